From an optimization exercise on the open Yosys and OpenROAD flow, aimed at small area, a short achievable clock period and few clock cycles per item; shortcuts taken in it are not production practice. Where RTL was checked, it was by simulation tests only, not by an equivalence proof against the original. Order is by start time. A run may have started before the one above it ended, and the first run may already hold edits. Not every run is shown, and edits may drop behaviour that the tests do not exercise. Only the layout flow was run in runs 2 to 4, 7, 19, 25 to 30, 34, 42 and 45; the RTL was not checked for function there. Power is estimated from default activity; no workload was simulated.

**design/flow/design.v**
```verilog
package tadd_pkg;
    localparam int TOOLS_DEF     = 2;
    localparam int SHIFT_MAX_DEF = 15;
    localparam int CHANNELS      = 7;
    localparam logic [2:0] CH_LOC_X  = 3'd0;
    localparam logic [2:0] CH_LOC_Y  = 3'd1;
    localparam logic [2:0] CH_TILT_X = 3'd2;
    localparam logic [2:0] CH_TILT_Y = 3'd3;
    localparam logic [2:0] CH_PRESS  = 3'd4;
    localparam logic [2:0] CH_Z      = 3'd5;
    localparam logic [2:0] CH_ROT    = 3'd6;
    localparam logic [2:0] CH_UNUSED = 3'd7;
    localparam logic ACT_DELTA = 1'b0;
    localparam logic ACT_LOAD  = 1'b1;
    localparam logic REG_MAX_X = 1'b0;
    localparam logic REG_MAX_Y = 1'b1;
    localparam logic [6:0]  PRESS_BIG = 7'h40;
    localparam logic [15:0] PRESS_MAX = 16'h03ff;
    localparam logic [15:0] TILT_MAX  = 16'h007f;
    localparam logic [15:0] ROT_MAX   = 16'h0e0e;
    localparam logic [15:0] HOLD_VAL  = 16'h0009;
    localparam logic [3:0]  HOLD_CODE = 4'hf;
    typedef logic signed [2:0] shift_chg_t;
    typedef struct packed {
        logic        action;
        logic        tool;
        logic [2:0]  channel;
        logic [4:0]  raw_code;
        logic [15:0] load_value;
        logic [3:0]  load_shift;
    } item_t;
    typedef struct packed {
        logic [15:0] raw;
        logic [3:0]  shift;
        logic        hold;
    } entry_t;
    typedef struct packed {
        logic [15:0] value;
        logic [3:0]  step_out;
        logic        held;
    } result_t;
endpackage
import tadd_pkg::*;
module tadd_update
#(
    parameter int SHIFT_MAX = SHIFT_MAX_DEF
) (
    input  tadd_pkg::item_t       item,
    input  tadd_pkg::entry_t      cur,
    input  logic [15:0] max_x,
    input  logic [15:0] max_y,
    output tadd_pkg::entry_t      nxt,
    output tadd_pkg::result_t     res
);
    localparam int DW = 23;    
    localparam int SW = 25;    
    logic                 is_loc, is_tilt, is_press, is_rot;
    logic [3:0]           mag;
    logic                 neg;
    logic                 big;
    logic [6:0]           base;
    logic [DW-1:0]        delta;
    logic signed [SW-1:0] sum, sum_p;
    logic                 pin, hold_n;
    logic [15:0]          hi, clamped;
    logic [15:0]          rot_w, rot_v;
    tadd_pkg::shift_chg_t           chg;
    logic signed [5:0]    sh_sum;
    logic [3:0]           sh_adapt, sh_load;
    logic [16:0]          avg_sum;
    logic [15:0]          raw_n;
    function automatic logic signed [2:0] loc_change(input logic [3:0] mag);
        if (mag == 4'd0)
            loc_change = -3'sd2;
        else if (mag <= 4'd7)
            loc_change = -3'sd1;
        else if (mag == 4'd15)
            loc_change = 3'sd2;
        else
            loc_change = 3'sd0;
    endfunction
    function automatic logic signed [2:0] tilt_change(input logic [2:0] mag);
        case (mag)
            3'd0:    tilt_change = -3'sd3;
            3'd1:    tilt_change = -3'sd2;
            3'd2:    tilt_change = -3'sd1;
            3'd3:    tilt_change = -3'sd1;
            3'd6:    tilt_change = 3'sd1;
            3'd7:    tilt_change = 3'sd2;
            default: tilt_change = 3'sd0;
        endcase
    endfunction
    function automatic logic signed [2:0] rot_change(input logic [1:0] mag);
        case (mag)
            2'd0:    rot_change = -3'sd1;
            2'd2:    rot_change = 3'sd1;
            2'd3:    rot_change = 3'sd2;
            default: rot_change = 3'sd0;
        endcase
    endfunction
    always_comb
    begin
        is_loc   = 1'b0;
        is_tilt  = 1'b0;
        is_press = 1'b0;
        is_rot   = 1'b0;
        mag      = {1'b0, item.raw_code[2:0]};
        neg      = item.raw_code[3];
        case (item.channel)
            CH_LOC_X, CH_LOC_Y:
            begin
                is_loc = 1'b1;
                mag    = item.raw_code[3:0];
                neg    = item.raw_code[4];
            end
            CH_TILT_X, CH_TILT_Y:
                is_tilt = 1'b1;
            CH_PRESS, CH_Z:
                is_press = 1'b1;
            CH_ROT:
            begin
                is_rot = 1'b1;
                mag    = {2'b00, item.raw_code[1:0]};
                neg    = item.raw_code[2];
            end
            default:
                is_tilt = 1'b0;
        endcase
    end
    assign big   = is_press && (mag == 4'd7);
    assign base  = big ? PRESS_BIG : {3'b000, mag};
    assign delta = DW'(base) << cur.shift;
    assign sum   = neg ? $signed({9'b0, cur.raw}) - $signed({2'b0, delta})
                       : $signed({9'b0, cur.raw}) + $signed({2'b0, delta});
    always_comb
    begin
        pin    = 1'b0;
        hold_n = cur.hold;
        if (is_press)
        begin
            if (cur.hold)
            begin
                if (neg)
                    pin = 1'b1;
                else
                    hold_n = 1'b0;
            end
            else if (item.raw_code[3:0] == HOLD_CODE)
            begin
                pin    = 1'b1;
                hold_n = 1'b1;
            end
        end
    end
    assign sum_p = pin ? $signed({9'b0, HOLD_VAL}) : sum;
    always_comb
    begin
        if (is_loc)
            hi = (item.channel == CH_LOC_X) ? max_x : max_y;
        else if (is_tilt)
            hi = TILT_MAX;
        else
            hi = PRESS_MAX;
        if (sum_p < 0)
            clamped = 16'd0;
        else if (sum_p > $signed({9'b0, hi}))
            clamped = hi;
        else
            clamped = sum_p[15:0];
    end
    assign rot_w = neg ? cur.raw - delta[15:0] : cur.raw + delta[15:0];
    assign rot_v = (rot_w > ROT_MAX) ? ROT_MAX : rot_w;
    always_comb
    begin
        if (is_loc)
            chg = loc_change(mag);
        else if (is_rot)
            chg = rot_change(mag[1:0]);
        else if (big)
            chg = 3'sd0;
        else
            chg = tilt_change(mag[2:0]);
        sh_sum = $signed({2'b00, cur.shift}) + 6'(chg);
        if (sh_sum < 0)
            sh_adapt = 4'd0;
        else if (sh_sum > $signed(6'(SHIFT_MAX)))
            sh_adapt = 4'(SHIFT_MAX);
        else
            sh_adapt = sh_sum[3:0];
        sh_load = (item.load_shift > 4'(SHIFT_MAX)) ? 4'(SHIFT_MAX) : item.load_shift;
    end
    assign avg_sum = {1'b0, clamped} + {1'b0, cur.raw};
    assign raw_n   = is_rot ? rot_v : clamped;
    always_comb
    begin
        if (item.action == ACT_LOAD)
        begin
            nxt.raw   = item.load_value;
            nxt.shift = sh_load;
            nxt.hold  = cur.hold;
            res.value = item.load_value;
        end
        else
        begin
            nxt.raw   = raw_n;
            nxt.shift = sh_adapt;
            nxt.hold  = hold_n;
            res.value = is_loc ? avg_sum[16:1] : raw_n;
        end
        res.step_out = nxt.shift;
        res.held     = nxt.hold;
    end
endmodule
import tadd_pkg::*;
module tablet_adaptive_delta_decoder_unit
#(
    parameter int TOOLS     = TOOLS_DEF,
    parameter int SHIFT_MAX = SHIFT_MAX_DEF
) (
    input  logic        clk,
    input  logic        rst_n,
    input  logic        din_valid,
    output logic        din_ready,
    input  logic        din_action,
    input  logic        din_tool,
    input  logic [2:0]  din_channel,
    input  logic [4:0]  din_raw_code,
    input  logic [15:0] din_load_value,
    input  logic [3:0]  din_load_shift,
    output logic        dout_valid,
    input  logic        dout_ready,
    output logic [15:0] dout_value,
    output logic [3:0]  dout_step_out,
    output logic        dout_held,
    input  logic        psel,
    input  logic        penable,
    input  logic        pwrite,
    input  logic [2:0]  paddr,
    input  logic [31:0] pwdata,
    output logic [31:0] prdata,
    output logic        pready
);
    localparam int DEPTH   = TOOLS * CHANNELS;
    localparam int ENTRY_W = (DEPTH > 1) ? $clog2(DEPTH) : 1;
    logic [15:0] max_x_reg, max_y_reg;
    logic        cfg_wr;
    assign pready = 1'b1;
    assign cfg_wr = psel && penable && pwrite;
    assign prdata = (paddr[2] == REG_MAX_Y) ? {16'd0, max_y_reg} : {16'd0, max_x_reg};
    always_ff @(posedge clk or negedge rst_n)
    begin
        if (!rst_n)
        begin
            max_x_reg <= 16'hffff;
            max_y_reg <= 16'hffff;
        end
        else if (cfg_wr)
        begin
            if (paddr[2] == REG_MAX_X)
                max_x_reg <= pwdata[15:0];
            else
                max_y_reg <= pwdata[15:0];
        end
    end
    tadd_pkg::item_t              in_item;
    logic               in_ok;
    logic [ENTRY_W-1:0] in_entry;
    logic               in_acc;
    assign in_item  = {din_action, din_tool, din_channel, din_raw_code,
                       din_load_value, din_load_shift};
    assign in_ok    = (din_channel != CH_UNUSED) && (32'(din_tool) < TOOLS);
    assign in_entry = ENTRY_W'(din_tool) * ENTRY_W'(CHANNELS) + ENTRY_W'(din_channel);
    assign in_acc   = din_valid && din_ready;
    logic s1_valid_reg, s1_ok_reg, out_valid_reg;
    logic out_free, s1_adv;
    assign out_free   = !out_valid_reg || dout_ready;
    assign s1_adv     = s1_valid_reg && out_free;
    assign din_ready  = !s1_valid_reg || s1_adv;
    always_ff @(posedge clk or negedge rst_n)
    begin
        if (!rst_n)
        begin
            s1_valid_reg  <= 1'b0;
            s1_ok_reg     <= 1'b0;
            out_valid_reg <= 1'b0;
        end
        else
        begin
            if (din_ready)
            begin
                s1_valid_reg <= din_valid;
                s1_ok_reg    <= din_valid && in_ok;
            end
            if (out_free)
                out_valid_reg <= s1_valid_reg;
        end
    end
    tadd_pkg::item_t              s1_item_reg;
    logic [ENTRY_W-1:0] s1_entry_reg;
    always_ff @(posedge clk)
    begin
        if (in_acc)
        begin
            s1_item_reg  <= in_item;
            s1_entry_reg <= in_entry;
        end
    end
    logic [20:0]        mem [DEPTH];    
    tadd_pkg::entry_t             rd_data_reg;
    logic [DEPTH-1:0]   vld_reg;
    logic               rd_vld_reg;
    logic               rd_en, wr_en;
    tadd_pkg::entry_t             wr_data;
    assign rd_en = in_acc && in_ok;
    assign wr_en = s1_adv && s1_ok_reg;
    always_ff @(posedge clk)
    begin
        if (wr_en)
            mem[s1_entry_reg] <= wr_data;
        if (rd_en)
            rd_data_reg <= mem[in_entry];
    end
    always_ff @(posedge clk or negedge rst_n)
    begin
        if (!rst_n)
        begin
            vld_reg    <= '0;
            rd_vld_reg <= 1'b0;
        end
        else
        begin
            if (wr_en)
                vld_reg[s1_entry_reg] <= 1'b1;
            if (rd_en)
                rd_vld_reg <= vld_reg[in_entry];
        end
    end
    logic               byp_valid_reg;
    logic [ENTRY_W-1:0] byp_entry_reg;
    tadd_pkg::entry_t             byp_data_reg;
    tadd_pkg::entry_t             cur_entry;
    always_ff @(posedge clk or negedge rst_n)
    begin
        if (!rst_n)
            byp_valid_reg <= 1'b0;
        else if (wr_en)
            byp_valid_reg <= 1'b1;
    end
    always_ff @(posedge clk)
    begin
        if (wr_en)
        begin
            byp_entry_reg <= s1_entry_reg;
            byp_data_reg  <= wr_data;
        end
    end
    always_comb
    begin
        if (byp_valid_reg && (byp_entry_reg == s1_entry_reg))
            cur_entry = byp_data_reg;
        else if (rd_vld_reg)
            cur_entry = rd_data_reg;
        else
            cur_entry = '0;
    end
    tadd_pkg::result_t upd_res;
    tadd_update #(
        .SHIFT_MAX (SHIFT_MAX)
    ) u_update (
        .item  (s1_item_reg),
        .cur   (cur_entry),
        .max_x (max_x_reg),
        .max_y (max_y_reg),
        .nxt   (wr_data),
        .res   (upd_res)
    );
    tadd_pkg::result_t out_reg;
    always_ff @(posedge clk)
    begin
        if (s1_adv)
            out_reg <= s1_ok_reg ? upd_res : '0;
    end
    assign dout_valid    = out_valid_reg;
    assign dout_value    = out_reg.value;
    assign dout_step_out = out_reg.step_out;
    assign dout_held     = out_reg.held;
endmodule
```
**design/flow/run.sh**
```bash
#!/bin/bash
# synth_recipe.tcl (not shown) runs the flow's synth.tcl, then flattens the netlist and writes it again
# the make line also repeats each setting of config.mk as NAME=value (left out here)
make -C /OpenROAD-flow-scripts/flow DESIGN_CONFIG=/design/flow/config.mk WORK_HOME=/design/flow/orfs CLKGATE_MAP_FILE= SYNTH_SCRIPT=/design/flow/synth_recipe.tcl finish
```
**design/flow/config.mk**
```make
export PLATFORM = sky130hd
export DESIGN_NAME = tablet_adaptive_delta_decoder_unit
export DESIGN_NICKNAME = tablet_adaptive_delta_decoder_unit
export VERILOG_FILES = /design/flow/design.v
export SDC_FILE = /design/flow/constraint.sdc
export NUM_CORES = 4
export LEC_CHECK = 0
export CAP_MARGIN = 20
export CORE_MARGIN = 2
export CORE_UTILIZATION = 40
export SLEW_MARGIN = 20
```
**design/flow/constraint.sdc**
```tcl
create_clock -name core_clock -period 10.0 [get_ports {clk}]
set_input_delay 2.0000 -clock core_clock [delete_from_list [all_inputs] [get_ports {clk}]]
set_output_delay 2.0000 -clock core_clock [all_outputs]
set_load 0.01 [all_outputs]
```
==> impl_metrics.env, run 1 <==
export IMPL_worstPathMaxFanout=7
export IMPL_fin_ws_ns=0.588
export IMPL_ys_flop_type="edfxtp_1"
export IMPL_report_final_slew_viol_count=0
export IMPL_cts_sinks=445
export IMPL_die_width_um=245
export IMPL_start_kind="flop"
export IMPL_start_util_pct=40.4
export IMPL_syn2layout_area_growth_pct=18.8
export IMPL_placed_cells=2660
export IMPL_mostFrequentLayoutCell="edfxtp_1"
export IMPL_chipHeight_um=245
export IMPL_cts_inserted_buffers=47
export IMPL_setup_violations=0
export IMPL_final_min_period_over_clock_period_pct=94.1
export IMPL_htreeDepth=2
export IMPL_async_flop_share_pct=11.5
export IMPL_io_buffer_count=92
export IMPL_dp_hpwl_um=43300
export IMPL_fin_cells=2753
export IMPL_ys_seq_area_share_pct=56.5
export IMPL_avgViaCountPerCell=5.57
export IMPL_die_area_um2=60100
export IMPL_antenna_found_initial=1
export IMPL_wl_per_cell_um=22.7
export IMPL_netlist_area_um2=23300
export IMPL_min_period_ns=9.41
export IMPL_core_area_um2=57600
export IMPL_synth_seq_cells=445
export IMPL_worst_pin_slew_ns=1.00
export IMPL_fmax_mhz=106
export IMPL_cp_slowest_cell="edfxtp_1"
export IMPL_largest_reg_flops=294
export IMPL_end_kind="flop"
export IMPL_io_pins=128
export IMPL_synthCells=1745
export IMPL_grt_overflow=0
export IMPL_path_clk_slew_ns=0.07
export IMPL_critical_path_class="flop to flop"
export IMPL_p_leak_uw=0.0101
export IMPL_slew_headroom_pct=33.0
export IMPL_place_gp_congestion=0.952
export IMPL_final_cell_mix="edfxtp_1, nand2_1, buf_4"
export IMPL_clk_path_buf_depth=3
export IMPL_required_ns=10.35
export IMPL_grt_pass1_wl_um=94000
export IMPL_finalHoldViolCount=0
export IMPL_rows=88
export IMPL_netlist_cell_type_count=94
export IMPL_drt_iter0_drc=1156
export IMPL_avgSynthCellArea_um2=13.3
export IMPL_cap_violations=0
export IMPL_synth_enable_flop_cells=394
export IMPL_layout_nets=2124
export IMPL_grt_max_degree=57
export IMPL_drc_errors=0
export IMPL_max_stage_delay_ns=0.51
export IMPL_power_density_nw_per_um2=254
export IMPL_vias=15300
export IMPL_critPathMostFrequentCell="a21oi_1"
export IMPL_grt_pass1_vias=15400
export IMPL_holdCritPathClass="flop to flop"
export IMPL_holdWs_ns=0.466
export IMPL_yosys_warnings=2
export IMPL_drtPass1Iterations=6
export IMPL_critPathArrivalTime_ns=9.76
export IMPL_vdd_drop_max_mv=0.128
export IMPL_cts_tree="built"
export IMPL_dp_slack_ns=0.0533
export IMPL_postCtsHoldBufs=0
export IMPL_ctsRootBufferMaster="clkbuf_16"
export IMPL_fin_skew_ns=0.0487
export IMPL_routed_wl_um=62500
export IMPL_clock_latency_ns=0.62
export IMPL_drive_above_1_share_pct=24.4
export IMPL_ant_nets=0
export IMPL_status="finished clean"
export IMPL_grtUsageTotal_pct=20.8
cell type report:
type	instances	area, um2
antenna	1	2.50
inverter	74	282
sequential	445	13100
timing repair buffer	227	1960
clock inverter	22	238
clock buffer	64	1250
multi-input combinational	1155	9790
tap	765	957
fill	4993	30000
cell families (layout without fill, tap and decap cells):
kind of cell,after synthesis,after routing,share of synthesized area [%]
buf+inv,160,387,2.91
simple gates,443,443,9.20
other cells,2,18,0.0323
fa+ha+maj,102,102,5.68
flops,445,445,56.5
compound gates,355,355,10.5
xor+xnor,58,58,2.25
mux,180,180,12.9
repair_timing:
item / CTS / global route
setup buffers: 0 / 5
hold endpoints to repair: 0 / 0
endpoints found under the setup margin: 0 / 4
gates resized for setup: 0 / 34
final timing paths:
path / depth (start not counted) / slack, ns / from / endpoint
worst max-delay path: 46 / 0.59 / s1_entry_reg[3] / out_reg[18]
worst min-delay path: 1 / 0.47 / vld_reg[13] / vld_reg[13]
worst max register to register: 46 / 0.59 / s1_entry_reg[3] / out_reg[18]
worst min register to register: 1 / 0.47 / vld_reg[13] / vld_reg[13]
max in group asynchronous: 2 / 7.93 / rst_n / s1_ok_reg
min in group asynchronous: 2 / 1.58 / rst_n / vld_reg[8]
worst max-delay path: cells and delay by family (launching register included):
family	cells	cell delay, ns
fa+ha+maj	3	1.09
flops	1	0.51
simple gates	7	1.08
buf+inv	3	0.38
compound gates	31	5.83
xor+xnor	2	0.30
report_power, final:
part	internal, uW	switching (uW)
Sequential	2300	58.5
Clock	942	735
Combinational	1250	1740
Total	4500	2530
metrics by stage:
step | utilization, % | setup TNS [ns] | total power, uW | instance area, um2
floorplan | - | 0 | 4260 | 23300
detailed placement | 45.0 | 0 | 5300 | 25900
global placement | 45.0 | 0 | 5260 | 25900
CTS | 47.6 | 0 | 7000 | 27400
finish | 48.0 | 0 | 7030 | 27600
global route | 48.0 | -0.0542 | 7430 | 27600
layer usage:
layer  wire length [um]  track usage (%)  part of all wire [%]
met4               2190             6.98                   3.5
met5                  0                0                     0
met2              31200             36.0                    50
met1              26100             27.0                    42
met3               3030             2.86                   4.9
Yosys cell counts, drive strengths merged (6+ instances only):
cell     count  area share [%]
nor4        11            0.52
mux2i       13            0.56
a22o         8            0.30
xnor2       44             1.7
xor2        14            0.56
or3         11            0.30
fa           6            0.52
a211oi      24            0.80
dfrtp       19             2.0
ha          96             5.2
mux2        79             3.8
a21oi       91             2.0
dfstp       32             3.6
a21boi      11            0.36
o2111ai      6            0.30
clkbuf      53            0.86
a31oi       16            0.59
mux4        88             8.5
a22oi        9            0.29
nor2b       29            0.78
nor3        24            0.52
and2        14            0.38
and3         9            0.24
inv         73             1.2
edfxtp     394              51
or2          8            0.22
nand2b      16            0.43
o31ai        7            0.23
nand2      143             2.3
o21a        11            0.36
nand3       38            0.84
nor2       119             2.0
o21bai      18            0.58
nand4        9            0.24
buf         33            0.84
o21ai       72             1.5
a21o        23            0.74
Testbench counts, summed over its fixed seeds: cycles 24,016, items 24,000.
--- run 2: outline of the changes from run 1 ---
design/flow/design.v: 387 -> 380 lines; modules unchanged: 0
  tadd_update: edited, 170 -> 178 lines, not shown
  tablet_adaptive_delta_decoder_unit: edited, 173 -> 158 lines, shown in part
==> module tablet_adaptive_delta_decoder_unit, changes in run 2, first 44 of 210 lines <==
@@ -26,13 +26,11 @@
     output logic [31:0] prdata,
     output logic        pready
 );
-    localparam int DEPTH   = TOOLS * CHANNELS;
-    localparam int ENTRY_W = (DEPTH > 1) ? $clog2(DEPTH) : 1;
     logic [15:0] max_x_reg, max_y_reg;
     logic        cfg_wr;
     assign pready = 1'b1;
     assign cfg_wr = psel && penable && pwrite;
-    assign prdata = (paddr[2] == REG_MAX_Y) ? {16'd0, max_y_reg} : {16'd0, max_x_reg};
+    assign prdata = {16'd0, (paddr[2] == REG_MAX_Y) ? max_y_reg : max_x_reg};
     always_ff @(posedge clk or negedge rst_n)
     begin
         if (!rst_n)
@@ -48,123 +46,110 @@
                 max_y_reg <= pwdata[15:0];
         end
     end
-    tadd_pkg::item_t              in_item;
-    logic               in_ok;
-    logic [ENTRY_W-1:0] in_entry;
-    logic               in_acc;
-    assign in_item  = {din_action, din_tool, din_channel, din_raw_code,
-                       din_load_value, din_load_shift};
-    assign in_ok    = (din_channel != CH_UNUSED) && (32'(din_tool) < TOOLS);
-    assign in_entry = ENTRY_W'(din_tool) * ENTRY_W'(CHANNELS) + ENTRY_W'(din_channel);
-    assign in_acc   = din_valid && din_ready;
-    logic s1_valid_reg, s1_ok_reg, out_valid_reg;
+    logic s1_valid_reg, out_valid_reg;
     logic out_free, s1_adv;
-    assign out_free   = !out_valid_reg || dout_ready;
-    assign s1_adv     = s1_valid_reg && out_free;
-    assign din_ready  = !s1_valid_reg || s1_adv;
+    assign out_free  = !out_valid_reg || dout_ready;
+    assign s1_adv    = s1_valid_reg && out_free;
+    assign din_ready = !s1_valid_reg || out_free;
     always_ff @(posedge clk or negedge rst_n)
     begin
         if (!rst_n)
         begin
             s1_valid_reg  <= 1'b0;
-            s1_ok_reg     <= 1'b0;
             out_valid_reg <= 1'b0;
==> run 2 against run 1 <==
Net effect: critical path depth down 17; sequential power up 3%; core utilization down 1.2 points; still clean; clock power about the same.
==> impl_metrics.env, run 2 <==
export IMPL_setup_violations=0
export IMPL_routed_wl_um=56000
export IMPL_start_kind="flop"
export IMPL_antenna_found_initial=3
export IMPL_grt_pass1_wl_um=84600
export IMPL_die_width_um=238
export IMPL_async_flop_share_pct=11.5
export IMPL_combPwrFrac_pct=36.3
export IMPL_cts_inserted_buffers=47
export IMPL_vdd_drop_max_mv=0.136
export IMPL_cp_slowest_cell="nor2_1"
export IMPL_ctsRootBufferMaster="clkbuf_16"
export IMPL_ys_flop_type="edfxtp_1"
export IMPL_path_buf_inv=1
export IMPL_report_final_slew_viol_count=0
export IMPL_postCtsHoldBufs=0
export IMPL_grtUsageTotal_pct=20.1
export IMPL_vias=13600
export IMPL_yosysTopAreaCellShare_pct=52.1
export IMPL_worstReg2RegStart="s1_channel_reg[1]"
export IMPL_yosysMostFrequentCell="edfxtp_1"
export IMPL_dp_hpwl_um=38100
export IMPL_netlist_area_um2=21800
export IMPL_path_clk_slew_ns=0.06
export IMPL_wl_per_cell_um=23.5
export IMPL_critPathMostFrequentCell="nor2_1"
export IMPL_io_buffer_count=92
export IMPL_fin_skew_ns=0.0202
export IMPL_rows=85
export IMPL_p_sw_uw=2250
export IMPL_fmax_mhz=124
export IMPL_final_cell_mix="edfxtp_1, mux4_2, clkdlybuf4s50_1"
export IMPL_synth_enable_flop_cells=379
export IMPL_drive_above_1_share_pct=20.6
export IMPL_setup_tns_ns=0
export IMPL_clk_path_buf_depth=3
export IMPL_core_area_um2=53900
export IMPL_chipHeight_um=238
export IMPL_yosys_warnings=2
export IMPL_largest_reg_flops=256
export IMPL_drc_errors=0
export IMPL_synthTopCellsByCount="edfxtp_1, mux4_2, ha_1, nand2_1, nor2_1"
export IMPL_start_util_pct=40.5
export IMPL_worst_pin_slew_ns=1.09
export IMPL_finalHoldViolCount=0
export IMPL_avgSynthCellArea_um2=14.6
export IMPL_syn2layout_area_growth_pct=15.6
export IMPL_drt_iter0_drc=1137
export IMPL_htreeDepth=2
export IMPL_ant_nets=0
export IMPL_mostFrequentLayoutCell="edfxtp_1"
export IMPL_slew_headroom_pct=26.9
export IMPL_die_area_um2=56500
export IMPL_rsz0062_at_grt="false"
export IMPL_crit_family="simple AND/OR/NAND/NOR gates"
export IMPL_post_cts_buffers=0
export IMPL_grt_pass1_vias=13700
export IMPL_io_pins=128
export IMPL_fin_cells=2380
export IMPL_grt_max_degree=51
export IMPL_placed_cells=2291
export IMPL_place_gp_congestion=0.931
export IMPL_avgViaCountPerCell=5.70
export IMPL_swShare_pct=34.7
export IMPL_clockPowerShare_pct=26.2
export IMPL_ys_seq_area_share_pct=58.4
export IMPL_yosysTopAreaCell="edfxtp_1"
export IMPL_synthTopCellsByArea="edfxtp_1, mux4_2, ha_1, dfstp_2, mux2_2"
export IMPL_worstHoldStart="vld_reg[1]"
export IMPL_p_leak_uw=0.00902
export IMPL_grt_overflow=0
export IMPL_dp_slack_ns=1.94
export IMPL_max_stage_delay_ns=0.79
export IMPL_power_uw=6490
export IMPL_final_min_period_over_clock_period_pct=81.0
export IMPL_critPathArrivalTime_ns=8.35
export IMPL_p_int_uw=4240
export IMPL_drtPass1Iterations=7
export IMPL_min_period_ns=8.10
export IMPL_p_seq_share_pct=37.5
export IMPL_fin_ws_ns=1.90
export IMPL_cts_sinks=433
export IMPL_synth_seq_cells=433
export IMPL_cts_tree="built"
export IMPL_power_density_nw_per_um2=257
export IMPL_holdCritPathClass="flop to flop"
export IMPL_layout_nets=1798
export IMPL_netlist_cell_type_count=85
export IMPL_synthCells=1499
export IMPL_end_kind="flop"
export IMPL_cts_resized=0
export IMPL_startpoint="s1_channel_reg[1]"
export IMPL_clock_latency_ns=0.60
export IMPL_critical_path_class="flop to flop"
export IMPL_required_ns=10.25
export IMPL_cap_violations=0
export IMPL_status="finished clean"
export IMPL_worstPathMaxFanout=19
run 2: cell type report:
type | count | area (um2)
Timing Repair Buffer | 127 | 1180
Fill cell | 4650 | 28700
Clock inverter | 27 | 258
Inverter | 50 | 188
Multi-Input combinational cell | 985 | 8700
Sequential cell | 433 | 12800
Antenna cell | 1 | 2.50
Clock buffer | 61 | 1280
Tap cell | 696 | 871
run 2: per-layer routing:
layer  up-vias  share of wire [%]  track usage [%]
met5         -                  0                0
met4         0                3.1             7.19
met2       396                 50             34.0
met3        80                4.9             2.58
li1       6113                  -                -
met1      6968                 42             26.6
run 2: worst paths after layout:
kind,end,slack [ns],cells past startpoint
setup reg to reg,raw_mem[7][3],1.90,29
min in group asynchronous,s1_valid_reg,1.52,2
setup / recovery,raw_mem[7][3],1.90,29
hold reg to reg,vld_reg[1],0.48,1
max in group asynchronous,vld_reg[3],8.05,2
hold / removal,vld_reg[1],0.48,1
run 2: power by group through the flow:
stage	clock (uW)	sequential [uW]	combinational, uW
finish	1700	2440	2350
global route	1820	2460	2570
CTS	1750	2440	2330
detailed placement	0	2470	2310
global placement	0	2460	2270
floorplan	0	2420	1640
run 2: cell families (layout without fill, tap and decap cells):
group / count (synthesis) / after routing / synth area share (%)
adder cells (fa/ha/maj): 82 / 82 / 4.87
other: 2 / 58 / 0.0344
flip-flops: 433 / 433 / 58.4
AO/OA/AOI/OAI: 275 / 275 / 8.80
buffers and inverters: 136 / 265 / 2.77
multiplexers: 192 / 192 / 15.3
XOR/XNOR: 59 / 59 / 2.37
AND/OR/NAND/NOR: 320 / 320 / 7.45
run 2: per-stage QoR:
step	hold slack [ns]	util (%)	cell area, um2
global route	0.500	46.8	25200
CTS	0.479	46.8	25200
finish	0.480	46.8	25200
detailed placement	0.467	43.9	23700
floorplan	0.439	-	22000
global placement	0.455	43.9	23700
==> run 3: changes to the inputs <==
--- a/design/flow/config.mk
+++ b/design/flow/config.mk
@@ -5,7 +5,9 @@
 export SDC_FILE = /design/flow/constraint.sdc
 export NUM_CORES = 4
 export LEC_CHECK = 0
+export ABC_CLOCK_PERIOD_IN_PS = 4000
 export CAP_MARGIN = 20
 export CORE_MARGIN = 2
 export CORE_UTILIZATION = 40
+export SETUP_SLACK_MARGIN = 5
 export SLEW_MARGIN = 20
==> run 3 against run 2 <==
Net effect: global-route usage is 1.5 points higher; clock-buffer cell count stayed put; routed wire length is 9.6% higher; sequential cell count stayed put; synthesized area stayed put; clock power is 6% lower; final area is 9.0% higher; synthesized cell count stayed put.
==> impl_metrics.env, run 3 <==
export IMPL_status="finished clean"
export IMPL_setup_tns_ns=0
export IMPL_place_gp_congestion=0.966
export IMPL_fin_skew_ns=0.0119
export IMPL_p_leak_uw=0.00989
export IMPL_final_cell_mix="edfxtp_1, mux4_2, buf_4"
export IMPL_cts_inserted_buffers=45
export IMPL_power_uw=7580
export IMPL_utilization_pct=51.0
export IMPL_worstPathMaxFanout=8
export IMPL_setup_violations=0
export IMPL_report_final_slew_viol_count=0
export IMPL_drc_errors=0
export IMPL_cts_sinks=433
export IMPL_rr_worst_depth=27
export IMPL_holdPathStages=1
export IMPL_core_area_um2=53900
export IMPL_r2r_setup_slack_ns=3.77
export IMPL_holdPathEnd="vld_reg[10]"
export IMPL_worst_pin_slew_ns=1.17
export IMPL_die_width_um=238
export IMPL_yosys_warnings=2
export IMPL_grtUsageTotal_pct=21.6
export IMPL_ys_flop_type="edfxtp_1"
export IMPL_required_ns=10.33
export IMPL_chipHeight_um=238
export IMPL_start_kind="flop"
export IMPL_htreeDepth=2
export IMPL_worstHoldStart="vld_reg[10]"
export IMPL_avgViaCountPerCell=5.72
export IMPL_antenna_found_initial=1
export IMPL_drt_iter0_drc=1267
export IMPL_power_density_nw_per_um2=275
export IMPL_yosysMostFrequentCell="edfxtp_1"
export IMPL_ctsRootBufferMaster="clkbuf_16"
export IMPL_vias=14200
export IMPL_slew_headroom_pct=21.4
export IMPL_cap_violations=0
export IMPL_clockPowerShare_pct=21.0
export IMPL_synthTopCellsByCount="edfxtp_1, mux4_2, ha_1, nand2_1, nor2_1"
export IMPL_drive_above_1_share_pct=32.4
export IMPL_io_pins=128
export IMPL_largest_reg_flops=256
export IMPL_fmax_mhz=160
export IMPL_ant_nets=0
export IMPL_clock_latency_ns=0.58
export IMPL_routed_wl_um=61400
export IMPL_yosysTopAreaCellShare_pct=52.1
export IMPL_synth_enable_flop_cells=379
export IMPL_layout_nets=1903
export IMPL_netlist_cell_type_count=85
export IMPL_vdd_drop_max_mv=0.189
export IMPL_drtPass1Iterations=5
export IMPL_grt_max_degree=51
export IMPL_holdCritPathClass="flop to flop"
export IMPL_yosysTopAreaCell="edfxtp_1"
export IMPL_p_seq_share_pct=31.8
export IMPL_mostFrequentLayoutCell="edfxtp_1"
export IMPL_path_clk_slew_ns=0.06
export IMPL_netlist_area_um2=21800
export IMPL_rows=85
export IMPL_dp_hpwl_um=38300
export IMPL_wl_per_cell_um=24.8
export IMPL_synthTopCellsByArea="edfxtp_1, mux4_2, ha_1, dfstp_2, mux2_2"
export IMPL_p_sw_uw=2730
export IMPL_clk_path_buf_depth=3
export IMPL_r2r_end="raw_mem[2][3]"
export IMPL_combPwrFrac_pct=47.2
export IMPL_swShare_pct=36.0
export IMPL_grt_overflow=0
export IMPL_cts_tree="built"
export IMPL_final_min_period_over_clock_period_pct=62.3
export IMPL_grt_pass1_vias=14300
export IMPL_critPathArrivalTime_ns=6.56
export IMPL_dp_slack_ns=2.11
export IMPL_io_buffer_count=92
export IMPL_postCtsHoldBufs=0
export IMPL_p_int_uw=4850
export IMPL_start_util_pct=40.5
export IMPL_ys_seq_area_share_pct=58.4
export IMPL_synth_seq_cells=433
export IMPL_min_period_ns=6.23
export IMPL_grt_pass1_wl_um=90200
export IMPL_rsz0062_at_grt="true"
export IMPL_end_kind="flop"
export IMPL_avgSynthCellArea_um2=14.6
export IMPL_critical_path_class="flop to flop"
export IMPL_finalHoldViolCount=0
export IMPL_synthCells=1499
export IMPL_fin_ws_ns=3.77
export IMPL_syn2layout_area_growth_pct=26.0
export IMPL_die_area_um2=56500
export IMPL_async_flop_share_pct=11.5
==> run 3: what timing repair did <==
action,4_1_cts,5_1_grt
setup buffers,75,32
pin swaps,68,55
resized for setup,171,87
cloned,7,3
setup endpoints to repair,289,276
==> run 3: power by group through the flow <==
stage	registers [uW]	clock network (uW)	logic, uW
after floorplan	2410	0	1730
after global placement	2450	0	2340
after detailed placement	2460	0	2370
after CTS	2410	1630	3110
after global routing	2430	1700	3820
final	2410	1590	3580
==> run 3: final cells by class <==
class	instances	area [um2]
fill	4427	26400
sequential	433	12800
multi-input combinational	989	9850
timing repair buffer	228	2410
clock buffer	61	1220
tap	696	871
inverter	50	213
clock inverter	20	165
timing repair inverter	2	25.0
antenna	2	5.00
==> run 3: through the flow <==
stage / instances / cell area, um2 / hold slack [ns]
after global placement: 2280 / 23800 / 0.456
after detailed placement: 2280 / 23800 / 0.464
after global routing: 2480 / 27500 / 0.498
final: 2481 / 27500 / 0.478
after floorplan: 1554 / 22300 / 0.439
after CTS: 2443 / 26700 / 0.476
==> run 3: layer usage <==
metal	global-route usage [%]	wire length [um]	vias up
met1	28.9	25300	7238
met3	3.11	3780	104
met5	0	0	-
met4	7.47	2190	0
li1	-	-	6324
met2	36.2	30100	522
==> run 3: kinds of logic after synthesis <==
family,synth area share [%]
DFF,58.4
and+or+nand+nor,7.45
AOI/OAI and AO/OA,8.80
muxes,15.3
buffers and inverters,2.77
adders and majority gates,4.87
xor gates and xnor gates,2.37
other,0.0344
==> run 3: worst max-delay path by stage <==
stage,cells after the start,endpoint
6_report,27,raw_mem[2][3]
2_1_floorplan,34,raw_mem[0][9]
5_1_grt,32,out_reg[8]
3_5_place_dp,25,raw_mem[12][3]
3_3_place_gp,26,raw_mem[12][3]
4_1_cts,32,out_reg[8]
==> run 3: worst max-delay path, stage by stage, from the launching register on <==
cell and delay (ns):
dfxtp_4 0.41, buf_12 0.16, mux4_2 0.51, mux4_2 0.54, nor2b_4 0.19, ha_1 0.31, and4_1 0.22, and3_4 0.17
nand3_2 0.07, and3_4 0.20, a21oi_4 0.07, nor3_4 0.20, nor2_4 0.09, a211o_1 0.31, a21oi_4 0.14, inv_2 0.06
ha_4 0.26, nand4_1 0.14, nor2_2 0.16, and4_4 0.23, nand4_1 0.15, o21a_4 0.19, nor2_4 0.26, buf_12 0.15
mux2_4 0.32, a21oi_4 0.14, nor2_4 0.10, buf_12 0.18
==> run 4: too many edits to list; what changed since run 3 <==
design/flow/design.v: 380 -> 407 lines; modules unchanged: 0
  tadd_prep: new, 93 lines, not shown
  tadd_update: edited, 178 -> 81 lines, not shown
  tablet_adaptive_delta_decoder_unit: edited, 158 -> 189 lines, shown in part
==> module tablet_adaptive_delta_decoder_unit, changes in run 4, first 46 of 160 lines <==
@@ -66,32 +66,51 @@
                 out_valid_reg <= s1_valid_reg;
         end
     end
-    logic [15:0] raw_mem   [16];
-    logic [3:0]  shift_mem [16];
-    logic [1:0]  hold_mem  [2];     
-    logic [15:0] vld_reg;
-    logic        s1_action_reg, s1_tool_reg;
+    localparam int DEPTH = 14;
+    logic [15:0] raw_mem   [DEPTH];
+    logic [3:0]  shift_mem [DEPTH];
+    logic [DEPTH-1:0] hold_mem;
+    logic [DEPTH-1:0] vld_reg;
+    logic        s1_action_reg, s1_tool_reg, s1_neg_reg, s1_ovf_reg, s1_hcode_reg;
     logic [2:0]  s1_channel_reg;
-    logic [4:0]  s1_code_reg;
-    logic [15:0] s1_lval_reg;
-    logic [3:0]  s1_lshift_reg;
-    logic [3:0]  s1_sh0_reg;
-    logic [3:0]  in_entry, s1_entry;
-    logic        s1_ok;
+    logic [15:0] s1_opnd_reg;
+    logic [3:0]  s1_shift_reg;
+    logic [DEPTH-1:0] in_sel, s1_sel;
+    logic        s1_ok, s1_same;
     logic [3:0]  in_sh0;
-    logic [3:0]  shift_n;
-    assign in_entry = {din_tool, din_channel};
-    assign s1_entry = {s1_tool_reg, s1_channel_reg};
-    assign s1_ok    = (s1_channel_reg != CH_UNUSED);
+    logic [15:0] in_opnd;
+    logic        in_neg, in_ovf, in_hcode;
+    logic [3:0]  in_shift;
+    function automatic logic [DEPTH-1:0] entry_sel(input logic tool, input logic [2:0] ch);
+        for (int e = 0; e < DEPTH; e++)
+            entry_sel[e] = (tool == (e >= 7)) && (ch == 3'(e % 7));
+    endfunction
+    assign in_sel  = entry_sel(din_tool, din_channel);
+    assign s1_sel  = entry_sel(s1_tool_reg, s1_channel_reg);
+    assign s1_ok   = (s1_channel_reg != CH_UNUSED);
+    assign s1_same = s1_valid_reg && (s1_tool_reg == din_tool) && (s1_channel_reg == din_channel);
     always_comb
     begin
-        if (s1_valid_reg && (s1_entry == in_entry))
-            in_sh0 = shift_n;
==> run 4 against run 3 <==
Net effect: sequential power fell by 13%; final cell count rose by 4.3%; non-clock buffer count rose by 40; largest cell class unchanged; clock skew rose by 0.015 ns; combinational power fell by about 30%; critical path depth did not move; register-to-register slack got worse by 0.06 ns; sequential cell count fell by 52; via count rose by 11%.
==> impl_metrics.env, run 4 <==
export IMPL_start_kind="flop"
export IMPL_status="finished clean"
export IMPL_grt_pass1_wl_um=96600
export IMPL_avgSynthCellArea_um2=12.0
export IMPL_yosysTopAreaCell="edfxtp_1"
export IMPL_min_period_ns=6.29
export IMPL_fillers=4095
export IMPL_ant_nets=0
export IMPL_vias=15700
export IMPL_path_buf_inv=4
export IMPL_utilization_pct=52.6
export IMPL_fin_skew_ns=0.0264
export IMPL_slew_headroom_pct=28.6
export IMPL_grt_max_degree=49
export IMPL_report_final_slew_viol_count=0
export IMPL_finalHoldViolCount=0
export IMPL_cts_inserted_buffers=42
export IMPL_netlist_cell_type_count=87
export IMPL_antenna_found_initial=1
export IMPL_avgViaCountPerCell=6.08
export IMPL_cts_sinks=381
export IMPL_critical_path_class="flop to flop"
export IMPL_cts_tree="built"
export IMPL_synth_seq_cells=381
export IMPL_drtPass1Iterations=8
export IMPL_yosys_warnings=5
export IMPL_layout_nets=2037
export IMPL_htreeDepth=2
export IMPL_drc_errors=0
export IMPL_ctsRootBufferMaster="clkbuf_16"
export IMPL_core_area_um2=49000
export IMPL_antenna_cells=0
export IMPL_drt_iter0_drc=1883
export IMPL_grt_pass1_vias=15200
export IMPL_routed_wl_um=67400
export IMPL_setup_tns_ns=0
export IMPL_mostFrequentLayoutCell="edfxtp_1"
export IMPL_multi_input_area_um2=9350
export IMPL_io_buffer_count=92
export IMPL_clk_path_buf_depth=3
export IMPL_ff_latch_area_um2=11200
export IMPL_yosysTopAreaCellShare_pct=50.3
export IMPL_place_area_um2=21800
export IMPL_largest_reg_flops=224
export IMPL_design_area_um2=25700
export IMPL_fmax_mhz=159
export IMPL_vdd_drop_max_mv=0.132
export IMPL_path_clk_slew_ns=0.06
export IMPL_synth_enable_flop_cells=333
export IMPL_cp_slowest_cell="edfxtp_1"
export IMPL_critPathArrivalTime_ns=6.70
export IMPL_drive_above_1_share_pct=29.2
export IMPL_crit_family="compound AO/OA/AOI/OAI gates"
export IMPL_dp_slack_ns=2.05
export IMPL_die_area_um2=51400
export IMPL_p_leak_uw=0.00947
export IMPL_synthCells=1658
export IMPL_clock_latency_ns=0.58
export IMPL_fin_ws_ns=3.71
export IMPL_max_stage_delay_ns=0.52
export IMPL_dp_hpwl_um=42400
export IMPL_syn2layout_area_growth_pct=29.6
export IMPL_io_pins=128
export IMPL_die_width_um=227
export IMPL_netlist_area_um2=19900
export IMPL_grtUsageTotal_pct=25.6
export IMPL_ys_flop_type="edfxtp_1"
export IMPL_yosysMostFrequentCell="edfxtp_1"
export IMPL_cap_violations=0
export IMPL_final_min_period_over_clock_period_pct=62.9
export IMPL_worst_pin_slew_ns=1.07
export IMPL_wl_per_cell_um=26.1
export IMPL_power_uw=6140
export IMPL_rows=81
export IMPL_ys_seq_area_share_pct=56.6
export IMPL_end_kind="flop"
export IMPL_grt_overflow=0
export IMPL_synthTopCellsByArea="edfxtp_1, ha_1, dfstp_2, mux2_2, a22oi_1"
export IMPL_start_util_pct=40.6
export IMPL_async_flop_share_pct=12.6
export IMPL_setup_violations=0
export IMPL_power_density_nw_per_um2=239
export IMPL_synthTopCellsByCount="edfxtp_1, nand2_1, a21oi_1, nor2_1, ha_1"
export IMPL_chipHeight_um=227
export IMPL_holdCritPathClass="flop to flop"
export IMPL_required_ns=10.41
export IMPL_rsz0062_at_grt="true"
export IMPL_place_gp_congestion=0.897
export IMPL_final_cell_mix="edfxtp_1, buf_4, nand2_1"
export IMPL_worstPathMaxFanout=6
[run 4: cell types whose count changed after synthesis, moves of 17 or more]
| cell | before | now |
|---|---|---|
| a21oi_1 | 50 | 84 |
| nor2_1 | 64 | 82 |
| nand3_1 | 30 | 48 |
| a22oi_1 | 4 | 64 |
| a22o_1 | 4 | 24 |
| edfxtp_1 | 379 | 333 |
| or2_2 | 6 | 23 |
| mux4_2 | 107 | 0 |
| nand4_1 | 9 | 60 |
| nand2_1 | 73 | 96 |
| xnor2_1 | 43 | 22 |
| a221oi_1 | 2 | 34 |
[run 4: power by group]
group / leakage [uW] / switching (uW) / internal, uW
combinational: 0.00522 / 1370 / 1140
sequential: 0.00359 / 123 / 1970
clock: 0.000667 / 640 / 892
total: 0.00947 / 2130 / 4010
[run 4: kinds of logic after synthesis]
group / share of synthesized area, %
xor gates and xnor gates: 1.76
DFF: 56.6
muxes: 3.45
other: 0.0378
adders and majority gates: 4.95
AOI/OAI and AO/OA: 16.7
buffers and inverters: 3.48
and+or+nand+nor: 13.0
[run 4: worst paths after layout]
kind,from,to,slack [ns],cells past startpoint
worst max-delay path,s1_channel_reg[1],out_reg[14],3.71,27
worst min-delay path,out_valid_reg,out_valid_reg,0.57,2
worst max register to register,s1_channel_reg[1],out_reg[14],3.71,27
worst min register to register,out_valid_reg,out_valid_reg,0.57,2
max in group asynchronous,rst_n,vld_reg[13],7.92,2
min in group asynchronous,rst_n,vld_reg[11],1.61,2
[run 4: layout make-up]
type | instances | area share, %
clock inverter | 12 | 0.433
multi-input combinational | 1145 | 36.3
clock buffer | 66 | 4.86
timing repair buffer | 268 | 10.7
timing repair inverter | 1 | 0.0194
inverter | 51 | 0.831
tap | 664 | 3.23
sequential | 381 | 43.7
[run 4: worst reg2reg max path, stage by stage (launching register included)]
cell and delay [ns]:
edfxtp_1 0.52, buf_6 0.17, clkinvlp_4 0.16, and4_4 0.26
buf_6 0.15, a22oi_2 0.11, nand2_1 0.09, a221oi_2 0.20
nand3_2 0.27, ha_4 0.35, and3_4 0.15, a21oi_2 0.12
and2_4 0.20, a211oi_4 0.07, o41a_1 0.42, o22ai_2 0.15
xnor2_2 0.11, ha_1 0.32, nand4_1 0.19, or4_4 0.48
a21o_1 0.18, and3_4 0.18, o21ai_4 0.28, nor2_4 0.13
buf_12 0.20, mux2i_2 0.14, a221o_1 0.35, a21oi_2 0.18
[run 4: per-stage QoR]
| stage | hold slack [ns] | instances |
|---|---|---|
| after global placement | 0.539 | 2356 |
| after detailed placement | 0.534 | 2356 |
| final | 0.568 | 2588 |
| after CTS | 0.559 | 2540 |
| after global routing | 0.592 | 2588 |
| after floorplan | 0.461 | 1673 |
[run 4: what timing repair did]
| item | 4_1_cts | 5_1_grt |
|---|---|---|
| cloned | 9 | 5 |
| hold buffers | 0 | 0 |
| setup buffers | 97 | 43 |
| pin swaps | 52 | 57 |
| resized for setup | 163 | 130 |
| setup endpoints to repair | 278 | 254 |
[run 4: per-layer routing]
| layer | wire, um | GRT usage (%) | share of wire, % | vias up |
|---|---|---|---|---|
| li1 | - | - | - | 6967 |
| met1 | 27500 | 34.8 | 41 | 7823 |
| met2 | 31600 | 41.1 | 47 | 814 |
| met3 | 5590 | 3.93 | 8.3 | 140 |
| met4 | 2680 | 10.6 | 4.0 | 0 |
| met5 | 0 | 0 | 0 | - |
==> run 5: changes to the inputs <==
--- a/design/flow/design.v
+++ b/design/flow/design.v
@@ -134,6 +134,55 @@
         shift_n = (action == ACT_LOAD) ? load_shift : sh_adapt;
     end
 endmodule
+module tadd_add
+#(
+    parameter int W = 16
+) (
+    input  logic [W-1:0] a,
+    input  logic [W-1:0] b,
+    input  logic         cin,
+    output logic [W-1:0] sum,
+    output logic         cout
+);
+    localparam int L = $clog2(W);
+    logic [W-1:0] p0, g [L+1], p [L+1];
+    always_comb
+    begin
+        p0   = a ^ b;
+        g[0] = a & b;
+        p[0] = p0;
+        g[0][0] = g[0][0] | (p0[0] & cin);
+        p[0][0] = 1'b0;
+        for (int l = 0; l < L; l++)
+            for (int i = 0; i < W; i++)
+            begin
+                if ((i >> l) % 2 == 1)
+                begin
+                    g[l+1][i] = g[l][i] | (p[l][i] & g[l][((i >> l) << l) - 1]);
+                    p[l+1][i] = p[l][i] & p[l][((i >> l) << l) - 1];
+                end
+                else
+                begin
+                    g[l+1][i] = g[l][i];
+                    p[l+1][i] = p[l][i];
+                end
+            end
+        sum  = p0 ^ {g[L][W-2:0], cin};
+        cout = g[L][W-1];
+    end
+endmodule
+module tadd_carry
+#(
+    parameter int W = 16
+) (
+    input  logic [W-1:0] a,
+    input  logic [W-1:0] b,
+    input  logic         cin,
+    output logic         cout
+);
+    logic [W-1:0] sum_unused;
+    tadd_add #(.W(W)) u_add (.a(a), .b(b), .cin(cin), .sum(sum_unused), .cout(cout));
+endmodule
 module tadd_update (
     input  logic        action,
     input  logic [2:0]  channel,
@@ -150,17 +199,20 @@
     output logic [15:0] value
 );
     logic        is_loc, is_tilt, is_press, is_rot;
-    logic [15:0] hi;
-    logic [16:0] r;
+    logic [15:0] hi, nh;
+    logic [15:0] r;
+    logic        rc;
+    logic [15:0] cs_s, cs_c;
+    logic        tc;
     logic        gt, lo_c, hi_c, hold_d, pin;
     logic [15:0] clamped;
-    logic [16:0] avg_nc, avg_hi;
+    logic [15:0] avg_nc, avg_hi;
+    logic        avg_hi_c;
     logic [15:0] avg;
     assign is_loc   = (channel[2:1] == 2'b00);
     assign is_tilt  = (channel[2:1] == 2'b01);
     assign is_press = (channel[2:1] == 2'b10);
     assign is_rot   = (channel == CH_ROT);
-    assign r = {1'b0, raw0} + {1'b0, opnd} + 17'(neg);
     always_comb
     begin
         if (is_loc)
@@ -172,9 +224,14 @@
         else
             hi = PRESS_MAX;
     end
-    assign gt   = r[15:0] > hi;
-    assign lo_c = !is_rot && neg && (ovf || !r[16]);
-    assign hi_c = gt || (!is_rot && !neg && (ovf || r[16]));
+    assign nh = ~hi;
+    tadd_add #(.W(16)) u_r (.a(raw0), .b(opnd), .cin(neg), .sum(r), .cout(rc));
+    assign cs_s = raw0 ^ opnd ^ nh;
+    assign cs_c = (raw0 & opnd) | (raw0 & nh) | (opnd & nh);
+    tadd_carry #(.W(16)) u_t (.a(cs_s), .b({cs_c[14:0], neg}), .cin(1'b0), .cout(tc));
+    assign gt = tc ^ cs_c[15] ^ rc;
+    assign lo_c = !is_rot && neg && (ovf || !rc);
+    assign hi_c = gt || (!is_rot && !neg && (ovf || rc));
     assign hold_d = is_press ? (hold0 ? neg : hcode) : hold0;
     assign pin    = is_press && hold_d;
     always_comb
@@ -186,18 +243,19 @@
         else if (hi_c)
             clamped = hi;
         else
-            clamped = r[15:0];
+            clamped = r;
     end
-    assign avg_nc = {1'b0, raw0} + {neg, neg, opnd[15:1]} + 17'(neg && opnd[0]);
-    assign avg_hi = {1'b0, raw0} + {1'b0, hi};
+    tadd_add #(.W(16)) u_avg_nc (.a(raw0), .b({neg, opnd[15:1]}), .cin(neg && opnd[0]),
+                                 .sum(avg_nc), .cout());
+    tadd_add #(.W(16)) u_avg_hi (.a(raw0), .b(hi), .cin(1'b0), .sum(avg_hi), .cout(avg_hi_c));
     always_comb
     begin
         if (lo_c)
             avg = {1'b0, raw0[15:1]};
         else if (hi_c)
-            avg = avg_hi[16:1];
+            avg = {avg_hi_c, avg_hi[15:1]};
         else
-            avg = avg_nc[15:0];
+            avg = avg_nc;
     end
     always_comb
     begin
@@ -289,11 +347,12 @@
     logic [3:0]  shift_mem [DEPTH];
     logic [DEPTH-1:0] hold_mem;
     logic [DEPTH-1:0] vld_reg;
-    logic        s1_action_reg, s1_tool_reg, s1_neg_reg, s1_ovf_reg, s1_hcode_reg;
+    logic        s1_action_reg, s1_neg_reg, s1_ovf_reg, s1_hcode_reg;
+    logic [DEPTH-1:0] s1_sel_reg;
     logic [2:0]  s1_channel_reg;
     logic [15:0] s1_opnd_reg;
     logic [3:0]  s1_shift_reg;
-    logic [DEPTH-1:0] in_sel, s1_sel;
+    logic [DEPTH-1:0] in_sel;
     logic        s1_ok, s1_same;
     logic [3:0]  in_sh0;
     logic [15:0] in_opnd;
@@ -304,9 +363,8 @@
             entry_sel[e] = (tool == (e >= 7)) && (ch == 3'(e % 7));
     endfunction
     assign in_sel  = entry_sel(din_tool, din_channel);
-    assign s1_sel  = entry_sel(s1_tool_reg, s1_channel_reg);
     assign s1_ok   = (s1_channel_reg != CH_UNUSED);
-    assign s1_same = s1_valid_reg && (s1_tool_reg == din_tool) && (s1_channel_reg == din_channel);
+    assign s1_same = s1_valid_reg && |(s1_sel_reg & in_sel);
     always_comb
     begin
         in_sh0 = 4'd0;
@@ -334,7 +392,7 @@
         if (din_ready)
         begin
             s1_action_reg  <= din_action;
-            s1_tool_reg    <= din_tool;
+            s1_sel_reg     <= in_sel;
             s1_channel_reg <= din_channel;
             s1_opnd_reg    <= in_opnd;
             s1_neg_reg     <= in_neg;
@@ -352,7 +410,7 @@
         raw0  = 16'd0;
         hold0 = 1'b0;
         for (int e = 0; e < DEPTH; e++)
-            if (s1_sel[e] && vld_reg[e])
+            if (s1_sel_reg[e] && vld_reg[e])
             begin
                 raw0 = raw0 | raw_mem[e];
                 if (e % 7 == 4 || e % 7 == 5)
@@ -375,7 +433,7 @@
         .value      (value)
     );
     logic [DEPTH-1:0] we;
-    assign we = s1_adv ? s1_sel : '0;
+    assign we = s1_adv ? s1_sel_reg : '0;
     always_ff @(posedge clk)
     begin
         for (int e = 0; e < DEPTH; e++)
==> run 5 against run 4 <==
Net effect: clock skew increased by 0.0021 ns; global-route usage decreased by 2.6 points; non-clock buffer count increased by 4; still clean; critical path depth decreased by 7; largest power group unchanged; largest cell class unchanged; routed wire length decreased by 5.8%; final cell count decreased by 2.3%; highest routed layer unchanged; first-iteration DRC count decreased by 27%; sequential cell count increased by 13; die area increased by 2.4%; critical endpoint is now out_reg[12]; sequential share of layout area increased by 1.4 points.
==> impl_metrics.env, run 5 <==
export IMPL_status="finished clean"
export IMPL_antenna_found_initial=0
export IMPL_multi_input_area_um2=9000
export IMPL_antenna_cells=0
export IMPL_combPwrFrac_pct=43.3
export IMPL_vias=14900
export IMPL_avgViaCountPerCell=5.90
export IMPL_io_pins=128
export IMPL_cap_violations=0
export IMPL_design_area_um2=25800
export IMPL_wl_per_cell_um=25.1
export IMPL_drtPass1Iterations=7
export IMPL_utilization_pct=51.4
export IMPL_swShare_pct=34.6
export IMPL_die_width_um=230
export IMPL_fin_skew_ns=0.0285
export IMPL_holdWs_ns=0.502
export IMPL_grt_max_degree=49
export IMPL_fillers=4280
export IMPL_holdCritPathClass="flop to flop"
export IMPL_critical_path_class="flop to flop"
export IMPL_end_kind="flop"
export IMPL_synthCells=1591
export IMPL_vdd_drop_max_mv=0.186
export IMPL_ctsRootBufferMaster="clkbuf_16"
export IMPL_synth_enable_flop_cells=346
export IMPL_ff_latch_area_um2=11600
export IMPL_ant_nets=0
export IMPL_yosysMostFrequentCell="edfxtp_1"
export IMPL_cts_sinks=394
export IMPL_clk_path_buf_depth=3
export IMPL_fmax_mhz=201
export IMPL_fin_cells=2528
export IMPL_cts_tree="built"
export IMPL_start_util_pct=40.6
export IMPL_rsz0062_at_grt="true"
export IMPL_mostFrequentLayoutCell="edfxtp_1"
export IMPL_synth_seq_cells=394
export IMPL_grt_overflow=0
export IMPL_largest_reg_flops=224
export IMPL_required_ns=10.36
export IMPL_dp_hpwl_um=39000
export IMPL_place_area_um2=22000
export IMPL_syn2layout_area_growth_pct=26.8
export IMPL_drive_above_1_share_pct=28.7
export IMPL_finalHoldViolCount=0
export IMPL_drc_errors=0
export IMPL_start_kind="flop"
export IMPL_chipHeight_um=230
export IMPL_setup_tns_ns=0
export IMPL_setup_violations=0
export IMPL_grt_pass1_vias=14300
export IMPL_path_clk_slew_ns=0.07
export IMPL_drt_iter0_drc=1369
export IMPL_report_final_slew_viol_count=0
export IMPL_io_buffer_count=92
export IMPL_netlist_area_um2=20300
export IMPL_final_cell_mix="edfxtp_1, buf_4, nand2_1"
export IMPL_routed_wl_um=63500
export IMPL_place_gp_congestion=0.909
export IMPL_grt_pass1_wl_um=91300
export IMPL_worstPathMaxFanout=16
export IMPL_postCtsHoldBufs=0
export IMPL_rows=82
export IMPL_ys_seq_area_share_pct=57.2
export IMPL_critPathArrivalTime_ns=5.33
export IMPL_grtUsageTotal_pct=23.1
export IMPL_p_leak_uw=0.00949
export IMPL_clockPowerShare_pct=22.4
export IMPL_netlist_cell_type_count=96
export IMPL_yosys_warnings=8
export IMPL_p_sw_uw=2290
export IMPL_avgSynthCellArea_um2=12.8
export IMPL_yosysTopAreaCell="edfxtp_1"
export IMPL_worst_pin_slew_ns=1.01
export IMPL_synthTopCellsByCount="edfxtp_1, nand2_1, a22oi_1, ha_1, clkbuf_1"
export IMPL_p_int_uw=4320
export IMPL_ys_flop_type="edfxtp_1"
export IMPL_yosysTopAreaCellShare_pct=51.1
export IMPL_htreeDepth=2
export IMPL_power_density_nw_per_um2=256
export IMPL_core_area_um2=50200
export IMPL_cts_inserted_buffers=42
export IMPL_slew_headroom_pct=32.2
export IMPL_synthTopCellsByArea="edfxtp_1, ha_1, dfstp_2, fa_1, mux2_2"
export IMPL_clock_latency_ns=0.58
export IMPL_placed_cells=2306
export IMPL_layout_nets=2001
export IMPL_final_min_period_over_clock_period_pct=49.7
export IMPL_die_area_um2=52700
export IMPL_p_seq_share_pct=34.2
export IMPL_async_flop_share_pct=12.2
export IMPL_min_period_ns=4.97
## run 5: changes by cell type in the layout (fill, tap and decap cells not counted), sizes merged, moves of 11 or more
cell / previous run / this run
o21ai: 67 / 56
nand4: 60 / 25
a21oi: 86 / 57
inv: 52 / 64
nor3: 43 / 30
fa: 6 / 31
edfxtp: 333 / 346
nor2: 85 / 57
nand3: 48 / 60
mux2i: 10 / 35
## run 5: stage by stage
stage	power (uW)	setup WS (ns)
floorplan	3590	4.96
global placement	4190	3.48
detailed placement	4230	3.41
CTS	6250	5.00
global route	6880	4.91
finish	6600	5.03
## run 5: path summary, 6_finish.rpt
check,startpoint,endpoint,slack (ns),depth (start not counted)
min in group asynchronous,rst_n,vld_reg[11],1.60,2
worst max-delay path,s1_sel_reg[7],out_reg[12],5.03,20
max in group asynchronous,rst_n,vld_reg[12],7.88,2
worst min-delay path,vld_reg[2],vld_reg[2],0.50,1
worst max register to register,s1_sel_reg[7],out_reg[12],5.03,20
worst min register to register,vld_reg[2],vld_reg[2],0.50,1
## run 5: cell families (layout without fill, tap and decap cells)
logic type	count (synthesis)	after routing	synth area share (%)
flops	394	394	57.2
fa+ha+maj	101	101	7.35
buf+inv	164	411	3.62
other cells	2	17	0.0369
mux	88	91	4.81
xor+xnor	38	38	1.64
compound gates	391	391	14.3
simple gates	413	413	11.1
## run 5: routing by layer
| metal | vias to the layer above | wire length, um | global-route usage, % |
|---|---|---|---|
| li1 | 6627 | - | - |
| met1 | 7512 | 27200 | 32.2 |
| met2 | 669 | 30300 | 37.7 |
| met3 | 104 | 4290 | 2.86 |
| met4 | 0 | 1750 | 7.06 |
| met5 | - | 0 | 0 |
## run 5: timing repair
item	in CTS	in global routing
cloned	8	4
endpoints found under the hold margin	0	0
gates resized for setup	174	134
setup endpoints to repair	277	249
pin swaps	40	68
setup buffers	68	69
## run 5: critical path, stage by stage, from the launching register on
cell and delay, ns:
edfxtp_1 0.39, and2_4 0.18, buf_12 0.15, a22o_1 0.24, a221oi_2 0.17, nand4_1 0.13, buf_6 0.16, fa_2 0.34
fa_2 0.39, a211oi_4 0.28, o211ai_1 0.21, and4b_2 0.31, or3_4 0.43, a21oi_4 0.20, mux2i_4 0.14, buf_12 0.17
buf_8 0.12, clkbuf_16 0.16, a211oi_4 0.18, a211oi_2 0.07, o32ai_2 0.32
## run 5: cell type report
type                    count  share of cell area, %
clock inverters            13                  0.431
inverters                  66                   1.05
multi-input cells        1051                   34.9
well taps                 672                   3.26
clock buffers              59                   4.56
repair buffers            272                   10.7
flip-flops and latches    394                   45.1
repair inverters            1                 0.0291
## run 5: power groups by stage
stage | combinational [uW] | sequential [uW] | clock, uW
floorplan | 1340 | 2250 | 0
global placement | 1900 | 2290 | 0
CTS | 2500 | 2260 | 1500
global route | 3050 | 2280 | 1560
finish | 2860 | 2260 | 1480
detailed placement | 1930 | 2290 | 0
Testbench counts for the RTL of run 5, summed over its fixed seeds: cycles 24,016, items 24,000.
==> run 6: changes to the inputs <==
--- a/design/flow/config.mk
+++ b/design/flow/config.mk
@@ -9,5 +9,6 @@
 export CAP_MARGIN = 20
 export CORE_MARGIN = 2
 export CORE_UTILIZATION = 40
+export CTS_BUF_LIST = sky130_fd_sc_hd__clkbuf_4 sky130_fd_sc_hd__clkbuf_8
 export SETUP_SLACK_MARGIN = 5
 export SLEW_MARGIN = 20
==> run 6 against run 5 <==
Net effect: total power fell by 3.3%; global-route usage hardly changed; synthesized area unchanged; clock skew shrank 0.0017 ns; final area fell by 1.2%; sequential share of layout area grew 0.55 points; clock-buffer cell count grew 36; first-iteration DRC count up 13%; critical endpoint is now out_reg[11].
==> impl_metrics.env, run 6 <==
export IMPL_p_leak_uw=0.00943
export IMPL_p_seq_share_pct=35.4
export IMPL_io_pins=128
export IMPL_worstPathMaxFanout=8
export IMPL_drc_errors=0
export IMPL_drive_above_1_share_pct=29.1
export IMPL_core_area_um2=50200
export IMPL_swShare_pct=35.2
export IMPL_avgSynthCellArea_um2=12.8
export IMPL_die_width_um=230
export IMPL_grt_pass1_vias=14400
export IMPL_setup_tns_ns=0
export IMPL_path_clk_slew_ns=0.06
export IMPL_end_kind="flop"
export IMPL_netlist_area_um2=20300
export IMPL_rsz0062_at_grt="true"
export IMPL_synth_seq_cells=394
export IMPL_antenna_found_initial=0
export IMPL_synthTopCellsByArea="edfxtp_1, ha_1, dfstp_2, fa_1, mux2_2"
export IMPL_vdd_drop_max_mv=0.135
export IMPL_placed_cells=2306
export IMPL_p_int_uw=4140
export IMPL_required_ns=10.37
export IMPL_place_gp_congestion=0.909
export IMPL_avgViaCountPerCell=5.86
export IMPL_finalHoldViolCount=0
export IMPL_startpoint="vld_reg[3]"
export IMPL_worstReg2RegStart="vld_reg[3]"
export IMPL_io_buffer_count=92
export IMPL_critical_path_class="flop to flop"
export IMPL_critPathArrivalTime_ns=5.30
export IMPL_final_cell_mix="edfxtp_1, buf_4, nand2_1"
export IMPL_start_util_pct=40.6
export IMPL_fillers=4327
export IMPL_cts_tree="built"
export IMPL_die_area_um2=52700
export IMPL_ant_nets=0
export IMPL_synthTopCellsByCount="edfxtp_1, nand2_1, a22oi_1, ha_1, clkbuf_1"
export IMPL_cap_violations=0
export IMPL_worst_pin_slew_ns=1.01
export IMPL_clk_path_buf_depth=3
export IMPL_fin_skew_ns=0.0268
export IMPL_clock_latency_ns=0.65
export IMPL_yosysTopAreaCellShare_pct=51.1
export IMPL_netlist_cell_type_count=96
export IMPL_rows=82
export IMPL_power_density_nw_per_um2=250
export IMPL_p_sw_uw=2250
export IMPL_status="finished clean"
export IMPL_combPwrFrac_pct=41.4
export IMPL_largest_reg_flops=224
export IMPL_fin_cells=2561
export IMPL_yosysTopAreaCell="edfxtp_1"
export IMPL_htreeDepth=3
export IMPL_grt_max_degree=49
export IMPL_worstHoldStart="vld_reg[2]"
export IMPL_cts_inserted_buffers=69
export IMPL_async_flop_share_pct=12.2
export IMPL_fmax_mhz=203
export IMPL_mostFrequentLayoutCell="edfxtp_1"
export IMPL_final_min_period_over_clock_period_pct=49.3
export IMPL_yosys_warnings=8
export IMPL_routed_wl_um=63500
export IMPL_drtPass1Iterations=6
export IMPL_setup_violations=0
export IMPL_clockPowerShare_pct=23.2
export IMPL_cts_sinks=394
export IMPL_dp_hpwl_um=39000
export IMPL_layout_nets=2011
export IMPL_report_final_slew_viol_count=0
export IMPL_chipHeight_um=230
export IMPL_synth_enable_flop_cells=346
export IMPL_ctsRootBufferMaster="clkbuf_8"
export IMPL_synthCells=1591
export IMPL_slew_headroom_pct=32.3
export IMPL_grt_pass1_wl_um=91100
export IMPL_grtUsageTotal_pct=23.1
export IMPL_holdCritPathClass="flop to flop"
export IMPL_wl_per_cell_um=24.8
export IMPL_syn2layout_area_growth_pct=25.3
export IMPL_ys_seq_area_share_pct=57.2
export IMPL_drt_iter0_drc=1549
export IMPL_grt_overflow=0
export IMPL_postCtsHoldBufs=0
export IMPL_min_period_ns=4.93
export IMPL_vias=15000
export IMPL_start_kind="flop"
export IMPL_yosysMostFrequentCell="edfxtp_1"
export IMPL_ys_flop_type="edfxtp_1"
run 6: cell counts after synthesis:
No cell type changed its count.
run 6: area by class of cell:
class / instances / area, um2 / share of cell area [%]
diodes: 1 / 2.50 / 0.00981
clock inverters: 26 / 208 / 0.815
flip-flops and latches: 394 / 11600 / 45.7
well taps: 672 / 841 / 3.30
repair buffers: 256 / 2550 / 10.0
inverters: 66 / 269 / 1.05
multi-input cells: 1051 / 8820 / 34.6
clock buffers: 95 / 1160 / 4.56
run 6: cells by family after synthesis:
kind of cell | count (synthesis) | synth area share, %
AOI/OAI and AO/OA | 391 | 14.3
xor gates and xnor gates | 38 | 1.64
adders and majority gates | 101 | 7.35
buffers and inverters | 164 | 3.62
DFF | 394 | 57.2
muxes | 88 | 4.81
other | 2 | 0.0369
and+or+nand+nor | 413 | 11.1
run 6: path summary, 6_finish.rpt:
check,endpoint,slack (ns),cells past startpoint
min,vld_reg[2],0.50,1
max reg2reg,out_reg[11],5.07,20
min reg2reg,vld_reg[2],0.50,1
min in group asynchronous,vld_reg[4],1.53,2
max in group asynchronous,vld_reg[1],7.95,2
max,out_reg[11],5.07,20
run 6: metrics by stage:
step | cell area (um2) | util [%] | total power, uW | setup WS (ns) | hold slack (ns)
after floorplan | 20500 | - | 3590 | 4.96 | 0.446
after global placement | 22000 | 43.9 | 4190 | 3.48 | 0.480
after detailed placement | 22000 | 43.9 | 4230 | 3.41 | 0.474
after CTS | 24400 | 48.5 | 6080 | 4.99 | 0.492
after global routing | 25500 | 50.8 | 6680 | 4.89 | 0.535
final | 25500 | 50.8 | 6380 | 5.07 | 0.501
run 6: critical path, cell delays in order (launching register included):
cell and delay (ns):
dfrtp_2 0.45, and2_4 0.19, buf_12 0.15, a22oi_2 0.12, nand2_1 0.08, a221oi_2 0.19
nand4_1 0.13, buf_6 0.16, fa_2 0.34, fa_2 0.40, a211oi_4 0.24, o211ai_1 0.21
and4b_2 0.31, or3_4 0.37, a21oi_4 0.18, mux2_4 0.29, buf_6 0.15, buf_6 0.10
mux2i_4 0.24, o22ai_2 0.09, a22o_1 0.25
run 6: layer usage:
metal  up-vias  wire length, um  global-route usage, %
li1       6678                -                      -
met1      7545            26800                   31.8
met2       672            30400                   37.8
met3       110             4820                   3.90
met4         0             1530                   6.09
met5         -                0                      0
run 6: repair_timing:
action                     in CTS  in global routing
pin swaps                      29                 40
setup buffers                  60                 62
setup endpoints to repair     276                248
hold endpoints to repair        0                  0
cloned                          3                  7
resized for setup             142                119
run 6: power by group through the flow:
stage	clock network, uW	logic (uW)	registers, uW
after global routing	1570	2830	2280
after global placement	0	1900	2290
after floorplan	0	1340	2250
after CTS	1500	2310	2260
final	1480	2640	2260
after detailed placement	0	1930	2290
--- run 7: outline of the changes from run 6 ---
design/flow/design.v: 465 -> 477 lines; modules unchanged: 2
  tadd_code: new, 71 lines, not shown
  tadd_update: edited, 90 -> 119 lines, not shown
  tablet_adaptive_delta_decoder_unit: edited, 189 -> 194 lines, shown in part
  removed: tadd_prep
==> module tablet_adaptive_delta_decoder_unit, changes in run 7, first 37 of 149 lines <==
@@ -71,24 +71,27 @@
     logic [3:0]  shift_mem [DEPTH];
     logic [DEPTH-1:0] hold_mem;
     logic [DEPTH-1:0] vld_reg;
-    logic        s1_action_reg, s1_neg_reg, s1_ovf_reg, s1_hcode_reg;
-    logic [DEPTH-1:0] s1_sel_reg;
-    logic [2:0]  s1_channel_reg;
-    logic [15:0] s1_opnd_reg;
-    logic [3:0]  s1_shift_reg;
-    logic [DEPTH-1:0] in_sel;
-    logic        s1_ok, s1_same;
-    logic [3:0]  in_sh0;
-    logic [15:0] in_opnd;
-    logic        in_neg, in_ovf, in_hcode;
-    logic [3:0]  in_shift;
     function automatic logic [DEPTH-1:0] entry_sel(input logic tool, input logic [2:0] ch);
         for (int e = 0; e < DEPTH; e++)
             entry_sel[e] = (tool == (e >= 7)) && (ch == 3'(e % 7));
     endfunction
-    assign in_sel  = entry_sel(din_tool, din_channel);
-    assign s1_ok   = (s1_channel_reg != CH_UNUSED);
-    assign s1_same = s1_valid_reg && |(s1_sel_reg & in_sel);
+    logic        s1_action_reg, s1_tool_reg;
+    logic [2:0]  s1_channel_reg;
+    logic [15:0] s1_pay_reg;        
+    logic [3:0]  s1_f_reg;          
+    logic [DEPTH-1:0] s1_rsel_reg;  
+    logic [DEPTH-1:0] in_sel, s1_sel, we;
+    logic        in_unused, in_load, s1_same;
+    logic [3:0]  in_sh0, shift_n;
+    logic [3:0]  in_mag;
+    logic        in_big, in_neg, in_hcode;
+    logic [2:0]  in_chg;
+    assign in_sel    = entry_sel(din_tool, din_channel);
+    assign in_unused = (din_channel == CH_UNUSED);
+    assign in_load   = (din_action == ACT_LOAD) || in_unused;
+    assign s1_sel    = entry_sel(s1_tool_reg, s1_channel_reg);
--- a/design/flow/config.mk
+++ b/design/flow/config.mk
@@ -9,6 +9,5 @@
 export CAP_MARGIN = 20
 export CORE_MARGIN = 2
 export CORE_UTILIZATION = 40
-export CTS_BUF_LIST = sky130_fd_sc_hd__clkbuf_4 sky130_fd_sc_hd__clkbuf_8
 export SETUP_SLACK_MARGIN = 5
 export SLEW_MARGIN = 20
==> run 7 against run 6 <==
Net effect: global-route usage grew 0.83 points; worst hold slack lost 0.029 ns; total power shrank 2.3%; fmax shrank 6.1%; sequential share of layout area grew 0.37 points; combinational power shrank 2%; non-clock buffer count shrank 17; clock skew shrank 0.011 ns; sequential cell count shrank 2; register-to-register slack lost 0.32 ns; critical path depth grew 1; highest routed layer unchanged.
==> impl_metrics.env, run 7 <==
export IMPL_die_area_um2=51000
export IMPL_synth_seq_cells=392
export IMPL_path_clk_slew_ns=0.06
export IMPL_cts_inserted_buffers=43
export IMPL_htreeDepth=2
export IMPL_chipHeight_um=226
export IMPL_crit_family="compound AO/OA/AOI/OAI gates"
export IMPL_mostFrequentLayoutCell="edfxtp_1"
export IMPL_start_kind="flop"
export IMPL_cts_tree="built"
export IMPL_holdWs_ns=0.472
export IMPL_grt_max_degree=49
export IMPL_avgViaCountPerCell=5.84
export IMPL_synthTopCellsByCount="edfxtp_1, nand2_1, a22oi_1, inv_1, ha_1"
export IMPL_netlist_cell_type_count=82
export IMPL_drc_errors=0
export IMPL_antenna_found_initial=1
export IMPL_cp_slowest_cell="or4_4"
export IMPL_core_area_um2=48700
export IMPL_synthCells=1547
export IMPL_async_flop_share_pct=12.2
export IMPL_yosysTopAreaCell="edfxtp_1"
export IMPL_avgSynthCellArea_um2=12.7
export IMPL_ys_flop_type="edfxtp_1"
export IMPL_postCtsHoldBufs=0
export IMPL_report_final_slew_viol_count=0
export IMPL_holdCritPathClass="flop to flop"
export IMPL_place_gp_congestion=0.923
export IMPL_end_kind="flop"
export IMPL_syn2layout_area_growth_pct=27.8
export IMPL_clk_path_buf_depth=3
export IMPL_worst_pin_slew_ns=0.979
export IMPL_cap_violations=0
export IMPL_largest_reg_flops=224
export IMPL_grt_pass1_wl_um=89200
export IMPL_dp_hpwl_um=37700
export IMPL_die_width_um=226
export IMPL_clock_latency_ns=0.58
export IMPL_yosys_warnings=8
export IMPL_critical_path_class="flop to flop"
export IMPL_rows=81
export IMPL_critPathArrivalTime_ns=5.55
export IMPL_ctsRootBufferMaster="clkbuf_16"
export IMPL_synth_enable_flop_cells=344
export IMPL_slew_headroom_pct=34.2
export IMPL_drive_above_1_share_pct=27.5
export IMPL_setup_tns_ns=0
export IMPL_finalHoldViolCount=0
export IMPL_layout_nets=1936
export IMPL_grtUsageTotal_pct=23.9
export IMPL_grt_pass1_vias=14100
export IMPL_fmax_mhz=191
export IMPL_cts_sinks=392
export IMPL_routed_wl_um=62100
export IMPL_rsz0062_at_grt="true"
export IMPL_setup_violations=0
export IMPL_antenna_cells=0
export IMPL_start_util_pct=40.3
export IMPL_yosysMostFrequentCell="edfxtp_1"
export IMPL_drt_iter0_drc=1622
export IMPL_final_min_period_over_clock_period_pct=52.5
export IMPL_power_density_nw_per_um2=248
export IMPL_io_pins=128
export IMPL_fin_skew_ns=0.0153
export IMPL_ant_nets=0
export IMPL_io_buffer_count=92
export IMPL_yosysTopAreaCellShare_pct=52.5
export IMPL_status="finished clean"
export IMPL_netlist_area_um2=19700
export IMPL_synthTopCellsByArea="edfxtp_1, ha_1, dfstp_2, a22oi_1, fa_1"
export IMPL_path_buf_inv=5
export IMPL_wl_per_cell_um=25.3
export IMPL_final_cell_mix="edfxtp_1, buf_4, nand2_1"
export IMPL_grt_overflow=0
export IMPL_path_cells="buf_6, buf_4, nor3_4, buf_4, nand2_1, o31ai_1, a21oi_1, xnor2_2, fa_1, ha_1, a21o_1, a21oi_2, nand2_1, or4_4, a21oi_4, buf_4, o221ai_4, clkbuf_16, a211oi_4, nor4_2, a211oi_2"
export IMPL_max_stage_delay_ns=0.55
export IMPL_critPathMostFrequentCell="buf_4"
export IMPL_ys_seq_area_share_pct=58.8
export IMPL_min_period_ns=5.25
export IMPL_p_leak_uw=0.00932
export IMPL_vdd_drop_max_mv=0.136
export IMPL_required_ns=10.31
export IMPL_worstPathMaxFanout=8
export IMPL_vias=14300
export IMPL_drtPass1Iterations=6
run 7: cell types whose count changed after synthesis, moves of 15 or more:
cell | previous run | this run
a22oi_1 | 71 | 87
inv_1 | 59 | 85
mux2i_1 | 33 | 17
nand4_1 | 25 | 10
xnor2_1 | 22 | 38
run 7: stage by stage:
step	setup WS, ns	cells	instance area (um2)	power [uW]	util, %
final	4.75	2455	25100	6240	51.6
after global routing	4.66	2455	25100	6470	51.6
after CTS	4.85	2421	24300	5890	49.9
after detailed placement	3.15	2262	21400	3760	43.9
after global placement	3.30	2262	21400	3730	43.9
after floorplan	4.96	1562	19800	3210	-
run 7: cells by family (layout without fill, tap and decap cells):
logic type               count (synthesis)  after routing  synth area share (%)
adder cells (fa/ha/maj)                105            105                  7.86
AND/OR/NAND/NOR                        358            362                  8.97
flip-flops                             392            392                  58.8
buffers and inverters                  181            402                  3.89
multiplexers                            67             67                  3.73
AO/OA/AOI/OAI                          387            391                  14.2
XOR/XNOR                                55             55                  2.45
other                                    2             17                0.0382
run 7: final timing paths:
kind	depth (start not counted)	from	end	slack, ns
hold / removal	1	vld_reg[10]	vld_reg[10]	0.47
setup reg to reg	21	s1_f_reg[1]	out_reg[19]	4.75
max in group asynchronous	2	rst_n	vld_reg[9]	8.02
min in group asynchronous	2	rst_n	s1_valid_reg	1.55
setup / recovery	21	s1_f_reg[1]	out_reg[19]	4.75
hold reg to reg	1	vld_reg[10]	vld_reg[10]	0.47
run 7: report_power, final:
part	switching, uW	internal (uW)	total [uW]
combinational	1480	1110	2580
sequential	55.5	2050	2100
clock	667	885	1550
total	2200	4040	6240
run 7: what timing repair did:
action	in CTS	in global routing
pin swaps	61	41
endpoints found under the setup margin	257	244
gates cloned	9	6
setup buffers	73	26
gates resized for setup	186	88
run 7: cell type report:
| type | count | area (um2) |
|---|---|---|
| clock buffer | 59 | 1170 |
| clock inverter | 18 | 185 |
| fill | 4073 | 23600 |
| inverter | 86 | 339 |
| multi-input combinational | 997 | 8690 |
| sequential | 392 | 11600 |
| tap | 664 | 831 |
| timing repair buffer | 239 | 2350 |
run 7: layer usage:
layer,part of all wire (%),global-route usage [%]
met3,8.3,5.46
met5,0,0
met4,3.5,8.93
met2,46,37.7
met1,42,32.3
==> run 8: changes to the inputs <==
==> design/flow/design.v: back to that of run 5 <==
--- a/design/flow/config.mk
+++ b/design/flow/config.mk
@@ -9,5 +9,8 @@
 export CAP_MARGIN = 20
 export CORE_MARGIN = 2
 export CORE_UTILIZATION = 40
+export CTS_BUF_LIST = sky130_fd_sc_hd__clkbuf_8
+export CTS_CLUSTER_DIAMETER = 60
+export CTS_CLUSTER_SIZE = 16
 export SETUP_SLACK_MARGIN = 5
 export SLEW_MARGIN = 20
==> run 8 against run 7 <==
Net effect: core utilization is 1.6 points lower; synthesized area is 3.5% higher; clock power is 39% lower; synthesized cell count is 2.8% higher; routed wire length is 2.9% higher; sequential share of layout area is 0.42 points higher; die area is 3.4% higher; sequential power is 8% higher; highest routed layer unchanged.
==> impl_metrics.env, run 8 <==
export IMPL_dp_hpwl_um=39000
export IMPL_grt_pass1_wl_um=90800
export IMPL_cts_sinks=394
export IMPL_placed_cells=2306
export IMPL_cap_violations=0
export IMPL_rows=82
export IMPL_critPathArrivalTime_ns=5.31
export IMPL_syn2layout_area_growth_pct=23.2
export IMPL_ff_latch_area_um2=11600
export IMPL_min_period_ns=4.99
export IMPL_power_uw=6050
export IMPL_routed_wl_um=63900
export IMPL_wl_per_cell_um=25.5
export IMPL_final_cell_mix="edfxtp_1, buf_4, nand2_1"
export IMPL_vias=14900
export IMPL_setup_violations=0
export IMPL_drc_errors=0
export IMPL_synthTopCellsByArea="edfxtp_1, ha_1, dfstp_2, fa_1, mux2_2"
export IMPL_ys_seq_area_share_pct=57.2
export IMPL_cts_tree="built"
export IMPL_wl_met3_um=5340
export IMPL_rsz0062_at_grt="true"
export IMPL_wl_met2_um=30300
export IMPL_io_pins=128
export IMPL_max_stage_delay_ns=0.47
export IMPL_avgSynthCellArea_um2=12.8
export IMPL_synthTopCellsByCount="edfxtp_1, nand2_1, a22oi_1, ha_1, clkbuf_1"
export IMPL_io_buffer_count=92
export IMPL_chipHeight_um=230
export IMPL_layout_nets=1980
export IMPL_multi_input_area_um2=9030
export IMPL_worstPathMaxFanout=8
export IMPL_yosysMostFrequentCell="edfxtp_1"
export IMPL_drtPass1Iterations=6
export IMPL_core_area_um2=50200
export IMPL_grtUsageTotal_pct=23.0
export IMPL_finalHoldViolCount=0
export IMPL_synth_enable_flop_cells=346
export IMPL_die_width_um=230
export IMPL_vdd_drop_max_mv=0.128
export IMPL_clock_latency_ns=0.64
export IMPL_drive_above_1_share_pct=28.0
export IMPL_fmax_mhz=201
export IMPL_path_cells="and2_4, buf_12, a22oi_2, nand2_1, a221oi_2, nand4_1, buf_6, fa_2, fa_2, a211oi_4, o211ai_1, and4b_2, or3_4, a21oi_4, mux2i_4, buf_6, buf_16, mux2i_4, or3b_4"
export IMPL_mostFrequentLayoutCell="edfxtp_1"
export IMPL_synth_seq_cells=394
export IMPL_critical_path_class="flop to flop"
export IMPL_holdCritPathClass="flop to flop"
export IMPL_yosysTopAreaCell="edfxtp_1"
export IMPL_netlist_cell_type_count=96
export IMPL_synthCells=1591
export IMPL_avgViaCountPerCell=5.97
export IMPL_ctsRootBufferMaster="clkbuf_8"
export IMPL_ant_nets=0
export IMPL_ys_flop_type="edfxtp_1"
export IMPL_fin_cells=2501
export IMPL_dp_slack_ns=3.41
export IMPL_final_min_period_over_clock_period_pct=49.9
export IMPL_yosysTopAreaCellShare_pct=51.1
export IMPL_antenna_cells=0
export IMPL_worst_pin_slew_ns=1.11
export IMPL_place_area_um2=22000
export IMPL_largest_reg_flops=224
export IMPL_path_clk_slew_ns=0.10
export IMPL_async_flop_share_pct=12.2
export IMPL_grt_max_degree=49
export IMPL_report_final_slew_viol_count=0
export IMPL_power_density_nw_per_um2=241
export IMPL_fin_ws_ns=5.01
export IMPL_netlist_area_um2=20300
export IMPL_cp_slowest_cell="dfrtp_2"
export IMPL_top_layer_used="met4"
export IMPL_wl_met1_um=26300
export IMPL_grt_overflow=0
export IMPL_path_buf_inv=4
export IMPL_place_gp_congestion=0.909
export IMPL_drt_iter0_drc=1514
export IMPL_grt_pass1_vias=14200
export IMPL_yosys_warnings=8
export IMPL_p_leak_uw=0.00915
export IMPL_start_kind="flop"
export IMPL_fillers=4354
export IMPL_setup_tns_ns=0
export IMPL_slew_headroom_pct=25.6
export IMPL_crit_family="simple AND/OR/NAND/NOR gates"
export IMPL_cts_inserted_buffers=34
export IMPL_die_area_um2=52700
export IMPL_required_ns=10.33
export IMPL_antenna_found_initial=0
export IMPL_end_kind="flop"
export IMPL_design_area_um2=25100
export IMPL_fin_skew_ns=0.0577
export IMPL_clk_path_buf_depth=3
export IMPL_status="finished clean"
export IMPL_postCtsHoldBufs=0
export IMPL_start_util_pct=40.6
export IMPL_htreeDepth=2
run 8: cell count changes after synthesis, sizes merged, moves of 14 or more:
cell | before | now
a22oi | 87 | 71
and2 | 12 | 26
inv | 85 | 63
mux2i | 17 | 35
nand3 | 46 | 60
nand4 | 10 | 25
nor2 | 72 | 57
xnor2 | 38 | 22
run 8: layout make-up:
type                       count  area share (%)
clock buffer                  37            2.03
multi-input combinational   1053            36.0
inverter                      66            1.09
clock inverter                21           0.629
timing repair inverter         1          0.0250
sequential                   394            46.5
tap                          672            3.35
timing repair buffer         257            10.4
run 8: layer usage:
metal  track usage [%]  vias to the layer above
li1                  -                     6584
met1              31.8                     7461
met2              37.6                      765
met3              3.15                      114
met4              7.31                        0
met5                 0                        -
run 8: logic make-up (layout without fill, tap and decap cells):
logic type               after synthesis  count (layout)  synth area share (%)
multiplexers                          88              91                  4.81
XOR/XNOR                              38              38                  1.64
AO/OA/AOI/OAI                        391             391                  14.3
buffers and inverters                164             382                  3.62
AND/OR/NAND/NOR                      413             415                  11.1
flip-flops                           394             394                  57.2
adder cells (fa/ha/maj)              101             101                  7.35
other                                  2              17                0.0369
run 8: worst paths after layout:
| kind | endpoint | start | depth (start not counted) | slack (ns) |
|---|---|---|---|---|
| worst max-delay path | raw_mem[13][0] | vld_reg[3] | 19 | 5.01 |
| min in group asynchronous | vld_reg[2] | rst_n | 2 | 1.53 |
| worst min-delay path | vld_reg[8] | vld_reg[8] | 1 | 0.51 |
| worst max register to register | raw_mem[13][0] | vld_reg[3] | 19 | 5.01 |
| max in group asynchronous | vld_reg[12] | rst_n | 2 | 7.96 |
| worst min register to register | vld_reg[8] | vld_reg[8] | 1 | 0.51 |
run 8: metrics by stage:
stage | utilization, % | hold WS (ns)
after detailed placement | 43.9 | 0.474
after CTS | 47.6 | 0.510
final | 50.0 | 0.508
after floorplan | - | 0.446
after global routing | 50.0 | 0.541
after global placement | 43.9 | 0.480
run 8: worst register-to-register path: stages, from the launching register on:
cell,delay [ns]
dfrtp_2,0.47
and2_4,0.19
buf_12,0.16
a22oi_2,0.13
nand2_1,0.08
a221oi_2,0.18
nand4_1,0.13
buf_6,0.16
fa_2,0.34
fa_2,0.42
a211oi_4,0.28
o211ai_1,0.21
and4b_2,0.32
or3_4,0.36
a21oi_4,0.18
mux2i_4,0.11
buf_6,0.15
buf_16,0.14
mux2i_4,0.20
or3b_4,0.46
run 8: power by group:
group / switching, uW / internal, uW / total [uW]
Combinational: 1550 / 1290 / 2850
Sequential: 119 / 2140 / 2260
Clock: 568 / 382 / 950
run 8: repair_timing:
action	4_1_cts	5_1_grt
gates resized for setup	159	159
pin swaps	37	51
setup endpoints to repair	277	248
setup buffers	68	53
cloned	8	7
Testbench counts for the RTL of run 8, summed over its fixed seeds: cycles 24,016, items 24,000.
==> run 9: changes to the inputs <==
--- a/design/flow/design.v
+++ b/design/flow/design.v
@@ -41,26 +41,16 @@
     } result_t;
 endpackage
 import tadd_pkg::*;
-module tadd_prep (
-    input  logic        action,
+module tadd_code (
     input  logic [2:0]  channel,
     input  logic [4:0]  code,
-    input  logic [15:0] load_value,
-    input  logic [3:0]  load_shift,
-    input  logic [3:0]  sh0,
-    output logic [15:0] opnd,       
+    output logic [3:0]  mag,
+    output logic        big,
     output logic        neg,
-    output logic        ovf,        
     output logic        hcode,      
-    output logic [3:0]  shift_n
+    output logic [2:0]  chg         
 );
-    logic        is_loc, is_press, is_rot, big;
-    logic [3:0]  mag;
-    logic [6:0]  base;
-    logic [21:0] delta;
-    logic signed [2:0] chg;
-    logic signed [5:0] sh_sum;
-    logic [3:0]  sh_adapt;
+    logic is_loc, is_press, is_rot;
     assign is_loc   = (channel[2:1] == 2'b00);
     assign is_press = (channel[2:1] == 2'b10);
     assign is_rot   = (channel == CH_ROT);
@@ -83,55 +73,43 @@
         end
     end
     assign big   = is_press && (code[2:0] == 3'd7);
-    assign base  = big ? PRESS_BIG : {3'b000, mag};
-    assign delta = 22'(base) << sh0;
-    assign ovf   = |delta[21:16] && !is_rot;
     assign hcode = (code[3:0] == HOLD_CODE);
-    assign opnd  = (action == ACT_LOAD) ? load_value : (delta[15:0] ^ {16{neg}});
     always_comb
     begin
         if (is_loc)
         begin
             if (mag == 4'd0)
-                chg = -3'sd2;
+                chg = 3'b110;
             else if (mag <= 4'd7)
-                chg = -3'sd1;
+                chg = 3'b111;
             else if (mag == 4'd15)
-                chg = 3'sd2;
+                chg = 3'b010;
             else
-                chg = 3'sd0;
+                chg = 3'b000;
         end
         else if (is_rot)
         begin
             case (mag[1:0])
-                2'd0:    chg = -3'sd1;
-                2'd2:    chg = 3'sd1;
-                2'd3:    chg = 3'sd2;
-                default: chg = 3'sd0;
+                2'd0:    chg = 3'b111;
+                2'd2:    chg = 3'b001;
+                2'd3:    chg = 3'b010;
+                default: chg = 3'b000;
             endcase
         end
         else if (big)
-            chg = 3'sd0;
+            chg = 3'b000;
         else
         begin
             case (mag[2:0])
-                3'd0:    chg = -3'sd3;
-                3'd1:    chg = -3'sd2;
-                3'd2:    chg = -3'sd1;
-                3'd3:    chg = -3'sd1;
-                3'd6:    chg = 3'sd1;
-                3'd7:    chg = 3'sd2;
-                default: chg = 3'sd0;
+                3'd0:    chg = 3'b101;
+                3'd1:    chg = 3'b110;
+                3'd2:    chg = 3'b111;
+                3'd3:    chg = 3'b111;
+                3'd6:    chg = 3'b001;
+                3'd7:    chg = 3'b010;
+                default: chg = 3'b000;
             endcase
         end
-        sh_sum = $signed({2'b00, sh0}) + 6'(chg);
-        if (sh_sum < 0)
-            sh_adapt = 4'd0;
-        else if (sh_sum > 6'sd15)
-            sh_adapt = 4'd15;
-        else
-            sh_adapt = sh_sum[3:0];
-        shift_n = (action == ACT_LOAD) ? load_shift : sh_adapt;
     end
 endmodule
 module tadd_add
@@ -184,21 +162,25 @@
     tadd_add #(.W(W)) u_add (.a(a), .b(b), .cin(cin), .sum(sum_unused), .cout(cout));
 endmodule
 module tadd_update (
-    input  logic        action,
+    input  logic        action,     
     input  logic [2:0]  channel,
-    input  logic [15:0] opnd,
+    input  logic [15:0] opnd,       
     input  logic        neg,
-    input  logic        ovf,
-    input  logic        hcode,
+    input  logic        ovf,        
+    input  logic        hcode,      
+    input  logic [3:0]  f,          
+    input  logic [2:0]  chg,        
     input  logic [15:0] raw0,
     input  logic        hold0,
     input  logic [15:0] max_x,
     input  logic [15:0] max_y,
     output logic [15:0] raw_n,
+    output logic [3:0]  shift_n,
     output logic        hold_n,
     output logic [15:0] value
 );
     logic        is_loc, is_tilt, is_press, is_rot;
+    logic [5:0]  sh_sum;
     logic [15:0] hi, nh;
     logic [15:0] r;
     logic        rc;
@@ -213,6 +195,16 @@
     assign is_tilt  = (channel[2:1] == 2'b01);
     assign is_press = (channel[2:1] == 2'b10);
     assign is_rot   = (channel == CH_ROT);
+    assign sh_sum = {2'b00, f} + {{3{chg[2]}}, chg};
+    always_comb
+    begin
+        if (sh_sum[5])
+            shift_n = 4'd0;
+        else if (sh_sum[4])
+            shift_n = 4'd15;
+        else
+            shift_n = sh_sum[3:0];
+    end
     always_comb
     begin
         if (is_loc)
@@ -347,24 +339,31 @@
     logic [3:0]  shift_mem [DEPTH];
     logic [DEPTH-1:0] hold_mem;
     logic [DEPTH-1:0] vld_reg;
-    logic        s1_action_reg, s1_neg_reg, s1_ovf_reg, s1_hcode_reg;
-    logic [DEPTH-1:0] s1_sel_reg;
-    logic [2:0]  s1_channel_reg;
-    logic [15:0] s1_opnd_reg;
-    logic [3:0]  s1_shift_reg;
-    logic [DEPTH-1:0] in_sel;
-    logic        s1_ok, s1_same;
-    logic [3:0]  in_sh0;
-    logic [15:0] in_opnd;
-    logic        in_neg, in_ovf, in_hcode;
-    logic [3:0]  in_shift;
     function automatic logic [DEPTH-1:0] entry_sel(input logic tool, input logic [2:0] ch);
         for (int e = 0; e < DEPTH; e++)
             entry_sel[e] = (tool == (e >= 7)) && (ch == 3'(e % 7));
     endfunction
-    assign in_sel  = entry_sel(din_tool, din_channel);
-    assign s1_ok   = (s1_channel_reg != CH_UNUSED);
-    assign s1_same = s1_valid_reg && |(s1_sel_reg & in_sel);
+    logic        s1_action_reg, s1_tool_reg;
+    logic [2:0]  s1_channel_reg;
+    logic [15:0] s1_opnd_reg;       
+    logic        s1_neg_reg, s1_ovf_reg, s1_hcode_reg;
+    logic [3:0]  s1_f_reg;          
+    logic [2:0]  s1_chg_reg;        
+    logic [DEPTH-1:0] s1_rsel_reg;  
+    logic [DEPTH-1:0] in_sel, s1_sel, we;
+    logic        in_unused, in_load, s1_same;
+    logic [3:0]  in_sh0, shift_n;
+    logic [3:0]  in_mag;
+    logic        in_big, in_neg, in_hcode, in_ovf;
+    logic [2:0]  in_chg;
+    logic [6:0]  in_base;
+    logic [21:0] in_delta;
+    assign in_sel    = entry_sel(din_tool, din_channel);
+    assign in_unused = (din_channel == CH_UNUSED);
+    assign in_load   = (din_action == ACT_LOAD) || in_unused;
+    assign s1_sel    = entry_sel(s1_tool_reg, s1_channel_reg);
+    assign s1_same   = s1_valid_reg && |(s1_sel & in_sel);
+    assign we        = s1_adv ? s1_sel : '0;
     always_comb
     begin
         in_sh0 = 4'd0;
@@ -372,45 +371,59 @@
             if (in_sel[e] && vld_reg[e])
                 in_sh0 = in_sh0 | shift_mem[e];
         if (s1_same)
-            in_sh0 = s1_shift_reg;
+            in_sh0 = shift_n;
     end
-    tadd_prep u_prep (
-        .action     (din_action),
-        .channel    (din_channel),
-        .code       (din_raw_code),
-        .load_value (din_load_value),
-        .load_shift (din_load_shift),
-        .sh0        (in_sh0),
-        .opnd       (in_opnd),
-        .neg        (in_neg),
-        .ovf        (in_ovf),
-        .hcode      (in_hcode),
-        .shift_n    (in_shift)
+    tadd_code u_code (
+        .channel (din_channel),
+        .code    (din_raw_code),
+        .mag     (in_mag),
+        .big     (in_big),
+        .neg     (in_neg),
+        .hcode   (in_hcode),
+        .chg     (in_chg)
     );
+    assign in_base  = in_big ? PRESS_BIG : {3'b000, in_mag};
+    assign in_delta = 22'(in_base) << in_sh0;
+    assign in_ovf   = |in_delta[21:16] && (din_channel != CH_ROT);
     always_ff @(posedge clk)
     begin
         if (din_ready)
         begin
-            s1_action_reg  <= din_action;
-            s1_sel_reg     <= in_sel;
+            s1_action_reg  <= in_load;
+            s1_tool_reg    <= din_tool;
             s1_channel_reg <= din_channel;
-            s1_opnd_reg    <= in_opnd;
+            s1_rsel_reg    <= in_sel & (vld_reg | we);
             s1_neg_reg     <= in_neg;
             s1_ovf_reg     <= in_ovf;
             s1_hcode_reg   <= in_hcode;
-            s1_shift_reg   <= in_shift;
+            if (in_unused)
+            begin
+                s1_opnd_reg <= 16'd0;
+                s1_f_reg    <= 4'd0;
+                s1_chg_reg  <= 3'd0;
+            end
+            else if (din_action == ACT_LOAD)
+            begin
+                s1_opnd_reg <= din_load_value;
+                s1_f_reg    <= din_load_shift;
+                s1_chg_reg  <= 3'd0;
+            end
+            else
+            begin
+                s1_opnd_reg <= in_delta[15:0] ^ {16{in_neg}};
+                s1_f_reg    <= in_sh0;
+                s1_chg_reg  <= in_chg;
+            end
         end
     end
     logic [15:0] raw0, raw_n, value;
     logic        hold0, hold_n;
-    logic [3:0]  shift_n;
-    assign shift_n = s1_shift_reg;
     always_comb
     begin
         raw0  = 16'd0;
         hold0 = 1'b0;
         for (int e = 0; e < DEPTH; e++)
-            if (s1_sel_reg[e] && vld_reg[e])
+            if (s1_rsel_reg[e])
             begin
                 raw0 = raw0 | raw_mem[e];
                 if (e % 7 == 4 || e % 7 == 5)
@@ -424,16 +437,17 @@
         .neg        (s1_neg_reg),
         .ovf        (s1_ovf_reg),
         .hcode      (s1_hcode_reg),
+        .f          (s1_f_reg),
+        .chg        (s1_chg_reg),
         .raw0       (raw0),
         .hold0      (hold0),
         .max_x      (max_x_reg),
         .max_y      (max_y_reg),
         .raw_n      (raw_n),
+        .shift_n    (shift_n),
         .hold_n     (hold_n),
         .value      (value)
     );
-    logic [DEPTH-1:0] we;
-    assign we = s1_adv ? s1_sel_reg : '0;
     always_ff @(posedge clk)
     begin
         for (int e = 0; e < DEPTH; e++)
@@ -456,7 +470,7 @@
     always_ff @(posedge clk)
     begin
         if (s1_adv)
-            out_reg <= s1_ok ? {value, shift_n, hold_n} : '0;
+            out_reg <= {value, shift_n, hold_n};
     end
     assign dout_valid    = out_valid_reg;
     assign dout_value    = out_reg.value;
--- a/design/flow/config.mk
+++ b/design/flow/config.mk
@@ -9,8 +9,5 @@
 export CAP_MARGIN = 20
 export CORE_MARGIN = 2
 export CORE_UTILIZATION = 40
-export CTS_BUF_LIST = sky130_fd_sc_hd__clkbuf_8
-export CTS_CLUSTER_DIAMETER = 60
-export CTS_CLUSTER_SIZE = 16
 export SETUP_SLACK_MARGIN = 5
 export SLEW_MARGIN = 20
==> run 9 against run 8 <==
Net effect: sequential cell count rose by 4; clock skew down 0.031 ns; synthesized area down 1.6%; die area is 1.5% lower; via count down 6.3%; critical path depth up 1.
==> impl_metrics.env, run 9 <==
export IMPL_status="finished clean"
export IMPL_place_gp_congestion=0.908
export IMPL_die_area_um2=51900
export IMPL_async_flop_share_pct=12.1
export IMPL_drive_above_1_share_pct=22.6
export IMPL_report_final_slew_viol_count=0
export IMPL_htreeDepth=2
export IMPL_placed_cells=2288
export IMPL_synthTopCellsByArea="edfxtp_1, ha_1, dfstp_2, fa_1, mux2_2"
export IMPL_netlist_area_um2=20000
export IMPL_rsz0062_at_grt="true"
export IMPL_setup_violations=0
export IMPL_path_buf_inv=4
export IMPL_largest_reg_flops=224
export IMPL_synth_seq_cells=398
export IMPL_end_kind="flop"
export IMPL_critical_path_class="flop to flop"
export IMPL_power_density_nw_per_um2=221
export IMPL_holdCritPathClass="flop to flop"
export IMPL_holdWs_ns=0.478
export IMPL_final_min_period_over_clock_period_pct=51.2
export IMPL_ff_latch_area_um2=11800
export IMPL_yosysMostFrequentCell="edfxtp_1"
export IMPL_slew_headroom_pct=24.9
export IMPL_cap_violations=0
export IMPL_syn2layout_area_growth_pct=22.1
export IMPL_crit_family="compound AO/OA/AOI/OAI gates"
export IMPL_cts_sinks=398
export IMPL_cp_slowest_cell="fa_1"
export IMPL_finalHoldViolCount=0
export IMPL_vdd_drop_max_mv=0.136
export IMPL_cts_tree="built"
export IMPL_setup_tns_ns=0
export IMPL_grt_max_degree=49
export IMPL_routed_wl_um=58300
export IMPL_clk_path_buf_depth=3
export IMPL_clock_latency_ns=0.57
export IMPL_chipHeight_um=228
export IMPL_mostFrequentLayoutCell="edfxtp_1"
export IMPL_grt_pass1_wl_um=85500
export IMPL_layout_nets=1886
export IMPL_fillers=4389
export IMPL_grt_overflow=0
export IMPL_fin_skew_ns=0.0263
export IMPL_ant_nets=0
export IMPL_rows=82
export IMPL_avgSynthCellArea_um2=12.9
export IMPL_critPathArrivalTime_ns=5.37
export IMPL_drc_errors=0
export IMPL_drtPass1Iterations=5
export IMPL_min_period_ns=5.12
export IMPL_max_stage_delay_ns=0.44
export IMPL_grt_pass1_vias=13900
export IMPL_antenna_cells=0
export IMPL_core_area_um2=49800
export IMPL_io_buffer_count=92
export IMPL_synthCells=1556
export IMPL_yosysTopAreaCell="edfxtp_1"
export IMPL_critPathMostFrequentCell="buf_6"
export IMPL_drt_iter0_drc=1415
export IMPL_avgViaCountPerCell=5.79
export IMPL_antenna_found_initial=0
export IMPL_yosysTopAreaCellShare_pct=52.5
export IMPL_worst_pin_slew_ns=1.12
export IMPL_utilization_pct=49.2
export IMPL_start_util_pct=40.3
export IMPL_netlist_cell_type_count=90
export IMPL_synth_enable_flop_cells=350
export IMPL_ys_seq_area_share_pct=58.7
export IMPL_io_pins=128
export IMPL_grtUsageTotal_pct=21.8
export IMPL_final_cell_mix="edfxtp_1, nand2_1, ha_1, clkdlybuf4s50_1"
export IMPL_path_cells="buf_6, a22o_1, a221oi_2, nand3_1, nor2_4, fa_1, inv_1, ha_1, and4_1, a211oi_2, o2111ai_2, a21oi_2, xnor2_1, or3_4, a21boi_4, buf_6, buf_16, mux2_2, nand2_4, o211ai_1"
export IMPL_required_ns=10.24
export IMPL_fin_cells=2416
export IMPL_ctsRootBufferMaster="clkbuf_16"
export IMPL_dp_hpwl_um=36500
export IMPL_yosys_warnings=8
export IMPL_cts_inserted_buffers=42
export IMPL_p_leak_uw=0.00882
export IMPL_path_clk_slew_ns=0.06
export IMPL_start_kind="flop"
export IMPL_vias=14000
export IMPL_worstPathMaxFanout=17
export IMPL_ys_flop_type="edfxtp_1"
export IMPL_wl_per_cell_um=24.1
export IMPL_multi_input_area_um2=8440
export IMPL_die_width_um=228
export IMPL_synthTopCellsByCount="edfxtp_1, nand2_1, nor2_1, ha_1, a22oi_1"
export IMPL_fmax_mhz=195
-- run 9: cell types whose count changed after synthesis, moves of 11 or more --
cell / delta
and2_1: -12
and3_1: -11
clkbuf_1: -15
nand2_1: -11
nand4_1: -12
nor2_1: +24
or3_1: +11
-- run 9: power breakdown --
group | internal, uW | leakage [uW] | switching, uW | total [uW]
Combinational | 725 | 0.00439 | 991 | 1720
Clock | 894 | 0.000658 | 651 | 1540
Sequential | 2060 | 0.00378 | 88.1 | 2150
Total | 3680 | 0.00882 | 1730 | 5410
-- run 9: timing repair --
item	in CTS	in global routing
endpoints found under the setup margin	276	206
hold buffers	0	0
endpoints found under the hold margin	0	0
resized for setup	130	77
gates cloned	3	6
pin swaps	24	39
setup buffers	20	22
-- run 9: path summary, 6_finish.rpt --
check	from	to	slack, ns	cells past startpoint
max in group asynchronous	rst_n	vld_reg[4]	7.95	2
min in group asynchronous	rst_n	vld_reg[6]	1.60	2
setup / recovery	s1_rsel_reg[11]	out_reg[15]	4.88	20
hold reg to reg	vld_reg[5]	vld_reg[5]	0.48	1
setup reg to reg	s1_rsel_reg[11]	out_reg[15]	4.88	20
hold / removal	vld_reg[5]	vld_reg[5]	0.48	1
-- run 9: through the flow --
stage                     total power [uW]  instance area, um2  setup slack, ns
after CTS                             5240               23800             5.00
after detailed placement              3520               21800             3.39
after global placement                3500               21800             3.49
after global routing                  5640               24500             4.76
after floorplan                       3070               20100             4.99
final                                 5410               24500             4.88
-- run 9: kinds of logic after synthesis --
family / Yosys count / synth area share [%]
other: 2 / 0.0375
flip-flops: 398 / 58.7
adder cells (fa/ha/maj): 103 / 7.60
AND/OR/NAND/NOR: 395 / 10.3
multiplexers: 90 / 4.83
AO/OA/AOI/OAI: 373 / 13.4
buffers and inverters: 157 / 3.46
XOR/XNOR: 38 / 1.66
-- run 9: metal layers --
| layer | share of wire (%) | GRT usage (%) | vias up |
|---|---|---|---|
| met5 | 0 | 0 | - |
| met4 | 2.5 | 7.01 | 0 |
| met3 | 6.8 | 3.30 | 84 |
| met2 | 48 | 35.5 | 510 |
| met1 | 42 | 29.9 | 7099 |
| li1 | - | - | 6287 |
-- run 9: layout make-up --
cell class / instances / share of cell area [%]
Sequential cell: 398 / 48.0
Multi-Input combinational cell: 1020 / 34.5
Timing Repair Buffer: 179 / 7.34
Clock buffer: 48 / 4.48
Tap cell: 672 / 3.44
Clock inverter: 29 / 1.10
Inverter: 70 / 1.09
Testbench counts for the RTL of run 9, summed over its fixed seeds: cycles 24,016, items 24,000.
==> run 10: changes to the inputs <==
==> design/flow/flow/run.sh (new file) <==
#!/bin/bash
# The standard layout, with synthesis leaving adders to abc instead of
# mapping them to the half and full adder cells first.
export ADDER_MAP_FILE=
bash standard.sh > standard.log 2>&1
==> design/flow/standard.sh (new file) <==
#!/bin/bash
# synth_recipe.tcl (not shown) runs the flow's synth.tcl, then flattens the netlist and writes it again
# the make line also repeats each setting of config.mk as NAME=value (left out here)
make -C /OpenROAD-flow-scripts/flow DESIGN_CONFIG=/design/flow/config.mk WORK_HOME=/design/flow/orfs CLKGATE_MAP_FILE= SYNTH_SCRIPT=/design/flow/synth_recipe.tcl "${@:-finish}"
--- a/design/flow/config.mk
+++ b/design/flow/config.mk
@@ -9,5 +9,8 @@
 export CAP_MARGIN = 20
 export CORE_MARGIN = 2
 export CORE_UTILIZATION = 40
+export CTS_BUF_LIST = sky130_fd_sc_hd__clkbuf_8
+export CTS_CLUSTER_DIAMETER = 60
+export CTS_CLUSTER_SIZE = 16
 export SETUP_SLACK_MARGIN = 5
 export SLEW_MARGIN = 20
removed: design/flow/run.sh
==> run 10 against run 9 <==
Net effect: still clean on timing, DRC and antenna; routed wire length increased by 0.85%; sequential share of layout area up 2.6 points; sequential cell count unchanged; core utilization shrank 2.7 points; synthesized area up 0.71%; worst hold slack better by 0.0030 ns; critical path type unchanged; largest cell class unchanged.
==> impl_metrics.env, run 10 <==
export IMPL_status="finished clean"
export IMPL_place_gp_congestion=0.918
export IMPL_fmax_mhz=201
export IMPL_path_buf_inv=3
export IMPL_path_clk_slew_ns=0.09
export IMPL_wl_per_cell_um=23.8
export IMPL_critical_path_class="flop to flop"
export IMPL_r2r_end="out_reg[9]"
export IMPL_finalHoldViolCount=0
export IMPL_drt_iter0_drc=1233
export IMPL_drtPass1Iterations=6
export IMPL_ys_flop_type="edfxtp_1"
export IMPL_io_buffer_count=92
export IMPL_crit_family="compound AO/OA/AOI/OAI gates"
export IMPL_combPwrFrac_pct=30.8
export IMPL_setup_tns_ns=0
export IMPL_yosys_warnings=8
export IMPL_syn2layout_area_growth_pct=15.1
export IMPL_drive_above_1_share_pct=19.1
export IMPL_vdd_drop_max_mv=0.133
export IMPL_max_stage_delay_ns=0.51
export IMPL_swShare_pct=32.8
export IMPL_cts_sinks=398
export IMPL_layout_nets=1852
export IMPL_ctsRootBufferMaster="clkbuf_8"
export IMPL_min_period_ns=4.98
export IMPL_mostFrequentLayoutCell="edfxtp_1"
export IMPL_synthTopCellsByCount="edfxtp_1, nand2_1, nor2_1, a22oi_1, xnor2_1"
export IMPL_cts_tree="built"
export IMPL_endpoint="out_reg[9]"
export IMPL_start_util_pct=40.4
export IMPL_ys_seq_area_share_pct=58.3
export IMPL_r2r_setup_slack_ns=5.02
export IMPL_synthTopCellsByArea="edfxtp_1, a22oi_1, dfstp_2, mux2_2, xnor2_1"
export IMPL_ant_nets=0
export IMPL_grt_max_degree=49
export IMPL_grt_pass1_wl_um=87600
export IMPL_slew_headroom_pct=31.1
export IMPL_die_width_um=229
export IMPL_synthCells=1660
export IMPL_routed_wl_um=58800
export IMPL_worstReg2RegStart="s1_rsel_reg[9]"
export IMPL_antenna_cells=0
export IMPL_htreeDepth=2
export IMPL_netlist_area_um2=20200
export IMPL_worst_pin_slew_ns=1.03
export IMPL_worstPathMaxFanout=30
export IMPL_holdCritPathClass="flop to flop"
export IMPL_cap_violations=0
export IMPL_rr_worst_depth=16
export IMPL_vias=14500
export IMPL_report_final_slew_viol_count=0
export IMPL_final_cell_mix="edfxtp_1, nand2_1, a22oi_1"
export IMPL_p_seq_share_pct=47.0
export IMPL_drc_errors=0
export IMPL_synth_seq_cells=398
export IMPL_cts_inserted_buffers=36
export IMPL_largest_reg_flops=224
export IMPL_cp_slowest_cell="edfxtp_1"
export IMPL_grt_overflow=0
export IMPL_netlist_cell_type_count=87
export IMPL_core_area_um2=50000
export IMPL_rsz0062_at_grt="true"
export IMPL_p_leak_uw=0.00813
export IMPL_place_area_um2=21800
export IMPL_grt_pass1_vias=14300
export IMPL_yosysTopAreaCellShare_pct=52.1
export IMPL_setup_violations=0
export IMPL_clk_path_buf_depth=3
export IMPL_final_min_period_over_clock_period_pct=49.8
export IMPL_fillers=4564
export IMPL_start_kind="flop"
export IMPL_critPathMostFrequentCell="maj3_2"
export IMPL_synth_enable_flop_cells=350
export IMPL_io_pins=128
export IMPL_p_int_uw=3050
export IMPL_chipHeight_um=229
export IMPL_avgSynthCellArea_um2=12.2
export IMPL_startpoint="s1_rsel_reg[9]"
export IMPL_ff_latch_area_um2=11800
export IMPL_async_flop_share_pct=12.1
export IMPL_avgViaCountPerCell=5.88
export IMPL_required_ns=10.27
export IMPL_critPathArrivalTime_ns=5.25
export IMPL_antenna_found_initial=1
export IMPL_rows=82
export IMPL_yosysMostFrequentCell="edfxtp_1"
export IMPL_postCtsHoldBufs=0
export IMPL_power_uw=4540
export IMPL_p_sw_uw=1490
export IMPL_fin_skew_ns=0.0372
export IMPL_grtUsageTotal_pct=22.1
export IMPL_path_cells="buf_4, buf_4, a22oi_1, nand3_1, or3_4, maj3_2, maj3_2, maj3_2, a31oi_4, o41a_1, nor4_1, nor3_4, buf_12, mux2_2, o211ai_1, o2111ai_1"
export IMPL_design_area_um2=23200
export IMPL_clock_latency_ns=0.63
export IMPL_multi_input_area_um2=8100
export IMPL_end_kind="flop"
export IMPL_dp_hpwl_um=38000
export IMPL_yosysTopAreaCell="edfxtp_1"
export IMPL_clockPowerShare_pct=22.2
export IMPL_power_density_nw_per_um2=196
export IMPL_die_area_um2=52200
export IMPL_path_depth=16
[run 10: final cells by class]
class	count	area share, %
Clock buffer	38	2.25
Clock inverter	22	0.938
Inverter	32	0.517
Multi-Input combinational cell	1127	34.9
Sequential cell	398	50.6
Tap cell	672	3.62
Timing Repair Buffer	185	7.17
[run 10: power by group through the flow]
stage / sequential (uW) / combinational (uW) / clock [uW]
2_1_floorplan: 2120 / 934 / 0
3_3_place_gp: 2200 / 1250 / 0
6_report: 2140 / 1400 / 1010
5_1_grt: 2150 / 1510 / 1090
3_5_place_dp: 2200 / 1270 / 0
4_1_cts: 2130 / 1370 / 1030
[run 10: worst min path at each step]
stage                           start  cells after the start          end
after floorplan           vld_reg[10]                      1  vld_reg[10]
after global placement    vld_reg[10]                      1  vld_reg[10]
after detailed placement   vld_reg[8]                      1   vld_reg[8]
after CTS                 vld_reg[12]                      1  vld_reg[12]
after global routing       vld_reg[1]                      1   vld_reg[1]
final                     vld_reg[12]                      1  vld_reg[12]
[run 10: repair_timing]
item	4_1_cts	5_1_grt
gates cloned	1	1
pin swaps	3	5
setup buffers	45	9
gates resized for setup	76	24
setup endpoints to repair	275	160
hold endpoints to repair	0	0
[run 10: logic make-up after synthesis]
group,share of synthesized area [%]
mux,5.46
fa+ha+maj,2.18
other cells,0.0372
flops,58.3
simple gates,11.5
buf+inv,3.39
xor+xnor,5.36
compound gates,13.8
[run 10: metrics by stage]
stage | hold slack, ns | util, % | instances | setup WS, ns
after floorplan | 0.438 | - | 1675 | 5.01
after global placement | 0.455 | 43.6 | 2356 | 3.21
after detailed placement | 0.453 | 43.6 | 2356 | 3.16
after CTS | 0.486 | 46.2 | 2462 | 5.01
after global routing | 0.504 | 46.5 | 2474 | 4.82
final | 0.481 | 46.5 | 2474 | 5.02
[run 10: routing by layer]
layer | vias to the layer above | GRT usage (%) | wire length, um
met5 | - | 0 | 0
li1 | 6545 | - | -
met1 | 7317 | 30.1 | 25500
met4 | 0 | 7.86 | 1800
met3 | 113 | 2.61 | 3890
met2 | 571 | 36.6 | 27700
==> run 11: changes to the inputs <==
==> design/flow/run.sh (new file) <==
#!/bin/bash
# synth_recipe.tcl (not shown) runs the flow's synth.tcl, then flattens the netlist and writes it again
# the make line also repeats each setting of config.mk as NAME=value (left out here)
make -C /OpenROAD-flow-scripts/flow DESIGN_CONFIG=/design/flow/config.mk WORK_HOME=/design/flow/orfs CLKGATE_MAP_FILE= SYNTH_SCRIPT=/design/flow/synth_recipe.tcl finish
removed: design/flow/flow/run.sh
removed: design/flow/standard.sh
==> run 11 against run 10 <==
Net effect: non-clock buffer count is 7 higher; sequential share of layout area is 1.4 points lower; synthesized cell count is 6.3% lower; register-to-register slack worse by 0.26 ns; still clean on timing, DRC and antenna; final cell count is 2.5% lower; critical endpoint is now out_reg[15]; via count is 2.4% lower; clock skew is 0.0040 ns higher; combinational power is 24% higher; first-iteration DRC count is 25% higher; routed wire length is 1.4% higher.
==> impl_metrics.env, run 11 <==
export IMPL_final_cell_mix="edfxtp_1, nand2_1, buf_4"
export IMPL_io_pins=128
export IMPL_die_area_um2=51900
export IMPL_place_gp_congestion=0.908
export IMPL_avgSynthCellArea_um2=12.9
export IMPL_drc_errors=0
export IMPL_synth_enable_flop_cells=350
export IMPL_place_area_um2=21800
export IMPL_holdCritPathClass="flop to flop"
export IMPL_r2r_end="out_reg[15]"
export IMPL_yosysMostFrequentCell="edfxtp_1"
export IMPL_fmax_mhz=191
export IMPL_yosys_warnings=8
export IMPL_start_util_pct=40.3
export IMPL_r2r_setup_slack_ns=4.76
export IMPL_htreeDepth=2
export IMPL_end_kind="flop"
export IMPL_rsz0062_at_grt="true"
export IMPL_grt_overflow=0
export IMPL_setup_tns_ns=0
export IMPL_muxShareOfSynthArea_pct=4.83
export IMPL_endpoint="out_reg[15]"
export IMPL_drt_iter0_drc=1546
export IMPL_netlist_area_um2=20000
export IMPL_cts_tree="built"
export IMPL_ys_seq_area_share_pct=58.7
export IMPL_wl_per_cell_um=24.7
export IMPL_setup_violations=0
export IMPL_final_min_period_over_clock_period_pct=52.4
export IMPL_io_buffer_count=92
export IMPL_worst_pin_slew_ns=1.07
export IMPL_largest_reg_flops=224
export IMPL_mostFrequentLayoutCell="edfxtp_1"
export IMPL_core_area_um2=49800
export IMPL_vdd_drop_max_mv=0.106
export IMPL_cts_sinks=398
export IMPL_drtPass1Iterations=7
export IMPL_rows=82
export IMPL_chipHeight_um=228
export IMPL_antenna_found_initial=1
export IMPL_fin_skew_ns=0.0412
export IMPL_cts_inserted_buffers=35
export IMPL_required_ns=10.33
export IMPL_p_int_uw=3170
export IMPL_worstPathMaxFanout=10
export IMPL_status="finished clean"
export IMPL_synthTopCellsByArea="edfxtp_1, ha_1, dfstp_2, fa_1, mux2_2"
export IMPL_vias=14200
export IMPL_avgViaCountPerCell=5.89
export IMPL_ant_nets=0
export IMPL_holdWs_ns=0.487
export IMPL_synthTopCellsByCount="edfxtp_1, nand2_1, nor2_1, ha_1, a22oi_1"
export IMPL_synthXorXnorAreaFrac_pct=1.66
export IMPL_routed_wl_um=59700
export IMPL_async_flop_share_pct=12.1
export IMPL_drive_above_1_share_pct=22.4
export IMPL_power_uw=4840
export IMPL_p_seq_share_pct=44.3
export IMPL_die_width_um=228
export IMPL_ys_flop_type="edfxtp_1"
export IMPL_rr_worst_depth=21
export IMPL_synth_compound_area_share_pct=13.4
export IMPL_clk_path_buf_depth=3
export IMPL_power_density_nw_per_um2=203
export IMPL_yosysTopAreaCellShare_pct=52.5
export IMPL_worstReg2RegStart="s1_rsel_reg[8]"
export IMPL_p_sw_uw=1670
export IMPL_p_leak_uw=0.00861
export IMPL_grt_pass1_vias=13900
export IMPL_critical_path_class="flop to flop"
export IMPL_ctsRootBufferMaster="clkbuf_8"
export IMPL_min_period_ns=5.24
export IMPL_slew_headroom_pct=28.7
export IMPL_cap_violations=0
export IMPL_fillers=4441
export IMPL_grt_max_degree=49
export IMPL_clock_latency_ns=0.59
export IMPL_finalHoldViolCount=0
export IMPL_synth_simple_gate_area_share_pct=10.3
export IMPL_synthCells=1556
export IMPL_synth_comb_area_leader="compound AO/OA/AOI/OAI gates"
export IMPL_report_final_slew_viol_count=0
export IMPL_combPwrFrac_pct=36.0
export IMPL_startpoint="s1_rsel_reg[8]"
export IMPL_dp_hpwl_um=36500
export IMPL_grt_pass1_wl_um=85700
export IMPL_syn2layout_area_growth_pct=19.3
export IMPL_path_clk_slew_ns=0.10
export IMPL_clockPowerShare_pct=19.6
export IMPL_grtUsageTotal_pct=21.7
export IMPL_start_kind="flop"
export IMPL_yosysTopAreaCell="edfxtp_1"
export IMPL_netlist_cell_type_count=90
export IMPL_synth_seq_cells=398
export IMPL_swShare_pct=34.5
export IMPL_design_area_um2=23900
export IMPL_layout_nets=1896
export IMPL_synth_fa_ha_area_share_pct=7.60
export IMPL_critPathArrivalTime_ns=5.56
run 11: cell count changes in the layout (fill, tap and decap cells not counted), moves of 17 or more:
cell | before | now
nand2_1 | 127 | 79
a22oi_1 | 115 | 67
maj3_1 | 37 | 0
fa_1 | 0 | 30
and3_1 | 34 | 17
nand3_1 | 28 | 45
xnor2_1 | 75 | 25
nor2_1 | 113 | 64
inv_1 | 37 | 69
ha_1 | 0 | 72
run 11: repair_timing:
item,CTS,global route
gates cloned,3,10
pin swaps,23,33
setup buffers,33,22
setup endpoints to repair,276,220
gates resized for setup,132,70
hold buffers,0,0
run 11: cells by family after synthesis:
group,after synthesis
simple gates,395
other cells,2
flops,398
mux,90
fa+ha+maj,103
xor+xnor,38
compound gates,373
buf+inv,157
run 11: critical path, stage by stage (launching register included):
cell and delay (ns):
edfxtp_1 0.46, buf_12 0.18, buf_4 0.17, a221oi_2 0.27
nand3_1 0.16, nor2_4 0.19, fa_1 0.44, inv_1 0.06
ha_1 0.23, and4_1 0.24, a211oi_2 0.24, o2111ai_2 0.19
a21oi_2 0.24, xnor2_1 0.11, or3_4 0.35, a21boi_4 0.28
buf_6 0.15, buf_12 0.13, buf_4 0.12, mux2i_2 0.22
a21oi_1 0.09, o211ai_1 0.44
run 11: per-layer routing:
layer | track usage [%] | part of all wire (%)
met1 | 30.0 | 42
met2 | 36.2 | 49
met3 | 3.09 | 6.9
met4 | 5.47 | 2.5
met5 | 0 | 0
run 11: worst min-delay path by stage:
stage | start | endpoint | cells after the start
2_1_floorplan | vld_reg[11] | vld_reg[11] | 1
3_3_place_gp | vld_reg[11] | vld_reg[11] | 1
3_5_place_dp | vld_reg[3] | vld_reg[3] | 1
4_1_cts | vld_reg[12] | vld_reg[12] | 1
5_1_grt | vld_reg[12] | vld_reg[12] | 1
6_report | vld_reg[12] | vld_reg[12] | 1
run 11: final cells by class:
type	instances	area, um2	share of cell area [%]
Clock buffer	36	495	2.07
Tap cell	672	841	3.52
Timing Repair Buffer	192	1940	8.11
Antenna cell	1	2.50	0.0105
Sequential cell	398	11800	49.2
Multi-Input combinational cell	1024	8420	35.3
Clock inverter	18	171	0.718
Inverter	70	267	1.12
run 11: per-stage QoR:
stage / instances / utilization [%] / setup WS, ns
after floorplan: 1571 / - / 4.99
final: 2411 / 48.0 / 4.76
after CTS: 2378 / 46.8 / 4.96
after detailed placement: 2288 / 43.8 / 3.39
after global placement: 2288 / 43.8 / 3.49
after global routing: 2411 / 48.0 / 4.59
run 11: power by group through the flow:
| stage | sequential [uW] | clock (uW) | combinational, uW |
|---|---|---|---|
| after floorplan | 2150 | 0 | 913 |
| after global placement | 2180 | 0 | 1320 |
| after detailed placement | 2180 | 0 | 1340 |
| after CTS | 2150 | 973 | 1530 |
| after global routing | 2160 | 1020 | 1870 |
| final | 2150 | 952 | 1740 |
==> run 12: changes to the inputs <==
==> design/flow/flow/run.sh (new file) <==
#!/bin/bash
# The standard layout, with synthesis leaving adders to abc instead of
# mapping them to the half and full adder cells first, and timing repair
# aimed at a setup slack of 5.5 ns (the clock period and constraints are
# unchanged).
export ADDER_MAP_FILE=
export SETUP_SLACK_MARGIN=5.5
bash standard.sh > standard.log 2>&1
==> design/flow/standard.sh (new file) <==
#!/bin/bash
# synth_recipe.tcl (not shown) runs the flow's synth.tcl, then flattens the netlist and writes it again
# the make line also repeats each setting of config.mk as NAME=value (left out here)
make -C /OpenROAD-flow-scripts/flow DESIGN_CONFIG=/design/flow/config.mk WORK_HOME=/design/flow/orfs CLKGATE_MAP_FILE= SYNTH_SCRIPT=/design/flow/synth_recipe.tcl "${@:-finish}"
--- a/design/flow/config.mk
+++ b/design/flow/config.mk
@@ -12,5 +12,4 @@
 export CTS_BUF_LIST = sky130_fd_sc_hd__clkbuf_8
 export CTS_CLUSTER_DIAMETER = 60
 export CTS_CLUSTER_SIZE = 16
-export SETUP_SLACK_MARGIN = 5
 export SLEW_MARGIN = 20
removed: design/flow/run.sh
==> run 12 against run 11 <==
Net effect: synthesized area is 0.71% higher; total power is 0.51% lower; routed wire length is 5.5% higher; synthesized cell count is 6.7% higher; fmax is 14% higher; clock skew is 0.016 ns lower; core utilization is 2.0 points higher; via count is 6.1% higher; non-clock buffer count is 69 higher; final cell count is 5.8% higher; critical path depth is 17 lower; clock-buffer cell count is 5 lower; critical endpoint is now din_ready; highest routed layer unchanged.
==> impl_metrics.env, run 12 <==
export IMPL_place_gp_congestion=0.874
export IMPL_status="finished clean"
export IMPL_p_leak_uw=0.00892
export IMPL_grt_max_degree=49
export IMPL_critPathMostFrequentCell="buf_6"
export IMPL_critical_path_class="primary input to output pin"
export IMPL_path_clk_slew_ns=0.10
export IMPL_chipHeight_um=229
export IMPL_grt_pass1_vias=14300
export IMPL_report_final_slew_viol_count=0
export IMPL_avgViaCountPerCell=5.90
export IMPL_cts_sinks=398
export IMPL_synthCells=1660
export IMPL_ant_nets=0
export IMPL_synth_seq_cells=398
export IMPL_io_buffer_count=92
export IMPL_drt_iter0_drc=1469
export IMPL_syn2layout_area_growth_pct=23.8
export IMPL_postCtsHoldBufs=0
export IMPL_setup_tns_ns=0
export IMPL_synth_enable_flop_cells=350
export IMPL_yosysTopAreaCellShare_pct=52.1
export IMPL_worstHoldStart="vld_reg[0]"
export IMPL_power_uw=4820
export IMPL_startpoint="dout_ready"
export IMPL_drc_errors=0
export IMPL_holdCritPathClass="flop to flop"
export IMPL_worstPathMaxFanout=2
export IMPL_clk_path_buf_depth=3
export IMPL_required_ns=8.00
export IMPL_wl_per_cell_um=24.7
export IMPL_cap_violations=0
export IMPL_finalHoldViolCount=0
export IMPL_max_stage_delay_ns=0.25
export IMPL_start_kind="primary input"
export IMPL_fillers=4354
export IMPL_core_area_um2=50000
export IMPL_final_min_period_over_clock_period_pct=46.0
export IMPL_worstReg2RegStart="s1_rsel_reg[6]"
export IMPL_drive_above_1_share_pct=28.6
export IMPL_slew_headroom_pct=24.7
export IMPL_fin_skew_ns=0.0248
export IMPL_mostFrequentLayoutCell="edfxtp_1"
export IMPL_worst_pin_slew_ns=1.13
export IMPL_ys_seq_area_share_pct=58.3
export IMPL_grt_pass1_wl_um=90200
export IMPL_vdd_drop_max_mv=0.114
export IMPL_cts_tree="built"
export IMPL_drtPass1Iterations=6
export IMPL_yosysMostFrequentCell="edfxtp_1"
export IMPL_rows=82
export IMPL_synthTopCellsByArea="edfxtp_1, a22oi_1, dfstp_2, mux2_2, xnor2_1"
export IMPL_synthTopCellsByCount="edfxtp_1, nand2_1, nor2_1, a22oi_1, xnor2_1"
export IMPL_avgSynthCellArea_um2=12.2
export IMPL_die_width_um=229
export IMPL_dp_hpwl_um=38200
export IMPL_netlist_area_um2=20200
export IMPL_rsz0062_at_grt="true"
export IMPL_grt_overflow=0
export IMPL_critPathArrivalTime_ns=2.60
export IMPL_vias=15100
export IMPL_ctsRootBufferMaster="clkbuf_8"
export IMPL_netlist_cell_type_count=87
export IMPL_htreeDepth=1
export IMPL_min_period_ns=4.60
export IMPL_setup_violations=0
export IMPL_yosys_warnings=8
export IMPL_power_density_nw_per_um2=193
export IMPL_io_pins=128
export IMPL_ys_flop_type="edfxtp_1"
export IMPL_cp_slowest_cell="or2_4"
export IMPL_cts_inserted_buffers=31
export IMPL_grtUsageTotal_pct=22.7
export IMPL_async_flop_share_pct=12.1
export IMPL_yosysTopAreaCell="edfxtp_1"
export IMPL_antenna_found_initial=1
export IMPL_start_util_pct=40.4
export IMPL_layout_nets=1932
export IMPL_routed_wl_um=62900
export IMPL_final_cell_mix="edfxtp_1, buf_4, nand2_1"
export IMPL_die_area_um2=52200
export IMPL_largest_reg_flops=224
export IMPL_end_kind="output pin"
export IMPL_clock_latency_ns=0.66
export IMPL_path_cells="buf_6, nand2b_4, or2_4, buf_6"
export IMPL_fmax_mhz=217
run 12: per-layer routing:
layer | track usage [%] | routed length, um | share of wire [%]
met1 | 31.0 | 26400 | 42
met5 | 0 | 0 | 0
met4 | 5.78 | 1850 | 2.9
met2 | 38.1 | 30000 | 48
met3 | 3.51 | 4620 | 7.3
run 12: what timing repair did:
| item | in CTS | in global routing |
|---|---|---|
| endpoints found under the hold margin | 0 | 0 |
| gates cloned | 11 | 10 |
| endpoints found under the setup margin | 397 | 283 |
| setup buffers | 69 | 46 |
| gates resized for setup | 245 | 128 |
| pin swaps | 31 | 41 |
run 12: path summary, 6_finish.rpt:
kind | end | slack (ns) | depth (start not counted)
max | din_ready | 5.40 | 4
min | vld_reg[0] | 0.48 | 1
max reg2reg | raw_mem[10][14] | 5.42 | 17
min reg2reg | vld_reg[0] | 0.48 | 1
max in group asynchronous | vld_reg[12] | 8.07 | 2
min in group asynchronous | vld_reg[3] | 1.49 | 2
run 12: logic make-up (layout without fill, tap and decap cells):
| kind of cell | after synthesis | after routing | synth area share, % |
|---|---|---|---|
| AND/OR/NAND/NOR | 475 | 483 | 11.5 |
| flip-flops | 398 | 398 | 58.3 |
| AO/OA/AOI/OAI | 386 | 387 | 13.8 |
| buffers and inverters | 151 | 344 | 3.39 |
| XOR/XNOR | 103 | 103 | 5.36 |
| multiplexers | 102 | 103 | 5.46 |
| adder cells (fa/ha/maj) | 43 | 43 | 2.18 |
| other | 2 | 18 | 0.0372 |
run 12: metrics by stage:
step	hold slack [ns]	cells	area, um2	util [%]	setup WS [ns]
6_report	0.479	2551	25000	50.0	5.40
5_1_grt	0.498	2550	25000	50.0	5.27
4_1_cts	0.481	2493	23800	47.7	5.37
3_5_place_dp	0.454	2362	22000	43.9	3.47
3_3_place_gp	0.453	2362	22000	43.9	3.52
2_1_floorplan	0.438	1675	20400	-	5.29
run 12: cell type report:
class | instances | area, um2 | share of cell area (%)
antenna | 1 | 2.50 | 0.0100
clock buffer | 31 | 427 | 1.71
clock inverter | 20 | 141 | 0.566
inverter | 32 | 129 | 0.516
multi-input combinational | 1136 | 8960 | 35.9
sequential | 398 | 11800 | 47.1
tap | 672 | 841 | 3.37
timing repair buffer | 261 | 2720 | 10.9
run 12: worst max-delay path, delay by kind of cell:
kind / cells / cell delay [ns]
simple gates: 2 / 0.38
buf+inv: 2 / 0.22
run 12: power by group:
group / internal (uW) / switching (uW) / leakage (uW) / total [uW]
Combinational: 846 / 978 / 0.00481 / 1820
Clock: 322 / 541 / 0.000331 / 864
Sequential: 2040 / 94.0 / 0.00378 / 2130
==> run 13: changes to the inputs <==
==> design/flow/flow/run.sh (replaced) <==
#!/bin/bash
# The standard layout, with synthesis leaving adders to abc instead of
# mapping them to the half and full adder cells first.
export ADDER_MAP_FILE=
bash standard.sh > standard.log 2>&1
--- a/design/flow/config.mk
+++ b/design/flow/config.mk
@@ -5,6 +5,7 @@
 export SDC_FILE = /design/flow/constraint.sdc
 export NUM_CORES = 4
 export LEC_CHECK = 0
+export ABC_AREA = 1
 export ABC_CLOCK_PERIOD_IN_PS = 4000
 export CAP_MARGIN = 20
 export CORE_MARGIN = 2
@@ -12,4 +13,5 @@
 export CTS_BUF_LIST = sky130_fd_sc_hd__clkbuf_8
 export CTS_CLUSTER_DIAMETER = 60
 export CTS_CLUSTER_SIZE = 16
+export SETUP_SLACK_MARGIN = 5
 export SLEW_MARGIN = 20
==> run 13 against run 12 <==
Net effect: fmax shrank 7.2%; worst setup slack lost 0.36 ns; clock skew grew 0.030 ns; clock-buffer cell count grew 8; sequential share of layout area grew 2.8 points; first-iteration DRC count grew 17%; die area grew 3.7%; final area shrank 5.7%; total power shrank 7.9%; critical path depth shrank 1; global-route usage shrank 0.22 points.
==> impl_metrics.env, run 13 <==
export IMPL_chipHeight_um=233
export IMPL_synth_comb_area_leader="simple AND/OR/NAND/NOR gates"
export IMPL_antenna_cells=0
export IMPL_drt_iter0_drc=1720
export IMPL_yosysTopAreaCellShare_pct=50.2
export IMPL_path_cells="buf_8, o21ai_0, clkdlybuf4s50_1"
export IMPL_synthTopCellsByCount="nand2_1, edfxtp_1, inv_1, nand3_1, nor2_1"
export IMPL_final_cell_mix="nand2_1, edfxtp_1, inv_1"
export IMPL_finalHoldViolCount=0
export IMPL_p_leak_uw=0.0101
export IMPL_clock_latency_ns=0.65
export IMPL_ctsRootBufferMaster="clkbuf_8"
export IMPL_core_area_um2=51500
export IMPL_async_flop_share_pct=12.1
export IMPL_status="finished clean"
export IMPL_ys_flop_type="edfxtp_1"
export IMPL_grtUsageTotal_pct=22.5
export IMPL_grt_pass1_wl_um=91700
export IMPL_cap_violations=0
export IMPL_max_stage_delay_ns=0.58
export IMPL_worstPathMaxFanout=30
export IMPL_final_min_period_over_clock_period_pct=49.6
export IMPL_netlist_area_um2=20900
export IMPL_rows=83
export IMPL_min_period_ns=4.96
export IMPL_htreeDepth=2
export IMPL_crit_family="buffers and inverters"
export IMPL_start_util_pct=40.7
export IMPL_drtPass1Iterations=8
export IMPL_clk_path_buf_depth=3
export IMPL_die_area_um2=54200
export IMPL_synthCells=2409
export IMPL_drc_errors=0
export IMPL_wl_per_cell_um=19.1
export IMPL_synthTopCellsByArea="edfxtp_1, nand2_1, inv_1, nand3_1, dfstp_2"
export IMPL_postCtsHoldBufs=0
export IMPL_ys_seq_area_share_pct=56.1
export IMPL_yosysMostFrequentCell="nand2_1"
export IMPL_synth_enable_flop_cells=350
export IMPL_fin_ws_ns=5.04
export IMPL_grt_pass1_vias=15600
export IMPL_layout_nets=2589
export IMPL_die_width_um=233
export IMPL_antenna_found_initial=0
export IMPL_vias=16800
export IMPL_end_kind="output pin"
export IMPL_ant_nets=0
export IMPL_synth_compound_area_share_pct=7.39
export IMPL_place_gp_congestion=0.936
export IMPL_avgSynthCellArea_um2=8.69
export IMPL_grt_max_degree=49
export IMPL_cts_inserted_buffers=37
export IMPL_mostFrequentLayoutCell="nand2_1"
export IMPL_dp_hpwl_um=42100
export IMPL_holdCritPathClass="flop to flop"
export IMPL_syn2layout_area_growth_pct=12.5
export IMPL_fmax_mhz=202
export IMPL_path_buf_inv=2
export IMPL_start_kind="primary input"
export IMPL_grt_overflow=0
export IMPL_synth_simple_gate_area_share_pct=26.9
export IMPL_cp_slowest_cell="clkdlybuf4s50_1"
export IMPL_vdd_drop_max_mv=0.115
export IMPL_yosysTopAreaCell="edfxtp_1"
export IMPL_report_final_slew_viol_count=0
export IMPL_path_clk_slew_ns=0.09
export IMPL_routed_wl_um=61500
export IMPL_avgViaCountPerCell=5.23
export IMPL_slew_headroom_pct=30.2
export IMPL_synth_seq_cells=398
export IMPL_yosys_warnings=8
export IMPL_largest_reg_flops=224
export IMPL_power_density_nw_per_um2=188
export IMPL_io_buffer_count=92
export IMPL_worst_pin_slew_ns=1.04
export IMPL_drive_above_1_share_pct=9.14
export IMPL_dp_slack_ns=3.72
export IMPL_fin_skew_ns=0.0546
export IMPL_io_pins=128
export IMPL_netlist_cell_type_count=57
export IMPL_cts_sinks=398
export IMPL_critPathArrivalTime_ns=2.96
export IMPL_cts_tree="built"
export IMPL_required_ns=8.00
export IMPL_synth_fa_ha_area_share_pct=0
export IMPL_synthXorXnorAreaFrac_pct=1.55
export IMPL_rsz0062_at_grt="false"
export IMPL_setup_tns_ns=0
export IMPL_muxShareOfSynthArea_pct=0
export IMPL_setup_violations=0
export IMPL_critical_path_class="primary input to output pin"
-- run 13: area by class of cell --
cell class              instances  area (um2)
well taps                     680         851
flip-flops and latches        398       11800
repair buffers                139        1350
inverters                     289        1100
clock buffers                  39         537
fillers                      5020       28000
multi-input cells            1651        7700
clock inverters                22         254
repair inverters                1        7.51
-- run 13: per-stage QoR --
stage	total power (uW)	instance area [um2]	hold slack, ns	utilization [%]	instances
6_report	4440	23600	0.483	45.7	3219
5_1_grt	4680	23600	0.512	45.7	3219
3_3_place_gp	3340	22400	0.448	43.5	3126
2_1_floorplan	2970	21000	0.435	-	2424
4_1_cts	4430	23200	0.481	45.1	3188
3_5_place_dp	3360	22400	0.457	43.5	3127
-- run 13: final timing paths --
check	start	endpoint	slack, ns	cells after the start
worst min-delay path	vld_reg[11]	vld_reg[11]	0.48	2
max in group asynchronous	rst_n	vld_reg[13]	8.05	2
min in group asynchronous	rst_n	vld_reg[0]	1.44	2
worst max-delay path	paddr[2]	prdata[10]	5.04	3
worst min register to register	vld_reg[11]	vld_reg[11]	0.48	2
worst max register to register	s1_channel_reg[0]	raw_mem[5][5]	5.37	24
-- run 13: power breakdown --
part | leakage, uW | switching, uW | internal (uW) | total, uW
registers | 0.00376 | 77.9 | 2020 | 2100
logic | 0.00594 | 878 | 390 | 1270
clock network | 0.000422 | 605 | 466 | 1070
-- run 13: tightest hold or removal path, delay by kind of cell, from the launching register on --
family / cells / cell delay [ns]
buffers and inverters: 1 / 0.05
DFF: 1 / 0.35
and+or+nand+nor: 1 / 0.06
-- run 13: logic make-up (layout without fill, tap and decap cells) --
group	count (synthesis)	count (layout)
buffers and inverters	376	490
other	2	17
AND/OR/NAND/NOR	1333	1334
AO/OA/AOI/OAI	263	263
flip-flops	398	398
XOR/XNOR	37	37
-- run 13: per-layer routing --
layer  vias to the layer above  wire [um]  part of all wire [%]  GRT usage, %
li1                       8154          -                     -             -
met1                      8020      27600                    45          31.7
met2                       585      28400                    46          36.7
met3                        80       4110                   6.7          3.05
met4                         0       1480                   2.4          5.73
met5                         -          0                     0             0
-- run 13: repair_timing --
action / 4_1_cts / 5_1_grt
setup endpoints to repair: 42 / 266
gates resized for setup: 19 / 21
setup buffers: 0 / 29
gates cloned: 0 / 2
pin swaps: 0 / 1
==> run 14: changes to the inputs <==
==> design/flow/flow/run.sh (replaced) <==
#!/bin/bash
# The standard layout, with synthesis leaving adders to abc instead of
# mapping them to the half and full adder cells first, and the port
# buffers made of plain buf_2 cells.
export ADDER_MAP_FILE=
export BUFFER_PORTS_ARGS="-buffer_cell sky130_fd_sc_hd__buf_2"
bash standard.sh > standard.log 2>&1
--- a/design/flow/config.mk
+++ b/design/flow/config.mk
@@ -5,7 +5,6 @@
 export SDC_FILE = /design/flow/constraint.sdc
 export NUM_CORES = 4
 export LEC_CHECK = 0
-export ABC_AREA = 1
 export ABC_CLOCK_PERIOD_IN_PS = 4000
 export CAP_MARGIN = 20
 export CORE_MARGIN = 2
==> run 14 against run 13 <==
Net effect: critical path type unchanged; still clean on timing, DRC and antenna; combinational power is 9% higher; critical endpoint is now prdata[6]; global-route usage is 0.65 points lower; routed wire length is 5.2% lower.
==> impl_metrics.env, run 14 <==
export IMPL_netlist_cell_type_count=87
export IMPL_drtPass1Iterations=7
export IMPL_yosys_warnings=8
export IMPL_fin_skew_ns=0.0327
export IMPL_fillers=4573
export IMPL_holdPathStages=1
export IMPL_worstReg2RegStart="s1_rsel_reg[1]"
export IMPL_async_flop_share_pct=12.1
export IMPL_rows=82
export IMPL_chipHeight_um=229
export IMPL_status="finished clean"
export IMPL_fin_ws_ns=5.08
export IMPL_p_leak_uw=0.00807
export IMPL_grt_pass1_vias=14000
export IMPL_fmax_mhz=203
export IMPL_r2r_end="out_reg[10]"
export IMPL_grt_max_degree=49
export IMPL_ctsRootBufferMaster="clkbuf_8"
export IMPL_path_cells="buf_2, mux2_2, buf_2"
export IMPL_setup_tns_ns=0
export IMPL_holdCritPathClass="flop to flop"
export IMPL_antenna_cells=0
export IMPL_avgViaCountPerCell=5.80
export IMPL_required_ns=8.00
export IMPL_finalHoldViolCount=0
export IMPL_drive_above_1_share_pct=23.7
export IMPL_max_stage_delay_ns=0.41
export IMPL_holdPathEnd="vld_reg[9]"
export IMPL_rr_worst_depth=17
export IMPL_worst_pin_slew_ns=1.02
export IMPL_cts_sinks=398
export IMPL_die_area_um2=52200
export IMPL_mostFrequentLayoutCell="edfxtp_1"
export IMPL_wl_per_cell_um=23.7
export IMPL_final_min_period_over_clock_period_pct=49.2
export IMPL_min_period_ns=4.92
export IMPL_htreeDepth=2
export IMPL_ant_nets=0
export IMPL_end_kind="output pin"
export IMPL_slew_headroom_pct=31.8
export IMPL_ff_latch_area_um2=11800
export IMPL_holdWs_ns=0.485
export IMPL_start_util_pct=40.4
export IMPL_clk_path_buf_depth=3
export IMPL_synthTopCellsByCount="edfxtp_1, nand2_1, nor2_1, a22oi_1, xnor2_1"
export IMPL_yosysTopAreaCell="edfxtp_1"
export IMPL_worstHoldStart="vld_reg[9]"
export IMPL_clockPowerShare_pct=21.8
export IMPL_cap_violations=0
export IMPL_critical_path_class="primary input to output pin"
export IMPL_critPathArrivalTime_ns=2.92
export IMPL_io_buffer_count=92
export IMPL_combPwrFrac_pct=30.7
export IMPL_ys_seq_area_share_pct=58.3
export IMPL_p_seq_share_pct=47.5
export IMPL_grtUsageTotal_pct=21.9
export IMPL_avgSynthCellArea_um2=12.2
export IMPL_vdd_drop_max_mv=0.118
export IMPL_grt_pass1_wl_um=86300
export IMPL_synth_enable_flop_cells=350
export IMPL_path_clk_slew_ns=0.09
export IMPL_cp_slowest_cell="mux2_2"
export IMPL_largest_reg_flops=224
export IMPL_antenna_found_initial=2
export IMPL_clock_latency_ns=0.64
export IMPL_grt_overflow=0
export IMPL_p_sw_uw=1500
export IMPL_core_area_um2=50000
export IMPL_p_int_uw=2990
export IMPL_dp_hpwl_um=38000
export IMPL_start_kind="primary input"
export IMPL_vias=14300
export IMPL_synthTopCellsByArea="edfxtp_1, a22oi_1, dfstp_2, mux2_2, xnor2_1"
export IMPL_io_pins=128
export IMPL_routed_wl_um=58300
export IMPL_worstPathMaxFanout=18
export IMPL_postCtsHoldBufs=0
export IMPL_ys_flop_type="edfxtp_1"
export IMPL_report_final_slew_viol_count=0
export IMPL_path_buf_inv=2
export IMPL_power_density_nw_per_um2=198
export IMPL_final_cell_mix="edfxtp_1, nand2_1, a22oi_1"
export IMPL_r2r_setup_slack_ns=5.09
export IMPL_cts_tree="built"
export IMPL_drt_iter0_drc=1303
export IMPL_yosysTopAreaCellShare_pct=52.1
export IMPL_layout_nets=1844
export IMPL_synth_seq_cells=398
export IMPL_swShare_pct=33.5
export IMPL_syn2layout_area_growth_pct=12.6
export IMPL_rsz0062_at_grt="true"
export IMPL_setup_violations=0
export IMPL_yosysMostFrequentCell="edfxtp_1"
export IMPL_crit_family="buffers and inverters"
export IMPL_die_width_um=229
export IMPL_multi_input_area_um2=8100
export IMPL_synthCells=1660
export IMPL_dp_slack_ns=3.70
export IMPL_cts_inserted_buffers=36
export IMPL_critPathMostFrequentCell="buf_2"
export IMPL_netlist_area_um2=20200
export IMPL_drc_errors=0
export IMPL_place_gp_congestion=0.901
## run 14: changes by cell type after synthesis, sizes merged, moves of 33 or more
cell	previous run	this run
nor2	167	128
mux2	0	61
nand4	47	13
maj3	0	43
clkbuf	24	72
and3	3	36
inv	286	32
xnor2	10	75
a22oi	5	118
nand2	867	128
mux2i	0	41
nand3	209	28
o21ai	130	51
## run 14: worst max-delay path by stage
stage,start,endpoint,slack [ns],depth (start not counted)
floorplan,dout_ready,s1_rsel_reg[11],5.01,7
global placement,s1_rsel_reg[1],out_reg[6],3.72,12
detailed placement,s1_rsel_reg[9],out_reg[6],3.70,12
CTS,din_channel[2],s1_opnd_reg[12],5.02,16
global route,din_channel[1],s1_opnd_reg[12],4.93,15
finish,paddr[2],prdata[6],5.08,3
## run 14: what timing repair did
action / CTS / global route
pin swaps: 2 / 7
setup buffers: 24 / 15
setup endpoints to repair: 255 / 182
gates cloned: 1 / 2
resized for setup: 26 / 32
## run 14: area by class of cell
type	count	area share, %
flip-flops and latches	398	51.7
multi-input cells	1127	35.7
repair buffers	177	5.23
well taps	672	3.70
clock buffers	36	2.18
clock inverters	24	0.947
inverters	32	0.529
## run 14: logic make-up (layout without fill, tap and decap cells)
family | count (synthesis) | in the layout | share of synthesized area [%]
flops | 398 | 398 | 58.3
xor+xnor | 103 | 103 | 5.36
compound gates | 386 | 386 | 13.8
fa+ha+maj | 43 | 43 | 2.18
buf+inv | 151 | 269 | 3.39
mux | 102 | 102 | 5.46
simple gates | 475 | 476 | 11.5
other cells | 2 | 17 | 0.0372
## run 14: per-stage QoR
step                      instance area [um2]  total power (uW)  utilization (%)  cells
after floorplan                         20200              3050                -   1675
after global placement                  21400              3400             42.7   2363
after detailed placement                21400              3430             42.7   2363
after CTS                               22400              4450             44.9   2448
after global routing                    22700              4690             45.5   2466
final                                   22700              4490             45.5   2466
## run 14: metal layers
layer  up-vias  share of wire [%]  GRT usage (%)
met2       528                 48           36.5
li1       6536                  -              -
met3        88                7.2           2.76
met5         -                  0              0
met4         0                2.3           6.43
met1      7144                 43           29.9
## run 14: power groups by stage
stage,logic [uW],clock network (uW),registers (uW)
after floorplan,934,0,2120
after global placement,1220,0,2180
after detailed placement,1240,0,2190
after CTS,1320,1000,2130
after global routing,1490,1050,2150
final,1380,978,2130
==> run 15: changes to the inputs <==
==> design/flow/flow/run.sh (replaced) <==
#!/bin/bash
# The standard layout, with synthesis leaving adders to abc instead of
# mapping them to the half and full adder cells first, the port buffers
# made of plain buf_2 cells, and timing repair aimed at a setup slack of
# 5.5 ns (the clock period and constraints are unchanged).
export ADDER_MAP_FILE=
export BUFFER_PORTS_ARGS="-buffer_cell sky130_fd_sc_hd__buf_2"
export SETUP_SLACK_MARGIN=5.5
bash standard.sh > standard.log 2>&1
--- a/design/flow/config.mk
+++ b/design/flow/config.mk
@@ -5,6 +5,7 @@
 export SDC_FILE = /design/flow/constraint.sdc
 export NUM_CORES = 4
 export LEC_CHECK = 0
+export ABC_AREA = 1
 export ABC_CLOCK_PERIOD_IN_PS = 4000
 export CAP_MARGIN = 20
 export CORE_MARGIN = 2
@@ -12,5 +13,4 @@
 export CTS_BUF_LIST = sky130_fd_sc_hd__clkbuf_8
 export CTS_CLUSTER_DIAMETER = 60
 export CTS_CLUSTER_SIZE = 16
-export SETUP_SLACK_MARGIN = 5
 export SLEW_MARGIN = 20
==> run 15 against run 14 <==
Net effect: critical path depth up 1; sequential share of layout area decreased by 2.2 points; register-to-register slack improved by 0.58 ns; worst setup slack improved by 0.37 ns; largest power group unchanged.
==> impl_metrics.env, run 15 <==
export IMPL_path_cells="buf_16, clkinvlp_4, o21ai_2, buf_2"
export IMPL_required_ns=8.00
export IMPL_yosysTopAreaCellShare_pct=50.2
export IMPL_core_area_um2=51500
export IMPL_drt_iter0_drc=1504
export IMPL_slew_headroom_pct=32.9
export IMPL_ys_seq_area_share_pct=56.1
export IMPL_postCtsHoldBufs=0
export IMPL_drc_errors=0
export IMPL_clockPowerShare_pct=23.7
export IMPL_fmax_mhz=220
export IMPL_yosysMostFrequentCell="nand2_1"
export IMPL_grt_max_degree=49
export IMPL_path_clk_slew_ns=0.09
export IMPL_status="finished clean"
export IMPL_layout_nets=2637
export IMPL_r2r_setup_slack_ns=5.67
export IMPL_io_buffer_count=92
export IMPL_avgSynthCellArea_um2=8.69
export IMPL_synthTopCellsByArea="edfxtp_1, nand2_1, inv_1, nand3_1, dfstp_2"
export IMPL_chipHeight_um=233
export IMPL_rows=83
export IMPL_worst_pin_slew_ns=1.01
export IMPL_p_sw_uw=1600
export IMPL_end_kind="output pin"
export IMPL_clock_latency_ns=0.63
export IMPL_p_int_uw=2850
export IMPL_netlist_cell_type_count=57
export IMPL_rsz0062_at_grt="true"
export IMPL_drtPass1Iterations=6
export IMPL_ys_flop_type="edfxtp_1"
export IMPL_fin_ws_ns=5.45
export IMPL_cap_violations=0
export IMPL_start_util_pct=40.7
export IMPL_worstPathMaxFanout=5
export IMPL_holdWs_ns=0.479
export IMPL_ctsRootBufferMaster="clkbuf_8"
export IMPL_final_cell_mix="nand2_1, edfxtp_1, inv_1"
export IMPL_avgViaCountPerCell=5.23
export IMPL_dp_hpwl_um=41900
export IMPL_htreeDepth=2
export IMPL_report_final_slew_viol_count=0
export IMPL_yosysTopAreaCell="edfxtp_1"
export IMPL_rr_worst_depth=20
export IMPL_wl_per_cell_um=19.1
export IMPL_holdCritPathClass="flop to flop"
export IMPL_min_period_ns=4.55
export IMPL_io_pins=128
export IMPL_vdd_drop_max_mv=0.129
export IMPL_die_width_um=233
export IMPL_multi_input_area_um2=7900
export IMPL_combPwrFrac_pct=29.2
export IMPL_die_area_um2=54200
export IMPL_start_kind="primary input"
export IMPL_grtUsageTotal_pct=22.9
export IMPL_final_min_period_over_clock_period_pct=45.5
export IMPL_fillers=4986
export IMPL_grt_pass1_wl_um=93100
export IMPL_synthCells=2409
export IMPL_yosys_warnings=8
export IMPL_synth_enable_flop_cells=350
export IMPL_holdPathStages=2
export IMPL_clk_path_buf_depth=3
export IMPL_critical_path_class="primary input to output pin"
export IMPL_cts_sinks=398
export IMPL_place_gp_congestion=0.932
export IMPL_p_leak_uw=0.0103
export IMPL_critPathArrivalTime_ns=2.55
export IMPL_syn2layout_area_growth_pct=13.3
export IMPL_antenna_cells=0
export IMPL_power_density_nw_per_um2=188
export IMPL_netlist_area_um2=20900
export IMPL_setup_violations=0
export IMPL_grt_pass1_vias=16000
export IMPL_routed_wl_um=62400
export IMPL_largest_reg_flops=224
export IMPL_fin_skew_ns=0.0318
export IMPL_cts_inserted_buffers=38
export IMPL_vias=17100
export IMPL_setup_tns_ns=0
export IMPL_async_flop_share_pct=12.1
export IMPL_max_stage_delay_ns=0.16
export IMPL_synthTopCellsByCount="nand2_1, edfxtp_1, inv_1, nand3_1, nor2_1"
export IMPL_ant_nets=0
export IMPL_ff_latch_area_um2=11800
export IMPL_cp_slowest_cell="o21ai_2"
export IMPL_p_seq_share_pct=47.1
export IMPL_swShare_pct=36.0
export IMPL_finalHoldViolCount=0
export IMPL_mostFrequentLayoutCell="nand2_1"
export IMPL_antenna_found_initial=0
export IMPL_synth_seq_cells=398
export IMPL_grt_overflow=0
export IMPL_dp_slack_ns=4.33
export IMPL_drive_above_1_share_pct=16.5
export IMPL_cts_tree="built"
run 15: changes by cell type after synthesis, sizes merged, moves of 24 or more:
cell,before,now
or2,26,2
a22oi,118,5
o21ai,51,130
mux2,61,0
and3,36,3
nand3,28,209
nand2,128,867
xnor2,75,10
clkbuf,72,24
mux2i,41,0
maj3,43,0
nand4,13,47
inv,32,286
nor2,128,167
run 15: kinds of logic (layout without fill, tap and decap cells):
family | after synthesis | after routing | synth area share (%)
buffers and inverters | 376 | 538 | 8.01
XOR/XNOR | 37 | 37 | 1.55
other | 2 | 17 | 0.0359
AND/OR/NAND/NOR | 1333 | 1336 | 26.9
flip-flops | 398 | 398 | 56.1
AO/OA/AOI/OAI | 263 | 263 | 7.39
run 15: critical path, delay by kind of cell:
family	cells	cell delay (ns)
buffers and inverters	3	0.39
AOI/OAI and AO/OA	1	0.16
run 15: final timing paths:
path,end,start
max,prdata[2],paddr[2]
min,vld_reg[11],vld_reg[11]
max reg2reg,out_reg[6],s1_rsel_reg[4]
min reg2reg,vld_reg[11],vld_reg[11]
max in group asynchronous,vld_reg[13],rst_n
min in group asynchronous,vld_reg[2],rst_n
run 15: power by group through the flow:
stage	clock (uW)	combinational, uW	sequential [uW]
2_1_floorplan	0	873	2100
4_1_cts	1080	1240	2100
5_1_grt	1130	1450	2110
3_5_place_dp	0	1170	2170
6_report	1060	1300	2100
3_3_place_gp	0	1150	2160
run 15: routing by layer:
layer	up-vias	part of all wire, %	track usage (%)
li1	8263	-	-
met1	8137	45	32.0
met2	607	45	36.1
met3	106	7.2	3.69
met4	0	3.4	8.16
met5	-	0	0
run 15: what timing repair did:
item,CTS,global route
gates resized for setup,30,60
cloned,2,3
setup buffers,45,26
pin swaps,4,5
endpoints found under the setup margin,266,267
run 15: metrics by stage:
step | utilization [%] | instances | instance area (um2) | power [uW]
after global routing | 46.1 | 3269 | 23700 | 4690
after floorplan | - | 2424 | 21100 | 2980
after detailed placement | 42.7 | 3129 | 22000 | 3330
after CTS | 45.2 | 3240 | 23300 | 4420
final | 46.1 | 3269 | 23700 | 4460
after global placement | 42.7 | 3129 | 22000 | 3310
run 15: layout make-up:
cell class	count	share of cell area (%)
inverters	289	4.69
multi-input cells	1653	33.3
clock buffers	38	2.20
clock inverters	26	1.08
flip-flops and latches	398	49.5
well taps	680	3.59
repair buffers	185	5.61
==> run 16: changes to the inputs <==
==> design/flow/flow/run.sh (replaced) <==
#!/bin/bash
# The standard layout, with synthesis leaving adders to abc instead of
# mapping them to the half and full adder cells first, the port buffers
# made of plain buf_2 cells, and timing repair aimed at a setup slack of
# 5.7 ns (the clock period and constraints are unchanged).
export ADDER_MAP_FILE=
export BUFFER_PORTS_ARGS="-buffer_cell sky130_fd_sc_hd__buf_2"
export SETUP_SLACK_MARGIN=5.7
bash standard.sh > standard.log 2>&1
--- a/design/flow/config.mk
+++ b/design/flow/config.mk
@@ -9,8 +9,9 @@
 export ABC_CLOCK_PERIOD_IN_PS = 4000
 export CAP_MARGIN = 20
 export CORE_MARGIN = 2
-export CORE_UTILIZATION = 40
+export CORE_UTILIZATION = 55
 export CTS_BUF_LIST = sky130_fd_sc_hd__clkbuf_8
 export CTS_CLUSTER_DIAMETER = 60
 export CTS_CLUSTER_SIZE = 16
+export PLACE_DENSITY = 0.7
 export SLEW_MARGIN = 20
==> run 16 against run 15 <==
Net effect: still clean; sequential share of layout area down 0.11 points; sequential power about the same; clock power down 9%; final cell count down 5.7%; synthesized area unchanged; core utilization up 17 points; synthesized cell count unchanged; register-to-register slack better by 0.30 ns; global-route usage up 7.6 points; combinational power up 3%; routed wire length down 2.9%; highest routed layer unchanged.
==> impl_metrics.env, run 16 <==
export IMPL_ys_seq_area_share_pct=56.1
export IMPL_combPwrFrac_pct=30.3
export IMPL_dp_slack_ns=4.41
export IMPL_start_kind="primary input"
export IMPL_layout_nets=2624
export IMPL_rows=71
export IMPL_setup_violations=0
export IMPL_fmax_mhz=218
export IMPL_final_min_period_over_clock_period_pct=45.8
export IMPL_critPathMostFrequentCell="buf_12"
export IMPL_synthTopCellsByCount="nand2_1, edfxtp_1, inv_1, nand3_1, nor2_1"
export IMPL_utilization_pct=63.3
export IMPL_r2r_setup_slack_ns=5.97
export IMPL_yosysMostFrequentCell="nand2_1"
export IMPL_power_density_nw_per_um2=185
export IMPL_p_seq_share_pct=47.8
export IMPL_status="finished clean"
export IMPL_grt_pass1_vias=15600
export IMPL_drt_iter0_drc=1783
export IMPL_yosysTopAreaCell="edfxtp_1"
export IMPL_die_width_um=199
export IMPL_start_util_pct=55.7
export IMPL_async_flop_share_pct=12.1
export IMPL_yosysTopAreaCellShare_pct=50.2
export IMPL_drtPass1Iterations=6
export IMPL_holdPathEnd="vld_reg[11]"
export IMPL_avgViaCountPerCell=5.59
export IMPL_ys_flop_type="edfxtp_1"
export IMPL_io_pins=128
export IMPL_p_sw_uw=1580
export IMPL_synth_enable_flop_cells=350
export IMPL_holdPathStages=2
export IMPL_grt_pass1_wl_um=89800
export IMPL_yosys_warnings=8
export IMPL_ant_nets=0
export IMPL_holdWs_ns=0.484
export IMPL_cts_sinks=398
export IMPL_max_stage_delay_ns=0.15
export IMPL_rsz0062_at_grt="true"
export IMPL_grtUsageTotal_pct=30.5
export IMPL_antenna_found_initial=0
export IMPL_finalHoldViolCount=0
export IMPL_cap_violations=0
export IMPL_startpoint="paddr[2]"
export IMPL_fillers=3145
export IMPL_chipHeight_um=199
export IMPL_p_int_uw=2820
export IMPL_synthTopCellsByArea="edfxtp_1, nand2_1, inv_1, nand3_1, dfstp_2"
export IMPL_syn2layout_area_growth_pct=13.6
export IMPL_antenna_cells=0
export IMPL_netlist_area_um2=20900
export IMPL_io_buffer_count=92
export IMPL_clk_path_buf_depth=3
export IMPL_fin_ws_ns=5.42
export IMPL_wl_per_cell_um=19.7
export IMPL_htreeDepth=2
export IMPL_swShare_pct=35.9
export IMPL_postCtsHoldBufs=0
export IMPL_rr_worst_depth=21
export IMPL_die_area_um2=39700
export IMPL_path_cells="buf_12, buf_12, inv_8, nand2_2, o21ai_1, buf_2"
export IMPL_setup_tns_ns=0
export IMPL_drc_errors=0
export IMPL_cts_inserted_buffers=35
export IMPL_largest_reg_flops=224
export IMPL_worstPathMaxFanout=8
export IMPL_dp_hpwl_um=39800
export IMPL_required_ns=8.00
export IMPL_p_leak_uw=0.0104
export IMPL_netlist_cell_type_count=57
export IMPL_grt_max_degree=49
export IMPL_core_area_um2=37600
export IMPL_mostFrequentLayoutCell="nand2_1"
export IMPL_critPathArrivalTime_ns=2.58
export IMPL_worstReg2RegStart="s1_rsel_reg[11]"
export IMPL_ctsRootBufferMaster="clkbuf_8"
export IMPL_cp_slowest_cell="buf_12"
export IMPL_critical_path_class="primary input to output pin"
export IMPL_r2r_end="raw_mem[13][3]"
export IMPL_routed_wl_um=60700
export IMPL_report_final_slew_viol_count=0
export IMPL_clock_latency_ns=0.65
export IMPL_worst_pin_slew_ns=1.08
export IMPL_synthCells=2409
export IMPL_grt_overflow=0
export IMPL_synth_seq_cells=398
export IMPL_fin_skew_ns=0.0495
export IMPL_worstHoldStart="vld_reg[11]"
export IMPL_slew_headroom_pct=27.5
export IMPL_final_cell_mix="nand2_1, edfxtp_1, inv_1"
export IMPL_drive_above_1_share_pct=17.4
export IMPL_place_gp_congestion=0.944
export IMPL_vdd_drop_max_mv=0.127
export IMPL_path_clk_slew_ns=0.09
export IMPL_min_period_ns=4.58
export IMPL_avgSynthCellArea_um2=8.69
export IMPL_end_kind="output pin"
export IMPL_holdCritPathClass="flop to flop"
export IMPL_cts_tree="built"
export IMPL_vias=17200
export IMPL_clockPowerShare_pct=21.9
run 16: cell counts after synthesis:
Identical to the previous run, type by type.
run 16: timing repair:
item                       CTS  global route
setup endpoints to repair  274           272
setup buffers               47            16
pin swaps                   10            19
cloned                       5             2
gates resized for setup     55            93
run 16: cells by family (layout without fill, tap and decap cells):
logic type	count (synthesis)	after routing	share of synthesized area, %
flip-flops	398	398	56.1
AND/OR/NAND/NOR	1333	1336	26.9
other	2	17	0.0359
XOR/XNOR	37	37	1.55
buffers and inverters	376	521	8.01
AO/OA/AOI/OAI	263	263	7.39
run 16: metrics by stage:
stage                     instances  power (uW)  instance area [um2]
after CTS                      3065        4340                23300
after global placement         2956        3310                21900
after detailed placement       2956        3330                21900
after global routing           3083        4630                23800
after floorplan                2424        2990                21300
final                          3083        4410                23800
run 16: layout make-up:
cell class	instances	area, um2	share of cell area, %
timing repair inverter	1	7.51	0.0316
clock inverter	20	173	0.726
sequential	398	11800	49.4
inverter	289	1140	4.81
timing repair buffer	174	1350	5.67
multi-input combinational	1653	8210	34.5
clock buffer	37	509	2.14
tap	511	639	2.69
run 16: worst max-delay path: cells and delay by family:
kind            cells  cell delay (ns)
simple gates        1             0.04
compound gates      1             0.06
buf+inv             4             0.48
run 16: power groups by stage:
stage	logic, uW	registers [uW]	clock network (uW)
floorplan	885	2110	0
global placement	1140	2170	0
detailed placement	1160	2170	0
CTS	1250	2100	983
global route	1480	2110	1040
finish	1340	2100	965
run 16: routing by layer:
layer | share of wire, % | wire, um | track usage, %
met5 | 0 | 0 | 0
met4 | 2.8 | 1720 | 7.71
met3 | 8.5 | 5160 | 5.20
met2 | 47 | 28300 | 50.3
met1 | 42 | 25500 | 42.3
run 16: worst max path at each step:
stage / endpoint / slack [ns] / depth (start not counted)
floorplan: din_ready / 5.28 / 2
global placement: s1_opnd_reg[12] / 4.47 / 19
detailed placement: s1_opnd_reg[12] / 4.41 / 19
CTS: prdata[2] / 5.41 / 6
global route: prdata[2] / 5.39 / 6
finish: prdata[2] / 5.42 / 6
==> run 17: changes to the inputs <==
==> design/flow/flow/run.sh (replaced) <==
#!/bin/bash
# The standard layout, with synthesis leaving adders to abc instead of
# mapping them to the half and full adder cells first, the port buffers
# made of plain buf_2 cells, and timing repair aimed at a setup slack of
# 5.5 ns (the clock period and constraints are unchanged).
export ADDER_MAP_FILE=
export BUFFER_PORTS_ARGS="-buffer_cell sky130_fd_sc_hd__buf_2"
export SETUP_SLACK_MARGIN=5.5
bash standard.sh > standard.log 2>&1
--- a/design/flow/config.mk
+++ b/design/flow/config.mk
@@ -9,9 +9,9 @@
 export ABC_CLOCK_PERIOD_IN_PS = 4000
 export CAP_MARGIN = 20
 export CORE_MARGIN = 2
-export CORE_UTILIZATION = 55
+export CORE_UTILIZATION = 40
 export CTS_BUF_LIST = sky130_fd_sc_hd__clkbuf_8
 export CTS_CLUSTER_DIAMETER = 60
 export CTS_CLUSTER_SIZE = 16
-export PLACE_DENSITY = 0.7
 export SLEW_MARGIN = 20
+export TNS_END_PERCENT = 10
==> run 17 against run 16 <==
Net effect: still clean; final area is 1.8% lower; worst hold slack worse by 0.0018 ns; via count is 1.2% lower; synthesized cell count stayed put; sequential cell count stayed put; sequential power hardly changed; critical endpoint is now prdata[0]; highest routed layer unchanged.
==> impl_metrics.env, run 17 <==
export IMPL_drtPass1Iterations=5
export IMPL_fmax_mhz=219
export IMPL_start_util_pct=40.7
export IMPL_clk_path_buf_depth=3
export IMPL_postCtsHoldBufs=0
export IMPL_die_area_um2=54200
export IMPL_chipHeight_um=233
export IMPL_swShare_pct=35.9
export IMPL_critPathArrivalTime_ns=2.58
export IMPL_drc_errors=0
export IMPL_cp_slowest_cell="o21ai_0"
export IMPL_die_width_um=233
export IMPL_start_kind="primary input"
export IMPL_layout_nets=2615
export IMPL_routed_wl_um=61700
export IMPL_path_cells="buf_12, o21ai_0, buf_2"
export IMPL_dp_hpwl_um=41600
export IMPL_report_final_slew_viol_count=0
export IMPL_power_density_nw_per_um2=185
export IMPL_clock_latency_ns=0.64
export IMPL_synthCells=2409
export IMPL_cts_sinks=398
export IMPL_fillers=4986
export IMPL_htreeDepth=2
export IMPL_antenna_cells=0
export IMPL_vdd_drop_max_mv=0.106
export IMPL_synth_seq_cells=398
export IMPL_worst_pin_slew_ns=1.05
export IMPL_use_met1_pct=31.7
export IMPL_utilization_pct=45.3
export IMPL_synth_enable_flop_cells=350
export IMPL_cts_tree="built"
export IMPL_grt_pass1_vias=15900
export IMPL_combPwrFrac_pct=29.3
export IMPL_met2_usage_pct=36.4
export IMPL_p_sw_uw=1550
export IMPL_grt_pass1_wl_um=92200
export IMPL_rows=83
export IMPL_use_met3_pct=2.87
export IMPL_ys_flop_type="edfxtp_1"
export IMPL_top_usage_layer="met2"
export IMPL_min_period_ns=4.58
export IMPL_syn2layout_area_growth_pct=11.5
export IMPL_p_int_uw=2770
export IMPL_path_clk_slew_ns=0.09
export IMPL_design_area_um2=23400
export IMPL_mostFrequentLayoutCell="nand2_1"
export IMPL_place_area_um2=22000
export IMPL_final_min_period_over_clock_period_pct=45.8
export IMPL_p_leak_uw=0.0102
export IMPL_synthTopCellsByCount="nand2_1, edfxtp_1, inv_1, nand3_1, nor2_1"
export IMPL_grt_overflow=0
export IMPL_p_seq_share_pct=48.4
export IMPL_grtUsageTotal_pct=22.6
export IMPL_yosysTopAreaCellShare_pct=50.2
export IMPL_avgViaCountPerCell=5.25
export IMPL_drive_above_1_share_pct=14.5
export IMPL_ant_nets=0
export IMPL_yosysTopAreaCell="edfxtp_1"
export IMPL_status="finished clean"
export IMPL_ctsRootBufferMaster="clkbuf_8"
export IMPL_max_stage_delay_ns=0.24
export IMPL_io_buffer_count=92
export IMPL_wl_per_cell_um=19.0
export IMPL_io_pins=128
export IMPL_required_ns=8.00
export IMPL_worstPathMaxFanout=30
export IMPL_ys_seq_area_share_pct=56.1
export IMPL_end_kind="output pin"
export IMPL_yosys_warnings=8
export IMPL_slew_headroom_pct=29.4
export IMPL_power_uw=4330
export IMPL_netlist_cell_type_count=57
export IMPL_vias=17000
export IMPL_setup_tns_ns=0
export IMPL_holdCritPathClass="flop to flop"
export IMPL_drt_iter0_drc=1745
export IMPL_antenna_found_initial=0
export IMPL_cts_inserted_buffers=37
export IMPL_largest_reg_flops=224
export IMPL_place_gp_congestion=0.922
export IMPL_grt_max_degree=49
export IMPL_setup_violations=0
export IMPL_netlist_area_um2=20900
export IMPL_fin_skew_ns=0.0512
export IMPL_core_area_um2=51500
export IMPL_async_flop_share_pct=12.1
export IMPL_final_cell_mix="nand2_1, edfxtp_1, inv_1"
export IMPL_cap_violations=0
export IMPL_finalHoldViolCount=0
export IMPL_yosysMostFrequentCell="nand2_1"
export IMPL_clockPowerShare_pct=22.3
export IMPL_critical_path_class="primary input to output pin"
export IMPL_rsz0062_at_grt="true"
export IMPL_avgSynthCellArea_um2=8.69
export IMPL_synthTopCellsByArea="edfxtp_1, nand2_1, inv_1, nand3_1, dfstp_2"
[run 17: cell count changes in the layout (fill, tap and decap cells not counted), moves of 13 or more]
cell     delta
nand2_2    -26
buf_6      -13
buf_2      +13
o21ai_0    +15
nand2_1    +38
nand2_4    -13
[run 17: area by class of cell]
cell class	count	area [um2]	share of cell area (%)
clock buffer	38	523	2.24
inverter	289	1110	4.75
tap	680	851	3.64
sequential	398	11800	50.3
clock inverter	24	183	0.782
timing repair buffer	164	1120	4.79
timing repair inverter	1	7.51	0.0321
multi-input combinational	1652	7810	33.4
[run 17: cells by family after synthesis]
family / share of synthesized area (%)
buffers and inverters: 8.01
and+or+nand+nor: 26.9
AOI/OAI and AO/OA: 7.39
other: 0.0359
xor gates and xnor gates: 1.55
DFF: 56.1
[run 17: critical path: cells and delay by family]
kind                   cells  cell delay (ns)
buffers and inverters      2             0.33
AO/OA/AOI/OAI              1             0.24
[run 17: worst paths after layout]
path,startpoint,end,slack [ns],cells after the start
hold / removal,vld_reg[13],vld_reg[13],0.48,2
setup reg to reg,s1_rsel_reg[4],raw_mem[4][12],5.57,23
hold reg to reg,vld_reg[13],vld_reg[13],0.48,2
max in group asynchronous,rst_n,vld_reg[8],8.05,2
setup / recovery,paddr[2],prdata[0],5.43,3
min in group asynchronous,rst_n,vld_reg[5],1.46,2
[run 17: per-stage QoR]
| stage | instances | setup slack (ns) | hold slack, ns |
|---|---|---|---|
| after floorplan | 2424 | 5.28 | 0.435 |
| after global placement | 3133 | 4.34 | 0.448 |
| after detailed placement | 3133 | 4.31 | 0.457 |
| after CTS | 3221 | 5.40 | 0.481 |
| after global routing | 3246 | 5.31 | 0.504 |
| final | 3246 | 5.43 | 0.482 |
[run 17: power by group through the flow]
stage	logic, uW	clock network [uW]	registers (uW)
6_report	1270	964	2100
4_1_cts	1220	994	2090
5_1_grt	1410	1050	2110
3_3_place_gp	1150	0	2150
2_1_floorplan	864	0	2100
3_5_place_dp	1170	0	2160
[run 17: repair_timing]
action / in CTS / in global routing
cloned: 2 / 2
endpoints found under the setup margin: 269 / 261
setup buffers: 24 / 23
pin swaps: 1 / 6
gates resized for setup: 16 / 50
[run 17: routing by layer]
layer | share of wire (%) | up-vias
met1 | 44 | 8088
met2 | 46 | 635
met3 | 7.2 | 86
li1 | - | 8222
met5 | 0 | -
met4 | 2.7 | 0
==> run 18: changes to the inputs <==
--- a/design/flow/config.mk
+++ b/design/flow/config.mk
@@ -5,7 +5,6 @@
 export SDC_FILE = /design/flow/constraint.sdc
 export NUM_CORES = 4
 export LEC_CHECK = 0
-export ABC_AREA = 1
 export ABC_CLOCK_PERIOD_IN_PS = 4000
 export CAP_MARGIN = 20
 export CORE_MARGIN = 2
@@ -14,4 +13,3 @@
 export CTS_CLUSTER_DIAMETER = 60
 export CTS_CLUSTER_SIZE = 16
 export SLEW_MARGIN = 20
-export TNS_END_PERCENT = 10
==> run 18 against run 17 <==
Net effect: via count is 11% lower; worst setup slack worse by 0.052 ns; synthesized cell count is 31% lower; core utilization is 4.4 points higher; sequential cell count stayed put; combinational power is 37% higher; first-iteration DRC count is 14% lower; clock skew is 0.0070 ns lower; final cell count is 21% lower; global-route usage hardly changed; critical path type is now flop to flop; largest power group unchanged.
==> impl_metrics.env, run 18 <==
export IMPL_setup_violations=0
export IMPL_ctsRootBufferMaster="clkbuf_8"
export IMPL_antenna_found_initial=4
export IMPL_power_density_nw_per_um2=194
export IMPL_min_period_ns=4.63
export IMPL_cts_sinks=398
export IMPL_clock_latency_ns=0.62
export IMPL_fillers=4387
export IMPL_rsz0062_at_grt="true"
export IMPL_worstPathMaxFanout=7
export IMPL_required_ns=10.31
export IMPL_slew_headroom_pct=25.0
export IMPL_grt_max_degree=49
export IMPL_report_final_slew_viol_count=0
export IMPL_holdCritPathClass="flop to flop"
export IMPL_p_leak_uw=0.00904
export IMPL_chipHeight_um=229
export IMPL_yosysTopAreaCell="edfxtp_1"
export IMPL_core_area_um2=50000
export IMPL_grt_pass1_vias=14300
export IMPL_p_sw_uw=1610
export IMPL_ys_seq_area_share_pct=58.3
export IMPL_layout_nets=1953
export IMPL_critical_path_class="flop to flop"
export IMPL_largest_reg_flops=224
export IMPL_async_flop_share_pct=12.1
export IMPL_dp_hpwl_um=37800
export IMPL_drtPass1Iterations=8
export IMPL_rows=82
export IMPL_fin_cells=2574
export IMPL_ant_nets=0
export IMPL_fin_skew_ns=0.0442
export IMPL_drt_iter0_drc=1492
export IMPL_wl_per_cell_um=24.2
export IMPL_netlist_area_um2=20200
export IMPL_vdd_drop_max_mv=0.134
export IMPL_end_kind="flop"
export IMPL_io_buffer_count=92
export IMPL_start_kind="flop"
export IMPL_drc_errors=0
export IMPL_grtUsageTotal_pct=22.5
export IMPL_final_min_period_over_clock_period_pct=46.3
export IMPL_syn2layout_area_growth_pct=23.1
export IMPL_cts_tree="built"
export IMPL_status="finished clean"
export IMPL_place_gp_congestion=0.893
export IMPL_avgViaCountPerCell=5.89
export IMPL_path_clk_slew_ns=0.10
export IMPL_yosysTopAreaCellShare_pct=52.1
export IMPL_multi_input_area_um2=9020
export IMPL_start_util_pct=40.4
export IMPL_drive_above_1_share_pct=33.2
export IMPL_combPwrFrac_pct=36.1
export IMPL_routed_wl_um=62300
export IMPL_yosysMostFrequentCell="edfxtp_1"
export IMPL_setup_tns_ns=0
export IMPL_placed_cells=2360
export IMPL_yosys_warnings=8
export IMPL_critPathArrivalTime_ns=4.93
export IMPL_io_pins=128
export IMPL_mostFrequentLayoutCell="edfxtp_1"
export IMPL_swShare_pct=33.5
export IMPL_clk_path_buf_depth=3
export IMPL_grt_overflow=0
export IMPL_finalHoldViolCount=0
export IMPL_synthTopCellsByArea="edfxtp_1, a22oi_1, dfstp_2, mux2_2, xnor2_1"
export IMPL_postCtsHoldBufs=0
export IMPL_final_cell_mix="edfxtp_1, buf_4, nand2_1"
export IMPL_worst_pin_slew_ns=1.12
export IMPL_cap_violations=0
export IMPL_clockPowerShare_pct=19.6
export IMPL_cts_inserted_buffers=34
export IMPL_grt_pass1_wl_um=88700
export IMPL_synth_seq_cells=398
export IMPL_die_area_um2=52200
export IMPL_die_width_um=229
export IMPL_antenna_cells=0
export IMPL_synthCells=1660
export IMPL_fmax_mhz=216
export IMPL_p_seq_share_pct=44.2
export IMPL_netlist_cell_type_count=87
export IMPL_synthTopCellsByCount="edfxtp_1, nand2_1, nor2_1, a22oi_1, xnor2_1"
export IMPL_p_int_uw=3210
export IMPL_ff_latch_area_um2=11800
export IMPL_avgSynthCellArea_um2=12.2
export IMPL_ys_flop_type="edfxtp_1"
export IMPL_synth_enable_flop_cells=350
export IMPL_htreeDepth=2
export IMPL_vias=15200
run 18: changes by cell type in the layout (fill, tap and decap cells not counted), sizes merged, moves of 33 or more:
cell,previous run,this run
nand4,47,13
maj3,0,43
a22oi,5,118
xnor2,10,75
and3,3,36
nand3,209,28
mux2i,0,41
buf,162,276
mux2,0,61
nor2,169,129
inv,295,47
nand2,867,128
o21ai,130,52
run 18: cell type report:
cell class,instances,area share (%)
clock inverters,23,0.801
clock buffers,34,1.88
inverters,32,0.484
well taps,672,3.39
flip-flops and latches,398,47.3
repair buffers,282,9.80
multi-input cells,1133,36.3
run 18: through the flow:
step | total power (uW) | setup slack, ns | hold slack [ns] | utilization, % | area [um2]
2_1_floorplan | 3070 | 5.29 | 0.438 | - | 20400
3_3_place_gp | 3420 | 3.79 | 0.452 | 43.0 | 21500
3_5_place_dp | 3440 | 3.70 | 0.454 | 43.0 | 21500
4_1_cts | 4540 | 5.38 | 0.480 | 46.5 | 23200
5_1_grt | 5020 | 5.30 | 0.489 | 49.7 | 24800
6_report | 4820 | 5.37 | 0.482 | 49.7 | 24800
run 18: path summary, 6_finish.rpt:
kind	start	to	slack, ns	depth (start not counted)
min in group asynchronous	rst_n	vld_reg[3]	1.52	2
worst min-delay path	vld_reg[4]	vld_reg[4]	0.48	1
worst max register to register	s1_rsel_reg[13]	raw_mem[1][14]	5.37	15
worst max-delay path	s1_rsel_reg[13]	raw_mem[1][14]	5.37	15
max in group asynchronous	rst_n	vld_reg[4]	8.01	2
worst min register to register	vld_reg[4]	vld_reg[4]	0.48	1
run 18: cell families (layout without fill, tap and decap cells):
family	after synthesis	count (layout)	share of synthesized area, %
other	2	17	0.0372
adder cells (fa/ha/maj)	43	43	2.18
buffers and inverters	151	371	3.39
AO/OA/AOI/OAI	386	389	13.8
multiplexers	102	102	5.46
XOR/XNOR	103	103	5.36
flip-flops	398	398	58.3
AND/OR/NAND/NOR	475	479	11.5
run 18: metal layers:
layer	vias up	wire (um)	track usage, %
met4	0	2230	7.64
li1	6772	-	-
met5	-	0	0
met3	127	4550	2.98
met2	709	29800	37.7
met1	7549	25700	30.2
run 18: critical path, cell delays in order (launching register included):
cell	delay, ns
edfxtp_1	0.42
buf_6	0.16
buf_4	0.17
a22oi_2	0.15
nand2_1	0.08
or3_4	0.40
maj3_2	0.33
maj3_2	0.30
maj3_2	0.32
a31oi_4	0.19
maj3_4	0.23
o21ai_2	0.08
maj3_2	0.33
maj3_2	0.32
mux2_4	0.35
a311o_2	0.48
run 18: repair_timing:
item / in CTS / in global routing
endpoints found under the hold margin: 0 / 0
pin swaps: 20 / 67
gates resized for setup: 93 / 187
setup buffers: 71 / 69
setup endpoints to repair: 274 / 271
gates cloned: 8 / 8
run 18: power by group through the flow:
| stage | Clock [uW] | Sequential, uW | Combinational [uW] |
|---|---|---|---|
| finish | 946 | 2130 | 1740 |
| detailed placement | 0 | 2190 | 1250 |
| global route | 1020 | 2150 | 1850 |
| global placement | 0 | 2190 | 1230 |
| floorplan | 0 | 2120 | 953 |
| CTS | 966 | 2130 | 1440 |
==> run 19: changes to the inputs <==
--- a/design/flow/design.v
+++ b/design/flow/design.v
@@ -172,8 +172,8 @@
     input  logic [2:0]  chg,        
     input  logic [15:0] raw0,
     input  logic        hold0,
-    input  logic [15:0] max_x,
-    input  logic [15:0] max_y,
+    input  logic [15:0] max_x_n,    
+    input  logic [15:0] max_y_n,
     output logic [15:0] raw_n,
     output logic [3:0]  shift_n,
     output logic        hold_n,
@@ -208,15 +208,15 @@
     always_comb
     begin
         if (is_loc)
-            hi = channel[0] ? max_y : max_x;
+            nh = channel[0] ? max_y_n : max_x_n;
         else if (is_tilt)
-            hi = TILT_MAX;
+            nh = ~TILT_MAX;
         else if (is_rot)
-            hi = ROT_MAX;
+            nh = ~ROT_MAX;
         else
-            hi = PRESS_MAX;
+            nh = ~PRESS_MAX;
     end
-    assign nh = ~hi;
+    assign hi = ~nh;
     tadd_add #(.W(16)) u_r (.a(raw0), .b(opnd), .cin(neg), .sum(r), .cout(rc));
     assign cs_s = raw0 ^ opnd ^ nh;
     assign cs_c = (raw0 & opnd) | (raw0 & nh) | (opnd & nh);
@@ -294,24 +294,24 @@
     output logic [31:0] prdata,
     output logic        pready
 );
-    logic [15:0] max_x_reg, max_y_reg;
+    logic [15:0] max_x_n_reg, max_y_n_reg;
     logic        cfg_wr;
     assign pready = 1'b1;
     assign cfg_wr = psel && penable && pwrite;
-    assign prdata = {16'd0, (paddr[2] == REG_MAX_Y) ? max_y_reg : max_x_reg};
+    assign prdata = {16'd0, ~((paddr[2] == REG_MAX_Y) ? max_y_n_reg : max_x_n_reg)};
     always_ff @(posedge clk or negedge rst_n)
     begin
         if (!rst_n)
         begin
-            max_x_reg <= 16'hffff;
-            max_y_reg <= 16'hffff;
+            max_x_n_reg <= 16'h0000;
+            max_y_n_reg <= 16'h0000;
         end
         else if (cfg_wr)
         begin
             if (paddr[2] == REG_MAX_X)
-                max_x_reg <= pwdata[15:0];
+                max_x_n_reg <= ~pwdata[15:0];
             else
-                max_y_reg <= pwdata[15:0];
+                max_y_n_reg <= ~pwdata[15:0];
         end
     end
     logic s1_valid_reg, out_valid_reg;
@@ -441,8 +441,8 @@
         .chg        (s1_chg_reg),
         .raw0       (raw0),
         .hold0      (hold0),
-        .max_x      (max_x_reg),
-        .max_y      (max_y_reg),
+        .max_x_n    (max_x_n_reg),
+        .max_y_n    (max_y_n_reg),
         .raw_n      (raw_n),
         .shift_n    (shift_n),
         .hold_n     (hold_n),
--- a/design/flow/config.mk
+++ b/design/flow/config.mk
@@ -5,6 +5,7 @@
 export SDC_FILE = /design/flow/constraint.sdc
 export NUM_CORES = 4
 export LEC_CHECK = 0
+export ABC_AREA = 1
 export ABC_CLOCK_PERIOD_IN_PS = 4000
 export CAP_MARGIN = 20
 export CORE_MARGIN = 2
@@ -13,3 +14,4 @@
 export CTS_CLUSTER_DIAMETER = 60
 export CTS_CLUSTER_SIZE = 16
 export SLEW_MARGIN = 20
+export TNS_END_PERCENT = 10
==> run 19 against run 18 <==
Net effect: still clean; sequential power fell by 2%; routed wire length fell by 0.43%; global-route usage rose by 0.16 points; non-clock buffer count fell by 104; via count rose by 12%; synthesized area rose by 5.0%; combinational power fell by 21%; final cell count rose by 26%; worst hold slack improved by 0.0022 ns; core utilization fell by 4.1 points; clock power rose by 13%; highest routed layer unchanged.
==> impl_metrics.env, run 19 <==
export IMPL_largest_reg_flops=224
export IMPL_io_buffer_count=92
export IMPL_worst_pin_slew_ns=1.06
export IMPL_netlist_cell_type_count=60
export IMPL_report_final_slew_viol_count=0
export IMPL_wl_per_cell_um=19.1
export IMPL_holdCritPathClass="flop to flop"
export IMPL_design_area_um2=23900
export IMPL_rr_worst_depth=23
export IMPL_place_gp_congestion=0.922
export IMPL_async_flop_share_pct=12.1
export IMPL_fmax_mhz=220
export IMPL_clock_latency_ns=0.63
export IMPL_antenna_found_initial=0
export IMPL_final_cell_mix="nand2_1, edfxtp_1, inv_1"
export IMPL_chipHeight_um=234
export IMPL_vdd_drop_max_mv=0.120
export IMPL_routed_wl_um=62000
export IMPL_drtPass1Iterations=6
export IMPL_core_area_um2=52400
export IMPL_holdWs_ns=0.485
export IMPL_drive_above_1_share_pct=16.4
export IMPL_rsz0062_at_grt="true"
export IMPL_drc_errors=0
export IMPL_ys_flop_type="edfxtp_1"
export IMPL_netlist_area_um2=21200
export IMPL_critPathArrivalTime_ns=2.54
export IMPL_ant_nets=0
export IMPL_yosysTopAreaCellShare_pct=49.6
export IMPL_finalHoldViolCount=0
export IMPL_r2r_setup_slack_ns=5.85
export IMPL_slew_headroom_pct=29.3
export IMPL_status="finished clean"
export IMPL_grt_pass1_wl_um=92900
export IMPL_dp_slack_ns=4.57
export IMPL_ctsRootBufferMaster="clkbuf_8"
export IMPL_ys_seq_area_share_pct=55.3
export IMPL_synthTopCellsByCount="nand2_1, edfxtp_1, inv_1, nand3_1, nor2_1"
export IMPL_fin_cells=3245
export IMPL_cts_inserted_buffers=36
export IMPL_htreeDepth=2
export IMPL_mostFrequentLayoutCell="nand2_1"
export IMPL_cts_tree="built"
export IMPL_final_min_period_over_clock_period_pct=45.4
export IMPL_avgSynthCellArea_um2=8.87
export IMPL_dp_hpwl_um=41400
export IMPL_grtUsageTotal_pct=22.7
export IMPL_vias=17000
export IMPL_power_density_nw_per_um2=189
export IMPL_yosysMostFrequentCell="nand2_1"
export IMPL_placed_cells=3116
export IMPL_cap_violations=0
export IMPL_setup_violations=0
export IMPL_end_kind="output pin"
export IMPL_postCtsHoldBufs=0
export IMPL_path_clk_slew_ns=0.10
export IMPL_die_width_um=234
export IMPL_multi_input_area_um2=8230
export IMPL_worstPathMaxFanout=13
export IMPL_yosysTopAreaCell="edfxtp_1"
export IMPL_fillers=5041
export IMPL_critical_path_class="primary input to output pin"
export IMPL_grt_overflow=0
export IMPL_clk_path_buf_depth=3
export IMPL_die_area_um2=54800
export IMPL_setup_tns_ns=0
export IMPL_ff_latch_area_um2=11700
export IMPL_synth_enable_flop_cells=350
export IMPL_required_ns=8.00
export IMPL_worstReg2RegStart="s1_rsel_reg[0]"
export IMPL_synth_seq_cells=398
export IMPL_r2r_end="raw_mem[12][14]"
export IMPL_cts_sinks=398
export IMPL_drt_iter0_drc=1427
export IMPL_fin_skew_ns=0.0321
export IMPL_syn2layout_area_growth_pct=12.9
export IMPL_synthCells=2390
export IMPL_avgViaCountPerCell=5.22
export IMPL_start_util_pct=40.4
export IMPL_startpoint="paddr[2]"
export IMPL_endpoint="prdata[6]"
export IMPL_p_leak_uw=0.0103
export IMPL_antenna_cells=0
export IMPL_grt_max_degree=49
export IMPL_yosys_warnings=8
export IMPL_io_pins=128
export IMPL_start_kind="primary input"
export IMPL_min_period_ns=4.54
export IMPL_grt_pass1_vias=15800
export IMPL_synthTopCellsByArea="edfxtp_1, nand2_1, dfrtp_1, nand3_1, inv_1"
export IMPL_layout_nets=2608
export IMPL_rows=84
export IMPL_place_area_um2=22200
export IMPL_fin_ws_ns=5.46
[run 19: cell count changes in the layout (fill, tap and decap cells not counted), sizes merged, moves of 38 or more]
cell / before / now
nand3: 28 / 212
nand4: 13 / 51
mux2: 61 / 0
xnor2: 75 / 15
o21ai: 52 / 114
nor2: 129 / 176
a22oi: 118 / 2
maj3: 43 / 0
inv: 47 / 262
buf: 276 / 177
nand2: 128 / 870
[run 19: layout make-up]
| cell class | count | share of cell area [%] |
|---|---|---|
| clock inverters | 21 | 1.10 |
| well taps | 688 | 3.60 |
| multi-input cells | 1662 | 34.4 |
| flip-flops and latches | 398 | 48.9 |
| inverters | 260 | 4.20 |
| repair buffers | 178 | 5.60 |
| clock buffers | 38 | 2.19 |
[run 19: worst min-delay path by stage]
stage                      from     endpoint  slack, ns  cells past startpoint
global placement     vld_reg[9]   vld_reg[9]       0.45                      2
detailed placement   vld_reg[5]   vld_reg[5]       0.45                      2
CTS                  vld_reg[5]   vld_reg[5]       0.48                      2
finish              vld_reg[12]  vld_reg[12]       0.48                      2
global route        vld_reg[13]  vld_reg[13]       0.52                      2
floorplan            vld_reg[5]   vld_reg[5]       0.43                      2
[run 19: power breakdown]
group | leakage (uW) | total (uW) | internal, uW | switching [uW]
Sequential | 0.00382 | 2090 | 2010 | 77.7
Clock | 0.000415 | 1070 | 475 | 593
Combinational | 0.00608 | 1380 | 436 | 944
[run 19: through the flow]
step	utilization (%)	total power, uW
detailed placement	42.3	3390
CTS	45.0	4500
floorplan	-	3020
global placement	42.3	3360
global route	45.6	4780
finish	45.6	4540
[run 19: routing by layer]
metal | global-route usage, % | routed length (um)
met5 | 0 | 0
met4 | 7.95 | 2090
met3 | 4.32 | 4480
met2 | 35.7 | 28000
met1 | 31.4 | 27400
[run 19: repair_timing]
action,4_1_cts,5_1_grt
pin swaps,2,6
gates resized for setup,28,52
endpoints found under the setup margin,268,264
setup buffers,48,19
cloned,3,0
[run 19: critical path, cell delays in order]
cell     delay (ns)
buf_16         0.14
mux2i_4        0.24
buf_2          0.15
[run 19: kinds of logic (layout without fill, tap and decap cells)]
family | Yosys count | count (layout) | share of synthesized area (%)
and+or+nand+nor | 1344 | 1346 | 28.0
DFF | 398 | 398 | 55.3
buffers and inverters | 347 | 497 | 7.66
AOI/OAI and AO/OA | 244 | 244 | 6.70
xor gates and xnor gates | 46 | 46 | 1.90
muxes | 9 | 9 | 0.425
other | 2 | 17 | 0.0354
==> run 20: changes to the inputs <==
--- a/design/flow/design.v
+++ b/design/flow/design.v
@@ -172,8 +172,8 @@
     input  logic [2:0]  chg,        
     input  logic [15:0] raw0,
     input  logic        hold0,
-    input  logic [15:0] max_x_n,    
-    input  logic [15:0] max_y_n,
+    input  logic [15:0] max_x,
+    input  logic [15:0] max_y,
     output logic [15:0] raw_n,
     output logic [3:0]  shift_n,
     output logic        hold_n,
@@ -208,15 +208,15 @@
     always_comb
     begin
         if (is_loc)
-            nh = channel[0] ? max_y_n : max_x_n;
+            hi = channel[0] ? max_y : max_x;
         else if (is_tilt)
-            nh = ~TILT_MAX;
+            hi = TILT_MAX;
         else if (is_rot)
-            nh = ~ROT_MAX;
+            hi = ROT_MAX;
         else
-            nh = ~PRESS_MAX;
+            hi = PRESS_MAX;
     end
-    assign hi = ~nh;
+    assign nh = ~hi;
     tadd_add #(.W(16)) u_r (.a(raw0), .b(opnd), .cin(neg), .sum(r), .cout(rc));
     assign cs_s = raw0 ^ opnd ^ nh;
     assign cs_c = (raw0 & opnd) | (raw0 & nh) | (opnd & nh);
@@ -294,24 +294,24 @@
     output logic [31:0] prdata,
     output logic        pready
 );
-    logic [15:0] max_x_n_reg, max_y_n_reg;
+    logic [15:0] max_x_reg, max_y_reg;
     logic        cfg_wr;
     assign pready = 1'b1;
     assign cfg_wr = psel && penable && pwrite;
-    assign prdata = {16'd0, ~((paddr[2] == REG_MAX_Y) ? max_y_n_reg : max_x_n_reg)};
+    assign prdata = {16'd0, (paddr[2] == REG_MAX_Y) ? max_y_reg : max_x_reg};
     always_ff @(posedge clk or negedge rst_n)
     begin
         if (!rst_n)
         begin
-            max_x_n_reg <= 16'h0000;
-            max_y_n_reg <= 16'h0000;
+            max_x_reg <= 16'hffff;
+            max_y_reg <= 16'hffff;
         end
         else if (cfg_wr)
         begin
             if (paddr[2] == REG_MAX_X)
-                max_x_n_reg <= ~pwdata[15:0];
+                max_x_reg <= pwdata[15:0];
             else
-                max_y_n_reg <= ~pwdata[15:0];
+                max_y_reg <= pwdata[15:0];
         end
     end
     logic s1_valid_reg, out_valid_reg;
@@ -441,8 +441,8 @@
         .chg        (s1_chg_reg),
         .raw0       (raw0),
         .hold0      (hold0),
-        .max_x_n    (max_x_n_reg),
-        .max_y_n    (max_y_n_reg),
+        .max_x      (max_x_reg),
+        .max_y      (max_y_reg),
         .raw_n      (raw_n),
         .shift_n    (shift_n),
         .hold_n     (hold_n),
--- a/design/flow/config.mk
+++ b/design/flow/config.mk
@@ -13,5 +13,6 @@
 export CTS_BUF_LIST = sky130_fd_sc_hd__clkbuf_8
 export CTS_CLUSTER_DIAMETER = 60
 export CTS_CLUSTER_SIZE = 16
+export PLACE_DENSITY = 0.75
 export SLEW_MARGIN = 20
 export TNS_END_PERCENT = 10
==> run 20 against run 19 <==
Net effect: fmax is 0.12% lower; routed wire length is 5.6% lower; combinational power is about 10% lower; non-clock buffer count is 10 lower; final area is 2.7% lower; worst hold slack worse by 0.0075 ns; clock power is 8% lower; total power is 4.6% lower; sequential cell count stayed put; global-route usage is 1.3 points lower; clock skew is 0.0074 ns lower; register-to-register slack worse by 0.16 ns; largest power group unchanged.
==> impl_metrics.env, run 20 <==
export IMPL_holdCritPathClass="flop to flop"
export IMPL_clock_latency_ns=0.60
export IMPL_io_pins=128
export IMPL_cts_inserted_buffers=36
export IMPL_grtUsageTotal_pct=21.4
export IMPL_drive_above_1_share_pct=14.0
export IMPL_swShare_pct=35.4
export IMPL_p_sw_uw=1530
export IMPL_grt_pass1_wl_um=88200
export IMPL_critPathArrivalTime_ns=2.55
export IMPL_wl_per_cell_um=18.0
export IMPL_synthTopCellsByArea="edfxtp_1, nand2_1, inv_1, nand3_1, dfstp_2"
export IMPL_chipHeight_um=233
export IMPL_clockPowerShare_pct=22.8
export IMPL_critical_path_class="primary input to output pin"
export IMPL_fmax_mhz=220
export IMPL_synthTopCellsByCount="nand2_1, edfxtp_1, inv_1, nand3_1, nor2_1"
export IMPL_mostFrequentLayoutCell="nand2_1"
export IMPL_power_density_nw_per_um2=186
export IMPL_slew_headroom_pct=34.7
export IMPL_largest_reg_flops=224
export IMPL_synth_enable_flop_cells=350
export IMPL_place_gp_congestion=0.933
export IMPL_cap_violations=0
export IMPL_rr_worst_depth=18
export IMPL_htreeDepth=2
export IMPL_ctsRootBufferMaster="clkbuf_8"
export IMPL_ys_flop_type="edfxtp_1"
export IMPL_ys_seq_area_share_pct=56.1
export IMPL_min_period_ns=4.55
export IMPL_holdPathStages=2
export IMPL_avgViaCountPerCell=5.26
export IMPL_synth_seq_cells=398
export IMPL_antenna_cells=0
export IMPL_utilization_pct=45.2
export IMPL_ant_nets=0
export IMPL_worstHoldStart="vld_reg[13]"
export IMPL_syn2layout_area_growth_pct=11.2
export IMPL_yosysTopAreaCellShare_pct=50.2
export IMPL_power_uw=4320
export IMPL_r2r_end="raw_mem[5][5]"
export IMPL_combPwrFrac_pct=28.7
export IMPL_fin_ws_ns=5.45
export IMPL_async_flop_share_pct=12.1
export IMPL_path_clk_slew_ns=0.10
export IMPL_grt_pass1_vias=15400
export IMPL_antenna_found_initial=0
export IMPL_yosys_warnings=8
export IMPL_grt_overflow=0
export IMPL_required_ns=8.00
export IMPL_synthCells=2409
export IMPL_r2r_setup_slack_ns=5.69
export IMPL_fin_skew_ns=0.0248
export IMPL_vias=17100
export IMPL_avgSynthCellArea_um2=8.69
export IMPL_netlist_area_um2=20900
export IMPL_setup_tns_ns=0
export IMPL_status="finished clean"
export IMPL_p_seq_share_pct=48.5
export IMPL_vdd_drop_max_mv=0.125
export IMPL_yosysMostFrequentCell="nand2_1"
export IMPL_yosysTopAreaCell="edfxtp_1"
export IMPL_worstReg2RegStart="s1_rsel_reg[3]"
export IMPL_worst_pin_slew_ns=0.979
export IMPL_clk_path_buf_depth=3
export IMPL_p_leak_uw=0.0102
export IMPL_drc_errors=0
export IMPL_die_area_um2=54200
export IMPL_holdPathEnd="vld_reg[13]"
export IMPL_holdWs_ns=0.477
export IMPL_layout_nets=2616
export IMPL_die_width_um=233
export IMPL_dp_slack_ns=4.38
export IMPL_setup_violations=0
export IMPL_end_kind="output pin"
export IMPL_dp_hpwl_um=39000
export IMPL_final_min_period_over_clock_period_pct=45.5
export IMPL_final_cell_mix="nand2_1, edfxtp_1, inv_1"
export IMPL_core_area_um2=51500
export IMPL_postCtsHoldBufs=0
export IMPL_start_util_pct=40.7
export IMPL_drt_iter0_drc=1783
export IMPL_report_final_slew_viol_count=0
export IMPL_cts_tree="built"
export IMPL_netlist_cell_type_count=57
export IMPL_cts_sinks=398
export IMPL_rsz0062_at_grt="true"
export IMPL_p_int_uw=2790
export IMPL_rows=83
export IMPL_io_buffer_count=92
export IMPL_drtPass1Iterations=6
export IMPL_start_kind="primary input"
export IMPL_routed_wl_um=58600
export IMPL_grt_max_degree=49
export IMPL_worstPathMaxFanout=30
export IMPL_finalHoldViolCount=0
## run 20: cell types whose count changed after synthesis, moves of 12 or more
cell | previous run | this run
o21ai_0 | 94 | 113
nand2_1 | 826 | 850
dfrtp_1 | 48 | 16
dfstp_2 | 0 | 32
inv_1 | 237 | 269
nand2_4 | 15 | 3
nand2_2 | 29 | 13
## run 20: power groups by stage
stage / Clock (uW) / Sequential [uW] / Combinational [uW]
3_3_place_gp: 0 / 2160 / 1120
2_1_floorplan: 0 / 2100 / 864
5_1_grt: 1050 / 2110 / 1390
4_1_cts: 993 / 2100 / 1190
6_report: 987 / 2100 / 1240
3_5_place_dp: 0 / 2160 / 1140
## run 20: critical path, stage by stage
cell,delay (ns)
buf_12,0.14
o21ai_1,0.21
buf_2,0.19
## run 20: area by class of cell
type	count	area, um2
clock buffer	38	523
sequential	398	11800
inverter	289	1100
fill	4885	28200
clock inverter	21	188
multi-input combinational	1651	7730
tap	680	851
timing repair buffer	168	1140
## run 20: worst max-delay path by stage
| stage | start | end | cells past startpoint |
|---|---|---|---|
| floorplan | dout_ready | din_ready | 2 |
| global placement | din_channel[0] | s1_opnd_reg[4] | 17 |
| detailed placement | din_channel[0] | s1_opnd_reg[4] | 17 |
| CTS | paddr[2] | prdata[4] | 3 |
| global route | din_channel[0] | s1_opnd_reg[5] | 19 |
| finish | paddr[2] | prdata[1] | 3 |
## run 20: kinds of logic after synthesis
logic type      Yosys count  share of synthesized area (%)
simple gates           1333                           26.9
flops                   398                           56.1
buf+inv                 376                           8.01
compound gates          263                           7.39
xor+xnor                 37                           1.55
other cells               2                         0.0359
## run 20: what timing repair did
item | in CTS | in global routing
setup endpoints to repair | 268 | 269
endpoints found under the hold margin | 0 | 0
gates resized for setup | 15 | 30
setup buffers | 30 | 24
cloned | 1 | 0
pin swaps | 1 | 3
## run 20: metrics by stage
stage	std cells	cell area [um2]
5_1_grt	3245	23300
6_report	3245	23300
3_5_place_dp	3131	22000
3_3_place_gp	3131	22000
4_1_cts	3221	23000
2_1_floorplan	2424	21000
## run 20: per-layer routing
metal	part of all wire, %	vias to the layer above	global-route usage, %	wire length (um)
met1	41	7978	29.3	24300
met5	0	-	0	0
met3	9.6	101	3.59	5610
met4	2.5	0	5.87	1490
met2	46	763	35.1	27200
li1	-	8223	-	-
Testbench counts for the RTL of run 20, summed over its fixed seeds: cycles 24,016, items 24,000.
==> run 21: changes to the inputs <==
--- a/design/flow/config.mk
+++ b/design/flow/config.mk
@@ -10,9 +10,8 @@
 export CAP_MARGIN = 20
 export CORE_MARGIN = 2
 export CORE_UTILIZATION = 40
-export CTS_BUF_LIST = sky130_fd_sc_hd__clkbuf_8
-export CTS_CLUSTER_DIAMETER = 60
-export CTS_CLUSTER_SIZE = 16
-export PLACE_DENSITY = 0.75
+export CTS_BUF_LIST = sky130_fd_sc_hd__clkbuf_4
+export CTS_CLUSTER_DIAMETER = 40
+export CTS_CLUSTER_SIZE = 8
 export SLEW_MARGIN = 20
 export TNS_END_PERCENT = 10
==> run 21 against run 20 <==
Net effect: non-clock buffer count down 15; synthesized area unchanged; clock skew up 0.023 ns; synthesized cell count unchanged; critical path depth unchanged; worst hold slack worse by 0.00090 ns; routed wire length up 5.4%; sequential cell count unchanged; fmax down 0.54%; highest routed layer unchanged.
==> impl_metrics.env, run 21 <==
export IMPL_worstReg2RegStart="s1_rsel_reg[4]"
export IMPL_fin_skew_ns=0.0481
export IMPL_layout_nets=2634
export IMPL_antenna_found_initial=2
export IMPL_grt_overflow=0
export IMPL_netlist_cell_type_count=57
export IMPL_setup_tns_ns=0
export IMPL_cts_tree="built"
export IMPL_path_buf_inv=2
export IMPL_drc_errors=0
export IMPL_fmax_mhz=219
export IMPL_avgViaCountPerCell=5.22
export IMPL_vias=17100
export IMPL_status="finished clean"
export IMPL_ctsRootBufferMaster="clkbuf_4"
export IMPL_die_area_um2=54200
export IMPL_max_stage_delay_ns=0.24
export IMPL_path_cells="buf_12, o21ai_0, buf_2"
export IMPL_clock_latency_ns=0.80
export IMPL_r2r_end="raw_mem[9][12]"
export IMPL_io_buffer_count=92
export IMPL_grt_pass1_vias=16200
export IMPL_wl_per_cell_um=18.8
export IMPL_netlist_area_um2=20900
export IMPL_power_density_nw_per_um2=193
export IMPL_io_pins=128
export IMPL_htreeDepth=3
export IMPL_synth_enable_flop_cells=350
export IMPL_drt_iter0_drc=1604
export IMPL_report_final_slew_viol_count=0
export IMPL_routed_wl_um=61700
export IMPL_holdCritPathClass="flop to flop"
export IMPL_finalHoldViolCount=0
export IMPL_setup_violations=0
export IMPL_p_leak_uw=0.0102
export IMPL_min_period_ns=4.57
export IMPL_cp_slowest_cell="o21ai_0"
export IMPL_ant_nets=0
export IMPL_grtUsageTotal_pct=22.8
export IMPL_postCtsHoldBufs=0
export IMPL_rr_worst_depth=23
export IMPL_dp_hpwl_um=41600
export IMPL_r2r_setup_slack_ns=5.59
export IMPL_slew_headroom_pct=29.0
export IMPL_worst_pin_slew_ns=1.06
export IMPL_yosysMostFrequentCell="nand2_1"
export IMPL_synth_seq_cells=398
export IMPL_worstHoldStart="vld_reg[5]"
export IMPL_largest_reg_flops=224
export IMPL_synthTopCellsByArea="edfxtp_1, nand2_1, inv_1, nand3_1, dfstp_2"
export IMPL_utilization_pct=45.4
export IMPL_chipHeight_um=233
export IMPL_cts_inserted_buffers=68
export IMPL_grt_pass1_wl_um=93100
export IMPL_critPathArrivalTime_ns=2.57
export IMPL_place_gp_congestion=0.922
export IMPL_synthCells=2409
export IMPL_path_clk_slew_ns=0.09
export IMPL_vdd_drop_max_mv=0.120
export IMPL_cts_sinks=398
export IMPL_drtPass1Iterations=6
export IMPL_ys_flop_type="edfxtp_1"
export IMPL_syn2layout_area_growth_pct=11.6
export IMPL_async_flop_share_pct=12.1
export IMPL_grt_max_degree=49
export IMPL_end_kind="output pin"
export IMPL_worstPathMaxFanout=30
export IMPL_required_ns=8.00
export IMPL_crit_family="buffers and inverters"
export IMPL_fillers=5036
export IMPL_cap_violations=0
export IMPL_yosysTopAreaCellShare_pct=50.2
export IMPL_final_cell_mix="nand2_1, edfxtp_1, inv_1"
export IMPL_rows=83
export IMPL_ys_seq_area_share_pct=56.1
export IMPL_synthTopCellsByCount="nand2_1, edfxtp_1, inv_1, nand3_1, nor2_1"
export IMPL_die_width_um=233
export IMPL_clk_path_buf_depth=3
export IMPL_start_util_pct=40.7
export IMPL_core_area_um2=51500
export IMPL_rsz0062_at_grt="true"
export IMPL_holdPathStages=2
export IMPL_yosysTopAreaCell="edfxtp_1"
export IMPL_avgSynthCellArea_um2=8.69
export IMPL_mostFrequentLayoutCell="nand2_1"
export IMPL_drive_above_1_share_pct=15.1
export IMPL_start_kind="primary input"
export IMPL_holdPathEnd="vld_reg[5]"
export IMPL_final_min_period_over_clock_period_pct=45.7
export IMPL_yosys_warnings=8
export IMPL_critical_path_class="primary input to output pin"
run 21: per-layer routing:
metal	share of wire, %	vias to the layer above	global-route usage, %
met3	7.4	102	4.25
met2	46	668	36.2
met1	44	8089	31.6
li1	-	8289	-
met4	2.9	0	7.54
met5	0	-	0
run 21: how the worst max path moves through the flow:
stage              startpoint              to  slack (ns)  cells after the start
2_1_floorplan      dout_ready       din_ready        5.28                      2
3_3_place_gp   din_channel[0]  s1_opnd_reg[4]        4.34                     17
3_5_place_dp   din_channel[0]  s1_opnd_reg[5]        4.31                     17
4_1_cts              paddr[2]       prdata[6]        5.40                      3
5_1_grt        s1_rsel_reg[4]   raw_mem[9][7]        5.31                     18
6_report             paddr[2]       prdata[0]        5.43                      3
run 21: what timing repair did:
action                                  CTS  global route
endpoints found under the setup margin  266           254
setup buffers                            22            15
pin swaps                                 1             3
cloned                                    1             1
resized for setup                         9            21
run 21: cells by family after synthesis:
family,share of synthesized area (%)
compound gates,7.39
xor+xnor,1.55
buf+inv,8.01
flops,56.1
other cells,0.0359
simple gates,26.9
run 21: final cells by class:
cell class / count / area [um2] / area share [%]
flip-flops and latches: 398 / 11800 / 50.3
multi-input cells: 1651 / 7700 / 32.9
inverters: 289 / 1100 / 4.73
repair buffers: 153 / 1040 / 4.43
well taps: 680 / 851 / 3.64
clock buffers: 85 / 638 / 2.73
clock inverters: 24 / 280 / 1.20
diodes: 3 / 7.51 / 0.0321
repair inverters: 1 / 5.00 / 0.0214
run 21: stage by stage:
step / cells / setup WS, ns / total power, uW / hold slack, ns / cell area (um2)
floorplan: 2424 / 5.28 / 2970 / 0.435 / 21000
global placement: 3133 / 4.34 / 3300 / 0.448 / 22000
CTS: 3265 / 5.40 / 4510 / 0.479 / 23200
detailed placement: 3133 / 4.31 / 3320 / 0.457 / 22000
global route: 3284 / 5.31 / 4770 / 0.497 / 23400
finish: 3284 / 5.43 / 4510 / 0.476 / 23400
run 21: worst register-to-register path: cells and delay by family, from the launching register on:
kind / cells / cell delay (ns)
buffers and inverters: 2 / 0.44
AND/OR/NAND/NOR: 21 / 3.18
flip-flops: 1 / 0.37
run 21: power by group:
| group | internal (uW) | switching, uW | total (uW) |
|---|---|---|---|
| Sequential | 2020 | 74.2 | 2100 |
| Combinational | 367 | 882 | 1250 |
| Clock | 561 | 607 | 1170 |
==> run 22: changes to the inputs <==
--- a/design/flow/design.v
+++ b/design/flow/design.v
@@ -314,20 +314,25 @@
                 max_y_reg <= pwdata[15:0];
         end
     end
-    logic s1_valid_reg, out_valid_reg;
-    logic out_free, s1_adv;
+    logic s1_valid_reg, out_valid_reg, clr1_reg, clr2_reg;
+    logic out_free, s1_adv, in_ready;
     assign out_free  = !out_valid_reg || dout_ready;
     assign s1_adv    = s1_valid_reg && out_free;
-    assign din_ready = !s1_valid_reg || out_free;
+    assign in_ready  = !s1_valid_reg || out_free;
+    assign din_ready = in_ready && !clr1_reg && !clr2_reg;
     always_ff @(posedge clk or negedge rst_n)
     begin
         if (!rst_n)
         begin
             s1_valid_reg  <= 1'b0;
             out_valid_reg <= 1'b0;
+            clr1_reg      <= 1'b1;
+            clr2_reg      <= 1'b1;
         end
         else
         begin
+            clr1_reg <= 1'b0;
+            clr2_reg <= clr1_reg;
             if (din_ready)
                 s1_valid_reg <= din_valid;
             if (out_free)
@@ -338,20 +343,19 @@
     logic [15:0] raw_mem   [DEPTH];
     logic [3:0]  shift_mem [DEPTH];
     logic [DEPTH-1:0] hold_mem;
-    logic [DEPTH-1:0] vld_reg;
     function automatic logic [DEPTH-1:0] entry_sel(input logic tool, input logic [2:0] ch);
         for (int e = 0; e < DEPTH; e++)
             entry_sel[e] = (tool == (e >= 7)) && (ch == 3'(e % 7));
     endfunction
-    logic        s1_action_reg, s1_tool_reg;
+    logic        s1_action_reg;
     logic [2:0]  s1_channel_reg;
     logic [15:0] s1_opnd_reg;       
     logic        s1_neg_reg, s1_ovf_reg, s1_hcode_reg;
     logic [3:0]  s1_f_reg;          
     logic [2:0]  s1_chg_reg;        
-    logic [DEPTH-1:0] s1_rsel_reg;  
-    logic [DEPTH-1:0] in_sel, s1_sel, we;
-    logic        in_unused, in_load, s1_same;
+    logic [DEPTH-1:0] s1_sel_reg;   
+    logic [DEPTH-1:0] in_sel, we;
+    logic        in_unused, in_zero, in_load, s1_same;
     logic [3:0]  in_sh0, shift_n;
     logic [3:0]  in_mag;
     logic        in_big, in_neg, in_hcode, in_ovf;
@@ -360,15 +364,15 @@
     logic [21:0] in_delta;
     assign in_sel    = entry_sel(din_tool, din_channel);
     assign in_unused = (din_channel == CH_UNUSED);
-    assign in_load   = (din_action == ACT_LOAD) || in_unused;
-    assign s1_sel    = entry_sel(s1_tool_reg, s1_channel_reg);
-    assign s1_same   = s1_valid_reg && |(s1_sel & in_sel);
-    assign we        = s1_adv ? s1_sel : '0;
+    assign in_zero   = in_unused || clr1_reg;
+    assign in_load   = (din_action == ACT_LOAD) || in_zero;
+    assign s1_same   = s1_valid_reg && |(s1_sel_reg & in_sel);
+    assign we        = clr2_reg ? '1 : s1_adv ? s1_sel_reg : '0;
     always_comb
     begin
         in_sh0 = 4'd0;
         for (int e = 0; e < DEPTH; e++)
-            if (in_sel[e] && vld_reg[e])
+            if (in_sel[e])
                 in_sh0 = in_sh0 | shift_mem[e];
         if (s1_same)
             in_sh0 = shift_n;
@@ -387,16 +391,15 @@
     assign in_ovf   = |in_delta[21:16] && (din_channel != CH_ROT);
     always_ff @(posedge clk)
     begin
-        if (din_ready)
+        if (in_ready)
         begin
             s1_action_reg  <= in_load;
-            s1_tool_reg    <= din_tool;
             s1_channel_reg <= din_channel;
-            s1_rsel_reg    <= in_sel & (vld_reg | we);
+            s1_sel_reg     <= clr1_reg ? '0 : in_sel;
             s1_neg_reg     <= in_neg;
             s1_ovf_reg     <= in_ovf;
             s1_hcode_reg   <= in_hcode;
-            if (in_unused)
+            if (in_zero)
             begin
                 s1_opnd_reg <= 16'd0;
                 s1_f_reg    <= 4'd0;
@@ -423,7 +426,7 @@
         raw0  = 16'd0;
         hold0 = 1'b0;
         for (int e = 0; e < DEPTH; e++)
-            if (s1_rsel_reg[e])
+            if (s1_sel_reg[e])
             begin
                 raw0 = raw0 | raw_mem[e];
                 if (e % 7 == 4 || e % 7 == 5)
@@ -459,13 +462,6 @@
                     hold_mem[e] <= hold_n;
             end
     end
-    always_ff @(posedge clk or negedge rst_n)
-    begin
-        if (!rst_n)
-            vld_reg <= '0;
-        else
-            vld_reg <= vld_reg | we;
-    end
     tadd_pkg::result_t out_reg;
     always_ff @(posedge clk)
     begin
--- a/design/flow/config.mk
+++ b/design/flow/config.mk
@@ -10,8 +10,8 @@
 export CAP_MARGIN = 20
 export CORE_MARGIN = 2
 export CORE_UTILIZATION = 40
-export CTS_BUF_LIST = sky130_fd_sc_hd__clkbuf_4
-export CTS_CLUSTER_DIAMETER = 40
-export CTS_CLUSTER_SIZE = 8
+export CTS_BUF_LIST = sky130_fd_sc_hd__clkbuf_8
+export CTS_CLUSTER_DIAMETER = 60
+export CTS_CLUSTER_SIZE = 16
 export SLEW_MARGIN = 20
 export TNS_END_PERCENT = 10
==> run 22 against run 21 <==
Net effect: worst setup slack worse by 0.030 ns; clock-buffer cell count down 50; synthesized area down 2.9%; routed wire length is 4.1% lower; sequential cell count fell by 13; largest cell class unchanged; final cell count is 4.4% lower; fmax down 0.65%; core utilization about the same; combinational power up 77%; non-clock buffer count increased by 11.
==> impl_metrics.env, run 22 <==
export IMPL_ctsRootBufferMaster="clkbuf_8"
export IMPL_clock_latency_ns=0.65
export IMPL_path_cells="buf_16, o21ai_0, buf_2"
export IMPL_path_clk_slew_ns=0.10
export IMPL_die_area_um2=52600
export IMPL_rows=82
export IMPL_drt_iter0_drc=1466
export IMPL_start_kind="primary input"
export IMPL_startpoint="paddr[2]"
export IMPL_synth_enable_flop_cells=349
export IMPL_fmax_mhz=217
export IMPL_fin_skew_ns=0.0449
export IMPL_vdd_drop_max_mv=0.151
export IMPL_setup_tns_ns=0
export IMPL_ys_flop_type="edfxtp_1"
export IMPL_netlist_area_um2=20300
export IMPL_clk_path_buf_depth=3
export IMPL_syn2layout_area_growth_pct=12.1
export IMPL_synthCells=2312
export IMPL_place_area_um2=21300
export IMPL_drc_errors=0
export IMPL_yosysMostFrequentCell="nand2_1"
export IMPL_utilization_pct=45.4
export IMPL_chipHeight_um=229
export IMPL_wl_per_cell_um=18.9
export IMPL_holdCritPathClass="flop to flop"
export IMPL_postCtsHoldBufs=0
export IMPL_cap_violations=0
export IMPL_start_util_pct=40.5
export IMPL_async_flop_share_pct=9.35
export IMPL_largest_reg_flops=224
export IMPL_cts_tree="built"
export IMPL_rsz0062_at_grt="true"
export IMPL_antenna_found_initial=1
export IMPL_place_gp_congestion=0.944
export IMPL_synth_seq_cells=385
export IMPL_grt_pass1_wl_um=89600
export IMPL_finalHoldViolCount=0
export IMPL_max_stage_delay_ns=0.27
export IMPL_setup_violations=0
export IMPL_htreeDepth=2
export IMPL_drtPass1Iterations=6
export IMPL_die_width_um=229
export IMPL_power_density_nw_per_um2=244
export IMPL_layout_nets=2517
export IMPL_r2r_setup_slack_ns=5.61
export IMPL_yosysTopAreaCell="edfxtp_1"
export IMPL_synthTopCellsByCount="nand2_1, edfxtp_1, inv_1, nand3_1, nor2_1"
export IMPL_report_final_slew_viol_count=0
export IMPL_drive_above_1_share_pct=15.5
export IMPL_io_pins=128
export IMPL_p_leak_uw=0.0102
export IMPL_avgSynthCellArea_um2=8.79
export IMPL_core_area_um2=50200
export IMPL_io_buffer_count=92
export IMPL_ys_seq_area_share_pct=56.2
export IMPL_worst_pin_slew_ns=1.12
export IMPL_holdWs_ns=0.496
export IMPL_end_kind="output pin"
export IMPL_worstReg2RegStart="s1_sel_reg[9]"
export IMPL_critPathArrivalTime_ns=2.60
export IMPL_power_uw=5560
export IMPL_dp_hpwl_um=39200
export IMPL_final_cell_mix="nand2_1, edfxtp_1, inv_1"
export IMPL_cp_slowest_cell="o21ai_0"
export IMPL_required_ns=8.00
export IMPL_cts_inserted_buffers=35
export IMPL_status="finished clean"
export IMPL_routed_wl_um=59200
export IMPL_grtUsageTotal_pct=22.3
export IMPL_yosysTopAreaCellShare_pct=51.6
export IMPL_netlist_cell_type_count=55
export IMPL_vias=16300
export IMPL_ant_nets=0
export IMPL_cts_sinks=385
export IMPL_r2r_end="raw_mem[6][7]"
export IMPL_rr_worst_depth=20
export IMPL_critical_path_class="primary input to output pin"
export IMPL_endpoint="prdata[5]"
export IMPL_yosys_warnings=8
export IMPL_final_min_period_over_clock_period_pct=46.0
export IMPL_grt_max_degree=37
export IMPL_min_period_ns=4.60
export IMPL_mostFrequentLayoutCell="nand2_1"
export IMPL_grt_pass1_vias=15300
export IMPL_synthTopCellsByArea="edfxtp_1, nand2_1, dfstp_2, inv_1, nand3_1"
export IMPL_worstPathMaxFanout=14
export IMPL_avgViaCountPerCell=5.19
export IMPL_design_area_um2=22800
export IMPL_slew_headroom_pct=25.0
export IMPL_grt_overflow=0
run 22: cell type report:
| class | instances | area [um2] |
|---|---|---|
| multi-input cells | 1607 | 7700 |
| repair inverters | 1 | 7.51 |
| clock buffers | 35 | 482 |
| clock inverters | 25 | 208 |
| repair buffers | 164 | 1130 |
| fillers | 4822 | 27400 |
| well taps | 672 | 841 |
| diodes | 1 | 2.50 |
| inverters | 251 | 983 |
| flip-flops and latches | 385 | 11400 |
run 22: metal layers:
metal	share of wire [%]	global-route usage, %	vias to the layer above
li1	-	-	7898
met1	45	31.8	7742
met2	45	35.6	582
met3	6.7	3.01	88
met4	2.7	6.49	0
met5	0	0	-
run 22: kinds of logic after synthesis:
group                     Yosys count  synth area share (%)
DFF                               385                  56.2
buffers and inverters             338                  7.79
and+or+nand+nor                  1300                  27.2
AOI/OAI and AO/OA                 242                  6.87
other                               2                0.0369
xor gates and xnor gates           45                  1.94
run 22: worst max-delay path: cells and delay by family:
| family | cells | cell delay, ns |
|---|---|---|
| buf+inv | 2 | 0.33 |
| compound gates | 1 | 0.27 |
run 22: how the worst min path moves through the flow:
stage	from	end	slack [ns]	cells after the start
6_report	clr1_reg	clr2_reg	0.50	0
3_5_place_dp	clr1_reg	clr2_reg	0.48	0
5_1_grt	max_x_reg[6]	max_x_reg[6]	0.51	2
2_1_floorplan	clr1_reg	clr2_reg	0.39	0
4_1_cts	max_x_reg[6]	max_x_reg[6]	0.50	2
3_3_place_gp	clr1_reg	clr2_reg	0.48	0
run 22: power breakdown:
group          internal, uW  switching (uW)  total [uW]  leakage [uW]
Combinational           664            1550        2210       0.00580
Sequential             2240             143        2380       0.00398
Clock                   378             579         957      0.000381
Total                  3280            2270        5560        0.0102
run 22: stage by stage:
step	setup WS, ns	instances
3_3_place_gp	4.45	3017
3_5_place_dp	4.42	3017
5_1_grt	5.34	3141
2_1_floorplan	5.35	2328
6_report	5.40	3141
4_1_cts	5.41	3128
run 22: what timing repair did:
action / in CTS / in global routing
pin swaps: 3 / 4
gates cloned: 3 / 1
resized for setup: 19 / 52
setup buffers: 48 / 11
endpoints found under the setup margin: 271 / 270
Testbench counts for the RTL of run 22, summed over its fixed seeds: cycles 24,016, items 24,000.
==> run 23: changes to the inputs <==
--- a/design/flow/config.mk
+++ b/design/flow/config.mk
@@ -13,5 +13,6 @@
 export CTS_BUF_LIST = sky130_fd_sc_hd__clkbuf_8
 export CTS_CLUSTER_DIAMETER = 60
 export CTS_CLUSTER_SIZE = 16
+export PLACE_DENSITY = 0.75
 export SLEW_MARGIN = 20
 export TNS_END_PERCENT = 10
==> run 23 against run 22 <==
Net effect: still clean on timing, DRC and antenna; sequential cell count stayed put; clock skew is 0.0031 ns lower; clock-buffer cell count is 1 lower; total power is 0.10% lower; clock power is 1% higher; combinational power hardly changed; synthesized cell count stayed put; worst setup slack worse by 0.036 ns; global-route usage is 1.0 points lower; die area stayed put; critical endpoint is now prdata[11]; largest cell class unchanged; largest power group unchanged.
==> impl_metrics.env, run 23 <==
export IMPL_io_buffer_count=92
export IMPL_use_met3_pct=3.67
export IMPL_cts_tree="built"
export IMPL_path_cells="bufbuf_16, o21ai_0, buf_2"
export IMPL_drc_errors=0
export IMPL_holdCritPathClass="flop to flop"
export IMPL_critPathArrivalTime_ns=2.64
export IMPL_slew_headroom_pct=22.8
export IMPL_setup_violations=0
export IMPL_fin_skew_ns=0.0418
export IMPL_synth_enable_flop_cells=349
export IMPL_cts_sinks=385
export IMPL_dp_hpwl_um=38900
export IMPL_yosysMostFrequentCell="nand2_1"
export IMPL_yosysTopAreaCellShare_pct=51.6
export IMPL_grtUsageTotal_pct=21.3
export IMPL_avgSynthCellArea_um2=8.79
export IMPL_yosysTopAreaCell="edfxtp_1"
export IMPL_synthTopCellsByArea="edfxtp_1, nand2_1, dfstp_2, inv_1, nand3_1"
export IMPL_ys_seq_area_share_pct=56.2
export IMPL_drtPass1Iterations=6
export IMPL_ff_latch_area_um2=11400
export IMPL_place_gp_congestion=0.900
export IMPL_met2_usage_pct=34.8
export IMPL_grt_pass1_wl_um=87600
export IMPL_cts_inserted_buffers=34
export IMPL_netlist_cell_type_count=55
export IMPL_layout_nets=2514
export IMPL_required_ns=8.00
export IMPL_fmax_mhz=216
export IMPL_worstPathMaxFanout=14
export IMPL_grt_max_degree=37
export IMPL_mostFrequentLayoutCell="nand2_1"
export IMPL_avgViaCountPerCell=5.38
export IMPL_synthTopCellsByCount="nand2_1, edfxtp_1, inv_1, nand3_1, nor2_1"
export IMPL_worst_pin_slew_ns=1.15
export IMPL_vdd_drop_max_mv=0.148
export IMPL_rows=82
export IMPL_vias=16900
export IMPL_cap_violations=0
export IMPL_core_area_um2=50200
export IMPL_p_leak_uw=0.0101
export IMPL_holdWs_ns=0.501
export IMPL_grt_overflow=0
export IMPL_use_met1_pct=28.4
export IMPL_max_stage_delay_ns=0.26
export IMPL_chipHeight_um=229
export IMPL_largest_reg_flops=224
export IMPL_synthCells=2312
export IMPL_drt_iter0_drc=1688
export IMPL_die_area_um2=52600
export IMPL_end_kind="output pin"
export IMPL_ctsRootBufferMaster="clkbuf_8"
export IMPL_grt_pass1_vias=16100
export IMPL_clk_path_buf_depth=3
export IMPL_top_usage_layer="met2"
export IMPL_start_kind="primary input"
export IMPL_antenna_found_initial=1
export IMPL_finalHoldViolCount=0
export IMPL_setup_tns_ns=0
export IMPL_report_final_slew_viol_count=0
export IMPL_status="finished clean"
export IMPL_synth_seq_cells=385
export IMPL_rsz0062_at_grt="true"
export IMPL_ys_flop_type="edfxtp_1"
export IMPL_start_util_pct=40.5
export IMPL_wl_per_cell_um=18.2
export IMPL_routed_wl_um=56900
export IMPL_multi_input_area_um2=7610
export IMPL_path_clk_slew_ns=0.10
export IMPL_final_cell_mix="nand2_1, edfxtp_1, inv_1"
export IMPL_yosys_warnings=8
export IMPL_htreeDepth=2
export IMPL_final_min_period_over_clock_period_pct=46.4
export IMPL_antenna_cells=0
export IMPL_drive_above_1_share_pct=15.0
export IMPL_io_pins=128
export IMPL_cp_slowest_cell="bufbuf_16"
export IMPL_fillers=4654
export IMPL_clock_latency_ns=0.63
export IMPL_power_density_nw_per_um2=245
export IMPL_critical_path_class="primary input to output pin"
export IMPL_ant_nets=0
export IMPL_syn2layout_area_growth_pct=11.5
export IMPL_netlist_area_um2=20300
export IMPL_min_period_ns=4.64
export IMPL_die_width_um=229
export IMPL_async_flop_share_pct=9.35
[run 23: logic make-up (layout without fill, tap and decap cells)]
family / after synthesis / after routing / share of synthesized area (%)
AOI/OAI and AO/OA: 242 / 242 / 6.87
other: 2 / 18 / 0.0369
buffers and inverters: 338 / 471 / 7.79
DFF: 385 / 385 / 56.2
and+or+nand+nor: 1300 / 1302 / 27.2
xor gates and xnor gates: 45 / 45 / 1.94
[run 23: power breakdown]
group	leakage, uW	internal, uW	switching [uW]
Sequential	0.00398	2240	150
Combinational	0.00577	658	1530
Clock	0.000367	412	555
Total	0.0101	3310	2240
[run 23: metal layers]
layer	up-vias	wire length, um
met3	136	5710
met2	818	26300
met5	-	15
li1	7880	-
met4	2	2000
met1	8023	22900
[run 23: repair_timing]
| action | in CTS | in global routing |
|---|---|---|
| setup buffers | 31 | 19 |
| pin swaps | 2 | 3 |
| cloned | 3 | 0 |
| hold buffers | 0 | 0 |
| setup endpoints to repair | 242 | 274 |
| gates resized for setup | 15 | 28 |
[run 23: area by class of cell]
cell class	count	share of cell area (%)
Multi-Input combinational cell	1607	33.6
Tap cell	672	3.71
Clock buffer	34	2.07
Timing Repair Buffer	163	4.89
Sequential cell	385	50.4
Inverter	251	4.31
Clock inverter	23	1.01
[run 23: path summary, 6_finish.rpt]
kind | end | depth (start not counted) | slack (ns) | startpoint
worst min register to register | max_x_reg[5] | 2 | 0.50 | max_x_reg[5]
min in group asynchronous | s1_valid_reg | 1 | 1.51 | rst_n
worst min-delay path | max_x_reg[5] | 2 | 0.50 | max_x_reg[5]
max in group asynchronous | out_valid_reg | 1 | 7.95 | rst_n
worst max-delay path | prdata[11] | 3 | 5.36 | paddr[2]
worst max register to register | raw_mem[2][4] | 24 | 5.68 | s1_sel_reg[5]
[run 23: critical path, delay by kind of cell]
kind,cells,cell delay (ns)
buffers and inverters,2,0.43
AO/OA/AOI/OAI,1,0.21
[run 23: per-stage QoR]
stage / worst slack, ns / total power (uW) / area, um2 / utilization, % / cells
2_1_floorplan: 5.35 / 3950 / 20400 / - / 2328
3_3_place_gp: 4.55 / 4440 / 21300 / 42.5 / 3025
3_5_place_dp: 4.48 / 4500 / 21300 / 42.5 / 3025
4_1_cts: 5.39 / 5500 / 22400 / 44.7 / 3116
5_1_grt: 5.25 / 5900 / 22700 / 45.2 / 3135
6_report: 5.36 / 5550 / 22700 / 45.2 / 3135
==> run 24: changes to the inputs <==
--- a/design/flow/config.mk
+++ b/design/flow/config.mk
@@ -7,12 +7,12 @@
 export LEC_CHECK = 0
 export ABC_AREA = 1
 export ABC_CLOCK_PERIOD_IN_PS = 4000
-export CAP_MARGIN = 20
+export CAP_MARGIN = 5
 export CORE_MARGIN = 2
 export CORE_UTILIZATION = 40
 export CTS_BUF_LIST = sky130_fd_sc_hd__clkbuf_8
 export CTS_CLUSTER_DIAMETER = 60
 export CTS_CLUSTER_SIZE = 16
 export PLACE_DENSITY = 0.75
-export SLEW_MARGIN = 20
+export SLEW_MARGIN = 5
 export TNS_END_PERCENT = 10
==> run 24 against run 23 <==
Net effect: sequential share of layout area did not move; synthesized cell count stayed put; combinational power hardly changed; non-clock buffer count unchanged; sequential cell count unchanged; clock power is essentially flat; still clean; synthesized area is the same; core utilization unchanged.
==> impl_metrics.env, run 24 <==
export IMPL_rows=82
export IMPL_mostFrequentLayoutCell="nand2_1"
export IMPL_synthTopCellsByArea="edfxtp_1, nand2_1, dfstp_2, inv_1, nand3_1"
export IMPL_status="finished clean"
export IMPL_avgViaCountPerCell=5.38
export IMPL_fin_ws_ns=5.36
export IMPL_end_kind="output pin"
export IMPL_dp_hpwl_um=38900
export IMPL_holdCritPathClass="flop to flop"
export IMPL_max_stage_delay_ns=0.26
export IMPL_fin_cells=3135
export IMPL_final_cell_mix="nand2_1, edfxtp_1, inv_1"
export IMPL_final_min_period_over_clock_period_pct=46.4
export IMPL_report_final_slew_viol_count=0
export IMPL_cts_sinks=385
export IMPL_largest_reg_flops=224
export IMPL_core_area_um2=50200
export IMPL_netlist_cell_type_count=55
export IMPL_path_cells="bufbuf_16, o21ai_0, buf_2"
export IMPL_synthCells=2312
export IMPL_ant_nets=0
export IMPL_grt_max_degree=37
export IMPL_yosysTopAreaCellShare_pct=51.6
export IMPL_worst_pin_slew_ns=1.15
export IMPL_grt_pass1_wl_um=87600
export IMPL_layout_nets=2514
export IMPL_yosysTopAreaCell="edfxtp_1"
export IMPL_p_leak_uw=0.0101
export IMPL_ys_seq_area_share_pct=56.2
export IMPL_cp_slowest_cell="bufbuf_16"
export IMPL_placed_cells=3025
export IMPL_vias=16900
export IMPL_synthTopCellsByCount="nand2_1, edfxtp_1, inv_1, nand3_1, nor2_1"
export IMPL_ctsRootBufferMaster="clkbuf_8"
export IMPL_clock_latency_ns=0.63
export IMPL_min_period_ns=4.64
export IMPL_syn2layout_area_growth_pct=11.5
export IMPL_yosysMostFrequentCell="nand2_1"
export IMPL_clk_path_buf_depth=3
export IMPL_critical_path_class="primary input to output pin"
export IMPL_synth_enable_flop_cells=349
export IMPL_chipHeight_um=229
export IMPL_path_clk_slew_ns=0.10
export IMPL_power_density_nw_per_um2=245
export IMPL_avgSynthCellArea_um2=8.79
export IMPL_async_flop_share_pct=9.35
export IMPL_holdWs_ns=0.501
export IMPL_grt_pass1_vias=16100
export IMPL_antenna_found_initial=1
export IMPL_grt_overflow=0
export IMPL_antenna_cells=0
export IMPL_htreeDepth=2
export IMPL_rr_worst_depth=24
export IMPL_worstReg2RegStart="s1_sel_reg[5]"
export IMPL_worstHoldStart="max_x_reg[5]"
export IMPL_required_ns=8.00
export IMPL_holdPathStages=2
export IMPL_finalHoldViolCount=0
export IMPL_drtPass1Iterations=6
export IMPL_rsz0062_at_grt="true"
export IMPL_synth_fa_ha_area_share_pct=0
export IMPL_drc_errors=0
export IMPL_critPathArrivalTime_ns=2.64
export IMPL_startpoint="paddr[2]"
export IMPL_synth_comb_area_leader="simple AND/OR/NAND/NOR gates"
export IMPL_start_kind="primary input"
export IMPL_die_area_um2=52600
export IMPL_synth_seq_cells=385
export IMPL_r2r_setup_slack_ns=5.68
export IMPL_slew_headroom_pct=22.8
export IMPL_drt_iter0_drc=1688
export IMPL_setup_tns_ns=0
export IMPL_start_util_pct=40.5
export IMPL_muxShareOfSynthArea_pct=0
export IMPL_worstPathMaxFanout=14
export IMPL_netlist_area_um2=20300
export IMPL_setup_violations=0
export IMPL_wl_per_cell_um=18.2
export IMPL_cts_tree="built"
export IMPL_synth_compound_area_share_pct=6.87
export IMPL_vdd_drop_max_mv=0.148
export IMPL_yosys_warnings=8
export IMPL_drive_above_1_share_pct=15.0
export IMPL_holdPathEnd="max_x_reg[5]"
export IMPL_postCtsHoldBufs=0
export IMPL_r2r_end="raw_mem[2][4]"
export IMPL_routed_wl_um=56900
export IMPL_fin_skew_ns=0.0418
export IMPL_grtUsageTotal_pct=21.3
export IMPL_ys_flop_type="edfxtp_1"
export IMPL_die_width_um=229
export IMPL_cap_violations=0
export IMPL_fmax_mhz=216
export IMPL_cts_inserted_buffers=34
export IMPL_dp_slack_ns=4.48
export IMPL_place_gp_congestion=0.900
export IMPL_synthXorXnorAreaFrac_pct=1.94
export IMPL_io_buffer_count=92
export IMPL_synth_simple_gate_area_share_pct=27.2
export IMPL_io_pins=128
-- run 24: cell counts after synthesis --
Identical to the previous run, type by type.
-- run 24: critical path: cells and delay by family --
kind | cells | cell delay (ns)
buffers and inverters | 2 | 0.43
AO/OA/AOI/OAI | 1 | 0.21
-- run 24: logic make-up (layout without fill, tap and decap cells) --
| family | after synthesis | after routing |
|---|---|---|
| AOI/OAI and AO/OA | 242 | 242 |
| xor gates and xnor gates | 45 | 45 |
| buffers and inverters | 338 | 471 |
| DFF | 385 | 385 |
| other | 2 | 18 |
| and+or+nand+nor | 1300 | 1302 |
-- run 24: worst max path at each step --
stage / cells after the start / to / slack [ns]
floorplan: 4 / din_ready / 5.35
global placement: 20 / s1_opnd_reg[11] / 4.55
detailed placement: 20 / s1_opnd_reg[11] / 4.48
CTS: 6 / din_ready / 5.39
global route: 20 / s1_opnd_reg[13] / 5.25
finish: 3 / prdata[11] / 5.36
-- run 24: metrics by stage --
| step | total power, uW | utilization (%) | instance area (um2) |
|---|---|---|---|
| after global routing | 5900 | 45.2 | 22700 |
| after global placement | 4440 | 42.5 | 21300 |
| after floorplan | 3950 | - | 20400 |
| after detailed placement | 4500 | 42.5 | 21300 |
| final | 5550 | 45.2 | 22700 |
| after CTS | 5500 | 44.7 | 22400 |
-- run 24: timing repair --
action | 4_1_cts | 5_1_grt
resized for setup | 15 | 28
pin swaps | 2 | 3
setup endpoints to repair | 242 | 274
setup buffers | 31 | 19
cloned | 3 | 0
-- run 24: per-layer routing --
| layer | GRT usage [%] | vias up | share of wire (%) |
|---|---|---|---|
| met5 | 0 | - | 0.026 |
| met4 | 8.22 | 2 | 3.5 |
| met3 | 3.67 | 136 | 10 |
| met2 | 34.8 | 818 | 46 |
| met1 | 28.4 | 8023 | 40 |
| li1 | - | 7880 | - |
-- run 24: cell type report --
| type | count | area (um2) |
|---|---|---|
| Clock buffer | 34 | 468 |
| Clock inverter | 23 | 228 |
| Fill cell | 4654 | 27500 |
| Inverter | 251 | 976 |
| Multi-Input combinational cell | 1607 | 7610 |
| Sequential cell | 385 | 11400 |
| Tap cell | 672 | 841 |
| Timing Repair Buffer | 163 | 1110 |
-- run 24: report_power, final --
group | internal, uW | switching, uW | leakage [uW]
Combinational | 658 | 1530 | 0.00577
Clock | 412 | 555 | 0.000367
Sequential | 2240 | 150 | 0.00398
Total | 3310 | 2240 | 0.0101
==> run 25: changes to the inputs <==
--- a/design/flow/design.v
+++ b/design/flow/design.v
@@ -188,9 +188,6 @@
     logic        tc;
     logic        gt, lo_c, hi_c, hold_d, pin;
     logic [15:0] clamped;
-    logic [15:0] avg_nc, avg_hi;
-    logic        avg_hi_c;
-    logic [15:0] avg;
     assign is_loc   = (channel[2:1] == 2'b00);
     assign is_tilt  = (channel[2:1] == 2'b01);
     assign is_press = (channel[2:1] == 2'b10);
@@ -237,18 +234,6 @@
         else
             clamped = r;
     end
-    tadd_add #(.W(16)) u_avg_nc (.a(raw0), .b({neg, opnd[15:1]}), .cin(neg && opnd[0]),
-                                 .sum(avg_nc), .cout());
-    tadd_add #(.W(16)) u_avg_hi (.a(raw0), .b(hi), .cin(1'b0), .sum(avg_hi), .cout(avg_hi_c));
-    always_comb
-    begin
-        if (lo_c)
-            avg = {1'b0, raw0[15:1]};
-        else if (hi_c)
-            avg = {avg_hi_c, avg_hi[15:1]};
-        else
-            avg = avg_nc;
-    end
     always_comb
     begin
         if (action == ACT_LOAD)
@@ -261,7 +246,7 @@
         begin
             raw_n  = clamped;
             hold_n = hold_d;
-            value  = is_loc ? avg : clamped;
+            value  = clamped;
         end
     end
 endmodule
@@ -463,13 +448,23 @@
             end
     end
     tadd_pkg::result_t out_reg;
+    logic [15:0] out_raw0_reg;
+    logic        out_mean_reg;
+    logic [15:0] out_sum;
+    logic        out_sum_c;
     always_ff @(posedge clk)
     begin
         if (s1_adv)
-            out_reg <= {value, shift_n, hold_n};
+        begin
+            out_reg      <= {value, shift_n, hold_n};
+            out_raw0_reg <= raw0;
+            out_mean_reg <= !s1_action_reg && (s1_channel_reg[2:1] == 2'b00);
+        end
     end
+    tadd_add #(.W(16)) u_mean (.a(out_reg.value), .b(out_raw0_reg), .cin(1'b0),
+                               .sum(out_sum), .cout(out_sum_c));
     assign dout_valid    = out_valid_reg;
-    assign dout_value    = out_reg.value;
+    assign dout_value    = out_mean_reg ? {out_sum_c, out_sum[15:1]} : out_reg.value;
     assign dout_step_out = out_reg.step_out;
     assign dout_held     = out_reg.held;
 endmodule
--- a/design/flow/config.mk
+++ b/design/flow/config.mk
@@ -7,12 +7,12 @@
 export LEC_CHECK = 0
 export ABC_AREA = 1
 export ABC_CLOCK_PERIOD_IN_PS = 4000
-export CAP_MARGIN = 5
+export CAP_MARGIN = 20
 export CORE_MARGIN = 2
 export CORE_UTILIZATION = 40
 export CTS_BUF_LIST = sky130_fd_sc_hd__clkbuf_8
 export CTS_CLUSTER_DIAMETER = 60
 export CTS_CLUSTER_SIZE = 16
 export PLACE_DENSITY = 0.75
-export SLEW_MARGIN = 5
+export SLEW_MARGIN = 20
 export TNS_END_PERCENT = 10
==> run 25 against run 24 <==
Net effect: worst setup slack worse by 0.44 ns; die area is 1.7% lower; critical path depth is 12 higher; combinational power down 14%; clock power fell by 1%; total power decreased by 3.0%; final area up 0.33%; fmax fell by 8.6%; via count shrank 7.7%; critical endpoint is now dout_value[0]; largest power group unchanged; highest routed layer is now met4.
==> impl_metrics.env, run 25 <==
export IMPL_grt_pass1_vias=14700
export IMPL_worstPathMaxFanout=2
export IMPL_start_kind="flop"
export IMPL_io_pins=128
export IMPL_p_leak_uw=0.00968
export IMPL_synthTopCellsByArea="edfxtp_1, nand2_1, dfstp_2, inv_1, nand3_1"
export IMPL_die_width_um=227
export IMPL_grt_overflow=0
export IMPL_grt_pass1_wl_um=81100
export IMPL_rows=81
export IMPL_setup_tns_ns=0
export IMPL_vdd_drop_max_mv=0.211
export IMPL_ant_nets=0
export IMPL_place_area_um2=20900
export IMPL_antenna_found_initial=1
export IMPL_cap_violations=0
export IMPL_required_ns=8.00
export IMPL_finalHoldViolCount=0
export IMPL_netlist_cell_type_count=56
export IMPL_ys_flop_type="edfxtp_1"
export IMPL_layout_nets=2316
export IMPL_netlist_area_um2=20000
export IMPL_yosys_warnings=8
export IMPL_grt_max_degree=40
export IMPL_min_period_ns=5.07
export IMPL_holdCritPathClass="flop to flop"
export IMPL_avgViaCountPerCell=5.32
export IMPL_synthTopCellsByCount="nand2_1, edfxtp_1, inv_1, nor2_1, nand3_1"
export IMPL_synth_seq_cells=402
export IMPL_status="finished clean"
export IMPL_multi_input_area_um2=7050
export IMPL_end_kind="output pin"
export IMPL_io_buffer_count=92
export IMPL_power_density_nw_per_um2=237
export IMPL_yosysMostFrequentCell="nand2_1"
export IMPL_dp_hpwl_um=35400
export IMPL_mostFrequentLayoutCell="nand2_1"
export IMPL_async_flop_share_pct=8.96
export IMPL_core_area_um2=49200
export IMPL_cts_sinks=402
export IMPL_drc_errors=0
export IMPL_place_gp_congestion=0.914
export IMPL_clock_latency_ns=0.63
export IMPL_path_clk_slew_ns=0.10
export IMPL_wl_per_cell_um=18.6
export IMPL_drive_above_1_share_pct=20.1
export IMPL_synthCells=2082
export IMPL_die_area_um2=51700
export IMPL_final_cell_mix="nand2_1, edfxtp_1, inv_1"
export IMPL_yosysTopAreaCellShare_pct=55.1
export IMPL_start_util_pct=40.6
export IMPL_critical_path_class="flop to output pin"
export IMPL_ctsRootBufferMaster="clkbuf_8"
export IMPL_critPathArrivalTime_ns=3.07
export IMPL_vias=15600
export IMPL_clk_path_buf_depth=3
export IMPL_fin_cells=2927
export IMPL_routed_wl_um=54500
export IMPL_setup_violations=0
export IMPL_synth_enable_flop_cells=366
export IMPL_avgSynthCellArea_um2=9.59
export IMPL_report_final_slew_viol_count=0
export IMPL_syn2layout_area_growth_pct=13.9
export IMPL_cts_tree="built"
export IMPL_design_area_um2=22700
export IMPL_fin_skew_ns=0.0669
export IMPL_placed_cells=2780
export IMPL_rsz0062_at_grt="true"
export IMPL_largest_reg_flops=224
export IMPL_slew_headroom_pct=25.8
export IMPL_yosysTopAreaCell="edfxtp_1"
export IMPL_fmax_mhz=197
export IMPL_cts_inserted_buffers=35
export IMPL_drtPass1Iterations=5
export IMPL_fillers=4442
export IMPL_grtUsageTotal_pct=20.7
export IMPL_ys_seq_area_share_pct=59.8
export IMPL_chipHeight_um=227
export IMPL_worst_pin_slew_ns=1.11
export IMPL_drt_iter0_drc=1563
export IMPL_ff_latch_area_um2=11900
export IMPL_htreeDepth=2
export IMPL_final_min_period_over_clock_period_pct=50.7
run 25: where the power goes:
part	internal, uW	switching, uW	total (uW)
Clock	392	565	957
Sequential	2370	170	2540
Combinational	611	1280	1890
Total	3370	2020	5380
run 25: timing repair:
item / 4_1_cts / 5_1_grt
gates cloned: 4 / 1
hold buffers: 0 / 0
pin swaps: 17 / 12
gates resized for setup: 42 / 52
setup endpoints to repair: 154 / 291
setup buffers: 23 / 62
run 25: metal layers:
layer / global-route usage [%] / routed length, um
met3: 3.50 / 5410
met4: 7.82 / 2060
met5: 0 / 0
met2: 33.4 / 25200
met1: 27.9 / 21800
run 25: per-stage QoR:
step                      hold slack (ns)  setup WS, ns  util (%)  total power, uW
after floorplan                     0.385          5.35         -             3760
after global placement              0.474          4.66      42.5             4180
after detailed placement            0.475          4.62      42.5             4240
after CTS                           0.490          4.97      44.6             5250
after global routing                0.513          4.85      46.2             5680
final                               0.498          4.93      46.2             5380
run 25: path summary, 6_finish.rpt:
kind | from | endpoint | slack [ns] | depth (start not counted)
hold / removal | max_x_reg[4] | max_x_reg[4] | 0.50 | 2
min in group asynchronous | rst_n | out_valid_reg | 1.51 | 1
setup / recovery | out_raw0_reg[1] | dout_value[0] | 4.93 | 15
setup reg to reg | s1_sel_reg[7] | raw_mem[5][6] | 5.32 | 18
hold reg to reg | max_x_reg[4] | max_x_reg[4] | 0.50 | 2
max in group asynchronous | rst_n | s1_valid_reg | 7.95 | 1
run 25: area by class of cell:
class	count	share of cell area [%]
flip-flops and latches	402	52.5
diodes	1	0.0110
inverters	210	3.62
multi-input cells	1404	31.0
well taps	664	3.65
clock buffers	35	2.12
clock inverters	20	0.787
repair buffers	191	6.30
run 25: worst max-delay path: stages (launching register included):
cell,delay (ns)
edfxtp_1,0.43
xor2_1,0.22
nand2_1,0.10
buf_4,0.14
buf_4,0.12
buf_4,0.12
buf_4,0.12
buf_4,0.12
buf_4,0.12
buf_4,0.12
buf_4,0.12
buf_4,0.12
buf_4,0.12
nand2_1,0.08
o21ai_1,0.18
buf_2,0.21
run 25: cells by family after synthesis:
family	synth area share, %
other cells	0.0376
flops	59.8
compound gates	7.77
simple gates	24.0
xor+xnor	1.27
buf+inv	7.18
==> run 26: changes to the inputs <==
--- a/design/flow/config.mk
+++ b/design/flow/config.mk
@@ -5,7 +5,6 @@
 export SDC_FILE = /design/flow/constraint.sdc
 export NUM_CORES = 4
 export LEC_CHECK = 0
-export ABC_AREA = 1
 export ABC_CLOCK_PERIOD_IN_PS = 4000
 export CAP_MARGIN = 20
 export CORE_MARGIN = 2
==> run 26 against run 25 <==
Net effect: still clean; combinational power hardly changed; sequential share of layout area down 0.71 points; final cell count decreased by 19%; critical path depth is 2 lower; synthesized cell count down 26%; final area rose by 1.4%; core utilization increased by 1.1 points; global-route usage shrank 0.27 points; clock skew decreased by 0.040 ns; routed wire length down 0.34%; die area down 1.7%; register-to-register slack got worse by 0.16 ns; critical path type unchanged.
==> impl_metrics.env, run 26 <==
export IMPL_p_seq_share_pct=47.2
export IMPL_largest_reg_flops=224
export IMPL_finalHoldViolCount=0
export IMPL_p_leak_uw=0.00860
export IMPL_drtPass1Iterations=5
export IMPL_path_cells="and3_4, a2111oi_4, or4_4, a211oi_4, a311oi_4, maj3_2, a21oi_4, maj3_2, o221ai_4, a22oi_2, nor2_1, a221oi_2, buf_2"
export IMPL_routed_wl_um=54300
export IMPL_swShare_pct=34.3
export IMPL_antenna_cells=0
export IMPL_yosysTopAreaCell="edfxtp_1"
export IMPL_synth_seq_cells=402
export IMPL_setup_violations=0
export IMPL_rr_worst_depth=16
export IMPL_fin_cells=2363
export IMPL_combPwrFrac_pct=36.1
export IMPL_critPathArrivalTime_ns=4.02
export IMPL_path_buf_inv=1
export IMPL_ant_nets=0
export IMPL_ys_seq_area_share_pct=60.8
export IMPL_synthCells=1540
export IMPL_rsz0062_at_grt="true"
export IMPL_io_pins=128
export IMPL_crit_family="compound AO/OA/AOI/OAI gates"
export IMPL_path_depth=13
export IMPL_clockPowerShare_pct=16.6
export IMPL_max_stage_delay_ns=0.61
export IMPL_start_util_pct=40.3
export IMPL_avgSynthCellArea_um2=12.7
export IMPL_netlist_cell_type_count=82
export IMPL_antenna_found_initial=0
export IMPL_netlist_area_um2=19600
export IMPL_cap_violations=0
export IMPL_power_density_nw_per_um2=225
export IMPL_cts_sinks=402
export IMPL_ys_flop_type="edfxtp_1"
export IMPL_r2r_setup_slack_ns=5.16
export IMPL_synthTopCellsByCount="edfxtp_1, a22oi_1, nand2_1, nor2_1, mux2_2"
export IMPL_worst_pin_slew_ns=1.25
export IMPL_wl_per_cell_um=23.0
export IMPL_grt_pass1_wl_um=79100
export IMPL_syn2layout_area_growth_pct=17.4
export IMPL_critical_path_class="flop to output pin"
export IMPL_min_period_ns=6.02
export IMPL_final_min_period_over_clock_period_pct=60.2
export IMPL_end_kind="output pin"
export IMPL_placed_cells=2190
export IMPL_holdCritPathClass="flop to flop"
export IMPL_grtUsageTotal_pct=20.4
export IMPL_grt_pass1_vias=13600
export IMPL_fmax_mhz=166
export IMPL_postCtsHoldBufs=0
export IMPL_vdd_drop_max_mv=0.167
export IMPL_p_sw_uw=1770
export IMPL_drc_errors=0
export IMPL_core_area_um2=48600
export IMPL_avgViaCountPerCell=5.98
export IMPL_worstPathMaxFanout=4
export IMPL_rows=81
export IMPL_setup_tns_ns=0
export IMPL_final_cell_mix="edfxtp_1, buf_4, a22oi_1"
export IMPL_cts_inserted_buffers=31
export IMPL_yosys_warnings=8
export IMPL_r2r_end="raw_mem[11][12]"
export IMPL_io_buffer_count=92
export IMPL_grt_max_degree=49
export IMPL_status="finished clean"
export IMPL_ctsRootBufferMaster="clkbuf_8"
export IMPL_synth_enable_flop_cells=366
export IMPL_critPathMostFrequentCell="maj3_2"
export IMPL_path_clk_slew_ns=0.11
export IMPL_startpoint="out_reg[6]"
export IMPL_fillers=4142
export IMPL_report_final_slew_viol_count=0
export IMPL_drive_above_1_share_pct=29.9
export IMPL_cp_slowest_cell="or4_4"
export IMPL_clock_latency_ns=0.65
export IMPL_p_int_uw=3400
export IMPL_mostFrequentLayoutCell="edfxtp_1"
export IMPL_required_ns=8.00
export IMPL_yosysTopAreaCellShare_pct=56.0
export IMPL_endpoint="dout_value[14]"
export IMPL_vias=14100
export IMPL_fin_skew_ns=0.0265
export IMPL_clk_path_buf_depth=3
export IMPL_synthTopCellsByArea="edfxtp_1, dfstp_2, a22oi_1, mux2_2, mux2i_1"
export IMPL_die_area_um2=50800
export IMPL_worstReg2RegStart="s1_sel_reg[1]"
export IMPL_place_gp_congestion=0.896
export IMPL_drt_iter0_drc=1707
export IMPL_layout_nets=1798
export IMPL_dp_hpwl_um=33400
export IMPL_htreeDepth=1
export IMPL_die_width_um=225
export IMPL_slew_headroom_pct=16.8
export IMPL_grt_overflow=0
export IMPL_chipHeight_um=225
export IMPL_start_kind="flop"
export IMPL_cts_tree="built"
export IMPL_yosysMostFrequentCell="edfxtp_1"
export IMPL_async_flop_share_pct=8.96
-- run 26: changes by cell type after synthesis, moves of 55 or more --
| cell | previous run | this run |
|---|---|---|
| a22oi_1 | 1 | 114 |
| inv_1 | 196 | 46 |
| mux2_2 | 0 | 68 |
| mux2i_1 | 0 | 55 |
| nand2_1 | 650 | 108 |
| nand3_1 | 143 | 29 |
| nor2_1 | 155 | 97 |
| o21ai_0 | 112 | 50 |
-- run 26: what timing repair did --
item | CTS | global route
setup buffers | 80 | 43
pin swaps | 20 | 21
endpoints found under the setup margin | 288 | 289
gates cloned | 1 | 1
gates resized for setup | 41 | 80
-- run 26: power groups by stage --
stage / clock, uW / sequential (uW) / combinational (uW)
6_report: 862 / 2440 / 1870
5_1_grt: 922 / 2470 / 1990
4_1_cts: 860 / 2430 / 1650
3_5_place_dp: 0 / 2510 / 1390
3_3_place_gp: 0 / 2490 / 1360
2_1_floorplan: 0 / 2390 / 1100
-- run 26: cell families after synthesis --
| family | share of synthesized area [%] |
|---|---|
| flip-flops | 60.8 |
| adder cells (fa/ha/maj) | 1.46 |
| XOR/XNOR | 3.49 |
| multiplexers | 6.94 |
| buffers and inverters | 4.04 |
| AO/OA/AOI/OAI | 14.5 |
| other | 0.0383 |
| AND/OR/NAND/NOR | 8.67 |
-- run 26: layout make-up --
type	count	area, um2	share of cell area (%)
clock inverter	16	118	0.510
timing repair buffer	244	1910	8.28
inverter	48	184	0.798
multi-input combinational	999	7680	33.3
sequential	402	11900	51.8
tap	622	778	3.38
clock buffer	32	440	1.91
-- run 26: per-layer routing --
| layer | part of all wire (%) | wire length, um | vias to the layer above | GRT usage, % |
|---|---|---|---|---|
| met3 | 11 | 6200 | 123 | 3.30 |
| met1 | 38 | 20900 | 6923 | 28.1 |
| met4 | 2.8 | 1510 | 0 | 5.40 |
| met2 | 47 | 25700 | 833 | 33.5 |
| li1 | - | - | 6263 | - |
| met5 | 0 | 0 | - | 0 |
-- run 26: worst min path at each step --
stage	startpoint	endpoint	slack, ns	cells past startpoint
3_5_place_dp	clr1_reg	clr2_reg	0.47	0
3_3_place_gp	clr1_reg	clr2_reg	0.46	0
5_1_grt	clr1_reg	clr2_reg	0.48	0
2_1_floorplan	clr1_reg	clr2_reg	0.37	0
6_report	clr1_reg	clr2_reg	0.48	0
4_1_cts	clr1_reg	clr2_reg	0.48	0
-- run 26: metrics by stage --
step / setup slack, ns / hold WS [ns] / cell area [um2] / util, % / total power, uW
final: 3.98 / 0.479 / 23000 / 47.4 / 5180
after global routing: 3.81 / 0.477 / 23000 / 47.4 / 5380
after CTS: 4.05 / 0.476 / 22300 / 45.8 / 4950
after detailed placement: 3.97 / 0.474 / 20700 / 42.5 / 3900
after global placement: 4.13 / 0.464 / 20700 / 42.5 / 3850
after floorplan: 5.05 / 0.365 / 19900 / - / 3490
==> run 27: changes to the inputs <==
--- a/design/flow/design.v
+++ b/design/flow/design.v
@@ -181,13 +181,16 @@
 );
     logic        is_loc, is_tilt, is_press, is_rot;
     logic [5:0]  sh_sum;
-    logic [15:0] hi, nh;
+    logic [15:0] hi, nh, dm;
     logic [15:0] r;
     logic        rc;
     logic [15:0] cs_s, cs_c;
     logic        tc;
     logic        gt, lo_c, hi_c, hold_d, pin;
     logic [15:0] clamped;
+    logic [15:0] avg_nc, avg_hi;
+    logic        avg_hi_c;
+    logic [15:0] avg;
     assign is_loc   = (channel[2:1] == 2'b00);
     assign is_tilt  = (channel[2:1] == 2'b01);
     assign is_press = (channel[2:1] == 2'b10);
@@ -214,9 +217,10 @@
             hi = PRESS_MAX;
     end
     assign nh = ~hi;
-    tadd_add #(.W(16)) u_r (.a(raw0), .b(opnd), .cin(neg), .sum(r), .cout(rc));
-    assign cs_s = raw0 ^ opnd ^ nh;
-    assign cs_c = (raw0 & opnd) | (raw0 & nh) | (opnd & nh);
+    assign dm = opnd ^ {16{neg}};
+    tadd_add #(.W(16)) u_r (.a(raw0), .b(dm), .cin(neg), .sum(r), .cout(rc));
+    assign cs_s = raw0 ^ dm ^ nh;
+    assign cs_c = (raw0 & dm) | (raw0 & nh) | (dm & nh);
     tadd_carry #(.W(16)) u_t (.a(cs_s), .b({cs_c[14:0], neg}), .cin(1'b0), .cout(tc));
     assign gt = tc ^ cs_c[15] ^ rc;
     assign lo_c = !is_rot && neg && (ovf || !rc);
@@ -234,6 +238,18 @@
         else
             clamped = r;
     end
+    tadd_add #(.W(16)) u_avg_nc (.a(raw0), .b({neg, dm[15:1]}), .cin(neg && dm[0]),
+                                 .sum(avg_nc), .cout());
+    tadd_add #(.W(16)) u_avg_hi (.a(raw0), .b(hi), .cin(1'b0), .sum(avg_hi), .cout(avg_hi_c));
+    always_comb
+    begin
+        if (lo_c)
+            avg = {1'b0, raw0[15:1]};
+        else if (hi_c)
+            avg = {avg_hi_c, avg_hi[15:1]};
+        else
+            avg = avg_nc;
+    end
     always_comb
     begin
         if (action == ACT_LOAD)
@@ -246,7 +262,7 @@
         begin
             raw_n  = clamped;
             hold_n = hold_d;
-            value  = clamped;
+            value  = is_loc ? avg : clamped;
         end
     end
 endmodule
@@ -398,7 +414,7 @@
             end
             else
             begin
-                s1_opnd_reg <= in_delta[15:0] ^ {16{in_neg}};
+                s1_opnd_reg <= in_delta[15:0];
                 s1_f_reg    <= in_sh0;
                 s1_chg_reg  <= in_chg;
             end
@@ -448,23 +464,13 @@
             end
     end
     tadd_pkg::result_t out_reg;
-    logic [15:0] out_raw0_reg;
-    logic        out_mean_reg;
-    logic [15:0] out_sum;
-    logic        out_sum_c;
     always_ff @(posedge clk)
     begin
         if (s1_adv)
-        begin
-            out_reg      <= {value, shift_n, hold_n};
-            out_raw0_reg <= raw0;
-            out_mean_reg <= !s1_action_reg && (s1_channel_reg[2:1] == 2'b00);
-        end
+            out_reg <= {value, shift_n, hold_n};
     end
-    tadd_add #(.W(16)) u_mean (.a(out_reg.value), .b(out_raw0_reg), .cin(1'b0),
-                               .sum(out_sum), .cout(out_sum_c));
     assign dout_valid    = out_valid_reg;
-    assign dout_value    = out_mean_reg ? {out_sum_c, out_sum[15:1]} : out_reg.value;
+    assign dout_value    = out_reg.value;
     assign dout_step_out = out_reg.step_out;
     assign dout_held     = out_reg.held;
 endmodule
--- a/design/flow/config.mk
+++ b/design/flow/config.mk
@@ -5,6 +5,7 @@
 export SDC_FILE = /design/flow/constraint.sdc
 export NUM_CORES = 4
 export LEC_CHECK = 0
+export ABC_AREA = 1
 export ABC_CLOCK_PERIOD_IN_PS = 4000
 export CAP_MARGIN = 20
 export CORE_MARGIN = 2
==> run 27 against run 26 <==
Net effect: still clean on timing, DRC and antenna; critical path depth is 7 lower; sequential share of layout area shrank 1.6 points; clock-buffer cell count is 1 lower; total power rose by 16%; global-route usage grew 0.60 points; synthesized cell count rose by 52%; register-to-register slack better by 0.68 ns; critical endpoint is now din_ready.
==> impl_metrics.env, run 27 <==
export IMPL_status="finished clean"
export IMPL_top_usage_layer="met2"
export IMPL_met2_usage_pct=34.2
export IMPL_path_cells="buf_4, inv_12, nand3_4, nand3_4, inv_2, buf_6"
export IMPL_fmax_mhz=219
export IMPL_worstPathMaxFanout=3
export IMPL_finalHoldViolCount=0
export IMPL_synth_enable_flop_cells=349
export IMPL_ys_seq_area_share_pct=55.4
export IMPL_ctsRootBufferMaster="clkbuf_8"
export IMPL_ant_nets=0
export IMPL_path_buf_inv=4
export IMPL_drc_errors=0
export IMPL_dp_slack_ns=4.76
export IMPL_yosysTopAreaCellShare_pct=50.8
export IMPL_yosys_warnings=8
export IMPL_grt_pass1_wl_um=86900
export IMPL_power_density_nw_per_um2=264
export IMPL_critical_path_class="primary input to output pin"
export IMPL_crit_family="buffers and inverters"
export IMPL_path_clk_slew_ns=0.09
export IMPL_cts_tree="built"
export IMPL_setup_tns_ns=0
export IMPL_p_leak_uw=0.0101
export IMPL_syn2layout_area_growth_pct=10.4
export IMPL_cp_slowest_cell="buf_4"
export IMPL_end_kind="output pin"
export IMPL_holdCritPathClass="flop to flop"
export IMPL_use_met1_pct=28.1
export IMPL_avgViaCountPerCell=5.29
export IMPL_slew_headroom_pct=29.8
export IMPL_yosysTopAreaCell="edfxtp_1"
export IMPL_mostFrequentLayoutCell="nand2_1"
export IMPL_wl_per_cell_um=18.0
export IMPL_ys_flop_type="edfxtp_1"
export IMPL_report_final_slew_viol_count=0
export IMPL_use_met3_pct=2.84
export IMPL_rsz0062_at_grt="true"
export IMPL_netlist_cell_type_count=59
export IMPL_antenna_found_initial=3
export IMPL_max_stage_delay_ns=0.14
export IMPL_rows=83
export IMPL_async_flop_share_pct=9.35
export IMPL_io_pins=128
export IMPL_start_util_pct=40.4
export IMPL_clk_path_buf_depth=3
export IMPL_layout_nets=2536
export IMPL_io_buffer_count=92
export IMPL_avgSynthCellArea_um2=8.82
export IMPL_netlist_area_um2=20600
export IMPL_cap_violations=0
export IMPL_critPathArrivalTime_ns=2.56
export IMPL_fin_skew_ns=0.0573
export IMPL_worst_pin_slew_ns=1.05
export IMPL_grtUsageTotal_pct=21.0
export IMPL_routed_wl_um=57100
export IMPL_grt_overflow=0
export IMPL_final_min_period_over_clock_period_pct=45.6
export IMPL_yosysMostFrequentCell="nand2_1"
export IMPL_postCtsHoldBufs=0
export IMPL_grt_pass1_vias=15800
export IMPL_synthCells=2339
export IMPL_start_kind="primary input"
export IMPL_cts_inserted_buffers=30
export IMPL_synthTopCellsByArea="edfxtp_1, nand2_1, nand3_1, dfstp_2, inv_1"
export IMPL_final_cell_mix="nand2_1, edfxtp_1, inv_1"
export IMPL_required_ns=8.00
export IMPL_htreeDepth=1
export IMPL_min_period_ns=4.56
export IMPL_synthTopCellsByCount="nand2_1, edfxtp_1, inv_1, nand3_1, nor2_1"
export IMPL_die_area_um2=53400
export IMPL_setup_violations=0
export IMPL_die_width_um=231
export IMPL_vdd_drop_max_mv=0.144
export IMPL_cts_sinks=385
export IMPL_chipHeight_um=231
export IMPL_largest_reg_flops=224
export IMPL_vias=16800
export IMPL_synth_seq_cells=385
export IMPL_critPathMostFrequentCell="nand3_4"
export IMPL_dp_hpwl_um=39300
export IMPL_drive_above_1_share_pct=14.9
export IMPL_drt_iter0_drc=1902
export IMPL_core_area_um2=51100
export IMPL_power_uw=6010
export IMPL_fin_ws_ns=5.44
export IMPL_grt_max_degree=37
export IMPL_drtPass1Iterations=8
export IMPL_place_gp_congestion=0.953
export IMPL_clock_latency_ns=0.68
[run 27: cell type report]
class / instances / area [um2]
antenna: 1 / 2.50
clock buffer: 31 / 427
clock inverter: 25 / 158
fill: 4756 / 28300
inverter: 253 / 981
multi-input combinational: 1637 / 7830
sequential: 385 / 11400
tap: 680 / 851
timing repair buffer: 157 / 1100
[run 27: cells by family (layout without fill, tap and decap cells)]
| logic type | after synthesis | count (layout) | synth area share [%] |
|---|---|---|---|
| other | 2 | 19 | 0.0364 |
| DFF | 385 | 385 | 55.4 |
| buffers and inverters | 337 | 466 | 7.93 |
| AOI/OAI and AO/OA | 227 | 227 | 6.24 |
| xor gates and xnor gates | 54 | 54 | 2.44 |
| and+or+nand+nor | 1334 | 1338 | 28.0 |
[run 27: routing by layer]
metal	up-vias	part of all wire, %	wire, um
met1	7767	40	22900
li1	7959	-	-
met2	867	46	26100
met3	153	9.5	5450
met4	4	4.6	2620
met5	-	0.032	18
[run 27: final timing paths]
kind	from	to	slack [ns]	cells past startpoint
max	dout_ready	din_ready	5.44	6
min	clr1_reg	clr2_reg	0.49	0
max reg2reg	s1_channel_reg[0]	raw_mem[7][8]	5.84	23
min reg2reg	clr1_reg	clr2_reg	0.49	0
max in group asynchronous	rst_n	out_valid_reg	7.93	1
min in group asynchronous	rst_n	s1_valid_reg	1.47	1
[run 27: timing repair]
action,4_1_cts,5_1_grt
endpoints found under the setup margin,260,267
cloned,4,0
setup buffers,30,17
hold endpoints to repair,0,0
pin swaps,2,3
resized for setup,9,27
[run 27: stage by stage]
stage / hold WS, ns / area [um2] / instances / util (%)
after floorplan: 0.386 / 20700 / 2355 / -
after global placement: 0.472 / 21500 / 3061 / 42.2
after detailed placement: 0.475 / 21500 / 3061 / 42.2
after CTS: 0.489 / 22500 / 3151 / 44.1
after global routing: 0.512 / 22800 / 3169 / 44.6
final: 0.492 / 22800 / 3169 / 44.6
[run 27: power breakdown]
part | internal [uW] | leakage (uW) | switching, uW | total (uW)
sequential | 2310 | 0.00399 | 145 | 2450
clock | 325 | 0.000357 | 516 | 841
combinational | 838 | 0.00580 | 1880 | 2720
==> run 28: changes to the inputs <==
--- a/design/flow/design.v
+++ b/design/flow/design.v
@@ -361,8 +361,9 @@
     logic [3:0]  in_mag;
     logic        in_big, in_neg, in_hcode, in_ovf;
     logic [2:0]  in_chg;
-    logic [6:0]  in_base;
-    logic [21:0] in_delta;
+    logic [15:0] in_sh_hot;
+    logic [3:0]  in_magx;
+    logic [15:0] in_delta;
     assign in_sel    = entry_sel(din_tool, din_channel);
     assign in_unused = (din_channel == CH_UNUSED);
     assign in_zero   = in_unused || clr1_reg;
@@ -387,9 +388,31 @@
         .hcode   (in_hcode),
         .chg     (in_chg)
     );
-    assign in_base  = in_big ? PRESS_BIG : {3'b000, in_mag};
-    assign in_delta = 22'(in_base) << in_sh0;
-    assign in_ovf   = |in_delta[21:16] && (din_channel != CH_ROT);
+    assign in_magx = in_big ? 4'd0 : in_mag;
+    always_comb
+    begin
+        for (int k = 0; k < 16; k++)
+            in_sh_hot[k] = (in_sh0 == 4'(k));
+        for (int i = 0; i < 16; i++)
+        begin
+            in_delta[i] = 1'b0;
+            for (int j = 0; j < 4; j++)
+                if (i >= j)
+                    in_delta[i] = in_delta[i] | (in_magx[j] && in_sh_hot[i-j]);
+            if (i >= 6)
+                in_delta[i] = in_delta[i] | (in_big && in_sh_hot[i-6]);
+        end
+        in_ovf = 1'b0;
+        for (int k = 0; k < 16; k++)
+        begin
+            for (int j = 0; j < 4; j++)
+                if (k + j >= 16)
+                    in_ovf = in_ovf | (in_magx[j] && in_sh_hot[k]);
+            if (k + 6 >= 16)
+                in_ovf = in_ovf | (in_big && in_sh_hot[k]);
+        end
+        in_ovf = in_ovf && (din_channel != CH_ROT);
+    end
     always_ff @(posedge clk)
     begin
         if (in_ready)
@@ -414,7 +437,7 @@
             end
             else
             begin
-                s1_opnd_reg <= in_delta[15:0];
+                s1_opnd_reg <= in_delta;
                 s1_f_reg    <= in_sh0;
                 s1_chg_reg  <= in_chg;
             end
==> run 28 against run 27 <==
Net effect: sequential cell count stayed put; worst hold slack better by 0.0068 ns; combinational power is 4% lower; worst setup slack worse by 0.062 ns; first-iteration DRC count is 14% higher; core utilization is 0.092 points higher; sequential share of layout area is 0.51 points lower; critical path type unchanged.
==> impl_metrics.env, run 28 <==
export IMPL_status="finished clean"
export IMPL_io_buffer_count=92
export IMPL_antenna_found_initial=1
export IMPL_drt_iter0_drc=2168
export IMPL_chipHeight_um=233
export IMPL_final_cell_mix="nand2_1, edfxtp_1, inv_1"
export IMPL_syn2layout_area_growth_pct=10.0
export IMPL_critPathMostFrequentCell="buf_2"
export IMPL_holdWs_ns=0.499
export IMPL_yosys_warnings=8
export IMPL_start_kind="primary input"
export IMPL_grt_overflow=0
export IMPL_place_gp_congestion=0.964
export IMPL_routed_wl_um=59900
export IMPL_synthCells=2364
export IMPL_grtUsageTotal_pct=21.8
export IMPL_r2r_end="raw_mem[11][0]"
export IMPL_die_width_um=233
export IMPL_drc_errors=0
export IMPL_core_area_um2=51500
export IMPL_drive_above_1_share_pct=16.0
export IMPL_dp_slack_ns=4.40
export IMPL_largest_reg_flops=224
export IMPL_p_int_uw=3380
export IMPL_synth_enable_flop_cells=349
export IMPL_clockPowerShare_pct=14.5
export IMPL_slew_headroom_pct=25.9
export IMPL_ys_flop_type="edfxtp_1"
export IMPL_min_period_ns=4.62
export IMPL_clk_path_buf_depth=3
export IMPL_grt_pass1_wl_um=90600
export IMPL_io_pins=128
export IMPL_report_final_slew_viol_count=0
export IMPL_max_stage_delay_ns=0.16
export IMPL_crit_family="buffers and inverters"
export IMPL_htreeDepth=1
export IMPL_rows=83
export IMPL_r2r_setup_slack_ns=5.60
export IMPL_finalHoldViolCount=0
export IMPL_mostFrequentLayoutCell="nand2_1"
export IMPL_critPathArrivalTime_ns=2.62
export IMPL_dp_hpwl_um=40600
export IMPL_fmax_mhz=216
export IMPL_netlist_area_um2=20900
export IMPL_worstReg2RegStart="s1_sel_reg[11]"
export IMPL_vias=17300
export IMPL_avgSynthCellArea_um2=8.85
export IMPL_combPwrFrac_pct=44.6
export IMPL_cap_violations=0
export IMPL_wl_per_cell_um=18.8
export IMPL_drtPass1Iterations=7
export IMPL_cp_slowest_cell="buf_2"
export IMPL_power_density_nw_per_um2=256
export IMPL_netlist_cell_type_count=66
export IMPL_yosysTopAreaCellShare_pct=50.1
export IMPL_cts_tree="built"
export IMPL_startpoint="dout_ready"
export IMPL_final_min_period_over_clock_period_pct=46.2
export IMPL_grt_max_degree=40
export IMPL_path_cells="buf_2, inv_12, nand3_4, nand3_2, inv_2, buf_2"
export IMPL_grt_pass1_vias=16000
export IMPL_yosysTopAreaCell="edfxtp_1"
export IMPL_avgViaCountPerCell=5.42
export IMPL_synthTopCellsByArea="edfxtp_1, nand2_1, nand3_1, dfstp_2, inv_1"
export IMPL_vdd_drop_max_mv=0.147
export IMPL_p_seq_share_pct=40.9
export IMPL_path_clk_slew_ns=0.09
export IMPL_postCtsHoldBufs=0
export IMPL_setup_tns_ns=0
export IMPL_clock_latency_ns=0.67
export IMPL_ant_nets=0
export IMPL_ys_seq_area_share_pct=54.6
export IMPL_fin_skew_ns=0.0413
export IMPL_async_flop_share_pct=9.35
export IMPL_path_depth=6
export IMPL_yosysMostFrequentCell="nand2_1"
export IMPL_worst_pin_slew_ns=1.11
export IMPL_path_buf_inv=4
export IMPL_cts_sinks=385
export IMPL_synthTopCellsByCount="nand2_1, edfxtp_1, inv_1, nand3_1, nor2_1"
export IMPL_critical_path_class="primary input to output pin"
export IMPL_fin_ws_ns=5.38
export IMPL_layout_nets=2553
export IMPL_worstPathMaxFanout=4
export IMPL_end_kind="output pin"
export IMPL_ctsRootBufferMaster="clkbuf_8"
export IMPL_setup_violations=0
export IMPL_synth_seq_cells=385
export IMPL_start_util_pct=40.6
export IMPL_p_sw_uw=2500
export IMPL_p_leak_uw=0.0101
export IMPL_rsz0062_at_grt="true"
export IMPL_required_ns=8.00
export IMPL_cts_inserted_buffers=31
export IMPL_holdCritPathClass="flop to flop"
export IMPL_die_area_um2=54100
export IMPL_endpoint="din_ready"
export IMPL_rr_worst_depth=17
export IMPL_swShare_pct=42.5
==> run 28: changes by cell type after synthesis, moves of 8 or more <==
cell,previous run,this run
inv_2,16,30
nand2_2,29,37
xor2_1,29,18
buf_6,36,28
nor2_2,9,17
inv_1,234,222
a21oi_1,59,43
o21ai_1,9,21
nand2_1,848,829
==> run 28: power by group through the flow <==
stage                     sequential (uW)  clock [uW]  combinational [uW]
after floorplan                      2400           0                1910
after global placement               2450           0                2410
after detailed placement             2470           0                2450
after CTS                            2420         866                2510
after global routing                 2440         925                2900
final                                2400         855                2620
==> run 28: per-layer routing <==
layer / track usage [%] / wire length [um] / vias up
met5: 0 / 0 / -
met4: 7.32 / 2130 / 0
met3: 3.84 / 6660 / 113
met2: 34.5 / 26800 / 922
met1: 30.3 / 24300 / 8149
li1: - / - / 8078
==> run 28: timing repair <==
item / in CTS / in global routing
gates cloned: 2 / 0
pin swaps: 1 / 3
resized for setup: 34 / 16
endpoints found under the setup margin: 245 / 257
setup buffers: 22 / 23
==> run 28: through the flow <==
step	area, um2	instances	total power, uW	util, %
global placement	21700	3081	4860	42.2
detailed placement	21700	3081	4920	42.2
CTS	22700	3159	5800	44.1
global route	23000	3183	6270	44.7
floorplan	21000	2380	4310	-
finish	23000	3183	5880	44.7
==> run 28: cell type report <==
type / count / area (um2)
Timing Repair Buffer: 157 / 1090
Multi-Input combinational cell: 1649 / 8060
Sequential cell: 385 / 11400
Clock inverter: 22 / 160
Clock buffer: 32 / 440
Antenna cell: 1 / 2.50
Fill cell: 4910 / 28500
Inverter: 257 / 985
Tap cell: 680 / 851
==> run 28: cells by family after synthesis <==
logic type | count (synthesis) | share of synthesized area, %
xor+xnor | 50 | 2.31
other cells | 2 | 0.0359
flops | 385 | 54.6
compound gates | 247 | 7.08
simple gates | 1332 | 27.6
buf+inv | 348 | 8.32
==> run 28: worst min-delay path: cells and delay by family (launching register included) <==
family,cells,cell delay [ns]
flops,1,0.38
compound gates,1,0.07
simple gates,1,0.05
==> run 28: worst min path at each step <==
stage	to	from	cells after the start
5_1_grt	clr2_reg	clr1_reg	0
4_1_cts	clr2_reg	clr1_reg	0
3_3_place_gp	clr2_reg	clr1_reg	0
2_1_floorplan	clr2_reg	clr1_reg	0
6_report	max_x_reg[4]	max_x_reg[4]	2
3_5_place_dp	clr2_reg	clr1_reg	0
==> run 29: changes to the inputs <==
--- a/design/flow/design.v
+++ b/design/flow/design.v
@@ -164,12 +164,8 @@
 module tadd_update (
     input  logic        action,     
     input  logic [2:0]  channel,
-    input  logic [15:0] opnd,       
-    input  logic        neg,
-    input  logic        ovf,        
-    input  logic        hcode,      
+    input  logic [15:0] pay,        
     input  logic [3:0]  f,          
-    input  logic [2:0]  chg,        
     input  logic [15:0] raw0,
     input  logic        hold0,
     input  logic [15:0] max_x,
@@ -180,8 +176,12 @@
     output logic [15:0] value
 );
     logic        is_loc, is_tilt, is_press, is_rot;
+    logic [3:0]  mag, magx;
+    logic        big, neg, hcode, ovf;
+    logic [2:0]  chg;
+    logic [15:0] f_hot, delta, opnd;
     logic [5:0]  sh_sum;
-    logic [15:0] hi, nh, dm;
+    logic [15:0] hi, nh;
     logic [15:0] r;
     logic        rc;
     logic [15:0] cs_s, cs_c;
@@ -195,10 +195,43 @@
     assign is_tilt  = (channel[2:1] == 2'b01);
     assign is_press = (channel[2:1] == 2'b10);
     assign is_rot   = (channel == CH_ROT);
+    assign mag   = pay[3:0];
+    assign big   = pay[4];
+    assign neg   = pay[5];
+    assign hcode = pay[6];
+    assign chg   = pay[9:7];
+    assign magx = big ? 4'd0 : mag;
+    always_comb
+    begin
+        for (int k = 0; k < 16; k++)
+            f_hot[k] = (f == 4'(k));
+        for (int i = 0; i < 16; i++)
+        begin
+            delta[i] = 1'b0;
+            for (int j = 0; j < 4; j++)
+                if (i >= j)
+                    delta[i] = delta[i] | (magx[j] && f_hot[i-j]);
+            if (i >= 6)
+                delta[i] = delta[i] | (big && f_hot[i-6]);
+        end
+        ovf = 1'b0;
+        for (int k = 0; k < 16; k++)
+        begin
+            for (int j = 0; j < 4; j++)
+                if (k + j >= 16)
+                    ovf = ovf | (magx[j] && f_hot[k]);
+            if (k + 6 >= 16)
+                ovf = ovf | (big && f_hot[k]);
+        end
+        ovf = ovf && !is_rot;
+    end
+    assign opnd = delta ^ {16{neg}};
     assign sh_sum = {2'b00, f} + {{3{chg[2]}}, chg};
     always_comb
     begin
-        if (sh_sum[5])
+        if (action == ACT_LOAD)
+            shift_n = f;
+        else if (sh_sum[5])
             shift_n = 4'd0;
         else if (sh_sum[4])
             shift_n = 4'd15;
@@ -217,10 +250,9 @@
             hi = PRESS_MAX;
     end
     assign nh = ~hi;
-    assign dm = opnd ^ {16{neg}};
-    tadd_add #(.W(16)) u_r (.a(raw0), .b(dm), .cin(neg), .sum(r), .cout(rc));
-    assign cs_s = raw0 ^ dm ^ nh;
-    assign cs_c = (raw0 & dm) | (raw0 & nh) | (dm & nh);
+    tadd_add #(.W(16)) u_r (.a(raw0), .b(opnd), .cin(neg), .sum(r), .cout(rc));
+    assign cs_s = raw0 ^ opnd ^ nh;
+    assign cs_c = (raw0 & opnd) | (raw0 & nh) | (opnd & nh);
     tadd_carry #(.W(16)) u_t (.a(cs_s), .b({cs_c[14:0], neg}), .cin(1'b0), .cout(tc));
     assign gt = tc ^ cs_c[15] ^ rc;
     assign lo_c = !is_rot && neg && (ovf || !rc);
@@ -238,7 +270,7 @@
         else
             clamped = r;
     end
-    tadd_add #(.W(16)) u_avg_nc (.a(raw0), .b({neg, dm[15:1]}), .cin(neg && dm[0]),
+    tadd_add #(.W(16)) u_avg_nc (.a(raw0), .b({neg, opnd[15:1]}), .cin(neg && opnd[0]),
                                  .sum(avg_nc), .cout());
     tadd_add #(.W(16)) u_avg_hi (.a(raw0), .b(hi), .cin(1'b0), .sum(avg_hi), .cout(avg_hi_c));
     always_comb
@@ -254,9 +286,9 @@
     begin
         if (action == ACT_LOAD)
         begin
-            raw_n  = opnd;
+            raw_n  = pay;
             hold_n = hold0;
-            value  = opnd;
+            value  = pay;
         end
         else
         begin
@@ -350,20 +382,15 @@
     endfunction
     logic        s1_action_reg;
     logic [2:0]  s1_channel_reg;
-    logic [15:0] s1_opnd_reg;       
-    logic        s1_neg_reg, s1_ovf_reg, s1_hcode_reg;
+    logic [15:0] s1_pay_reg;        
     logic [3:0]  s1_f_reg;          
-    logic [2:0]  s1_chg_reg;        
     logic [DEPTH-1:0] s1_sel_reg;   
     logic [DEPTH-1:0] in_sel, we;
     logic        in_unused, in_zero, in_load, s1_same;
     logic [3:0]  in_sh0, shift_n;
     logic [3:0]  in_mag;
-    logic        in_big, in_neg, in_hcode, in_ovf;
+    logic        in_big, in_neg, in_hcode;
     logic [2:0]  in_chg;
-    logic [15:0] in_sh_hot;
-    logic [3:0]  in_magx;
-    logic [15:0] in_delta;
     assign in_sel    = entry_sel(din_tool, din_channel);
     assign in_unused = (din_channel == CH_UNUSED);
     assign in_zero   = in_unused || clr1_reg;
@@ -388,31 +415,6 @@
         .hcode   (in_hcode),
         .chg     (in_chg)
     );
-    assign in_magx = in_big ? 4'd0 : in_mag;
-    always_comb
-    begin
-        for (int k = 0; k < 16; k++)
-            in_sh_hot[k] = (in_sh0 == 4'(k));
-        for (int i = 0; i < 16; i++)
-        begin
-            in_delta[i] = 1'b0;
-            for (int j = 0; j < 4; j++)
-                if (i >= j)
-                    in_delta[i] = in_delta[i] | (in_magx[j] && in_sh_hot[i-j]);
-            if (i >= 6)
-                in_delta[i] = in_delta[i] | (in_big && in_sh_hot[i-6]);
-        end
-        in_ovf = 1'b0;
-        for (int k = 0; k < 16; k++)
-        begin
-            for (int j = 0; j < 4; j++)
-                if (k + j >= 16)
-                    in_ovf = in_ovf | (in_magx[j] && in_sh_hot[k]);
-            if (k + 6 >= 16)
-                in_ovf = in_ovf | (in_big && in_sh_hot[k]);
-        end
-        in_ovf = in_ovf && (din_channel != CH_ROT);
-    end
     always_ff @(posedge clk)
     begin
         if (in_ready)
@@ -420,26 +422,20 @@
             s1_action_reg  <= in_load;
             s1_channel_reg <= din_channel;
             s1_sel_reg     <= clr1_reg ? '0 : in_sel;
-            s1_neg_reg     <= in_neg;
-            s1_ovf_reg     <= in_ovf;
-            s1_hcode_reg   <= in_hcode;
             if (in_zero)
             begin
-                s1_opnd_reg <= 16'd0;
-                s1_f_reg    <= 4'd0;
-                s1_chg_reg  <= 3'd0;
+                s1_pay_reg <= 16'd0;
+                s1_f_reg   <= 4'd0;
             end
             else if (din_action == ACT_LOAD)
             begin
-                s1_opnd_reg <= din_load_value;
-                s1_f_reg    <= din_load_shift;
-                s1_chg_reg  <= 3'd0;
+                s1_pay_reg <= din_load_value;
+                s1_f_reg   <= din_load_shift;
             end
             else
             begin
-                s1_opnd_reg <= in_delta;
-                s1_f_reg    <= in_sh0;
-                s1_chg_reg  <= in_chg;
+                s1_pay_reg <= {6'd0, in_chg, in_hcode, in_neg, in_big, in_mag};
+                s1_f_reg   <= in_sh0;
             end
         end
     end
@@ -460,12 +456,8 @@
     tadd_update u_update (
         .action     (s1_action_reg),
         .channel    (s1_channel_reg),
-        .opnd       (s1_opnd_reg),
-        .neg        (s1_neg_reg),
-        .ovf        (s1_ovf_reg),
-        .hcode      (s1_hcode_reg),
+        .pay        (s1_pay_reg),
         .f          (s1_f_reg),
-        .chg        (s1_chg_reg),
         .raw0       (raw0),
         .hold0      (hold0),
         .max_x      (max_x_reg),
==> run 29 against run 28 <==
Net effect: synthesized cell count grew 4.5%; sequential power fell by 2%; clock power is 2% higher; clock skew shrank 0.016 ns; non-clock buffer count rose by 29; critical path type unchanged; critical endpoint unchanged; largest power group unchanged.
==> impl_metrics.env, run 29 <==
export IMPL_synth_seq_cells=379
export IMPL_rsz0062_at_grt="true"
export IMPL_finalHoldViolCount=0
export IMPL_final_min_period_over_clock_period_pct=45.2
export IMPL_holdPathStages=2
export IMPL_cap_violations=0
export IMPL_fin_skew_ns=0.0254
export IMPL_path_cells="buf_4, inv_12, nand3_4, nand3_2, inv_2, buf_6"
export IMPL_drt_iter0_drc=1883
export IMPL_vias=17700
export IMPL_io_pins=128
export IMPL_combPwrFrac_pct=44.0
export IMPL_avgViaCountPerCell=5.36
export IMPL_ys_seq_area_share_pct=54.6
export IMPL_antenna_found_initial=1
export IMPL_crit_family="buffers and inverters"
export IMPL_min_period_ns=4.52
export IMPL_p_sw_uw=2410
export IMPL_ys_flop_type="edfxtp_1"
export IMPL_ant_nets=0
export IMPL_wl_per_cell_um=18.6
export IMPL_routed_wl_um=61500
export IMPL_p_seq_share_pct=40.9
export IMPL_grtUsageTotal_pct=22.5
export IMPL_clk_path_buf_depth=3
export IMPL_p_int_uw=3330
export IMPL_utilization_pct=45.5
export IMPL_path_buf_inv=4
export IMPL_drive_above_1_share_pct=14.8
export IMPL_grt_overflow=0
export IMPL_end_kind="output pin"
export IMPL_start_kind="primary input"
export IMPL_worstPathMaxFanout=3
export IMPL_setup_tns_ns=0
export IMPL_cts_inserted_buffers=31
export IMPL_holdCritPathClass="flop to flop"
export IMPL_largest_reg_flops=224
export IMPL_p_leak_uw=0.0106
export IMPL_start_util_pct=40.3
export IMPL_core_area_um2=51100
export IMPL_grt_pass1_vias=16200
export IMPL_yosys_warnings=8
export IMPL_async_flop_share_pct=9.50
export IMPL_dp_hpwl_um=41700
export IMPL_cts_sinks=379
export IMPL_ctsRootBufferMaster="clkbuf_8"
export IMPL_max_stage_delay_ns=0.14
export IMPL_die_width_um=231
export IMPL_die_area_um2=53400
export IMPL_critPathArrivalTime_ns=2.52
export IMPL_chipHeight_um=231
export IMPL_synthTopCellsByArea="edfxtp_1, nand2_1, nand3_1, inv_1, dfstp_2"
export IMPL_synthCells=2471
export IMPL_io_buffer_count=92
export IMPL_rows=83
export IMPL_netlist_area_um2=20600
export IMPL_power_density_nw_per_um2=247
export IMPL_avgSynthCellArea_um2=8.34
export IMPL_slew_headroom_pct=25.8
export IMPL_yosysMostFrequentCell="nand2_1"
export IMPL_swShare_pct=42.0
export IMPL_syn2layout_area_growth_pct=12.9
export IMPL_fin_ws_ns=5.48
export IMPL_drtPass1Iterations=5
export IMPL_yosysTopAreaCell="edfxtp_1"
export IMPL_status="finished clean"
export IMPL_mostFrequentLayoutCell="nand2_1"
export IMPL_path_clk_slew_ns=0.09
export IMPL_dp_slack_ns=4.29
export IMPL_final_cell_mix="nand2_1, edfxtp_1, nand3_1"
export IMPL_setup_violations=0
export IMPL_rr_worst_depth=25
export IMPL_place_gp_congestion=0.979
export IMPL_cts_tree="built"
export IMPL_yosysTopAreaCellShare_pct=50.0
export IMPL_layout_nets=2689
export IMPL_clock_latency_ns=0.66
export IMPL_synth_enable_flop_cells=343
export IMPL_grt_max_degree=37
export IMPL_path_depth=6
export IMPL_critical_path_class="primary input to output pin"
export IMPL_fin_cells=3310
export IMPL_required_ns=8.00
export IMPL_synthTopCellsByCount="nand2_1, edfxtp_1, nand3_1, inv_1, nor2_1"
export IMPL_vdd_drop_max_mv=0.136
export IMPL_drc_errors=0
export IMPL_placed_cells=3191
export IMPL_cp_slowest_cell="buf_4"
export IMPL_worst_pin_slew_ns=1.11
export IMPL_report_final_slew_viol_count=0
export IMPL_clockPowerShare_pct=15.1
export IMPL_htreeDepth=1
export IMPL_grt_pass1_wl_um=93000
export IMPL_netlist_cell_type_count=53
export IMPL_fmax_mhz=221
run 29: changes by cell type after synthesis, moves of 12 or more:
| cell | delta |
|---|---|
| nand3_1 | +59 |
| buf_6 | -24 |
| xnor2_1 | -14 |
| xor2_1 | +12 |
| nand2_1 | +93 |
| inv_2 | -18 |
| inv_1 | +21 |
| nand2_2 | -29 |
| nor2_1 | +41 |
| buf_2 | +31 |
run 29: worst reg2reg max path, delay by kind of cell (launching register included):
kind / cells / cell delay [ns]
and+or+nand+nor: 16 / 2.47
buffers and inverters: 8 / 1.25
DFF: 1 / 0.39
AOI/OAI and AO/OA: 1 / 0.17
run 29: cells by family (layout without fill, tap and decap cells):
group                    Yosys count  count (layout)  synth area share, %
flip-flops                       379             379                 54.6
AO/OA/AOI/OAI                    228             228                 6.64
other                              2              20               0.0364
multiplexers                       1               1               0.0486
adder cells (fa/ha/maj)            1               1               0.0486
XOR/XNOR                          42              42                 1.78
buffers and inverters            352             490                 7.20
AND/OR/NAND/NOR                 1466            1469                 29.7
run 29: cell type report:
| class | instances | area (um2) |
|---|---|---|
| fill | 4825 | 27800 |
| sequential | 379 | 11200 |
| multi-input combinational | 1759 | 8290 |
| timing repair buffer | 186 | 1280 |
| inverter | 258 | 996 |
| tap | 680 | 851 |
| clock buffer | 31 | 427 |
| clock inverter | 13 | 155 |
| timing repair inverter | 2 | 15.0 |
| antenna | 2 | 5.00 |
run 29: metal layers:
layer / global-route usage (%) / vias to the layer above / share of wire [%]
met3: 4.30 / 123 / 11
met2: 36.4 / 932 / 46
met1: 30.6 / 8242 / 41
met5: 0 / - / 0
li1: - / 8437 / -
met4: 6.67 / 0 / 3.2
run 29: through the flow:
stage               area, um2  hold slack (ns)  power, uW
floorplan               20700            0.385       4050
global placement        21800            0.478       4650
detailed placement      21800            0.482       4700
CTS                     22900            0.498       5600
global route            23300            0.511       6090
finish                  23300            0.495       5740
run 29: repair_timing:
action	4_1_cts	5_1_grt
setup buffers	50	18
setup endpoints to repair	257	261
gates resized for setup	16	69
pin swaps	1	6
hold buffers	0	0
cloned	3	2
run 29: worst paths after layout:
check / startpoint / to / slack, ns
min in group asynchronous: rst_n / s1_valid_reg / 1.44
min: max_y_reg[12] / max_y_reg[12] / 0.49
max: dout_ready / din_ready / 5.48
max in group asynchronous: rst_n / out_valid_reg / 8.08
min reg2reg: max_y_reg[12] / max_y_reg[12] / 0.49
max reg2reg: s1_pay_reg[4] / raw_mem[2][6] / 5.61
run 29: power by group through the flow:
stage,Clock (uW),Combinational (uW),Sequential (uW)
after floorplan,0,1700,2350
after global placement,0,2240,2410
after detailed placement,0,2280,2420
after CTS,879,2380,2350
after global routing,937,2770,2380
final,870,2520,2350
==> run 30: changes to the inputs <==
--- a/design/flow/design.v
+++ b/design/flow/design.v
@@ -164,8 +164,12 @@
 module tadd_update (
     input  logic        action,     
     input  logic [2:0]  channel,
-    input  logic [15:0] pay,        
+    input  logic [15:0] opnd,       
+    input  logic        neg,
+    input  logic        ovf,        
+    input  logic        hcode,      
     input  logic [3:0]  f,          
+    input  logic [2:0]  chg,        
     input  logic [15:0] raw0,
     input  logic        hold0,
     input  logic [15:0] max_x,
@@ -176,16 +180,10 @@
     output logic [15:0] value
 );
     logic        is_loc, is_tilt, is_press, is_rot;
-    logic [3:0]  mag, magx;
-    logic        big, neg, hcode, ovf;
-    logic [2:0]  chg;
-    logic [15:0] f_hot, delta, opnd;
     logic [5:0]  sh_sum;
-    logic [15:0] hi, nh;
+    logic [15:0] hi, nh, dm;
     logic [15:0] r;
     logic        rc;
-    logic [15:0] cs_s, cs_c;
-    logic        tc;
     logic        gt, lo_c, hi_c, hold_d, pin;
     logic [15:0] clamped;
     logic [15:0] avg_nc, avg_hi;
@@ -195,43 +193,10 @@
     assign is_tilt  = (channel[2:1] == 2'b01);
     assign is_press = (channel[2:1] == 2'b10);
     assign is_rot   = (channel == CH_ROT);
-    assign mag   = pay[3:0];
-    assign big   = pay[4];
-    assign neg   = pay[5];
-    assign hcode = pay[6];
-    assign chg   = pay[9:7];
-    assign magx = big ? 4'd0 : mag;
-    always_comb
-    begin
-        for (int k = 0; k < 16; k++)
-            f_hot[k] = (f == 4'(k));
-        for (int i = 0; i < 16; i++)
-        begin
-            delta[i] = 1'b0;
-            for (int j = 0; j < 4; j++)
-                if (i >= j)
-                    delta[i] = delta[i] | (magx[j] && f_hot[i-j]);
-            if (i >= 6)
-                delta[i] = delta[i] | (big && f_hot[i-6]);
-        end
-        ovf = 1'b0;
-        for (int k = 0; k < 16; k++)
-        begin
-            for (int j = 0; j < 4; j++)
-                if (k + j >= 16)
-                    ovf = ovf | (magx[j] && f_hot[k]);
-            if (k + 6 >= 16)
-                ovf = ovf | (big && f_hot[k]);
-        end
-        ovf = ovf && !is_rot;
-    end
-    assign opnd = delta ^ {16{neg}};
     assign sh_sum = {2'b00, f} + {{3{chg[2]}}, chg};
     always_comb
     begin
-        if (action == ACT_LOAD)
-            shift_n = f;
-        else if (sh_sum[5])
+        if (sh_sum[5])
             shift_n = 4'd0;
         else if (sh_sum[4])
             shift_n = 4'd15;
@@ -250,11 +215,9 @@
             hi = PRESS_MAX;
     end
     assign nh = ~hi;
-    tadd_add #(.W(16)) u_r (.a(raw0), .b(opnd), .cin(neg), .sum(r), .cout(rc));
-    assign cs_s = raw0 ^ opnd ^ nh;
-    assign cs_c = (raw0 & opnd) | (raw0 & nh) | (opnd & nh);
-    tadd_carry #(.W(16)) u_t (.a(cs_s), .b({cs_c[14:0], neg}), .cin(1'b0), .cout(tc));
-    assign gt = tc ^ cs_c[15] ^ rc;
+    assign dm = opnd ^ {16{neg}};
+    tadd_add #(.W(16)) u_r (.a(raw0), .b(dm), .cin(neg), .sum(r), .cout(rc));
+    tadd_carry #(.W(16)) u_t (.a(r), .b(nh), .cin(1'b0), .cout(gt));
     assign lo_c = !is_rot && neg && (ovf || !rc);
     assign hi_c = gt || (!is_rot && !neg && (ovf || rc));
     assign hold_d = is_press ? (hold0 ? neg : hcode) : hold0;
@@ -270,7 +233,7 @@
         else
             clamped = r;
     end
-    tadd_add #(.W(16)) u_avg_nc (.a(raw0), .b({neg, opnd[15:1]}), .cin(neg && opnd[0]),
+    tadd_add #(.W(16)) u_avg_nc (.a(raw0), .b({neg, dm[15:1]}), .cin(neg && dm[0]),
                                  .sum(avg_nc), .cout());
     tadd_add #(.W(16)) u_avg_hi (.a(raw0), .b(hi), .cin(1'b0), .sum(avg_hi), .cout(avg_hi_c));
     always_comb
@@ -286,9 +249,9 @@
     begin
         if (action == ACT_LOAD)
         begin
-            raw_n  = pay;
+            raw_n  = opnd;
             hold_n = hold0;
-            value  = pay;
+            value  = opnd;
         end
         else
         begin
@@ -382,21 +345,26 @@
     endfunction
     logic        s1_action_reg;
     logic [2:0]  s1_channel_reg;
-    logic [15:0] s1_pay_reg;        
+    logic [15:0] s1_opnd_reg;       
+    logic        s1_neg_reg, s1_ovf_reg, s1_hcode_reg;
     logic [3:0]  s1_f_reg;          
-    logic [DEPTH-1:0] s1_sel_reg;   
-    logic [DEPTH-1:0] in_sel, we;
+    logic [2:0]  s1_chg_reg;        
+    logic        s1_tool_reg;
+    logic [DEPTH-1:0] in_sel, s1_sel, we;
     logic        in_unused, in_zero, in_load, s1_same;
     logic [3:0]  in_sh0, shift_n;
     logic [3:0]  in_mag;
-    logic        in_big, in_neg, in_hcode;
+    logic        in_big, in_neg, in_hcode, in_ovf;
     logic [2:0]  in_chg;
+    logic [6:0]  in_base;
+    logic [21:0] in_delta;
     assign in_sel    = entry_sel(din_tool, din_channel);
     assign in_unused = (din_channel == CH_UNUSED);
     assign in_zero   = in_unused || clr1_reg;
     assign in_load   = (din_action == ACT_LOAD) || in_zero;
-    assign s1_same   = s1_valid_reg && |(s1_sel_reg & in_sel);
-    assign we        = clr2_reg ? '1 : s1_adv ? s1_sel_reg : '0;
+    assign s1_sel    = entry_sel(s1_tool_reg, s1_channel_reg);
+    assign s1_same   = s1_valid_reg && |(s1_sel & in_sel);
+    assign we        = clr2_reg ? '1 : s1_adv ? s1_sel : '0;
     always_comb
     begin
         in_sh0 = 4'd0;
@@ -415,27 +383,36 @@
         .hcode   (in_hcode),
         .chg     (in_chg)
     );
+    assign in_base  = in_big ? PRESS_BIG : {3'b000, in_mag};
+    assign in_delta = 22'(in_base) << in_sh0;
+    assign in_ovf   = |in_delta[21:16] && (din_channel != CH_ROT);
     always_ff @(posedge clk)
     begin
         if (in_ready)
         begin
             s1_action_reg  <= in_load;
-            s1_channel_reg <= din_channel;
-            s1_sel_reg     <= clr1_reg ? '0 : in_sel;
+            s1_tool_reg    <= din_tool;
+            s1_channel_reg <= clr1_reg ? CH_UNUSED : din_channel;
+            s1_neg_reg     <= in_neg;
+            s1_ovf_reg     <= in_ovf;
+            s1_hcode_reg   <= in_hcode;
             if (in_zero)
             begin
-                s1_pay_reg <= 16'd0;
-                s1_f_reg   <= 4'd0;
+                s1_opnd_reg <= 16'd0;
+                s1_f_reg    <= 4'd0;
+                s1_chg_reg  <= 3'd0;
             end
             else if (din_action == ACT_LOAD)
             begin
-                s1_pay_reg <= din_load_value;
-                s1_f_reg   <= din_load_shift;
+                s1_opnd_reg <= din_load_value;
+                s1_f_reg    <= din_load_shift;
+                s1_chg_reg  <= 3'd0;
             end
             else
             begin
-                s1_pay_reg <= {6'd0, in_chg, in_hcode, in_neg, in_big, in_mag};
-                s1_f_reg   <= in_sh0;
+                s1_opnd_reg <= in_delta[15:0];
+                s1_f_reg    <= in_sh0;
+                s1_chg_reg  <= in_chg;
             end
         end
     end
@@ -446,7 +423,7 @@
         raw0  = 16'd0;
         hold0 = 1'b0;
         for (int e = 0; e < DEPTH; e++)
-            if (s1_sel_reg[e])
+            if (s1_sel[e])
             begin
                 raw0 = raw0 | raw_mem[e];
                 if (e % 7 == 4 || e % 7 == 5)
@@ -456,8 +433,12 @@
     tadd_update u_update (
         .action     (s1_action_reg),
         .channel    (s1_channel_reg),
-        .pay        (s1_pay_reg),
+        .opnd       (s1_opnd_reg),
+        .neg        (s1_neg_reg),
+        .ovf        (s1_ovf_reg),
+        .hcode      (s1_hcode_reg),
         .f          (s1_f_reg),
+        .chg        (s1_chg_reg),
         .raw0       (raw0),
         .hold0      (hold0),
         .max_x      (max_x_reg),
==> run 30 against run 29 <==
Net effect: still clean; final area rose by 0.67%; clock power is 5.9% lower; synthesized cell count decreased by 12%; worst hold slack worse by 0.12 ns; sequential cell count shrank 7; sequential share of layout area is 1.2 points lower; final cell count is 9.2% lower; non-clock buffer count is 23 higher; largest power group is now registers.
==> impl_metrics.env, run 30 <==
export IMPL_netlist_cell_type_count=62
export IMPL_place_gp_congestion=0.961
export IMPL_min_period_ns=4.57
export IMPL_drc_errors=0
export IMPL_dp_hpwl_um=39100
export IMPL_dp_slack_ns=3.30
export IMPL_yosysMostFrequentCell="nand2_1"
export IMPL_slew_headroom_pct=19.9
export IMPL_clk_path_buf_depth=3
export IMPL_start_util_pct=40.7
export IMPL_syn2layout_area_growth_pct=20.0
export IMPL_worst_pin_slew_ns=1.20
export IMPL_core_area_um2=47900
export IMPL_ctsRootBufferMaster="clkbuf_8"
export IMPL_critical_path_class="primary input to output pin"
export IMPL_crit_family="buffers and inverters"
export IMPL_wl_met1_um=22100
export IMPL_setup_violations=0
export IMPL_grt_pass1_wl_um=88400
export IMPL_fillers=4176
export IMPL_p_sw_uw=1830
export IMPL_yosysTopAreaCell="edfxtp_1"
export IMPL_ys_flop_type="edfxtp_1"
export IMPL_path_clk_slew_ns=0.10
export IMPL_start_kind="primary input"
export IMPL_antenna_found_initial=1
export IMPL_wl_met2_um=28800
export IMPL_cts_inserted_buffers=29
export IMPL_avgSynthCellArea_um2=8.98
export IMPL_p_seq_share_pct=45.6
export IMPL_ys_seq_area_share_pct=56.5
export IMPL_mostFrequentLayoutCell="nand2_1"
export IMPL_p_leak_uw=0.0104
export IMPL_drive_above_1_share_pct=23.2
export IMPL_path_buf_inv=4
export IMPL_cts_tree="built"
export IMPL_drtPass1Iterations=9
export IMPL_power_density_nw_per_um2=205
export IMPL_largest_reg_flops=224
export IMPL_r2r_end="raw_mem[2][13]"
export IMPL_synthCells=2174
export IMPL_fmax_mhz=219
export IMPL_status="finished clean"
export IMPL_async_flop_share_pct=9.68
export IMPL_synth_enable_flop_cells=336
export IMPL_wl_per_cell_um=20.2
export IMPL_grt_overflow=0
export IMPL_grtUsageTotal_pct=22.9
export IMPL_avgViaCountPerCell=5.54
export IMPL_vdd_drop_max_mv=0.108
export IMPL_cts_sinks=372
export IMPL_ant_nets=0
export IMPL_yosys_warnings=8
export IMPL_synthTopCellsByArea="edfxtp_1, nand2_1, dfstp_2, inv_1, nand3_1"
export IMPL_worstReg2RegStart="s1_channel_reg[2]"
export IMPL_worstHoldStart="clr1_reg"
export IMPL_rr_worst_depth=29
export IMPL_fin_skew_ns=0.0278
export IMPL_routed_wl_um=60900
export IMPL_holdCritPathClass="flop to flop"
export IMPL_setup_tns_ns=0
export IMPL_combPwrFrac_pct=37.4
export IMPL_vias=16700
export IMPL_die_width_um=225
export IMPL_worstPathMaxFanout=3
export IMPL_synthTopCellsByCount="nand2_1, edfxtp_1, inv_1, nor2_1, nand3_1"
export IMPL_path_cells="buf_4, inv_12, nand3_4, nand3_2, inv_2, buf_2"
export IMPL_netlist_area_um2=19500
export IMPL_fin_ws_ns=5.43
export IMPL_top_layer_used="met4"
export IMPL_grt_pass1_vias=15500
export IMPL_cap_violations=0
export IMPL_io_buffer_count=92
export IMPL_io_pins=128
export IMPL_required_ns=8.00
export IMPL_max_stage_delay_ns=0.13
export IMPL_yosysTopAreaCellShare_pct=51.7
export IMPL_report_final_slew_viol_count=0
export IMPL_startpoint="dout_ready"
export IMPL_clock_latency_ns=0.65
export IMPL_swShare_pct=38.2
export IMPL_rows=80
export IMPL_end_kind="output pin"
export IMPL_p_int_uw=2970
export IMPL_r2r_setup_slack_ns=5.45
export IMPL_critPathArrivalTime_ns=2.57
export IMPL_holdWs_ns=0.374
export IMPL_finalHoldViolCount=0
export IMPL_final_min_period_over_clock_period_pct=45.7
export IMPL_die_area_um2=50600
export IMPL_final_cell_mix="nand2_1, edfxtp_1, inv_1"
export IMPL_cp_slowest_cell="buf_4"
export IMPL_grt_max_degree=37
export IMPL_drt_iter0_drc=1906
export IMPL_layout_nets=2439
export IMPL_holdPathStages=0
export IMPL_synth_seq_cells=372
export IMPL_chipHeight_um=225
export IMPL_rsz0062_at_grt="true"
export IMPL_htreeDepth=1
export IMPL_clockPowerShare_pct=17.0
export IMPL_wl_met3_um=6110
export IMPL_holdPathEnd="clr2_reg"
==> run 30: cell count changes after synthesis, sizes merged, moves of 11 or more <==
cell	before	now
xnor2	12	23
nand2	930	766
inv	255	232
buf	70	54
nand4	41	64
nand3	271	167
==> run 30: area by class of cell <==
| cell class | count | area (um2) | area share (%) |
|---|---|---|---|
| Antenna cell | 1 | 2.50 | 0.0107 |
| Clock buffer | 30 | 413 | 1.76 |
| Clock inverter | 24 | 149 | 0.636 |
| Inverter | 236 | 996 | 4.25 |
| Multi-Input combinational cell | 1519 | 8390 | 35.8 |
| Sequential cell | 372 | 11000 | 47.1 |
| Tap cell | 615 | 769 | 3.29 |
| Timing Repair Buffer | 209 | 1660 | 7.09 |
==> run 30: cell families (layout without fill, tap and decap cells) <==
kind of cell	count (synthesis)	after routing	share of synthesized area [%]
AND/OR/NAND/NOR	1215	1224	27.2
flip-flops	372	372	56.5
buffers and inverters	308	499	6.93
AO/OA/AOI/OAI	228	228	7.09
XOR/XNOR	48	48	2.15
other	2	19	0.0385
adder cells (fa/ha/maj)	1	1	0.0577
==> run 30: timing repair <==
action / in CTS / in global routing
gates resized for setup: 114 / 210
pin swaps: 23 / 83
hold endpoints to repair: 0 / 0
cloned: 8 / 4
setup buffers: 59 / 35
hold buffers: 0 / 0
endpoints found under the setup margin: 274 / 271
==> run 30: metrics by stage <==
stage,util [%],total power [uW],cell area [um2],std cells
global placement,43.0,3520,20600,2845
finish,48.8,4800,23400,3006
floorplan,-,3180,19600,2190
detailed placement,43.0,3570,20600,2845
CTS,46.5,4520,22300,2966
global route,48.8,5040,23400,3006
==> run 30: worst max-delay path by stage <==
stage,to,cells past startpoint
floorplan,din_ready,4
global placement,raw_mem[1][13],29
detailed placement,raw_mem[1][15],29
CTS,prdata[9],5
global route,raw_mem[8][5],30
finish,din_ready,6
==> run 30: layer usage <==
layer / up-vias / track usage, %
li1: 7647 / -
met1: 7822 / 27.9
met2: 971 / 38.4
met3: 212 / 4.04
met4: 0 / 13.3
met5: - / 0
==> run 30: power by group through the flow <==
stage | clock network, uW | registers [uW] | logic [uW]
2_1_floorplan | 0 | 2190 | 996
3_3_place_gp | 0 | 2200 | 1320
3_5_place_dp | 0 | 2220 | 1350
4_1_cts | 825 | 2180 | 1510
5_1_grt | 878 | 2210 | 1940
6_report | 819 | 2190 | 1790
==> run 31: changes to the inputs <==
--- a/design/flow/design.v
+++ b/design/flow/design.v
@@ -349,8 +349,8 @@
     logic        s1_neg_reg, s1_ovf_reg, s1_hcode_reg;
     logic [3:0]  s1_f_reg;          
     logic [2:0]  s1_chg_reg;        
-    logic        s1_tool_reg;
-    logic [DEPTH-1:0] in_sel, s1_sel, we;
+    logic [DEPTH-1:0] s1_sel_reg;   
+    logic [DEPTH-1:0] in_sel, we;
     logic        in_unused, in_zero, in_load, s1_same;
     logic [3:0]  in_sh0, shift_n;
     logic [3:0]  in_mag;
@@ -362,9 +362,8 @@
     assign in_unused = (din_channel == CH_UNUSED);
     assign in_zero   = in_unused || clr1_reg;
     assign in_load   = (din_action == ACT_LOAD) || in_zero;
-    assign s1_sel    = entry_sel(s1_tool_reg, s1_channel_reg);
-    assign s1_same   = s1_valid_reg && |(s1_sel & in_sel);
-    assign we        = clr2_reg ? '1 : s1_adv ? s1_sel : '0;
+    assign s1_same   = s1_valid_reg && |(s1_sel_reg & in_sel);
+    assign we        = clr2_reg ? '1 : s1_adv ? s1_sel_reg : '0;
     always_comb
     begin
         in_sh0 = 4'd0;
@@ -391,8 +390,8 @@
         if (in_ready)
         begin
             s1_action_reg  <= in_load;
-            s1_tool_reg    <= din_tool;
-            s1_channel_reg <= clr1_reg ? CH_UNUSED : din_channel;
+            s1_channel_reg <= din_channel;
+            s1_sel_reg     <= clr1_reg ? '0 : in_sel;
             s1_neg_reg     <= in_neg;
             s1_ovf_reg     <= in_ovf;
             s1_hcode_reg   <= in_hcode;
@@ -423,7 +422,7 @@
         raw0  = 16'd0;
         hold0 = 1'b0;
         for (int e = 0; e < DEPTH; e++)
-            if (s1_sel[e])
+            if (s1_sel_reg[e])
             begin
                 raw0 = raw0 | raw_mem[e];
                 if (e % 7 == 4 || e % 7 == 5)
==> run 31 against run 30 <==
Net effect: first-iteration DRC count about the same; die area up 0.77%; clock-buffer cell count up 2; worst hold slack better by 0.12 ns; register-to-register slack better by 0.24 ns; total power up 20%; worst setup slack worse by 0.0025 ns; still clean on timing, DRC and antenna; clock skew up 0.037 ns.
==> impl_metrics.env, run 31 <==
export IMPL_cp_slowest_cell="clkbuf_4"
export IMPL_cts_sinks=385
export IMPL_combPwrFrac_pct=43.8
export IMPL_clk_path_buf_depth=3
export IMPL_fillers=4461
export IMPL_htreeDepth=1
export IMPL_p_seq_share_pct=41.4
export IMPL_ant_nets=0
export IMPL_netlist_area_um2=19700
export IMPL_grt_pass1_vias=15200
export IMPL_yosysMostFrequentCell="nand2_1"
export IMPL_drc_errors=0
export IMPL_holdWs_ns=0.496
export IMPL_start_util_pct=40.3
export IMPL_path_clk_slew_ns=0.10
export IMPL_die_area_um2=51000
export IMPL_min_period_ns=4.57
export IMPL_clockPowerShare_pct=14.8
export IMPL_final_min_period_over_clock_period_pct=45.7
export IMPL_report_final_slew_viol_count=0
export IMPL_fin_skew_ns=0.0643
export IMPL_drtPass1Iterations=6
export IMPL_synth_enable_flop_cells=349
export IMPL_async_flop_share_pct=9.35
export IMPL_required_ns=8.00
export IMPL_grt_pass1_wl_um=86400
export IMPL_power_density_nw_per_um2=260
export IMPL_final_cell_mix="nand2_1, edfxtp_1, inv_1"
export IMPL_postCtsHoldBufs=0
export IMPL_worstPathMaxFanout=3
export IMPL_setup_tns_ns=0
export IMPL_wl_per_cell_um=19.6
export IMPL_place_gp_congestion=0.948
export IMPL_layout_nets=2360
export IMPL_start_kind="primary input"
export IMPL_path_buf_inv=4
export IMPL_core_area_um2=48700
export IMPL_ys_flop_type="edfxtp_1"
export IMPL_vdd_drop_max_mv=0.156
export IMPL_critical_path_class="primary input to output pin"
export IMPL_die_width_um=226
export IMPL_rows=81
export IMPL_routed_wl_um=58300
export IMPL_synthTopCellsByCount="nand2_1, edfxtp_1, inv_1, nand3_1, nor2_1"
export IMPL_holdCritPathClass="flop to flop"
export IMPL_p_sw_uw=2420
export IMPL_dp_hpwl_um=37900
export IMPL_yosysTopAreaCell="edfxtp_1"
export IMPL_chipHeight_um=226
export IMPL_p_leak_uw=0.00960
export IMPL_multi_input_area_um2=7150
export IMPL_rsz0062_at_grt="true"
export IMPL_max_stage_delay_ns=0.15
export IMPL_ys_seq_area_share_pct=58.1
export IMPL_swShare_pct=41.9
export IMPL_io_pins=128
export IMPL_largest_reg_flops=224
export IMPL_cts_tree="built"
export IMPL_synthTopCellsByArea="edfxtp_1, nand2_1, dfstp_2, nand3_1, inv_1"
export IMPL_cap_violations=0
export IMPL_drt_iter0_drc=1907
export IMPL_critPathMostFrequentCell="nand3_4"
export IMPL_ff_latch_area_um2=11400
export IMPL_worst_pin_slew_ns=1.03
export IMPL_status="finished clean"
export IMPL_clock_latency_ns=0.69
export IMPL_vias=16200
export IMPL_yosysTopAreaCellShare_pct=53.3
export IMPL_synth_seq_cells=385
export IMPL_slew_headroom_pct=31.2
export IMPL_grtUsageTotal_pct=22.3
export IMPL_io_buffer_count=92
export IMPL_finalHoldViolCount=0
export IMPL_yosys_warnings=8
export IMPL_avgViaCountPerCell=5.44
export IMPL_ctsRootBufferMaster="clkbuf_8"
export IMPL_synthCells=2141
export IMPL_grt_overflow=0
export IMPL_avgSynthCellArea_um2=9.19
export IMPL_p_int_uw=3350
export IMPL_critPathArrivalTime_ns=2.57
export IMPL_drive_above_1_share_pct=16.8
export IMPL_mostFrequentLayoutCell="nand2_1"
export IMPL_netlist_cell_type_count=57
export IMPL_fmax_mhz=219
export IMPL_path_cells="clkbuf_4, inv_12, nand3_4, nand3_4, inv_2, buf_6"
export IMPL_setup_violations=0
export IMPL_crit_family="buffers and inverters"
export IMPL_syn2layout_area_growth_pct=12.8
export IMPL_cts_inserted_buffers=31
export IMPL_grt_max_degree=37
export IMPL_antenna_found_initial=1
export IMPL_end_kind="output pin"
## run 31: cell type report
type	count	area share, %
tap	664	3.75
clock buffer	32	1.99
multi-input combinational	1467	32.2
antenna	1	0.0113
sequential	385	51.5
clock inverter	21	0.598
inverter	228	4.03
timing repair buffer	175	5.87
## run 31: what timing repair did
action,CTS,global route
endpoints found under the setup margin,274,274
cloned,3,2
pin swaps,1,5
setup buffers,31,26
gates resized for setup,27,41
## run 31: tightest hold or removal path, cell delays in order, from the launching register on
cell	delay (ns)
dfstp_2	0.38
nand2_1	0.05
o21ai_0	0.07
## run 31: through the flow
stage | std cells | util [%] | area, um2 | total power, uW | setup WS (ns)
CTS | 2944 | 44.5 | 21700 | 5640 | 5.39
floorplan | 2157 | - | 19800 | 4080 | 5.35
finish | 2973 | 45.5 | 22200 | 5760 | 5.43
global placement | 2857 | 42.5 | 20700 | 4610 | 4.50
detailed placement | 2857 | 42.5 | 20700 | 4690 | 4.43
global route | 2973 | 45.5 | 22200 | 6110 | 5.35
## run 31: logic make-up after synthesis
logic type / after synthesis / synth area share (%)
AOI/OAI and AO/OA: 235 / 7.11
other: 2 / 0.0382
xor gates and xnor gates: 44 / 2.00
adders and majority gates: 1 / 0.0509
buffers and inverters: 308 / 7.31
DFF: 385 / 58.1
and+or+nand+nor: 1166 / 25.4
## run 31: final timing paths
path                       slack (ns)     startpoint  cells after the start             to
max                              5.43     dout_ready                      6      din_ready
min                              0.50  max_x_reg[10]                      2  max_x_reg[10]
max reg2reg                      5.69  s1_sel_reg[4]                     22  raw_mem[2][6]
min reg2reg                      0.50  max_x_reg[10]                      2  max_x_reg[10]
max in group asynchronous        7.95          rst_n                      1   s1_valid_reg
min in group asynchronous        1.47          rst_n                      1  out_valid_reg
## run 31: power groups by stage
stage / Sequential (uW) / Combinational, uW / Clock [uW]
floorplan: 2380 / 1700 / 0
global placement: 2440 / 2180 / 0
detailed placement: 2460 / 2230 / 0
CTS: 2400 / 2380 / 863
global route: 2420 / 2770 / 929
finish: 2390 / 2530 / 853
## run 31: layer usage
metal | GRT usage [%] | vias to the layer above | routed length [um] | share of wire, %
met4 | 9.31 | 0 | 2670 | 4.6
met1 | 30.0 | 7558 | 22500 | 39
li1 | - | 7439 | - | -
met5 | 0 | - | 0 | 0
met2 | 35.6 | 987 | 26400 | 45
met3 | 3.92 | 186 | 6720 | 12
Testbench counts for the RTL of run 31, summed over its fixed seeds: cycles 24,016, items 24,000.
==> run 32: changes to the inputs <==
==> design/flow/flow/run.sh (replaced) <==
#!/bin/bash
# The standard layout, with synthesis leaving adders to abc instead of
# mapping them to the half and full adder cells first, the port buffers
# made of plain buf_2 cells, and timing repair aimed at a setup slack of
# 5.8 ns (the clock period and constraints are unchanged).
export ADDER_MAP_FILE=
export BUFFER_PORTS_ARGS="-buffer_cell sky130_fd_sc_hd__buf_2"
export SETUP_SLACK_MARGIN=5.8
bash standard.sh > standard.log 2>&1
==> run 32 against run 31 <==
Net effect: core utilization increased by 1.7 points; clock power decreased by 0.8%; final area increased by 3.7%; worst setup slack improved by 0.053 ns; non-clock buffer count increased by 43; sequential share of layout area decreased by 1.8 points; critical path type unchanged; die area unchanged; fmax increased by 1.2%; register-to-register slack improved by 0.12 ns; sequential power about the same; synthesized cell count unchanged.
==> impl_metrics.env, run 32 <==
export IMPL_status="finished clean"
export IMPL_cts_sinks=385
export IMPL_ant_nets=0
export IMPL_dp_slack_ns=4.36
export IMPL_path_clk_slew_ns=0.08
export IMPL_placed_cells=2858
export IMPL_yosysTopAreaCellShare_pct=53.3
export IMPL_final_cell_mix="nand2_1, edfxtp_1, inv_1"
export IMPL_synth_enable_flop_cells=349
export IMPL_use_met1_pct=30.6
export IMPL_drc_errors=0
export IMPL_fin_skew_ns=0.0391
export IMPL_cts_inserted_buffers=31
export IMPL_power_density_nw_per_um2=259
export IMPL_ys_flop_type="edfxtp_1"
export IMPL_grt_overflow=0
export IMPL_vias=16400
export IMPL_avgSynthCellArea_um2=9.19
export IMPL_yosysMostFrequentCell="nand2_1"
export IMPL_avgViaCountPerCell=5.44
export IMPL_end_kind="output pin"
export IMPL_wl_per_cell_um=19.9
export IMPL_start_util_pct=40.3
export IMPL_setup_tns_ns=0
export IMPL_design_area_um2=23000
export IMPL_setup_violations=0
export IMPL_synth_seq_cells=385
export IMPL_drt_iter0_drc=2024
export IMPL_critPathArrivalTime_ns=2.52
export IMPL_cap_violations=0
export IMPL_drtPass1Iterations=5
export IMPL_final_min_period_over_clock_period_pct=45.2
export IMPL_async_flop_share_pct=9.35
export IMPL_die_area_um2=51000
export IMPL_ctsRootBufferMaster="clkbuf_8"
export IMPL_clk_path_buf_depth=3
export IMPL_worstPathMaxFanout=6
export IMPL_netlist_area_um2=19700
export IMPL_report_final_slew_viol_count=0
export IMPL_rows=81
export IMPL_clock_latency_ns=0.67
export IMPL_use_met3_pct=3.38
export IMPL_routed_wl_um=60000
export IMPL_die_width_um=226
export IMPL_yosysTopAreaCell="edfxtp_1"
export IMPL_syn2layout_area_growth_pct=17.0
export IMPL_layout_nets=2405
export IMPL_worst_pin_slew_ns=1.01
export IMPL_slew_headroom_pct=32.4
export IMPL_ff_latch_area_um2=11400
export IMPL_critical_path_class="primary input to output pin"
export IMPL_io_pins=128
export IMPL_mostFrequentLayoutCell="nand2_1"
export IMPL_core_area_um2=48700
export IMPL_start_kind="primary input"
export IMPL_fin_ws_ns=5.48
export IMPL_multi_input_area_um2=7540
export IMPL_met2_usage_pct=36.0
export IMPL_top_usage_layer="met2"
export IMPL_ys_seq_area_share_pct=58.1
export IMPL_drive_above_1_share_pct=21.1
export IMPL_antenna_found_initial=1
export IMPL_fin_cells=3017
export IMPL_grt_max_degree=37
export IMPL_synthTopCellsByArea="edfxtp_1, nand2_1, dfstp_2, nand3_1, inv_1"
export IMPL_grt_pass1_vias=15200
export IMPL_io_buffer_count=92
export IMPL_fillers=4438
export IMPL_largest_reg_flops=224
export IMPL_min_period_ns=4.52
export IMPL_rsz0062_at_grt="true"
export IMPL_synthTopCellsByCount="nand2_1, edfxtp_1, inv_1, nand3_1, nor2_1"
export IMPL_grt_pass1_wl_um=86800
export IMPL_finalHoldViolCount=0
export IMPL_htreeDepth=1
export IMPL_p_leak_uw=0.00994
export IMPL_dp_hpwl_um=37700
export IMPL_fmax_mhz=221
export IMPL_chipHeight_um=226
export IMPL_required_ns=8.00
export IMPL_synthCells=2141
export IMPL_postCtsHoldBufs=0
export IMPL_place_area_um2=20700
export IMPL_grtUsageTotal_pct=22.4
export IMPL_holdCritPathClass="flop to flop"
export IMPL_yosys_warnings=8
export IMPL_vdd_drop_max_mv=0.162
export IMPL_cts_tree="built"
export IMPL_netlist_cell_type_count=57
export IMPL_place_gp_congestion=0.954
export IMPL_holdWs_ns=0.500
## run 32: cell counts after synthesis
Identical to the previous run, type by type.
## run 32: report_power, final
| part | switching, uW | internal (uW) |
|---|---|---|
| sequential | 135 | 2250 |
| combinational | 1820 | 900 |
| clock | 546 | 300 |
## run 32: cells by family (layout without fill, tap and decap cells)
group	count (synthesis)	in the layout	share of synthesized area, %
AOI/OAI and AO/OA	235	235	7.11
xor gates and xnor gates	44	44	2.00
adders and majority gates	1	1	0.0509
buffers and inverters	308	498	7.31
DFF	385	385	58.1
other	2	19	0.0382
and+or+nand+nor	1166	1171	25.4
## run 32: worst paths after layout
check                                   start             end  slack, ns  cells after the start
min in group asynchronous               rst_n   out_valid_reg       1.52                      1
worst min register to register   max_x_reg[2]    max_x_reg[2]       0.50                      2
worst max-delay path                 paddr[2]      prdata[11]       5.48                      5
max in group asynchronous               rst_n    s1_valid_reg       7.88                      1
worst min-delay path             max_x_reg[2]    max_x_reg[2]       0.50                      2
worst max register to register  s1_sel_reg[7]  raw_mem[4][13]       5.81                     23
## run 32: worst max-delay path: stages
cell and delay, ns:
buf_16 0.11, buf_12 0.13, nand2_2 0.08, o21ai_4 0.06, buf_2 0.14
## run 32: per-layer routing
metal,share of wire (%),routed length (um)
met5,0,0
met4,3.8,2260
met3,9.9,5910
met2,46,27900
met1,40,23900
## run 32: area by class of cell
class                      count  area share [%]
sequential                   385            49.7
multi-input combinational   1469            32.8
timing repair buffer         218            7.57
inverter                     228            3.93
tap                          664            3.61
clock buffer                  31            1.85
clock inverter                21           0.571
antenna                        1          0.0109
## run 32: metrics by stage
step	utilization, %	power (uW)
4_1_cts	45.0	5630
3_5_place_dp	42.5	4680
2_1_floorplan	-	4090
3_3_place_gp	42.5	4620
5_1_grt	47.2	6290
6_report	47.2	5950
## run 32: what timing repair did
action	CTS	global route
cloned	5	4
endpoints found under the setup margin	289	337
pin swaps	8	42
setup buffers	42	55
resized for setup	51	159
==> run 33: changes to the inputs <==
==> design/flow/flow/run.sh (replaced) <==
#!/bin/bash
# The standard layout, with synthesis leaving adders to abc instead of
# mapping them to the half and full adder cells first, the port buffers
# made of plain buf_4 cells, and timing repair aimed at a setup slack of
# 5.5 ns (the clock period and constraints are unchanged).
export ADDER_MAP_FILE=
export BUFFER_PORTS_ARGS="-buffer_cell sky130_fd_sc_hd__buf_4"
export SETUP_SLACK_MARGIN=5.5
bash standard.sh > standard.log 2>&1
==> run 33 against run 32 <==
Net effect: highest routed layer unchanged; largest cell class unchanged; worst hold slack got worse by 0.0016 ns; still clean; clock skew rose by 0.0054 ns; register-to-register slack got worse by 0.13 ns.
==> impl_metrics.env, run 33 <==
export IMPL_synthTopCellsByArea="edfxtp_1, nand2_1, dfstp_2, nand3_1, inv_1"
export IMPL_avgViaCountPerCell=5.45
export IMPL_die_width_um=226
export IMPL_cts_inserted_buffers=30
export IMPL_placed_cells=2851
export IMPL_yosys_warnings=8
export IMPL_grtUsageTotal_pct=22.3
export IMPL_chipHeight_um=226
export IMPL_crit_family="buffers and inverters"
export IMPL_ant_nets=0
export IMPL_drtPass1Iterations=6
export IMPL_vias=16200
export IMPL_yosysTopAreaCell="edfxtp_1"
export IMPL_holdWs_ns=0.498
export IMPL_drc_errors=0
export IMPL_fmax_mhz=220
export IMPL_dp_hpwl_um=38000
export IMPL_synth_seq_cells=385
export IMPL_critical_path_class="primary input to output pin"
export IMPL_cts_sinks=385
export IMPL_rows=81
export IMPL_dp_slack_ns=4.44
export IMPL_place_gp_congestion=0.941
export IMPL_vdd_drop_max_mv=0.122
export IMPL_postCtsHoldBufs=0
export IMPL_report_final_slew_viol_count=0
export IMPL_utilization_pct=46.1
export IMPL_mostFrequentLayoutCell="nand2_1"
export IMPL_fin_cells=2981
export IMPL_status="finished clean"
export IMPL_grt_pass1_vias=15200
export IMPL_io_pins=128
export IMPL_grt_overflow=0
export IMPL_largest_reg_flops=224
export IMPL_end_kind="output pin"
export IMPL_power_density_nw_per_um2=256
export IMPL_synthTopCellsByCount="nand2_1, edfxtp_1, inv_1, nand3_1, nor2_1"
export IMPL_critPathArrivalTime_ns=2.55
export IMPL_setup_violations=0
export IMPL_clock_latency_ns=0.66
export IMPL_die_area_um2=51000
export IMPL_cap_violations=0
export IMPL_holdCritPathClass="flop to flop"
export IMPL_io_buffer_count=92
export IMPL_required_ns=8.00
export IMPL_worst_pin_slew_ns=1.11
export IMPL_yosysMostFrequentCell="nand2_1"
export IMPL_grt_pass1_wl_um=86300
export IMPL_path_clk_slew_ns=0.09
export IMPL_avgSynthCellArea_um2=9.19
export IMPL_drive_above_1_share_pct=17.0
export IMPL_clk_path_buf_depth=3
export IMPL_path_cells="buf_16, clkinvlp_4, nand2_1, nand2_1, buf_4"
export IMPL_routed_wl_um=58700
export IMPL_start_kind="primary input"
export IMPL_fin_ws_ns=5.45
export IMPL_ctsRootBufferMaster="clkbuf_8"
export IMPL_netlist_cell_type_count=57
export IMPL_ys_flop_type="edfxtp_1"
export IMPL_max_stage_delay_ns=0.15
export IMPL_rsz0062_at_grt="true"
export IMPL_core_area_um2=48700
export IMPL_critPathMostFrequentCell="nand2_1"
export IMPL_synth_enable_flop_cells=349
export IMPL_cts_tree="built"
export IMPL_antenna_found_initial=1
export IMPL_p_leak_uw=0.00969
export IMPL_ys_seq_area_share_pct=58.1
export IMPL_netlist_area_um2=19700
export IMPL_drt_iter0_drc=1633
export IMPL_yosysTopAreaCellShare_pct=53.3
export IMPL_slew_headroom_pct=25.6
export IMPL_fin_skew_ns=0.0445
export IMPL_finalHoldViolCount=0
export IMPL_path_buf_inv=3
export IMPL_layout_nets=2368
export IMPL_synthCells=2141
export IMPL_setup_tns_ns=0
export IMPL_r2r_setup_slack_ns=5.68
export IMPL_final_min_period_over_clock_period_pct=45.5
export IMPL_worstPathMaxFanout=8
export IMPL_wl_per_cell_um=19.7
export IMPL_min_period_ns=4.55
export IMPL_final_cell_mix="nand2_1, edfxtp_1, inv_1"
export IMPL_start_util_pct=40.3
export IMPL_htreeDepth=1
export IMPL_cp_slowest_cell="clkinvlp_4"
export IMPL_grt_max_degree=37
export IMPL_async_flop_share_pct=9.35
export IMPL_syn2layout_area_growth_pct=14.4
==> run 33: cell counts after synthesis <==
Identical to the previous run, type by type.
==> run 33: cell families (layout without fill, tap and decap cells) <==
logic type	count (synthesis)	after routing	synth area share, %
and+or+nand+nor	1166	1169	25.4
buffers and inverters	308	463	7.31
xor gates and xnor gates	44	44	2.00
AOI/OAI and AO/OA	235	236	7.11
other	2	19	0.0382
DFF	385	385	58.1
adders and majority gates	1	1	0.0509
==> run 33: final timing paths <==
path | start | to | depth (start not counted)
max reg2reg | s1_sel_reg[3] | out_reg[17] | 28
max | paddr[2] | prdata[15] | 5
min in group asynchronous | rst_n | s1_valid_reg | 1
min | max_x_reg[2] | max_x_reg[2] | 2
max in group asynchronous | rst_n | max_x_reg[1] | 1
min reg2reg | max_x_reg[2] | max_x_reg[2] | 2
==> run 33: report_power, final <==
part	switching, uW	leakage (uW)	internal (uW)
sequential	132	0.00399	2250
combinational	1750	0.00537	810
clock	527	0.000324	296
==> run 33: tightest hold or removal path, delay by kind of cell (launching register included) <==
kind | cells | cell delay, ns
AND/OR/NAND/NOR | 1 | 0.05
flip-flops | 1 | 0.38
AO/OA/AOI/OAI | 1 | 0.07
==> run 33: final cells by class <==
| class | instances | area [um2] |
|---|---|---|
| diodes | 1 | 2.50 |
| inverters | 228 | 893 |
| flip-flops and latches | 385 | 11400 |
| clock buffers | 31 | 427 |
| well taps | 664 | 831 |
| fillers | 4452 | 26300 |
| repair buffers | 181 | 1590 |
| clock inverters | 21 | 114 |
| repair inverters | 2 | 12.5 |
| multi-input cells | 1468 | 7210 |
==> run 33: through the flow <==
stage	power [uW]	instance area [um2]
2_1_floorplan	4080	19800
3_3_place_gp	4650	20900
3_5_place_dp	4720	20900
4_1_cts	5650	22100
5_1_grt	6100	22500
6_report	5770	22500
==> run 33: timing repair <==
item / in CTS / in global routing
resized for setup: 16 / 63
pin swaps: 2 / 10
endpoints found under the setup margin: 274 / 275
hold endpoints to repair: 0 / 0
setup buffers: 53 / 16
cloned: 3 / 5
==> run 33: metal layers <==
metal  up-vias  track usage (%)  share of wire (%)
li1       7449                -                  -
met1      7803             30.3                 39
met2       853             36.7                 47
met3       141             3.85                 10
met4         0             6.62                3.3
met5         -                0                  0
==> run 34: changes to the inputs <==
--- a/design/flow/design.v
+++ b/design/flow/design.v
@@ -186,9 +186,8 @@
     logic        rc;
     logic        gt, lo_c, hi_c, hold_d, pin;
     logic [15:0] clamped;
-    logic [15:0] avg_nc, avg_hi;
-    logic        avg_hi_c;
-    logic [15:0] avg;
+    logic [15:0] avg_s, avg;
+    logic        avg_c;
     assign is_loc   = (channel[2:1] == 2'b00);
     assign is_tilt  = (channel[2:1] == 2'b01);
     assign is_press = (channel[2:1] == 2'b10);
@@ -233,18 +232,8 @@
         else
             clamped = r;
     end
-    tadd_add #(.W(16)) u_avg_nc (.a(raw0), .b({neg, dm[15:1]}), .cin(neg && dm[0]),
-                                 .sum(avg_nc), .cout());
-    tadd_add #(.W(16)) u_avg_hi (.a(raw0), .b(hi), .cin(1'b0), .sum(avg_hi), .cout(avg_hi_c));
-    always_comb
-    begin
-        if (lo_c)
-            avg = {1'b0, raw0[15:1]};
-        else if (hi_c)
-            avg = {avg_hi_c, avg_hi[15:1]};
-        else
-            avg = avg_nc;
-    end
+    assign {avg_c, avg_s} = {1'b0, clamped} + {1'b0, raw0};
+    assign avg            = {avg_c, avg_s[15:1]};
     always_comb
     begin
         if (action == ACT_LOAD)
@@ -350,9 +339,13 @@
     logic [3:0]  s1_f_reg;          
     logic [2:0]  s1_chg_reg;        
     logic [DEPTH-1:0] s1_sel_reg;   
+    logic [15:0] s1_raw0_reg;       
+    logic        s1_hold0_reg;      
     logic [DEPTH-1:0] in_sel, we;
     logic        in_unused, in_zero, in_load, s1_same;
     logic [3:0]  in_sh0, shift_n;
+    logic [15:0] in_raw0, raw_n;
+    logic        in_hold0, hold_n;
     logic [3:0]  in_mag;
     logic        in_big, in_neg, in_hcode, in_ovf;
     logic [2:0]  in_chg;
@@ -366,12 +359,23 @@
     assign we        = clr2_reg ? '1 : s1_adv ? s1_sel_reg : '0;
     always_comb
     begin
-        in_sh0 = 4'd0;
+        in_sh0   = 4'd0;
+        in_raw0  = 16'd0;
+        in_hold0 = 1'b0;
         for (int e = 0; e < DEPTH; e++)
             if (in_sel[e])
-                in_sh0 = in_sh0 | shift_mem[e];
+            begin
+                in_sh0  = in_sh0 | shift_mem[e];
+                in_raw0 = in_raw0 | raw_mem[e];
+                if (e % 7 == 4 || e % 7 == 5)
+                    in_hold0 = in_hold0 | hold_mem[e];
+            end
         if (s1_same)
-            in_sh0 = shift_n;
+        begin
+            in_sh0   = shift_n;
+            in_raw0  = raw_n;
+            in_hold0 = hold_n;
+        end
     end
     tadd_code u_code (
         .channel (din_channel),
@@ -392,6 +396,8 @@
             s1_action_reg  <= in_load;
             s1_channel_reg <= din_channel;
             s1_sel_reg     <= clr1_reg ? '0 : in_sel;
+            s1_raw0_reg    <= in_raw0;
+            s1_hold0_reg   <= in_hold0 && !clr1_reg;
             s1_neg_reg     <= in_neg;
             s1_ovf_reg     <= in_ovf;
             s1_hcode_reg   <= in_hcode;
@@ -415,20 +421,7 @@
             end
         end
     end
-    logic [15:0] raw0, raw_n, value;
-    logic        hold0, hold_n;
-    always_comb
-    begin
-        raw0  = 16'd0;
-        hold0 = 1'b0;
-        for (int e = 0; e < DEPTH; e++)
-            if (s1_sel_reg[e])
-            begin
-                raw0 = raw0 | raw_mem[e];
-                if (e % 7 == 4 || e % 7 == 5)
-                    hold0 = hold0 | hold_mem[e];
-            end
-    end
+    logic [15:0] value;
     tadd_update u_update (
         .action     (s1_action_reg),
         .channel    (s1_channel_reg),
@@ -438,8 +431,8 @@
         .hcode      (s1_hcode_reg),
         .f          (s1_f_reg),
         .chg        (s1_chg_reg),
-        .raw0       (raw0),
-        .hold0      (hold0),
+        .raw0       (s1_raw0_reg),
+        .hold0      (s1_hold0_reg),
         .max_x      (max_x_reg),
         .max_y      (max_y_reg),
         .raw_n      (raw_n),
==> design/flow/flow/run.sh (replaced) <==
#!/bin/bash
# The standard layout, with synthesis leaving adders to abc instead of
# mapping them to the half and full adder cells first, the port buffers
# made of plain buf_2 cells, and timing repair aimed at a setup slack of
# 5.5 ns (the clock period and constraints are unchanged).
export ADDER_MAP_FILE=
export BUFFER_PORTS_ARGS="-buffer_cell sky130_fd_sc_hd__buf_2"
export SETUP_SLACK_MARGIN=5.5
bash standard.sh > standard.log 2>&1
==> run 34 against run 33 <==
Net effect: clock skew increased by 0.016 ns; synthesized cell count decreased by 6.9%; critical path type unchanged; final area increased by 0.83%; worst hold slack got worse by 0.0018 ns; sequential power increased by 4%; combinational power decreased by 22%; highest routed layer is now met5; largest cell class unchanged; register-to-register slack got worse by 0.06 ns; non-clock buffer count increased by 18; fmax decreased by 0.75%; clock power increased by 16%; routed wire length decreased by 5.1%; sequential cell count increased by 17.
==> impl_metrics.env, run 34 <==
export IMPL_status="finished clean"
export IMPL_netlist_area_um2=19400
export IMPL_fin_skew_ns=0.0603
export IMPL_postCtsHoldBufs=0
export IMPL_mostFrequentLayoutCell="nand2_1"
export IMPL_report_final_slew_viol_count=0
export IMPL_ys_flop_type="edfxtp_1"
export IMPL_required_ns=8.00
export IMPL_final_cell_mix="nand2_1, edfxtp_1, inv_1"
export IMPL_cp_slowest_cell="o21ai_1"
export IMPL_dp_hpwl_um=36100
export IMPL_power_uw=5420
export IMPL_worstHoldStart="max_x_reg[9]"
export IMPL_core_area_um2=47700
export IMPL_yosysMostFrequentCell="nand2_1"
export IMPL_chipHeight_um=224
export IMPL_syn2layout_area_growth_pct=17.1
export IMPL_vias=15400
export IMPL_fmax_mhz=218
export IMPL_io_pins=128
export IMPL_antenna_cells=0
export IMPL_final_min_period_over_clock_period_pct=45.8
export IMPL_ant_nets=0
export IMPL_die_width_um=224
export IMPL_power_density_nw_per_um2=239
export IMPL_place_gp_congestion=0.918
export IMPL_finalHoldViolCount=0
export IMPL_startpoint="paddr[2]"
export IMPL_start_kind="primary input"
export IMPL_routed_wl_um=55800
export IMPL_htreeDepth=2
export IMPL_cap_violations=0
export IMPL_die_area_um2=50200
export IMPL_max_stage_delay_ns=0.18
export IMPL_ys_seq_area_share_pct=61.6
export IMPL_holdCritPathClass="flop to flop"
export IMPL_cts_tree="built"
export IMPL_layout_nets=2241
export IMPL_grt_overflow=0
export IMPL_wl_per_cell_um=19.9
export IMPL_grtUsageTotal_pct=21.4
export IMPL_min_period_ns=4.58
export IMPL_clock_latency_ns=0.64
export IMPL_end_kind="output pin"
export IMPL_worst_pin_slew_ns=1.15
export IMPL_io_buffer_count=92
export IMPL_yosysTopAreaCellShare_pct=56.8
export IMPL_synth_enable_flop_cells=366
export IMPL_path_clk_slew_ns=0.08
export IMPL_synthTopCellsByCount="nand2_1, edfxtp_1, inv_1, nand3_1, o21ai_0"
export IMPL_antenna_found_initial=1
export IMPL_critical_path_class="primary input to output pin"
export IMPL_multi_input_area_um2=6800
export IMPL_grt_max_degree=37
export IMPL_synth_seq_cells=402
export IMPL_slew_headroom_pct=23.3
export IMPL_critPathArrivalTime_ns=2.58
export IMPL_clk_path_buf_depth=3
export IMPL_avgViaCountPerCell=5.50
export IMPL_largest_reg_flops=224
export IMPL_netlist_cell_type_count=56
export IMPL_ctsRootBufferMaster="clkbuf_8"
export IMPL_ff_latch_area_um2=11900
export IMPL_worstReg2RegStart="s1_neg_reg"
export IMPL_setup_violations=0
export IMPL_start_util_pct=40.6
export IMPL_fillers=4244
export IMPL_rsz0062_at_grt="true"
export IMPL_vdd_drop_max_mv=0.0969
export IMPL_rows=80
export IMPL_worstPathMaxFanout=6
export IMPL_avgSynthCellArea_um2=9.71
export IMPL_p_leak_uw=0.00946
export IMPL_yosysTopAreaCell="edfxtp_1"
export IMPL_cts_inserted_buffers=36
export IMPL_setup_tns_ns=0
export IMPL_grt_pass1_vias=14400
export IMPL_grt_pass1_wl_um=82500
export IMPL_drtPass1Iterations=5
export IMPL_drc_errors=0
export IMPL_drt_iter0_drc=1589
export IMPL_async_flop_share_pct=8.96
export IMPL_synthTopCellsByArea="edfxtp_1, nand2_1, dfstp_2, inv_1, nand3_1"
export IMPL_cts_sinks=402
export IMPL_drive_above_1_share_pct=22.1
export IMPL_yosys_warnings=8
export IMPL_path_cells="buf_16, buf_12, o21ai_1, buf_2"
export IMPL_synthCells=1994
[run 34: cell type report]
| type | instances | area share, % |
|---|---|---|
| Sequential cell | 402 | 52.6 |
| Multi-Input combinational cell | 1292 | 30.0 |
| Timing Repair Buffer | 199 | 6.71 |
| Inverter | 233 | 4.27 |
| Tap cell | 615 | 3.39 |
| Clock buffer | 37 | 2.25 |
| Clock inverter | 19 | 0.695 |
| Timing Repair inverter | 5 | 0.110 |
[run 34: where the power goes]
group / total [uW] / switching, uW / internal, uW / leakage, uW
logic: 1990 / 1340 / 648 / 0.00490
registers: 2480 / 150 / 2330 / 0.00418
clock network: 951 / 567 / 384 / 0.000373
[run 34: what timing repair did]
item / in CTS / in global routing
gates cloned: 11 / 7
pin swaps: 9 / 38
setup buffers: 34 / 31
endpoints found under the setup margin: 294 / 50
resized for setup: 75 / 120
[run 34: routing by layer]
metal  GRT usage (%)  vias up  wire length [um]
li1                -     7201                 -
met1            26.8     7369             21900
met2            36.3      689             27400
met3            2.90      152              3650
met4            10.9        2              2820
met5               0        -                13
[run 34: logic make-up (layout without fill, tap and decap cells)]
kind of cell | count (synthesis) | in the layout | share of synthesized area (%)
buffers and inverters | 320 | 493 | 6.75
other | 2 | 18 | 0.0388
xor gates and xnor gates | 12 | 12 | 0.543
AOI/OAI and AO/OA | 292 | 292 | 9.62
DFF | 402 | 402 | 61.6
and+or+nand+nor | 966 | 970 | 21.4
[run 34: final timing paths]
check	end	slack [ns]	depth (start not counted)
hold reg to reg	max_x_reg[9]	0.50	2
setup / recovery	prdata[5]	5.42	4
min in group asynchronous	s1_valid_reg	1.48	1
hold / removal	max_x_reg[9]	0.50	2
setup reg to reg	out_reg[8]	5.62	26
max in group asynchronous	out_valid_reg	7.99	1
[run 34: per-stage QoR]
stage	area, um2	worst slack, ns	hold WS (ns)	cells	utilization (%)
detailed placement	20600	3.63	0.487	2663	43.2
finish	22700	5.42	0.497	2802	47.5
global placement	20600	3.71	0.478	2662	43.2
floorplan	19500	5.18	0.385	2010	-
global route	22700	5.32	0.523	2802	47.5
CTS	22000	5.42	0.500	2764	46.0
[run 34: critical path: cells and delay by family]
| family | cells | cell delay, ns |
|---|---|---|
| buf+inv | 3 | 0.40 |
| compound gates | 1 | 0.18 |
==> run 35: changes to the inputs <==
--- a/design/flow/design.v
+++ b/design/flow/design.v
@@ -338,10 +338,10 @@
     logic        s1_neg_reg, s1_ovf_reg, s1_hcode_reg;
     logic [3:0]  s1_f_reg;          
     logic [2:0]  s1_chg_reg;        
-    logic [DEPTH-1:0] s1_sel_reg;   
+    logic        s1_tool_reg;
     logic [15:0] s1_raw0_reg;       
     logic        s1_hold0_reg;      
-    logic [DEPTH-1:0] in_sel, we;
+    logic [DEPTH-1:0] in_sel, s1_sel, we;
     logic        in_unused, in_zero, in_load, s1_same;
     logic [3:0]  in_sh0, shift_n;
     logic [15:0] in_raw0, raw_n;
@@ -355,8 +355,9 @@
     assign in_unused = (din_channel == CH_UNUSED);
     assign in_zero   = in_unused || clr1_reg;
     assign in_load   = (din_action == ACT_LOAD) || in_zero;
-    assign s1_same   = s1_valid_reg && |(s1_sel_reg & in_sel);
-    assign we        = clr2_reg ? '1 : s1_adv ? s1_sel_reg : '0;
+    assign s1_sel    = entry_sel(s1_tool_reg, s1_channel_reg);
+    assign s1_same   = s1_valid_reg && |(s1_sel & in_sel);
+    assign we        = clr2_reg ? '1 : s1_adv ? s1_sel : '0;
     always_comb
     begin
         in_sh0   = 4'd0;
@@ -394,8 +395,8 @@
         if (in_ready)
         begin
             s1_action_reg  <= in_load;
-            s1_channel_reg <= din_channel;
-            s1_sel_reg     <= clr1_reg ? '0 : in_sel;
+            s1_tool_reg    <= din_tool;
+            s1_channel_reg <= clr1_reg ? CH_UNUSED : din_channel;
             s1_raw0_reg    <= in_raw0;
             s1_hold0_reg   <= in_hold0 && !clr1_reg;
             s1_neg_reg     <= in_neg;
==> run 35 against run 34 <==
Net effect: still clean on timing, DRC and antenna; synthesized area shrank 2.8%; fmax shrank 0.26%; total power shrank 4.1%; die area shrank 2.8%; sequential power shrank 3%; final cell count shrank 2.6%; register-to-register slack is essentially flat; clock-buffer cell count shrank 2; non-clock buffer count shrank 6.
==> impl_metrics.env, run 35 <==
export IMPL_synth_seq_cells=389
export IMPL_vias=15500
export IMPL_grt_overflow=0
export IMPL_dp_hpwl_um=36000
export IMPL_synthTopCellsByArea="edfxtp_1, nand2_1, dfstp_2, nand3_1, inv_1"
export IMPL_worstPathMaxFanout=26
export IMPL_grt_max_degree=42
export IMPL_design_area_um2=22200
export IMPL_rsz0062_at_grt="true"
export IMPL_synthTopCellsByCount="nand2_1, edfxtp_1, inv_1, nand3_1, o21ai_0"
export IMPL_netlist_cell_type_count=57
export IMPL_largest_reg_flops=224
export IMPL_synthXorXnorAreaFrac_pct=0.512
export IMPL_grt_pass1_vias=14600
export IMPL_syn2layout_area_growth_pct=18.0
export IMPL_muxShareOfSynthArea_pct=0
export IMPL_synth_comb_area_leader="simple AND/OR/NAND/NOR gates"
export IMPL_grtUsageTotal_pct=21.8
export IMPL_synth_simple_gate_area_share_pct=21.7
export IMPL_ys_flop_type="edfxtp_1"
export IMPL_grt_pass1_wl_um=82900
export IMPL_yosys_warnings=8
export IMPL_status="finished clean"
export IMPL_clk_path_buf_depth=3
export IMPL_holdCritPathClass="flop to flop"
export IMPL_synth_compound_area_share_pct=10.0
export IMPL_avgSynthCellArea_um2=9.71
export IMPL_htreeDepth=2
export IMPL_finalHoldViolCount=0
export IMPL_drt_iter0_drc=1506
export IMPL_antenna_found_initial=0
export IMPL_synth_enable_flop_cells=353
export IMPL_async_flop_share_pct=9.25
export IMPL_report_final_slew_viol_count=0
export IMPL_power_density_nw_per_um2=234
export IMPL_yosysMostFrequentCell="nand2_1"
export IMPL_place_gp_congestion=0.925
export IMPL_dp_slack_ns=3.88
export IMPL_antenna_cells=0
export IMPL_path_clk_slew_ns=0.11
export IMPL_wl_per_cell_um=20.8
export IMPL_required_ns=8.00
export IMPL_die_area_um2=48800
export IMPL_place_area_um2=20100
export IMPL_routed_wl_um=56700
export IMPL_ctsRootBufferMaster="clkbuf_8"
export IMPL_fin_skew_ns=0.0368
export IMPL_vdd_drop_max_mv=0.127
export IMPL_p_leak_uw=0.00916
export IMPL_ys_seq_area_share_pct=61.4
export IMPL_netlist_area_um2=18800
export IMPL_layout_nets=2183
export IMPL_cap_violations=0
export IMPL_critPathArrivalTime_ns=2.60
export IMPL_postCtsHoldBufs=0
export IMPL_fin_ws_ns=5.40
export IMPL_worst_pin_slew_ns=1.16
export IMPL_slew_headroom_pct=22.6
export IMPL_mostFrequentLayoutCell="nand2_1"
export IMPL_yosysTopAreaCellShare_pct=56.3
export IMPL_drive_above_1_share_pct=22.5
export IMPL_avgViaCountPerCell=5.66
export IMPL_cts_sinks=389
export IMPL_fillers=4180
export IMPL_die_width_um=221
export IMPL_io_buffer_count=92
export IMPL_drc_errors=0
export IMPL_placed_cells=2603
export IMPL_final_cell_mix="nand2_1, edfxtp_1, inv_1"
export IMPL_drtPass1Iterations=6
export IMPL_yosysTopAreaCell="edfxtp_1"
export IMPL_clock_latency_ns=0.62
export IMPL_min_period_ns=4.60
export IMPL_utilization_pct=47.8
export IMPL_end_kind="output pin"
export IMPL_final_min_period_over_clock_period_pct=46.0
export IMPL_cts_tree="built"
export IMPL_ant_nets=0
export IMPL_rows=79
export IMPL_io_pins=128
export IMPL_fmax_mhz=218
export IMPL_core_area_um2=46500
export IMPL_fin_cells=2730
export IMPL_synthCells=1938
export IMPL_start_util_pct=40.5
export IMPL_setup_violations=0
export IMPL_setup_tns_ns=0
export IMPL_start_kind="primary input"
export IMPL_critical_path_class="primary input to output pin"
export IMPL_cts_inserted_buffers=35
export IMPL_chipHeight_um=221
export IMPL_synth_fa_ha_area_share_pct=0
==> run 35: changes by cell type after synthesis, sizes merged, moves of 5 or more <==
cell,change
a21oi,-7
a221oi,+8
clkbuf,-8
clkinv,+5
edfxtp,-13
inv,-27
nor2,-12
o21ai,-16
==> run 35: cells by family after synthesis <==
group,count (synthesis)
simple gates,959
compound gates,285
xor+xnor,11
flops,389
buf+inv,292
other cells,2
==> run 35: layout make-up <==
type | count | area, um2 | area share, %
clock buffers | 35 | 482 | 2.17
clock inverters | 14 | 171 | 0.772
inverters | 211 | 858 | 3.86
multi-input cells | 1275 | 6940 | 31.3
flip-flops and latches | 389 | 11500 | 52.0
well taps | 607 | 759 | 3.42
repair buffers | 193 | 1420 | 6.40
repair inverters | 6 | 31.3 | 0.141
==> run 35: worst paths after layout <==
kind | from | to | slack (ns) | cells after the start
setup reg to reg | s1_channel_reg[1] | out_reg[7] | 5.63 | 27
max in group asynchronous | rst_n | s1_valid_reg | 7.98 | 1
hold reg to reg | clr1_reg | clr2_reg | 0.38 | 0
setup / recovery | paddr[2] | prdata[14] | 5.40 | 3
min in group asynchronous | rst_n | out_valid_reg | 1.48 | 1
hold / removal | clr1_reg | clr2_reg | 0.38 | 0
==> run 35: where the power goes <==
part | switching, uW | internal [uW]
logic | 1270 | 571
clock network | 566 | 372
registers | 153 | 2260
total | 1990 | 3200
==> run 35: per-stage QoR <==
step,hold slack (ns),total power (uW)
detailed placement,0.362,3970
CTS,0.376,4970
finish,0.379,5190
floorplan,0.354,3480
global route,0.383,5470
global placement,0.358,3900
==> run 35: critical path, cell delays in order <==
cell,delay (ns)
buf_12,0.14
o21ai_0,0.26
buf_2,0.19
==> run 35: routing by layer <==
metal  global-route usage (%)  up-vias  share of wire [%]
li1                         -     7041                  -
met1                     28.0     7526                 39
met2                     36.5      733                 48
met3                     3.03      158                7.4
met4                     10.5        0                5.1
met5                        0        -                  0
==> run 35: what timing repair did <==
| action | CTS | global route |
|---|---|---|
| gates cloned | 9 | 6 |
| resized for setup | 87 | 147 |
| setup endpoints to repair | 293 | 50 |
| setup buffers | 33 | 30 |
| hold endpoints to repair | 0 | 0 |
| pin swaps | 13 | 39 |
Testbench counts for the RTL of run 35, summed over its fixed seeds: cycles 24,016, items 24,000.
==> run 36: changes to the inputs <==
==> design/flow/design.v: back to that of run 31 <==
==> design/flow/flow/run.sh (replaced) <==
#!/bin/bash
# The standard layout, with synthesis leaving adders to abc instead of
# mapping them to the half and full adder cells first, the port buffers
# made of plain buf_2 cells, and timing repair aimed at a setup slack of
# 5.35 ns (the clock period and constraints are unchanged).
export ADDER_MAP_FILE=
export BUFFER_PORTS_ARGS="-buffer_cell sky130_fd_sc_hd__buf_2"
export SETUP_SLACK_MARGIN=5.35
bash standard.sh > standard.log 2>&1
==> run 36 against run 35 <==
Net effect: total power grew 10%; clock power shrank 7.1%; combinational power grew 34%; largest cell class unchanged; global-route usage is essentially flat; synthesized cell count grew 10%; die area grew 4.4%; routed wire length shrank 0.15%; sequential cell count shrank 4; critical path depth grew 3; clock skew shrank 0.0044 ns; clock-buffer cell count shrank 3; sequential share of layout area shrank 0.21 points.
==> impl_metrics.env, run 36 <==
export IMPL_status="finished clean"
export IMPL_rows=81
export IMPL_placed_cells=2854
export IMPL_async_flop_share_pct=9.35
export IMPL_routed_wl_um=56600
export IMPL_p_leak_uw=0.00957
export IMPL_fin_cells=2975
export IMPL_fin_ws_ns=5.25
export IMPL_required_ns=8.00
export IMPL_rr_worst_depth=29
export IMPL_fmax_mhz=210
export IMPL_antenna_found_initial=1
export IMPL_path_buf_inv=4
export IMPL_cap_violations=0
export IMPL_synthTopCellsByArea="edfxtp_1, nand2_1, dfstp_2, nand3_1, inv_1"
export IMPL_yosys_warnings=8
export IMPL_dp_slack_ns=4.45
export IMPL_final_cell_mix="nand2_1, edfxtp_1, inv_1"
export IMPL_drtPass1Iterations=6
export IMPL_wl_per_cell_um=19.0
export IMPL_syn2layout_area_growth_pct=12.2
export IMPL_cp_slowest_cell="nand3_4"
export IMPL_worstReg2RegStart="s1_sel_reg[3]"
export IMPL_cts_sinks=385
export IMPL_slew_headroom_pct=29.8
export IMPL_final_min_period_over_clock_period_pct=47.5
export IMPL_grtUsageTotal_pct=21.8
export IMPL_drive_above_1_share_pct=15.9
export IMPL_clk_path_buf_depth=3
export IMPL_utilization_pct=45.3
export IMPL_cts_inserted_buffers=31
export IMPL_vias=16000
export IMPL_fillers=4516
export IMPL_ant_nets=0
export IMPL_ys_seq_area_share_pct=58.1
export IMPL_place_gp_congestion=0.937
export IMPL_avgViaCountPerCell=5.39
export IMPL_max_stage_delay_ns=0.19
export IMPL_die_width_um=226
export IMPL_netlist_cell_type_count=57
export IMPL_mostFrequentLayoutCell="nand2_1"
export IMPL_die_area_um2=51000
export IMPL_finalHoldViolCount=0
export IMPL_drt_iter0_drc=1721
export IMPL_netlist_area_um2=19700
export IMPL_grt_max_degree=37
export IMPL_grt_pass1_wl_um=84900
export IMPL_yosysTopAreaCellShare_pct=53.3
export IMPL_min_period_ns=4.75
export IMPL_ys_flop_type="edfxtp_1"
export IMPL_crit_family="buffers and inverters"
export IMPL_setup_violations=0
export IMPL_fin_skew_ns=0.0323
export IMPL_critical_path_class="primary input to output pin"
export IMPL_chipHeight_um=226
export IMPL_end_kind="output pin"
export IMPL_report_final_slew_viol_count=0
export IMPL_drc_errors=0
export IMPL_clock_latency_ns=0.67
export IMPL_synth_enable_flop_cells=349
export IMPL_io_pins=128
export IMPL_r2r_setup_slack_ns=5.70
export IMPL_holdCritPathClass="flop to flop"
export IMPL_start_util_pct=40.3
export IMPL_power_density_nw_per_um2=260
export IMPL_critPathMostFrequentCell="buf_2"
export IMPL_vdd_drop_max_mv=0.161
export IMPL_worstPathMaxFanout=12
export IMPL_grt_overflow=0
export IMPL_synth_seq_cells=385
export IMPL_avgSynthCellArea_um2=9.19
export IMPL_setup_tns_ns=0
export IMPL_path_cells="buf_2, inv_4, nand3_4, nand3_2, inv_2, buf_2"
export IMPL_synthCells=2141
export IMPL_grt_pass1_vias=15000
export IMPL_critPathArrivalTime_ns=2.75
export IMPL_dp_hpwl_um=37100
export IMPL_cts_tree="built"
export IMPL_holdWs_ns=0.472
export IMPL_worst_pin_slew_ns=1.05
export IMPL_start_kind="primary input"
export IMPL_r2r_end="out_reg[15]"
export IMPL_yosysTopAreaCell="edfxtp_1"
export IMPL_synthTopCellsByCount="nand2_1, edfxtp_1, inv_1, nand3_1, nor2_1"
export IMPL_core_area_um2=48700
export IMPL_postCtsHoldBufs=0
export IMPL_rsz0062_at_grt="true"
export IMPL_io_buffer_count=92
export IMPL_largest_reg_flops=224
export IMPL_path_clk_slew_ns=0.11
export IMPL_ctsRootBufferMaster="clkbuf_8"
export IMPL_layout_nets=2358
export IMPL_htreeDepth=1
export IMPL_holdPathStages=0
export IMPL_yosysMostFrequentCell="nand2_1"
export IMPL_holdPathEnd="clr2_reg"
export IMPL_worstHoldStart="clr1_reg"
==> run 36: cell type report <==
cell class	instances	area [um2]	share of cell area, %
Sequential cell	385	11400	51.8
Tap cell	664	831	3.76
Timing Repair Buffer	172	1240	5.63
Multi-Input combinational cell	1467	7070	32.0
Clock buffer	32	440	2.00
Antenna cell	1	2.50	0.0113
Clock inverter	25	170	0.771
Inverter	228	881	3.99
Timing Repair inverter	1	7.51	0.0340
==> run 36: routing by layer <==
layer	track usage (%)	vias up	wire length, um
met5	0	-	0
met4	9.31	0	2570
met3	4.14	177	5940
met2	34.5	936	25400
met1	29.4	7488	22700
li1	-	7421	-
==> run 36: stage by stage <==
step	total power, uW	cell area, um2
global placement	4620	20700
finish	5730	22100
detailed placement	4680	20700
floorplan	4080	19700
CTS	5590	21800
global route	6080	22100
==> run 36: cells by family after synthesis <==
family	synth area share (%)
compound gates	7.11
other cells	0.0382
buf+inv	7.31
fa+ha+maj	0.0509
flops	58.1
xor+xnor	2.00
simple gates	25.4
==> run 36: worst max-delay path by stage <==
stage	cells after the start	end	start
final	6	din_ready	dout_ready
after global routing	20	s1_opnd_reg[7]	din_channel[1]
after CTS	15	s1_opnd_reg[7]	din_channel[2]
after detailed placement	16	s1_opnd_reg[7]	din_channel[2]
after global placement	15	s1_opnd_reg[7]	din_tool
after floorplan	4	din_ready	dout_ready
==> run 36: what timing repair did <==
action / 4_1_cts / 5_1_grt
cloned: 3 / 1
pin swaps: 1 / 1
setup endpoints to repair: 272 / 252
gates resized for setup: 3 / 40
setup buffers: 39 / 20
==> run 36: worst register-to-register path, delay by kind of cell, from the launching register on <==
| kind | cells | cell delay (ns) |
|---|---|---|
| simple gates | 24 | 2.69 |
| buf+inv | 4 | 0.61 |
| flops | 1 | 0.44 |
| compound gates | 1 | 0.29 |
==> run 36: power breakdown <==
part	internal, uW	switching, uW	total [uW]
Clock	335	536	871
Sequential	2250	132	2390
Combinational	768	1710	2470
Total	3360	2380	5730
Testbench counts for the RTL of run 36, summed over its fixed seeds: cycles 24,016, items 24,000.
==> run 37: changes to the inputs <==
==> design/flow/design.v: back to that of run 35 <==
==> run 37 against run 36 <==
Net effect: die area fell by 4.3%; critical path type unchanged; sequential share of layout area is 1.2 points higher; fmax increased by 2.8%; sequential cell count rose by 4; final cell count decreased by 8.7%; core utilization is 1.7 points higher; worst hold slack got worse by 0.095 ns; total power decreased by 12%; highest routed layer unchanged; clock power increased by 7.5%.
==> impl_metrics.env, run 37 <==
export IMPL_grt_max_degree=42
export IMPL_setup_tns_ns=0
export IMPL_power_density_nw_per_um2=232
export IMPL_path_cells="buf_2, clkinvlp_4, nand3_4, nand3_1, inv_1, buf_2"
export IMPL_place_area_um2=20100
export IMPL_io_pins=128
export IMPL_synthTopCellsByArea="edfxtp_1, nand2_1, dfstp_2, nand3_1, inv_1"
export IMPL_holdCritPathClass="flop to flop"
export IMPL_critical_path_class="primary input to output pin"
export IMPL_io_buffer_count=92
export IMPL_antenna_cells=0
export IMPL_critPathMostFrequentCell="buf_2"
export IMPL_yosys_warnings=8
export IMPL_clk_path_buf_depth=3
export IMPL_drt_iter0_drc=1580
export IMPL_chipHeight_um=221
export IMPL_yosysTopAreaCellShare_pct=56.3
export IMPL_place_gp_congestion=0.925
export IMPL_cts_sinks=389
export IMPL_cts_inserted_buffers=35
export IMPL_vdd_drop_max_mv=0.127
export IMPL_avgViaCountPerCell=5.67
export IMPL_layout_nets=2170
export IMPL_synthTopCellsByCount="nand2_1, edfxtp_1, inv_1, nand3_1, o21ai_0"
export IMPL_crit_family="buffers and inverters"
export IMPL_fin_ws_ns=5.38
export IMPL_grt_pass1_wl_um=81700
export IMPL_worst_pin_slew_ns=1.18
export IMPL_ys_flop_type="edfxtp_1"
export IMPL_ant_nets=0
export IMPL_ys_seq_area_share_pct=61.4
export IMPL_final_min_period_over_clock_period_pct=46.2
export IMPL_max_stage_delay_ns=0.13
export IMPL_dp_hpwl_um=36000
export IMPL_grt_overflow=0
export IMPL_clock_latency_ns=0.61
export IMPL_die_area_um2=48800
export IMPL_vias=15400
export IMPL_design_area_um2=21800
export IMPL_routed_wl_um=56200
export IMPL_avgSynthCellArea_um2=9.71
export IMPL_synth_seq_cells=389
export IMPL_netlist_area_um2=18800
export IMPL_setup_violations=0
export IMPL_mostFrequentLayoutCell="nand2_1"
export IMPL_fin_skew_ns=0.0332
export IMPL_rows=79
export IMPL_required_ns=8.00
export IMPL_core_area_um2=46500
export IMPL_yosysMostFrequentCell="nand2_1"
export IMPL_drc_errors=0
export IMPL_dp_slack_ns=3.88
export IMPL_worstPathMaxFanout=3
export IMPL_die_width_um=221
export IMPL_start_kind="primary input"
export IMPL_rsz0062_at_grt="true"
export IMPL_start_util_pct=40.5
export IMPL_critPathArrivalTime_ns=2.62
export IMPL_antenna_found_initial=0
export IMPL_fillers=4218
export IMPL_status="finished clean"
export IMPL_cp_slowest_cell="buf_2"
export IMPL_slew_headroom_pct=21.5
export IMPL_path_clk_slew_ns=0.10
export IMPL_finalHoldViolCount=0
export IMPL_netlist_cell_type_count=57
export IMPL_path_buf_inv=4
export IMPL_cts_tree="built"
export IMPL_syn2layout_area_growth_pct=15.9
export IMPL_end_kind="output pin"
export IMPL_final_cell_mix="nand2_1, edfxtp_1, inv_1"
export IMPL_report_final_slew_viol_count=0
export IMPL_cap_violations=0
export IMPL_drive_above_1_share_pct=19.6
export IMPL_yosysTopAreaCell="edfxtp_1"
export IMPL_ctsRootBufferMaster="clkbuf_8"
export IMPL_largest_reg_flops=224
export IMPL_synth_enable_flop_cells=353
export IMPL_wl_per_cell_um=20.7
export IMPL_fmax_mhz=216
export IMPL_grtUsageTotal_pct=21.5
export IMPL_async_flop_share_pct=9.25
export IMPL_synthCells=1938
export IMPL_min_period_ns=4.62
export IMPL_htreeDepth=2
export IMPL_postCtsHoldBufs=0
export IMPL_p_leak_uw=0.00903
export IMPL_drtPass1Iterations=9
export IMPL_grt_pass1_vias=14400
-- run 37: kinds of logic after synthesis --
group	synth area share, %
buf+inv	6.38
other cells	0.0399
simple gates	21.7
xor+xnor	0.512
flops	61.4
compound gates	10.0
-- run 37: timing repair --
| action | CTS | global route |
|---|---|---|
| cloned | 5 | 10 |
| gates resized for setup | 54 | 91 |
| setup buffers | 20 | 30 |
| setup endpoints to repair | 292 | 46 |
| pin swaps | 5 | 19 |
-- run 37: cell type report --
| cell class | count | area, um2 | area share [%] |
|---|---|---|---|
| Sequential cell | 389 | 11500 | 52.9 |
| Clock inverter | 14 | 171 | 0.786 |
| Timing Repair inverter | 6 | 30.0 | 0.138 |
| Tap cell | 607 | 759 | 3.48 |
| Timing Repair Buffer | 180 | 1280 | 5.87 |
| Inverter | 211 | 851 | 3.90 |
| Multi-Input combinational cell | 1275 | 6690 | 30.7 |
| Clock buffer | 35 | 482 | 2.21 |
-- run 37: power breakdown --
part,switching [uW],internal (uW),total [uW]
clock network,564,372,936
logic,1200,520,1720
registers,152,2260,2410
total,1920,3150,5070
-- run 37: worst paths after layout --
kind / start / to / depth (start not counted) / slack (ns)
worst min register to register: clr1_reg / clr2_reg / 0 / 0.38
worst min-delay path: clr1_reg / clr2_reg / 0 / 0.38
min in group asynchronous: rst_n / out_valid_reg / 1 / 1.48
max in group asynchronous: rst_n / s1_valid_reg / 1 / 7.99
worst max register to register: s1_channel_reg[1] / out_reg[17] / 26 / 5.53
worst max-delay path: dout_ready / din_ready / 6 / 5.38
-- run 37: metal layers --
layer	up-vias	track usage, %	wire [um]
met3	130	2.95	4020
met1	7494	27.7	22100
li1	7027	-	-
met4	0	9.01	2410
met2	752	36.3	27600
met5	-	0	0
-- run 37: through the flow --
step | cells | hold WS, ns | power, uW | utilization, %
4_1_cts | 2677 | 0.376 | 4950 | 45.5
6_report | 2717 | 0.377 | 5070 | 46.9
3_5_place_dp | 2603 | 0.362 | 3970 | 43.2
5_1_grt | 2717 | 0.383 | 5340 | 46.9
3_3_place_gp | 2603 | 0.358 | 3900 | 43.2
2_1_floorplan | 1954 | 0.354 | 3480 | -
Testbench counts for the RTL of run 37, summed over its fixed seeds: cycles 24,016, items 24,000.
==> run 38: changes to the inputs <==
--- a/design/flow/design.v
+++ b/design/flow/design.v
@@ -232,7 +232,7 @@
         else
             clamped = r;
     end
-    assign {avg_c, avg_s} = {1'b0, clamped} + {1'b0, raw0};
+    tadd_add #(.W(16)) u_avg (.a(clamped), .b(raw0), .cin(1'b0), .sum(avg_s), .cout(avg_c));
     assign avg            = {avg_c, avg_s[15:1]};
     always_comb
     begin
==> run 38 against run 37 <==
Net effect: still clean; core utilization is 0.57 points lower; via count shrank 3.8%; synthesized area is 0.67% lower; die area down 0.65%; first-iteration DRC count is 12% lower; combinational power down 17%; routed wire length fell by 5.6%; register-to-register slack improved by 0.04 ns; highest routed layer unchanged.
==> impl_metrics.env, run 38 <==
export IMPL_ctsRootBufferMaster="clkbuf_8"
export IMPL_synth_simple_gate_area_share_pct=20.9
export IMPL_avgViaCountPerCell=5.55
export IMPL_clk_path_buf_depth=3
export IMPL_grt_pass1_vias=13900
export IMPL_path_clk_slew_ns=0.08
export IMPL_fin_cells=2673
export IMPL_io_pins=128
export IMPL_multi_input_area_um2=6450
export IMPL_power_density_nw_per_um2=220
export IMPL_clock_latency_ns=0.61
export IMPL_grt_overflow=0
export IMPL_netlist_area_um2=18700
export IMPL_yosysTopAreaCellShare_pct=56.7
export IMPL_worstHoldStart="clr1_reg"
export IMPL_yosysMostFrequentCell="nand2_1"
export IMPL_placed_cells=2566
export IMPL_required_ns=8.00
export IMPL_critPathMostFrequentCell="nand2_1"
export IMPL_status="finished clean"
export IMPL_worst_pin_slew_ns=1.05
export IMPL_yosys_warnings=8
export IMPL_holdCritPathClass="flop to flop"
export IMPL_min_period_ns=4.66
export IMPL_critical_path_class="primary input to output pin"
export IMPL_combPwrFrac_pct=30.4
export IMPL_start_util_pct=40.3
export IMPL_power_uw=4720
export IMPL_cp_slowest_cell="buf_8"
export IMPL_syn2layout_area_growth_pct=15.0
export IMPL_die_width_um=220
export IMPL_vdd_drop_max_mv=0.126
export IMPL_synthTopCellsByArea="edfxtp_1, nand2_1, dfstp_2, nand3_1, inv_1"
export IMPL_path_cells="buf_8, clkinvlp_4, nand2_1, nand2_1, buf_2"
export IMPL_mostFrequentLayoutCell="nand2_1"
export IMPL_p_leak_uw=0.00893
export IMPL_core_area_um2=46400
export IMPL_cts_tree="built"
export IMPL_ys_flop_type="edfxtp_1"
export IMPL_synth_enable_flop_cells=353
export IMPL_grtUsageTotal_pct=21.5
export IMPL_place_gp_congestion=0.915
export IMPL_grt_pass1_wl_um=79200
export IMPL_rr_worst_depth=30
export IMPL_ant_nets=0
export IMPL_antenna_found_initial=0
export IMPL_final_cell_mix="nand2_1, edfxtp_1, inv_1"
export IMPL_ys_seq_area_share_pct=61.8
export IMPL_swShare_pct=35.3
export IMPL_muxShareOfSynthArea_pct=0
export IMPL_setup_violations=0
export IMPL_vias=14800
export IMPL_slew_headroom_pct=29.3
export IMPL_clockPowerShare_pct=20.6
export IMPL_synthTopCellsByCount="nand2_1, edfxtp_1, inv_1, nand3_1, o21ai_0"
export IMPL_synthXorXnorAreaFrac_pct=0.556
export IMPL_netlist_cell_type_count=58
export IMPL_worstReg2RegStart="s1_channel_reg[0]"
export IMPL_fillers=4214
export IMPL_setup_tns_ns=0
export IMPL_drive_above_1_share_pct=19.9
export IMPL_p_sw_uw=1670
export IMPL_start_kind="primary input"
export IMPL_async_flop_share_pct=9.25
export IMPL_fmax_mhz=215
export IMPL_die_area_um2=48500
export IMPL_synth_compound_area_share_pct=10.4
export IMPL_avgSynthCellArea_um2=9.86
export IMPL_dp_slack_ns=3.98
export IMPL_drc_errors=0
export IMPL_cts_inserted_buffers=34
export IMPL_dp_hpwl_um=34400
export IMPL_io_buffer_count=92
export IMPL_cts_sinks=389
export IMPL_layout_nets=2125
export IMPL_synth_seq_cells=389
export IMPL_ff_latch_area_um2=11500
export IMPL_rsz0062_at_grt="true"
export IMPL_worstPathMaxFanout=29
export IMPL_fin_ws_ns=5.34
export IMPL_holdPathEnd="clr2_reg"
export IMPL_antenna_cells=0
export IMPL_end_kind="output pin"
export IMPL_crit_family="buffers and inverters"
export IMPL_drt_iter0_drc=1384
export IMPL_largest_reg_flops=224
export IMPL_p_int_uw=3060
export IMPL_synthCells=1895
export IMPL_report_final_slew_viol_count=0
export IMPL_routed_wl_um=53000
export IMPL_critPathArrivalTime_ns=2.66
export IMPL_wl_per_cell_um=19.8
export IMPL_grt_max_degree=41
export IMPL_r2r_end="out_reg[18]"
export IMPL_cap_violations=0
export IMPL_yosysTopAreaCell="edfxtp_1"
export IMPL_max_stage_delay_ns=0.18
export IMPL_finalHoldViolCount=0
export IMPL_r2r_setup_slack_ns=5.57
export IMPL_drtPass1Iterations=6
export IMPL_synth_comb_area_leader="simple AND/OR/NAND/NOR gates"
export IMPL_holdWs_ns=0.368
export IMPL_holdPathStages=0
export IMPL_htreeDepth=2
export IMPL_path_buf_inv=3
export IMPL_path_depth=5
export IMPL_chipHeight_um=220
export IMPL_fin_skew_ns=0.0263
export IMPL_p_seq_share_pct=49.0
export IMPL_rows=79
export IMPL_final_min_period_over_clock_period_pct=46.6
export IMPL_synth_fa_ha_area_share_pct=0
## run 38: cell types whose count changed after synthesis, moves of 4 or more
cell and change:
nand2_1 -32, clkinv_1 -7, nor2_2 +5, o21ai_0 +8, o21ai_1 -4, inv_2 +5
nand4_1 -25, nand2_2 +5, inv_1 -4, nor2_1 -4
## run 38: kinds of logic after synthesis
logic type | Yosys count
AO/OA/AOI/OAI | 294
XOR/XNOR | 11
buffers and inverters | 288
flip-flops | 389
other | 2
AND/OR/NAND/NOR | 911
## run 38: power by group through the flow
stage	Combinational (uW)	Sequential, uW	Clock, uW
after CTS	1320	2310	994
after detailed placement	1290	2340	0
after global routing	1590	2340	1060
after global placement	1250	2330	0
final	1430	2320	974
after floorplan	929	2310	0
## run 38: worst register-to-register path: cells and delay by family (launching register included)
family                 cells  cell delay [ns]
AOI/OAI and AO/OA          3             0.70
buffers and inverters      4             0.67
DFF                        1             0.49
and+or+nand+nor           23             2.31
## run 38: layout make-up
cell class,count,area share [%]
Tap cell,607,3.53
Timing Repair Buffer,181,5.65
Multi-Input combinational cell,1238,30.0
Clock inverter,14,0.966
Inverter,205,3.83
Clock buffer,35,2.24
Sequential cell,389,53.7
Timing Repair inverter,4,0.0931
## run 38: worst max path at each step
stage | startpoint | to | slack, ns
finish | paddr[2] | prdata[11] | 5.34
floorplan | dout_ready | din_ready | 5.30
global route | din_tool | s1_ovf_reg | 5.27
detailed placement | din_tool | s1_opnd_reg[8] | 3.98
CTS | paddr[2] | prdata[11] | 5.25
global placement | din_tool | s1_opnd_reg[13] | 3.96
## run 38: what timing repair did
item                                    in CTS  in global routing
hold buffers                                 0                  0
gates cloned                                 6                  8
setup buffers                               18                 26
gates resized for setup                     35                 64
hold endpoints to repair                     0                  0
endpoints found under the setup margin     263                 59
pin swaps                                    3                 15
## run 38: layer usage
layer	share of wire, %	routed length (um)	vias to the layer above	global-route usage, %
met5	0	0	-	0
met4	4.0	2120	0	8.30
met3	7.6	4030	127	3.40
met2	48	25400	654	36.0
met1	41	21500	7173	28.1
li1	-	-	6869	-
## run 38: metrics by stage
step	area (um2)	util (%)
finish	21500	46.4
global route	21500	46.4
CTS	21000	45.2
detailed placement	20000	43.1
global placement	20000	43.0
floorplan	18800	-
Testbench counts for the RTL of run 38, summed over its fixed seeds: cycles 24,016, items 24,000.
==> run 39: changes to the inputs <==
==> design/flow/flow/run.sh (replaced) <==
#!/bin/bash
# The standard layout, with synthesis leaving adders to abc instead of
# mapping them to the half and full adder cells first, the port buffers
# made of plain buf_2 cells, and timing repair aimed at a setup slack of
# 5.45 ns (the clock period and constraints are unchanged).
export ADDER_MAP_FILE=
export BUFFER_PORTS_ARGS="-buffer_cell sky130_fd_sc_hd__buf_2"
export SETUP_SLACK_MARGIN=5.45
bash standard.sh > standard.log 2>&1
==> run 39 against run 38 <==
Net effect: total power down 0.53%; sequential power about the same; combinational power up 4%; final area up 1.5%; clock skew up 0.0045 ns; via count up 0.81%; sequential share of layout area down 0.79 points; first-iteration DRC count up 17%; core utilization up 0.69 points; non-clock buffer count up 18; worst hold slack better by 0.0078 ns; highest routed layer is now met5.
==> impl_metrics.env, run 39 <==
export IMPL_status="finished clean"
export IMPL_htreeDepth=2
export IMPL_slew_headroom_pct=24.4
export IMPL_ant_nets=0
export IMPL_r2r_end="out_reg[19]"
export IMPL_synthCells=1895
export IMPL_worstPathMaxFanout=8
export IMPL_r2r_setup_slack_ns=5.63
export IMPL_postCtsHoldBufs=0
export IMPL_avgSynthCellArea_um2=9.86
export IMPL_clk_path_buf_depth=3
export IMPL_critical_path_class="primary input to output pin"
export IMPL_core_area_um2=46400
export IMPL_grt_overflow=0
export IMPL_p_leak_uw=0.00906
export IMPL_clock_latency_ns=0.60
export IMPL_drc_errors=0
export IMPL_start_kind="primary input"
export IMPL_die_area_um2=48500
export IMPL_fmax_mhz=219
export IMPL_synth_enable_flop_cells=353
export IMPL_endpoint="prdata[3]"
export IMPL_synthTopCellsByArea="edfxtp_1, nand2_1, dfstp_2, nand3_1, inv_1"
export IMPL_worstReg2RegStart="s1_channel_reg[0]"
export IMPL_final_cell_mix="nand2_1, edfxtp_1, inv_1"
export IMPL_rsz0062_at_grt="true"
export IMPL_startpoint="paddr[2]"
export IMPL_report_final_slew_viol_count=0
export IMPL_wl_per_cell_um=19.9
export IMPL_ctsRootBufferMaster="clkbuf_8"
export IMPL_path_clk_slew_ns=0.09
export IMPL_fin_skew_ns=0.0308
export IMPL_dp_hpwl_um=34300
export IMPL_min_period_ns=4.57
export IMPL_rr_worst_depth=29
export IMPL_avgViaCountPerCell=5.56
export IMPL_vias=14900
export IMPL_worst_pin_slew_ns=1.12
export IMPL_setup_violations=0
export IMPL_cts_sinks=389
export IMPL_fillers=4145
export IMPL_ys_seq_area_share_pct=61.8
export IMPL_critPathArrivalTime_ns=2.57
export IMPL_yosysTopAreaCellShare_pct=56.7
export IMPL_drt_iter0_drc=1616
export IMPL_io_pins=128
export IMPL_holdCritPathClass="flop to flop"
export IMPL_cts_tree="built"
export IMPL_power_density_nw_per_um2=215
export IMPL_final_min_period_over_clock_period_pct=45.7
export IMPL_end_kind="output pin"
export IMPL_utilization_pct=47.1
export IMPL_finalHoldViolCount=0
export IMPL_synthTopCellsByCount="nand2_1, edfxtp_1, inv_1, nand3_1, o21ai_0"
export IMPL_yosysTopAreaCell="edfxtp_1"
export IMPL_grt_pass1_vias=14000
export IMPL_ff_latch_area_um2=11500
export IMPL_antenna_found_initial=1
export IMPL_netlist_cell_type_count=58
export IMPL_required_ns=8.00
export IMPL_io_buffer_count=92
export IMPL_cts_inserted_buffers=34
export IMPL_power_uw=4700
export IMPL_vdd_drop_max_mv=0.130
export IMPL_cap_violations=0
export IMPL_rows=79
export IMPL_async_flop_share_pct=9.25
export IMPL_largest_reg_flops=224
export IMPL_yosys_warnings=8
export IMPL_setup_tns_ns=0
export IMPL_die_width_um=220
export IMPL_routed_wl_um=53600
export IMPL_grt_pass1_wl_um=77800
export IMPL_antenna_cells=0
export IMPL_mostFrequentLayoutCell="nand2_1"
export IMPL_multi_input_area_um2=6560
export IMPL_syn2layout_area_growth_pct=16.7
export IMPL_chipHeight_um=220
export IMPL_yosysMostFrequentCell="nand2_1"
export IMPL_grtUsageTotal_pct=21.1
export IMPL_holdWs_ns=0.376
export IMPL_ys_flop_type="edfxtp_1"
export IMPL_place_gp_congestion=0.926
export IMPL_synth_seq_cells=389
export IMPL_layout_nets=2141
export IMPL_netlist_area_um2=18700
export IMPL_drtPass1Iterations=7
export IMPL_drive_above_1_share_pct=21.8
export IMPL_start_util_pct=40.3
export IMPL_grt_max_degree=41
## run 39: changes by cell type in the layout (fill, tap and decap cells not counted), moves of 7 or more
cell	change
o21ai_0	-7
nand2_1	-17
buf_4	+14
nand2_2	+13
buf_2	-7
## run 39: layout make-up
cell class                 instances  share of cell area (%)
tap                              607                    3.48
inverter                         205                    3.83
timing repair buffer             199                    6.88
timing repair inverter             3                  0.0688
clock inverter                    13                   0.625
clock buffer                      34                    2.14
sequential                       389                    52.9
multi-input combinational       1237                    30.1
## run 39: critical path, cell delays in order
cell and delay [ns]:
buf_16 0.10, clkinvlp_4 0.15, nand2_2 0.10, nand2_2 0.08
buf_6 0.13
## run 39: logic make-up after synthesis
| kind of cell | count (synthesis) | synth area share (%) |
|---|---|---|
| xor gates and xnor gates | 11 | 0.556 |
| buffers and inverters | 288 | 6.38 |
| other | 2 | 0.0402 |
| AOI/OAI and AO/OA | 294 | 10.4 |
| DFF | 389 | 61.8 |
| and+or+nand+nor | 911 | 20.9 |
## run 39: metrics by stage
step | setup slack [ns] | std cells | instance area, um2
floorplan | 5.30 | 1911 | 18800
global placement | 3.79 | 2561 | 19900
detailed placement | 3.81 | 2563 | 20000
CTS | 5.37 | 2642 | 21000
global route | 5.37 | 2687 | 21800
finish | 5.43 | 2687 | 21800
## run 39: worst min-delay path by stage
stage	start	endpoint	slack [ns]	cells after the start
after floorplan	clr1_reg	clr2_reg	0.35	0
after global placement	clr1_reg	clr2_reg	0.36	0
after detailed placement	clr1_reg	clr2_reg	0.36	0
after CTS	clr1_reg	clr2_reg	0.38	0
after global routing	clr1_reg	clr2_reg	0.38	0
final	clr1_reg	clr2_reg	0.38	0
## run 39: per-layer routing
layer / wire length (um) / vias to the layer above / global-route usage [%]
met5: 13 / - / 0
met2: 25800 / 658 / 35.0
met1: 21500 / 7257 / 27.4
li1: - / 6893 / -
met3: 4020 / 133 / 3.48
met4: 2300 / 2 / 9.19
## run 39: power breakdown
group	switching (uW)	internal, uW
combinational	1000	492
clock	549	335
sequential	134	2190
## run 39: timing repair
| item | CTS | global route |
|---|---|---|
| cloned | 5 | 9 |
| resized for setup | 45 | 105 |
| setup buffers | 27 | 36 |
| pin swaps | 6 | 27 |
| endpoints found under the setup margin | 289 | 45 |
| endpoints found under the hold margin | 0 | 0 |
==> run 40: changes to the inputs <==
--- a/design/flow/config.mk
+++ b/design/flow/config.mk
@@ -15,4 +15,4 @@
 export CTS_CLUSTER_SIZE = 16
 export PLACE_DENSITY = 0.75
 export SLEW_MARGIN = 20
-export TNS_END_PERCENT = 10
+export TNS_END_PERCENT = 30
==> run 40 against run 39 <==
Net effect: still clean on timing, DRC and antenna; clock skew increased by 0.0041 ns; worst setup slack got worse by 0.011 ns; via count decreased by 0.19%; synthesized cell count unchanged; worst hold slack about the same; final cell count about the same; critical path depth unchanged; core utilization about the same; sequential power about the same; register-to-register slack about the same; critical endpoint unchanged.
==> impl_metrics.env, run 40 <==
export IMPL_status="finished clean"
export IMPL_core_area_um2=46400
export IMPL_synthTopCellsByArea="edfxtp_1, nand2_1, dfstp_2, nand3_1, inv_1"
export IMPL_min_period_ns=4.58
export IMPL_grt_overflow=0
export IMPL_yosysTopAreaCell="edfxtp_1"
export IMPL_rr_worst_depth=29
export IMPL_cts_tree="built"
export IMPL_fin_skew_ns=0.0349
export IMPL_chipHeight_um=220
export IMPL_final_cell_mix="nand2_1, edfxtp_1, inv_1"
export IMPL_setup_violations=0
export IMPL_die_width_um=220
export IMPL_grt_pass1_vias=14000
export IMPL_startpoint="paddr[2]"
export IMPL_antenna_found_initial=1
export IMPL_antenna_cells=0
export IMPL_worstHoldStart="clr1_reg"
export IMPL_worstReg2RegStart="s1_channel_reg[0]"
export IMPL_syn2layout_area_growth_pct=16.8
export IMPL_end_kind="output pin"
export IMPL_cts_inserted_buffers=34
export IMPL_io_buffer_count=92
export IMPL_clk_path_buf_depth=3
export IMPL_place_gp_congestion=0.926
export IMPL_drt_iter0_drc=1600
export IMPL_p_leak_uw=0.00906
export IMPL_power_density_nw_per_um2=217
export IMPL_wl_per_cell_um=19.9
export IMPL_report_final_slew_viol_count=0
export IMPL_vdd_drop_max_mv=0.135
export IMPL_dp_hpwl_um=34300
export IMPL_yosysTopAreaCellShare_pct=56.7
export IMPL_holdPathStages=0
export IMPL_ctsRootBufferMaster="clkbuf_8"
export IMPL_cts_sinks=389
export IMPL_worst_pin_slew_ns=1.11
export IMPL_critical_path_class="primary input to output pin"
export IMPL_ys_flop_type="edfxtp_1"
export IMPL_drc_errors=0
export IMPL_synth_seq_cells=389
export IMPL_fillers=4161
export IMPL_required_ns=8.00
export IMPL_fmax_mhz=218
export IMPL_slew_headroom_pct=25.4
export IMPL_holdCritPathClass="flop to flop"
export IMPL_routed_wl_um=53600
export IMPL_critPathArrivalTime_ns=2.58
export IMPL_yosys_warnings=8
export IMPL_synth_enable_flop_cells=353
export IMPL_rows=79
export IMPL_drive_above_1_share_pct=22.5
export IMPL_utilization_pct=47.1
export IMPL_netlist_area_um2=18700
export IMPL_rsz0062_at_grt="true"
export IMPL_synthCells=1895
export IMPL_setup_tns_ns=0
export IMPL_finalHoldViolCount=0
export IMPL_cap_violations=0
export IMPL_power_uw=4730
export IMPL_die_area_um2=48500
export IMPL_start_kind="primary input"
export IMPL_grtUsageTotal_pct=21.1
export IMPL_grt_max_degree=41
export IMPL_largest_reg_flops=224
export IMPL_layout_nets=2143
export IMPL_async_flop_share_pct=9.25
export IMPL_grt_pass1_wl_um=77800
export IMPL_final_min_period_over_clock_period_pct=45.8
export IMPL_avgViaCountPerCell=5.55
export IMPL_ys_seq_area_share_pct=61.8
export IMPL_ant_nets=0
export IMPL_netlist_cell_type_count=58
export IMPL_clock_latency_ns=0.60
export IMPL_drtPass1Iterations=6
export IMPL_htreeDepth=2
export IMPL_synthTopCellsByCount="nand2_1, edfxtp_1, inv_1, nand3_1, o21ai_0"
export IMPL_start_util_pct=40.3
export IMPL_vias=14900
export IMPL_mostFrequentLayoutCell="nand2_1"
export IMPL_avgSynthCellArea_um2=9.86
export IMPL_io_pins=128
export IMPL_path_clk_slew_ns=0.09
export IMPL_yosysMostFrequentCell="nand2_1"
export IMPL_worstPathMaxFanout=15
[run 40: cell count changes in the layout (fill, tap and decap cells not counted), moves of 3 or more]
cell	before	now
nand2_2	43	48
nand2_1	536	533
nand3_2	13	19
nand3_1	132	126
[run 40: worst paths after layout]
check,endpoint,slack (ns)
min in group asynchronous,out_valid_reg,1.51
min reg2reg,clr2_reg,0.38
min,clr2_reg,0.38
max in group asynchronous,s1_valid_reg,7.97
max reg2reg,out_reg[19],5.63
max,prdata[3],5.42
[run 40: report_power, final]
| part | internal, uW | switching, uW | total (uW) |
|---|---|---|---|
| logic | 506 | 1020 | 1520 |
| registers | 2190 | 135 | 2320 |
| clock network | 335 | 550 | 885 |
| total | 3030 | 1700 | 4730 |
[run 40: area by class of cell]
| class | instances | area [um2] | share of cell area, % |
|---|---|---|---|
| flip-flops and latches | 389 | 11500 | 52.9 |
| multi-input cells | 1237 | 6610 | 30.3 |
| repair buffers | 201 | 1460 | 6.70 |
| inverters | 205 | 836 | 3.83 |
| well taps | 607 | 759 | 3.48 |
| clock buffers | 34 | 468 | 2.14 |
| clock inverters | 13 | 136 | 0.625 |
| repair inverters | 3 | 15.0 | 0.0688 |
[run 40: worst max-delay path, stage by stage]
cell	delay [ns]
buf_16	0.12
clkinvlp_4	0.15
nand2_2	0.08
nand2_1	0.07
buf_2	0.15
[run 40: per-stage QoR]
step | setup WS, ns | hold slack, ns | area, um2 | std cells
floorplan | 5.30 | 0.354 | 18800 | 1911
global placement | 3.79 | 0.356 | 19900 | 2561
detailed placement | 3.81 | 0.364 | 20000 | 2563
CTS | 5.38 | 0.378 | 21000 | 2643
global route | 5.39 | 0.383 | 21800 | 2689
finish | 5.42 | 0.376 | 21800 | 2689
[run 40: cells by family after synthesis]
kind of cell              after synthesis  share of synthesized area (%)
other                                   2                         0.0402
DFF                                   389                           61.8
AOI/OAI and AO/OA                     294                           10.4
xor gates and xnor gates               11                          0.556
buffers and inverters                 288                           6.38
and+or+nand+nor                       911                           20.9
[run 40: routing by layer]
layer | global-route usage (%) | share of wire (%)
met1 | 27.4 | 40
met2 | 34.9 | 48
met3 | 3.48 | 8.1
met4 | 9.24 | 4.0
met5 | 0 | 0.024
[run 40: repair_timing]
item,in CTS,in global routing
setup buffers,28,39
cloned,5,7
pin swaps,6,29
hold buffers,0,0
setup endpoints to repair,289,46
resized for setup,47,111
==> run 41: changes to the inputs <==
--- a/design/flow/config.mk
+++ b/design/flow/config.mk
@@ -9,10 +9,10 @@
 export ABC_CLOCK_PERIOD_IN_PS = 4000
 export CAP_MARGIN = 20
 export CORE_MARGIN = 2
-export CORE_UTILIZATION = 40
+export CORE_UTILIZATION = 65
 export CTS_BUF_LIST = sky130_fd_sc_hd__clkbuf_8
 export CTS_CLUSTER_DIAMETER = 60
 export CTS_CLUSTER_SIZE = 16
-export PLACE_DENSITY = 0.75
+export PLACE_DENSITY = 0.8
 export SLEW_MARGIN = 20
-export TNS_END_PERCENT = 30
+export TNS_END_PERCENT = 10
==> run 41 against run 40 <==
Net effect: fmax is essentially flat; worst setup slack lost 0.0029 ns; register-to-register slack gained 0.11 ns; clock-buffer cell count grew 3; sequential power is essentially flat; clock skew shrank 0.0061 ns; total power is essentially flat; critical path type unchanged.
==> impl_metrics.env, run 41 <==
export IMPL_combPwrFrac_pct=30.7
export IMPL_ctsRootBufferMaster="clkbuf_8"
export IMPL_synthTopCellsByCount="nand2_1, edfxtp_1, inv_1, nand3_1, o21ai_0"
export IMPL_ys_seq_area_share_pct=61.8
export IMPL_clock_latency_ns=0.58
export IMPL_grt_pass1_wl_um=78100
export IMPL_wl_per_cell_um=21.3
export IMPL_power_density_nw_per_um2=219
export IMPL_dp_hpwl_um=33500
export IMPL_yosysTopAreaCell="edfxtp_1"
export IMPL_netlist_area_um2=18700
export IMPL_report_final_slew_viol_count=0
export IMPL_p_seq_share_pct=49.0
export IMPL_holdPathStages=0
export IMPL_end_kind="output pin"
export IMPL_place_gp_congestion=0.912
export IMPL_antenna_cells=0
export IMPL_vdd_drop_max_mv=0.170
export IMPL_p_leak_uw=0.00918
export IMPL_required_ns=8.00
export IMPL_power_uw=4730
export IMPL_final_cell_mix="nand2_1, edfxtp_1, inv_1"
export IMPL_start_kind="primary input"
export IMPL_postCtsHoldBufs=0
export IMPL_synth_seq_cells=389
export IMPL_ys_flop_type="edfxtp_1"
export IMPL_clockPowerShare_pct=20.3
export IMPL_cap_violations=0
export IMPL_p_sw_uw=1680
export IMPL_rsz0062_at_grt="true"
export IMPL_yosysTopAreaCellShare_pct=56.7
export IMPL_layout_nets=2146
export IMPL_antenna_found_initial=0
export IMPL_htreeDepth=2
export IMPL_drt_iter0_drc=1794
export IMPL_holdCritPathClass="flop to flop"
export IMPL_rr_worst_depth=30
export IMPL_p_int_uw=3050
export IMPL_core_area_um2=28500
export IMPL_cts_inserted_buffers=35
export IMPL_swShare_pct=35.5
export IMPL_r2r_setup_slack_ns=5.74
export IMPL_finalHoldViolCount=0
export IMPL_cts_sinks=389
export IMPL_synthCells=1895
export IMPL_final_min_period_over_clock_period_pct=45.8
export IMPL_io_pins=128
export IMPL_grt_max_degree=41
export IMPL_avgViaCountPerCell=6.04
export IMPL_rows=62
export IMPL_yosys_warnings=8
export IMPL_synthTopCellsByArea="edfxtp_1, nand2_1, dfstp_2, nand3_1, inv_1"
export IMPL_yosysMostFrequentCell="nand2_1"
export IMPL_fmax_mhz=218
export IMPL_die_width_um=174
export IMPL_worstPathMaxFanout=6
export IMPL_avgSynthCellArea_um2=9.86
export IMPL_path_clk_slew_ns=0.09
export IMPL_grt_pass1_vias=13900
export IMPL_largest_reg_flops=224
export IMPL_mostFrequentLayoutCell="nand2_1"
export IMPL_ant_nets=0
export IMPL_utilization_pct=76.0
export IMPL_netlist_cell_type_count=58
export IMPL_routed_wl_um=52900
export IMPL_vias=15000
export IMPL_die_area_um2=30100
export IMPL_syn2layout_area_growth_pct=15.8
export IMPL_setup_violations=0
export IMPL_slew_headroom_pct=30.5
export IMPL_io_buffer_count=92
export IMPL_drive_above_1_share_pct=21.2
export IMPL_drtPass1Iterations=6
export IMPL_setup_tns_ns=0
export IMPL_critPathArrivalTime_ns=2.58
export IMPL_min_period_ns=4.58
export IMPL_cts_tree="built"
export IMPL_chipHeight_um=174
export IMPL_status="finished clean"
export IMPL_start_util_pct=65.6
export IMPL_drc_errors=0
export IMPL_fin_skew_ns=0.0288
export IMPL_clk_path_buf_depth=3
export IMPL_synth_enable_flop_cells=353
export IMPL_worst_pin_slew_ns=1.03
export IMPL_async_flop_share_pct=9.25
export IMPL_grtUsageTotal_pct=34.0
export IMPL_critical_path_class="primary input to output pin"
export IMPL_grt_overflow=0
[run 41: power by group through the flow]
stage               combinational, uW  clock (uW)  sequential (uW)
floorplan                         931           0             2310
global placement                 1230           0             2320
detailed placement               1270           0             2340
CTS                              1320         965             2310
global route                     1610        1030             2340
finish                           1450         958             2320
[run 41: metal layers]
metal / up-vias / share of wire, % / global-route usage, %
li1: 6927 / - / -
met1: 7082 / 38 / 45.0
met2: 836 / 49 / 55.7
met3: 149 / 8.5 / 5.37
met4: 0 / 4.7 / 16.3
met5: - / 0 / 0
[run 41: cell type report]
cell class	count	area, um2
tap	384	480
timing repair inverter	3	15.0
clock buffer	37	509
timing repair buffer	203	1530
inverter	205	832
multi-input combinational	1237	6520
clock inverter	26	206
fill	1916	6840
sequential	389	11500
[run 41: critical path, cell delays in order]
cell	delay (ns)
buf_16	0.11
buf_4	0.13
nand2_1	0.07
o21ai_0	0.10
buf_2	0.16
[run 41: what timing repair did]
action / CTS / global route
setup buffers: 23 / 41
pin swaps: 6 / 22
resized for setup: 43 / 98
cloned: 4 / 9
setup endpoints to repair: 252 / 49
[run 41: through the flow]
| stage | instance area, um2 | hold WS (ns) | worst slack (ns) | std cells |
|---|---|---|---|---|
| floorplan | 18800 | 0.354 | 5.30 | 1911 |
| global placement | 19700 | 0.355 | 3.67 | 2343 |
| detailed placement | 19700 | 0.357 | 3.73 | 2343 |
| CTS | 20800 | 0.384 | 5.40 | 2433 |
| global route | 21600 | 0.393 | 5.38 | 2484 |
| finish | 21600 | 0.385 | 5.42 | 2484 |
[run 41: path summary, 6_finish.rpt]
kind	startpoint	endpoint
worst min register to register	clr1_reg	clr2_reg
worst min-delay path	clr1_reg	clr2_reg
worst max register to register	s1_channel_reg[0]	out_reg[10]
worst max-delay path	paddr[2]	prdata[12]
max in group asynchronous	rst_n	s1_valid_reg
min in group asynchronous	rst_n	out_valid_reg
[run 41: cells by family (layout without fill, tap and decap cells)]
logic type / after synthesis / count (layout) / share of synthesized area [%]
compound gates: 294 / 294 / 10.4
simple gates: 911 / 914 / 20.9
xor+xnor: 11 / 11 / 0.556
other cells: 2 / 18 / 0.0402
buf+inv: 288 / 474 / 6.38
flops: 389 / 389 / 61.8
==> run 42: changes to the inputs <==
--- a/design/flow/design.v
+++ b/design/flow/design.v
@@ -300,11 +300,15 @@
         end
     end
     logic s1_valid_reg, out_valid_reg, clr1_reg, clr2_reg;
+    logic rdy_free_reg, rdy_run_reg;
     logic out_free, s1_adv, in_ready;
+    logic s1_valid_nxt, out_valid_nxt;
     assign out_free  = !out_valid_reg || dout_ready;
     assign s1_adv    = s1_valid_reg && out_free;
     assign in_ready  = !s1_valid_reg || out_free;
-    assign din_ready = in_ready && !clr1_reg && !clr2_reg;
+    assign din_ready = rdy_free_reg || (rdy_run_reg && dout_ready);
+    assign s1_valid_nxt  = din_ready ? din_valid : s1_valid_reg;
+    assign out_valid_nxt = out_free ? s1_valid_reg : out_valid_reg;
     always_ff @(posedge clk or negedge rst_n)
     begin
         if (!rst_n)
@@ -313,15 +317,17 @@
             out_valid_reg <= 1'b0;
             clr1_reg      <= 1'b1;
             clr2_reg      <= 1'b1;
+            rdy_free_reg  <= 1'b0;
+            rdy_run_reg   <= 1'b0;
         end
         else
         begin
-            clr1_reg <= 1'b0;
-            clr2_reg <= clr1_reg;
-            if (din_ready)
-                s1_valid_reg <= din_valid;
-            if (out_free)
-                out_valid_reg <= s1_valid_reg;
+            clr1_reg      <= 1'b0;
+            clr2_reg      <= clr1_reg;
+            s1_valid_reg  <= s1_valid_nxt;
+            out_valid_reg <= out_valid_nxt;
+            rdy_run_reg   <= !clr1_reg;
+            rdy_free_reg  <= !clr1_reg && !(s1_valid_nxt && out_valid_nxt);
         end
     end
     localparam int DEPTH = 14;
--- a/design/flow/config.mk
+++ b/design/flow/config.mk
@@ -9,10 +9,10 @@
 export ABC_CLOCK_PERIOD_IN_PS = 4000
 export CAP_MARGIN = 20
 export CORE_MARGIN = 2
-export CORE_UTILIZATION = 65
+export CORE_UTILIZATION = 55
 export CTS_BUF_LIST = sky130_fd_sc_hd__clkbuf_8
 export CTS_CLUSTER_DIAMETER = 60
 export CTS_CLUSTER_SIZE = 16
-export PLACE_DENSITY = 0.8
+export PLACE_DENSITY = 0.75
 export SLEW_MARGIN = 20
 export TNS_END_PERCENT = 10
==> run 42 against run 41 <==
Net effect: fmax is 0.39% higher; worst setup slack improved by 0.018 ns; combinational power is 13% higher; first-iteration DRC count shrank 24%; synthesized area grew 1.3%; sequential cell count is 2 higher; clock skew up 0.0068 ns; synthesized cell count grew 2.2%; largest cell class unchanged; worst hold slack worse by 0.014 ns; routed wire length down 2.3%; total power up 4.3%.
==> impl_metrics.env, run 42 <==
export IMPL_slew_headroom_pct=31.4
export IMPL_largest_reg_flops=224
export IMPL_cts_inserted_buffers=36
export IMPL_die_area_um2=35900
export IMPL_yosysMostFrequentCell="nand2_1"
export IMPL_grt_max_degree=49
export IMPL_drtPass1Iterations=6
export IMPL_grt_pass1_wl_um=76700
export IMPL_cp_slowest_cell="o21ai_0"
export IMPL_wl_per_cell_um=20.3
export IMPL_rows=67
export IMPL_ff_latch_area_um2=11600
export IMPL_ys_flop_type="edfxtp_1"
export IMPL_status="finished clean"
export IMPL_cts_sinks=391
export IMPL_place_gp_congestion=0.933
export IMPL_routed_wl_um=51700
export IMPL_grt_pass1_vias=13800
export IMPL_mostFrequentLayoutCell="nand2_1"
export IMPL_ant_nets=0
export IMPL_antenna_found_initial=1
export IMPL_netlist_area_um2=18900
export IMPL_yosysTopAreaCellShare_pct=56.0
export IMPL_crit_family="buffers and inverters"
export IMPL_synthTopCellsByArea="edfxtp_1, nand2_1, dfstp_2, inv_1, nand3_1"
export IMPL_r2r_setup_slack_ns=5.67
export IMPL_synth_enable_flop_cells=353
export IMPL_drc_errors=0
export IMPL_critPathArrivalTime_ns=2.57
export IMPL_max_stage_delay_ns=0.24
export IMPL_start_util_pct=56.2
export IMPL_placed_cells=2454
export IMPL_netlist_cell_type_count=62
export IMPL_grt_overflow=0
export IMPL_final_min_period_over_clock_period_pct=45.7
export IMPL_layout_nets=2160
export IMPL_htreeDepth=2
export IMPL_p_leak_uw=0.00912
export IMPL_path_buf_inv=2
export IMPL_avgSynthCellArea_um2=9.78
export IMPL_fin_skew_ns=0.0355
export IMPL_worst_pin_slew_ns=1.03
export IMPL_synthCells=1937
export IMPL_vdd_drop_max_mv=0.153
export IMPL_required_ns=8.00
export IMPL_chipHeight_um=190
export IMPL_grtUsageTotal_pct=28.1
export IMPL_syn2layout_area_growth_pct=14.1
export IMPL_dp_hpwl_um=33200
export IMPL_report_final_slew_viol_count=0
export IMPL_path_cells="buf_12, o21ai_0, buf_2"
export IMPL_multi_input_area_um2=6690
export IMPL_power_density_nw_per_um2=228
export IMPL_yosys_warnings=8
export IMPL_clock_latency_ns=0.62
export IMPL_rsz0062_at_grt="true"
export IMPL_power_uw=4930
export IMPL_yosysTopAreaCell="edfxtp_1"
export IMPL_io_buffer_count=92
export IMPL_die_width_um=190
export IMPL_core_area_um2=33700
export IMPL_setup_violations=0
export IMPL_worstHoldStart="clr1_reg"
export IMPL_min_period_ns=4.57
export IMPL_final_cell_mix="nand2_1, edfxtp_1, inv_1"
export IMPL_fmax_mhz=219
export IMPL_worstPathMaxFanout=26
export IMPL_ys_seq_area_share_pct=61.2
export IMPL_startpoint="paddr[2]"
export IMPL_end_kind="output pin"
export IMPL_design_area_um2=21600
export IMPL_drive_above_1_share_pct=20.0
export IMPL_holdCritPathClass="flop to flop"
export IMPL_ctsRootBufferMaster="clkbuf_8"
export IMPL_synthTopCellsByCount="nand2_1, edfxtp_1, inv_1, nand3_1, nor2_1"
export IMPL_fin_cells=2553
export IMPL_fillers=2695
export IMPL_avgViaCountPerCell=5.89
export IMPL_cts_tree="built"
export IMPL_path_clk_slew_ns=0.10
export IMPL_async_flop_share_pct=9.72
export IMPL_worstReg2RegStart="s1_channel_reg[0]"
export IMPL_clk_path_buf_depth=3
export IMPL_drt_iter0_drc=1361
export IMPL_critical_path_class="primary input to output pin"
export IMPL_synth_seq_cells=391
export IMPL_setup_tns_ns=0
export IMPL_finalHoldViolCount=0
export IMPL_utilization_pct=64.1
export IMPL_io_pins=128
export IMPL_cap_violations=0
export IMPL_start_kind="primary input"
export IMPL_place_area_um2=20100
export IMPL_vias=15000
run 42: changes by cell type after synthesis, sizes merged, moves of 5 or more:
cell     previous run  this run
nor2              109       139
a21oi              26        39
clkinv              0         6
o2111ai             0        13
inv               205       227
nand4              33        22
o21ai             129       103
nand3             148       143
run 42: report_power, final:
| group | internal, uW | leakage [uW] | switching (uW) |
|---|---|---|---|
| clock network | 382 | 0.000341 | 572 |
| registers | 2210 | 0.00403 | 132 |
| logic | 528 | 0.00474 | 1110 |
run 42: cells by family after synthesis:
family | Yosys count | synth area share [%]
simple gates | 922 | 20.7
other cells | 2 | 0.0397
xor+xnor | 16 | 0.780
flops | 391 | 61.2
compound gates | 290 | 10.5
buf+inv | 316 | 6.83
run 42: through the flow:
stage / worst slack, ns / hold slack, ns
5_1_grt: 5.38 / 0.380
2_1_floorplan: 5.39 / 0.356
3_3_place_gp: 3.81 / 0.359
3_5_place_dp: 3.74 / 0.364
6_report: 5.43 / 0.371
4_1_cts: 5.41 / 0.379
run 42: final timing paths:
check	depth (start not counted)	endpoint
hold reg to reg	0	clr2_reg
setup reg to reg	27	out_reg[16]
hold / removal	0	clr2_reg
min in group asynchronous	1	out_valid_reg
max in group asynchronous	1	s1_valid_reg
setup / recovery	3	prdata[5]
run 42: worst register-to-register path: cells and delay by family, from the launching register on:
kind,cells,cell delay [ns]
and+or+nand+nor,19,2.06
AOI/OAI and AO/OA,1,0.44
DFF,1,0.52
buffers and inverters,7,1.05
run 42: layout make-up:
type                       instances  area share [%]
tap                              448            2.59
sequential                       391            53.7
antenna                            1          0.0116
clock buffer                      36            2.29
timing repair buffer             176            5.43
clock inverter                    18           0.869
multi-input combinational       1249            30.9
timing repair inverter             1          0.0232
inverter                         233            4.17
run 42: per-layer routing:
layer	global-route usage, %	up-vias	part of all wire (%)
met5	0	-	0
met4	13.4	0	4.9
met3	4.33	159	8.4
met2	45.8	776	47
met1	37.1	7161	40
li1	-	6952	-
run 42: timing repair:
action / in CTS / in global routing
hold endpoints to repair: 0 / 0
cloned: 2 / 4
pin swaps: 4 / 17
setup endpoints to repair: 280 / 48
hold buffers: 0 / 0
resized for setup: 33 / 104
setup buffers: 14 / 23
==> run 43: changes to the inputs <==
--- a/design/flow/design.v
+++ b/design/flow/design.v
@@ -300,15 +300,11 @@
         end
     end
     logic s1_valid_reg, out_valid_reg, clr1_reg, clr2_reg;
-    logic rdy_free_reg, rdy_run_reg;
     logic out_free, s1_adv, in_ready;
-    logic s1_valid_nxt, out_valid_nxt;
     assign out_free  = !out_valid_reg || dout_ready;
     assign s1_adv    = s1_valid_reg && out_free;
     assign in_ready  = !s1_valid_reg || out_free;
-    assign din_ready = rdy_free_reg || (rdy_run_reg && dout_ready);
-    assign s1_valid_nxt  = din_ready ? din_valid : s1_valid_reg;
-    assign out_valid_nxt = out_free ? s1_valid_reg : out_valid_reg;
+    assign din_ready = in_ready && !clr1_reg && !clr2_reg;
     always_ff @(posedge clk or negedge rst_n)
     begin
         if (!rst_n)
@@ -317,17 +313,15 @@
             out_valid_reg <= 1'b0;
             clr1_reg      <= 1'b1;
             clr2_reg      <= 1'b1;
-            rdy_free_reg  <= 1'b0;
-            rdy_run_reg   <= 1'b0;
         end
         else
         begin
-            clr1_reg      <= 1'b0;
-            clr2_reg      <= clr1_reg;
-            s1_valid_reg  <= s1_valid_nxt;
-            out_valid_reg <= out_valid_nxt;
-            rdy_run_reg   <= !clr1_reg;
-            rdy_free_reg  <= !clr1_reg && !(s1_valid_nxt && out_valid_nxt);
+            clr1_reg <= 1'b0;
+            clr2_reg <= clr1_reg;
+            if (din_ready)
+                s1_valid_reg <= din_valid;
+            if (out_free)
+                out_valid_reg <= s1_valid_reg;
         end
     end
     localparam int DEPTH = 14;
==> run 43 against run 42 <==
Net effect: fmax down 0.63%; die area shrank 1.3%; first-iteration DRC count fell by 1.5%; sequential share of layout area is 0.81 points higher; clock skew increased by 0.0051 ns; via count decreased by 3.4%; routed wire length down 1.1%; synthesized cell count shrank 2.2%; worst hold slack better by 0.0026 ns; core utilization is 0.91 points lower.
==> impl_metrics.env, run 43 <==
export IMPL_final_cell_mix="nand2_1, edfxtp_1, inv_1"
export IMPL_antenna_cells=0
export IMPL_netlist_area_um2=18700
export IMPL_fillers=2715
export IMPL_slew_headroom_pct=36.5
export IMPL_fin_ws_ns=5.40
export IMPL_ctsRootBufferMaster="clkbuf_8"
export IMPL_path_clk_slew_ns=0.09
export IMPL_cts_sinks=389
export IMPL_start_util_pct=55.7
export IMPL_cts_inserted_buffers=35
export IMPL_setup_tns_ns=0
export IMPL_yosys_warnings=8
export IMPL_netlist_cell_type_count=58
export IMPL_fin_cells=2514
export IMPL_worst_pin_slew_ns=0.950
export IMPL_design_area_um2=21200
export IMPL_clock_latency_ns=0.59
export IMPL_grt_max_degree=41
export IMPL_mostFrequentLayoutCell="nand2_1"
export IMPL_status="finished clean"
export IMPL_core_area_um2=33500
export IMPL_clk_path_buf_depth=3
export IMPL_layout_nets=2126
export IMPL_worstPathMaxFanout=29
export IMPL_yosysTopAreaCell="edfxtp_1"
export IMPL_synthTopCellsByCount="nand2_1, edfxtp_1, inv_1, nand3_1, o21ai_0"
export IMPL_synthCells=1895
export IMPL_chipHeight_um=188
export IMPL_ff_latch_area_um2=11500
export IMPL_placed_cells=2410
export IMPL_critical_path_class="primary input to output pin"
export IMPL_syn2layout_area_growth_pct=13.4
export IMPL_die_area_um2=35500
export IMPL_synth_enable_flop_cells=353
export IMPL_rsz0062_at_grt="true"
export IMPL_holdCritPathClass="flop to flop"
export IMPL_setup_violations=0
export IMPL_ys_flop_type="edfxtp_1"
export IMPL_place_gp_congestion=0.916
export IMPL_drt_iter0_drc=1340
export IMPL_vdd_drop_max_mv=0.164
export IMPL_p_leak_uw=0.00891
export IMPL_fin_skew_ns=0.0406
export IMPL_antenna_found_initial=0
export IMPL_power_uw=4630
export IMPL_io_buffer_count=92
export IMPL_drive_above_1_share_pct=19.7
export IMPL_report_final_slew_viol_count=0
export IMPL_ys_seq_area_share_pct=61.8
export IMPL_rows=67
export IMPL_min_period_ns=4.60
export IMPL_critPathArrivalTime_ns=2.60
export IMPL_drtPass1Iterations=6
export IMPL_wl_per_cell_um=20.3
export IMPL_power_density_nw_per_um2=219
export IMPL_grtUsageTotal_pct=28.4
export IMPL_finalHoldViolCount=0
export IMPL_ant_nets=0
export IMPL_avgViaCountPerCell=5.78
export IMPL_multi_input_area_um2=6390
export IMPL_place_area_um2=19800
export IMPL_yosysTopAreaCellShare_pct=56.7
export IMPL_synthTopCellsByArea="edfxtp_1, nand2_1, dfstp_2, nand3_1, inv_1"
export IMPL_vias=14500
export IMPL_synth_seq_cells=389
export IMPL_path_cells="buf_16, clkinvlp_4, nand2_1, nand2_1, buf_2"
export IMPL_end_kind="output pin"
export IMPL_fmax_mhz=218
export IMPL_critPathMostFrequentCell="nand2_1"
export IMPL_htreeDepth=2
export IMPL_grt_pass1_vias=13600
export IMPL_avgSynthCellArea_um2=9.86
export IMPL_yosysMostFrequentCell="nand2_1"
export IMPL_required_ns=8.00
export IMPL_dp_slack_ns=3.73
export IMPL_cts_tree="built"
export IMPL_cp_slowest_cell="clkinvlp_4"
export IMPL_grt_pass1_wl_um=76800
export IMPL_async_flop_share_pct=9.25
export IMPL_postCtsHoldBufs=0
export IMPL_routed_wl_um=51100
export IMPL_die_width_um=188
export IMPL_largest_reg_flops=224
export IMPL_max_stage_delay_ns=0.16
export IMPL_drc_errors=0
export IMPL_final_min_period_over_clock_period_pct=46.0
export IMPL_grt_overflow=0
export IMPL_start_kind="primary input"
export IMPL_dp_hpwl_um=33100
export IMPL_io_pins=128
export IMPL_cap_violations=0
[run 43: cell count changes in the layout (fill, tap and decap cells not counted), moves of 14 or more]
| cell | previous run | this run |
|---|---|---|
| buf_4 | 68 | 82 |
| inv_1 | 212 | 180 |
| nand2_1 | 529 | 558 |
| nand2_2 | 51 | 25 |
| nor2_1 | 115 | 89 |
| o21ai_0 | 86 | 105 |
[run 43: repair_timing]
action | 4_1_cts | 5_1_grt
setup buffers | 23 | 25
gates cloned | 5 | 2
setup endpoints to repair | 294 | 46
resized for setup | 43 | 50
endpoints found under the hold margin | 0 | 0
pin swaps | 3 | 19
[run 43: path summary, 6_finish.rpt]
kind	from	endpoint	cells past startpoint	slack, ns
setup / recovery	paddr[2]	prdata[3]	5	5.40
hold / removal	clr1_reg	clr2_reg	0	0.37
setup reg to reg	s1_neg_reg	out_reg[15]	32	5.63
hold reg to reg	clr1_reg	clr2_reg	0	0.37
max in group asynchronous	rst_n	out_valid_reg	1	7.97
min in group asynchronous	rst_n	s1_valid_reg	1	1.51
[run 43: cell type report]
| type | instances | share of cell area, % |
|---|---|---|
| clock buffer | 35 | 2.27 |
| multi-input combinational | 1236 | 30.1 |
| tap | 448 | 2.64 |
| sequential | 389 | 54.5 |
| timing repair inverter | 4 | 0.0945 |
| inverter | 205 | 3.85 |
| clock inverter | 14 | 0.643 |
| timing repair buffer | 183 | 5.88 |
[run 43: routing by layer]
| metal | GRT usage, % | part of all wire (%) |
|---|---|---|
| met1 | 38.8 | 40 |
| met2 | 45.7 | 47 |
| met3 | 3.56 | 8.1 |
| met4 | 13.8 | 4.8 |
| met5 | 0 | 0 |
[run 43: power by group]
| part | leakage, uW | total (uW) | switching, uW | internal (uW) |
|---|---|---|---|---|
| combinational | 0.00458 | 1420 | 962 | 459 |
| sequential | 0.00401 | 2310 | 128 | 2180 |
| clock | 0.000318 | 901 | 536 | 364 |
[run 43: kinds of logic (layout without fill, tap and decap cells)]
kind of cell    Yosys count  count (layout)  share of synthesized area (%)
compound gates          294             294                           10.4
xor+xnor                 11              11                          0.556
buf+inv                 288             441                           6.38
flops                   389             389                           61.8
other cells               2              18                         0.0402
simple gates            911             913                           20.9
[run 43: worst max-delay path, delay by kind of cell]
family | cells | cell delay, ns
and+or+nand+nor | 2 | 0.15
buffers and inverters | 3 | 0.44
[run 43: through the flow]
stage          utilization (%)  hold slack (ns)
2_1_floorplan                -            0.354
3_3_place_gp              59.0            0.358
3_5_place_dp              59.0            0.361
4_1_cts                   62.0            0.375
5_1_grt                   63.2            0.379
6_report                  63.2            0.374
Testbench counts for the RTL of run 43, summed over its fixed seeds: cycles 24,016, items 24,000.
==> run 44: changes to the inputs <==
--- a/design/flow/config.mk
+++ b/design/flow/config.mk
@@ -11,8 +11,8 @@
 export CORE_MARGIN = 2
 export CORE_UTILIZATION = 55
 export CTS_BUF_LIST = sky130_fd_sc_hd__clkbuf_8
-export CTS_CLUSTER_DIAMETER = 60
-export CTS_CLUSTER_SIZE = 16
+export CTS_CLUSTER_DIAMETER = 40
+export CTS_CLUSTER_SIZE = 20
 export PLACE_DENSITY = 0.75
 export SLEW_MARGIN = 20
 export TNS_END_PERCENT = 10
==> run 44 against run 43 <==
Net effect: clock skew grew 0.022 ns; core utilization grew 1.7 points; routed wire length grew 0.89%; final cell count grew 1.8%; critical path type unchanged; via count grew 1.9%; clock power grew 34%; first-iteration DRC count shrank 3.3%.
==> impl_metrics.env, run 44 <==
export IMPL_status="finished clean"
export IMPL_clk_path_buf_depth=3
export IMPL_critical_path_class="primary input to output pin"
export IMPL_critPathArrivalTime_ns=2.56
export IMPL_yosysTopAreaCellShare_pct=56.7
export IMPL_ctsRootBufferMaster="clkbuf_8"
export IMPL_min_period_ns=4.56
export IMPL_die_width_um=188
export IMPL_holdWs_ns=0.372
export IMPL_antenna_found_initial=0
export IMPL_p_leak_uw=0.00915
export IMPL_rows=67
export IMPL_finalHoldViolCount=0
export IMPL_layout_nets=2144
export IMPL_die_area_um2=35500
export IMPL_slew_headroom_pct=36.4
export IMPL_netlist_cell_type_count=58
export IMPL_cts_inserted_buffers=47
export IMPL_routed_wl_um=51600
export IMPL_synth_enable_flop_cells=353
export IMPL_synth_seq_cells=389
export IMPL_async_flop_share_pct=9.25
export IMPL_synthTopCellsByArea="edfxtp_1, nand2_1, dfstp_2, nand3_1, inv_1"
export IMPL_setup_violations=0
export IMPL_ys_flop_type="edfxtp_1"
export IMPL_synthTopCellsByCount="nand2_1, edfxtp_1, inv_1, nand3_1, o21ai_0"
export IMPL_end_kind="output pin"
export IMPL_dp_hpwl_um=33100
export IMPL_vdd_drop_max_mv=0.197
export IMPL_final_min_period_over_clock_period_pct=45.6
export IMPL_holdCritPathClass="flop to flop"
export IMPL_avgViaCountPerCell=5.79
export IMPL_io_buffer_count=92
export IMPL_drtPass1Iterations=5
export IMPL_core_area_um2=33500
export IMPL_htreeDepth=2
export IMPL_rsz0062_at_grt="true"
export IMPL_final_cell_mix="nand2_1, edfxtp_1, inv_1"
export IMPL_largest_reg_flops=224
export IMPL_ys_seq_area_share_pct=61.8
export IMPL_cts_sinks=389
export IMPL_cts_tree="built"
export IMPL_drc_errors=0
export IMPL_fin_skew_ns=0.0628
export IMPL_worstPathMaxFanout=8
export IMPL_avgSynthCellArea_um2=9.86
export IMPL_worst_pin_slew_ns=0.952
export IMPL_grt_max_degree=41
export IMPL_required_ns=8.00
export IMPL_drt_iter0_drc=1296
export IMPL_syn2layout_area_growth_pct=16.5
export IMPL_io_pins=128
export IMPL_utilization_pct=64.9
export IMPL_yosys_warnings=8
export IMPL_grt_overflow=0
export IMPL_power_density_nw_per_um2=229
export IMPL_clock_latency_ns=0.67
export IMPL_place_gp_congestion=0.916
export IMPL_setup_tns_ns=0
export IMPL_ant_nets=0
export IMPL_start_kind="primary input"
export IMPL_grt_pass1_wl_um=76900
export IMPL_chipHeight_um=188
export IMPL_mostFrequentLayoutCell="nand2_1"
export IMPL_synthCells=1895
export IMPL_netlist_area_um2=18700
export IMPL_wl_per_cell_um=20.2
export IMPL_grt_pass1_vias=13700
export IMPL_grtUsageTotal_pct=28.6
export IMPL_cap_violations=0
export IMPL_drive_above_1_share_pct=22.3
export IMPL_yosysTopAreaCell="edfxtp_1"
export IMPL_antenna_cells=0
export IMPL_path_clk_slew_ns=0.09
export IMPL_start_util_pct=55.7
export IMPL_vias=14800
export IMPL_fmax_mhz=219
export IMPL_yosysMostFrequentCell="nand2_1"
export IMPL_report_final_slew_viol_count=0
-- run 44: cell counts after synthesis --
Identical to the previous run, type by type.
-- run 44: repair_timing --
item | CTS | global route
setup buffers | 19 | 34
setup endpoints to repair | 294 | 43
endpoints found under the hold margin | 0 | 0
pin swaps | 3 | 25
resized for setup | 34 | 94
gates cloned | 5 | 3
hold buffers | 0 | 0
-- run 44: kinds of logic after synthesis --
kind of cell,Yosys count,share of synthesized area (%)
and+or+nand+nor,911,20.9
DFF,389,61.8
xor gates and xnor gates,11,0.556
buffers and inverters,288,6.38
other,2,0.0402
AOI/OAI and AO/OA,294,10.4
-- run 44: power by group --
group	switching, uW	internal, uW
Combinational	979	473
Clock	686	526
Sequential	129	2190
Total	1790	3180
-- run 44: final cells by class --
| type | count | area (um2) |
|---|---|---|
| clock inverters | 41 | 403 |
| flip-flops and latches | 389 | 11500 |
| well taps | 448 | 561 |
| fillers | 2644 | 11800 |
| inverters | 205 | 818 |
| repair inverters | 4 | 20.0 |
| clock buffers | 47 | 647 |
| multi-input cells | 1236 | 6470 |
| repair buffers | 189 | 1310 |
-- run 44: metal layers --
metal  GRT usage (%)  up-vias  wire length, um
met2            45.5      695            24000
met1            38.7     7035            20800
li1                -     6940                -
met4            14.4        0             2860
met3            4.51      150             3970
met5               0        -                0
-- run 44: per-stage QoR --
| step | setup WS (ns) | instances | power (uW) | cell area [um2] |
|---|---|---|---|---|
| 2_1_floorplan | 5.30 | 1911 | 3240 | 18800 |
| 3_3_place_gp | 3.77 | 2410 | 3560 | 19800 |
| 3_5_place_dp | 3.73 | 2410 | 3610 | 19800 |
| 4_1_cts | 5.41 | 2522 | 4860 | 21200 |
| 5_1_grt | 5.38 | 2559 | 5250 | 21800 |
| 6_report | 5.44 | 2559 | 4980 | 21800 |
-- run 44: critical path, stage by stage --
cell	delay (ns)
buf_16	0.12
buf_6	0.13
o21ai_2	0.15
buf_2	0.15
-- run 44: worst paths after layout --
path	from	slack [ns]	end	cells past startpoint
min in group asynchronous	rst_n	1.44	s1_valid_reg	1
hold reg to reg	clr1_reg	0.37	clr2_reg	0
setup / recovery	paddr[2]	5.44	prdata[9]	4
setup reg to reg	s1_channel_reg[0]	5.67	out_reg[15]	32
hold / removal	clr1_reg	0.37	clr2_reg	0
max in group asynchronous	rst_n	8.04	out_valid_reg	1
==> run 45: changes to the inputs <==
--- a/design/flow/design.v
+++ b/design/flow/design.v
@@ -172,8 +172,8 @@
     input  logic [2:0]  chg,        
     input  logic [15:0] raw0,
     input  logic        hold0,
-    input  logic [15:0] max_x,
-    input  logic [15:0] max_y,
+    input  logic [15:0] max_x_n,    
+    input  logic [15:0] max_y_n,
     output logic [15:0] raw_n,
     output logic [3:0]  shift_n,
     output logic        hold_n,
@@ -205,15 +205,15 @@
     always_comb
     begin
         if (is_loc)
-            hi = channel[0] ? max_y : max_x;
+            nh = channel[0] ? max_y_n : max_x_n;
         else if (is_tilt)
-            hi = TILT_MAX;
+            nh = ~TILT_MAX;
         else if (is_rot)
-            hi = ROT_MAX;
+            nh = ~ROT_MAX;
         else
-            hi = PRESS_MAX;
+            nh = ~PRESS_MAX;
     end
-    assign nh = ~hi;
+    assign hi = ~nh;
     assign dm = opnd ^ {16{neg}};
     tadd_add #(.W(16)) u_r (.a(raw0), .b(dm), .cin(neg), .sum(r), .cout(rc));
     tadd_carry #(.W(16)) u_t (.a(r), .b(nh), .cin(1'b0), .cout(gt));
@@ -279,24 +279,24 @@
     output logic [31:0] prdata,
     output logic        pready
 );
-    logic [15:0] max_x_reg, max_y_reg;
+    logic [15:0] max_x_n_reg, max_y_n_reg;
     logic        cfg_wr;
     assign pready = 1'b1;
     assign cfg_wr = psel && penable && pwrite;
-    assign prdata = {16'd0, (paddr[2] == REG_MAX_Y) ? max_y_reg : max_x_reg};
+    assign prdata = {16'd0, ~((paddr[2] == REG_MAX_Y) ? max_y_n_reg : max_x_n_reg)};
     always_ff @(posedge clk or negedge rst_n)
     begin
         if (!rst_n)
         begin
-            max_x_reg <= 16'hffff;
-            max_y_reg <= 16'hffff;
+            max_x_n_reg <= 16'h0000;
+            max_y_n_reg <= 16'h0000;
         end
         else if (cfg_wr)
         begin
             if (paddr[2] == REG_MAX_X)
-                max_x_reg <= pwdata[15:0];
+                max_x_n_reg <= ~pwdata[15:0];
             else
-                max_y_reg <= pwdata[15:0];
+                max_y_n_reg <= ~pwdata[15:0];
         end
     end
     logic s1_valid_reg, out_valid_reg, clr1_reg, clr2_reg;
@@ -434,8 +434,8 @@
         .chg        (s1_chg_reg),
         .raw0       (s1_raw0_reg),
         .hold0      (s1_hold0_reg),
-        .max_x      (max_x_reg),
-        .max_y      (max_y_reg),
+        .max_x_n    (max_x_n_reg),
+        .max_y_n    (max_y_n_reg),
         .raw_n      (raw_n),
         .shift_n    (shift_n),
         .hold_n     (hold_n),
--- a/design/flow/config.mk
+++ b/design/flow/config.mk
@@ -11,8 +11,8 @@
 export CORE_MARGIN = 2
 export CORE_UTILIZATION = 55
 export CTS_BUF_LIST = sky130_fd_sc_hd__clkbuf_8
-export CTS_CLUSTER_DIAMETER = 40
-export CTS_CLUSTER_SIZE = 20
+export CTS_CLUSTER_DIAMETER = 60
+export CTS_CLUSTER_SIZE = 16
 export PLACE_DENSITY = 0.75
 export SLEW_MARGIN = 20
 export TNS_END_PERCENT = 10
==> run 45 against run 44 <==
Net effect: synthesized cell count down 2.2%; routed wire length up 2.1%; non-clock buffer count up 33; critical path depth up 17; sequential cell count unchanged; clock skew down 0.024 ns; largest cell class unchanged; total power down 3.9%; fmax down 3.9%; final area up 0.24%; critical endpoint is now s1_opnd_reg[13]; register-to-register slack about the same.
==> impl_metrics.env, run 45 <==
export IMPL_status="finished clean"
export IMPL_synth_compound_area_share_pct=10.7
export IMPL_slew_headroom_pct=29.4
export IMPL_finalHoldViolCount=0
export IMPL_synth_fa_ha_area_share_pct=0
export IMPL_fmax_mhz=211
export IMPL_io_buffer_count=92
export IMPL_synthXorXnorAreaFrac_pct=0.703
export IMPL_holdPathStages=0
export IMPL_vias=15100
export IMPL_fillers=2540
export IMPL_holdWs_ns=0.375
export IMPL_ant_nets=0
export IMPL_ys_seq_area_share_pct=62.2
export IMPL_syn2layout_area_growth_pct=18.0
export IMPL_async_flop_share_pct=9.25
export IMPL_ctsRootBufferMaster="clkbuf_8"
export IMPL_p_leak_uw=0.00912
export IMPL_synthTopCellsByArea="edfxtp_1, nand2_1, dfrtp_1, inv_1, nand3_1"
export IMPL_startpoint="din_channel[2]"
export IMPL_use_met3_pct=4.26
export IMPL_rsz0062_at_grt="true"
export IMPL_final_min_period_over_clock_period_pct=47.5
export IMPL_required_ns=10.44
export IMPL_final_cell_mix="nand2_1, edfxtp_1, inv_1"
export IMPL_r2r_setup_slack_ns=5.66
export IMPL_worstHoldStart="clr1_reg"
export IMPL_die_width_um=187
export IMPL_cts_tree="built"
export IMPL_muxShareOfSynthArea_pct=0.541
export IMPL_core_area_um2=33400
export IMPL_synth_simple_gate_area_share_pct=19.3
export IMPL_placed_cells=2364
export IMPL_fin_skew_ns=0.0385
export IMPL_end_kind="flop"
export IMPL_largest_reg_flops=224
export IMPL_drive_above_1_share_pct=22.8
export IMPL_chipHeight_um=187
export IMPL_power_density_nw_per_um2=219
export IMPL_yosys_warnings=8
export IMPL_clk_path_buf_depth=3
export IMPL_fin_cells=2517
export IMPL_rows=67
export IMPL_netlist_area_um2=18500
export IMPL_yosysTopAreaCell="edfxtp_1"
export IMPL_grt_overflow=0
export IMPL_cts_sinks=389
export IMPL_r2r_end="out_reg[17]"
export IMPL_wl_per_cell_um=20.9
export IMPL_grtUsageTotal_pct=28.6
export IMPL_netlist_cell_type_count=57
export IMPL_vdd_drop_max_mv=0.157
export IMPL_dp_hpwl_um=32000
export IMPL_critPathArrivalTime_ns=5.18
export IMPL_worst_pin_slew_ns=1.05
export IMPL_avgViaCountPerCell=5.98
export IMPL_layout_nets=2124
export IMPL_synthTopCellsByCount="nand2_1, edfxtp_1, inv_1, nand3_1"
export IMPL_setup_violations=0
export IMPL_start_kind="primary input"
export IMPL_die_area_um2=35100
export IMPL_use_met1_pct=38.5
export IMPL_setup_tns_ns=0
export IMPL_grt_pass1_vias=14000
export IMPL_holdPathEnd="clr2_reg"
export IMPL_drtPass1Iterations=6
export IMPL_drt_iter0_drc=1743
export IMPL_path_clk_slew_ns=0.10
export IMPL_worstPathMaxFanout=41
export IMPL_antenna_cells=0
export IMPL_synth_enable_flop_cells=353
export IMPL_rr_worst_depth=33
export IMPL_synthCells=1854
export IMPL_routed_wl_um=52700
export IMPL_top_usage_layer="met2"
export IMPL_synth_comb_area_leader="simple AND/OR/NAND/NOR gates"
export IMPL_ys_flop_type="edfxtp_1"
export IMPL_place_gp_congestion=0.902
export IMPL_start_util_pct=55.5
export IMPL_io_pins=128
export IMPL_grt_max_degree=42
export IMPL_worstReg2RegStart="s1_neg_reg"
export IMPL_report_final_slew_viol_count=0
export IMPL_cts_inserted_buffers=34
export IMPL_grt_pass1_wl_um=77600
export IMPL_yosysTopAreaCellShare_pct=57.3
export IMPL_min_period_ns=4.75
export IMPL_met2_usage_pct=46.4
export IMPL_avgSynthCellArea_um2=9.98
export IMPL_holdCritPathClass="flop to flop"
export IMPL_critical_path_class="primary input to flop"
export IMPL_drc_errors=0
export IMPL_yosysMostFrequentCell="nand2_1"
export IMPL_clock_latency_ns=0.58
export IMPL_mostFrequentLayoutCell="nand2_1"
export IMPL_synth_seq_cells=389
export IMPL_antenna_found_initial=0
export IMPL_cap_violations=0
export IMPL_htreeDepth=2
run 45: how the worst max path moves through the flow:
stage | to | slack [ns] | cells after the start
after floorplan | din_ready | 5.23 | 4
after global placement | s1_opnd_reg[2] | 4.00 | 18
after detailed placement | out_reg[18] | 3.98 | 30
after CTS | s1_ovf_reg | 5.43 | 17
after global routing | s1_opnd_reg[13] | 5.17 | 21
final | s1_opnd_reg[13] | 5.25 | 21
run 45: critical path, cell delays in order:
cell        delay [ns]
clkbuf_4          0.21
nor2_4            0.07
inv_4             0.17
nor3_4            0.07
buf_6             0.12
nand3_1           0.07
o31ai_1           0.08
nor4_1            0.43
o2111ai_1         0.30
nand2_1           0.19
buf_12            0.23
nand4_1           0.17
o21ai_1           0.14
buf_4             0.17
clkinvlp_4        0.16
buf_6             0.17
nand2_1           0.05
o21ai_1           0.09
inv_1             0.07
nand2_1           0.06
a21oi_2           0.15
run 45: cell families (layout without fill, tap and decap cells):
| family | after synthesis | in the layout |
|---|---|---|
| AOI/OAI and AO/OA | 290 | 290 |
| xor gates and xnor gates | 14 | 14 |
| buffers and inverters | 294 | 489 |
| DFF | 389 | 389 |
| muxes | 10 | 10 |
| other | 2 | 18 |
| and+or+nand+nor | 855 | 859 |
run 45: area by class of cell:
type                       count  area (um2)  area share (%)
clock buffer                  35         482            2.21
clock inverter                18         163           0.745
inverter                     211         841            3.85
multi-input combinational   1191        6610            30.3
sequential                   389       11500            52.7
tap                          448         561            2.57
timing repair buffer         222        1650            7.55
timing repair inverter         3        16.3          0.0745
run 45: timing repair:
action / CTS / global route
resized for setup: 64 / 138
pin swaps: 18 / 45
setup buffers: 36 / 49
setup endpoints to repair: 294 / 49
hold buffers: 0 / 0
cloned: 9 / 5
run 45: layer usage:
metal	vias to the layer above	part of all wire [%]
met5	-	0
met4	0	4.8
met3	183	9.3
met2	870	47
met1	7167	39
li1	6832	-
run 45: report_power, final:
group | leakage (uW) | internal (uW) | switching (uW) | total [uW]
combinational | 0.00470 | 517 | 1030 | 1550
clock | 0.000344 | 369 | 550 | 918
sequential | 0.00408 | 2170 | 141 | 2310
run 45: stage by stage:
stage	util [%]	total power (uW)	area, um2	setup WS [ns]
6_report	65.4	4780	21800	5.25
5_1_grt	65.4	5030	21800	5.17
4_1_cts	62.6	4570	20900	5.43
3_5_place_dp	58.8	3610	19600	3.98
3_3_place_gp	58.7	3550	19600	4.00
2_1_floorplan	-	3230	18600	5.23
==> run 46: changes to the inputs <==
--- a/design/flow/design.v
+++ b/design/flow/design.v
@@ -172,8 +172,8 @@
     input  logic [2:0]  chg,        
     input  logic [15:0] raw0,
     input  logic        hold0,
-    input  logic [15:0] max_x_n,    
-    input  logic [15:0] max_y_n,
+    input  logic [15:0] max_x,
+    input  logic [15:0] max_y,
     output logic [15:0] raw_n,
     output logic [3:0]  shift_n,
     output logic        hold_n,
@@ -205,15 +205,15 @@
     always_comb
     begin
         if (is_loc)
-            nh = channel[0] ? max_y_n : max_x_n;
+            hi = channel[0] ? max_y : max_x;
         else if (is_tilt)
-            nh = ~TILT_MAX;
+            hi = TILT_MAX;
         else if (is_rot)
-            nh = ~ROT_MAX;
+            hi = ROT_MAX;
         else
-            nh = ~PRESS_MAX;
+            hi = PRESS_MAX;
     end
-    assign hi = ~nh;
+    assign nh = ~hi;
     assign dm = opnd ^ {16{neg}};
     tadd_add #(.W(16)) u_r (.a(raw0), .b(dm), .cin(neg), .sum(r), .cout(rc));
     tadd_carry #(.W(16)) u_t (.a(r), .b(nh), .cin(1'b0), .cout(gt));
@@ -279,24 +279,24 @@
     output logic [31:0] prdata,
     output logic        pready
 );
-    logic [15:0] max_x_n_reg, max_y_n_reg;
+    logic [15:0] max_x_reg, max_y_reg;
     logic        cfg_wr;
     assign pready = 1'b1;
     assign cfg_wr = psel && penable && pwrite;
-    assign prdata = {16'd0, ~((paddr[2] == REG_MAX_Y) ? max_y_n_reg : max_x_n_reg)};
+    assign prdata = {16'd0, (paddr[2] == REG_MAX_Y) ? max_y_reg : max_x_reg};
     always_ff @(posedge clk or negedge rst_n)
     begin
         if (!rst_n)
         begin
-            max_x_n_reg <= 16'h0000;
-            max_y_n_reg <= 16'h0000;
+            max_x_reg <= 16'hffff;
+            max_y_reg <= 16'hffff;
         end
         else if (cfg_wr)
         begin
             if (paddr[2] == REG_MAX_X)
-                max_x_n_reg <= ~pwdata[15:0];
+                max_x_reg <= pwdata[15:0];
             else
-                max_y_n_reg <= ~pwdata[15:0];
+                max_y_reg <= pwdata[15:0];
         end
     end
     logic s1_valid_reg, out_valid_reg, clr1_reg, clr2_reg;
@@ -434,8 +434,8 @@
         .chg        (s1_chg_reg),
         .raw0       (s1_raw0_reg),
         .hold0      (s1_hold0_reg),
-        .max_x_n    (max_x_n_reg),
-        .max_y_n    (max_y_n_reg),
+        .max_x      (max_x_reg),
+        .max_y      (max_y_reg),
         .raw_n      (raw_n),
         .shift_n    (shift_n),
         .hold_n     (hold_n),
==> design/flow/flow/run.sh (replaced) <==
#!/bin/bash
# The standard layout, with synthesis leaving adders to abc instead of
# mapping them to the half and full adder cells first, the port buffers
# made of plain buf_2 cells, and timing repair aimed at a setup slack of
# 5.35 ns (the clock period and constraints are unchanged).
export ADDER_MAP_FILE=
export BUFFER_PORTS_ARGS="-buffer_cell sky130_fd_sc_hd__buf_2"
export SETUP_SLACK_MARGIN=5.35
bash standard.sh > standard.log 2>&1
==> run 46 against run 45 <==
Net effect: still clean; final cell count grew 0.28%; core utilization shrank 1.7 points; via count shrank 1.8%; final area shrank 2.2%; clock skew grew 0.011 ns; sequential power is essentially flat.
==> impl_metrics.env, run 46 <==
export IMPL_grt_overflow=0
export IMPL_min_period_ns=4.64
export IMPL_drc_errors=0
export IMPL_final_cell_mix="nand2_1, edfxtp_1, inv_1"
export IMPL_async_flop_share_pct=9.25
export IMPL_utilization_pct=63.7
export IMPL_clk_path_buf_depth=3
export IMPL_htreeDepth=2
export IMPL_p_leak_uw=0.00896
export IMPL_p_seq_share_pct=49.6
export IMPL_ys_flop_type="edfxtp_1"
export IMPL_netlist_cell_type_count=58
export IMPL_grt_pass1_wl_um=77200
export IMPL_path_clk_slew_ns=0.09
export IMPL_synth_seq_cells=389
export IMPL_grt_max_degree=41
export IMPL_mostFrequentLayoutCell="nand2_1"
export IMPL_end_kind="output pin"
export IMPL_syn2layout_area_growth_pct=14.3
export IMPL_io_pins=128
export IMPL_routed_wl_um=52000
export IMPL_cap_violations=0
export IMPL_layout_nets=2136
export IMPL_wl_per_cell_um=20.6
export IMPL_finalHoldViolCount=0
export IMPL_rows=67
export IMPL_antenna_found_initial=0
export IMPL_yosysMostFrequentCell="nand2_1"
export IMPL_start_kind="primary input"
export IMPL_start_util_pct=55.7
export IMPL_chipHeight_um=188
export IMPL_drive_above_1_share_pct=20.6
export IMPL_vias=14800
export IMPL_report_final_slew_viol_count=0
export IMPL_power_uw=4670
export IMPL_clockPowerShare_pct=19.7
export IMPL_yosysTopAreaCellShare_pct=56.7
export IMPL_postCtsHoldBufs=0
export IMPL_drt_iter0_drc=1530
export IMPL_die_width_um=188
export IMPL_fmax_mhz=216
export IMPL_cts_tree="built"
export IMPL_critical_path_class="primary input to output pin"
export IMPL_ant_nets=0
export IMPL_final_min_period_over_clock_period_pct=46.4
export IMPL_cts_sinks=389
export IMPL_p_sw_uw=1650
export IMPL_io_buffer_count=92
export IMPL_yosys_warnings=8
export IMPL_avgSynthCellArea_um2=9.86
export IMPL_critPathArrivalTime_ns=2.64
export IMPL_ys_seq_area_share_pct=61.8
export IMPL_setup_violations=0
export IMPL_combPwrFrac_pct=30.7
export IMPL_worst_pin_slew_ns=1.05
export IMPL_grt_pass1_vias=13600
export IMPL_place_gp_congestion=0.914
export IMPL_fin_ws_ns=5.36
export IMPL_setup_tns_ns=0
export IMPL_synthTopCellsByCount="nand2_1, edfxtp_1, inv_1, nand3_1, o21ai_0"
export IMPL_fin_skew_ns=0.0495
export IMPL_netlist_area_um2=18700
export IMPL_swShare_pct=35.4
export IMPL_largest_reg_flops=224
export IMPL_synthCells=1895
export IMPL_yosysTopAreaCell="edfxtp_1"
export IMPL_cts_inserted_buffers=35
export IMPL_power_density_nw_per_um2=219
export IMPL_required_ns=8.00
export IMPL_ctsRootBufferMaster="clkbuf_8"
export IMPL_synth_enable_flop_cells=353
export IMPL_slew_headroom_pct=29.9
export IMPL_vdd_drop_max_mv=0.191
export IMPL_p_int_uw=3020
export IMPL_drtPass1Iterations=6
export IMPL_dp_hpwl_um=33300
export IMPL_die_area_um2=35500
export IMPL_core_area_um2=33500
export IMPL_synthTopCellsByArea="edfxtp_1, nand2_1, dfstp_2, nand3_1, inv_1"
export IMPL_antenna_cells=0
export IMPL_dp_slack_ns=3.85
export IMPL_status="finished clean"
export IMPL_holdCritPathClass="flop to flop"
export IMPL_grtUsageTotal_pct=28.7
export IMPL_rsz0062_at_grt="true"
export IMPL_clock_latency_ns=0.60
export IMPL_worstPathMaxFanout=29
export IMPL_avgViaCountPerCell=5.86
-- run 46: changes by cell type after synthesis, moves of 15 or more --
cell,delta
nand3_1,+18
nor2_1,-16
o2111ai_1,-15
dfrtp_1,-32
nand2_1,+34
dfstp_2,+32
-- run 46: routing by layer --
| metal | vias up | global-route usage [%] | part of all wire, % |
|---|---|---|---|
| met5 | - | 0 | 0 |
| met1 | 6965 | 38.8 | 39 |
| met4 | 0 | 15.2 | 5.1 |
| li1 | 6887 | - | - |
| met3 | 151 | 4.10 | 9.0 |
| met2 | 785 | 45.5 | 46 |
-- run 46: final cells by class --
| cell class | instances | area, um2 |
|---|---|---|
| repair inverters | 4 | 20.0 |
| flip-flops and latches | 389 | 11500 |
| clock buffers | 35 | 482 |
| repair buffers | 193 | 1330 |
| clock inverters | 14 | 159 |
| fillers | 2697 | 12200 |
| inverters | 205 | 820 |
| multi-input cells | 1236 | 6440 |
| well taps | 448 | 561 |
-- run 46: cell families after synthesis --
group                  count (synthesis)  share of synthesized area [%]
AND/OR/NAND/NOR                      911                           20.9
flip-flops                           389                           61.8
AO/OA/AOI/OAI                        294                           10.4
buffers and inverters                288                           6.38
XOR/XNOR                              11                          0.556
other                                  2                         0.0402
-- run 46: timing repair --
| action | 4_1_cts | 5_1_grt |
|---|---|---|
| cloned | 5 | 5 |
| setup endpoints to repair | 265 | 65 |
| gates resized for setup | 36 | 64 |
| setup buffers | 27 | 29 |
| hold endpoints to repair | 0 | 0 |
| pin swaps | 4 | 11 |
-- run 46: worst paths after layout --
kind / startpoint / end / slack [ns] / cells past startpoint
max: paddr[2] / prdata[8] / 5.36 / 5
min: clr1_reg / clr2_reg / 0.37 / 0
max reg2reg: s1_neg_reg / out_reg[10] / 5.59 / 29
min reg2reg: clr1_reg / clr2_reg / 0.37 / 0
max in group asynchronous: rst_n / out_valid_reg / 8.01 / 1
min in group asynchronous: rst_n / s1_valid_reg / 1.49 / 1
-- run 46: through the flow --
step / area, um2 / std cells / hold slack [ns]
after global placement: 19800 / 2409 / 0.356
after floorplan: 18800 / 1911 / 0.354
after global routing: 21400 / 2524 / 0.382
final: 21400 / 2524 / 0.370
after CTS: 20800 / 2490 / 0.371
after detailed placement: 19800 / 2409 / 0.358
-- run 46: critical path, stage by stage --
cell,delay [ns]
buf_8,0.18
clkinvlp_4,0.18
nand2_1,0.09
nand2_1,0.06
buf_2,0.13
-- run 46: power by group through the flow --
stage	sequential (uW)	clock [uW]	combinational [uW]
2_1_floorplan	2310	0	929
3_3_place_gp	2330	0	1240
3_5_place_dp	2350	0	1270
4_1_cts	2310	936	1320
5_1_grt	2340	993	1590
6_report	2310	921	1430
Testbench counts for the RTL of run 46, summed over its fixed seeds: cycles 24,016, items 24,000.
==> run 47: changes to the inputs <==
==> design/flow/flow/run.sh (replaced) <==
#!/bin/bash
# The standard layout, with synthesis leaving adders to abc instead of
# mapping them to the half and full adder cells first, the port buffers
# made of plain buf_2 cells, and timing repair aimed at a setup slack of
# 5.45 ns (the clock period and constraints are unchanged).
export ADDER_MAP_FILE=
export BUFFER_PORTS_ARGS="-buffer_cell sky130_fd_sc_hd__buf_2"
export SETUP_SLACK_MARGIN=5.45
bash standard.sh > standard.log 2>&1
--- a/design/flow/config.mk
+++ b/design/flow/config.mk
@@ -5,7 +5,6 @@
 export SDC_FILE = /design/flow/constraint.sdc
 export NUM_CORES = 4
 export LEC_CHECK = 0
-export ABC_AREA = 1
 export ABC_CLOCK_PERIOD_IN_PS = 4000
 export CAP_MARGIN = 20
 export CORE_MARGIN = 2
==> run 47 against run 46 <==
Net effect: final cell count down 7.1%; synthesized area up 5.4%; highest routed layer unchanged; largest power group is now combinational logic; first-iteration DRC count up 27%; largest cell class unchanged; global-route usage down 0.86 points.
==> impl_metrics.env, run 47 <==
export IMPL_start_kind="flop"
export IMPL_die_width_um=193
export IMPL_worstReg2RegStart="s1_raw0_reg[1]"
export IMPL_async_flop_share_pct=9.25
export IMPL_worstPathMaxFanout=7
export IMPL_drc_errors=0
export IMPL_cap_violations=0
export IMPL_avgViaCountPerCell=6.62
export IMPL_core_area_um2=35400
export IMPL_rr_worst_depth=28
export IMPL_dp_hpwl_um=32800
export IMPL_ys_flop_type="edfxtp_1"
export IMPL_drt_iter0_drc=1936
export IMPL_power_uw=6080
export IMPL_fmax_mhz=151
export IMPL_vias=15500
export IMPL_ys_seq_area_share_pct=58.6
export IMPL_p_leak_uw=0.00890
export IMPL_slew_headroom_pct=14.2
export IMPL_power_density_nw_per_um2=254
export IMPL_grt_pass1_wl_um=80700
export IMPL_drive_above_1_share_pct=35.3
export IMPL_critical_path_class="flop to flop"
export IMPL_required_ns=10.40
export IMPL_critPathArrivalTime_ns=7.03
export IMPL_critPathMostFrequentCell="a21oi_4"
export IMPL_io_pins=128
export IMPL_rsz0062_at_grt="true"
export IMPL_synth_enable_flop_cells=353
export IMPL_holdPathStages=0
export IMPL_netlist_cell_type_count=86
export IMPL_syn2layout_area_growth_pct=21.8
export IMPL_synthTopCellsByCount="edfxtp_1, nor2_1, nand2_1, o21ai_0, clkbuf_1"
export IMPL_cts_inserted_buffers=35
export IMPL_avgSynthCellArea_um2=12.1
export IMPL_netlist_area_um2=19700
export IMPL_yosysTopAreaCellShare_pct=53.8
export IMPL_yosys_warnings=8
export IMPL_chipHeight_um=193
export IMPL_r2r_setup_slack_ns=3.37
export IMPL_ctsRootBufferMaster="clkbuf_8"
export IMPL_final_cell_mix="edfxtp_1, buf_4, nand2_1"
export IMPL_vdd_drop_max_mv=0.178
export IMPL_antenna_found_initial=0
export IMPL_largest_reg_flops=224
export IMPL_worstHoldStart="clr1_reg"
export IMPL_die_area_um2=37400
export IMPL_io_buffer_count=92
export IMPL_holdCritPathClass="flop to flop"
export IMPL_min_period_ns=6.63
export IMPL_fin_skew_ns=0.0402
export IMPL_cts_sinks=389
export IMPL_final_min_period_over_clock_period_pct=66.3
export IMPL_rows=69
export IMPL_max_stage_delay_ns=0.42
export IMPL_ant_nets=0
export IMPL_routed_wl_um=58700
export IMPL_start_util_pct=55.7
export IMPL_cp_slowest_cell="edfxtp_1"
export IMPL_synth_seq_cells=389
export IMPL_grtUsageTotal_pct=27.8
export IMPL_clk_path_buf_depth=3
export IMPL_wl_per_cell_um=25.0
export IMPL_grt_max_degree=49
export IMPL_mostFrequentLayoutCell="edfxtp_1"
export IMPL_layout_nets=1939
export IMPL_grt_overflow=0
export IMPL_setup_violations=0
export IMPL_worst_pin_slew_ns=1.27
export IMPL_holdPathEnd="clr2_reg"
export IMPL_clock_latency_ns=0.61
export IMPL_setup_tns_ns=0
export IMPL_synthTopCellsByArea="edfxtp_1, dfstp_2, mux2_2, a221oi_1, mux2i_1"
export IMPL_path_clk_slew_ns=0.10
export IMPL_grt_pass1_vias=14100
export IMPL_htreeDepth=2
export IMPL_cts_tree="built"
export IMPL_place_gp_congestion=0.947
export IMPL_finalHoldViolCount=0
export IMPL_fillers=2376
export IMPL_drtPass1Iterations=8
export IMPL_r2r_end="out_reg[20]"
export IMPL_end_kind="flop"
export IMPL_yosysTopAreaCell="edfxtp_1"
export IMPL_report_final_slew_viol_count=0
export IMPL_yosysMostFrequentCell="edfxtp_1"
export IMPL_synthCells=1630
export IMPL_status="finished clean"
## run 47: changes by cell type after synthesis, moves of 33 or more
| cell | previous run | this run |
|---|---|---|
| xnor2_1 | 5 | 49 |
| inv_1 | 190 | 37 |
| mux2i_1 | 0 | 48 |
| nand3_1 | 143 | 31 |
| mux2_2 | 0 | 76 |
| clkbuf_1 | 51 | 84 |
| o21ai_0 | 124 | 87 |
| a21oi_1 | 24 | 66 |
| nand2_1 | 569 | 113 |
## run 47: critical path, delay by kind of cell, from the launching register on
kind	cells	cell delay (ns)
compound gates	17	3.73
simple gates	4	0.98
buf+inv	5	0.77
fa+ha+maj	2	0.48
flops	1	0.42
## run 47: timing repair
item,4_1_cts,5_1_grt
setup buffers,78,86
gates resized for setup,109,151
cloned,3,6
pin swaps,46,85
endpoints found under the setup margin,292,295
hold buffers,0,0
## run 47: final cells by class
type | count | area (um2) | area share [%]
sequential | 389 | 11500 | 48.1
multi-input combinational | 1092 | 8600 | 35.8
timing repair buffer | 310 | 2470 | 10.3
tap | 461 | 577 | 2.40
clock buffer | 36 | 495 | 2.06
inverter | 39 | 158 | 0.657
clock inverter | 15 | 149 | 0.620
antenna | 3 | 7.51 | 0.0313
## run 47: logic make-up after synthesis
group | share of synthesized area [%]
AO/OA/AOI/OAI | 17.3
AND/OR/NAND/NOR | 9.65
flip-flops | 58.6
buffers and inverters | 3.77
multiplexers | 6.97
XOR/XNOR | 2.97
adder cells (fa/ha/maj) | 0.673
other | 0.0381
## run 47: worst max path at each step
| stage | end | slack (ns) | start | cells after the start |
|---|---|---|---|---|
| finish | out_reg[20] | 3.37 | s1_raw0_reg[1] | 28 |
| detailed placement | out_reg[20] | 2.32 | s1_neg_reg | 24 |
| floorplan | out_reg[18] | 4.26 | s1_raw0_reg[6] | 25 |
| global placement | out_reg[20] | 2.44 | s1_neg_reg | 24 |
| global route | out_reg[20] | 3.20 | s1_neg_reg | 28 |
| CTS | out_reg[20] | 3.65 | s1_raw0_reg[0] | 25 |
## run 47: where the power goes
group | total, uW | switching [uW] | internal (uW)
sequential | 2410 | 160 | 2250
combinational | 2750 | 1520 | 1230
clock | 926 | 552 | 374
## run 47: per-stage QoR
| stage | std cells | worst slack (ns) | instance area [um2] | hold WS [ns] | utilization, % |
|---|---|---|---|---|---|
| after global routing | 2342 | 3.20 | 24000 | 0.465 | 67.8 |
| after global placement | 2116 | 2.44 | 20700 | 0.414 | 58.6 |
| final | 2345 | 3.37 | 24000 | 0.455 | 67.8 |
| after CTS | 2248 | 3.65 | 22600 | 0.448 | 63.9 |
| after floorplan | 1646 | 4.26 | 20000 | 0.379 | - |
| after detailed placement | 2116 | 2.32 | 20700 | 0.418 | 58.6 |
## run 47: routing by layer
metal / global-route usage (%) / wire length [um]
met1: 36.1 / 21700
met2: 45.4 / 28100
met3: 4.72 / 5570
met4: 14.4 / 3350
met5: 0 / 0

-- re-timing with driven ports --
The results above use ideal ports. As a check the final layouts listed here were re-extracted and re-timed, cells and wires unchanged. Step 1, drivers: a clkbuf_16 drives clk and a buf_2 each remaining input, both assumed. Step 2 moves the port delays by t, midway between the first and last clock arrival at a register: inputs arrive t later, outputs are due t later. That takes back most of the time a late clock gives input paths. a / b / c = no drivers / after step 1 / after step 2; a / b = the first two.
| run | shift t [ns] | setup WS [ns] | hold slack, ns | worst slew at a driven data input, ns |
|---|---|---|---|---|
| run 1 | 0.664 | 0.588 / 0.588 / 0.588 | 0.466 / 0.466 / 0.466 | 0.05 |
| run 2 | 0.643 | 1.903 / 1.903 / 1.903 | 0.480 / 0.480 / 0.480 | 0.07 |
| run 3 | 0.633 | 3.765 / 3.765 / 3.765 | 0.478 / 0.478 / 0.478 | 0.07 |
| run 4 | 0.625 | 3.709 / 3.709 / 3.709 | 0.568 / 0.568 / 0.568 | 0.07 |
| run 5 | 0.620 | 5.033 / 5.033 / 4.537 | 0.502 / 0.502 / 0.502 | 0.05 |
| run 6 | 0.685 | 5.070 / 5.059 / 4.429 | 0.501 / 0.501 / 0.501 | 0.05 |
| run 7 | 0.635 | 4.751 / 4.751 / 4.751 | 0.472 / 0.472 / 0.472 | 0.06 |
| run 8 | 0.663 | 5.014 / 5.014 / 4.568 | 0.508 / 0.508 / 0.508 | 0.05 |
| run 9 | 0.616 | 4.876 / 4.876 / 4.558 | 0.478 / 0.478 / 0.478 | 0.06 |
| run 10 | 0.663 | 5.022 / 4.964 / 4.509 | 0.481 / 0.481 / 0.481 | 0.07 |
| run 11 | 0.621 | 4.763 / 4.763 / 4.542 | 0.487 / 0.487 / 0.487 | 0.06 |
| run 12 | 0.698 | 5.397 / 5.206 / 4.747 | 0.479 / 0.479 / 0.479 | 0.26 |
| run 13 | 0.679 | 5.042 / 4.996 / 4.689 | 0.483 / 0.483 / 0.483 | 0.06 |
| run 14 | 0.672 | 5.078 / 5.056 / 4.526 | 0.485 / 0.485 / 0.485 | 0.05 |
| run 15 | 0.668 | 5.453 / 5.249 / 5.008 | 0.479 / 0.479 / 0.479 | 0.21 |
| run 16 | 0.673 | 5.417 / 5.369 / 5.121 | 0.484 / 0.484 / 0.484 | 0.06 |
| run 17 | 0.663 | 5.425 / 5.373 / 5.062 | 0.482 / 0.482 / 0.482 | 0.07 |
| run 18 | 0.653 | 5.373 / 5.224 / 4.732 | 0.482 / 0.482 / 0.482 | 0.23 |
| run 19 | 0.667 | 5.458 / 5.271 / 4.993 | 0.485 / 0.485 / 0.485 | 0.19 |
| run 20 | 0.638 | 5.453 / 5.407 / 4.982 | 0.477 / 0.477 / 0.477 | 0.06 |
| run 21 | 0.833 | 5.429 / 5.377 / 4.942 | 0.476 / 0.476 / 0.476 | 0.07 |
| run 22 | 0.679 | 5.399 / 5.310 / 5.001 | 0.496 / 0.496 / 0.496 | 0.12 |
| run 23 | 0.657 | 5.363 / 5.291 / 4.809 | 0.501 / 0.501 / 0.501 | 0.10 |
| run 24 | 0.657 | 5.363 / 5.291 / 4.809 | 0.501 / 0.501 / 0.501 | 0.10 |
| run 25 | 0.647 | 4.927 / 4.880 / 4.994 | 0.498 / 0.498 / 0.498 | 0.15 |
| run 26 | 0.682 | 3.981 / 3.931 / 4.613 | 0.479 / 0.479 / 0.479 | 0.08 |
| run 27 | 0.700 | 5.442 / 5.408 / 4.831 | 0.492 / 0.492 / 0.492 | 0.07 |
| run 28 | 0.699 | 5.381 / 5.354 / 4.747 | 0.499 / 0.499 / 0.499 | 0.06 |
| run 29 | 0.698 | 5.482 / 5.439 / 4.960 | 0.495 / 0.495 / 0.495 | 0.06 |
| run 30 | 0.697 | 5.434 / 5.388 / 4.852 | 0.374 / 0.374 / 0.374 | 0.07 |
| run 31 | 0.716 | 5.432 / 5.281 / 4.800 | 0.496 / 0.496 / 0.496 | 0.18 |
| run 32 | 0.702 | 5.484 / 5.253 / 4.798 | 0.500 / 0.500 / 0.500 | 0.25 |
| run 33 | 0.693 | 5.451 / 5.269 / 4.889 | 0.498 / 0.498 / 0.498 | 0.18 |
| run 34 | 0.657 | 5.416 / 5.260 / 4.815 | 0.497 / 0.497 / 0.497 | 0.17 |
| run 35 | 0.649 | 5.404 / 5.358 / 4.854 | 0.379 / 0.379 / 0.379 | 0.06 |
| run 36 | 0.710 | 5.247 / 5.229 / 4.672 | 0.472 / 0.472 / 0.472 | 0.06 |
| run 37 | 0.647 | 5.377 / 5.355 / 4.838 | 0.377 / 0.377 / 0.377 | 0.06 |
| run 38 | 0.649 | 5.343 / 5.292 / 4.842 | 0.368 / 0.368 / 0.368 | 0.05 |
| run 39 | 0.631 | 5.429 / 5.244 / 4.959 | 0.376 / 0.376 / 0.376 | 0.19 |
| run 40 | 0.633 | 5.419 / 5.282 / 4.963 | 0.376 / 0.376 / 0.376 | 0.14 |
| run 41 | 0.615 | 5.416 / 5.264 / 5.001 | 0.385 / 0.385 / 0.385 | 0.19 |
| run 42 | 0.643 | 5.433 / 5.379 / 4.941 | 0.371 / 0.371 / 0.371 | 0.07 |
| run 43 | 0.619 | 5.404 / 5.316 / 4.927 | 0.374 / 0.374 / 0.374 | 0.09 |
| run 44 | 0.686 | 5.437 / 5.293 / 4.927 | 0.371 / 0.371 / 0.371 | 0.15 |
| run 45 | 0.615 | 5.253 / 5.258 / 4.642 | 0.375 / 0.375 / 0.375 | 0.09 |
| run 46 | 0.621 | 5.364 / 5.303 / 4.890 | 0.370 / 0.370 / 0.370 | 0.06 |
| run 47 | 0.642 | 3.372 / 3.372 / 3.372 | 0.455 / 0.455 / 0.455 | 0.08 |
After both steps setup and hold are still met in every run listed. The setup slack of run 32, which loses most, moves by -0.231 ns with the drivers and by -0.686 ns with both steps.
